This is an optimization exercise on Yosys and OpenROAD, whose aim is small area, a short achievable clock period and few clock cycles, not a production implementation. At most, simulation tests tie the RTL to the original design; equivalence was not proved. Order is by start time. A run may have started before the one above it ended, and the first run may already hold edits. Some runs may be left out. An edit can pass the tests and still lose a function that they never use. Function not checked in runs 6 to 8, 11, 13, 19, 27 and 29: the RTL went through the layout flow alone. Power is estimated from default activity; no workload was simulated.

==> design/flow/design.v <==
module mat_vec_sequencer #(
    parameter int FRAC_BITS = 16,
    parameter int DIM_W     = 8
) (
    input  logic             clk,
    input  logic             reset,
    input  logic             start,
    input  logic [DIM_W-1:0] m_dim,
    input  logic [DIM_W-1:0] n_dim,
    input  logic             transpose,
    output logic             mat_read,
    output logic [DIM_W-1:0] mat_m_addr,
    output logic [DIM_W-1:0] mat_n_addr,
    output logic             mat_tr,
    input  logic [31:0]      mat_data,
    output logic [DIM_W-1:0] vec_addr,
    input  logic [31:0]      vec_data,
    output logic             y_valid,
    input  logic             y_ready,
    output logic [DIM_W-1:0] y_addr,
    output logic [31:0]      y_data,
    output logic             busy,
    output logic             done
);
    typedef enum logic [2:0] {IDLE, ISSUE, DRAIN, OUT, EMPTY, DONE} state_t;
    state_t state, next;
    logic [DIM_W-1:0] r_len, c_len, r, c;
    logic             tr;
    logic             rd_d, first_d;
    logic [31:0]      acc, term, sum;
    logic signed [63:0] prod;
    always_ff @(posedge clk or posedge reset) begin
        if (reset) state <= IDLE;
        else       state <= next;
    end
    always_comb begin
        next = state;
        case (state)
            IDLE:  if (start) next = (m_dim == '0 || n_dim == '0) ? EMPTY : ISSUE;
            ISSUE: if (c == c_len - 1'b1) next = DRAIN;
            DRAIN: next = OUT;
            OUT:   if (y_ready) next = (r == r_len - 1'b1) ? DONE : ISSUE;
            EMPTY: next = DONE;
            DONE:  next = IDLE;
            default: next = IDLE;
        endcase
    end
    assign prod = $signed(mat_data) * $signed(vec_data);
    assign term = 32'(prod >>> FRAC_BITS);
    assign sum = acc + term;
    always_ff @(posedge clk or posedge reset) begin
        if (reset) begin
            r_len   <= '0;
            c_len   <= '0;
            r       <= '0;
            c       <= '0;
            tr      <= 1'b0;
            rd_d    <= 1'b0;
            first_d <= 1'b0;
            acc     <= '0;
        end else begin
            rd_d    <= (state == ISSUE);
            first_d <= (state == ISSUE) && (c == '0);
            if (state == IDLE && start) begin
                r_len <= transpose ? n_dim : m_dim;
                c_len <= transpose ? m_dim : n_dim;
                tr    <= transpose;
                r     <= '0;
                c     <= '0;
            end
            if (state == ISSUE)
                c <= (c == c_len - 1'b1) ? '0 : c + 1'b1;
            if (state == OUT && y_ready)
                r <= (r == r_len - 1'b1) ? '0 : r + 1'b1;
            if (rd_d)
                acc <= first_d ? term : sum;
            else if (state == OUT && y_ready)
                acc <= '0;
        end
    end
    assign mat_read   = (state == ISSUE);
    assign mat_m_addr = r;
    assign mat_n_addr = c;
    assign vec_addr   = c;
    assign mat_tr     = tr;
    assign y_valid    = (state == OUT);
    assign y_addr     = y_valid ? r : '0;
    assign y_data     = y_valid ? acc : '0;
    assign busy       = (state == ISSUE) || (state == DRAIN) || (state == OUT) || (state == EMPTY);
    assign done       = (state == DONE);
endmodule
==> design/flow/run.sh <==
#!/bin/bash
# synth_recipe.tcl (not shown) runs the flow's synth.tcl, then flattens the netlist and writes it again
# the make line also repeats each setting of config.mk as NAME=value (left out here)
make -C /OpenROAD-flow-scripts/flow DESIGN_CONFIG=/design/flow/config.mk WORK_HOME=/design/flow/orfs CLKGATE_MAP_FILE= SYNTH_SCRIPT=/design/flow/synth_recipe.tcl finish
==> design/flow/config.mk <==
export PLATFORM = sky130hd
export DESIGN_NAME = mat_vec_sequencer
export DESIGN_NICKNAME = mat_vec_sequencer
export VERILOG_FILES = /design/flow/design.v
export SDC_FILE = /design/flow/constraint.sdc
export NUM_CORES = 4
export LEC_CHECK = 0
export CAP_MARGIN = 20
export CORE_MARGIN = 2
export CORE_UTILIZATION = 40
export SLEW_MARGIN = 20
==> design/flow/constraint.sdc <==
create_clock -name core_clock -period 12.0 [get_ports {clk}]
set_input_delay 2.4000 -clock core_clock [delete_from_list [all_inputs] [get_ports {clk}]]
set_output_delay 2.4000 -clock core_clock [all_outputs]
set_load 0.01 [all_outputs]
==> results.toml, run 1 <==
[global_routing]
gr-usage-met1_pct = 29.8
grt-busiest-layer = "met2"
grt_pass1_wl_um = 151000
grt_use_met3_pct = 1.89
grt_pass1_vias = 26900
grt_max_degree = 71
overflow = 0
antenna_found_initial = 3
gr-usage-met2_pct = 39.4
grt_use_total_pct = 22.3

[critical_path]
required_ps = 12210
cp_common_cell = "fa_1"
cp_max_fo = 8
path_buf_inv = 6
cp_top_family = "adder cells"
worstSetupPathType = "in2reg"
cpPeakStageDelay_ps = 740
slowest_stage = "clkdlybuf4s50_1"
worstSetupStartpointType = "input port"
cp-end-kind = "flip-flop"
critPathArrivalTime_ps = 11730

[timing]
rsz0062_at_grt = "no"
fin_worst_skew_ps = 10.7
hold_viol_final = 0
slew_headroom_pct = 34.2
tightestPinTransition_ps = 987
fmax_ghz = 0.0868
finalSetupViolations = 0
slew_viol_final = 0
fin_setup_tns_ps = 0
post-route-min-period_ps = 11520
holdWs_ps = 508
period_share_pct = 96.0

[routing]
vias = 24600
ant_nets = 0
first_iter_violations = 1186
dr.pass1.iters = 5
routed_via_density = 4.94
wl_per_cell_um = 18.4
routed_wirelength_um = 91500
drc = 0

[finish]
final_cell_mix = "fa_1, inv_1, and2_1, nand2_1, ha_1"
final_common_cell = "fa_1"
nets = 4962
layout-drive-gt1-share_pct = 5.00
antenna_cells = 0
multiInputGateArea_um2 = 28400
final_cells = 4977
fin_util_pct = 45.3
nFillCells = 8103
syn2layout_area_growth_pct = 11.8
regArea_um2 = 1750

[die]
core_um2 = 84000
die_x_um = 296
initial_core_util_pct = 40.5
die_area_um2 = 87400
io_pins = 154
rows = 106
die_y_um = 296

[min_path]
worstHoldPathType = "reg2reg"

[yosys]
avgSynthCellArea_um2 = 9.14
yosys_warnings = 1
synth-seq-cells = 70
synth-main-ff-cell = "dfrtp_1"
syn_nets = 4846
syn-instance-count = 3722
yosysUniqueCellTypes = 69
yosysSeqAreaShare_pct = 5.15
netlist_area_um2 = 34000
synthArstFlopShare_pct = 100
synth_edf_count = 0

[cts]
clk_pin_slew_worst_paths_ps = 60
clock_path_buffers = 2
h-tree-depth = 3
cts.sinks = 70
cts_inserted_buffers = 9
cts_tree = "done"
root_buffer = "clkbuf_16"
insertion_delay_ps = 360

[placed_design]
placedCellCount = 4960
place_congestion = 0.860
dpl.hpwl_um = 78000
portBuffers = 153

[outcome]
outcome = "no timing/DRC/antenna violations"

[run]
max-cap-violations = 0
-- worst paths after layout --
kind / to / from / slack, ps / cells past startpoint
min in group asynchronous: r[6] / reset / 2680 / 3
max in group asynchronous: c_len[5] / reset / 8710 / 3
worst min-delay path: tr / tr / 510 / 1
worst min register to register: tr / tr / 510 / 1
worst max register to register: acc[30] / acc[0] / 8680 / 14
worst max-delay path: acc[28] / mat_data[20] / 480 / 31
-- Yosys cell counts (26+ instances only) --
master / n / area, um2
clkbuf_1: 189 / 709
fa_1: 839 / 16800
nor2_1: 72 / 270
inv_1: 822 / 3090
xnor2_1: 87 / 762
o21ai_0: 66 / 330
and2_1: 542 / 3390
nand2_1: 439 / 1650
ha_1: 200 / 2500
xor2_1: 34 / 298
nor2b_1: 26 / 163
dfrtp_1: 70 / 1750
a21oi_1: 83 / 415
-- final cells by class --
class	count	area share [%]
Multi-Input combinational cell	2628	74.7
Inverter	822	8.11
Timing Repair Buffer	307	7.93
Sequential cell	70	4.61
Tap cell	1134	3.73
Clock buffer	9	0.592
Clock inverter	7	0.276
-- stage by stage --
stage	worst slack, ps	area, um2
2_1_floorplan	1050	34000
3_3_place_gp	-58.0	37600
3_5_place_dp	-57.2	37600
4_1_cts	264	38000
5_1_grt	37.9	38000
6_report	479	38000
-- worst reg2reg max path, delay by kind of cell (launching register included) --
kind	cells	cell delay, ps
AO/OA/AOI/OAI	8	1670
XOR/XNOR	1	100
adder cells (fa/ha/maj)	2	580
buffers and inverters	1	60
flip-flops	1	390
AND/OR/NAND/NOR	2	410
-- logic make-up (layout without fill, tap and decap cells) --
logic type	Yosys count	count (layout)	synth area share [%]
DFF	70	70	5.15
xor gates and xnor gates	121	121	3.12
buffers and inverters	1024	1145	11.4
adders and majority gates	1039	1039	56.7
AOI/OAI and AO/OA	259	259	4.81
muxes	23	23	0.684
and+or+nand+nor	1186	1186	18.1
-- what timing repair did --
action,4_1_cts,5_1_grt
setup buffers,0,1
hold buffers,0,0
gates resized for setup,0,12
setup endpoints to repair,0,7
-- flip-flops by register name (all words and copies together), names as in the netlist --
| name | cells |
|---|---|
| r | 8 |
| c_len | 8 |
| first_d | 1 |
| rd_d | 1 |
| r_len | 8 |
| tr | 1 |
| c | 8 |
| state | 3 |
| acc | 32 |
-- layer usage --
| metal | vias to the layer above | wire length, um | share of wire, % |
|---|---|---|---|
| li1 | 11100 | - | - |
| met1 | 12900 | 39200 | 43 |
| met2 | 512 | 46900 | 51 |
| met3 | 103 | 3320 | 3.6 |
| met4 | 0 | 2080 | 2.3 |
| met5 | - | 0 | 0 |
Testbench counts, summed over its fixed seeds: cycles 44,951.
Power of run 1 is left out: the tool's default activity adds up to more than one toggle a clock period on the data nets, which glitch-free logic cannot reach.
==> inputs of run 2 (changes only) <==
==> design/flow/design.v (replaced) <==
module mat_vec_sequencer #(
    parameter int FRAC_BITS = 16,
    parameter int DIM_W     = 8
) (
    input  logic             clk,
    input  logic             reset,
    input  logic             start,
    input  logic [DIM_W-1:0] m_dim,
    input  logic [DIM_W-1:0] n_dim,
    input  logic             transpose,
    output logic             mat_read,
    output logic [DIM_W-1:0] mat_m_addr,
    output logic [DIM_W-1:0] mat_n_addr,
    output logic             mat_tr,
    input  logic [31:0]      mat_data,
    output logic [DIM_W-1:0] vec_addr,
    input  logic [31:0]      vec_data,
    output logic             y_valid,
    input  logic             y_ready,
    output logic [DIM_W-1:0] y_addr,
    output logic [31:0]      y_data,
    output logic             busy,
    output logic             done
);
    logic             busy_q, done_q, rd_q, yv_q, ep;
    logic [DIM_W-1:0] r, c, r_last, c_last, ya;
    logic             tr;
    logic             v1, f1, l1, e1;    
    logic             vA, fA, lA, eA;    
    logic             vB, fB, lB, eB;    
    wire idle    = !busy_q && !done_q;
    wire go      = idle && start;
    wire nz      = (m_dim != '0) && (n_dim != '0);
    wire c_end   = (c == c_last);
    wire r_end   = (r == r_last);
    wire tok     = vB && (eB == ep);
    wire blocked = yv_q && !y_ready;
    wire xfer    = yv_q && y_ready;
    wire drop    = tok && blocked;
    wire fin     = xfer && (ya == r_last);
    always_ff @(posedge clk or posedge reset) begin
        if (reset) begin
            busy_q <= 1'b0;
            done_q <= 1'b0;
            rd_q   <= 1'b0;
            yv_q   <= 1'b0;
            ep     <= 1'b0;
            v1     <= 1'b0;
            vA     <= 1'b0;
            vB     <= 1'b0;
        end else begin
            done_q <= fin || (go && !nz);
            if (go && nz)  busy_q <= 1'b1;
            else if (fin)  busy_q <= 1'b0;
            if (drop)      rd_q <= 1'b1;
            else if (go)   rd_q <= nz;
            else if (c_end && r_end) rd_q <= 1'b0;
            if (drop)      ep <= ~ep;
            v1 <= rd_q;
            vA <= v1;
            vB <= vA;
            if (tok && !blocked) yv_q <= lB;
            else if (xfer)       yv_q <= 1'b0;
        end
    end
    always_ff @(posedge clk) begin
        if (go) begin
            r_last <= (transpose ? n_dim : m_dim) - 1'b1;
            c_last <= (transpose ? m_dim : n_dim) - 1'b1;
            tr     <= transpose;
        end
        if (drop) begin
            r <= ya + 1'b1;
            c <= '0;
        end else if (go) begin
            r <= '0;
            c <= '0;
        end else if (rd_q) begin
            if (c_end) begin
                c <= '0;
                r <= r + 1'b1;
            end else begin
                c <= c + 1'b1;
            end
        end
        f1 <= (c == '0);
        l1 <= c_end;
        e1 <= ep;
        fA <= f1;
        lA <= l1;
        eA <= e1;
        fB <= fA;
        lB <= lA;
        eB <= eA;
        if (go)        ya <= '0;
        else if (xfer) ya <= ya + 1'b1;
    end
    logic [31:0] a_r, b_r, acc;
    logic [63:0] hb;
    logic        ck;
    logic [15:0] bo, bt, bn;
    logic [32:0] bb;
    assign bb = {b_r, 1'b0};
    assign bo[0] = bb[1] ^ bb[0];
    assign bt[0] = (bb[2] & ~bb[1] & ~bb[0]) | (~bb[2] & bb[1] & bb[0]);
    assign bn[0] = bb[2];
    assign bo[1] = bb[3] ^ bb[2];
    assign bt[1] = (bb[4] & ~bb[3] & ~bb[2]) | (~bb[4] & bb[3] & bb[2]);
    assign bn[1] = bb[4];
    assign bo[2] = bb[5] ^ bb[4];
    assign bt[2] = (bb[6] & ~bb[5] & ~bb[4]) | (~bb[6] & bb[5] & bb[4]);
    assign bn[2] = bb[6];
    assign bo[3] = bb[7] ^ bb[6];
    assign bt[3] = (bb[8] & ~bb[7] & ~bb[6]) | (~bb[8] & bb[7] & bb[6]);
    assign bn[3] = bb[8];
    assign bo[4] = bb[9] ^ bb[8];
    assign bt[4] = (bb[10] & ~bb[9] & ~bb[8]) | (~bb[10] & bb[9] & bb[8]);
    assign bn[4] = bb[10];
    assign bo[5] = bb[11] ^ bb[10];
    assign bt[5] = (bb[12] & ~bb[11] & ~bb[10]) | (~bb[12] & bb[11] & bb[10]);
    assign bn[5] = bb[12];
    assign bo[6] = bb[13] ^ bb[12];
    assign bt[6] = (bb[14] & ~bb[13] & ~bb[12]) | (~bb[14] & bb[13] & bb[12]);
    assign bn[6] = bb[14];
    assign bo[7] = bb[15] ^ bb[14];
    assign bt[7] = (bb[16] & ~bb[15] & ~bb[14]) | (~bb[16] & bb[15] & bb[14]);
    assign bn[7] = bb[16];
    assign bo[8] = bb[17] ^ bb[16];
    assign bt[8] = (bb[18] & ~bb[17] & ~bb[16]) | (~bb[18] & bb[17] & bb[16]);
    assign bn[8] = bb[18];
    assign bo[9] = bb[19] ^ bb[18];
    assign bt[9] = (bb[20] & ~bb[19] & ~bb[18]) | (~bb[20] & bb[19] & bb[18]);
    assign bn[9] = bb[20];
    assign bo[10] = bb[21] ^ bb[20];
    assign bt[10] = (bb[22] & ~bb[21] & ~bb[20]) | (~bb[22] & bb[21] & bb[20]);
    assign bn[10] = bb[22];
    assign bo[11] = bb[23] ^ bb[22];
    assign bt[11] = (bb[24] & ~bb[23] & ~bb[22]) | (~bb[24] & bb[23] & bb[22]);
    assign bn[11] = bb[24];
    assign bo[12] = bb[25] ^ bb[24];
    assign bt[12] = (bb[26] & ~bb[25] & ~bb[24]) | (~bb[26] & bb[25] & bb[24]);
    assign bn[12] = bb[26];
    assign bo[13] = bb[27] ^ bb[26];
    assign bt[13] = (bb[28] & ~bb[27] & ~bb[26]) | (~bb[28] & bb[27] & bb[26]);
    assign bn[13] = bb[28];
    assign bo[14] = bb[29] ^ bb[28];
    assign bt[14] = (bb[30] & ~bb[29] & ~bb[28]) | (~bb[30] & bb[29] & bb[28]);
    assign bn[14] = bb[30];
    assign bo[15] = bb[31] ^ bb[30];
    assign bt[15] = (bb[32] & ~bb[31] & ~bb[30]) | (~bb[32] & bb[31] & bb[30]);
    assign bn[15] = bb[32];
    logic [32:0] ae;
    assign ae = {a_r[31], a_r};
    logic [32:0] pp0;
    logic [32:0] pp1;
    logic [32:0] pp2;
    logic [32:0] pp3;
    logic [32:0] pp4;
    logic [32:0] pp5;
    logic [32:0] pp6;
    logic [32:0] pp7;
    logic [32:0] pp8;
    logic [32:0] pp9;
    logic [32:0] pp10;
    logic [32:0] pp11;
    logic [32:0] pp12;
    logic [32:0] pp13;
    logic [32:0] pp14;
    logic [32:0] pp15;
    assign pp0 = (({33{bo[0]}} & ae) | ({33{bt[0]}} & {ae[31:0], 1'b0})) ^ {33{bn[0]}};
    assign pp1 = (({33{bo[1]}} & ae) | ({33{bt[1]}} & {ae[31:0], 1'b0})) ^ {33{bn[1]}};
    assign pp2 = (({33{bo[2]}} & ae) | ({33{bt[2]}} & {ae[31:0], 1'b0})) ^ {33{bn[2]}};
    assign pp3 = (({33{bo[3]}} & ae) | ({33{bt[3]}} & {ae[31:0], 1'b0})) ^ {33{bn[3]}};
    assign pp4 = (({33{bo[4]}} & ae) | ({33{bt[4]}} & {ae[31:0], 1'b0})) ^ {33{bn[4]}};
    assign pp5 = (({33{bo[5]}} & ae) | ({33{bt[5]}} & {ae[31:0], 1'b0})) ^ {33{bn[5]}};
    assign pp6 = (({33{bo[6]}} & ae) | ({33{bt[6]}} & {ae[31:0], 1'b0})) ^ {33{bn[6]}};
    assign pp7 = (({33{bo[7]}} & ae) | ({33{bt[7]}} & {ae[31:0], 1'b0})) ^ {33{bn[7]}};
    assign pp8 = (({33{bo[8]}} & ae) | ({33{bt[8]}} & {ae[31:0], 1'b0})) ^ {33{bn[8]}};
    assign pp9 = (({33{bo[9]}} & ae) | ({33{bt[9]}} & {ae[31:0], 1'b0})) ^ {33{bn[9]}};
    assign pp10 = (({33{bo[10]}} & ae) | ({33{bt[10]}} & {ae[31:0], 1'b0})) ^ {33{bn[10]}};
    assign pp11 = (({33{bo[11]}} & ae) | ({33{bt[11]}} & {ae[31:0], 1'b0})) ^ {33{bn[11]}};
    assign pp12 = (({33{bo[12]}} & ae) | ({33{bt[12]}} & {ae[31:0], 1'b0})) ^ {33{bn[12]}};
    assign pp13 = (({33{bo[13]}} & ae) | ({33{bt[13]}} & {ae[31:0], 1'b0})) ^ {33{bn[13]}};
    assign pp14 = (({33{bo[14]}} & ae) | ({33{bt[14]}} & {ae[31:0], 1'b0})) ^ {33{bn[14]}};
    assign pp15 = (({33{bo[15]}} & ae) | ({33{bt[15]}} & {ae[31:0], 1'b0})) ^ {33{bn[15]}};
    wire bs1 = bn[1] ^ pp0[2];
    wire bc2 = bn[1] & pp0[2];
    wire bs3 = pp0[3] ^ pp1[1];
    wire bc4 = pp0[3] & pp1[1];
    wire bs5 = bn[2] ^ pp0[4] ^ pp1[2];
    wire bc6 = (bn[2] & pp0[4]) | (bn[2] & pp1[2]) | (pp0[4] & pp1[2]);
    wire bs7 = pp2[0] ^ bc4;
    wire bc8 = pp2[0] & bc4;
    wire bs9 = pp0[5] ^ pp1[3] ^ pp2[1];
    wire bc10 = (pp0[5] & pp1[3]) | (pp0[5] & pp2[1]) | (pp1[3] & pp2[1]);
    wire bs11 = bc8 ^ bc6;
    wire bc12 = bc8 & bc6;
    wire bs13 = bn[3] ^ pp0[6] ^ pp1[4];
    wire bc14 = (bn[3] & pp0[6]) | (bn[3] & pp1[4]) | (pp0[6] & pp1[4]);
    wire bs15 = pp2[2] ^ pp3[0] ^ bc10;
    wire bc16 = (pp2[2] & pp3[0]) | (pp2[2] & bc10) | (pp3[0] & bc10);
    wire bs17 = bs13 ^ bc12;
    wire bc18 = bs13 & bc12;
    wire bs19 = pp0[7] ^ pp1[5] ^ pp2[3];
    wire bc20 = (pp0[7] & pp1[5]) | (pp0[7] & pp2[3]) | (pp1[5] & pp2[3]);
    wire bs21 = pp3[1] ^ bc14 ^ bs19;
    wire bc22 = (pp3[1] & bc14) | (pp3[1] & bs19) | (bc14 & bs19);
    wire bs23 = bc18 ^ bc16;
    wire bc24 = bc18 & bc16;
    wire bs25 = bn[4] ^ pp0[8] ^ pp1[6];
    wire bc26 = (bn[4] & pp0[8]) | (bn[4] & pp1[6]) | (pp0[8] & pp1[6]);
    wire bs27 = pp2[4] ^ pp3[2] ^ pp4[0];
    wire bc28 = (pp2[4] & pp3[2]) | (pp2[4] & pp4[0]) | (pp3[2] & pp4[0]);
    wire bs29 = bc20 ^ bs25 ^ bs27;
    wire bc30 = (bc20 & bs25) | (bc20 & bs27) | (bs25 & bs27);
    wire bs31 = bc22 ^ bs29;
    wire bc32 = bc22 & bs29;
    wire bs33 = pp0[9] ^ pp1[7] ^ pp2[5];
    wire bc34 = (pp0[9] & pp1[7]) | (pp0[9] & pp2[5]) | (pp1[7] & pp2[5]);
    wire bs35 = pp3[3] ^ pp4[1] ^ bc26;
    wire bc36 = (pp3[3] & pp4[1]) | (pp3[3] & bc26) | (pp4[1] & bc26);
    wire bs37 = bc28 ^ bs33 ^ bc30;
    wire bc38 = (bc28 & bs33) | (bc28 & bc30) | (bs33 & bc30);
    wire bs39 = bs35 ^ bc32;
    wire bc40 = bs35 & bc32;
    wire bs41 = bn[5] ^ pp0[10] ^ pp1[8];
    wire bc42 = (bn[5] & pp0[10]) | (bn[5] & pp1[8]) | (pp0[10] & pp1[8]);
    wire bs43 = pp2[6] ^ pp3[4] ^ pp4[2];
    wire bc44 = (pp2[6] & pp3[4]) | (pp2[6] & pp4[2]) | (pp3[4] & pp4[2]);
    wire bs45 = pp5[0] ^ bc34 ^ bs41;
    wire bc46 = (pp5[0] & bc34) | (pp5[0] & bs41) | (bc34 & bs41);
    wire bs47 = bs43 ^ bc36 ^ bs45;
    wire bc48 = (bs43 & bc36) | (bs43 & bs45) | (bc36 & bs45);
    wire bs49 = bc38 ^ bc40;
    wire bc50 = bc38 & bc40;
    wire bs51 = pp0[11] ^ pp1[9] ^ pp2[7];
    wire bc52 = (pp0[11] & pp1[9]) | (pp0[11] & pp2[7]) | (pp1[9] & pp2[7]);
    wire bs53 = pp3[5] ^ pp4[3] ^ pp5[1];
    wire bc54 = (pp3[5] & pp4[3]) | (pp3[5] & pp5[1]) | (pp4[3] & pp5[1]);
    wire bs55 = bc42 ^ bc44 ^ bs51;
    wire bc56 = (bc42 & bc44) | (bc42 & bs51) | (bc44 & bs51);
    wire bs57 = bs53 ^ bc46 ^ bs55;
    wire bc58 = (bs53 & bc46) | (bs53 & bs55) | (bc46 & bs55);
    wire bs59 = bc48 ^ bs57;
    wire bc60 = bc48 & bs57;
    wire bs61 = bn[6] ^ pp0[12] ^ pp1[10];
    wire bc62 = (bn[6] & pp0[12]) | (bn[6] & pp1[10]) | (pp0[12] & pp1[10]);
    wire bs63 = pp2[8] ^ pp3[6] ^ pp4[4];
    wire bc64 = (pp2[8] & pp3[6]) | (pp2[8] & pp4[4]) | (pp3[6] & pp4[4]);
    wire bs65 = pp5[2] ^ pp6[0] ^ bc52;
    wire bc66 = (pp5[2] & pp6[0]) | (pp5[2] & bc52) | (pp6[0] & bc52);
    wire bs67 = bc54 ^ bs61 ^ bs63;
    wire bc68 = (bc54 & bs61) | (bc54 & bs63) | (bs61 & bs63);
    wire bs69 = bc56 ^ bs65 ^ bs67;
    wire bc70 = (bc56 & bs65) | (bc56 & bs67) | (bs65 & bs67);
    wire bs71 = bc58 ^ bs69;
    wire bc72 = bc58 & bs69;
    wire bs73 = pp0[13] ^ pp1[11] ^ pp2[9];
    wire bc74 = (pp0[13] & pp1[11]) | (pp0[13] & pp2[9]) | (pp1[11] & pp2[9]);
    wire bs75 = pp3[7] ^ pp4[5] ^ pp5[3];
    wire bc76 = (pp3[7] & pp4[5]) | (pp3[7] & pp5[3]) | (pp4[5] & pp5[3]);
    wire bs77 = pp6[1] ^ bc62 ^ bc64;
    wire bc78 = (pp6[1] & bc62) | (pp6[1] & bc64) | (bc62 & bc64);
    wire bs79 = bs73 ^ bs75 ^ bc66;
    wire bc80 = (bs73 & bs75) | (bs73 & bc66) | (bs75 & bc66);
    wire bs81 = bc68 ^ bs77 ^ bs79;
    wire bc82 = (bc68 & bs77) | (bc68 & bs79) | (bs77 & bs79);
    wire bs83 = bc70 ^ bc72;
    wire bc84 = bc70 & bc72;
    wire bs85 = bn[7] ^ pp0[14] ^ pp1[12];
    wire bc86 = (bn[7] & pp0[14]) | (bn[7] & pp1[12]) | (pp0[14] & pp1[12]);
    wire bs87 = pp2[10] ^ pp3[8] ^ pp4[6];
    wire bc88 = (pp2[10] & pp3[8]) | (pp2[10] & pp4[6]) | (pp3[8] & pp4[6]);
    wire bs89 = pp5[4] ^ pp6[2] ^ pp7[0];
    wire bc90 = (pp5[4] & pp6[2]) | (pp5[4] & pp7[0]) | (pp6[2] & pp7[0]);
    wire bs91 = bc74 ^ bc76 ^ bs85;
    wire bc92 = (bc74 & bc76) | (bc74 & bs85) | (bc76 & bs85);
    wire bs93 = bs87 ^ bs89 ^ bc78;
    wire bc94 = (bs87 & bs89) | (bs87 & bc78) | (bs89 & bc78);
    wire bs95 = bs91 ^ bc80 ^ bs93;
    wire bc96 = (bs91 & bc80) | (bs91 & bs93) | (bc80 & bs93);
    wire bs97 = bc82 ^ bs95;
    wire bc98 = bc82 & bs95;
    wire bs99 = pp0[15] ^ pp1[13] ^ pp2[11];
    wire bc100 = (pp0[15] & pp1[13]) | (pp0[15] & pp2[11]) | (pp1[13] & pp2[11]);
    wire bs101 = pp3[9] ^ pp4[7] ^ pp5[5];
    wire bc102 = (pp3[9] & pp4[7]) | (pp3[9] & pp5[5]) | (pp4[7] & pp5[5]);
    wire bs103 = pp6[3] ^ pp7[1] ^ bc86;
    wire bc104 = (pp6[3] & pp7[1]) | (pp6[3] & bc86) | (pp7[1] & bc86);
    wire bs105 = bc88 ^ bc90 ^ bs99;
    wire bc106 = (bc88 & bc90) | (bc88 & bs99) | (bc90 & bs99);
    wire bs107 = bs101 ^ bc92 ^ bs103;
    wire bc108 = (bs101 & bc92) | (bs101 & bs103) | (bc92 & bs103);
    wire bs109 = bs105 ^ bc94 ^ bs107;
    wire bc110 = (bs105 & bc94) | (bs105 & bs107) | (bc94 & bs107);
    wire bs111 = bc96 ^ bs109;
    wire bc112 = bc96 & bs109;
    wire bs113 = bn[8] ^ pp0[16] ^ pp1[14];
    wire bc114 = (bn[8] & pp0[16]) | (bn[8] & pp1[14]) | (pp0[16] & pp1[14]);
    wire bs115 = pp2[12] ^ pp3[10] ^ pp4[8];
    wire bc116 = (pp2[12] & pp3[10]) | (pp2[12] & pp4[8]) | (pp3[10] & pp4[8]);
    wire bs117 = pp5[6] ^ pp6[4] ^ pp7[2];
    wire bc118 = (pp5[6] & pp6[4]) | (pp5[6] & pp7[2]) | (pp6[4] & pp7[2]);
    wire bs119 = pp8[0] ^ bc100 ^ bc102;
    wire bc120 = (pp8[0] & bc100) | (pp8[0] & bc102) | (bc100 & bc102);
    wire bs121 = bs113 ^ bs115 ^ bs117;
    wire bc122 = (bs113 & bs115) | (bs113 & bs117) | (bs115 & bs117);
    wire bs123 = bc104 ^ bc106 ^ bs119;
    wire bc124 = (bc104 & bc106) | (bc104 & bs119) | (bc106 & bs119);
    wire bs125 = bs121 ^ bc108 ^ bs123;
    wire bc126 = (bs121 & bc108) | (bs121 & bs123) | (bc108 & bs123);
    wire bs127 = bc110 ^ bs125;
    wire bc128 = bc110 & bs125;
    wire bs129 = pp0[17] ^ pp1[15] ^ pp2[13];
    wire bc130 = (pp0[17] & pp1[15]) | (pp0[17] & pp2[13]) | (pp1[15] & pp2[13]);
    wire bs131 = pp3[11] ^ pp4[9] ^ pp5[7];
    wire bc132 = (pp3[11] & pp4[9]) | (pp3[11] & pp5[7]) | (pp4[9] & pp5[7]);
    wire bs133 = pp6[5] ^ pp7[3] ^ pp8[1];
    wire bc134 = (pp6[5] & pp7[3]) | (pp6[5] & pp8[1]) | (pp7[3] & pp8[1]);
    wire bs135 = bc114 ^ bc116 ^ bc118;
    wire bc136 = (bc114 & bc116) | (bc114 & bc118) | (bc116 & bc118);
    wire bs137 = bs129 ^ bs131 ^ bs133;
    wire bc138 = (bs129 & bs131) | (bs129 & bs133) | (bs131 & bs133);
    wire bs139 = bc120 ^ bc122 ^ bs135;
    wire bc140 = (bc120 & bc122) | (bc120 & bs135) | (bc122 & bs135);
    wire bs141 = bs137 ^ bc124 ^ bs139;
    wire bc142 = (bs137 & bc124) | (bs137 & bs139) | (bc124 & bs139);
    wire bs143 = bc126 ^ bs141;
    wire bc144 = bc126 & bs141;
    wire bs145 = bn[9] ^ pp0[18] ^ pp1[16];
    wire bc146 = (bn[9] & pp0[18]) | (bn[9] & pp1[16]) | (pp0[18] & pp1[16]);
    wire bs147 = pp2[14] ^ pp3[12] ^ pp4[10];
    wire bc148 = (pp2[14] & pp3[12]) | (pp2[14] & pp4[10]) | (pp3[12] & pp4[10]);
    wire bs149 = pp5[8] ^ pp6[6] ^ pp7[4];
    wire bc150 = (pp5[8] & pp6[6]) | (pp5[8] & pp7[4]) | (pp6[6] & pp7[4]);
    wire bs151 = pp8[2] ^ pp9[0] ^ bc130;
    wire bc152 = (pp8[2] & pp9[0]) | (pp8[2] & bc130) | (pp9[0] & bc130);
    wire bs153 = bc132 ^ bc134 ^ bs145;
    wire bc154 = (bc132 & bc134) | (bc132 & bs145) | (bc134 & bs145);
    wire bs155 = bs147 ^ bs149 ^ bc136;
    wire bc156 = (bs147 & bs149) | (bs147 & bc136) | (bs149 & bc136);
    wire bs157 = bc138 ^ bs151 ^ bs153;
    wire bc158 = (bc138 & bs151) | (bc138 & bs153) | (bs151 & bs153);
    wire bs159 = bc140 ^ bs155 ^ bs157;
    wire bc160 = (bc140 & bs155) | (bc140 & bs157) | (bs155 & bs157);
    wire bs161 = bc142 ^ bs159;
    wire bc162 = bc142 & bs159;
    wire bs163 = pp0[19] ^ pp1[17] ^ pp2[15];
    wire bc164 = (pp0[19] & pp1[17]) | (pp0[19] & pp2[15]) | (pp1[17] & pp2[15]);
    wire bs165 = pp3[13] ^ pp4[11] ^ pp5[9];
    wire bc166 = (pp3[13] & pp4[11]) | (pp3[13] & pp5[9]) | (pp4[11] & pp5[9]);
    wire bs167 = pp6[7] ^ pp7[5] ^ pp8[3];
    wire bc168 = (pp6[7] & pp7[5]) | (pp6[7] & pp8[3]) | (pp7[5] & pp8[3]);
    wire bs169 = pp9[1] ^ bc146 ^ bc148;
    wire bc170 = (pp9[1] & bc146) | (pp9[1] & bc148) | (bc146 & bc148);
    wire bs171 = bc150 ^ bs163 ^ bs165;
    wire bc172 = (bc150 & bs163) | (bc150 & bs165) | (bs163 & bs165);
    wire bs173 = bs167 ^ bc152 ^ bc154;
    wire bc174 = (bs167 & bc152) | (bs167 & bc154) | (bc152 & bc154);
    wire bs175 = bs169 ^ bs171 ^ bc156;
    wire bc176 = (bs169 & bs171) | (bs169 & bc156) | (bs171 & bc156);
    wire bs177 = bc158 ^ bs173 ^ bs175;
    wire bc178 = (bc158 & bs173) | (bc158 & bs175) | (bs173 & bs175);
    wire bs179 = bc160 ^ bc162;
    wire bc180 = bc160 & bc162;
    wire bs181 = bn[10] ^ pp0[20] ^ pp1[18];
    wire bc182 = (bn[10] & pp0[20]) | (bn[10] & pp1[18]) | (pp0[20] & pp1[18]);
    wire bs183 = pp2[16] ^ pp3[14] ^ pp4[12];
    wire bc184 = (pp2[16] & pp3[14]) | (pp2[16] & pp4[12]) | (pp3[14] & pp4[12]);
    wire bs185 = pp5[10] ^ pp6[8] ^ pp7[6];
    wire bc186 = (pp5[10] & pp6[8]) | (pp5[10] & pp7[6]) | (pp6[8] & pp7[6]);
    wire bs187 = pp8[4] ^ pp9[2] ^ pp10[0];
    wire bc188 = (pp8[4] & pp9[2]) | (pp8[4] & pp10[0]) | (pp9[2] & pp10[0]);
    wire bs189 = bc164 ^ bc166 ^ bc168;
    wire bc190 = (bc164 & bc166) | (bc164 & bc168) | (bc166 & bc168);
    wire bs191 = bs181 ^ bs183 ^ bs185;
    wire bc192 = (bs181 & bs183) | (bs181 & bs185) | (bs183 & bs185);
    wire bs193 = bs187 ^ bc170 ^ bc172;
    wire bc194 = (bs187 & bc170) | (bs187 & bc172) | (bc170 & bc172);
    wire bs195 = bs189 ^ bs191 ^ bc174;
    wire bc196 = (bs189 & bs191) | (bs189 & bc174) | (bs191 & bc174);
    wire bs197 = bs193 ^ bc176 ^ bs195;
    wire bc198 = (bs193 & bc176) | (bs193 & bs195) | (bc176 & bs195);
    wire bs199 = bc178 ^ bs197;
    wire bc200 = bc178 & bs197;
    wire bs201 = pp0[21] ^ pp1[19] ^ pp2[17];
    wire bc202 = (pp0[21] & pp1[19]) | (pp0[21] & pp2[17]) | (pp1[19] & pp2[17]);
    wire bs203 = pp3[15] ^ pp4[13] ^ pp5[11];
    wire bc204 = (pp3[15] & pp4[13]) | (pp3[15] & pp5[11]) | (pp4[13] & pp5[11]);
    wire bs205 = pp6[9] ^ pp7[7] ^ pp8[5];
    wire bc206 = (pp6[9] & pp7[7]) | (pp6[9] & pp8[5]) | (pp7[7] & pp8[5]);
    wire bs207 = pp9[3] ^ pp10[1] ^ bc182;
    wire bc208 = (pp9[3] & pp10[1]) | (pp9[3] & bc182) | (pp10[1] & bc182);
    wire bs209 = bc184 ^ bc186 ^ bc188;
    wire bc210 = (bc184 & bc186) | (bc184 & bc188) | (bc186 & bc188);
    wire bs211 = bs201 ^ bs203 ^ bs205;
    wire bc212 = (bs201 & bs203) | (bs201 & bs205) | (bs203 & bs205);
    wire bs213 = bc190 ^ bc192 ^ bs207;
    wire bc214 = (bc190 & bc192) | (bc190 & bs207) | (bc192 & bs207);
    wire bs215 = bs209 ^ bs211 ^ bc194;
    wire bc216 = (bs209 & bs211) | (bs209 & bc194) | (bs211 & bc194);
    wire bs217 = bs213 ^ bc196 ^ bs215;
    wire bc218 = (bs213 & bc196) | (bs213 & bs215) | (bc196 & bs215);
    wire bs219 = bc198 ^ bs217;
    wire bc220 = bc198 & bs217;
    wire bs221 = bn[11] ^ pp0[22] ^ pp1[20];
    wire bc222 = (bn[11] & pp0[22]) | (bn[11] & pp1[20]) | (pp0[22] & pp1[20]);
    wire bs223 = pp2[18] ^ pp3[16] ^ pp4[14];
    wire bc224 = (pp2[18] & pp3[16]) | (pp2[18] & pp4[14]) | (pp3[16] & pp4[14]);
    wire bs225 = pp5[12] ^ pp6[10] ^ pp7[8];
    wire bc226 = (pp5[12] & pp6[10]) | (pp5[12] & pp7[8]) | (pp6[10] & pp7[8]);
    wire bs227 = pp8[6] ^ pp9[4] ^ pp10[2];
    wire bc228 = (pp8[6] & pp9[4]) | (pp8[6] & pp10[2]) | (pp9[4] & pp10[2]);
    wire bs229 = pp11[0] ^ bc202 ^ bc204;
    wire bc230 = (pp11[0] & bc202) | (pp11[0] & bc204) | (bc202 & bc204);
    wire bs231 = bc206 ^ bs221 ^ bs223;
    wire bc232 = (bc206 & bs221) | (bc206 & bs223) | (bs221 & bs223);
    wire bs233 = bs225 ^ bs227 ^ bc208;
    wire bc234 = (bs225 & bs227) | (bs225 & bc208) | (bs227 & bc208);
    wire bs235 = bc210 ^ bc212 ^ bs229;
    wire bc236 = (bc210 & bc212) | (bc210 & bs229) | (bc212 & bs229);
    wire bs237 = bs231 ^ bc214 ^ bs233;
    wire bc238 = (bs231 & bc214) | (bs231 & bs233) | (bc214 & bs233);
    wire bs239 = bs235 ^ bc216 ^ bs237;
    wire bc240 = (bs235 & bc216) | (bs235 & bs237) | (bc216 & bs237);
    wire bs241 = bc218 ^ bs239;
    wire bc242 = bc218 & bs239;
    wire bs243 = pp0[23] ^ pp1[21] ^ pp2[19];
    wire bc244 = (pp0[23] & pp1[21]) | (pp0[23] & pp2[19]) | (pp1[21] & pp2[19]);
    wire bs245 = pp3[17] ^ pp4[15] ^ pp5[13];
    wire bc246 = (pp3[17] & pp4[15]) | (pp3[17] & pp5[13]) | (pp4[15] & pp5[13]);
    wire bs247 = pp6[11] ^ pp7[9] ^ pp8[7];
    wire bc248 = (pp6[11] & pp7[9]) | (pp6[11] & pp8[7]) | (pp7[9] & pp8[7]);
    wire bs249 = pp9[5] ^ pp10[3] ^ pp11[1];
    wire bc250 = (pp9[5] & pp10[3]) | (pp9[5] & pp11[1]) | (pp10[3] & pp11[1]);
    wire bs251 = bc222 ^ bc224 ^ bc226;
    wire bc252 = (bc222 & bc224) | (bc222 & bc226) | (bc224 & bc226);
    wire bs253 = bc228 ^ bs243 ^ bs245;
    wire bc254 = (bc228 & bs243) | (bc228 & bs245) | (bs243 & bs245);
    wire bs255 = bs247 ^ bs249 ^ bc230;
    wire bc256 = (bs247 & bs249) | (bs247 & bc230) | (bs249 & bc230);
    wire bs257 = bc232 ^ bs251 ^ bs253;
    wire bc258 = (bc232 & bs251) | (bc232 & bs253) | (bs251 & bs253);
    wire bs259 = bc234 ^ bc236 ^ bs255;
    wire bc260 = (bc234 & bc236) | (bc234 & bs255) | (bc236 & bs255);
    wire bs261 = bs257 ^ bc238 ^ bs259;
    wire bc262 = (bs257 & bc238) | (bs257 & bs259) | (bc238 & bs259);
    wire bs263 = bc240 ^ bs261;
    wire bc264 = bc240 & bs261;
    wire bs265 = bn[12] ^ pp0[24] ^ pp1[22];
    wire bc266 = (bn[12] & pp0[24]) | (bn[12] & pp1[22]) | (pp0[24] & pp1[22]);
    wire bs267 = pp2[20] ^ pp3[18] ^ pp4[16];
    wire bc268 = (pp2[20] & pp3[18]) | (pp2[20] & pp4[16]) | (pp3[18] & pp4[16]);
    wire bs269 = pp5[14] ^ pp6[12] ^ pp7[10];
    wire bc270 = (pp5[14] & pp6[12]) | (pp5[14] & pp7[10]) | (pp6[12] & pp7[10]);
    wire bs271 = pp8[8] ^ pp9[6] ^ pp10[4];
    wire bc272 = (pp8[8] & pp9[6]) | (pp8[8] & pp10[4]) | (pp9[6] & pp10[4]);
    wire bs273 = pp11[2] ^ pp12[0] ^ bc244;
    wire bc274 = (pp11[2] & pp12[0]) | (pp11[2] & bc244) | (pp12[0] & bc244);
    wire bs275 = bc246 ^ bc248 ^ bc250;
    wire bc276 = (bc246 & bc248) | (bc246 & bc250) | (bc248 & bc250);
    wire bs277 = bs265 ^ bs267 ^ bs269;
    wire bc278 = (bs265 & bs267) | (bs265 & bs269) | (bs267 & bs269);
    wire bs279 = bs271 ^ bc252 ^ bc254;
    wire bc280 = (bs271 & bc252) | (bs271 & bc254) | (bc252 & bc254);
    wire bs281 = bs273 ^ bs275 ^ bs277;
    wire bc282 = (bs273 & bs275) | (bs273 & bs277) | (bs275 & bs277);
    wire bs283 = bc256 ^ bc258 ^ bs279;
    wire bc284 = (bc256 & bc258) | (bc256 & bs279) | (bc258 & bs279);
    wire bs285 = bs281 ^ bc260 ^ bs283;
    wire bc286 = (bs281 & bc260) | (bs281 & bs283) | (bc260 & bs283);
    wire bs287 = bc262 ^ bs285;
    wire bc288 = bc262 & bs285;
    wire bs289 = pp0[25] ^ pp1[23] ^ pp2[21];
    wire bc290 = (pp0[25] & pp1[23]) | (pp0[25] & pp2[21]) | (pp1[23] & pp2[21]);
    wire bs291 = pp3[19] ^ pp4[17] ^ pp5[15];
    wire bc292 = (pp3[19] & pp4[17]) | (pp3[19] & pp5[15]) | (pp4[17] & pp5[15]);
    wire bs293 = pp6[13] ^ pp7[11] ^ pp8[9];
    wire bc294 = (pp6[13] & pp7[11]) | (pp6[13] & pp8[9]) | (pp7[11] & pp8[9]);
    wire bs295 = pp9[7] ^ pp10[5] ^ pp11[3];
    wire bc296 = (pp9[7] & pp10[5]) | (pp9[7] & pp11[3]) | (pp10[5] & pp11[3]);
    wire bs297 = pp12[1] ^ bc266 ^ bc268;
    wire bc298 = (pp12[1] & bc266) | (pp12[1] & bc268) | (bc266 & bc268);
    wire bs299 = bc270 ^ bc272 ^ bs289;
    wire bc300 = (bc270 & bc272) | (bc270 & bs289) | (bc272 & bs289);
    wire bs301 = bs291 ^ bs293 ^ bs295;
    wire bc302 = (bs291 & bs293) | (bs291 & bs295) | (bs293 & bs295);
    wire bs303 = bc274 ^ bc276 ^ bc278;
    wire bc304 = (bc274 & bc276) | (bc274 & bc278) | (bc276 & bc278);
    wire bs305 = bs297 ^ bs299 ^ bs301;
    wire bc306 = (bs297 & bs299) | (bs297 & bs301) | (bs299 & bs301);
    wire bs307 = bc280 ^ bc282 ^ bs303;
    wire bc308 = (bc280 & bc282) | (bc280 & bs303) | (bc282 & bs303);
    wire bs309 = bs305 ^ bc284 ^ bs307;
    wire bc310 = (bs305 & bc284) | (bs305 & bs307) | (bc284 & bs307);
    wire bs311 = bc286 ^ bs309;
    wire bc312 = bc286 & bs309;
    wire bs313 = bn[13] ^ pp0[26] ^ pp1[24];
    wire bc314 = (bn[13] & pp0[26]) | (bn[13] & pp1[24]) | (pp0[26] & pp1[24]);
    wire bs315 = pp2[22] ^ pp3[20] ^ pp4[18];
    wire bc316 = (pp2[22] & pp3[20]) | (pp2[22] & pp4[18]) | (pp3[20] & pp4[18]);
    wire bs317 = pp5[16] ^ pp6[14] ^ pp7[12];
    wire bc318 = (pp5[16] & pp6[14]) | (pp5[16] & pp7[12]) | (pp6[14] & pp7[12]);
    wire bs319 = pp8[10] ^ pp9[8] ^ pp10[6];
    wire bc320 = (pp8[10] & pp9[8]) | (pp8[10] & pp10[6]) | (pp9[8] & pp10[6]);
    wire bs321 = pp11[4] ^ pp12[2] ^ pp13[0];
    wire bc322 = (pp11[4] & pp12[2]) | (pp11[4] & pp13[0]) | (pp12[2] & pp13[0]);
    wire bs323 = bc290 ^ bc292 ^ bc294;
    wire bc324 = (bc290 & bc292) | (bc290 & bc294) | (bc292 & bc294);
    wire bs325 = bc296 ^ bs313 ^ bs315;
    wire bc326 = (bc296 & bs313) | (bc296 & bs315) | (bs313 & bs315);
    wire bs327 = bs317 ^ bs319 ^ bs321;
    wire bc328 = (bs317 & bs319) | (bs317 & bs321) | (bs319 & bs321);
    wire bs329 = bc298 ^ bc300 ^ bc302;
    wire bc330 = (bc298 & bc300) | (bc298 & bc302) | (bc300 & bc302);
    wire bs331 = bs323 ^ bs325 ^ bs327;
    wire bc332 = (bs323 & bs325) | (bs323 & bs327) | (bs325 & bs327);
    wire bs333 = bc304 ^ bc306 ^ bs329;
    wire bc334 = (bc304 & bc306) | (bc304 & bs329) | (bc306 & bs329);
    wire bs335 = bs331 ^ bc308 ^ bs333;
    wire bc336 = (bs331 & bc308) | (bs331 & bs333) | (bc308 & bs333);
    wire bs337 = bc310 ^ bs335;
    wire bc338 = bc310 & bs335;
    wire bs339 = pp0[27] ^ pp1[25] ^ pp2[23];
    wire bc340 = (pp0[27] & pp1[25]) | (pp0[27] & pp2[23]) | (pp1[25] & pp2[23]);
    wire bs341 = pp3[21] ^ pp4[19] ^ pp5[17];
    wire bc342 = (pp3[21] & pp4[19]) | (pp3[21] & pp5[17]) | (pp4[19] & pp5[17]);
    wire bs343 = pp6[15] ^ pp7[13] ^ pp8[11];
    wire bc344 = (pp6[15] & pp7[13]) | (pp6[15] & pp8[11]) | (pp7[13] & pp8[11]);
    wire bs345 = pp9[9] ^ pp10[7] ^ pp11[5];
    wire bc346 = (pp9[9] & pp10[7]) | (pp9[9] & pp11[5]) | (pp10[7] & pp11[5]);
    wire bs347 = pp12[3] ^ pp13[1] ^ bc314;
    wire bc348 = (pp12[3] & pp13[1]) | (pp12[3] & bc314) | (pp13[1] & bc314);
    wire bs349 = bc316 ^ bc318 ^ bc320;
    wire bc350 = (bc316 & bc318) | (bc316 & bc320) | (bc318 & bc320);
    wire bs351 = bc322 ^ bs339 ^ bs341;
    wire bc352 = (bc322 & bs339) | (bc322 & bs341) | (bs339 & bs341);
    wire bs353 = bs343 ^ bs345 ^ bc324;
    wire bc354 = (bs343 & bs345) | (bs343 & bc324) | (bs345 & bc324);
    wire bs355 = bc326 ^ bc328 ^ bs347;
    wire bc356 = (bc326 & bc328) | (bc326 & bs347) | (bc328 & bs347);
    wire bs357 = bs349 ^ bs351 ^ bc330;
    wire bc358 = (bs349 & bs351) | (bs349 & bc330) | (bs351 & bc330);
    wire bs359 = bs353 ^ bc332 ^ bs355;
    wire bc360 = (bs353 & bc332) | (bs353 & bs355) | (bc332 & bs355);
    wire bs361 = bc334 ^ bs357 ^ bs359;
    wire bc362 = (bc334 & bs357) | (bc334 & bs359) | (bs357 & bs359);
    wire bs363 = bc336 ^ bs361;
    wire bc364 = bc336 & bs361;
    wire bs365 = bn[14] ^ pp0[28] ^ pp1[26];
    wire bc366 = (bn[14] & pp0[28]) | (bn[14] & pp1[26]) | (pp0[28] & pp1[26]);
    wire bs367 = pp2[24] ^ pp3[22] ^ pp4[20];
    wire bc368 = (pp2[24] & pp3[22]) | (pp2[24] & pp4[20]) | (pp3[22] & pp4[20]);
    wire bs369 = pp5[18] ^ pp6[16] ^ pp7[14];
    wire bc370 = (pp5[18] & pp6[16]) | (pp5[18] & pp7[14]) | (pp6[16] & pp7[14]);
    wire bs371 = pp8[12] ^ pp9[10] ^ pp10[8];
    wire bc372 = (pp8[12] & pp9[10]) | (pp8[12] & pp10[8]) | (pp9[10] & pp10[8]);
    wire bs373 = pp11[6] ^ pp12[4] ^ pp13[2];
    wire bc374 = (pp11[6] & pp12[4]) | (pp11[6] & pp13[2]) | (pp12[4] & pp13[2]);
    wire bs375 = pp14[0] ^ bc340 ^ bc342;
    wire bc376 = (pp14[0] & bc340) | (pp14[0] & bc342) | (bc340 & bc342);
    wire bs377 = bc344 ^ bc346 ^ bs365;
    wire bc378 = (bc344 & bc346) | (bc344 & bs365) | (bc346 & bs365);
    wire bs379 = bs367 ^ bs369 ^ bs371;
    wire bc380 = (bs367 & bs369) | (bs367 & bs371) | (bs369 & bs371);
    wire bs381 = bs373 ^ bc348 ^ bc350;
    wire bc382 = (bs373 & bc348) | (bs373 & bc350) | (bc348 & bc350);
    wire bs383 = bc352 ^ bs375 ^ bs377;
    wire bc384 = (bc352 & bs375) | (bc352 & bs377) | (bs375 & bs377);
    wire bs385 = bs379 ^ bc354 ^ bc356;
    wire bc386 = (bs379 & bc354) | (bs379 & bc356) | (bc354 & bc356);
    wire bs387 = bs381 ^ bs383 ^ bc358;
    wire bc388 = (bs381 & bs383) | (bs381 & bc358) | (bs383 & bc358);
    wire bs389 = bc360 ^ bs385 ^ bs387;
    wire bc390 = (bc360 & bs385) | (bc360 & bs387) | (bs385 & bs387);
    wire bs391 = bc362 ^ bc364;
    wire bc392 = bc362 & bc364;
    wire bs393 = pp0[29] ^ pp1[27] ^ pp2[25];
    wire bc394 = (pp0[29] & pp1[27]) | (pp0[29] & pp2[25]) | (pp1[27] & pp2[25]);
    wire bs395 = pp3[23] ^ pp4[21] ^ pp5[19];
    wire bc396 = (pp3[23] & pp4[21]) | (pp3[23] & pp5[19]) | (pp4[21] & pp5[19]);
    wire bs397 = pp6[17] ^ pp7[15] ^ pp8[13];
    wire bc398 = (pp6[17] & pp7[15]) | (pp6[17] & pp8[13]) | (pp7[15] & pp8[13]);
    wire bs399 = pp9[11] ^ pp10[9] ^ pp11[7];
    wire bc400 = (pp9[11] & pp10[9]) | (pp9[11] & pp11[7]) | (pp10[9] & pp11[7]);
    wire bs401 = pp12[5] ^ pp13[3] ^ pp14[1];
    wire bc402 = (pp12[5] & pp13[3]) | (pp12[5] & pp14[1]) | (pp13[3] & pp14[1]);
    wire bs403 = bc366 ^ bc368 ^ bc370;
    wire bc404 = (bc366 & bc368) | (bc366 & bc370) | (bc368 & bc370);
    wire bs405 = bc372 ^ bc374 ^ bs393;
    wire bc406 = (bc372 & bc374) | (bc372 & bs393) | (bc374 & bs393);
    wire bs407 = bs395 ^ bs397 ^ bs399;
    wire bc408 = (bs395 & bs397) | (bs395 & bs399) | (bs397 & bs399);
    wire bs409 = bs401 ^ bc376 ^ bc378;
    wire bc410 = (bs401 & bc376) | (bs401 & bc378) | (bc376 & bc378);
    wire bs411 = bc380 ^ bs403 ^ bs405;
    wire bc412 = (bc380 & bs403) | (bc380 & bs405) | (bs403 & bs405);
    wire bs413 = bs407 ^ bc382 ^ bc384;
    wire bc414 = (bs407 & bc382) | (bs407 & bc384) | (bc382 & bc384);
    wire bs415 = bs409 ^ bs411 ^ bc386;
    wire bc416 = (bs409 & bs411) | (bs409 & bc386) | (bs411 & bc386);
    wire bs417 = bs413 ^ bc388 ^ bs415;
    wire bc418 = (bs413 & bc388) | (bs413 & bs415) | (bc388 & bs415);
    wire bs419 = bc390 ^ bs417;
    wire bc420 = bc390 & bs417;
    wire bs421 = bn[15] ^ pp0[30] ^ pp1[28];
    wire bc422 = (bn[15] & pp0[30]) | (bn[15] & pp1[28]) | (pp0[30] & pp1[28]);
    wire bs423 = pp2[26] ^ pp3[24] ^ pp4[22];
    wire bc424 = (pp2[26] & pp3[24]) | (pp2[26] & pp4[22]) | (pp3[24] & pp4[22]);
    wire bs425 = pp5[20] ^ pp6[18] ^ pp7[16];
    wire bc426 = (pp5[20] & pp6[18]) | (pp5[20] & pp7[16]) | (pp6[18] & pp7[16]);
    wire bs427 = pp8[14] ^ pp9[12] ^ pp10[10];
    wire bc428 = (pp8[14] & pp9[12]) | (pp8[14] & pp10[10]) | (pp9[12] & pp10[10]);
    wire bs429 = pp11[8] ^ pp12[6] ^ pp13[4];
    wire bc430 = (pp11[8] & pp12[6]) | (pp11[8] & pp13[4]) | (pp12[6] & pp13[4]);
    wire bs431 = pp14[2] ^ pp15[0] ^ bc394;
    wire bc432 = (pp14[2] & pp15[0]) | (pp14[2] & bc394) | (pp15[0] & bc394);
    wire bs433 = bc396 ^ bc398 ^ bc400;
    wire bc434 = (bc396 & bc398) | (bc396 & bc400) | (bc398 & bc400);
    wire bs435 = bc402 ^ bs421 ^ bs423;
    wire bc436 = (bc402 & bs421) | (bc402 & bs423) | (bs421 & bs423);
    wire bs437 = bs425 ^ bs427 ^ bs429;
    wire bc438 = (bs425 & bs427) | (bs425 & bs429) | (bs427 & bs429);
    wire bs439 = bc404 ^ bc406 ^ bc408;
    wire bc440 = (bc404 & bc406) | (bc404 & bc408) | (bc406 & bc408);
    wire bs441 = bs431 ^ bs433 ^ bs435;
    wire bc442 = (bs431 & bs433) | (bs431 & bs435) | (bs433 & bs435);
    wire bs443 = bs437 ^ bc410 ^ bc412;
    wire bc444 = (bs437 & bc410) | (bs437 & bc412) | (bc410 & bc412);
    wire bs445 = bs439 ^ bs441 ^ bc414;
    wire bc446 = (bs439 & bs441) | (bs439 & bc414) | (bs441 & bc414);
    wire bs447 = bs443 ^ bc416 ^ bs445;
    wire bc448 = (bs443 & bc416) | (bs443 & bs445) | (bc416 & bs445);
    wire bs449 = bc418 ^ bs447;
    wire bc450 = bc418 & bs447;
    wire bs451 = pp0[31] ^ pp1[29] ^ pp2[27];
    wire bc452 = (pp0[31] & pp1[29]) | (pp0[31] & pp2[27]) | (pp1[29] & pp2[27]);
    wire bs453 = pp3[25] ^ pp4[23] ^ pp5[21];
    wire bc454 = (pp3[25] & pp4[23]) | (pp3[25] & pp5[21]) | (pp4[23] & pp5[21]);
    wire bs455 = pp6[19] ^ pp7[17] ^ pp8[15];
    wire bc456 = (pp6[19] & pp7[17]) | (pp6[19] & pp8[15]) | (pp7[17] & pp8[15]);
    wire bs457 = pp9[13] ^ pp10[11] ^ pp11[9];
    wire bc458 = (pp9[13] & pp10[11]) | (pp9[13] & pp11[9]) | (pp10[11] & pp11[9]);
    wire bs459 = pp12[7] ^ pp13[5] ^ pp14[3];
    wire bc460 = (pp12[7] & pp13[5]) | (pp12[7] & pp14[3]) | (pp13[5] & pp14[3]);
    wire bs461 = pp15[1] ^ bc422 ^ bc424;
    wire bc462 = (pp15[1] & bc422) | (pp15[1] & bc424) | (bc422 & bc424);
    wire bs463 = bc426 ^ bc428 ^ bc430;
    wire bc464 = (bc426 & bc428) | (bc426 & bc430) | (bc428 & bc430);
    wire bs465 = bs451 ^ bs453 ^ bs455;
    wire bc466 = (bs451 & bs453) | (bs451 & bs455) | (bs453 & bs455);
    wire bs467 = bs457 ^ bs459 ^ bc432;
    wire bc468 = (bs457 & bs459) | (bs457 & bc432) | (bs459 & bc432);
    wire bs469 = bc434 ^ bc436 ^ bc438;
    wire bc470 = (bc434 & bc436) | (bc434 & bc438) | (bc436 & bc438);
    wire bs471 = bs461 ^ bs463 ^ bs465;
    wire bc472 = (bs461 & bs463) | (bs461 & bs465) | (bs463 & bs465);
    wire bs473 = bc440 ^ bs467 ^ bc442;
    wire bc474 = (bc440 & bs467) | (bc440 & bc442) | (bs467 & bc442);
    wire bs475 = bs469 ^ bs471 ^ bc444;
    wire bc476 = (bs469 & bs471) | (bs469 & bc444) | (bs471 & bc444);
    wire bs477 = bs473 ^ bc446 ^ bs475;
    wire bc478 = (bs473 & bc446) | (bs473 & bs475) | (bc446 & bs475);
    wire bs479 = bc448 ^ bs477;
    wire bc480 = bc448 & bs477;
    wire bs481 = 1'b1 ^ ~pp0[32] ^ pp1[30];
    wire bc482 = (1'b1 & ~pp0[32]) | (1'b1 & pp1[30]) | (~pp0[32] & pp1[30]);
    wire bs483 = pp2[28] ^ pp3[26] ^ pp4[24];
    wire bc484 = (pp2[28] & pp3[26]) | (pp2[28] & pp4[24]) | (pp3[26] & pp4[24]);
    wire bs485 = pp5[22] ^ pp6[20] ^ pp7[18];
    wire bc486 = (pp5[22] & pp6[20]) | (pp5[22] & pp7[18]) | (pp6[20] & pp7[18]);
    wire bs487 = pp8[16] ^ pp9[14] ^ pp10[12];
    wire bc488 = (pp8[16] & pp9[14]) | (pp8[16] & pp10[12]) | (pp9[14] & pp10[12]);
    wire bs489 = pp11[10] ^ pp12[8] ^ pp13[6];
    wire bc490 = (pp11[10] & pp12[8]) | (pp11[10] & pp13[6]) | (pp12[8] & pp13[6]);
    wire bs491 = pp14[4] ^ pp15[2] ^ bc452;
    wire bc492 = (pp14[4] & pp15[2]) | (pp14[4] & bc452) | (pp15[2] & bc452);
    wire bs493 = bc454 ^ bc456 ^ bc458;
    wire bc494 = (bc454 & bc456) | (bc454 & bc458) | (bc456 & bc458);
    wire bs495 = bc460 ^ bs481 ^ bs483;
    wire bc496 = (bc460 & bs481) | (bc460 & bs483) | (bs481 & bs483);
    wire bs497 = bs485 ^ bs487 ^ bs489;
    wire bc498 = (bs485 & bs487) | (bs485 & bs489) | (bs487 & bs489);
    wire bs499 = bc462 ^ bc464 ^ bc466;
    wire bc500 = (bc462 & bc464) | (bc462 & bc466) | (bc464 & bc466);
    wire bs501 = bs491 ^ bs493 ^ bs495;
    wire bc502 = (bs491 & bs493) | (bs491 & bs495) | (bs493 & bs495);
    wire bs503 = bs497 ^ bc468 ^ bc470;
    wire bc504 = (bs497 & bc468) | (bs497 & bc470) | (bc468 & bc470);
    wire bs505 = bc472 ^ bs499 ^ bs501;
    wire bc506 = (bc472 & bs499) | (bc472 & bs501) | (bs499 & bs501);
    wire bs507 = bc474 ^ bs503 ^ bs505;
    wire bc508 = (bc474 & bs503) | (bc474 & bs505) | (bs503 & bs505);
    wire bs509 = bc476 ^ bs507 ^ bc478;
    wire bc510 = (bc476 & bs507) | (bc476 & bc478) | (bs507 & bc478);
    wire bs511 = 1'b1 ^ pp1[31] ^ pp2[29];
    wire bc512 = (1'b1 & pp1[31]) | (1'b1 & pp2[29]) | (pp1[31] & pp2[29]);
    wire bs513 = pp3[27] ^ pp4[25] ^ pp5[23];
    wire bc514 = (pp3[27] & pp4[25]) | (pp3[27] & pp5[23]) | (pp4[25] & pp5[23]);
    wire bs515 = pp6[21] ^ pp7[19] ^ pp8[17];
    wire bc516 = (pp6[21] & pp7[19]) | (pp6[21] & pp8[17]) | (pp7[19] & pp8[17]);
    wire bs517 = pp9[15] ^ pp10[13] ^ pp11[11];
    wire bc518 = (pp9[15] & pp10[13]) | (pp9[15] & pp11[11]) | (pp10[13] & pp11[11]);
    wire bs519 = pp12[9] ^ pp13[7] ^ pp14[5];
    wire bc520 = (pp12[9] & pp13[7]) | (pp12[9] & pp14[5]) | (pp13[7] & pp14[5]);
    wire bs521 = pp15[3] ^ bc482 ^ bc484;
    wire bc522 = (pp15[3] & bc482) | (pp15[3] & bc484) | (bc482 & bc484);
    wire bs523 = bc486 ^ bc488 ^ bc490;
    wire bc524 = (bc486 & bc488) | (bc486 & bc490) | (bc488 & bc490);
    wire bs525 = bs511 ^ bs513 ^ bs515;
    wire bc526 = (bs511 & bs513) | (bs511 & bs515) | (bs513 & bs515);
    wire bs527 = bs517 ^ bs519 ^ bc492;
    wire bc528 = (bs517 & bs519) | (bs517 & bc492) | (bs519 & bc492);
    wire bs529 = bc494 ^ bc496 ^ bc498;
    wire bc530 = (bc494 & bc496) | (bc494 & bc498) | (bc496 & bc498);
    wire bs531 = bs521 ^ bs523 ^ bs525;
    wire bc532 = (bs521 & bs523) | (bs521 & bs525) | (bs523 & bs525);
    wire bs533 = bc500 ^ bs527 ^ bc502;
    wire bc534 = (bc500 & bs527) | (bc500 & bc502) | (bs527 & bc502);
    wire bs535 = bs529 ^ bs531 ^ bc504;
    wire bc536 = (bs529 & bs531) | (bs529 & bc504) | (bs531 & bc504);
    wire bs537 = bc506 ^ bs533 ^ bs535;
    wire bc538 = (bc506 & bs533) | (bc506 & bs535) | (bs533 & bs535);
    wire bs539 = bc508 ^ bs537;
    wire bc540 = bc508 & bs537;
    wire bs541 = ~pp1[32] ^ pp2[30] ^ pp3[28];
    wire bc542 = (~pp1[32] & pp2[30]) | (~pp1[32] & pp3[28]) | (pp2[30] & pp3[28]);
    wire bs543 = pp4[26] ^ pp5[24] ^ pp6[22];
    wire bc544 = (pp4[26] & pp5[24]) | (pp4[26] & pp6[22]) | (pp5[24] & pp6[22]);
    wire bs545 = pp7[20] ^ pp8[18] ^ pp9[16];
    wire bc546 = (pp7[20] & pp8[18]) | (pp7[20] & pp9[16]) | (pp8[18] & pp9[16]);
    wire bs547 = pp10[14] ^ pp11[12] ^ pp12[10];
    wire bc548 = (pp10[14] & pp11[12]) | (pp10[14] & pp12[10]) | (pp11[12] & pp12[10]);
    wire bs549 = pp13[8] ^ pp14[6] ^ pp15[4];
    wire bc550 = (pp13[8] & pp14[6]) | (pp13[8] & pp15[4]) | (pp14[6] & pp15[4]);
    wire bs551 = bc512 ^ bc514 ^ bc516;
    wire bc552 = (bc512 & bc514) | (bc512 & bc516) | (bc514 & bc516);
    wire bs553 = bc518 ^ bc520 ^ bs541;
    wire bc554 = (bc518 & bc520) | (bc518 & bs541) | (bc520 & bs541);
    wire bs555 = bs543 ^ bs545 ^ bs547;
    wire bc556 = (bs543 & bs545) | (bs543 & bs547) | (bs545 & bs547);
    wire bs557 = bs549 ^ bc522 ^ bc524;
    wire bc558 = (bs549 & bc522) | (bs549 & bc524) | (bc522 & bc524);
    wire bs559 = bc526 ^ bs551 ^ bs553;
    wire bc560 = (bc526 & bs551) | (bc526 & bs553) | (bs551 & bs553);
    wire bs561 = bs555 ^ bc528 ^ bc530;
    wire bc562 = (bs555 & bc528) | (bs555 & bc530) | (bc528 & bc530);
    wire bs563 = bs557 ^ bc532 ^ bs559;
    wire bc564 = (bs557 & bc532) | (bs557 & bs559) | (bc532 & bs559);
    wire bs565 = bc534 ^ bs561 ^ bs563;
    wire bc566 = (bc534 & bs561) | (bc534 & bs563) | (bs561 & bs563);
    wire bs567 = bc536 ^ bs565 ^ bc538;
    wire bc568 = (bc536 & bs565) | (bc536 & bc538) | (bs565 & bc538);
    wire bs569 = 1'b1 ^ pp2[31] ^ pp3[29];
    wire bc570 = (1'b1 & pp2[31]) | (1'b1 & pp3[29]) | (pp2[31] & pp3[29]);
    wire bs571 = pp4[27] ^ pp5[25] ^ pp6[23];
    wire bc572 = (pp4[27] & pp5[25]) | (pp4[27] & pp6[23]) | (pp5[25] & pp6[23]);
    wire bs573 = pp7[21] ^ pp8[19] ^ pp9[17];
    wire bc574 = (pp7[21] & pp8[19]) | (pp7[21] & pp9[17]) | (pp8[19] & pp9[17]);
    wire bs575 = pp10[15] ^ pp11[13] ^ pp12[11];
    wire bc576 = (pp10[15] & pp11[13]) | (pp10[15] & pp12[11]) | (pp11[13] & pp12[11]);
    wire bs577 = pp13[9] ^ pp14[7] ^ pp15[5];
    wire bc578 = (pp13[9] & pp14[7]) | (pp13[9] & pp15[5]) | (pp14[7] & pp15[5]);
    wire bs579 = bc542 ^ bc544 ^ bc546;
    wire bc580 = (bc542 & bc544) | (bc542 & bc546) | (bc544 & bc546);
    wire bs581 = bc548 ^ bc550 ^ bs569;
    wire bc582 = (bc548 & bc550) | (bc548 & bs569) | (bc550 & bs569);
    wire bs583 = bs571 ^ bs573 ^ bs575;
    wire bc584 = (bs571 & bs573) | (bs571 & bs575) | (bs573 & bs575);
    wire bs585 = bs577 ^ bc552 ^ bc554;
    wire bc586 = (bs577 & bc552) | (bs577 & bc554) | (bc552 & bc554);
    wire bs587 = bc556 ^ bs579 ^ bs581;
    wire bc588 = (bc556 & bs579) | (bc556 & bs581) | (bs579 & bs581);
    wire bs589 = bs583 ^ bc558 ^ bc560;
    wire bc590 = (bs583 & bc558) | (bs583 & bc560) | (bc558 & bc560);
    wire bs591 = bs585 ^ bs587 ^ bc562;
    wire bc592 = (bs585 & bs587) | (bs585 & bc562) | (bs587 & bc562);
    wire bs593 = bc564 ^ bs589 ^ bs591;
    wire bc594 = (bc564 & bs589) | (bc564 & bs591) | (bs589 & bs591);
    wire bs595 = bc566 ^ bs593;
    wire bc596 = bc566 & bs593;
    wire bs597 = ~pp2[32] ^ pp3[30] ^ pp4[28];
    wire bc598 = (~pp2[32] & pp3[30]) | (~pp2[32] & pp4[28]) | (pp3[30] & pp4[28]);
    wire bs599 = pp5[26] ^ pp6[24] ^ pp7[22];
    wire bc600 = (pp5[26] & pp6[24]) | (pp5[26] & pp7[22]) | (pp6[24] & pp7[22]);
    wire bs601 = pp8[20] ^ pp9[18] ^ pp10[16];
    wire bc602 = (pp8[20] & pp9[18]) | (pp8[20] & pp10[16]) | (pp9[18] & pp10[16]);
    wire bs603 = pp11[14] ^ pp12[12] ^ pp13[10];
    wire bc604 = (pp11[14] & pp12[12]) | (pp11[14] & pp13[10]) | (pp12[12] & pp13[10]);
    wire bs605 = pp14[8] ^ pp15[6] ^ bc570;
    wire bc606 = (pp14[8] & pp15[6]) | (pp14[8] & bc570) | (pp15[6] & bc570);
    wire bs607 = bc572 ^ bc574 ^ bc576;
    wire bc608 = (bc572 & bc574) | (bc572 & bc576) | (bc574 & bc576);
    wire bs609 = bc578 ^ bs597 ^ bs599;
    wire bc610 = (bc578 & bs597) | (bc578 & bs599) | (bs597 & bs599);
    wire bs611 = bs601 ^ bs603 ^ bc580;
    wire bc612 = (bs601 & bs603) | (bs601 & bc580) | (bs603 & bc580);
    wire bs613 = bc582 ^ bc584 ^ bs605;
    wire bc614 = (bc582 & bc584) | (bc582 & bs605) | (bc584 & bs605);
    wire bs615 = bs607 ^ bs609 ^ bc586;
    wire bc616 = (bs607 & bs609) | (bs607 & bc586) | (bs609 & bc586);
    wire bs617 = bs611 ^ bc588 ^ bs613;
    wire bc618 = (bs611 & bc588) | (bs611 & bs613) | (bc588 & bs613);
    wire bs619 = bc590 ^ bs615 ^ bs617;
    wire bc620 = (bc590 & bs615) | (bc590 & bs617) | (bs615 & bs617);
    wire bs621 = bc592 ^ bs619 ^ bc594;
    wire bc622 = (bc592 & bs619) | (bc592 & bc594) | (bs619 & bc594);
    wire bs623 = 1'b1 ^ pp3[31] ^ pp4[29];
    wire bc624 = (1'b1 & pp3[31]) | (1'b1 & pp4[29]) | (pp3[31] & pp4[29]);
    wire bs625 = pp5[27] ^ pp6[25] ^ pp7[23];
    wire bc626 = (pp5[27] & pp6[25]) | (pp5[27] & pp7[23]) | (pp6[25] & pp7[23]);
    wire bs627 = pp8[21] ^ pp9[19] ^ pp10[17];
    wire bc628 = (pp8[21] & pp9[19]) | (pp8[21] & pp10[17]) | (pp9[19] & pp10[17]);
    wire bs629 = pp11[15] ^ pp12[13] ^ pp13[11];
    wire bc630 = (pp11[15] & pp12[13]) | (pp11[15] & pp13[11]) | (pp12[13] & pp13[11]);
    wire bs631 = pp14[9] ^ pp15[7] ^ bc598;
    wire bc632 = (pp14[9] & pp15[7]) | (pp14[9] & bc598) | (pp15[7] & bc598);
    wire bs633 = bc600 ^ bc602 ^ bc604;
    wire bc634 = (bc600 & bc602) | (bc600 & bc604) | (bc602 & bc604);
    wire bs635 = bs623 ^ bs625 ^ bs627;
    wire bc636 = (bs623 & bs625) | (bs623 & bs627) | (bs625 & bs627);
    wire bs637 = bs629 ^ bc606 ^ bc608;
    wire bc638 = (bs629 & bc606) | (bs629 & bc608) | (bc606 & bc608);
    wire bs639 = bc610 ^ bs631 ^ bs633;
    wire bc640 = (bc610 & bs631) | (bc610 & bs633) | (bs631 & bs633);
    wire bs641 = bs635 ^ bc612 ^ bc614;
    wire bc642 = (bs635 & bc612) | (bs635 & bc614) | (bc612 & bc614);
    wire bs643 = bs637 ^ bs639 ^ bc616;
    wire bc644 = (bs637 & bs639) | (bs637 & bc616) | (bs639 & bc616);
    wire bs645 = bc618 ^ bs641 ^ bs643;
    wire bc646 = (bc618 & bs641) | (bc618 & bs643) | (bs641 & bs643);
    wire bs647 = bc620 ^ bs645;
    wire bc648 = bc620 & bs645;
    wire bs649 = ~pp3[32] ^ pp4[30] ^ pp5[28];
    wire bc650 = (~pp3[32] & pp4[30]) | (~pp3[32] & pp5[28]) | (pp4[30] & pp5[28]);
    wire bs651 = pp6[26] ^ pp7[24] ^ pp8[22];
    wire bc652 = (pp6[26] & pp7[24]) | (pp6[26] & pp8[22]) | (pp7[24] & pp8[22]);
    wire bs653 = pp9[20] ^ pp10[18] ^ pp11[16];
    wire bc654 = (pp9[20] & pp10[18]) | (pp9[20] & pp11[16]) | (pp10[18] & pp11[16]);
    wire bs655 = pp12[14] ^ pp13[12] ^ pp14[10];
    wire bc656 = (pp12[14] & pp13[12]) | (pp12[14] & pp14[10]) | (pp13[12] & pp14[10]);
    wire bs657 = pp15[8] ^ bc624 ^ bc626;
    wire bc658 = (pp15[8] & bc624) | (pp15[8] & bc626) | (bc624 & bc626);
    wire bs659 = bc628 ^ bc630 ^ bs649;
    wire bc660 = (bc628 & bc630) | (bc628 & bs649) | (bc630 & bs649);
    wire bs661 = bs651 ^ bs653 ^ bs655;
    wire bc662 = (bs651 & bs653) | (bs651 & bs655) | (bs653 & bs655);
    wire bs663 = bc632 ^ bc634 ^ bc636;
    wire bc664 = (bc632 & bc634) | (bc632 & bc636) | (bc634 & bc636);
    wire bs665 = bs657 ^ bs659 ^ bs661;
    wire bc666 = (bs657 & bs659) | (bs657 & bs661) | (bs659 & bs661);
    wire bs667 = bc638 ^ bc640 ^ bs663;
    wire bc668 = (bc638 & bc640) | (bc638 & bs663) | (bc640 & bs663);
    wire bs669 = bs665 ^ bc642 ^ bs667;
    wire bc670 = (bs665 & bc642) | (bs665 & bs667) | (bc642 & bs667);
    wire bs671 = bc644 ^ bs669 ^ bc646;
    wire bc672 = (bc644 & bs669) | (bc644 & bc646) | (bs669 & bc646);
    wire bs673 = 1'b1 ^ pp4[31] ^ pp5[29];
    wire bc674 = (1'b1 & pp4[31]) | (1'b1 & pp5[29]) | (pp4[31] & pp5[29]);
    wire bs675 = pp6[27] ^ pp7[25] ^ pp8[23];
    wire bc676 = (pp6[27] & pp7[25]) | (pp6[27] & pp8[23]) | (pp7[25] & pp8[23]);
    wire bs677 = pp9[21] ^ pp10[19] ^ pp11[17];
    wire bc678 = (pp9[21] & pp10[19]) | (pp9[21] & pp11[17]) | (pp10[19] & pp11[17]);
    wire bs679 = pp12[15] ^ pp13[13] ^ pp14[11];
    wire bc680 = (pp12[15] & pp13[13]) | (pp12[15] & pp14[11]) | (pp13[13] & pp14[11]);
    wire bs681 = pp15[9] ^ bc650 ^ bc652;
    wire bc682 = (pp15[9] & bc650) | (pp15[9] & bc652) | (bc650 & bc652);
    wire bs683 = bc654 ^ bc656 ^ bs673;
    wire bc684 = (bc654 & bc656) | (bc654 & bs673) | (bc656 & bs673);
    wire bs685 = bs675 ^ bs677 ^ bs679;
    wire bc686 = (bs675 & bs677) | (bs675 & bs679) | (bs677 & bs679);
    wire bs687 = bc658 ^ bc660 ^ bc662;
    wire bc688 = (bc658 & bc660) | (bc658 & bc662) | (bc660 & bc662);
    wire bs689 = bs681 ^ bs683 ^ bs685;
    wire bc690 = (bs681 & bs683) | (bs681 & bs685) | (bs683 & bs685);
    wire bs691 = bc664 ^ bc666 ^ bs687;
    wire bc692 = (bc664 & bc666) | (bc664 & bs687) | (bc666 & bs687);
    wire bs693 = bs689 ^ bc668 ^ bs691;
    wire bc694 = (bs689 & bc668) | (bs689 & bs691) | (bc668 & bs691);
    wire bs695 = bc670 ^ bs693;
    wire bc696 = bc670 & bs693;
    wire bs697 = ~pp4[32] ^ pp5[30] ^ pp6[28];
    wire bc698 = (~pp4[32] & pp5[30]) | (~pp4[32] & pp6[28]) | (pp5[30] & pp6[28]);
    wire bs699 = pp7[26] ^ pp8[24] ^ pp9[22];
    wire bc700 = (pp7[26] & pp8[24]) | (pp7[26] & pp9[22]) | (pp8[24] & pp9[22]);
    wire bs701 = pp10[20] ^ pp11[18] ^ pp12[16];
    wire bc702 = (pp10[20] & pp11[18]) | (pp10[20] & pp12[16]) | (pp11[18] & pp12[16]);
    wire bs703 = pp13[14] ^ pp14[12] ^ pp15[10];
    wire bc704 = (pp13[14] & pp14[12]) | (pp13[14] & pp15[10]) | (pp14[12] & pp15[10]);
    wire bs705 = bc674 ^ bc676 ^ bc678;
    wire bc706 = (bc674 & bc676) | (bc674 & bc678) | (bc676 & bc678);
    wire bs707 = bc680 ^ bs697 ^ bs699;
    wire bc708 = (bc680 & bs697) | (bc680 & bs699) | (bs697 & bs699);
    wire bs709 = bs701 ^ bs703 ^ bc682;
    wire bc710 = (bs701 & bs703) | (bs701 & bc682) | (bs703 & bc682);
    wire bs711 = bc684 ^ bc686 ^ bs705;
    wire bc712 = (bc684 & bc686) | (bc684 & bs705) | (bc686 & bs705);
    wire bs713 = bs707 ^ bc688 ^ bs709;
    wire bc714 = (bs707 & bc688) | (bs707 & bs709) | (bc688 & bs709);
    wire bs715 = bc690 ^ bs711 ^ bc692;
    wire bc716 = (bc690 & bs711) | (bc690 & bc692) | (bs711 & bc692);
    wire bs717 = bs713 ^ bc694 ^ bs715;
    wire bc718 = (bs713 & bc694) | (bs713 & bs715) | (bc694 & bs715);
    wire bs719 = 1'b1 ^ pp5[31] ^ pp6[29];
    wire bc720 = (1'b1 & pp5[31]) | (1'b1 & pp6[29]) | (pp5[31] & pp6[29]);
    wire bs721 = pp7[27] ^ pp8[25] ^ pp9[23];
    wire bc722 = (pp7[27] & pp8[25]) | (pp7[27] & pp9[23]) | (pp8[25] & pp9[23]);
    wire bs723 = pp10[21] ^ pp11[19] ^ pp12[17];
    wire bc724 = (pp10[21] & pp11[19]) | (pp10[21] & pp12[17]) | (pp11[19] & pp12[17]);
    wire bs725 = pp13[15] ^ pp14[13] ^ pp15[11];
    wire bc726 = (pp13[15] & pp14[13]) | (pp13[15] & pp15[11]) | (pp14[13] & pp15[11]);
    wire bs727 = bc698 ^ bc700 ^ bc702;
    wire bc728 = (bc698 & bc700) | (bc698 & bc702) | (bc700 & bc702);
    wire bs729 = bc704 ^ bs719 ^ bs721;
    wire bc730 = (bc704 & bs719) | (bc704 & bs721) | (bs719 & bs721);
    wire bs731 = bs723 ^ bs725 ^ bc706;
    wire bc732 = (bs723 & bs725) | (bs723 & bc706) | (bs725 & bc706);
    wire bs733 = bc708 ^ bs727 ^ bs729;
    wire bc734 = (bc708 & bs727) | (bc708 & bs729) | (bs727 & bs729);
    wire bs735 = bc710 ^ bc712 ^ bs731;
    wire bc736 = (bc710 & bc712) | (bc710 & bs731) | (bc712 & bs731);
    wire bs737 = bs733 ^ bc714 ^ bs735;
    wire bc738 = (bs733 & bc714) | (bs733 & bs735) | (bc714 & bs735);
    wire bs739 = bc716 ^ bs737;
    wire bc740 = bc716 & bs737;
    wire bs741 = ~pp5[32] ^ pp6[30] ^ pp7[28];
    wire bc742 = (~pp5[32] & pp6[30]) | (~pp5[32] & pp7[28]) | (pp6[30] & pp7[28]);
    wire bs743 = pp8[26] ^ pp9[24] ^ pp10[22];
    wire bc744 = (pp8[26] & pp9[24]) | (pp8[26] & pp10[22]) | (pp9[24] & pp10[22]);
    wire bs745 = pp11[20] ^ pp12[18] ^ pp13[16];
    wire bc746 = (pp11[20] & pp12[18]) | (pp11[20] & pp13[16]) | (pp12[18] & pp13[16]);
    wire bs747 = pp14[14] ^ pp15[12] ^ bc720;
    wire bc748 = (pp14[14] & pp15[12]) | (pp14[14] & bc720) | (pp15[12] & bc720);
    wire bs749 = bc722 ^ bc724 ^ bc726;
    wire bc750 = (bc722 & bc724) | (bc722 & bc726) | (bc724 & bc726);
    wire bs751 = bs741 ^ bs743 ^ bs745;
    wire bc752 = (bs741 & bs743) | (bs741 & bs745) | (bs743 & bs745);
    wire bs753 = bc728 ^ bc730 ^ bs747;
    wire bc754 = (bc728 & bc730) | (bc728 & bs747) | (bc730 & bs747);
    wire bs755 = bs749 ^ bs751 ^ bc732;
    wire bc756 = (bs749 & bs751) | (bs749 & bc732) | (bs751 & bc732);
    wire bs757 = bc734 ^ bs753 ^ bc736;
    wire bc758 = (bc734 & bs753) | (bc734 & bc736) | (bs753 & bc736);
    wire bs759 = bs755 ^ bc738 ^ bs757;
    wire bc760 = (bs755 & bc738) | (bs755 & bs757) | (bc738 & bs757);
    wire bs761 = 1'b1 ^ pp6[31] ^ pp7[29];
    wire bc762 = (1'b1 & pp6[31]) | (1'b1 & pp7[29]) | (pp6[31] & pp7[29]);
    wire bs763 = pp8[27] ^ pp9[25] ^ pp10[23];
    wire bc764 = (pp8[27] & pp9[25]) | (pp8[27] & pp10[23]) | (pp9[25] & pp10[23]);
    wire bs765 = pp11[21] ^ pp12[19] ^ pp13[17];
    wire bc766 = (pp11[21] & pp12[19]) | (pp11[21] & pp13[17]) | (pp12[19] & pp13[17]);
    wire bs767 = pp14[15] ^ pp15[13] ^ bc742;
    wire bc768 = (pp14[15] & pp15[13]) | (pp14[15] & bc742) | (pp15[13] & bc742);
    wire bs769 = bc744 ^ bc746 ^ bs761;
    wire bc770 = (bc744 & bc746) | (bc744 & bs761) | (bc746 & bs761);
    wire bs771 = bs763 ^ bs765 ^ bc748;
    wire bc772 = (bs763 & bs765) | (bs763 & bc748) | (bs765 & bc748);
    wire bs773 = bc750 ^ bc752 ^ bs767;
    wire bc774 = (bc750 & bc752) | (bc750 & bs767) | (bc752 & bs767);
    wire bs775 = bs769 ^ bc754 ^ bs771;
    wire bc776 = (bs769 & bc754) | (bs769 & bs771) | (bc754 & bs771);
    wire bs777 = bs773 ^ bc756 ^ bs775;
    wire bc778 = (bs773 & bc756) | (bs773 & bs775) | (bc756 & bs775);
    wire bs779 = bc758 ^ bs777;
    wire bc780 = bc758 & bs777;
    wire bs781 = ~pp6[32] ^ pp7[30] ^ pp8[28];
    wire bc782 = (~pp6[32] & pp7[30]) | (~pp6[32] & pp8[28]) | (pp7[30] & pp8[28]);
    wire bs783 = pp9[26] ^ pp10[24] ^ pp11[22];
    wire bc784 = (pp9[26] & pp10[24]) | (pp9[26] & pp11[22]) | (pp10[24] & pp11[22]);
    wire bs785 = pp12[20] ^ pp13[18] ^ pp14[16];
    wire bc786 = (pp12[20] & pp13[18]) | (pp12[20] & pp14[16]) | (pp13[18] & pp14[16]);
    wire bs787 = pp15[14] ^ bc762 ^ bc764;
    wire bc788 = (pp15[14] & bc762) | (pp15[14] & bc764) | (bc762 & bc764);
    wire bs789 = bc766 ^ bs781 ^ bs783;
    wire bc790 = (bc766 & bs781) | (bc766 & bs783) | (bs781 & bs783);
    wire bs791 = bs785 ^ bc768 ^ bc770;
    wire bc792 = (bs785 & bc768) | (bs785 & bc770) | (bc768 & bc770);
    wire bs793 = bs787 ^ bs789 ^ bc772;
    wire bc794 = (bs787 & bs789) | (bs787 & bc772) | (bs789 & bc772);
    wire bs795 = bc774 ^ bs791 ^ bc776;
    wire bc796 = (bc774 & bs791) | (bc774 & bc776) | (bs791 & bc776);
    wire bs797 = bs793 ^ bc778 ^ bs795;
    wire bc798 = (bs793 & bc778) | (bs793 & bs795) | (bc778 & bs795);
    wire bs799 = 1'b1 ^ pp7[31] ^ pp8[29];
    wire bc800 = (1'b1 & pp7[31]) | (1'b1 & pp8[29]) | (pp7[31] & pp8[29]);
    wire bs801 = pp9[27] ^ pp10[25] ^ pp11[23];
    wire bc802 = (pp9[27] & pp10[25]) | (pp9[27] & pp11[23]) | (pp10[25] & pp11[23]);
    wire bs803 = pp12[21] ^ pp13[19] ^ pp14[17];
    wire bc804 = (pp12[21] & pp13[19]) | (pp12[21] & pp14[17]) | (pp13[19] & pp14[17]);
    wire bs805 = pp15[15] ^ bc782 ^ bc784;
    wire bc806 = (pp15[15] & bc782) | (pp15[15] & bc784) | (bc782 & bc784);
    wire bs807 = bc786 ^ bs799 ^ bs801;
    wire bc808 = (bc786 & bs799) | (bc786 & bs801) | (bs799 & bs801);
    wire bs809 = bs803 ^ bc788 ^ bc790;
    wire bc810 = (bs803 & bc788) | (bs803 & bc790) | (bc788 & bc790);
    wire bs811 = bs805 ^ bs807 ^ bc792;
    wire bc812 = (bs805 & bs807) | (bs805 & bc792) | (bs807 & bc792);
    wire bs813 = bs809 ^ bc794 ^ bs811;
    wire bc814 = (bs809 & bc794) | (bs809 & bs811) | (bc794 & bs811);
    wire bs815 = bc796 ^ bs813;
    wire bc816 = bc796 & bs813;
    wire bs817 = ~pp7[32] ^ pp8[30] ^ pp9[28];
    wire bc818 = (~pp7[32] & pp8[30]) | (~pp7[32] & pp9[28]) | (pp8[30] & pp9[28]);
    wire bs819 = pp10[26] ^ pp11[24] ^ pp12[22];
    wire bc820 = (pp10[26] & pp11[24]) | (pp10[26] & pp12[22]) | (pp11[24] & pp12[22]);
    wire bs821 = pp13[20] ^ pp14[18] ^ pp15[16];
    wire bc822 = (pp13[20] & pp14[18]) | (pp13[20] & pp15[16]) | (pp14[18] & pp15[16]);
    wire bs823 = bc800 ^ bc802 ^ bc804;
    wire bc824 = (bc800 & bc802) | (bc800 & bc804) | (bc802 & bc804);
    wire bs825 = bs817 ^ bs819 ^ bs821;
    wire bc826 = (bs817 & bs819) | (bs817 & bs821) | (bs819 & bs821);
    wire bs827 = bc806 ^ bc808 ^ bs823;
    wire bc828 = (bc806 & bc808) | (bc806 & bs823) | (bc808 & bs823);
    wire bs829 = bs825 ^ bc810 ^ bs827;
    wire bc830 = (bs825 & bc810) | (bs825 & bs827) | (bc810 & bs827);
    wire bs831 = bc812 ^ bs829 ^ bc814;
    wire bc832 = (bc812 & bs829) | (bc812 & bc814) | (bs829 & bc814);
    wire bs833 = 1'b1 ^ pp8[31] ^ pp9[29];
    wire bc834 = (1'b1 & pp8[31]) | (1'b1 & pp9[29]) | (pp8[31] & pp9[29]);
    wire bs835 = pp10[27] ^ pp11[25] ^ pp12[23];
    wire bc836 = (pp10[27] & pp11[25]) | (pp10[27] & pp12[23]) | (pp11[25] & pp12[23]);
    wire bs837 = pp13[21] ^ pp14[19] ^ pp15[17];
    wire bc838 = (pp13[21] & pp14[19]) | (pp13[21] & pp15[17]) | (pp14[19] & pp15[17]);
    wire bs839 = bc818 ^ bc820 ^ bc822;
    wire bc840 = (bc818 & bc820) | (bc818 & bc822) | (bc820 & bc822);
    wire bs841 = bs833 ^ bs835 ^ bs837;
    wire bc842 = (bs833 & bs835) | (bs833 & bs837) | (bs835 & bs837);
    wire bs843 = bc824 ^ bc826 ^ bs839;
    wire bc844 = (bc824 & bc826) | (bc824 & bs839) | (bc826 & bs839);
    wire bs845 = bs841 ^ bc828 ^ bs843;
    wire bc846 = (bs841 & bc828) | (bs841 & bs843) | (bc828 & bs843);
    wire bs847 = bc830 ^ bs845;
    wire bc848 = bc830 & bs845;
    logic [16:0] lsum;
    assign lsum = {1'b0, {bc98, bc84, bs81, bc60, bc50, bs47, bs37, bc24, bs21, bs15, bs9, bs5, bc2, pp1[0], pp0[1], pp0[0]}} + {1'b0, {bs111, bs97, bs83, bs71, bs59, bs49, bs39, bs31, bs23, bs17, bs11, bs7, bs3, bs1, 1'b0, bn[0]}};
    wire ck_n = lsum[16];
    logic [63:0] hb_n;
    assign hb_n[0] = bc112;
    assign hb_n[1] = bs127;
    assign hb_n[2] = bc128;
    assign hb_n[3] = bs143;
    assign hb_n[4] = bc144;
    assign hb_n[5] = bs161;
    assign hb_n[6] = bs177;
    assign hb_n[7] = bs179;
    assign hb_n[8] = bc180;
    assign hb_n[9] = bs199;
    assign hb_n[10] = bc200;
    assign hb_n[11] = bs219;
    assign hb_n[12] = bc220;
    assign hb_n[13] = bs241;
    assign hb_n[14] = bc242;
    assign hb_n[15] = bs263;
    assign hb_n[16] = bc264;
    assign hb_n[17] = bs287;
    assign hb_n[18] = bc288;
    assign hb_n[19] = bs311;
    assign hb_n[20] = bc312;
    assign hb_n[21] = bs337;
    assign hb_n[22] = bc338;
    assign hb_n[23] = bs363;
    assign hb_n[24] = bs389;
    assign hb_n[25] = bs391;
    assign hb_n[26] = bc392;
    assign hb_n[27] = bs419;
    assign hb_n[28] = bc420;
    assign hb_n[29] = bs449;
    assign hb_n[30] = bc450;
    assign hb_n[31] = bs479;
    assign hb_n[32] = bc480;
    assign hb_n[33] = bs509;
    assign hb_n[34] = bc510;
    assign hb_n[35] = bs539;
    assign hb_n[36] = bc540;
    assign hb_n[37] = bs567;
    assign hb_n[38] = bc568;
    assign hb_n[39] = bs595;
    assign hb_n[40] = bc596;
    assign hb_n[41] = bs621;
    assign hb_n[42] = bc622;
    assign hb_n[43] = bs647;
    assign hb_n[44] = bc648;
    assign hb_n[45] = bs671;
    assign hb_n[46] = bc672;
    assign hb_n[47] = bs695;
    assign hb_n[48] = bc696;
    assign hb_n[49] = bs717;
    assign hb_n[50] = bc718;
    assign hb_n[51] = bs739;
    assign hb_n[52] = bc740;
    assign hb_n[53] = bs759;
    assign hb_n[54] = bc760;
    assign hb_n[55] = bs779;
    assign hb_n[56] = bc780;
    assign hb_n[57] = bs797;
    assign hb_n[58] = bc798;
    assign hb_n[59] = bs815;
    assign hb_n[60] = bc816;
    assign hb_n[61] = bs831;
    assign hb_n[62] = bc832;
    assign hb_n[63] = bs847;
    logic [31:0] acc_in;
    assign acc_in = fB ? 32'd0 : acc;
    wire c16 = ck;
    wire ms849 = hb[0] ^ hb[1] ^ c16;
    wire mc850 = (hb[0] & hb[1]) | (hb[0] & c16) | (hb[1] & c16);
    wire ms851 = hb[2] ^ hb[3] ^ acc_in[1];
    wire mc852 = (hb[2] & hb[3]) | (hb[2] & acc_in[1]) | (hb[3] & acc_in[1]);
    wire ms853 = hb[4] ^ hb[5] ^ acc_in[2];
    wire mc854 = (hb[4] & hb[5]) | (hb[4] & acc_in[2]) | (hb[5] & acc_in[2]);
    wire ms855 = hb[6] ^ hb[7] ^ acc_in[3];
    wire mc856 = (hb[6] & hb[7]) | (hb[6] & acc_in[3]) | (hb[7] & acc_in[3]);
    wire ms857 = hb[8] ^ hb[9] ^ acc_in[4];
    wire mc858 = (hb[8] & hb[9]) | (hb[8] & acc_in[4]) | (hb[9] & acc_in[4]);
    wire ms859 = hb[10] ^ hb[11] ^ acc_in[5];
    wire mc860 = (hb[10] & hb[11]) | (hb[10] & acc_in[5]) | (hb[11] & acc_in[5]);
    wire ms861 = hb[12] ^ hb[13] ^ acc_in[6];
    wire mc862 = (hb[12] & hb[13]) | (hb[12] & acc_in[6]) | (hb[13] & acc_in[6]);
    wire ms863 = hb[14] ^ hb[15] ^ acc_in[7];
    wire mc864 = (hb[14] & hb[15]) | (hb[14] & acc_in[7]) | (hb[15] & acc_in[7]);
    wire ms865 = hb[16] ^ hb[17] ^ acc_in[8];
    wire mc866 = (hb[16] & hb[17]) | (hb[16] & acc_in[8]) | (hb[17] & acc_in[8]);
    wire ms867 = hb[18] ^ hb[19] ^ acc_in[9];
    wire mc868 = (hb[18] & hb[19]) | (hb[18] & acc_in[9]) | (hb[19] & acc_in[9]);
    wire ms869 = hb[20] ^ hb[21] ^ acc_in[10];
    wire mc870 = (hb[20] & hb[21]) | (hb[20] & acc_in[10]) | (hb[21] & acc_in[10]);
    wire ms871 = hb[22] ^ hb[23] ^ acc_in[11];
    wire mc872 = (hb[22] & hb[23]) | (hb[22] & acc_in[11]) | (hb[23] & acc_in[11]);
    wire ms873 = hb[24] ^ hb[25] ^ acc_in[12];
    wire mc874 = (hb[24] & hb[25]) | (hb[24] & acc_in[12]) | (hb[25] & acc_in[12]);
    wire ms875 = hb[26] ^ hb[27] ^ acc_in[13];
    wire mc876 = (hb[26] & hb[27]) | (hb[26] & acc_in[13]) | (hb[27] & acc_in[13]);
    wire ms877 = hb[28] ^ hb[29] ^ acc_in[14];
    wire mc878 = (hb[28] & hb[29]) | (hb[28] & acc_in[14]) | (hb[29] & acc_in[14]);
    wire ms879 = hb[30] ^ hb[31] ^ acc_in[15];
    wire mc880 = (hb[30] & hb[31]) | (hb[30] & acc_in[15]) | (hb[31] & acc_in[15]);
    wire ms881 = hb[32] ^ hb[33] ^ acc_in[16];
    wire mc882 = (hb[32] & hb[33]) | (hb[32] & acc_in[16]) | (hb[33] & acc_in[16]);
    wire ms883 = hb[34] ^ hb[35] ^ acc_in[17];
    wire mc884 = (hb[34] & hb[35]) | (hb[34] & acc_in[17]) | (hb[35] & acc_in[17]);
    wire ms885 = hb[36] ^ hb[37] ^ acc_in[18];
    wire mc886 = (hb[36] & hb[37]) | (hb[36] & acc_in[18]) | (hb[37] & acc_in[18]);
    wire ms887 = hb[38] ^ hb[39] ^ acc_in[19];
    wire mc888 = (hb[38] & hb[39]) | (hb[38] & acc_in[19]) | (hb[39] & acc_in[19]);
    wire ms889 = hb[40] ^ hb[41] ^ acc_in[20];
    wire mc890 = (hb[40] & hb[41]) | (hb[40] & acc_in[20]) | (hb[41] & acc_in[20]);
    wire ms891 = hb[42] ^ hb[43] ^ acc_in[21];
    wire mc892 = (hb[42] & hb[43]) | (hb[42] & acc_in[21]) | (hb[43] & acc_in[21]);
    wire ms893 = hb[44] ^ hb[45] ^ acc_in[22];
    wire mc894 = (hb[44] & hb[45]) | (hb[44] & acc_in[22]) | (hb[45] & acc_in[22]);
    wire ms895 = hb[46] ^ hb[47] ^ acc_in[23];
    wire mc896 = (hb[46] & hb[47]) | (hb[46] & acc_in[23]) | (hb[47] & acc_in[23]);
    wire ms897 = hb[48] ^ hb[49] ^ acc_in[24];
    wire mc898 = (hb[48] & hb[49]) | (hb[48] & acc_in[24]) | (hb[49] & acc_in[24]);
    wire ms899 = hb[50] ^ hb[51] ^ acc_in[25];
    wire mc900 = (hb[50] & hb[51]) | (hb[50] & acc_in[25]) | (hb[51] & acc_in[25]);
    wire ms901 = hb[52] ^ hb[53] ^ acc_in[26];
    wire mc902 = (hb[52] & hb[53]) | (hb[52] & acc_in[26]) | (hb[53] & acc_in[26]);
    wire ms903 = hb[54] ^ hb[55] ^ acc_in[27];
    wire mc904 = (hb[54] & hb[55]) | (hb[54] & acc_in[27]) | (hb[55] & acc_in[27]);
    wire ms905 = hb[56] ^ hb[57] ^ acc_in[28];
    wire mc906 = (hb[56] & hb[57]) | (hb[56] & acc_in[28]) | (hb[57] & acc_in[28]);
    wire ms907 = hb[58] ^ hb[59] ^ acc_in[29];
    wire mc908 = (hb[58] & hb[59]) | (hb[58] & acc_in[29]) | (hb[59] & acc_in[29]);
    wire ms909 = hb[60] ^ hb[61] ^ acc_in[30];
    wire mc910 = (hb[60] & hb[61]) | (hb[60] & acc_in[30]) | (hb[61] & acc_in[30]);
    wire ms911 = hb[62] ^ hb[63] ^ acc_in[31];
    wire mc912 = (hb[62] & hb[63]) | (hb[62] & acc_in[31]) | (hb[63] & acc_in[31]);
    logic [31:0] acc_n;
    assign acc_n = {mc910, mc908, mc906, mc904, mc902, mc900, mc898, mc896, mc894, mc892, mc890, mc888, mc886, mc884, mc882, mc880, mc878, mc876, mc874, mc872, mc870, mc868, mc866, mc864, mc862, mc860, mc858, mc856, mc854, mc852, mc850, acc_in[0]} + {ms911, ms909, ms907, ms905, ms903, ms901, ms899, ms897, ms895, ms893, ms891, ms889, ms887, ms885, ms883, ms881, ms879, ms877, ms875, ms873, ms871, ms869, ms867, ms865, ms863, ms861, ms859, ms857, ms855, ms853, ms851, ms849};
    always_ff @(posedge clk) begin
        a_r <= mat_data;
        b_r <= vec_data;
        hb  <= hb_n;
        ck  <= ck_n;
        if (!blocked) acc <= acc_n;
    end
    assign mat_read   = rd_q;
    assign mat_m_addr = r;
    assign mat_n_addr = c;
    assign vec_addr   = c;
    assign mat_tr     = tr;
    assign y_valid    = yv_q;
    assign y_addr     = ya;
    assign y_data     = acc;
    assign busy       = busy_q;
    assign done       = done_q;
endmodule
==> run 2 against run 1 <==
Final area rose by 2.1%. Worst hold slack worse by 180 ps. Synthesized cell count up 25%. Sequential share of layout area increased by 8.5 points. Worst setup slack gained 5500 ps. Area after synthesis up 6.6%. Die area increased by 6.5%. Global-route usage rose by 5.6 points.
==> results.toml, run 2 <==
[global_routing]
grt_use_total_pct = 27.9
antenna_found_initial = 5
grt_pass1_vias = 31100
grt_pass1_wl_um = 203000
overflow = 0
grt_max_degree = 119

[timing]
fin_setup_tns_ps = 0
rsz0062_at_grt = "no"
hold_viol_final = 0
finalSetupViolations = 0
fmax_ghz = 0.167
slew_headroom_pct = 27.0
slew_viol_final = 0
tightestPinTransition_ps = 1090
period_share_pct = 49.9
post-route-min-period_ps = 5990
fin_worst_skew_ps = 35.4

[cts]
insertion_delay_ps = 660
post_cts_resized = 0
clk_pin_slew_worst_paths_ps = 60
cts_inserted_buffers = 29
cts.sinks = 219
cts_tree = "done"
postCtsSetupRepairBufs = 0
root_buffer = "clkbuf_16"
clock_path_buffers = 3
h-tree-depth = 1
hold_buffers = 0

[yosys]
syn_nets = 5247
syn-instance-count = 4663
yosys-top-cells-area = "fa_1, dfxtp_1, nand2_1"
netlist_area_um2 = 36200
yosysUniqueCellTypes = 71
synth-main-ff-cell = "dfxtp_1"
synth_most_common_cell = "nand2_1"
avgSynthCellArea_um2 = 7.77
synth_commonest_cells = "nand2_1, clkbuf_1, fa_1, a21oi_1, inv_1"
synth-seq-cells = 219
synthArstFlopShare_pct = 3.65
synth_edf_count = 57
yosys.area.top_type = "fa_1"
yosysSeqAreaShare_pct = 13.8
yosys_warnings = 1
synth_top_area_share_pct = 22.3

[run]
max-cap-violations = 0

[critical_path]
worstSetupStartpointType = "flip-flop"
critPathArrivalTime_ps = 6520
r2r_end = "hb[29]"
cp-end-kind = "flip-flop"
worstSetupPathType = "reg2reg"
cp_max_fo = 82
ff2ff_path_depth = 12
rrSetupSlack_ps = 6010
r2r-start = "b_r[17]"
required_ps = 12530

[finish]
syn2layout_area_growth_pct = 7.17
nFillCells = 8901
final_cells = 5556
nets = 4940
largest_reg_flops = 64
final_cell_mix = "nand2_1, fa_1, a21oi_1, inv_1, o21ai_0"
layout-drive-gt1-share_pct = 5.05
regMostFlops = "hb"
final_common_cell = "nand2_1"

[min_path]
worstHoldPathType = "reg2reg"
hold_depth = 0
min_to = "fB"
hp-start = "fA"

[die]
die_x_um = 305
core_um2 = 89900
die_y_um = 305
io_pins = 154
die_area_um2 = 93000
rows = 110
initial_core_util_pct = 40.3

[placed_design]
place_congestion = 0.953
placedCellCount = 5501
portBuffers = 153
dpl.hpwl_um = 93700

[routing]
ant_nets = 0
vias = 34200
wl_per_cell_um = 24.0
routed_via_density = 6.16
dr.pass1.iters = 6
routed_wirelength_um = 133000
first_iter_violations = 4581
drc = 0

[outcome]
outcome = "no timing/DRC/antenna violations"

[power_and_ir_drop]
peakVddDrop_v = 0.000140
p_leak_nw = 15.1
powerDensity_nw_per_um2 = 254
-- run 2: changes by cell type after synthesis, moves of 229 or more --
cell      change
a21oi_1     +296
fa_1        -436
and2_1      -520
o22ai_1     +229
clkbuf_1    +250
inv_1       -448
-- run 2: cells by family (layout without fill, tap and decap cells) --
kind of cell	Yosys count	after routing	share of synthesized area, %
compound gates	1486	1486	26.8
simple gates	1115	1115	13.7
buf+inv	967	683	10.2
fa+ha+maj	697	697	31.0
flops	219	219	13.8
xor+xnor	146	146	3.57
mux	33	33	0.915
other cells	0	1	0
-- run 2: per-layer routing --
layer | vias to the layer above | GRT usage, % | routed length [um]
met4 | 2 | 6.85 | 3870
met3 | 182 | 5.87 | 15100
met2 | 1802 | 40.4 | 55800
met1 | 16600 | 41.9 | 58400
li1 | 15600 | - | -
met5 | - | 0 | 13
-- run 2: final cells by class --
| cell class | count | area [um2] | share of cell area, % |
|---|---|---|---|
| antenna | 1 | 2.50 | 0.00644 |
| inverter | 377 | 1420 | 3.64 |
| tap | 1176 | 1470 | 3.79 |
| timing repair buffer | 252 | 2270 | 5.85 |
| clock inverter | 11 | 130 | 0.335 |
| sequential | 219 | 5070 | 13.1 |
| multi-input combinational | 3477 | 27600 | 71.0 |
| clock buffer | 43 | 883 | 2.27 |
-- run 2: worst max-delay path by stage --
stage / endpoint / cells after the start / slack (ps) / start
3_5_place_dp: hb[29] / 12 / 6080 / b_r[17]
2_1_floorplan: hb[27] / 14 / 7140 / b_r[17]
5_1_grt: hb[37] / 17 / 5770 / b_r[9]
6_report: hb[29] / 12 / 6010 / b_r[17]
4_1_cts: hb[29] / 12 / 6070 / b_r[17]
3_3_place_gp: hb[29] / 12 / 6200 / b_r[17]
-- run 2: power breakdown --
| group | switching (mW) | leakage, nW | internal, mW |
|---|---|---|---|
| combinational | 4.30 | 12.6 | 3.16 |
| clock | 0.395 | 0.500 | 0.555 |
| sequential | 0.205 | 1.96 | 1.26 |
-- run 2: worst max-delay path, cell delays in order (launching register included) --
cell	delay, ps
dfxtp_4	530
buf_4	690
buf_4	740
o311a_1	270
o22ai_1	100
fa_1	570
fa_1	500
fa_1	490
fa_1	490
fa_1	530
fa_1	570
inv_1	50
ha_1	280
-- run 2: per-stage QoR --
step,area [um2],total power [mW],utilization (%),setup WS (ps),hold WS (ps)
finish,38800,9.87,43.2,6010,326
detailed placement,37800,8.88,42.1,6080,312
CTS,38800,9.89,43.2,6070,326
global placement,37800,8.68,42.1,6200,310
global route,38800,11.0,43.2,5770,333
floorplan,36200,6.60,-,7140,310
Testbench counts for the RTL of run 2, summed over its fixed seeds: cycles 39,365.
==> inputs of run 3 (changes only) <==
--- a/design/flow/config.mk
+++ b/design/flow/config.mk
@@ -7,2 +7,3 @@
 export LEC_CHECK = 0
+export ABC_CLOCK_PERIOD_IN_PS = 4000
 export CAP_MARGIN = 20
==> run 3 against run 2 <==
Still clean. Worst setup slack unchanged. Critical path depth unchanged. Wire length unchanged. Die area unchanged. Fmax unchanged. Via count unchanged. Area after synthesis unchanged. Count of clock-buffer cells in the layout unchanged. Register-to-register slack about the same. Highest routed layer unchanged.
==> results.toml, run 3 <==
[outcome]
outcome = "no timing/DRC/antenna violations"

[finish]
final_common_cell = "nand2_1"
final_cell_mix = "nand2_1, fa_1, a21oi_1, inv_1, o21ai_0"
syn2layout_area_growth_pct = 7.17
nFillCells = 8901
regMostFlops = "hb"
final_cells = 5556
layout-drive-gt1-share_pct = 5.05
multiInputGateArea_um2 = 27600
largest_reg_flops = 64
regArea_um2 = 5070
fin_area_um2 = 38800
nets = 4940

[cts]
clk_pin_slew_worst_paths_ps = 60
hold_buffers = 0
insertion_delay_ps = 660
cts_tree = "done"
clock_path_buffers = 3
post_cts_resized = 0
h-tree-depth = 1
cts_inserted_buffers = 29
root_buffer = "clkbuf_16"
postCtsSetupRepairBufs = 0
cts.sinks = 219

[timing]
slew_viol_final = 0
fin_ws_ps = 6010
fin_setup_tns_ps = 0
fmax_ghz = 0.167
post-route-min-period_ps = 5990
period_share_pct = 49.9
rsz0062_at_grt = "no"
tightestPinTransition_ps = 1090
slew_headroom_pct = 27.0
hold_viol_final = 0
finalSetupViolations = 0
fin_worst_skew_ps = 35.4

[yosys]
synth-seq-cells = 219
yosys.area.top_type = "fa_1"
synth_edf_count = 57
yosysSeqAreaShare_pct = 13.8
yosysUniqueCellTypes = 71
syn-instance-count = 4663
yosys-top-cells-area = "fa_1, dfxtp_1, nand2_1"
avgSynthCellArea_um2 = 7.77
synthArstFlopShare_pct = 3.65
synth_top_area_share_pct = 22.3
yosys_warnings = 1
synth-main-ff-cell = "dfxtp_1"
syn_nets = 5247
synth_commonest_cells = "nand2_1, clkbuf_1, fa_1, a21oi_1, inv_1"
netlist_area_um2 = 36200
synth_most_common_cell = "nand2_1"

[placed_design]
post_dp_cell_area_um2 = 37800
portBuffers = 153
place_ws_ps = 6080
dpl.hpwl_um = 93700
placedCellCount = 5501
place_congestion = 0.953

[critical_path]
cp-end-kind = "flip-flop"
cp_cell_sequence = "buf_4 -> buf_4 -> o311a_1 -> o22ai_1 -> fa_1 -> fa_1 -> fa_1 -> fa_1 -> fa_1 -> fa_1 -> inv_1 -> ha_1"
rrSetupSlack_ps = 6010
ff2ff_path_depth = 12
required_ps = 12530
slowest_stage = "buf_4"
critPathArrivalTime_ps = 6520
cp_max_fo = 82
r2r_end = "hb[29]"
cp_common_cell = "fa_1"
path_buf_inv = 3
worstSetupPathType = "reg2reg"
cpPeakStageDelay_ps = 740
r2r-start = "b_r[17]"
cp_top_family = "adder cells"
worstSetupStartpointType = "flip-flop"

[power_and_ir_drop]
total_power_mw = 9.87
powerDensity_nw_per_um2 = 254
peakVddDrop_v = 0.000140
p_leak_nw = 15.1

[routing]
wl_per_cell_um = 24.0
vias = 34200
ant_nets = 0
dr.pass1.iters = 6
drc = 0
first_iter_violations = 4581
routed_wirelength_um = 133000
routed_via_density = 6.16

[global_routing]
grt_use_total_pct = 27.9
grt_max_degree = 119
overflow = 0
grt_pass1_wl_um = 203000
grt_pass1_vias = 31100
antenna_found_initial = 5

[min_path]
worstHoldPathType = "reg2reg"
hold_depth = 0
hp-start = "fA"
min_to = "fB"

[run]
max-cap-violations = 0

[die]
initial_core_util_pct = 40.3
io_pins = 154
die_area_um2 = 93000
die_y_um = 305
die_x_um = 305
core_um2 = 89900
rows = 110
-- run 3: cell counts after synthesis --
Identical to the previous run, type by type.
-- run 3: final cells by class --
cell class | instances | share of cell area, %
antenna | 1 | 0.00644
multi-input combinational | 3477 | 71.0
sequential | 219 | 13.1
timing repair buffer | 252 | 5.85
inverter | 377 | 3.64
tap | 1176 | 3.79
clock inverter | 11 | 0.335
clock buffer | 43 | 2.27
-- run 3: how the worst max path moves through the flow --
stage / from / to / slack [ps] / cells after the start
floorplan: b_r[17] / hb[27] / 7140 / 14
global placement: b_r[17] / hb[29] / 6200 / 12
detailed placement: b_r[17] / hb[29] / 6080 / 12
CTS: b_r[17] / hb[29] / 6070 / 12
global route: b_r[9] / hb[37] / 5770 / 17
finish: b_r[17] / hb[29] / 6010 / 12
-- run 3: power by group --
| part | total, mW | internal [mW] | switching, mW |
|---|---|---|---|
| Clock | 0.950 | 0.555 | 0.395 |
| Combinational | 7.46 | 3.16 | 4.30 |
| Sequential | 1.46 | 1.26 | 0.205 |
| Total | 9.87 | 4.98 | 4.90 |
-- run 3: kinds of logic (layout without fill, tap and decap cells) --
kind of cell    Yosys count  count (layout)  synth area share, %
mux                      33              33                0.915
flops                   219             219                 13.8
other cells               0               1                    0
fa+ha+maj               697             697                 31.0
compound gates         1486            1486                 26.8
buf+inv                 967             683                 10.2
simple gates           1115            1115                 13.7
xor+xnor                146             146                 3.57
-- run 3: per-layer routing --
layer | routed length [um] | GRT usage (%) | vias up
met5 | 13 | 0 | -
met4 | 3870 | 6.85 | 2
met3 | 15100 | 5.87 | 182
met2 | 55800 | 40.4 | 1802
met1 | 58400 | 41.9 | 16600
li1 | - | - | 15600
-- run 3: per-stage QoR --
stage          utilization, %  hold WS [ps]
4_1_cts                  43.2           326
3_5_place_dp             42.1           312
6_report                 43.2           326
5_1_grt                  43.2           333
3_3_place_gp             42.1           310
2_1_floorplan               -           310
==> inputs of run 4 (changes only) <==
--- a/design/flow/config.mk
+++ b/design/flow/config.mk
@@ -7,3 +7,3 @@
 export LEC_CHECK = 0
-export ABC_CLOCK_PERIOD_IN_PS = 4000
+export ABC_AREA = 1
 export CAP_MARGIN = 20
==> run 4 against run 3 <==
Fmax decreased by 4.1%. Area after synthesis decreased by 24%. First-iteration DRC count decreased by 46%. Clock skew increased by 1.7 ps. Wire length decreased by 31%. Critical path type unchanged.
==> results.toml, run 4 <==
[outcome]
outcome = "no timing/DRC/antenna violations"

[timing]
fin_setup_tns_ps = 0
fmax_ghz = 0.160
hold_viol_final = 0
finalSetupViolations = 0
fin_worst_skew_ps = 37.1
tightestPinTransition_ps = 1070
slew_viol_final = 0
post-route-min-period_ps = 6250
rsz0062_at_grt = "no"
holdWs_ps = 321
period_share_pct = 52.0
slew_headroom_pct = 27.7

[critical_path]
r2r_end = "hb[33]"
crit_start = "b_r[9]"
required_ps = 12440
cp_max_fo = 27
crit_end = "hb[33]"
rrSetupSlack_ps = 5750
ff2ff_path_depth = 13
worstSetupStartpointType = "flip-flop"
worstSetupPathType = "reg2reg"
r2r-start = "b_r[9]"
cp-end-kind = "flip-flop"
critPathArrivalTime_ps = 6690

[finish]
final_cell_mix = "inv_1, xor2_1, o22ai_1, fa_1, nand2_1"
fin_util_pct = 44.8
final_common_cell = "inv_1"
regMostFlops = "hb"
syn2layout_area_growth_pct = 11.2
largest_reg_flops = 64
layout-drive-gt1-share_pct = 5.38
antenna_cells = 0
nets = 3669

[routing]
vias = 22500
routed_via_density = 5.63
first_iter_violations = 2478
dr.pass1.iters = 8
wl_per_cell_um = 23.0
ant_nets = 0
drc = 0
routed_wirelength_um = 91900

[yosys]
synth_top_area_share_pct = 29.3
synth_compound_gate_area_share_pct = 13.1
muxShareOfSynthArea_pct = 0
synth_simple_gate_area_share_pct = 7.17
yosys-top-cells-area = "fa_1, xor2_1, dfxtp_1"
synth_edf_count = 57
syn-instance-count = 3064
avgSynthCellArea_um2 = 8.98
yosys_warnings = 1
synth-main-ff-cell = "dfxtp_1"
netlist_area_um2 = 27500
synth_commonest_cells = "inv_1, xor2_1, o22ai_1, fa_1, nand2_1"
synthArstFlopShare_pct = 3.65
yosysUniqueCellTypes = 50
yosysSeqAreaShare_pct = 18.1
synth_xor_xnor_area_share_pct = 16.8
synth_most_common_cell = "inv_1"
synth-seq-cells = 219
synth_comb_area_leader = "adder cells"
syn_nets = 3648
yosys.area.top_type = "fa_1"
synthAdderAreaFrac_pct = 33.7

[cts]
postCtsSetupRepairBufs = 0
cts_inserted_buffers = 27
clk_pin_slew_worst_paths_ps = 60
h-tree-depth = 1
cts.sinks = 219
hold_buffers = 0
clock_path_buffers = 3
root_buffer = "clkbuf_16"
cts_tree = "done"
post_cts_resized = 0
insertion_delay_ps = 600

[min_path]
worstHoldPathType = "reg2reg"

[global_routing]
overflow = 0
grt_pass1_wl_um = 140000
grt_max_degree = 35
antenna_found_initial = 0
grt_use_total_pct = 25.9
grt_pass1_vias = 23000

[die]
core_um2 = 68300
rows = 96
io_pins = 154
initial_core_util_pct = 40.3
die_area_um2 = 70900
die_x_um = 266
die_y_um = 266

[placed_design]
dpl.hpwl_um = 63800
place_congestion = 0.971
portBuffers = 153

[run]
max-cap-violations = 0
run 4: cell types whose count changed after synthesis, moves of 167 or more:
cell | previous run | this run
o22ai_1 | 229 | 433
clkbuf_1 | 439 | 90
xor2_1 | 70 | 494
maj3_1 | 198 | 0
o21ai_0 | 238 | 50
a21oi_1 | 379 | 57
a22oi_1 | 195 | 1
nand2_1 | 545 | 232
nor2b_1 | 167 | 0
run 4: kinds of logic after synthesis:
family	Yosys count
buffers and inverters	772
AOI/OAI and AO/OA	589
xor gates and xnor gates	525
and+or+nand+nor	460
adders and majority gates	499
DFF	219
run 4: metrics by stage:
| stage | std cells | instance area (um2) | setup WS, ps |
|---|---|---|---|
| floorplan | 3064 | 27500 | 7350 |
| global placement | 3938 | 29700 | 5960 |
| detailed placement | 3938 | 29700 | 5870 |
| CTS | 3987 | 30600 | 5810 |
| global route | 3987 | 30600 | 5590 |
| finish | 3987 | 30600 | 5750 |
run 4: per-layer routing:
metal	vias to the layer above	track usage, %	share of wire [%]
met4	0	13.2	5.8
met2	1384	40.2	44
met3	349	7.26	11
li1	9889	-	-
met5	-	0	0
met1	10800	33.0	39
run 4: final cells by class:
| cell class | count | area (um2) |
|---|---|---|
| flip-flops and latches | 219 | 4990 |
| clock inverters | 17 | 231 |
| well taps | 882 | 1100 |
| multi-input cells | 2073 | 19500 |
| inverters | 548 | 2060 |
| repair buffers | 216 | 2000 |
| fillers | 6642 | 37700 |
| clock buffers | 32 | 714 |
run 4: critical path: stages (launching register included):
cell and delay (ps):
dfxtp_1 830, inv_2 540, o21ai_2 740, buf_4 370
o22ai_1 110, xor2_1 190, fa_1 450, fa_1 530
fa_1 490, fa_1 470, fa_1 470, fa_1 410
inv_1 90, fa_1 380
run 4: worst min path at each step:
stage                     startpoint  end  slack [ps]  depth (start not counted)
after floorplan                   e1   eA         310                          0
after global placement            eA   eB         310                          0
after detailed placement          l1   lA         310                          0
after CTS                         l1   lA         330                          0
after global routing              fA   fB         330                          0
final                             l1   lA         320                          0
Power of run 4 is not shown: the default activity estimate is doubtful for this run.
==> inputs of run 5 (changes only) <==
==> design/flow/flow/run.sh (new file) <==
#!/bin/bash
bash standard.sh SETUP_SLACK_MARGIN=7 finish > standard.log 2>&1
==> design/flow/standard.sh (new file) <==
#!/bin/bash
# synth_recipe.tcl (not shown) runs the flow's synth.tcl, then flattens the netlist and writes it again
# the make line also repeats each setting of config.mk as NAME=value (left out here)
make -C /OpenROAD-flow-scripts/flow DESIGN_CONFIG=/design/flow/config.mk WORK_HOME=/design/flow/orfs CLKGATE_MAP_FILE= SYNTH_SCRIPT=/design/flow/synth_recipe.tcl "${@:-finish}"
removed: design/flow/run.sh
==> run 5 against run 4 <==
Wire length increased by 5.7%. Worst hold slack about the same. Synthesized cell count unchanged. Flip-flop and latch count unchanged. Clock skew increased by 3.3 ps. Sequential share of layout area decreased by 0.76 points. Global-route usage increased by 0.34 points. Worst setup slack improved by 1300 ps. Non-clock buffer count increased by 70. Fmax increased by 27%. Via count increased by 3.5%. Highest routed layer unchanged.
==> results.toml, run 5 <==
[outcome]
outcome = "no timing/DRC/antenna violations"

[routing]
drc = 0
wl_per_cell_um = 23.9
first_iter_violations = 2887
routed_wirelength_um = 97100
dr.pass1.iters = 8
routed_via_density = 5.72
ant_nets = 0
vias = 23200

[die]
die_x_um = 266
core_um2 = 68300
die_area_um2 = 70900
rows = 96
die_y_um = 266
io_pins = 154
initial_core_util_pct = 40.3

[cts]
insertion_delay_ps = 600
hold_buffers = 0
cts_tree = "done"
h-tree-depth = 1
cts.sinks = 219
clk_pin_slew_worst_paths_ps = 60
clock_path_buffers = 3
cts_inserted_buffers = 27
root_buffer = "clkbuf_16"

[timing]
period_share_pct = 40.9
hold_viol_final = 0
slew_viol_final = 0
rsz0062_at_grt = "yes"
slew_headroom_pct = 21.0
fmax_ghz = 0.204
fin_setup_tns_ps = 0
finalSetupViolations = 0
post-route-min-period_ps = 4910
fin_ws_ps = 7090
tightestPinTransition_ps = 1170
fin_worst_skew_ps = 40.4

[finish]
syn2layout_area_growth_pct = 17.2
largest_reg_flops = 64
nFillCells = 6460
multiInputGateArea_um2 = 19700
antenna_cells = 0
layout-drive-gt1-share_pct = 9.25
regArea_um2 = 5020
fin_area_um2 = 32200
regMostFlops = "hb"
final_cell_mix = "inv_1, xor2_1, o22ai_1, fa_1, nand2_1"
nets = 3743
final_common_cell = "inv_1"

[critical_path]
rrSetupSlack_ps = 7090
ff2ff_path_depth = 15
required_ps = 12440
r2r_end = "hb[37]"
crit_start = "b_r[27]"
cp-end-kind = "flip-flop"
cp_max_fo = 18
worstSetupStartpointType = "flip-flop"
critPathArrivalTime_ps = 5350
crit_end = "hb[37]"
worstSetupPathType = "reg2reg"
r2r-start = "b_r[27]"

[yosys]
synth_edf_count = 57
syn-instance-count = 3064
yosysUniqueCellTypes = 50
synth_commonest_cells = "inv_1, xor2_1, o22ai_1, fa_1, nand2_1"
yosys-top-cells-area = "fa_1, xor2_1, dfxtp_1"
yosys.area.top_type = "fa_1"
synth_most_common_cell = "inv_1"
synth_comb_area_leader = "adder cells"
synth_xor_xnor_area_share_pct = 16.8
yosys_warnings = 1
synth_compound_gate_area_share_pct = 13.1
avgSynthCellArea_um2 = 8.98
syn_nets = 3648
synth-seq-cells = 219
synth_top_area_share_pct = 29.3
synthArstFlopShare_pct = 3.65
yosysSeqAreaShare_pct = 18.1
synthAdderAreaFrac_pct = 33.7
netlist_area_um2 = 27500
synth-main-ff-cell = "dfxtp_1"
muxShareOfSynthArea_pct = 0
synth_simple_gate_area_share_pct = 7.17

[global_routing]
grt_pass1_vias = 23200
grt_use_total_pct = 26.2
grt_max_degree = 35
grt_pass1_wl_um = 141000
antenna_found_initial = 0
overflow = 0

[placed_design]
place_ws_ps = 5870
post_dp_cell_area_um2 = 29700
dpl.hpwl_um = 63800
portBuffers = 153
place_congestion = 0.971

[run]
max-cap-violations = 0

[min_path]
worstHoldPathType = "reg2reg"
-- run 5: layout make-up --
cell class                 count  share of cell area, %
sequential                   219                   15.6
clock inverter                17                  0.718
tap                          882                   3.42
multi-input combinational   2073                   61.0
clock buffer                  32                   2.22
inverter                     548                   7.09
timing repair buffer         286                   9.88
timing repair inverter         4                 0.0815
-- run 5: through the flow --
stage               std cells  util (%)  hold WS (ps)
floorplan                3064         -           310
global placement         3938      43.4           310
detailed placement       3938      43.4           312
CTS                      3998      45.7           325
global route             4061      47.2           328
finish                   4061      47.2           321
-- run 5: worst max-delay path: stages (launching register included) --
cell and delay, ps:
dfxtp_1 350, buf_12 210, nor2_2 80, nand2_1 70, o21ai_2 60, inv_2 430, o22ai_1 170, xor2_1 200
fa_1 420, inv_1 90, fa_2 480, fa_1 560, inv_1 70, fa_1 530, fa_1 580, fa_1 410
-- run 5: cell families (layout without fill, tap and decap cells) --
kind of cell | after synthesis | count (layout)
AO/OA/AOI/OAI | 589 | 589
adder cells (fa/ha/maj) | 499 | 499
flip-flops | 219 | 219
buffers and inverters | 772 | 887
AND/OR/NAND/NOR | 460 | 460
XOR/XNOR | 525 | 525
-- run 5: worst min-delay path by stage --
stage               depth (start not counted)  endpoint  from  slack (ps)
floorplan                                   0        eA    e1         310
global placement                            0        eB    eA         310
detailed placement                          0        lA    l1         310
CTS                                         0        lA    l1         330
global route                                0        fB    fA         330
finish                                      0        lA    l1         320
-- run 5: metal layers --
metal	global-route usage [%]	vias to the layer above	routed length [um]	part of all wire [%]
met3	7.61	454	12200	13
met4	13.0	0	6460	6.7
met1	33.1	11100	36100	37
met2	41.1	1680	42400	44
met5	0	-	0	0
li1	-	10000	-	-
-- run 5: what timing repair did --
action / CTS / global route
gates cloned: 4 / 14
hold endpoints to repair: 0 / 0
setup endpoints to repair: 64 / 28
setup buffers: 7 / 49
pin swaps: 5 / 15
resized for setup: 123 / 103
Power of run 5 is not shown: the default activity estimate is doubtful for this run.
==> inputs of run 6 (changes only) <==
--- a/design/flow/design.v
+++ b/design/flow/design.v
@@ -24,3 +24,3 @@
 );
-    logic             busy_q, done_q, rd_q, yv_q, ep;
+    logic             busy_q, done_q, rd_q, yv_q, ep, rp;
     logic [DIM_W-1:0] r, c, r_last, c_last, ya;
@@ -35,3 +35,3 @@
     wire r_end   = (r == r_last);
-    wire tok     = vB && (eB == ep);
+    wire tok     = vB && (eB == ep) && !rp;
     wire blocked = yv_q && !y_ready;
@@ -47,2 +47,3 @@
             ep     <= 1'b0;
+            rp     <= 1'b0;
             v1     <= 1'b0;
@@ -54,6 +55,7 @@
             else if (fin)  busy_q <= 1'b0;
-            if (drop)      rd_q <= 1'b1;
+            rp <= drop;
+            if (rp)        rd_q <= 1'b1;
             else if (go)   rd_q <= nz;
             else if (c_end && r_end) rd_q <= 1'b0;
-            if (drop)      ep <= ~ep;
+            if (rp)        ep <= ~ep;
             v1 <= rd_q;
@@ -71,3 +73,3 @@
         end
-        if (drop) begin
+        if (rp) begin
             r <= ya + 1'b1;
@@ -97,56 +99,8 @@
     end
-    logic [31:0] a_r, b_r, acc;
+    logic [31:0] a_r, acc;
+    logic [15:0] bo, bt, bn;
+    logic [32:0] vb;
+    assign vb = {vec_data, 1'b0};
     logic [63:0] hb;
     logic        ck;
-    logic [15:0] bo, bt, bn;
-    logic [32:0] bb;
-    assign bb = {b_r, 1'b0};
-    assign bo[0] = bb[1] ^ bb[0];
-    assign bt[0] = (bb[2] & ~bb[1] & ~bb[0]) | (~bb[2] & bb[1] & bb[0]);
-    assign bn[0] = bb[2];
-    assign bo[1] = bb[3] ^ bb[2];
-    assign bt[1] = (bb[4] & ~bb[3] & ~bb[2]) | (~bb[4] & bb[3] & bb[2]);
-    assign bn[1] = bb[4];
-    assign bo[2] = bb[5] ^ bb[4];
-    assign bt[2] = (bb[6] & ~bb[5] & ~bb[4]) | (~bb[6] & bb[5] & bb[4]);
-    assign bn[2] = bb[6];
-    assign bo[3] = bb[7] ^ bb[6];
-    assign bt[3] = (bb[8] & ~bb[7] & ~bb[6]) | (~bb[8] & bb[7] & bb[6]);
-    assign bn[3] = bb[8];
-    assign bo[4] = bb[9] ^ bb[8];
-    assign bt[4] = (bb[10] & ~bb[9] & ~bb[8]) | (~bb[10] & bb[9] & bb[8]);
-    assign bn[4] = bb[10];
-    assign bo[5] = bb[11] ^ bb[10];
-    assign bt[5] = (bb[12] & ~bb[11] & ~bb[10]) | (~bb[12] & bb[11] & bb[10]);
-    assign bn[5] = bb[12];
-    assign bo[6] = bb[13] ^ bb[12];
-    assign bt[6] = (bb[14] & ~bb[13] & ~bb[12]) | (~bb[14] & bb[13] & bb[12]);
-    assign bn[6] = bb[14];
-    assign bo[7] = bb[15] ^ bb[14];
-    assign bt[7] = (bb[16] & ~bb[15] & ~bb[14]) | (~bb[16] & bb[15] & bb[14]);
-    assign bn[7] = bb[16];
-    assign bo[8] = bb[17] ^ bb[16];
-    assign bt[8] = (bb[18] & ~bb[17] & ~bb[16]) | (~bb[18] & bb[17] & bb[16]);
-    assign bn[8] = bb[18];
-    assign bo[9] = bb[19] ^ bb[18];
-    assign bt[9] = (bb[20] & ~bb[19] & ~bb[18]) | (~bb[20] & bb[19] & bb[18]);
-    assign bn[9] = bb[20];
-    assign bo[10] = bb[21] ^ bb[20];
-    assign bt[10] = (bb[22] & ~bb[21] & ~bb[20]) | (~bb[22] & bb[21] & bb[20]);
-    assign bn[10] = bb[22];
-    assign bo[11] = bb[23] ^ bb[22];
-    assign bt[11] = (bb[24] & ~bb[23] & ~bb[22]) | (~bb[24] & bb[23] & bb[22]);
-    assign bn[11] = bb[24];
-    assign bo[12] = bb[25] ^ bb[24];
-    assign bt[12] = (bb[26] & ~bb[25] & ~bb[24]) | (~bb[26] & bb[25] & bb[24]);
-    assign bn[12] = bb[26];
-    assign bo[13] = bb[27] ^ bb[26];
-    assign bt[13] = (bb[28] & ~bb[27] & ~bb[26]) | (~bb[28] & bb[27] & bb[26]);
-    assign bn[13] = bb[28];
-    assign bo[14] = bb[29] ^ bb[28];
-    assign bt[14] = (bb[30] & ~bb[29] & ~bb[28]) | (~bb[30] & bb[29] & bb[28]);
-    assign bn[14] = bb[30];
-    assign bo[15] = bb[31] ^ bb[30];
-    assign bt[15] = (bb[32] & ~bb[31] & ~bb[30]) | (~bb[32] & bb[31] & bb[30]);
-    assign bn[15] = bb[32];
     logic [32:0] ae;
@@ -1172,3 +1126,7 @@
         a_r <= mat_data;
-        b_r <= vec_data;
+        for (int i = 0; i < 16; i++) begin
+            bo[i] <= vb[2*i+1] ^ vb[2*i];
+            bt[i] <= (vb[2*i+2] & ~vb[2*i+1] & ~vb[2*i]) | (~vb[2*i+2] & vb[2*i+1] & vb[2*i]);
+            bn[i] <= vb[2*i+2];
+        end
         hb  <= hb_n;
==> design/flow/flow/run.sh (replaced) <==
#!/bin/bash
bash standard.sh SYNTH_ARGS=-noabc SETUP_SLACK_MARGIN=${MARGIN:-8} finish > standard.log 2>&1
==> run 6 against run 5 <==
Utilization up 4.1 points. Final cell count decreased by 2.5%. Synthesized cell count decreased by 6.6%. Area after synthesis decreased by 1.7%. Register-to-register slack improved by 620 ps. Count of clock-buffer cells in the layout is 11 higher. Wire length grew 12%. Fmax increased by 14%. Global-route usage grew 4.1 points. Clock skew shrank 14 ps. Still clean on timing, DRC and antenna. Via count grew 4.8%. Critical path depth shrank 4. Critical endpoint is now hb[33]. Largest cell class unchanged.
==> results.toml, run 6 <==
[timing]
tightestPinTransition_ps = 723
holdWs_ps = 324
finalSetupViolations = 0
rsz0062_at_grt = "yes"
post-route-min-period_ps = 4290
fmax_ghz = 0.233
period_share_pct = 35.8
hold_viol_final = 0
fin_setup_tns_ps = 0
slew_headroom_pct = 51.6
slew_viol_final = 0
fin_worst_skew_ps = 26.0

[finish]
nFillCells = 5913
final_common_cell = "xor2_1"
nets = 3650
regMostFlops = "hb"
multiInputGateArea_um2 = 20800
final_cell_mix = "xor2_1, o22ai_1, nand2_1, fa_1, inv_1"
antenna_cells = 0
reg_top3 = "hb x64, a_r x32, acc x32"
syn2layout_area_growth_pct = 27.1
fin_area_um2 = 34400
layout-drive-gt1-share_pct = 21.9
largest_reg_flops = 64
regArea_um2 = 5460

[yosys]
synth_edf_count = 57
yosys_warnings = 1
synth_most_common_cell = "xor2_1"
yosys-top-cells-area = "fa_1, xor2_1, dfxtp_1"
syn-instance-count = 2862
synthAdderAreaFrac_pct = 34.3
yosys.area.top_type = "fa_1"
synth_xor_xnor_area_share_pct = 17.0
muxShareOfSynthArea_pct = 0.624
yosysSeqAreaShare_pct = 19.7
synthArstFlopShare_pct = 3.81
avgSynthCellArea_um2 = 9.46
netlist_area_um2 = 27100
synth-main-ff-cell = "dfxtp_1"
synth-seq-cells = 236
synth_top_area_share_pct = 29.8
yosysUniqueCellTypes = 50
syn_nets = 3448
synth_simple_gate_area_share_pct = 8.25
synth_compound_gate_area_share_pct = 12.7
synth_comb_area_leader = "adder cells"
synth_commonest_cells = "xor2_1, o22ai_1, fa_1, nand2_1, inv_1"

[cts]
insertion_delay_ps = 620
clock_path_buffers = 3
clk_pin_slew_worst_paths_ps = 60
cts_inserted_buffers = 29
h-tree-depth = 1
cts.sinks = 236
cts_tree = "done"
root_buffer = "clkbuf_16"

[placed_design]
place_congestion = 0.900
portBuffers = 153
dpl.hpwl_um = 62900
post_dp_cell_area_um2 = 29200

[critical_path]
cp_max_fo = 15
worstSetupPathType = "reg2reg"
cp-end-kind = "flip-flop"
critPathArrivalTime_ps = 4860
required_ps = 12560
cp_cell_sequence = "inv_2 -> buf_12 -> o22ai_2 -> xor2_1 -> fa_1 -> fa_2 -> fa_2 -> fa_2 -> fa_1 -> fa_2 -> fa_2"
worstSetupStartpointType = "flip-flop"
slowest_stage = "fa_2"
r2r_end = "hb[33]"
crit_start = "bo[3]"
r2r-start = "bo[3]"
cp_common_cell = "fa_2"
cpPeakStageDelay_ps = 530
crit_end = "hb[33]"
rrSetupSlack_ps = 7710
ff2ff_path_depth = 11

[die]
rows = 95
die_x_um = 264
core_um2 = 67000
initial_core_util_pct = 40.4
io_pins = 154
die_y_um = 264
die_area_um2 = 69800

[global_routing]
overflow = 0
grt_max_degree = 35
antenna_found_initial = 4
grt_pass1_wl_um = 159000
grt_use_total_pct = 30.3
grt_pass1_vias = 25200

[outcome]
outcome = "no timing/DRC/antenna violations"

[routing]
drc = 0
vias = 24400
routed_wirelength_um = 109000
wl_per_cell_um = 27.5
ant_nets = 0
routed_via_density = 6.15
first_iter_violations = 3957
dr.pass1.iters = 13

[min_path]
hold_depth = 0
worstHoldPathType = "reg2reg"

[run]
max-cap-violations = 0
==> run 6: cell types whose count changed in the layout (fill, tap and decap cells not counted), sizes merged, moves of 18 or more <==
cell | previous run | this run
dlygate4sd2 | 0 | 18
inv | 533 | 260
o21ai | 66 | 40
nand2 | 238 | 290
buf | 119 | 194
clkdlybuf4s50 | 153 | 124
bufbuf | 4 | 23
==> run 6: critical path: cells and delay by family, from the launching register on <==
family	cells	cell delay, ps
adder cells (fa/ha/maj)	7	3140
buffers and inverters	2	270
XOR/XNOR	1	270
AO/OA/AOI/OAI	1	200
flip-flops	1	350
==> run 6: cell type report <==
type,instances,area share [%]
timing repair inverter,16,0.364
clock inverter,11,0.331
sequential,236,15.9
tap,873,3.18
multi-input combinational,2124,60.4
inverter,283,3.58
clock buffer,43,2.56
timing repair buffer,374,13.7
==> run 6: metal layers <==
layer  vias to the layer above  part of all wire, %  GRT usage, %
met3                       688                   15          13.3
met2                      2167                   41          44.3
met5                         -                 0.16             0
met4                        12                  8.4          18.7
li1                       9888                    -             -
met1                     11600                   35          36.5
==> run 6: what timing repair did <==
| action | 4_1_cts | 5_1_grt |
|---|---|---|
| hold endpoints to repair | 0 | 0 |
| gates cloned | 40 | 4 |
| pin swaps | 70 | 75 |
| setup endpoints to repair | 101 | 58 |
| gates resized for setup | 417 | 147 |
| setup buffers | 105 | 33 |
| hold buffers | 0 | 0 |
==> run 6: cell families after synthesis <==
| logic type | after synthesis |
|---|---|
| adder cells (fa/ha/maj) | 501 |
| buffers and inverters | 502 |
| flip-flops | 236 |
| XOR/XNOR | 525 |
| AO/OA/AOI/OAI | 555 |
| multiplexers | 15 |
| AND/OR/NAND/NOR | 528 |
==> run 6: metrics by stage <==
| step | setup WS, ps | util, % | cells |
|---|---|---|---|
| 2_1_floorplan | 7980 | - | 2862 |
| 3_3_place_gp | 7050 | 43.6 | 3724 |
| 3_5_place_dp | 6990 | 43.6 | 3724 |
| 4_1_cts | 7830 | 49.8 | 3923 |
| 5_1_grt | 7690 | 51.3 | 3960 |
| 6_report | 7710 | 51.3 | 3960 |
==> run 6: worst min path at each step <==
stage,startpoint,to
2_1_floorplan,e1,eA
3_3_place_gp,lA,lB
3_5_place_dp,l1,lA
4_1_cts,l1,lA
5_1_grt,l1,lA
6_report,l1,lA
Power of run 6 is not shown: the default activity estimate is doubtful for this run.
==> inputs of run 7 (changes only) <==
==> design/flow/design.v (replaced) <==
module mat_vec_sequencer #(
    parameter int FRAC_BITS = 16,
    parameter int DIM_W     = 8
) (
    input  logic             clk,
    input  logic             reset,
    input  logic             start,
    input  logic [DIM_W-1:0] m_dim,
    input  logic [DIM_W-1:0] n_dim,
    input  logic             transpose,
    output logic             mat_read,
    output logic [DIM_W-1:0] mat_m_addr,
    output logic [DIM_W-1:0] mat_n_addr,
    output logic             mat_tr,
    input  logic [31:0]      mat_data,
    output logic [DIM_W-1:0] vec_addr,
    input  logic [31:0]      vec_data,
    output logic             y_valid,
    input  logic             y_ready,
    output logic [DIM_W-1:0] y_addr,
    output logic [31:0]      y_data,
    output logic             busy,
    output logic             done
);
    logic             busy_q, done_q, rd_q, yv_q, ep, rp;
    logic [DIM_W-1:0] r, c, r_last, c_last, ya;
    logic             tr;
    logic             v1, f1, l1, e1;    
    logic             vA, fA, lA, eA;    
    logic             vB, fB, lB, eB;    
    wire idle    = !busy_q && !done_q;
    wire go      = idle && start;
    wire nz      = (m_dim != '0) && (n_dim != '0);
    wire c_end   = (c == c_last);
    wire r_end   = (r == r_last);
    wire tok     = vB && (eB == ep) && !rp;
    wire blocked = yv_q && !y_ready;
    wire xfer    = yv_q && y_ready;
    wire drop    = tok && blocked;
    wire fin     = xfer && (ya == r_last);
    always_ff @(posedge clk or posedge reset) begin
        if (reset) begin
            busy_q <= 1'b0;
            done_q <= 1'b0;
            rd_q   <= 1'b0;
            yv_q   <= 1'b0;
            ep     <= 1'b0;
            rp     <= 1'b0;
            v1     <= 1'b0;
            vA     <= 1'b0;
            vB     <= 1'b0;
        end else begin
            done_q <= fin || (go && !nz);
            if (go && nz)  busy_q <= 1'b1;
            else if (fin)  busy_q <= 1'b0;
            rp <= drop;
            if (rp)        rd_q <= 1'b1;
            else if (go)   rd_q <= nz;
            else if (c_end && r_end) rd_q <= 1'b0;
            if (rp)        ep <= ~ep;
            v1 <= rd_q;
            vA <= v1;
            vB <= vA;
            if (tok && !blocked) yv_q <= lB;
            else if (xfer)       yv_q <= 1'b0;
        end
    end
    always_ff @(posedge clk) begin
        if (go) begin
            r_last <= (transpose ? n_dim : m_dim) - 1'b1;
            c_last <= (transpose ? m_dim : n_dim) - 1'b1;
            tr     <= transpose;
        end
        if (rp) begin
            r <= ya + 1'b1;
            c <= '0;
        end else if (go) begin
            r <= '0;
            c <= '0;
        end else if (rd_q) begin
            if (c_end) begin
                c <= '0;
                r <= r + 1'b1;
            end else begin
                c <= c + 1'b1;
            end
        end
        f1 <= (c == '0);
        l1 <= c_end;
        e1 <= ep;
        fA <= f1;
        lA <= l1;
        eA <= e1;
        fB <= fA;
        lB <= lA;
        eB <= eA;
        if (go)        ya <= '0;
        else if (xfer) ya <= ya + 1'b1;
    end
    logic [31:0] a_r, acc;
    logic [15:0] bo, bt, bn;
    logic [32:0] vb;
    assign vb = {vec_data, 1'b0};
    logic [127:0] hb;
    logic        ck;
    logic [32:0] ae;
    assign ae = {a_r[31], a_r};
    logic [32:0] pp0;
    logic [32:0] pp1;
    logic [32:0] pp2;
    logic [32:0] pp3;
    logic [32:0] pp4;
    logic [32:0] pp5;
    logic [32:0] pp6;
    logic [32:0] pp7;
    logic [32:0] pp8;
    logic [32:0] pp9;
    logic [32:0] pp10;
    logic [32:0] pp11;
    logic [32:0] pp12;
    logic [32:0] pp13;
    logic [32:0] pp14;
    logic [32:0] pp15;
    assign pp0 = (({33{bo[0]}} & ae) | ({33{bt[0]}} & {ae[31:0], 1'b0})) ^ {33{bn[0]}};
    assign pp1 = (({33{bo[1]}} & ae) | ({33{bt[1]}} & {ae[31:0], 1'b0})) ^ {33{bn[1]}};
    assign pp2 = (({33{bo[2]}} & ae) | ({33{bt[2]}} & {ae[31:0], 1'b0})) ^ {33{bn[2]}};
    assign pp3 = (({33{bo[3]}} & ae) | ({33{bt[3]}} & {ae[31:0], 1'b0})) ^ {33{bn[3]}};
    assign pp4 = (({33{bo[4]}} & ae) | ({33{bt[4]}} & {ae[31:0], 1'b0})) ^ {33{bn[4]}};
    assign pp5 = (({33{bo[5]}} & ae) | ({33{bt[5]}} & {ae[31:0], 1'b0})) ^ {33{bn[5]}};
    assign pp6 = (({33{bo[6]}} & ae) | ({33{bt[6]}} & {ae[31:0], 1'b0})) ^ {33{bn[6]}};
    assign pp7 = (({33{bo[7]}} & ae) | ({33{bt[7]}} & {ae[31:0], 1'b0})) ^ {33{bn[7]}};
    assign pp8 = (({33{bo[8]}} & ae) | ({33{bt[8]}} & {ae[31:0], 1'b0})) ^ {33{bn[8]}};
    assign pp9 = (({33{bo[9]}} & ae) | ({33{bt[9]}} & {ae[31:0], 1'b0})) ^ {33{bn[9]}};
    assign pp10 = (({33{bo[10]}} & ae) | ({33{bt[10]}} & {ae[31:0], 1'b0})) ^ {33{bn[10]}};
    assign pp11 = (({33{bo[11]}} & ae) | ({33{bt[11]}} & {ae[31:0], 1'b0})) ^ {33{bn[11]}};
    assign pp12 = (({33{bo[12]}} & ae) | ({33{bt[12]}} & {ae[31:0], 1'b0})) ^ {33{bn[12]}};
    assign pp13 = (({33{bo[13]}} & ae) | ({33{bt[13]}} & {ae[31:0], 1'b0})) ^ {33{bn[13]}};
    assign pp14 = (({33{bo[14]}} & ae) | ({33{bt[14]}} & {ae[31:0], 1'b0})) ^ {33{bn[14]}};
    assign pp15 = (({33{bo[15]}} & ae) | ({33{bt[15]}} & {ae[31:0], 1'b0})) ^ {33{bn[15]}};
    wire bs1 = bn[1] ^ pp0[2];
    wire bc2 = bn[1] & pp0[2];
    wire bs3 = pp0[3] ^ pp1[1];
    wire bc4 = pp0[3] & pp1[1];
    wire bs5 = bn[2] ^ pp0[4] ^ pp1[2];
    wire bc6 = (bn[2] & pp0[4]) | (bn[2] & pp1[2]) | (pp0[4] & pp1[2]);
    wire bs7 = pp2[0] ^ bc4;
    wire bc8 = pp2[0] & bc4;
    wire bs9 = pp0[5] ^ pp1[3] ^ pp2[1];
    wire bc10 = (pp0[5] & pp1[3]) | (pp0[5] & pp2[1]) | (pp1[3] & pp2[1]);
    wire bs11 = bc8 ^ bc6;
    wire bc12 = bc8 & bc6;
    wire bs13 = bn[3] ^ pp0[6] ^ pp1[4];
    wire bc14 = (bn[3] & pp0[6]) | (bn[3] & pp1[4]) | (pp0[6] & pp1[4]);
    wire bs15 = pp2[2] ^ pp3[0] ^ bc10;
    wire bc16 = (pp2[2] & pp3[0]) | (pp2[2] & bc10) | (pp3[0] & bc10);
    wire bs17 = bs13 ^ bc12;
    wire bc18 = bs13 & bc12;
    wire bs19 = pp0[7] ^ pp1[5] ^ pp2[3];
    wire bc20 = (pp0[7] & pp1[5]) | (pp0[7] & pp2[3]) | (pp1[5] & pp2[3]);
    wire bs21 = pp3[1] ^ bc14 ^ bs19;
    wire bc22 = (pp3[1] & bc14) | (pp3[1] & bs19) | (bc14 & bs19);
    wire bs23 = bc18 ^ bc16;
    wire bc24 = bc18 & bc16;
    wire bs25 = bn[4] ^ pp0[8] ^ pp1[6];
    wire bc26 = (bn[4] & pp0[8]) | (bn[4] & pp1[6]) | (pp0[8] & pp1[6]);
    wire bs27 = pp2[4] ^ pp3[2] ^ pp4[0];
    wire bc28 = (pp2[4] & pp3[2]) | (pp2[4] & pp4[0]) | (pp3[2] & pp4[0]);
    wire bs29 = bc20 ^ bs25 ^ bs27;
    wire bc30 = (bc20 & bs25) | (bc20 & bs27) | (bs25 & bs27);
    wire bs31 = bc22 ^ bs29;
    wire bc32 = bc22 & bs29;
    wire bs33 = pp0[9] ^ pp1[7] ^ pp2[5];
    wire bc34 = (pp0[9] & pp1[7]) | (pp0[9] & pp2[5]) | (pp1[7] & pp2[5]);
    wire bs35 = pp3[3] ^ pp4[1] ^ bc26;
    wire bc36 = (pp3[3] & pp4[1]) | (pp3[3] & bc26) | (pp4[1] & bc26);
    wire bs37 = bc28 ^ bs33 ^ bc30;
    wire bc38 = (bc28 & bs33) | (bc28 & bc30) | (bs33 & bc30);
    wire bs39 = bs35 ^ bc32;
    wire bc40 = bs35 & bc32;
    wire bs41 = bn[5] ^ pp0[10] ^ pp1[8];
    wire bc42 = (bn[5] & pp0[10]) | (bn[5] & pp1[8]) | (pp0[10] & pp1[8]);
    wire bs43 = pp2[6] ^ pp3[4] ^ pp4[2];
    wire bc44 = (pp2[6] & pp3[4]) | (pp2[6] & pp4[2]) | (pp3[4] & pp4[2]);
    wire bs45 = pp5[0] ^ bc34 ^ bs41;
    wire bc46 = (pp5[0] & bc34) | (pp5[0] & bs41) | (bc34 & bs41);
    wire bs47 = bs43 ^ bc36 ^ bs45;
    wire bc48 = (bs43 & bc36) | (bs43 & bs45) | (bc36 & bs45);
    wire bs49 = bc38 ^ bc40;
    wire bc50 = bc38 & bc40;
    wire bs51 = pp0[11] ^ pp1[9] ^ pp2[7];
    wire bc52 = (pp0[11] & pp1[9]) | (pp0[11] & pp2[7]) | (pp1[9] & pp2[7]);
    wire bs53 = pp3[5] ^ pp4[3] ^ pp5[1];
    wire bc54 = (pp3[5] & pp4[3]) | (pp3[5] & pp5[1]) | (pp4[3] & pp5[1]);
    wire bs55 = bc42 ^ bc44 ^ bs51;
    wire bc56 = (bc42 & bc44) | (bc42 & bs51) | (bc44 & bs51);
    wire bs57 = bs53 ^ bc46 ^ bs55;
    wire bc58 = (bs53 & bc46) | (bs53 & bs55) | (bc46 & bs55);
    wire bs59 = bc48 ^ bs57;
    wire bc60 = bc48 & bs57;
    wire bs61 = bn[6] ^ pp0[12] ^ pp1[10];
    wire bc62 = (bn[6] & pp0[12]) | (bn[6] & pp1[10]) | (pp0[12] & pp1[10]);
    wire bs63 = pp2[8] ^ pp3[6] ^ pp4[4];
    wire bc64 = (pp2[8] & pp3[6]) | (pp2[8] & pp4[4]) | (pp3[6] & pp4[4]);
    wire bs65 = pp5[2] ^ pp6[0] ^ bc52;
    wire bc66 = (pp5[2] & pp6[0]) | (pp5[2] & bc52) | (pp6[0] & bc52);
    wire bs67 = bc54 ^ bs61 ^ bs63;
    wire bc68 = (bc54 & bs61) | (bc54 & bs63) | (bs61 & bs63);
    wire bs69 = bc56 ^ bs65 ^ bs67;
    wire bc70 = (bc56 & bs65) | (bc56 & bs67) | (bs65 & bs67);
    wire bs71 = bc58 ^ bs69;
    wire bc72 = bc58 & bs69;
    wire bs73 = pp0[13] ^ pp1[11] ^ pp2[9];
    wire bc74 = (pp0[13] & pp1[11]) | (pp0[13] & pp2[9]) | (pp1[11] & pp2[9]);
    wire bs75 = pp3[7] ^ pp4[5] ^ pp5[3];
    wire bc76 = (pp3[7] & pp4[5]) | (pp3[7] & pp5[3]) | (pp4[5] & pp5[3]);
    wire bs77 = pp6[1] ^ bc62 ^ bc64;
    wire bc78 = (pp6[1] & bc62) | (pp6[1] & bc64) | (bc62 & bc64);
    wire bs79 = bs73 ^ bs75 ^ bc66;
    wire bc80 = (bs73 & bs75) | (bs73 & bc66) | (bs75 & bc66);
    wire bs81 = bc68 ^ bs77 ^ bs79;
    wire bc82 = (bc68 & bs77) | (bc68 & bs79) | (bs77 & bs79);
    wire bs83 = bc70 ^ bc72;
    wire bc84 = bc70 & bc72;
    wire bs85 = bn[7] ^ pp0[14] ^ pp1[12];
    wire bc86 = (bn[7] & pp0[14]) | (bn[7] & pp1[12]) | (pp0[14] & pp1[12]);
    wire bs87 = pp2[10] ^ pp3[8] ^ pp4[6];
    wire bc88 = (pp2[10] & pp3[8]) | (pp2[10] & pp4[6]) | (pp3[8] & pp4[6]);
    wire bs89 = pp5[4] ^ pp6[2] ^ pp7[0];
    wire bc90 = (pp5[4] & pp6[2]) | (pp5[4] & pp7[0]) | (pp6[2] & pp7[0]);
    wire bs91 = bc74 ^ bc76 ^ bs85;
    wire bc92 = (bc74 & bc76) | (bc74 & bs85) | (bc76 & bs85);
    wire bs93 = bs87 ^ bs89 ^ bc78;
    wire bc94 = (bs87 & bs89) | (bs87 & bc78) | (bs89 & bc78);
    wire bs95 = bs91 ^ bc80 ^ bs93;
    wire bc96 = (bs91 & bc80) | (bs91 & bs93) | (bc80 & bs93);
    wire bs97 = bc82 ^ bs95;
    wire bc98 = bc82 & bs95;
    wire bs99 = pp0[15] ^ pp1[13] ^ pp2[11];
    wire bc100 = (pp0[15] & pp1[13]) | (pp0[15] & pp2[11]) | (pp1[13] & pp2[11]);
    wire bs101 = pp3[9] ^ pp4[7] ^ pp5[5];
    wire bc102 = (pp3[9] & pp4[7]) | (pp3[9] & pp5[5]) | (pp4[7] & pp5[5]);
    wire bs103 = pp6[3] ^ pp7[1] ^ bc86;
    wire bc104 = (pp6[3] & pp7[1]) | (pp6[3] & bc86) | (pp7[1] & bc86);
    wire bs105 = bc88 ^ bc90 ^ bs99;
    wire bc106 = (bc88 & bc90) | (bc88 & bs99) | (bc90 & bs99);
    wire bs107 = bs101 ^ bc92 ^ bs103;
    wire bc108 = (bs101 & bc92) | (bs101 & bs103) | (bc92 & bs103);
    wire bs109 = bs105 ^ bc94 ^ bs107;
    wire bc110 = (bs105 & bc94) | (bs105 & bs107) | (bc94 & bs107);
    wire bs111 = bc96 ^ bs109;
    wire bc112 = bc96 & bs109;
    wire bs113 = bn[8] ^ pp0[16] ^ pp1[14];
    wire bc114 = (bn[8] & pp0[16]) | (bn[8] & pp1[14]) | (pp0[16] & pp1[14]);
    wire bs115 = pp2[12] ^ pp3[10] ^ pp4[8];
    wire bc116 = (pp2[12] & pp3[10]) | (pp2[12] & pp4[8]) | (pp3[10] & pp4[8]);
    wire bs117 = pp5[6] ^ pp6[4] ^ pp7[2];
    wire bc118 = (pp5[6] & pp6[4]) | (pp5[6] & pp7[2]) | (pp6[4] & pp7[2]);
    wire bs119 = pp8[0] ^ bc100 ^ bc102;
    wire bc120 = (pp8[0] & bc100) | (pp8[0] & bc102) | (bc100 & bc102);
    wire bs121 = bs113 ^ bs115 ^ bs117;
    wire bc122 = (bs113 & bs115) | (bs113 & bs117) | (bs115 & bs117);
    wire bs123 = bc104 ^ bc106 ^ bs119;
    wire bc124 = (bc104 & bc106) | (bc104 & bs119) | (bc106 & bs119);
    wire bs125 = bs121 ^ bc108;
    wire bc126 = bs121 & bc108;
    wire bs127 = pp0[17] ^ pp1[15] ^ pp2[13];
    wire bc128 = (pp0[17] & pp1[15]) | (pp0[17] & pp2[13]) | (pp1[15] & pp2[13]);
    wire bs129 = pp3[11] ^ pp4[9] ^ pp5[7];
    wire bc130 = (pp3[11] & pp4[9]) | (pp3[11] & pp5[7]) | (pp4[9] & pp5[7]);
    wire bs131 = pp6[5] ^ pp7[3] ^ pp8[1];
    wire bc132 = (pp6[5] & pp7[3]) | (pp6[5] & pp8[1]) | (pp7[3] & pp8[1]);
    wire bs133 = bc114 ^ bc116 ^ bc118;
    wire bc134 = (bc114 & bc116) | (bc114 & bc118) | (bc116 & bc118);
    wire bs135 = bs127 ^ bs129 ^ bs131;
    wire bc136 = (bs127 & bs129) | (bs127 & bs131) | (bs129 & bs131);
    wire bs137 = bc120 ^ bc122 ^ bs133;
    wire bc138 = (bc120 & bc122) | (bc120 & bs133) | (bc122 & bs133);
    wire bs139 = bn[9] ^ pp0[18] ^ pp1[16];
    wire bc140 = (bn[9] & pp0[18]) | (bn[9] & pp1[16]) | (pp0[18] & pp1[16]);
    wire bs141 = pp2[14] ^ pp3[12] ^ pp4[10];
    wire bc142 = (pp2[14] & pp3[12]) | (pp2[14] & pp4[10]) | (pp3[12] & pp4[10]);
    wire bs143 = pp5[8] ^ pp6[6] ^ pp7[4];
    wire bc144 = (pp5[8] & pp6[6]) | (pp5[8] & pp7[4]) | (pp6[6] & pp7[4]);
    wire bs145 = pp8[2] ^ pp9[0] ^ bc128;
    wire bc146 = (pp8[2] & pp9[0]) | (pp8[2] & bc128) | (pp9[0] & bc128);
    wire bs147 = bc130 ^ bc132 ^ bs139;
    wire bc148 = (bc130 & bc132) | (bc130 & bs139) | (bc132 & bs139);
    wire bs149 = bs141 ^ bs143 ^ bc134;
    wire bc150 = (bs141 & bs143) | (bs141 & bc134) | (bs143 & bc134);
    wire bs151 = bc136 ^ bs145;
    wire bc152 = bc136 & bs145;
    wire bs153 = pp0[19] ^ pp1[17] ^ pp2[15];
    wire bc154 = (pp0[19] & pp1[17]) | (pp0[19] & pp2[15]) | (pp1[17] & pp2[15]);
    wire bs155 = pp3[13] ^ pp4[11] ^ pp5[9];
    wire bc156 = (pp3[13] & pp4[11]) | (pp3[13] & pp5[9]) | (pp4[11] & pp5[9]);
    wire bs157 = pp6[7] ^ pp7[5] ^ pp8[3];
    wire bc158 = (pp6[7] & pp7[5]) | (pp6[7] & pp8[3]) | (pp7[5] & pp8[3]);
    wire bs159 = pp9[1] ^ bc140 ^ bc142;
    wire bc160 = (pp9[1] & bc140) | (pp9[1] & bc142) | (bc140 & bc142);
    wire bs161 = bc144 ^ bs153 ^ bs155;
    wire bc162 = (bc144 & bs153) | (bc144 & bs155) | (bs153 & bs155);
    wire bs163 = bs157 ^ bc146 ^ bc148;
    wire bc164 = (bs157 & bc146) | (bs157 & bc148) | (bc146 & bc148);
    wire bs165 = bs159 ^ bs161;
    wire bc166 = bs159 & bs161;
    wire bs167 = bn[10] ^ pp0[20] ^ pp1[18];
    wire bc168 = (bn[10] & pp0[20]) | (bn[10] & pp1[18]) | (pp0[20] & pp1[18]);
    wire bs169 = pp2[16] ^ pp3[14] ^ pp4[12];
    wire bc170 = (pp2[16] & pp3[14]) | (pp2[16] & pp4[12]) | (pp3[14] & pp4[12]);
    wire bs171 = pp5[10] ^ pp6[8] ^ pp7[6];
    wire bc172 = (pp5[10] & pp6[8]) | (pp5[10] & pp7[6]) | (pp6[8] & pp7[6]);
    wire bs173 = pp8[4] ^ pp9[2] ^ pp10[0];
    wire bc174 = (pp8[4] & pp9[2]) | (pp8[4] & pp10[0]) | (pp9[2] & pp10[0]);
    wire bs175 = bc154 ^ bc156 ^ bc158;
    wire bc176 = (bc154 & bc156) | (bc154 & bc158) | (bc156 & bc158);
    wire bs177 = bs167 ^ bs169 ^ bs171;
    wire bc178 = (bs167 & bs169) | (bs167 & bs171) | (bs169 & bs171);
    wire bs179 = bs173 ^ bc160 ^ bc162;
    wire bc180 = (bs173 & bc160) | (bs173 & bc162) | (bc160 & bc162);
    wire bs181 = bs175 ^ bs177;
    wire bc182 = bs175 & bs177;
    wire bs183 = pp0[21] ^ pp1[19] ^ pp2[17];
    wire bc184 = (pp0[21] & pp1[19]) | (pp0[21] & pp2[17]) | (pp1[19] & pp2[17]);
    wire bs185 = pp3[15] ^ pp4[13] ^ pp5[11];
    wire bc186 = (pp3[15] & pp4[13]) | (pp3[15] & pp5[11]) | (pp4[13] & pp5[11]);
    wire bs187 = pp6[9] ^ pp7[7] ^ pp8[5];
    wire bc188 = (pp6[9] & pp7[7]) | (pp6[9] & pp8[5]) | (pp7[7] & pp8[5]);
    wire bs189 = pp9[3] ^ pp10[1] ^ bc168;
    wire bc190 = (pp9[3] & pp10[1]) | (pp9[3] & bc168) | (pp10[1] & bc168);
    wire bs191 = bc170 ^ bc172 ^ bc174;
    wire bc192 = (bc170 & bc172) | (bc170 & bc174) | (bc172 & bc174);
    wire bs193 = bs183 ^ bs185 ^ bs187;
    wire bc194 = (bs183 & bs185) | (bs183 & bs187) | (bs185 & bs187);
    wire bs195 = bc176 ^ bc178 ^ bs189;
    wire bc196 = (bc176 & bc178) | (bc176 & bs189) | (bc178 & bs189);
    wire bs197 = bs191 ^ bs193;
    wire bc198 = bs191 & bs193;
    wire bs199 = bn[11] ^ pp0[22] ^ pp1[20];
    wire bc200 = (bn[11] & pp0[22]) | (bn[11] & pp1[20]) | (pp0[22] & pp1[20]);
    wire bs201 = pp2[18] ^ pp3[16] ^ pp4[14];
    wire bc202 = (pp2[18] & pp3[16]) | (pp2[18] & pp4[14]) | (pp3[16] & pp4[14]);
    wire bs203 = pp5[12] ^ pp6[10] ^ pp7[8];
    wire bc204 = (pp5[12] & pp6[10]) | (pp5[12] & pp7[8]) | (pp6[10] & pp7[8]);
    wire bs205 = pp8[6] ^ pp9[4] ^ pp10[2];
    wire bc206 = (pp8[6] & pp9[4]) | (pp8[6] & pp10[2]) | (pp9[4] & pp10[2]);
    wire bs207 = pp11[0] ^ bc184 ^ bc186;
    wire bc208 = (pp11[0] & bc184) | (pp11[0] & bc186) | (bc184 & bc186);
    wire bs209 = bc188 ^ bs199 ^ bs201;
    wire bc210 = (bc188 & bs199) | (bc188 & bs201) | (bs199 & bs201);
    wire bs211 = bs203 ^ bs205 ^ bc190;
    wire bc212 = (bs203 & bs205) | (bs203 & bc190) | (bs205 & bc190);
    wire bs213 = bc192 ^ bc194 ^ bs207;
    wire bc214 = (bc192 & bc194) | (bc192 & bs207) | (bc194 & bs207);
    wire bs215 = bs209 ^ bc198;
    wire bc216 = bs209 & bc198;
    wire bs217 = pp0[23] ^ pp1[21] ^ pp2[19];
    wire bc218 = (pp0[23] & pp1[21]) | (pp0[23] & pp2[19]) | (pp1[21] & pp2[19]);
    wire bs219 = pp3[17] ^ pp4[15] ^ pp5[13];
    wire bc220 = (pp3[17] & pp4[15]) | (pp3[17] & pp5[13]) | (pp4[15] & pp5[13]);
    wire bs221 = pp6[11] ^ pp7[9] ^ pp8[7];
    wire bc222 = (pp6[11] & pp7[9]) | (pp6[11] & pp8[7]) | (pp7[9] & pp8[7]);
    wire bs223 = pp9[5] ^ pp10[3] ^ pp11[1];
    wire bc224 = (pp9[5] & pp10[3]) | (pp9[5] & pp11[1]) | (pp10[3] & pp11[1]);
    wire bs225 = bc200 ^ bc202 ^ bc204;
    wire bc226 = (bc200 & bc202) | (bc200 & bc204) | (bc202 & bc204);
    wire bs227 = bc206 ^ bs217 ^ bs219;
    wire bc228 = (bc206 & bs217) | (bc206 & bs219) | (bs217 & bs219);
    wire bs229 = bs221 ^ bs223 ^ bc208;
    wire bc230 = (bs221 & bs223) | (bs221 & bc208) | (bs223 & bc208);
    wire bs231 = bc210 ^ bs225 ^ bs227;
    wire bc232 = (bc210 & bs225) | (bc210 & bs227) | (bs225 & bs227);
    wire bs233 = bc212 ^ bc214;
    wire bc234 = bc212 & bc214;
    wire bs235 = bn[12] ^ pp0[24] ^ pp1[22];
    wire bc236 = (bn[12] & pp0[24]) | (bn[12] & pp1[22]) | (pp0[24] & pp1[22]);
    wire bs237 = pp2[20] ^ pp3[18] ^ pp4[16];
    wire bc238 = (pp2[20] & pp3[18]) | (pp2[20] & pp4[16]) | (pp3[18] & pp4[16]);
    wire bs239 = pp5[14] ^ pp6[12] ^ pp7[10];
    wire bc240 = (pp5[14] & pp6[12]) | (pp5[14] & pp7[10]) | (pp6[12] & pp7[10]);
    wire bs241 = pp8[8] ^ pp9[6] ^ pp10[4];
    wire bc242 = (pp8[8] & pp9[6]) | (pp8[8] & pp10[4]) | (pp9[6] & pp10[4]);
    wire bs243 = pp11[2] ^ pp12[0] ^ bc218;
    wire bc244 = (pp11[2] & pp12[0]) | (pp11[2] & bc218) | (pp12[0] & bc218);
    wire bs245 = bc220 ^ bc222 ^ bc224;
    wire bc246 = (bc220 & bc222) | (bc220 & bc224) | (bc222 & bc224);
    wire bs247 = bs235 ^ bs237 ^ bs239;
    wire bc248 = (bs235 & bs237) | (bs235 & bs239) | (bs237 & bs239);
    wire bs249 = bs241 ^ bc226 ^ bc228;
    wire bc250 = (bs241 & bc226) | (bs241 & bc228) | (bc226 & bc228);
    wire bs251 = bs243 ^ bs245 ^ bs247;
    wire bc252 = (bs243 & bs245) | (bs243 & bs247) | (bs245 & bs247);
    wire bs253 = bc230 ^ bc232;
    wire bc254 = bc230 & bc232;
    wire bs255 = pp0[25] ^ pp1[23] ^ pp2[21];
    wire bc256 = (pp0[25] & pp1[23]) | (pp0[25] & pp2[21]) | (pp1[23] & pp2[21]);
    wire bs257 = pp3[19] ^ pp4[17] ^ pp5[15];
    wire bc258 = (pp3[19] & pp4[17]) | (pp3[19] & pp5[15]) | (pp4[17] & pp5[15]);
    wire bs259 = pp6[13] ^ pp7[11] ^ pp8[9];
    wire bc260 = (pp6[13] & pp7[11]) | (pp6[13] & pp8[9]) | (pp7[11] & pp8[9]);
    wire bs261 = pp9[7] ^ pp10[5] ^ pp11[3];
    wire bc262 = (pp9[7] & pp10[5]) | (pp9[7] & pp11[3]) | (pp10[5] & pp11[3]);
    wire bs263 = pp12[1] ^ bc236 ^ bc238;
    wire bc264 = (pp12[1] & bc236) | (pp12[1] & bc238) | (bc236 & bc238);
    wire bs265 = bc240 ^ bc242 ^ bs255;
    wire bc266 = (bc240 & bc242) | (bc240 & bs255) | (bc242 & bs255);
    wire bs267 = bs257 ^ bs259 ^ bs261;
    wire bc268 = (bs257 & bs259) | (bs257 & bs261) | (bs259 & bs261);
    wire bs269 = bc244 ^ bc246 ^ bc248;
    wire bc270 = (bc244 & bc246) | (bc244 & bc248) | (bc246 & bc248);
    wire bs271 = bs263 ^ bs265 ^ bs267;
    wire bc272 = (bs263 & bs265) | (bs263 & bs267) | (bs265 & bs267);
    wire bs273 = bc250 ^ bc252;
    wire bc274 = bc250 & bc252;
    wire bs275 = bn[13] ^ pp0[26] ^ pp1[24];
    wire bc276 = (bn[13] & pp0[26]) | (bn[13] & pp1[24]) | (pp0[26] & pp1[24]);
    wire bs277 = pp2[22] ^ pp3[20] ^ pp4[18];
    wire bc278 = (pp2[22] & pp3[20]) | (pp2[22] & pp4[18]) | (pp3[20] & pp4[18]);
    wire bs279 = pp5[16] ^ pp6[14] ^ pp7[12];
    wire bc280 = (pp5[16] & pp6[14]) | (pp5[16] & pp7[12]) | (pp6[14] & pp7[12]);
    wire bs281 = pp8[10] ^ pp9[8] ^ pp10[6];
    wire bc282 = (pp8[10] & pp9[8]) | (pp8[10] & pp10[6]) | (pp9[8] & pp10[6]);
    wire bs283 = pp11[4] ^ pp12[2] ^ pp13[0];
    wire bc284 = (pp11[4] & pp12[2]) | (pp11[4] & pp13[0]) | (pp12[2] & pp13[0]);
    wire bs285 = bc256 ^ bc258 ^ bc260;
    wire bc286 = (bc256 & bc258) | (bc256 & bc260) | (bc258 & bc260);
    wire bs287 = bc262 ^ bs275 ^ bs277;
    wire bc288 = (bc262 & bs275) | (bc262 & bs277) | (bs275 & bs277);
    wire bs289 = bs279 ^ bs281 ^ bs283;
    wire bc290 = (bs279 & bs281) | (bs279 & bs283) | (bs281 & bs283);
    wire bs291 = bc264 ^ bc266 ^ bc268;
    wire bc292 = (bc264 & bc266) | (bc264 & bc268) | (bc266 & bc268);
    wire bs293 = bs285 ^ bs287 ^ bs289;
    wire bc294 = (bs285 & bs287) | (bs285 & bs289) | (bs287 & bs289);
    wire bs295 = bc270 ^ bc272;
    wire bc296 = bc270 & bc272;
    wire bs297 = pp0[27] ^ pp1[25] ^ pp2[23];
    wire bc298 = (pp0[27] & pp1[25]) | (pp0[27] & pp2[23]) | (pp1[25] & pp2[23]);
    wire bs299 = pp3[21] ^ pp4[19] ^ pp5[17];
    wire bc300 = (pp3[21] & pp4[19]) | (pp3[21] & pp5[17]) | (pp4[19] & pp5[17]);
    wire bs301 = pp6[15] ^ pp7[13] ^ pp8[11];
    wire bc302 = (pp6[15] & pp7[13]) | (pp6[15] & pp8[11]) | (pp7[13] & pp8[11]);
    wire bs303 = pp9[9] ^ pp10[7] ^ pp11[5];
    wire bc304 = (pp9[9] & pp10[7]) | (pp9[9] & pp11[5]) | (pp10[7] & pp11[5]);
    wire bs305 = pp12[3] ^ pp13[1] ^ bc276;
    wire bc306 = (pp12[3] & pp13[1]) | (pp12[3] & bc276) | (pp13[1] & bc276);
    wire bs307 = bc278 ^ bc280 ^ bc282;
    wire bc308 = (bc278 & bc280) | (bc278 & bc282) | (bc280 & bc282);
    wire bs309 = bc284 ^ bs297 ^ bs299;
    wire bc310 = (bc284 & bs297) | (bc284 & bs299) | (bs297 & bs299);
    wire bs311 = bs301 ^ bs303 ^ bc286;
    wire bc312 = (bs301 & bs303) | (bs301 & bc286) | (bs303 & bc286);
    wire bs313 = bc288 ^ bc290 ^ bs305;
    wire bc314 = (bc288 & bc290) | (bc288 & bs305) | (bc290 & bs305);
    wire bs315 = bs307 ^ bs309 ^ bc292;
    wire bc316 = (bs307 & bs309) | (bs307 & bc292) | (bs309 & bc292);
    wire bs317 = bs311 ^ bc294;
    wire bc318 = bs311 & bc294;
    wire bs319 = bn[14] ^ pp0[28] ^ pp1[26];
    wire bc320 = (bn[14] & pp0[28]) | (bn[14] & pp1[26]) | (pp0[28] & pp1[26]);
    wire bs321 = pp2[24] ^ pp3[22] ^ pp4[20];
    wire bc322 = (pp2[24] & pp3[22]) | (pp2[24] & pp4[20]) | (pp3[22] & pp4[20]);
    wire bs323 = pp5[18] ^ pp6[16] ^ pp7[14];
    wire bc324 = (pp5[18] & pp6[16]) | (pp5[18] & pp7[14]) | (pp6[16] & pp7[14]);
    wire bs325 = pp8[12] ^ pp9[10] ^ pp10[8];
    wire bc326 = (pp8[12] & pp9[10]) | (pp8[12] & pp10[8]) | (pp9[10] & pp10[8]);
    wire bs327 = pp11[6] ^ pp12[4] ^ pp13[2];
    wire bc328 = (pp11[6] & pp12[4]) | (pp11[6] & pp13[2]) | (pp12[4] & pp13[2]);
    wire bs329 = pp14[0] ^ bc298 ^ bc300;
    wire bc330 = (pp14[0] & bc298) | (pp14[0] & bc300) | (bc298 & bc300);
    wire bs331 = bc302 ^ bc304 ^ bs319;
    wire bc332 = (bc302 & bc304) | (bc302 & bs319) | (bc304 & bs319);
    wire bs333 = bs321 ^ bs323 ^ bs325;
    wire bc334 = (bs321 & bs323) | (bs321 & bs325) | (bs323 & bs325);
    wire bs335 = bs327 ^ bc306 ^ bc308;
    wire bc336 = (bs327 & bc306) | (bs327 & bc308) | (bc306 & bc308);
    wire bs337 = bc310 ^ bs329 ^ bs331;
    wire bc338 = (bc310 & bs329) | (bc310 & bs331) | (bs329 & bs331);
    wire bs339 = bs333 ^ bc312 ^ bc314;
    wire bc340 = (bs333 & bc312) | (bs333 & bc314) | (bc312 & bc314);
    wire bs341 = bs335 ^ bs337;
    wire bc342 = bs335 & bs337;
    wire bs343 = pp0[29] ^ pp1[27] ^ pp2[25];
    wire bc344 = (pp0[29] & pp1[27]) | (pp0[29] & pp2[25]) | (pp1[27] & pp2[25]);
    wire bs345 = pp3[23] ^ pp4[21] ^ pp5[19];
    wire bc346 = (pp3[23] & pp4[21]) | (pp3[23] & pp5[19]) | (pp4[21] & pp5[19]);
    wire bs347 = pp6[17] ^ pp7[15] ^ pp8[13];
    wire bc348 = (pp6[17] & pp7[15]) | (pp6[17] & pp8[13]) | (pp7[15] & pp8[13]);
    wire bs349 = pp9[11] ^ pp10[9] ^ pp11[7];
    wire bc350 = (pp9[11] & pp10[9]) | (pp9[11] & pp11[7]) | (pp10[9] & pp11[7]);
    wire bs351 = pp12[5] ^ pp13[3] ^ pp14[1];
    wire bc352 = (pp12[5] & pp13[3]) | (pp12[5] & pp14[1]) | (pp13[3] & pp14[1]);
    wire bs353 = bc320 ^ bc322 ^ bc324;
    wire bc354 = (bc320 & bc322) | (bc320 & bc324) | (bc322 & bc324);
    wire bs355 = bc326 ^ bc328 ^ bs343;
    wire bc356 = (bc326 & bc328) | (bc326 & bs343) | (bc328 & bs343);
    wire bs357 = bs345 ^ bs347 ^ bs349;
    wire bc358 = (bs345 & bs347) | (bs345 & bs349) | (bs347 & bs349);
    wire bs359 = bs351 ^ bc330 ^ bc332;
    wire bc360 = (bs351 & bc330) | (bs351 & bc332) | (bc330 & bc332);
    wire bs361 = bc334 ^ bs353 ^ bs355;
    wire bc362 = (bc334 & bs353) | (bc334 & bs355) | (bs353 & bs355);
    wire bs363 = bs357 ^ bc336 ^ bc338;
    wire bc364 = (bs357 & bc336) | (bs357 & bc338) | (bc336 & bc338);
    wire bs365 = bs359 ^ bs361;
    wire bc366 = bs359 & bs361;
    wire bs367 = bn[15] ^ pp0[30] ^ pp1[28];
    wire bc368 = (bn[15] & pp0[30]) | (bn[15] & pp1[28]) | (pp0[30] & pp1[28]);
    wire bs369 = pp2[26] ^ pp3[24] ^ pp4[22];
    wire bc370 = (pp2[26] & pp3[24]) | (pp2[26] & pp4[22]) | (pp3[24] & pp4[22]);
    wire bs371 = pp5[20] ^ pp6[18] ^ pp7[16];
    wire bc372 = (pp5[20] & pp6[18]) | (pp5[20] & pp7[16]) | (pp6[18] & pp7[16]);
    wire bs373 = pp8[14] ^ pp9[12] ^ pp10[10];
    wire bc374 = (pp8[14] & pp9[12]) | (pp8[14] & pp10[10]) | (pp9[12] & pp10[10]);
    wire bs375 = pp11[8] ^ pp12[6] ^ pp13[4];
    wire bc376 = (pp11[8] & pp12[6]) | (pp11[8] & pp13[4]) | (pp12[6] & pp13[4]);
    wire bs377 = pp14[2] ^ pp15[0] ^ bc344;
    wire bc378 = (pp14[2] & pp15[0]) | (pp14[2] & bc344) | (pp15[0] & bc344);
    wire bs379 = bc346 ^ bc348 ^ bc350;
    wire bc380 = (bc346 & bc348) | (bc346 & bc350) | (bc348 & bc350);
    wire bs381 = bc352 ^ bs367 ^ bs369;
    wire bc382 = (bc352 & bs367) | (bc352 & bs369) | (bs367 & bs369);
    wire bs383 = bs371 ^ bs373 ^ bs375;
    wire bc384 = (bs371 & bs373) | (bs371 & bs375) | (bs373 & bs375);
    wire bs385 = bc354 ^ bc356 ^ bc358;
    wire bc386 = (bc354 & bc356) | (bc354 & bc358) | (bc356 & bc358);
    wire bs387 = bs377 ^ bs379 ^ bs381;
    wire bc388 = (bs377 & bs379) | (bs377 & bs381) | (bs379 & bs381);
    wire bs389 = bs383 ^ bc360 ^ bc362;
    wire bc390 = (bs383 & bc360) | (bs383 & bc362) | (bc360 & bc362);
    wire bs391 = bs385 ^ bs387;
    wire bc392 = bs385 & bs387;
    wire bs393 = pp0[31] ^ pp1[29] ^ pp2[27];
    wire bc394 = (pp0[31] & pp1[29]) | (pp0[31] & pp2[27]) | (pp1[29] & pp2[27]);
    wire bs395 = pp3[25] ^ pp4[23] ^ pp5[21];
    wire bc396 = (pp3[25] & pp4[23]) | (pp3[25] & pp5[21]) | (pp4[23] & pp5[21]);
    wire bs397 = pp6[19] ^ pp7[17] ^ pp8[15];
    wire bc398 = (pp6[19] & pp7[17]) | (pp6[19] & pp8[15]) | (pp7[17] & pp8[15]);
    wire bs399 = pp9[13] ^ pp10[11] ^ pp11[9];
    wire bc400 = (pp9[13] & pp10[11]) | (pp9[13] & pp11[9]) | (pp10[11] & pp11[9]);
    wire bs401 = pp12[7] ^ pp13[5] ^ pp14[3];
    wire bc402 = (pp12[7] & pp13[5]) | (pp12[7] & pp14[3]) | (pp13[5] & pp14[3]);
    wire bs403 = pp15[1] ^ bc368 ^ bc370;
    wire bc404 = (pp15[1] & bc368) | (pp15[1] & bc370) | (bc368 & bc370);
    wire bs405 = bc372 ^ bc374 ^ bc376;
    wire bc406 = (bc372 & bc374) | (bc372 & bc376) | (bc374 & bc376);
    wire bs407 = bs393 ^ bs395 ^ bs397;
    wire bc408 = (bs393 & bs395) | (bs393 & bs397) | (bs395 & bs397);
    wire bs409 = bs399 ^ bs401 ^ bc378;
    wire bc410 = (bs399 & bs401) | (bs399 & bc378) | (bs401 & bc378);
    wire bs411 = bc380 ^ bc382 ^ bc384;
    wire bc412 = (bc380 & bc382) | (bc380 & bc384) | (bc382 & bc384);
    wire bs413 = bs403 ^ bs405 ^ bs407;
    wire bc414 = (bs403 & bs405) | (bs403 & bs407) | (bs405 & bs407);
    wire bs415 = bc386 ^ bs409 ^ bc388;
    wire bc416 = (bc386 & bs409) | (bc386 & bc388) | (bs409 & bc388);
    wire bs417 = bs411 ^ bs413;
    wire bc418 = bs411 & bs413;
    wire bs419 = 1'b1 ^ ~pp0[32] ^ pp1[30];
    wire bc420 = (1'b1 & ~pp0[32]) | (1'b1 & pp1[30]) | (~pp0[32] & pp1[30]);
    wire bs421 = pp2[28] ^ pp3[26] ^ pp4[24];
    wire bc422 = (pp2[28] & pp3[26]) | (pp2[28] & pp4[24]) | (pp3[26] & pp4[24]);
    wire bs423 = pp5[22] ^ pp6[20] ^ pp7[18];
    wire bc424 = (pp5[22] & pp6[20]) | (pp5[22] & pp7[18]) | (pp6[20] & pp7[18]);
    wire bs425 = pp8[16] ^ pp9[14] ^ pp10[12];
    wire bc426 = (pp8[16] & pp9[14]) | (pp8[16] & pp10[12]) | (pp9[14] & pp10[12]);
    wire bs427 = pp11[10] ^ pp12[8] ^ pp13[6];
    wire bc428 = (pp11[10] & pp12[8]) | (pp11[10] & pp13[6]) | (pp12[8] & pp13[6]);
    wire bs429 = pp14[4] ^ pp15[2] ^ bc394;
    wire bc430 = (pp14[4] & pp15[2]) | (pp14[4] & bc394) | (pp15[2] & bc394);
    wire bs431 = bc396 ^ bc398 ^ bc400;
    wire bc432 = (bc396 & bc398) | (bc396 & bc400) | (bc398 & bc400);
    wire bs433 = bc402 ^ bs419 ^ bs421;
    wire bc434 = (bc402 & bs419) | (bc402 & bs421) | (bs419 & bs421);
    wire bs435 = bs423 ^ bs425 ^ bs427;
    wire bc436 = (bs423 & bs425) | (bs423 & bs427) | (bs425 & bs427);
    wire bs437 = bc404 ^ bc406 ^ bc408;
    wire bc438 = (bc404 & bc406) | (bc404 & bc408) | (bc406 & bc408);
    wire bs439 = bs429 ^ bs431 ^ bs433;
    wire bc440 = (bs429 & bs431) | (bs429 & bs433) | (bs431 & bs433);
    wire bs441 = bs435 ^ bc410 ^ bc412;
    wire bc442 = (bs435 & bc410) | (bs435 & bc412) | (bc410 & bc412);
    wire bs443 = bc414 ^ bs437 ^ bs439;
    wire bc444 = (bc414 & bs437) | (bc414 & bs439) | (bs437 & bs439);
    wire bs445 = 1'b1 ^ pp1[31] ^ pp2[29];
    wire bc446 = (1'b1 & pp1[31]) | (1'b1 & pp2[29]) | (pp1[31] & pp2[29]);
    wire bs447 = pp3[27] ^ pp4[25] ^ pp5[23];
    wire bc448 = (pp3[27] & pp4[25]) | (pp3[27] & pp5[23]) | (pp4[25] & pp5[23]);
    wire bs449 = pp6[21] ^ pp7[19] ^ pp8[17];
    wire bc450 = (pp6[21] & pp7[19]) | (pp6[21] & pp8[17]) | (pp7[19] & pp8[17]);
    wire bs451 = pp9[15] ^ pp10[13] ^ pp11[11];
    wire bc452 = (pp9[15] & pp10[13]) | (pp9[15] & pp11[11]) | (pp10[13] & pp11[11]);
    wire bs453 = pp12[9] ^ pp13[7] ^ pp14[5];
    wire bc454 = (pp12[9] & pp13[7]) | (pp12[9] & pp14[5]) | (pp13[7] & pp14[5]);
    wire bs455 = pp15[3] ^ bc420 ^ bc422;
    wire bc456 = (pp15[3] & bc420) | (pp15[3] & bc422) | (bc420 & bc422);
    wire bs457 = bc424 ^ bc426 ^ bc428;
    wire bc458 = (bc424 & bc426) | (bc424 & bc428) | (bc426 & bc428);
    wire bs459 = bs445 ^ bs447 ^ bs449;
    wire bc460 = (bs445 & bs447) | (bs445 & bs449) | (bs447 & bs449);
    wire bs461 = bs451 ^ bs453 ^ bc430;
    wire bc462 = (bs451 & bs453) | (bs451 & bc430) | (bs453 & bc430);
    wire bs463 = bc432 ^ bc434 ^ bc436;
    wire bc464 = (bc432 & bc434) | (bc432 & bc436) | (bc434 & bc436);
    wire bs465 = bs455 ^ bs457 ^ bs459;
    wire bc466 = (bs455 & bs457) | (bs455 & bs459) | (bs457 & bs459);
    wire bs467 = bc438 ^ bs461 ^ bc440;
    wire bc468 = (bc438 & bs461) | (bc438 & bc440) | (bs461 & bc440);
    wire bs469 = bs463 ^ bs465;
    wire bc470 = bs463 & bs465;
    wire bs471 = ~pp1[32] ^ pp2[30] ^ pp3[28];
    wire bc472 = (~pp1[32] & pp2[30]) | (~pp1[32] & pp3[28]) | (pp2[30] & pp3[28]);
    wire bs473 = pp4[26] ^ pp5[24] ^ pp6[22];
    wire bc474 = (pp4[26] & pp5[24]) | (pp4[26] & pp6[22]) | (pp5[24] & pp6[22]);
    wire bs475 = pp7[20] ^ pp8[18] ^ pp9[16];
    wire bc476 = (pp7[20] & pp8[18]) | (pp7[20] & pp9[16]) | (pp8[18] & pp9[16]);
    wire bs477 = pp10[14] ^ pp11[12] ^ pp12[10];
    wire bc478 = (pp10[14] & pp11[12]) | (pp10[14] & pp12[10]) | (pp11[12] & pp12[10]);
    wire bs479 = pp13[8] ^ pp14[6] ^ pp15[4];
    wire bc480 = (pp13[8] & pp14[6]) | (pp13[8] & pp15[4]) | (pp14[6] & pp15[4]);
    wire bs481 = bc446 ^ bc448 ^ bc450;
    wire bc482 = (bc446 & bc448) | (bc446 & bc450) | (bc448 & bc450);
    wire bs483 = bc452 ^ bc454 ^ bs471;
    wire bc484 = (bc452 & bc454) | (bc452 & bs471) | (bc454 & bs471);
    wire bs485 = bs473 ^ bs475 ^ bs477;
    wire bc486 = (bs473 & bs475) | (bs473 & bs477) | (bs475 & bs477);
    wire bs487 = bs479 ^ bc456 ^ bc458;
    wire bc488 = (bs479 & bc456) | (bs479 & bc458) | (bc456 & bc458);
    wire bs489 = bc460 ^ bs481 ^ bs483;
    wire bc490 = (bc460 & bs481) | (bc460 & bs483) | (bs481 & bs483);
    wire bs491 = bs485 ^ bc462 ^ bc464;
    wire bc492 = (bs485 & bc462) | (bs485 & bc464) | (bc462 & bc464);
    wire bs493 = bs487 ^ bc466 ^ bs489;
    wire bc494 = (bs487 & bc466) | (bs487 & bs489) | (bc466 & bs489);
    wire bs495 = 1'b1 ^ pp2[31] ^ pp3[29];
    wire bc496 = (1'b1 & pp2[31]) | (1'b1 & pp3[29]) | (pp2[31] & pp3[29]);
    wire bs497 = pp4[27] ^ pp5[25] ^ pp6[23];
    wire bc498 = (pp4[27] & pp5[25]) | (pp4[27] & pp6[23]) | (pp5[25] & pp6[23]);
    wire bs499 = pp7[21] ^ pp8[19] ^ pp9[17];
    wire bc500 = (pp7[21] & pp8[19]) | (pp7[21] & pp9[17]) | (pp8[19] & pp9[17]);
    wire bs501 = pp10[15] ^ pp11[13] ^ pp12[11];
    wire bc502 = (pp10[15] & pp11[13]) | (pp10[15] & pp12[11]) | (pp11[13] & pp12[11]);
    wire bs503 = pp13[9] ^ pp14[7] ^ pp15[5];
    wire bc504 = (pp13[9] & pp14[7]) | (pp13[9] & pp15[5]) | (pp14[7] & pp15[5]);
    wire bs505 = bc472 ^ bc474 ^ bc476;
    wire bc506 = (bc472 & bc474) | (bc472 & bc476) | (bc474 & bc476);
    wire bs507 = bc478 ^ bc480 ^ bs495;
    wire bc508 = (bc478 & bc480) | (bc478 & bs495) | (bc480 & bs495);
    wire bs509 = bs497 ^ bs499 ^ bs501;
    wire bc510 = (bs497 & bs499) | (bs497 & bs501) | (bs499 & bs501);
    wire bs511 = bs503 ^ bc482 ^ bc484;
    wire bc512 = (bs503 & bc482) | (bs503 & bc484) | (bc482 & bc484);
    wire bs513 = bc486 ^ bs505 ^ bs507;
    wire bc514 = (bc486 & bs505) | (bc486 & bs507) | (bs505 & bs507);
    wire bs515 = bs509 ^ bc488 ^ bc490;
    wire bc516 = (bs509 & bc488) | (bs509 & bc490) | (bc488 & bc490);
    wire bs517 = bs511 ^ bs513;
    wire bc518 = bs511 & bs513;
    wire bs519 = ~pp2[32] ^ pp3[30] ^ pp4[28];
    wire bc520 = (~pp2[32] & pp3[30]) | (~pp2[32] & pp4[28]) | (pp3[30] & pp4[28]);
    wire bs521 = pp5[26] ^ pp6[24] ^ pp7[22];
    wire bc522 = (pp5[26] & pp6[24]) | (pp5[26] & pp7[22]) | (pp6[24] & pp7[22]);
    wire bs523 = pp8[20] ^ pp9[18] ^ pp10[16];
    wire bc524 = (pp8[20] & pp9[18]) | (pp8[20] & pp10[16]) | (pp9[18] & pp10[16]);
    wire bs525 = pp11[14] ^ pp12[12] ^ pp13[10];
    wire bc526 = (pp11[14] & pp12[12]) | (pp11[14] & pp13[10]) | (pp12[12] & pp13[10]);
    wire bs527 = pp14[8] ^ pp15[6] ^ bc496;
    wire bc528 = (pp14[8] & pp15[6]) | (pp14[8] & bc496) | (pp15[6] & bc496);
    wire bs529 = bc498 ^ bc500 ^ bc502;
    wire bc530 = (bc498 & bc500) | (bc498 & bc502) | (bc500 & bc502);
    wire bs531 = bc504 ^ bs519 ^ bs521;
    wire bc532 = (bc504 & bs519) | (bc504 & bs521) | (bs519 & bs521);
    wire bs533 = bs523 ^ bs525 ^ bc506;
    wire bc534 = (bs523 & bs525) | (bs523 & bc506) | (bs525 & bc506);
    wire bs535 = bc508 ^ bc510 ^ bs527;
    wire bc536 = (bc508 & bc510) | (bc508 & bs527) | (bc510 & bs527);
    wire bs537 = bs529 ^ bs531 ^ bc512;
    wire bc538 = (bs529 & bs531) | (bs529 & bc512) | (bs531 & bc512);
    wire bs539 = bs533 ^ bc514 ^ bs535;
    wire bc540 = (bs533 & bc514) | (bs533 & bs535) | (bc514 & bs535);
    wire bs541 = 1'b1 ^ pp3[31] ^ pp4[29];
    wire bc542 = (1'b1 & pp3[31]) | (1'b1 & pp4[29]) | (pp3[31] & pp4[29]);
    wire bs543 = pp5[27] ^ pp6[25] ^ pp7[23];
    wire bc544 = (pp5[27] & pp6[25]) | (pp5[27] & pp7[23]) | (pp6[25] & pp7[23]);
    wire bs545 = pp8[21] ^ pp9[19] ^ pp10[17];
    wire bc546 = (pp8[21] & pp9[19]) | (pp8[21] & pp10[17]) | (pp9[19] & pp10[17]);
    wire bs547 = pp11[15] ^ pp12[13] ^ pp13[11];
    wire bc548 = (pp11[15] & pp12[13]) | (pp11[15] & pp13[11]) | (pp12[13] & pp13[11]);
    wire bs549 = pp14[9] ^ pp15[7] ^ bc520;
    wire bc550 = (pp14[9] & pp15[7]) | (pp14[9] & bc520) | (pp15[7] & bc520);
    wire bs551 = bc522 ^ bc524 ^ bc526;
    wire bc552 = (bc522 & bc524) | (bc522 & bc526) | (bc524 & bc526);
    wire bs553 = bs541 ^ bs543 ^ bs545;
    wire bc554 = (bs541 & bs543) | (bs541 & bs545) | (bs543 & bs545);
    wire bs555 = bs547 ^ bc528 ^ bc530;
    wire bc556 = (bs547 & bc528) | (bs547 & bc530) | (bc528 & bc530);
    wire bs557 = bc532 ^ bs549 ^ bs551;
    wire bc558 = (bc532 & bs549) | (bc532 & bs551) | (bs549 & bs551);
    wire bs559 = bs553 ^ bc534 ^ bc536;
    wire bc560 = (bs553 & bc534) | (bs553 & bc536) | (bc534 & bc536);
    wire bs561 = bs555 ^ bs557;
    wire bc562 = bs555 & bs557;
    wire bs563 = ~pp3[32] ^ pp4[30] ^ pp5[28];
    wire bc564 = (~pp3[32] & pp4[30]) | (~pp3[32] & pp5[28]) | (pp4[30] & pp5[28]);
    wire bs565 = pp6[26] ^ pp7[24] ^ pp8[22];
    wire bc566 = (pp6[26] & pp7[24]) | (pp6[26] & pp8[22]) | (pp7[24] & pp8[22]);
    wire bs567 = pp9[20] ^ pp10[18] ^ pp11[16];
    wire bc568 = (pp9[20] & pp10[18]) | (pp9[20] & pp11[16]) | (pp10[18] & pp11[16]);
    wire bs569 = pp12[14] ^ pp13[12] ^ pp14[10];
    wire bc570 = (pp12[14] & pp13[12]) | (pp12[14] & pp14[10]) | (pp13[12] & pp14[10]);
    wire bs571 = pp15[8] ^ bc542 ^ bc544;
    wire bc572 = (pp15[8] & bc542) | (pp15[8] & bc544) | (bc542 & bc544);
    wire bs573 = bc546 ^ bc548 ^ bs563;
    wire bc574 = (bc546 & bc548) | (bc546 & bs563) | (bc548 & bs563);
    wire bs575 = bs565 ^ bs567 ^ bs569;
    wire bc576 = (bs565 & bs567) | (bs565 & bs569) | (bs567 & bs569);
    wire bs577 = bc550 ^ bc552 ^ bc554;
    wire bc578 = (bc550 & bc552) | (bc550 & bc554) | (bc552 & bc554);
    wire bs579 = bs571 ^ bs573 ^ bs575;
    wire bc580 = (bs571 & bs573) | (bs571 & bs575) | (bs573 & bs575);
    wire bs581 = bc556 ^ bc558 ^ bs577;
    wire bc582 = (bc556 & bc558) | (bc556 & bs577) | (bc558 & bs577);
    wire bs583 = 1'b1 ^ pp4[31] ^ pp5[29];
    wire bc584 = (1'b1 & pp4[31]) | (1'b1 & pp5[29]) | (pp4[31] & pp5[29]);
    wire bs585 = pp6[27] ^ pp7[25] ^ pp8[23];
    wire bc586 = (pp6[27] & pp7[25]) | (pp6[27] & pp8[23]) | (pp7[25] & pp8[23]);
    wire bs587 = pp9[21] ^ pp10[19] ^ pp11[17];
    wire bc588 = (pp9[21] & pp10[19]) | (pp9[21] & pp11[17]) | (pp10[19] & pp11[17]);
    wire bs589 = pp12[15] ^ pp13[13] ^ pp14[11];
    wire bc590 = (pp12[15] & pp13[13]) | (pp12[15] & pp14[11]) | (pp13[13] & pp14[11]);
    wire bs591 = pp15[9] ^ bc564 ^ bc566;
    wire bc592 = (pp15[9] & bc564) | (pp15[9] & bc566) | (bc564 & bc566);
    wire bs593 = bc568 ^ bc570 ^ bs583;
    wire bc594 = (bc568 & bc570) | (bc568 & bs583) | (bc570 & bs583);
    wire bs595 = bs585 ^ bs587 ^ bs589;
    wire bc596 = (bs585 & bs587) | (bs585 & bs589) | (bs587 & bs589);
    wire bs597 = bc572 ^ bc574 ^ bc576;
    wire bc598 = (bc572 & bc574) | (bc572 & bc576) | (bc574 & bc576);
    wire bs599 = bs591 ^ bs593 ^ bs595;
    wire bc600 = (bs591 & bs593) | (bs591 & bs595) | (bs593 & bs595);
    wire bs601 = bc578 ^ bc580;
    wire bc602 = bc578 & bc580;
    wire bs603 = ~pp4[32] ^ pp5[30] ^ pp6[28];
    wire bc604 = (~pp4[32] & pp5[30]) | (~pp4[32] & pp6[28]) | (pp5[30] & pp6[28]);
    wire bs605 = pp7[26] ^ pp8[24] ^ pp9[22];
    wire bc606 = (pp7[26] & pp8[24]) | (pp7[26] & pp9[22]) | (pp8[24] & pp9[22]);
    wire bs607 = pp10[20] ^ pp11[18] ^ pp12[16];
    wire bc608 = (pp10[20] & pp11[18]) | (pp10[20] & pp12[16]) | (pp11[18] & pp12[16]);
    wire bs609 = pp13[14] ^ pp14[12] ^ pp15[10];
    wire bc610 = (pp13[14] & pp14[12]) | (pp13[14] & pp15[10]) | (pp14[12] & pp15[10]);
    wire bs611 = bc584 ^ bc586 ^ bc588;
    wire bc612 = (bc584 & bc586) | (bc584 & bc588) | (bc586 & bc588);
    wire bs613 = bc590 ^ bs603 ^ bs605;
    wire bc614 = (bc590 & bs603) | (bc590 & bs605) | (bs603 & bs605);
    wire bs615 = bs607 ^ bs609 ^ bc592;
    wire bc616 = (bs607 & bs609) | (bs607 & bc592) | (bs609 & bc592);
    wire bs617 = bc594 ^ bc596 ^ bs611;
    wire bc618 = (bc594 & bc596) | (bc594 & bs611) | (bc596 & bs611);
    wire bs619 = bs613 ^ bc598 ^ bs615;
    wire bc620 = (bs613 & bc598) | (bs613 & bs615) | (bc598 & bs615);
    wire bs621 = 1'b1 ^ pp5[31] ^ pp6[29];
    wire bc622 = (1'b1 & pp5[31]) | (1'b1 & pp6[29]) | (pp5[31] & pp6[29]);
    wire bs623 = pp7[27] ^ pp8[25] ^ pp9[23];
    wire bc624 = (pp7[27] & pp8[25]) | (pp7[27] & pp9[23]) | (pp8[25] & pp9[23]);
    wire bs625 = pp10[21] ^ pp11[19] ^ pp12[17];
    wire bc626 = (pp10[21] & pp11[19]) | (pp10[21] & pp12[17]) | (pp11[19] & pp12[17]);
    wire bs627 = pp13[15] ^ pp14[13] ^ pp15[11];
    wire bc628 = (pp13[15] & pp14[13]) | (pp13[15] & pp15[11]) | (pp14[13] & pp15[11]);
    wire bs629 = bc604 ^ bc606 ^ bc608;
    wire bc630 = (bc604 & bc606) | (bc604 & bc608) | (bc606 & bc608);
    wire bs631 = bc610 ^ bs621 ^ bs623;
    wire bc632 = (bc610 & bs621) | (bc610 & bs623) | (bs621 & bs623);
    wire bs633 = bs625 ^ bs627 ^ bc612;
    wire bc634 = (bs625 & bs627) | (bs625 & bc612) | (bs627 & bc612);
    wire bs635 = bc614 ^ bs629 ^ bs631;
    wire bc636 = (bc614 & bs629) | (bc614 & bs631) | (bs629 & bs631);
    wire bs637 = bc616 ^ bc618;
    wire bc638 = bc616 & bc618;
    wire bs639 = ~pp5[32] ^ pp6[30] ^ pp7[28];
    wire bc640 = (~pp5[32] & pp6[30]) | (~pp5[32] & pp7[28]) | (pp6[30] & pp7[28]);
    wire bs641 = pp8[26] ^ pp9[24] ^ pp10[22];
    wire bc642 = (pp8[26] & pp9[24]) | (pp8[26] & pp10[22]) | (pp9[24] & pp10[22]);
    wire bs643 = pp11[20] ^ pp12[18] ^ pp13[16];
    wire bc644 = (pp11[20] & pp12[18]) | (pp11[20] & pp13[16]) | (pp12[18] & pp13[16]);
    wire bs645 = pp14[14] ^ pp15[12] ^ bc622;
    wire bc646 = (pp14[14] & pp15[12]) | (pp14[14] & bc622) | (pp15[12] & bc622);
    wire bs647 = bc624 ^ bc626 ^ bc628;
    wire bc648 = (bc624 & bc626) | (bc624 & bc628) | (bc626 & bc628);
    wire bs649 = bs639 ^ bs641 ^ bs643;
    wire bc650 = (bs639 & bs641) | (bs639 & bs643) | (bs641 & bs643);
    wire bs651 = bc630 ^ bc632 ^ bs645;
    wire bc652 = (bc630 & bc632) | (bc630 & bs645) | (bc632 & bs645);
    wire bs653 = bs647 ^ bs649 ^ bc634;
    wire bc654 = (bs647 & bs649) | (bs647 & bc634) | (bs649 & bc634);
    wire bs655 = 1'b1 ^ pp6[31] ^ pp7[29];
    wire bc656 = (1'b1 & pp6[31]) | (1'b1 & pp7[29]) | (pp6[31] & pp7[29]);
    wire bs657 = pp8[27] ^ pp9[25] ^ pp10[23];
    wire bc658 = (pp8[27] & pp9[25]) | (pp8[27] & pp10[23]) | (pp9[25] & pp10[23]);
    wire bs659 = pp11[21] ^ pp12[19] ^ pp13[17];
    wire bc660 = (pp11[21] & pp12[19]) | (pp11[21] & pp13[17]) | (pp12[19] & pp13[17]);
    wire bs661 = pp14[15] ^ pp15[13] ^ bc640;
    wire bc662 = (pp14[15] & pp15[13]) | (pp14[15] & bc640) | (pp15[13] & bc640);
    wire bs663 = bc642 ^ bc644 ^ bs655;
    wire bc664 = (bc642 & bc644) | (bc642 & bs655) | (bc644 & bs655);
    wire bs665 = bs657 ^ bs659 ^ bc646;
    wire bc666 = (bs657 & bs659) | (bs657 & bc646) | (bs659 & bc646);
    wire bs667 = bc648 ^ bc650 ^ bs661;
    wire bc668 = (bc648 & bc650) | (bc648 & bs661) | (bc650 & bs661);
    wire bs669 = bs663 ^ bc652;
    wire bc670 = bs663 & bc652;
    wire bs671 = ~pp6[32] ^ pp7[30] ^ pp8[28];
    wire bc672 = (~pp6[32] & pp7[30]) | (~pp6[32] & pp8[28]) | (pp7[30] & pp8[28]);
    wire bs673 = pp9[26] ^ pp10[24] ^ pp11[22];
    wire bc674 = (pp9[26] & pp10[24]) | (pp9[26] & pp11[22]) | (pp10[24] & pp11[22]);
    wire bs675 = pp12[20] ^ pp13[18] ^ pp14[16];
    wire bc676 = (pp12[20] & pp13[18]) | (pp12[20] & pp14[16]) | (pp13[18] & pp14[16]);
    wire bs677 = pp15[14] ^ bc656 ^ bc658;
    wire bc678 = (pp15[14] & bc656) | (pp15[14] & bc658) | (bc656 & bc658);
    wire bs679 = bc660 ^ bs671 ^ bs673;
    wire bc680 = (bc660 & bs671) | (bc660 & bs673) | (bs671 & bs673);
    wire bs681 = bs675 ^ bc662 ^ bc664;
    wire bc682 = (bs675 & bc662) | (bs675 & bc664) | (bc662 & bc664);
    wire bs683 = bs677 ^ bs679 ^ bc666;
    wire bc684 = (bs677 & bs679) | (bs677 & bc666) | (bs679 & bc666);
    wire bs685 = 1'b1 ^ pp7[31] ^ pp8[29];
    wire bc686 = (1'b1 & pp7[31]) | (1'b1 & pp8[29]) | (pp7[31] & pp8[29]);
    wire bs687 = pp9[27] ^ pp10[25] ^ pp11[23];
    wire bc688 = (pp9[27] & pp10[25]) | (pp9[27] & pp11[23]) | (pp10[25] & pp11[23]);
    wire bs689 = pp12[21] ^ pp13[19] ^ pp14[17];
    wire bc690 = (pp12[21] & pp13[19]) | (pp12[21] & pp14[17]) | (pp13[19] & pp14[17]);
    wire bs691 = pp15[15] ^ bc672 ^ bc674;
    wire bc692 = (pp15[15] & bc672) | (pp15[15] & bc674) | (bc672 & bc674);
    wire bs693 = bc676 ^ bs685 ^ bs687;
    wire bc694 = (bc676 & bs685) | (bc676 & bs687) | (bs685 & bs687);
    wire bs695 = bs689 ^ bc678 ^ bc680;
    wire bc696 = (bs689 & bc678) | (bs689 & bc680) | (bc678 & bc680);
    wire bs697 = bs691 ^ bs693;
    wire bc698 = bs691 & bs693;
    wire bs699 = ~pp7[32] ^ pp8[30] ^ pp9[28];
    wire bc700 = (~pp7[32] & pp8[30]) | (~pp7[32] & pp9[28]) | (pp8[30] & pp9[28]);
    wire bs701 = pp10[26] ^ pp11[24] ^ pp12[22];
    wire bc702 = (pp10[26] & pp11[24]) | (pp10[26] & pp12[22]) | (pp11[24] & pp12[22]);
    wire bs703 = pp13[20] ^ pp14[18] ^ pp15[16];
    wire bc704 = (pp13[20] & pp14[18]) | (pp13[20] & pp15[16]) | (pp14[18] & pp15[16]);
    wire bs705 = bc686 ^ bc688 ^ bc690;
    wire bc706 = (bc686 & bc688) | (bc686 & bc690) | (bc688 & bc690);
    wire bs707 = bs699 ^ bs701 ^ bs703;
    wire bc708 = (bs699 & bs701) | (bs699 & bs703) | (bs701 & bs703);
    wire bs709 = bc692 ^ bc694 ^ bs705;
    wire bc710 = (bc692 & bc694) | (bc692 & bs705) | (bc694 & bs705);
    wire bs711 = 1'b1 ^ pp8[31] ^ pp9[29];
    wire bc712 = (1'b1 & pp8[31]) | (1'b1 & pp9[29]) | (pp8[31] & pp9[29]);
    wire bs713 = pp10[27] ^ pp11[25] ^ pp12[23];
    wire bc714 = (pp10[27] & pp11[25]) | (pp10[27] & pp12[23]) | (pp11[25] & pp12[23]);
    wire bs715 = pp13[21] ^ pp14[19] ^ pp15[17];
    wire bc716 = (pp13[21] & pp14[19]) | (pp13[21] & pp15[17]) | (pp14[19] & pp15[17]);
    wire bs717 = bc700 ^ bc702 ^ bc704;
    wire bc718 = (bc700 & bc702) | (bc700 & bc704) | (bc702 & bc704);
    wire bs719 = bs711 ^ bs713 ^ bs715;
    wire bc720 = (bs711 & bs713) | (bs711 & bs715) | (bs713 & bs715);
    wire bs721 = bc706 ^ bc708;
    wire bc722 = bc706 & bc708;
    logic [16:0] lsum;
    assign lsum = {1'b0, {bc98, bc84, bs81, bc60, bc50, bs47, bs37, bc24, bs21, bs15, bs9, bs5, bc2, pp1[0], pp0[1], pp0[0]}} + {1'b0, {bs111, bs97, bs83, bs71, bs59, bs49, bs39, bs31, bs23, bs17, bs11, bs7, bs3, bs1, 1'b0, bn[0]}};
    wire ck_n = lsum[16];
    logic [127:0] hb_n;
    assign hb_n[0] = bs123;
    assign hb_n[1] = bc110;
    assign hb_n[2] = bc112;
    assign hb_n[3] = bs125;
    assign hb_n[4] = bs135;
    assign hb_n[5] = bc124;
    assign hb_n[6] = bc126;
    assign hb_n[7] = bs137;
    assign hb_n[8] = bs147;
    assign hb_n[9] = bc138;
    assign hb_n[10] = bs149;
    assign hb_n[11] = bs151;
    assign hb_n[12] = bc152;
    assign hb_n[13] = bc150;
    assign hb_n[14] = bs163;
    assign hb_n[15] = bs165;
    assign hb_n[16] = bc166;
    assign hb_n[17] = bc164;
    assign hb_n[18] = bs179;
    assign hb_n[19] = bs181;
    assign hb_n[20] = bc182;
    assign hb_n[21] = bc180;
    assign hb_n[22] = bs195;
    assign hb_n[23] = bs197;
    assign hb_n[24] = bc196;
    assign hb_n[25] = bs211;
    assign hb_n[26] = bs213;
    assign hb_n[27] = bs215;
    assign hb_n[28] = bs229;
    assign hb_n[29] = bc216;
    assign hb_n[30] = bs231;
    assign hb_n[31] = bs233;
    assign hb_n[32] = bs249;
    assign hb_n[33] = bs251;
    assign hb_n[34] = bc234;
    assign hb_n[35] = bs253;
    assign hb_n[36] = bs269;
    assign hb_n[37] = bs271;
    assign hb_n[38] = bc254;
    assign hb_n[39] = bs273;
    assign hb_n[40] = bs291;
    assign hb_n[41] = bs293;
    assign hb_n[42] = bc274;
    assign hb_n[43] = bs295;
    assign hb_n[44] = bs313;
    assign hb_n[45] = bc296;
    assign hb_n[46] = bs315;
    assign hb_n[47] = bs317;
    assign hb_n[48] = bc318;
    assign hb_n[49] = bc316;
    assign hb_n[50] = bs339;
    assign hb_n[51] = bs341;
    assign hb_n[52] = bc342;
    assign hb_n[53] = bc340;
    assign hb_n[54] = bs363;
    assign hb_n[55] = bs365;
    assign hb_n[56] = bc366;
    assign hb_n[57] = bc364;
    assign hb_n[58] = bs389;
    assign hb_n[59] = bs391;
    assign hb_n[60] = bc392;
    assign hb_n[61] = bc390;
    assign hb_n[62] = bs415;
    assign hb_n[63] = bs417;
    assign hb_n[64] = bc418;
    assign hb_n[65] = bc416;
    assign hb_n[66] = bs441;
    assign hb_n[67] = bs443;
    assign hb_n[68] = bc442;
    assign hb_n[69] = bc444;
    assign hb_n[70] = bs467;
    assign hb_n[71] = bs469;
    assign hb_n[72] = bc470;
    assign hb_n[73] = bc468;
    assign hb_n[74] = bs491;
    assign hb_n[75] = bs493;
    assign hb_n[76] = bc492;
    assign hb_n[77] = bc494;
    assign hb_n[78] = bs515;
    assign hb_n[79] = bs517;
    assign hb_n[80] = bc518;
    assign hb_n[81] = bc516;
    assign hb_n[82] = bs537;
    assign hb_n[83] = bs539;
    assign hb_n[84] = bc538;
    assign hb_n[85] = bc540;
    assign hb_n[86] = bs559;
    assign hb_n[87] = bs561;
    assign hb_n[88] = bs579;
    assign hb_n[89] = bc562;
    assign hb_n[90] = bc560;
    assign hb_n[91] = bs581;
    assign hb_n[92] = bs597;
    assign hb_n[93] = bs599;
    assign hb_n[94] = bc582;
    assign hb_n[95] = bs601;
    assign hb_n[96] = bc600;
    assign hb_n[97] = bs617;
    assign hb_n[98] = bc602;
    assign hb_n[99] = bs619;
    assign hb_n[100] = bs633;
    assign hb_n[101] = bs635;
    assign hb_n[102] = bc620;
    assign hb_n[103] = bs637;
    assign hb_n[104] = bc636;
    assign hb_n[105] = bs651;
    assign hb_n[106] = bc638;
    assign hb_n[107] = bs653;
    assign hb_n[108] = bs665;
    assign hb_n[109] = bs667;
    assign hb_n[110] = bc654;
    assign hb_n[111] = bs669;
    assign hb_n[112] = bc668;
    assign hb_n[113] = bs681;
    assign hb_n[114] = bc670;
    assign hb_n[115] = bs683;
    assign hb_n[116] = bc682;
    assign hb_n[117] = bs695;
    assign hb_n[118] = bc684;
    assign hb_n[119] = bs697;
    assign hb_n[120] = bs707;
    assign hb_n[121] = bc698;
    assign hb_n[122] = bc696;
    assign hb_n[123] = bs709;
    assign hb_n[124] = bs717;
    assign hb_n[125] = bs719;
    assign hb_n[126] = bc710;
    assign hb_n[127] = bs721;
    logic [31:0] acc_in;
    assign acc_in = fB ? 32'd0 : acc;
    wire c16 = ck;
    wire ms723 = hb[0] ^ hb[1] ^ hb[2];
    wire mc724 = (hb[0] & hb[1]) | (hb[0] & hb[2]) | (hb[1] & hb[2]);
    wire ms725 = hb[3] ^ c16 ^ acc_in[0];
    wire mc726 = (hb[3] & c16) | (hb[3] & acc_in[0]) | (c16 & acc_in[0]);
    wire ms727 = hb[4] ^ hb[5] ^ hb[6];
    wire mc728 = (hb[4] & hb[5]) | (hb[4] & hb[6]) | (hb[5] & hb[6]);
    wire ms729 = hb[7] ^ acc_in[1] ^ mc724;
    wire mc730 = (hb[7] & acc_in[1]) | (hb[7] & mc724) | (acc_in[1] & mc724);
    wire ms731 = ms727 ^ mc726;
    wire mc732 = ms727 & mc726;
    wire ms733 = hb[8] ^ hb[9] ^ hb[10];
    wire mc734 = (hb[8] & hb[9]) | (hb[8] & hb[10]) | (hb[9] & hb[10]);
    wire ms735 = hb[11] ^ acc_in[2] ^ mc728;
    wire mc736 = (hb[11] & acc_in[2]) | (hb[11] & mc728) | (acc_in[2] & mc728);
    wire ms737 = ms733 ^ mc732 ^ mc730;
    wire mc738 = (ms733 & mc732) | (ms733 & mc730) | (mc732 & mc730);
    wire ms739 = hb[12] ^ hb[13] ^ hb[14];
    wire mc740 = (hb[12] & hb[13]) | (hb[12] & hb[14]) | (hb[13] & hb[14]);
    wire ms741 = hb[15] ^ acc_in[3] ^ mc734;
    wire mc742 = (hb[15] & acc_in[3]) | (hb[15] & mc734) | (acc_in[3] & mc734);
    wire ms743 = ms739 ^ mc736 ^ ms741;
    wire mc744 = (ms739 & mc736) | (ms739 & ms741) | (mc736 & ms741);
    wire ms745 = hb[16] ^ hb[17] ^ hb[18];
    wire mc746 = (hb[16] & hb[17]) | (hb[16] & hb[18]) | (hb[17] & hb[18]);
    wire ms747 = hb[19] ^ acc_in[4] ^ mc740;
    wire mc748 = (hb[19] & acc_in[4]) | (hb[19] & mc740) | (acc_in[4] & mc740);
    wire ms749 = ms745 ^ mc742 ^ ms747;
    wire mc750 = (ms745 & mc742) | (ms745 & ms747) | (mc742 & ms747);
    wire ms751 = hb[20] ^ hb[21] ^ hb[22];
    wire mc752 = (hb[20] & hb[21]) | (hb[20] & hb[22]) | (hb[21] & hb[22]);
    wire ms753 = hb[23] ^ acc_in[5] ^ mc746;
    wire mc754 = (hb[23] & acc_in[5]) | (hb[23] & mc746) | (acc_in[5] & mc746);
    wire ms755 = ms751 ^ mc748 ^ ms753;
    wire mc756 = (ms751 & mc748) | (ms751 & ms753) | (mc748 & ms753);
    wire ms757 = hb[24] ^ hb[25] ^ hb[26];
    wire mc758 = (hb[24] & hb[25]) | (hb[24] & hb[26]) | (hb[25] & hb[26]);
    wire ms759 = hb[27] ^ acc_in[6] ^ mc752;
    wire mc760 = (hb[27] & acc_in[6]) | (hb[27] & mc752) | (acc_in[6] & mc752);
    wire ms761 = ms757 ^ mc754 ^ ms759;
    wire mc762 = (ms757 & mc754) | (ms757 & ms759) | (mc754 & ms759);
    wire ms763 = hb[28] ^ hb[29] ^ hb[30];
    wire mc764 = (hb[28] & hb[29]) | (hb[28] & hb[30]) | (hb[29] & hb[30]);
    wire ms765 = hb[31] ^ acc_in[7] ^ mc758;
    wire mc766 = (hb[31] & acc_in[7]) | (hb[31] & mc758) | (acc_in[7] & mc758);
    wire ms767 = ms763 ^ mc760 ^ ms765;
    wire mc768 = (ms763 & mc760) | (ms763 & ms765) | (mc760 & ms765);
    wire ms769 = hb[32] ^ hb[33] ^ hb[34];
    wire mc770 = (hb[32] & hb[33]) | (hb[32] & hb[34]) | (hb[33] & hb[34]);
    wire ms771 = hb[35] ^ acc_in[8] ^ mc764;
    wire mc772 = (hb[35] & acc_in[8]) | (hb[35] & mc764) | (acc_in[8] & mc764);
    wire ms773 = ms769 ^ mc766 ^ ms771;
    wire mc774 = (ms769 & mc766) | (ms769 & ms771) | (mc766 & ms771);
    wire ms775 = hb[36] ^ hb[37] ^ hb[38];
    wire mc776 = (hb[36] & hb[37]) | (hb[36] & hb[38]) | (hb[37] & hb[38]);
    wire ms777 = hb[39] ^ acc_in[9] ^ mc770;
    wire mc778 = (hb[39] & acc_in[9]) | (hb[39] & mc770) | (acc_in[9] & mc770);
    wire ms779 = ms775 ^ mc772 ^ ms777;
    wire mc780 = (ms775 & mc772) | (ms775 & ms777) | (mc772 & ms777);
    wire ms781 = hb[40] ^ hb[41] ^ hb[42];
    wire mc782 = (hb[40] & hb[41]) | (hb[40] & hb[42]) | (hb[41] & hb[42]);
    wire ms783 = hb[43] ^ acc_in[10] ^ mc776;
    wire mc784 = (hb[43] & acc_in[10]) | (hb[43] & mc776) | (acc_in[10] & mc776);
    wire ms785 = ms781 ^ mc778 ^ ms783;
    wire mc786 = (ms781 & mc778) | (ms781 & ms783) | (mc778 & ms783);
    wire ms787 = hb[44] ^ hb[45] ^ hb[46];
    wire mc788 = (hb[44] & hb[45]) | (hb[44] & hb[46]) | (hb[45] & hb[46]);
    wire ms789 = hb[47] ^ acc_in[11] ^ mc782;
    wire mc790 = (hb[47] & acc_in[11]) | (hb[47] & mc782) | (acc_in[11] & mc782);
    wire ms791 = ms787 ^ mc784 ^ ms789;
    wire mc792 = (ms787 & mc784) | (ms787 & ms789) | (mc784 & ms789);
    wire ms793 = hb[48] ^ hb[49] ^ hb[50];
    wire mc794 = (hb[48] & hb[49]) | (hb[48] & hb[50]) | (hb[49] & hb[50]);
    wire ms795 = hb[51] ^ acc_in[12] ^ mc788;
    wire mc796 = (hb[51] & acc_in[12]) | (hb[51] & mc788) | (acc_in[12] & mc788);
    wire ms797 = ms793 ^ mc790 ^ ms795;
    wire mc798 = (ms793 & mc790) | (ms793 & ms795) | (mc790 & ms795);
    wire ms799 = hb[52] ^ hb[53] ^ hb[54];
    wire mc800 = (hb[52] & hb[53]) | (hb[52] & hb[54]) | (hb[53] & hb[54]);
    wire ms801 = hb[55] ^ acc_in[13] ^ mc794;
    wire mc802 = (hb[55] & acc_in[13]) | (hb[55] & mc794) | (acc_in[13] & mc794);
    wire ms803 = ms799 ^ mc796 ^ ms801;
    wire mc804 = (ms799 & mc796) | (ms799 & ms801) | (mc796 & ms801);
    wire ms805 = hb[56] ^ hb[57] ^ hb[58];
    wire mc806 = (hb[56] & hb[57]) | (hb[56] & hb[58]) | (hb[57] & hb[58]);
    wire ms807 = hb[59] ^ acc_in[14] ^ mc800;
    wire mc808 = (hb[59] & acc_in[14]) | (hb[59] & mc800) | (acc_in[14] & mc800);
    wire ms809 = ms805 ^ mc802 ^ ms807;
    wire mc810 = (ms805 & mc802) | (ms805 & ms807) | (mc802 & ms807);
    wire ms811 = hb[60] ^ hb[61] ^ hb[62];
    wire mc812 = (hb[60] & hb[61]) | (hb[60] & hb[62]) | (hb[61] & hb[62]);
    wire ms813 = hb[63] ^ acc_in[15] ^ mc806;
    wire mc814 = (hb[63] & acc_in[15]) | (hb[63] & mc806) | (acc_in[15] & mc806);
    wire ms815 = ms811 ^ mc808 ^ ms813;
    wire mc816 = (ms811 & mc808) | (ms811 & ms813) | (mc808 & ms813);
    wire ms817 = hb[64] ^ hb[65] ^ hb[66];
    wire mc818 = (hb[64] & hb[65]) | (hb[64] & hb[66]) | (hb[65] & hb[66]);
    wire ms819 = hb[67] ^ acc_in[16] ^ mc812;
    wire mc820 = (hb[67] & acc_in[16]) | (hb[67] & mc812) | (acc_in[16] & mc812);
    wire ms821 = ms817 ^ mc814 ^ ms819;
    wire mc822 = (ms817 & mc814) | (ms817 & ms819) | (mc814 & ms819);
    wire ms823 = hb[68] ^ hb[69] ^ hb[70];
    wire mc824 = (hb[68] & hb[69]) | (hb[68] & hb[70]) | (hb[69] & hb[70]);
    wire ms825 = hb[71] ^ acc_in[17] ^ mc818;
    wire mc826 = (hb[71] & acc_in[17]) | (hb[71] & mc818) | (acc_in[17] & mc818);
    wire ms827 = ms823 ^ mc820 ^ ms825;
    wire mc828 = (ms823 & mc820) | (ms823 & ms825) | (mc820 & ms825);
    wire ms829 = hb[72] ^ hb[73] ^ hb[74];
    wire mc830 = (hb[72] & hb[73]) | (hb[72] & hb[74]) | (hb[73] & hb[74]);
    wire ms831 = hb[75] ^ acc_in[18] ^ mc824;
    wire mc832 = (hb[75] & acc_in[18]) | (hb[75] & mc824) | (acc_in[18] & mc824);
    wire ms833 = ms829 ^ mc826 ^ ms831;
    wire mc834 = (ms829 & mc826) | (ms829 & ms831) | (mc826 & ms831);
    wire ms835 = hb[76] ^ hb[77] ^ hb[78];
    wire mc836 = (hb[76] & hb[77]) | (hb[76] & hb[78]) | (hb[77] & hb[78]);
    wire ms837 = hb[79] ^ acc_in[19] ^ mc830;
    wire mc838 = (hb[79] & acc_in[19]) | (hb[79] & mc830) | (acc_in[19] & mc830);
    wire ms839 = ms835 ^ mc832 ^ ms837;
    wire mc840 = (ms835 & mc832) | (ms835 & ms837) | (mc832 & ms837);
    wire ms841 = hb[80] ^ hb[81] ^ hb[82];
    wire mc842 = (hb[80] & hb[81]) | (hb[80] & hb[82]) | (hb[81] & hb[82]);
    wire ms843 = hb[83] ^ acc_in[20] ^ mc836;
    wire mc844 = (hb[83] & acc_in[20]) | (hb[83] & mc836) | (acc_in[20] & mc836);
    wire ms845 = ms841 ^ mc838 ^ ms843;
    wire mc846 = (ms841 & mc838) | (ms841 & ms843) | (mc838 & ms843);
    wire ms847 = hb[84] ^ hb[85] ^ hb[86];
    wire mc848 = (hb[84] & hb[85]) | (hb[84] & hb[86]) | (hb[85] & hb[86]);
    wire ms849 = hb[87] ^ acc_in[21] ^ mc842;
    wire mc850 = (hb[87] & acc_in[21]) | (hb[87] & mc842) | (acc_in[21] & mc842);
    wire ms851 = ms847 ^ mc844 ^ ms849;
    wire mc852 = (ms847 & mc844) | (ms847 & ms849) | (mc844 & ms849);
    wire ms853 = hb[88] ^ hb[89] ^ hb[90];
    wire mc854 = (hb[88] & hb[89]) | (hb[88] & hb[90]) | (hb[89] & hb[90]);
    wire ms855 = hb[91] ^ acc_in[22] ^ mc848;
    wire mc856 = (hb[91] & acc_in[22]) | (hb[91] & mc848) | (acc_in[22] & mc848);
    wire ms857 = ms853 ^ mc850 ^ ms855;
    wire mc858 = (ms853 & mc850) | (ms853 & ms855) | (mc850 & ms855);
    wire ms859 = hb[92] ^ hb[93] ^ hb[94];
    wire mc860 = (hb[92] & hb[93]) | (hb[92] & hb[94]) | (hb[93] & hb[94]);
    wire ms861 = hb[95] ^ acc_in[23] ^ mc854;
    wire mc862 = (hb[95] & acc_in[23]) | (hb[95] & mc854) | (acc_in[23] & mc854);
    wire ms863 = ms859 ^ mc856 ^ ms861;
    wire mc864 = (ms859 & mc856) | (ms859 & ms861) | (mc856 & ms861);
    wire ms865 = hb[96] ^ hb[97] ^ hb[98];
    wire mc866 = (hb[96] & hb[97]) | (hb[96] & hb[98]) | (hb[97] & hb[98]);
    wire ms867 = hb[99] ^ acc_in[24] ^ mc860;
    wire mc868 = (hb[99] & acc_in[24]) | (hb[99] & mc860) | (acc_in[24] & mc860);
    wire ms869 = ms865 ^ mc862 ^ ms867;
    wire mc870 = (ms865 & mc862) | (ms865 & ms867) | (mc862 & ms867);
    wire ms871 = hb[100] ^ hb[101] ^ hb[102];
    wire mc872 = (hb[100] & hb[101]) | (hb[100] & hb[102]) | (hb[101] & hb[102]);
    wire ms873 = hb[103] ^ acc_in[25] ^ mc866;
    wire mc874 = (hb[103] & acc_in[25]) | (hb[103] & mc866) | (acc_in[25] & mc866);
    wire ms875 = ms871 ^ mc868 ^ ms873;
    wire mc876 = (ms871 & mc868) | (ms871 & ms873) | (mc868 & ms873);
    wire ms877 = hb[104] ^ hb[105] ^ hb[106];
    wire mc878 = (hb[104] & hb[105]) | (hb[104] & hb[106]) | (hb[105] & hb[106]);
    wire ms879 = hb[107] ^ acc_in[26] ^ mc872;
    wire mc880 = (hb[107] & acc_in[26]) | (hb[107] & mc872) | (acc_in[26] & mc872);
    wire ms881 = ms877 ^ mc874 ^ ms879;
    wire mc882 = (ms877 & mc874) | (ms877 & ms879) | (mc874 & ms879);
    wire ms883 = hb[108] ^ hb[109] ^ hb[110];
    wire mc884 = (hb[108] & hb[109]) | (hb[108] & hb[110]) | (hb[109] & hb[110]);
    wire ms885 = hb[111] ^ acc_in[27] ^ mc878;
    wire mc886 = (hb[111] & acc_in[27]) | (hb[111] & mc878) | (acc_in[27] & mc878);
    wire ms887 = ms883 ^ mc880 ^ ms885;
    wire mc888 = (ms883 & mc880) | (ms883 & ms885) | (mc880 & ms885);
    wire ms889 = hb[112] ^ hb[113] ^ hb[114];
    wire mc890 = (hb[112] & hb[113]) | (hb[112] & hb[114]) | (hb[113] & hb[114]);
    wire ms891 = hb[115] ^ acc_in[28] ^ mc884;
    wire mc892 = (hb[115] & acc_in[28]) | (hb[115] & mc884) | (acc_in[28] & mc884);
    wire ms893 = ms889 ^ mc886 ^ ms891;
    wire mc894 = (ms889 & mc886) | (ms889 & ms891) | (mc886 & ms891);
    wire ms895 = hb[116] ^ hb[117] ^ hb[118];
    wire mc896 = (hb[116] & hb[117]) | (hb[116] & hb[118]) | (hb[117] & hb[118]);
    wire ms897 = hb[119] ^ acc_in[29] ^ mc890;
    wire mc898 = (hb[119] & acc_in[29]) | (hb[119] & mc890) | (acc_in[29] & mc890);
    wire ms899 = ms895 ^ mc892 ^ ms897;
    wire mc900 = (ms895 & mc892) | (ms895 & ms897) | (mc892 & ms897);
    wire ms901 = hb[120] ^ hb[121] ^ hb[122];
    wire mc902 = (hb[120] & hb[121]) | (hb[120] & hb[122]) | (hb[121] & hb[122]);
    wire ms903 = hb[123] ^ acc_in[30] ^ mc896;
    wire mc904 = (hb[123] & acc_in[30]) | (hb[123] & mc896) | (acc_in[30] & mc896);
    wire ms905 = ms901 ^ mc898 ^ ms903;
    wire mc906 = (ms901 & mc898) | (ms901 & ms903) | (mc898 & ms903);
    wire ms907 = hb[124] ^ hb[125] ^ hb[126];
    wire mc908 = (hb[124] & hb[125]) | (hb[124] & hb[126]) | (hb[125] & hb[126]);
    wire ms909 = hb[127] ^ acc_in[31] ^ mc902;
    wire mc910 = (hb[127] & acc_in[31]) | (hb[127] & mc902) | (acc_in[31] & mc902);
    wire ms911 = ms907 ^ mc904 ^ ms909;
    wire mc912 = (ms907 & mc904) | (ms907 & ms909) | (mc904 & ms909);
    logic [31:0] acc_n;
    assign acc_n = {mc906, mc900, mc894, mc888, mc882, mc876, mc870, mc864, mc858, mc852, mc846, mc840, mc834, mc828, mc822, mc816, mc810, mc804, mc798, mc792, mc786, mc780, mc774, mc768, mc762, mc756, mc750, mc744, mc738, ms735, ms729, ms723} + {ms911, ms905, ms899, ms893, ms887, ms881, ms875, ms869, ms863, ms857, ms851, ms845, ms839, ms833, ms827, ms821, ms815, ms809, ms803, ms797, ms791, ms785, ms779, ms773, ms767, ms761, ms755, ms749, ms743, ms737, ms731, ms725};
    always_ff @(posedge clk) begin
        a_r <= mat_data;
        for (int i = 0; i < 16; i++) begin
            bo[i] <= vb[2*i+1] ^ vb[2*i];
            bt[i] <= (vb[2*i+2] & ~vb[2*i+1] & ~vb[2*i]) | (~vb[2*i+2] & vb[2*i+1] & vb[2*i]);
            bn[i] <= vb[2*i+2];
        end
        hb  <= hb_n;
        ck  <= ck_n;
        if (!blocked) acc <= acc_n;
    end
    assign mat_read   = rd_q;
    assign mat_m_addr = r;
    assign mat_n_addr = c;
    assign vec_addr   = c;
    assign mat_tr     = tr;
    assign y_valid    = yv_q;
    assign y_addr     = ya;
    assign y_data     = acc;
    assign busy       = busy_q;
    assign done       = done_q;
endmodule
==> design/flow/flow/run.sh (replaced) <==
#!/bin/bash
bash standard.sh SYNTH_ARGS=-noabc SETUP_SLACK_MARGIN=${MARGIN:-8.5} finish > standard.log 2>&1
==> run 7 against run 6 <==
Critical path depth grew 3. Utilization shrank 3.2 points. Final cell count grew 2.1%. First-iteration DRC count shrank 29%. Non-clock buffer count shrank 35. Highest routed layer unchanged.
==> results.toml, run 7 <==
[outcome]
outcome = "no timing/DRC/antenna violations"

[routing]
first_iter_violations = 2814
ant_nets = 0
highest_layer = "met5"
wl_met3_um = 13400
routed_wirelength_um = 103000
vias = 23400
routed_via_density = 5.80
drc = 0
wl_per_cell_um = 25.4
met2_length_um = 43600
wl_met1_um = 39100
dr.pass1.iters = 6

[placed_design]
place_ws_ps = 7190
place_congestion = 0.911
dpl.hpwl_um = 65400
post_dp_cell_area_um2 = 30400
portBuffers = 153

[timing]
finalSetupViolations = 0
rsz0062_at_grt = "yes"
fmax_ghz = 0.264
period_share_pct = 31.5
slew_viol_final = 0
fin_ws_ps = 8220
tightestPinTransition_ps = 1050
hold_viol_final = 0
post-route-min-period_ps = 3780
slew_headroom_pct = 29.3
fin_worst_skew_ps = 45.3
fin_setup_tns_ps = 0

[cts]
root_buffer = "clkbuf_16"
clock_path_buffers = 3
cts_tree = "done"
cts_inserted_buffers = 37
hold_buffers = 0
h-tree-depth = 2
insertion_delay_ps = 580
clk_pin_slew_worst_paths_ps = 60
cts.sinks = 300

[finish]
fin_area_um2 = 33600
nFillCells = 6530
fin_util_pct = 48.1
reg_top3 = "hb x128, a_r x32, acc x32"
regMostFlops = "hb"
antenna_cells = 0
final_cell_mix = "xor2_1, o22ai_1, fa_1, nand2_1, inv_1"
syn2layout_area_growth_pct = 19.0
regArea_um2 = 6720
multiInputGateArea_um2 = 19900
nets = 3661
layout-drive-gt1-share_pct = 16.4
final_common_cell = "xor2_1"
largest_reg_flops = 128

[yosys]
syn_nets = 3489
yosysUniqueCellTypes = 53
synth-main-ff-cell = "dfxtp_1"
synth_edf_count = 57
yosys.area.top_type = "fa_1"
syn-instance-count = 2903
synth_top_area_share_pct = 28.6
synth_most_common_cell = "xor2_1"
yosys_warnings = 1
synthArstFlopShare_pct = 3.00
yosys-top-cells-area = "fa_1, dfxtp_1, xor2_1"
avgSynthCellArea_um2 = 9.72
synth-seq-cells = 300
netlist_area_um2 = 28200
yosysSeqAreaShare_pct = 23.5
synth_commonest_cells = "xor2_1, o22ai_1, fa_1, nand2_1, inv_1"

[critical_path]
worstSetupPathType = "reg2reg"
slowest_stage = "fa_1"
cp_max_fo = 5
cpPeakStageDelay_ps = 530
worstSetupStartpointType = "flip-flop"
critPathArrivalTime_ps = 4240
required_ps = 12450
cp-end-kind = "flip-flop"
cp_cell_sequence = "clkinvlp_4 -> buf_12 -> o22ai_2 -> xor2_1 -> fa_2 -> fa_2 -> fa_1 -> fa_1 -> ha_4 -> ha_4 -> a21oi_1 -> o21ai_0 -> a21oi_1 -> nand2_1"

[global_routing]
grt_pass1_vias = 24400
grt_pass1_wl_um = 153000
grt_use_total_pct = 27.6
grt_max_degree = 35
antenna_found_initial = 2
overflow = 0

[die]
die_x_um = 270
initial_core_util_pct = 40.4
die_y_um = 270
io_pins = 154
rows = 97
core_um2 = 69900
die_area_um2 = 72700

[min_path]
worstHoldPathType = "reg2reg"

[run]
max-cap-violations = 0
[run 7: what timing repair did]
item | in CTS | in global routing
pin swaps | 8 | 5
gates cloned | 22 | 4
endpoints found under the setup margin | 195 | 108
hold endpoints to repair | 0 | 0
setup buffers | 102 | 23
resized for setup | 462 | 64
[run 7: per-stage QoR]
step                      hold slack [ps]  instances
after floorplan                       310       2903
after global placement                312       3825
after detailed placement              315       3825
after CTS                             329       4015
after global routing                  332       4042
final                                 326       4042
[run 7: area by class of cell]
| cell class | count | area share [%] |
|---|---|---|
| multi-input cells | 2114 | 59.3 |
| clock inverters | 18 | 0.447 |
| repair inverters | 15 | 0.320 |
| repair buffers | 339 | 9.83 |
| inverters | 268 | 3.27 |
| well taps | 940 | 3.50 |
| clock buffers | 48 | 3.34 |
| flip-flops and latches | 300 | 20.0 |
[run 7: worst paths after layout]
check,depth (start not counted),end,from,slack (ps)
setup / recovery,14,ck,bt[0],8220
hold / removal,0,lB,lA,330
setup reg to reg,14,ck,bt[0],8220
hold reg to reg,0,lB,lA,330
max in group asynchronous,2,yv_q,reset,9560
min in group asynchronous,2,done_q,reset,2130
[run 7: critical path, delay by kind of cell (launching register included)]
kind	cells	cell delay, ps
compound gates	4	440
buf+inv	2	270
xor+xnor	1	200
simple gates	1	60
fa+ha+maj	6	2320
flops	1	360
[run 7: per-layer routing]
layer	global-route usage, %	up-vias
li1	-	9965
met1	34.9	11300
met2	41.3	1704
met3	10.1	421
met4	14.7	4
met5	0	-
[run 7: logic make-up (layout without fill, tap and decap cells)]
| group | count (synthesis) | after routing | synth area share [%] |
|---|---|---|---|
| adder cells (fa/ha/maj) | 501 | 501 | 32.9 |
| multiplexers | 15 | 15 | 0.599 |
| AO/OA/AOI/OAI | 567 | 567 | 12.3 |
| flip-flops | 300 | 300 | 23.5 |
| AND/OR/NAND/NOR | 504 | 504 | 7.43 |
| XOR/XNOR | 527 | 527 | 16.4 |
| buffers and inverters | 489 | 688 | 6.93 |
Power of run 7 is left out: the tool's default activity adds up to more than one toggle a clock period on the data nets, which glitch-free logic cannot reach.
==> inputs of run 8 (changes only) <==
--- a/design/flow/design.v
+++ b/design/flow/design.v
@@ -104,2 +104,3 @@
     logic [127:0] hb;
+    logic [7:0] lb;
     logic        ck;
@@ -861,5 +862,5 @@
     wire bc722 = bc706 & bc708;
-    logic [16:0] lsum;
-    assign lsum = {1'b0, {bc98, bc84, bs81, bc60, bc50, bs47, bs37, bc24, bs21, bs15, bs9, bs5, bc2, pp1[0], pp0[1], pp0[0]}} + {1'b0, {bs111, bs97, bs83, bs71, bs59, bs49, bs39, bs31, bs23, bs17, bs11, bs7, bs3, bs1, 1'b0, bn[0]}};
-    wire ck_n = lsum[16];
+    logic [12:0] lsum;
+    assign lsum = {1'b0, {bc50, bs47, bs37, bc24, bs21, bs15, bs9, bs5, bc2, pp1[0], pp0[1], pp0[0]}} + {1'b0, {bs59, bs49, bs39, bs31, bs23, bs17, bs11, bs7, bs3, bs1, 1'b0, bn[0]}};
+    wire ck_n = lsum[12];
     logic [127:0] hb_n;
@@ -993,9 +994,20 @@
     assign hb_n[127] = bs721;
+    logic [7:0] lb_n;
+    assign lb_n[0] = bc60;
+    assign lb_n[1] = bs71;
+    assign lb_n[2] = bs81;
+    assign lb_n[3] = bs83;
+    assign lb_n[4] = bc84;
+    assign lb_n[5] = bs97;
+    assign lb_n[6] = bc98;
+    assign lb_n[7] = bs111;
     logic [31:0] acc_in;
     assign acc_in = fB ? 32'd0 : acc;
-    wire c16 = ck;
+    logic [5:0] csum;
+    assign csum = {1'b0, {lb[6], lb[4], lb[2], lb[0]}, 1'b1} + {1'b0, {lb[7], lb[5], lb[3], lb[1]}, ck};
+    wire c16 = csum[5];
     wire ms723 = hb[0] ^ hb[1] ^ hb[2];
     wire mc724 = (hb[0] & hb[1]) | (hb[0] & hb[2]) | (hb[1] & hb[2]);
-    wire ms725 = hb[3] ^ c16 ^ acc_in[0];
-    wire mc726 = (hb[3] & c16) | (hb[3] & acc_in[0]) | (c16 & acc_in[0]);
+    wire ms725 = hb[3] ^ acc_in[0] ^ ms723;
+    wire mc726 = (hb[3] & acc_in[0]) | (hb[3] & ms723) | (acc_in[0] & ms723);
     wire ms727 = hb[4] ^ hb[5] ^ hb[6];
@@ -1010,4 +1022,4 @@
     wire mc736 = (hb[11] & acc_in[2]) | (hb[11] & mc728) | (acc_in[2] & mc728);
-    wire ms737 = ms733 ^ mc732 ^ mc730;
-    wire mc738 = (ms733 & mc732) | (ms733 & mc730) | (mc732 & mc730);
+    wire ms737 = ms733 ^ mc730 ^ ms735;
+    wire mc738 = (ms733 & mc730) | (ms733 & ms735) | (mc730 & ms735);
     wire ms739 = hb[12] ^ hb[13] ^ hb[14];
@@ -1187,3 +1199,3 @@
     logic [31:0] acc_n;
-    assign acc_n = {mc906, mc900, mc894, mc888, mc882, mc876, mc870, mc864, mc858, mc852, mc846, mc840, mc834, mc828, mc822, mc816, mc810, mc804, mc798, mc792, mc786, mc780, mc774, mc768, mc762, mc756, mc750, mc744, mc738, ms735, ms729, ms723} + {ms911, ms905, ms899, ms893, ms887, ms881, ms875, ms869, ms863, ms857, ms851, ms845, ms839, ms833, ms827, ms821, ms815, ms809, ms803, ms797, ms791, ms785, ms779, ms773, ms767, ms761, ms755, ms749, ms743, ms737, ms731, ms725};
+    assign acc_n = {mc906, mc900, mc894, mc888, mc882, mc876, mc870, mc864, mc858, mc852, mc846, mc840, mc834, mc828, mc822, mc816, mc810, mc804, mc798, mc792, mc786, mc780, mc774, mc768, mc762, mc756, mc750, mc744, mc738, mc732, ms729, c16} + {ms911, ms905, ms899, ms893, ms887, ms881, ms875, ms869, ms863, ms857, ms851, ms845, ms839, ms833, ms827, ms821, ms815, ms809, ms803, ms797, ms791, ms785, ms779, ms773, ms767, ms761, ms755, ms749, ms743, ms737, ms731, ms725};
     always_ff @(posedge clk) begin
@@ -1196,2 +1208,3 @@
         hb  <= hb_n;
+            lb <= lb_n;
         ck  <= ck_n;
==> run 8 against run 7 <==
Area after synthesis rose by 1.1%. Critical endpoint is now mat_m_addr[3]. Still clean. Worst hold slack got worse by 1.1 ps. Non-clock buffer count fell by 30. Flip-flop and latch count rose by 8. Sequential share of layout area rose by 0.55 points. Die area rose by 1.1%. Register-to-register slack improved by 240 ps. Via count rose by 0.87%.
==> results.toml, run 8 <==
[outcome]
outcome = "no timing/DRC/antenna violations"

[yosys]
yosysSeqAreaShare_pct = 23.8
synth-seq-cells = 308
synth_most_common_cell = "xor2_1"
synth_edf_count = 57
syn_nets = 3540
synth_commonest_cells = "xor2_1, o22ai_1, fa_1, nand2_1, inv_1"
yosys-top-cells-area = "fa_1, dfxtp_1, xor2_1"
synth-main-ff-cell = "dfxtp_1"
yosys_warnings = 1
netlist_area_um2 = 28500
yosysUniqueCellTypes = 45
yosys.area.top_type = "fa_1"
syn-instance-count = 2954
avgSynthCellArea_um2 = 9.66
synth_top_area_share_pct = 28.3
synthArstFlopShare_pct = 2.92

[global_routing]
grt_pass1_wl_um = 149000
antenna_found_initial = 3
overflow = 0
grt_use_total_pct = 26.4
grt_pass1_vias = 24800
grt_max_degree = 35

[timing]
fin_setup_tns_ps = 0
fin_worst_skew_ps = 33.7
fmax_ghz = 0.276
finalSetupViolations = 0
hold_viol_final = 0
period_share_pct = 30.2
slew_viol_final = 0
post-route-min-period_ps = 3630
tightestPinTransition_ps = 780
rsz0062_at_grt = "yes"
slew_headroom_pct = 47.5

[critical_path]
critPathArrivalTime_ps = 1230
slowest_stage = "edfxtp_1"
rrSetupSlack_ps = 8460
cp-end-kind = "primary output"
worstSetupStartpointType = "flip-flop"
cp_top_family = "flip-flops"
cp_cell_sequence = "buf_2"
worstSetupPathType = "reg2out"
required_ps = 9600
cp_max_fo = 4
cpPeakStageDelay_ps = 470
path_buf_inv = 1

[cts]
cts.sinks = 308
hold_buffers = 0
cts_tree = "done"
cts_inserted_buffers = 37
clock_path_buffers = 3
clk_pin_slew_worst_paths_ps = 60
root_buffer = "clkbuf_16"
insertion_delay_ps = 570
h-tree-depth = 2

[routing]
ant_nets = 0
first_iter_violations = 2621
drc = 0
routed_via_density = 5.82
vias = 23600
routed_wirelength_um = 99200
wl_per_cell_um = 24.4
dr.pass1.iters = 8

[die]
initial_core_util_pct = 40.6
core_um2 = 70300
die_area_um2 = 73500
die_x_um = 271
io_pins = 154
rows = 97
die_y_um = 271

[placed_design]
place_congestion = 0.925
dpl.hpwl_um = 65100
portBuffers = 153

[finish]
largest_reg_flops = 128
reg_top3 = "hb x128, a_r x32, acc x32"
syn2layout_area_growth_pct = 17.0
final_common_cell = "xor2_1"
nets = 3678
antenna_cells = 0
layout-drive-gt1-share_pct = 14.5
final_cell_mix = "xor2_1, o22ai_1, fa_1, nand2_1, inv_1"
regMostFlops = "hb"

[run]
max-cap-violations = 0

[min_path]
worstHoldPathType = "reg2reg"
==> run 8: changes by cell type in the layout (fill, tap and decap cells not counted), sizes merged, moves of 6 or more <==
cell	before	now
nand2	283	312
inv	246	269
buf	245	223
nand3	45	60
bufbuf	11	1
clkinvlp	34	25
dfxtp	234	242
o21ai	61	53
nor3	14	7
xor2	496	503
xnor2	31	25
==> run 8: repair_timing <==
action,4_1_cts,5_1_grt
setup buffers,62,34
setup endpoints to repair,184,129
hold endpoints to repair,0,0
cloned,7,4
gates resized for setup,404,86
pin swaps,5,11
==> run 8: cell families after synthesis <==
group / Yosys count / synth area share (%)
xor+xnor: 528 / 16.2
mux: 15 / 0.592
fa+ha+maj: 501 / 32.6
simple gates: 532 / 7.71
flops: 308 / 23.8
buf+inv: 509 / 7.09
compound gates: 561 / 12.1
==> run 8: area by class of cell <==
class	instances	area, um2
clock inverters	22	319
inverters	289	1160
flip-flops and latches	308	6860
clock buffers	45	997
well taps	940	1180
repair inverters	10	72.6
multi-input cells	2137	20000
fillers	6433	36900
repair buffers	309	2770
==> run 8: routing by layer <==
metal	part of all wire (%)	up-vias	wire (um)	global-route usage, %
li1	-	9990	-	-
met1	39	11400	38200	33.8
met2	42	1772	41700	39.5
met3	13	493	13300	9.12
met4	6.0	6	5960	13.2
met5	0.040	-	40	0
==> run 8: metrics by stage <==
stage / util (%) / setup WS, ps / instances / instance area (um2) / hold slack (ps)
after detailed placement: 43.8 / 7610 / 3886 / 30800 / 312
after global placement: 43.8 / 7640 / 3886 / 30800 / 312
after floorplan: - / 8460 / 2954 / 28600 / 310
after global routing: 47.5 / 8340 / 4060 / 33400 / 340
after CTS: 46.6 / 8300 / 4022 / 32800 / 327
final: 47.5 / 8370 / 4060 / 33400 / 325
==> run 8: path summary, 6_finish.rpt <==
check                             start             to  cells past startpoint
worst max register to register  a_r[20]         hb[78]                      7
max in group asynchronous         reset           rd_q                      2
worst min-delay path                 e1             eA                      0
worst min register to register       e1             eA                      0
worst max-delay path               r[3]  mat_m_addr[3]                      1
min in group asynchronous         reset         busy_q                      2
Power of run 8 is left out for the same reason.
==> inputs of run 9 (changes only) <==
--- a/design/flow/design.v
+++ b/design/flow/design.v
@@ -104,3 +104,3 @@
     logic [127:0] hb;
-    logic [7:0] lb;
+    logic [15:0] lb;
     logic        ck;
@@ -862,5 +862,5 @@
     wire bc722 = bc706 & bc708;
-    logic [12:0] lsum;
-    assign lsum = {1'b0, {bc50, bs47, bs37, bc24, bs21, bs15, bs9, bs5, bc2, pp1[0], pp0[1], pp0[0]}} + {1'b0, {bs59, bs49, bs39, bs31, bs23, bs17, bs11, bs7, bs3, bs1, 1'b0, bn[0]}};
-    wire ck_n = lsum[12];
+    logic [8:0] lsum;
+    assign lsum = {1'b0, {bs21, bs15, bs9, bs5, bc2, pp1[0], pp0[1], pp0[0]}} + {1'b0, {bs23, bs17, bs11, bs7, bs3, bs1, 1'b0, bn[0]}};
+    wire ck_n = lsum[8];
     logic [127:0] hb_n;
@@ -994,16 +994,24 @@
     assign hb_n[127] = bs721;
-    logic [7:0] lb_n;
-    assign lb_n[0] = bc60;
-    assign lb_n[1] = bs71;
-    assign lb_n[2] = bs81;
-    assign lb_n[3] = bs83;
-    assign lb_n[4] = bc84;
-    assign lb_n[5] = bs97;
-    assign lb_n[6] = bc98;
-    assign lb_n[7] = bs111;
+    logic [15:0] lb_n;
+    assign lb_n[0] = bc24;
+    assign lb_n[1] = bs31;
+    assign lb_n[2] = bs37;
+    assign lb_n[3] = bs39;
+    assign lb_n[4] = bs47;
+    assign lb_n[5] = bs49;
+    assign lb_n[6] = bc50;
+    assign lb_n[7] = bs59;
+    assign lb_n[8] = bc60;
+    assign lb_n[9] = bs71;
+    assign lb_n[10] = bs81;
+    assign lb_n[11] = bs83;
+    assign lb_n[12] = bc84;
+    assign lb_n[13] = bs97;
+    assign lb_n[14] = bc98;
+    assign lb_n[15] = bs111;
     logic [31:0] acc_in;
     assign acc_in = fB ? 32'd0 : acc;
-    logic [5:0] csum;
-    assign csum = {1'b0, {lb[6], lb[4], lb[2], lb[0]}, 1'b1} + {1'b0, {lb[7], lb[5], lb[3], lb[1]}, ck};
-    wire c16 = csum[5];
+    logic [9:0] csum;
+    assign csum = {1'b0, {lb[14], lb[12], lb[10], lb[8], lb[6], lb[4], lb[2], lb[0]}, 1'b1} + {1'b0, {lb[15], lb[13], lb[11], lb[9], lb[7], lb[5], lb[3], lb[1]}, ck};
+    wire c16 = csum[9];
     wire ms723 = hb[0] ^ hb[1] ^ hb[2];
==> run 9 against run 8 <==
Still clean on timing, DRC and antenna. Non-clock buffer count is the same. Utilization shrank 0.98 points. Count of clock-buffer cells in the layout grew 6. Wire length shrank 5.4%. Critical path type unchanged. Critical endpoint is now mat_m_addr[1]. Highest routed layer is now met4.
==> results.toml, run 9 <==
[finish]
final_cells = 4076
syn2layout_area_growth_pct = 15.7
nFillCells = 6880
antenna_cells = 0
regArea_um2 = 7010
regMostFlops = "hb"
largest_reg_flops = 128
multiInputGateArea_um2 = 19800
final_cell_mix = "xor2_1, o22ai_1, fa_1, nand2_1, inv_1"
layout-drive-gt1-share_pct = 13.1
final_common_cell = "xor2_1"
reg_top3 = "hb x128, a_r x32, acc x32"
nets = 3683

[min_path]
hp-start = "l1"
hold_depth = 0
worstHoldPathType = "reg2reg"

[routing]
routed_wirelength_um = 93900
dr.pass1.iters = 7
vias = 22700
first_iter_violations = 2494
drc = 0
ant_nets = 0
wl_per_cell_um = 23.0
routed_via_density = 5.56

[yosys]
synthArstFlopShare_pct = 2.85
synth_top_area_share_pct = 28.2
yosysSeqAreaShare_pct = 24.3
yosys.area.top_type = "fa_1"
netlist_area_um2 = 28600
yosys-top-cells-area = "fa_1, dfxtp_1, xor2_1"
synth-main-ff-cell = "dfxtp_1"
synth_most_common_cell = "xor2_1"
synth-seq-cells = 316
yosys_warnings = 1
syn-instance-count = 2963
syn_nets = 3549
synth_commonest_cells = "xor2_1, o22ai_1, fa_1, nand2_1, inv_1"
avgSynthCellArea_um2 = 9.65
yosysUniqueCellTypes = 38
synth_edf_count = 57

[critical_path]
critPathArrivalTime_ps = 1230
cp_max_fo = 5
cp-end-kind = "primary output"
required_ps = 9600
cpPeakStageDelay_ps = 470
path_depth = 1
worstSetupPathType = "reg2out"
ff2ff_path_depth = 8
worstSetupStartpointType = "flip-flop"
crit_start = "r[1]"
slowest_stage = "edfxtp_1"
path_buf_inv = 1
cp_cell_sequence = "buf_2"
r2r-start = "a_r[26]"
cp_top_family = "flip-flops"

[cts]
clock_path_buffers = 3
hold_buffers = 0
cts.sinks = 316
cts_inserted_buffers = 38
insertion_delay_ps = 580
root_buffer = "clkbuf_16"
clk_pin_slew_worst_paths_ps = 60
h-tree-depth = 2
cts_tree = "done"

[placed_design]
placedCellCount = 3908
dpl.hpwl_um = 62600
portBuffers = 153
place_congestion = 0.897

[global_routing]
antenna_found_initial = 2
grt_pass1_wl_um = 142000
grt_pass1_vias = 23200
overflow = 0
grt_max_degree = 35
grt_use_total_pct = 25.2

[die]
core_um2 = 71100
initial_core_util_pct = 40.2
die_x_um = 271
die_area_um2 = 73600
die_y_um = 271
io_pins = 154
rows = 98

[timing]
slew_headroom_pct = 37.4
holdWs_ps = 327
fmax_ghz = 0.276
slew_viol_final = 0
rsz0062_at_grt = "yes"
post-route-min-period_ps = 3630
finalSetupViolations = 0
tightestPinTransition_ps = 936
period_share_pct = 30.2
fin_worst_skew_ps = 19.2
hold_viol_final = 0
fin_setup_tns_ps = 0

[run]
max-cap-violations = 0

[outcome]
outcome = "no timing/DRC/antenna violations"
## run 9: cell count changes after synthesis, sizes merged, moves of 3 or more
cell,previous run,this run
dfxtp,242,250
buf,77,71
nand2,312,318
nand3,60,68
o21ai,53,46
nor3,7,10
nor2,130,126
clkbuf,143,150
## run 9: cells by family after synthesis
kind of cell	synth area share, %
compound gates	11.8
simple gates	7.69
xor+xnor	16.1
buf+inv	7.02
fa+ha+maj	32.5
flops	24.3
mux	0.591
## run 9: through the flow
| step | setup WS (ps) | cell area, um2 | util [%] |
|---|---|---|---|
| after floorplan | 8490 | 28700 | - |
| after global placement | 7140 | 30900 | 43.5 |
| after detailed placement | 7100 | 30900 | 43.5 |
| after CTS | 8330 | 32500 | 45.8 |
| after global routing | 8340 | 33100 | 46.5 |
| final | 8370 | 33100 | 46.5 |
## run 9: per-layer routing
layer / vias up / routed length, um / GRT usage, %
li1: 10000 / - / -
met1: 10900 / 38500 / 33.9
met2: 1410 / 39700 / 37.2
met3: 301 / 11600 / 8.48
met4: 0 / 4090 / 10.2
met5: - / 0 / 0
## run 9: repair_timing
action / in CTS / in global routing
pin swaps: 0 / 4
endpoints found under the setup margin: 176 / 167
resized for setup: 355 / 84
setup buffers: 59 / 34
cloned: 4 / 2
## run 9: layout make-up
cell class | count | share of cell area, %
repair buffers | 309 | 7.82
repair inverters | 6 | 0.129
well taps | 950 | 3.59
clock inverters | 18 | 0.567
clock buffers | 51 | 3.40
inverters | 288 | 3.49
multi-input cells | 2138 | 59.8
flip-flops and latches | 316 | 21.2
## run 9: worst register-to-register path: cells and delay by family (launching register included)
family          cells  cell delay [ps]
fa+ha+maj           4             2020
compound gates      1              210
xor+xnor            1              240
buf+inv             2              360
flops               1              570
## run 9: final timing paths
kind	endpoint	slack, ps
setup / recovery	mat_m_addr[1]	8370
hold / removal	lA	330
setup reg to reg	hb[75]	8480
hold reg to reg	lA	330
max in group asynchronous	rd_q	9580
min in group asynchronous	vA	2110
Testbench counts for the RTL of run 9, summed over its fixed seeds: cycles 39,365.
Power of run 9 is left out for the same reason.
==> inputs of run 10 (changes only) <==
==> design/flow/flow/run.sh (replaced) <==
#!/bin/bash
# The standard layout (standard.sh) with these changes:
# - Yosys's generic abc pass before full-adder extraction is skipped (-noabc), so extract_fa
#   sees the adder trees as written and does not put inverters between full adders;
# - port buffers are buf_2 rather than the delay buffer buffer_ports picks by itself;
# - clock tree: larger sink clusters and no dummy loads.
# Registers are untouched by all of them.
bash standard.sh SYNTH_ARGS=-noabc SETUP_SLACK_MARGIN=${MARGIN:-8.5} \
  "BUFFER_PORTS_ARGS=-buffer_cell sky130_fd_sc_hd__buf_2" \
  "CTS_ARGS=-sink_clustering_enable -repair_clock_nets -dont_use_dummy_load -sink_clustering_size 30 -sink_clustering_max_diameter 150" \
  finish > standard.log 2>&1
==> run 10 against run 9 <==
Area after synthesis unchanged. Largest cell class unchanged. Critical path type unchanged. Register-to-register slack is essentially flat. Wire length up 0.56%. Final cell count fell by 1.7%. First-iteration DRC count rose by 7.1%. Utilization shrank 2.1 points. Synthesized cell count unchanged. Clock skew up 3.5 ps.
==> results.toml, run 10 <==
[yosys]
yosysUniqueCellTypes = 38
synth_most_common_cell = "xor2_1"
yosys-top-cells-area = "fa_1, dfxtp_1, xor2_1"
synth-seq-cells = 316
yosys_warnings = 1
yosysSeqAreaShare_pct = 24.3
synth_edf_count = 57
yosys.area.top_type = "fa_1"
synth_top_area_share_pct = 28.2
syn_nets = 3549
netlist_area_um2 = 28600
synth_commonest_cells = "xor2_1, o22ai_1, fa_1, nand2_1, inv_1"
synth-main-ff-cell = "dfxtp_1"
synthArstFlopShare_pct = 2.85
avgSynthCellArea_um2 = 9.65
syn-instance-count = 2963

[critical_path]
cp_top_family = "flip-flops"
cpPeakStageDelay_ps = 480
slowest_stage = "edfxtp_1"
required_ps = 9600
cp_cell_sequence = "buf_2"
worstSetupPathType = "reg2out"
cp-end-kind = "primary output"
r2r_end = "hb[67]"
cp_max_fo = 2
r2r-start = "bo[13]"
rrSetupSlack_ps = 8490
critPathArrivalTime_ps = 1210
worstSetupStartpointType = "flip-flop"
path_buf_inv = 1
ff2ff_path_depth = 7

[global_routing]
grt_max_degree = 35
grt_use_total_pct = 25.1
grt_pass1_vias = 23000
overflow = 0
antenna_found_initial = 2
grt_pass1_wl_um = 142000

[routing]
routed_via_density = 5.62
dr.pass1.iters = 7
drc = 0
wl_per_cell_um = 23.6
vias = 22500
routed_wirelength_um = 94400
first_iter_violations = 2670
ant_nets = 0

[finish]
syn2layout_area_growth_pct = 10.4
layout-drive-gt1-share_pct = 13.5
nFillCells = 6944
regMostFlops = "hb"
reg_top3 = "hb x128, a_r x32, acc x32"
fin_area_um2 = 31500
final_cell_mix = "xor2_1, o22ai_1, fa_1, nand2_1, inv_1"
final_common_cell = "xor2_1"
final_cells = 4008
largest_reg_flops = 128
nets = 3645

[timing]
fin_worst_skew_ps = 22.7
tightestPinTransition_ps = 920
holdWs_ps = 334
fin_setup_tns_ps = 0
rsz0062_at_grt = "yes"
hold_viol_final = 0
slew_viol_final = 0
finalSetupViolations = 0
post-route-min-period_ps = 3610
period_share_pct = 30.1
slew_headroom_pct = 38.6
fmax_ghz = 0.277

[die]
rows = 98
die_x_um = 271
die_area_um2 = 73600
die_y_um = 271
initial_core_util_pct = 40.2
core_um2 = 71100
io_pins = 154

[cts]
h-tree-depth = 1
cts.sinks = 316
root_buffer = "clkbuf_16"
clk_pin_slew_worst_paths_ps = 120
insertion_delay_ps = 550
cts_inserted_buffers = 14
clock_path_buffers = 3
cts_tree = "done"

[placed_design]
portBuffers = 153
placedCellCount = 3908
dpl.hpwl_um = 62400
place_congestion = 0.911
post_dp_cell_area_um2 = 30200

[min_path]
min_to = "fB"
hold_depth = 0
hp-start = "fA"
worstHoldPathType = "reg2reg"

[outcome]
outcome = "no timing/DRC/antenna violations"

[run]
max-cap-violations = 0
## run 10: cell count changes in the layout (fill, tap and decap cells not counted), moves of 5 or more
cell / before / now
buf_4: 125 / 111
clkinv_2: 14 / 6
clkbuf_8: 9 / 2
clkbuf_16: 41 / 14
clkinv_1: 5 / 10
inv_2: 8 / 2
buf_2: 58 / 145
clkdlybuf4s50_1: 80 / 0
nand2_1: 306 / 312
## run 10: per-layer routing
layer  vias to the layer above  track usage [%]  wire (um)
met4                         2             10.4       4520
met3                       316             8.59      11700
met5                         -                0          9
met2                      1464             36.5      39400
met1                     10800             34.0      38800
li1                       9902                -          -
## run 10: logic make-up after synthesis
| group | Yosys count | synth area share (%) |
|---|---|---|
| AND/OR/NAND/NOR | 543 | 7.69 |
| AO/OA/AOI/OAI | 552 | 11.8 |
| buffers and inverters | 509 | 7.02 |
| XOR/XNOR | 527 | 16.1 |
| flip-flops | 316 | 24.3 |
| adder cells (fa/ha/maj) | 501 | 32.5 |
| multiplexers | 15 | 0.591 |
## run 10: worst max-delay path by stage
stage,start,endpoint,slack (ps),depth (start not counted)
after floorplan,transpose,c_last[6],8490,6
final,acc[24],y_data[24],8390,1
after global routing,acc[24],y_data[24],8360,1
after global placement,transpose,r_last[6],8000,8
after CTS,acc[25],y_data[25],8350,1
after detailed placement,transpose,r_last[6],7970,8
## run 10: worst reg2reg max path, stage by stage, from the launching register on
cell	delay, ps
dfxtp_1	540
clkinvlp_4	390
o22ai_1	290
xor2_1	130
fa_1	440
fa_1	600
fa_1	440
fa_1	530
## run 10: area by class of cell
class / instances / area [um2] / area share [%]
antenna: 1 / 2.50 / 0.00793
clock buffer: 14 / 350 / 1.11
inverter: 288 / 1150 / 3.65
multi-input combinational: 2138 / 19800 / 62.7
sequential: 316 / 7010 / 22.2
tap: 950 / 1190 / 3.77
timing repair buffer: 295 / 2030 / 6.44
timing repair inverter: 6 / 45.0 / 0.143
## run 10: metrics by stage
step	utilization, %	worst slack [ps]
floorplan	-	8490
CTS	43.6	8350
global placement	42.4	8000
finish	44.4	8390
global route	44.4	8360
detailed placement	42.4	7970
## run 10: what timing repair did
| action | in CTS | in global routing |
|---|---|---|
| cloned | 4 | 2 |
| setup buffers | 49 | 30 |
| pin swaps | 0 | 0 |
| hold buffers | 0 | 0 |
| setup endpoints to repair | 134 | 113 |
| gates resized for setup | 52 | 75 |
| hold endpoints to repair | 0 | 0 |
Power of run 10 is left out for the same reason.
==> run 11: too many edits to list; what changed since run 10 <==
design/flow/design.v: 1231 -> 1215 lines; modules unchanged: 0
  mat_vec_sequencer: edited, 1231 -> 1215 lines, shown in part
==> module mat_vec_sequencer as of run 11, first 51 of 1215 lines <==
module mat_vec_sequencer #(
    parameter int FRAC_BITS = 16,
    parameter int DIM_W     = 8
) (
    input  logic             clk,
    input  logic             reset,
    input  logic             start,
    input  logic [DIM_W-1:0] m_dim,
    input  logic [DIM_W-1:0] n_dim,
    input  logic             transpose,
    output logic             mat_read,
    output logic [DIM_W-1:0] mat_m_addr,
    output logic [DIM_W-1:0] mat_n_addr,
    output logic             mat_tr,
    input  logic [31:0]      mat_data,
    output logic [DIM_W-1:0] vec_addr,
    input  logic [31:0]      vec_data,
    output logic             y_valid,
    input  logic             y_ready,
    output logic [DIM_W-1:0] y_addr,
    output logic [31:0]      y_data,
    output logic             busy,
    output logic             done
);
    logic             busy_q, done_q, rd_q, yv_q, ep, rp;
    logic [DIM_W-1:0] r, c, r_last, c_last, ya;
    logic             tr;
    logic             v1, f1, l1, e1;    
    logic             vA, fA, lA, eA;    
    logic             vB, fB, lB, eB;    
    wire idle    = !busy_q && !done_q;
    wire go      = idle && start;
    wire nz      = (m_dim != '0) && (n_dim != '0);
    wire c_end   = (c == c_last);
    wire r_end   = (r == r_last);
    wire tok     = vB && (eB == ep) && !rp;
    wire blocked = yv_q && !y_ready;
    wire xfer    = yv_q && y_ready;
    wire drop    = tok && blocked;
    wire fin     = xfer && (ya == r_last);
    always_ff @(posedge clk or posedge reset) begin
        if (reset) begin
            busy_q <= 1'b0;
            done_q <= 1'b0;
            rd_q   <= 1'b0;
            yv_q   <= 1'b0;
            ep     <= 1'b0;
            rp     <= 1'b0;
            v1     <= 1'b0;
            vA     <= 1'b0;
            vB     <= 1'b0;
--- a/design/flow/flow/run.sh
+++ b/design/flow/flow/run.sh
@@ -9,3 +9,3 @@
   "BUFFER_PORTS_ARGS=-buffer_cell sky130_fd_sc_hd__buf_2" \
-  "CTS_ARGS=-sink_clustering_enable -repair_clock_nets -dont_use_dummy_load -sink_clustering_size 30 -sink_clustering_max_diameter 150" \
+  "CTS_ARGS=-sink_clustering_enable -repair_clock_nets -dont_use_dummy_load -sink_clustering_size 24 -sink_clustering_max_diameter 120" \
   finish > standard.log 2>&1
==> run 11 against run 10 <==
Still clean. Clock skew increased by 19 ps. Final area increased by 0.70%. Final cell count decreased by 1.3%.
==> results.toml, run 11 <==
[yosys]
synth-main-ff-cell = "dfxtp_1"
syn_nets = 3473
synth_compound_gate_area_share_pct = 12.5
yosys.area.top_type = "fa_1"
synth_edf_count = 57
yosys_warnings = 1
avgSynthCellArea_um2 = 9.77
synth_comb_area_leader = "adder cells"
synth_commonest_cells = "xor2_1, o22ai_1, fa_1, nand2_1, inv_1"
synth_most_common_cell = "xor2_1"
netlist_area_um2 = 28200
syn-instance-count = 2885
synth_simple_gate_area_share_pct = 7.24
synthArstFlopShare_pct = 3.04
synth_xor_xnor_area_share_pct = 16.6
synth-seq-cells = 296
muxShareOfSynthArea_pct = 0.599
yosysSeqAreaShare_pct = 23.2
synthAdderAreaFrac_pct = 33.1
yosysUniqueCellTypes = 52
synth_top_area_share_pct = 28.6
yosys-top-cells-area = "fa_1, dfxtp_1, xor2_1"

[critical_path]
worstSetupStartpointType = "flip-flop"
worstSetupPathType = "reg2out"
cp_top_family = "flip-flops"
cp-end-kind = "primary output"
ff2ff_path_depth = 8
cp_cell_sequence = "buf_2"
slowest_stage = "edfxtp_1"
path_depth = 1
cp_max_fo = 2
required_ps = 9600
critPathArrivalTime_ps = 1250
path_buf_inv = 1
cpPeakStageDelay_ps = 510

[routing]
vias = 22800
routed_via_density = 5.77
routed_wirelength_um = 96700
wl_per_cell_um = 24.4
dr.pass1.iters = 6
drc = 0
first_iter_violations = 2614
ant_nets = 0

[timing]
fin_setup_tns_ps = 0
tightestPinTransition_ps = 853
fin_worst_skew_ps = 41.8
period_share_pct = 30.4
slew_viol_final = 0
post-route-min-period_ps = 3650
slew_headroom_pct = 42.9
finalSetupViolations = 0
fmax_ghz = 0.274
hold_viol_final = 0
rsz0062_at_grt = "yes"

[finish]
final_cell_mix = "xor2_1, o22ai_1, fa_1, nand2_1, inv_1"
nets = 3606
regMostFlops = "hb"
antenna_cells = 0
reg_top3 = "hb x108, a_r x32, acc x32"
layout-drive-gt1-share_pct = 17.1
largest_reg_flops = 108
syn2layout_area_growth_pct = 12.7
final_common_cell = "xor2_1"

[die]
die_x_um = 269
die_area_um2 = 72600
io_pins = 154
die_y_um = 269
rows = 97
initial_core_util_pct = 40.3
core_um2 = 69900

[placed_design]
place_congestion = 0.952
dpl.hpwl_um = 63600
portBuffers = 153

[cts]
h-tree-depth = 1
hold_buffers = 0
cts_inserted_buffers = 17
cts_tree = "done"
clk_pin_slew_worst_paths_ps = 110
clock_path_buffers = 3
cts.sinks = 296
root_buffer = "clkbuf_16"
insertion_delay_ps = 560

[global_routing]
grt_max_degree = 35
grt_pass1_wl_um = 145000
grt_use_total_pct = 26.0
overflow = 0
antenna_found_initial = 0
grt_pass1_vias = 23300

[min_path]
hold_depth = 0
worstHoldPathType = "reg2reg"

[outcome]
outcome = "no timing/DRC/antenna violations"

[run]
max-cap-violations = 0
run 11: logic make-up (layout without fill, tap and decap cells):
logic type	count (synthesis)	count (layout)
AND/OR/NAND/NOR	481	481
XOR/XNOR	533	533
multiplexers	15	15
AO/OA/AOI/OAI	574	574
buffers and inverters	483	614
adder cells (fa/ha/maj)	503	503
flip-flops	296	296
run 11: final timing paths:
kind                       slack, ps  startpoint          to
setup / recovery                8350     acc[24]  y_data[24]
hold / removal                   330          eA          eB
setup reg to reg                8500       bn[1]      hb[63]
hold reg to reg                  330          eA          eB
max in group asynchronous       9920       reset          vB
min in group asynchronous       1790       reset      done_q
run 11: metal layers:
layer,global-route usage (%),wire length [um],up-vias
li1,-,-,9816
met1,34.5,38000,11000
met2,38.1,40200,1581
met3,9.17,12900,446
met4,12.0,5730,0
met5,0,0,-
run 11: repair_timing:
action                     4_1_cts  5_1_grt
setup buffers                   78       33
setup endpoints to repair      142      108
resized for setup               85      130
gates cloned                    10        3
pin swaps                        0        8
run 11: final cells by class:
| class | count | area, um2 |
|---|---|---|
| Tap cell | 940 | 1180 |
| Fill cell | 6746 | 38100 |
| Timing Repair Buffer | 325 | 2410 |
| Inverter | 262 | 1090 |
| Sequential cell | 296 | 6650 |
| Clock buffer | 17 | 425 |
| Multi-Input combinational cell | 2106 | 19900 |
| Timing Repair inverter | 10 | 75.1 |
run 11: per-stage QoR:
stage | setup slack, ps | hold WS (ps) | cells | utilization [%] | cell area [um2]
final | 8350 | 333 | 3956 | 45.4 | 31800
after global routing | 8330 | 340 | 3956 | 45.4 | 31800
after CTS | 8330 | 335 | 3920 | 44.4 | 31000
after detailed placement | 8050 | 313 | 3815 | 42.5 | 29700
after global placement | 8080 | 311 | 3815 | 42.5 | 29700
after floorplan | 8470 | 310 | 2885 | - | 28300
Power of run 11 is not shown: the default activity estimate is doubtful for this run.
==> inputs of run 12 (changes only) <==
==> design/flow/design.v: back to that of run 9 <==
--- a/design/flow/config.mk
+++ b/design/flow/config.mk
@@ -10,3 +10,4 @@
 export CORE_MARGIN = 2
-export CORE_UTILIZATION = 40
+export CORE_UTILIZATION = 60
+export PLACE_DENSITY = 0.75
 export SLEW_MARGIN = 20
==> run 12 against run 11 <==
Via count increased by 3.5%. Die area down 32%. Worst hold slack better by 3.7 ps. Register-to-register slack got worse by 100 ps. Final area decreased by 2.0%. Count of clock-buffer cells in the layout unchanged. Clock skew is 20 ps lower. Critical path depth is the same. Worst setup slack better by 39 ps. Synthesized cell count is 2.7% higher. Flip-flop and latch count is 20 higher.
==> results.toml, run 12 <==
[routing]
vias = 23600
drc = 0
routed_via_density = 6.46
dr.pass1.iters = 8
routed_wirelength_um = 89700
ant_nets = 0
first_iter_violations = 3260
wl_per_cell_um = 24.5

[global_routing]
overflow = 0
antenna_found_initial = 4
grt_use_total_pct = 35.9
grt_pass1_wl_um = 137000
grt_max_degree = 35
grt_pass1_vias = 24500

[finish]
syn2layout_area_growth_pct = 8.85
multiInputGateArea_um2 = 19900
layout-drive-gt1-share_pct = 14.2
nets = 3632
final_common_cell = "xor2_1"
regMostFlops = "hb"
final_cells = 3655
nFillCells = 3687
final_cell_mix = "xor2_1, o22ai_1, fa_1, nand2_1, inv_1"
reg_top3 = "hb x128, a_r x32, acc x32"
regArea_um2 = 7010
fin_util_pct = 66.6
largest_reg_flops = 128

[critical_path]
cp-end-kind = "primary output"
path_buf_inv = 1
ff2ff_path_depth = 7
cp_max_fo = 5
required_ps = 9600
worstSetupPathType = "reg2out"
cp_cell_sequence = "buf_2"
cp_top_family = "flip-flops"
worstSetupStartpointType = "flip-flop"
rrSetupSlack_ps = 8400
critPathArrivalTime_ps = 1210
cpPeakStageDelay_ps = 490
slowest_stage = "edfxtp_1"
r2r-start = "a_r[23]"
r2r_end = "hb[71]"

[yosys]
synth-seq-cells = 316
syn-instance-count = 2963
netlist_area_um2 = 28600
synth_edf_count = 57
synth_commonest_cells = "xor2_1, o22ai_1, fa_1, nand2_1, inv_1"
yosys_warnings = 1
syn_nets = 3549
synthArstFlopShare_pct = 2.85
yosysSeqAreaShare_pct = 24.3
synth_top_area_share_pct = 28.2
yosys.area.top_type = "fa_1"
avgSynthCellArea_um2 = 9.65
yosys-top-cells-area = "fa_1, dfxtp_1, xor2_1"
synth_most_common_cell = "xor2_1"
synth-main-ff-cell = "dfxtp_1"
yosysUniqueCellTypes = 38

[die]
die_y_um = 222
die_x_um = 222
initial_core_util_pct = 61.2
io_pins = 154
core_um2 = 46800
rows = 79
die_area_um2 = 49400

[timing]
hold_viol_final = 0
tightestPinTransition_ps = 852
period_share_pct = 30.1
fmax_ghz = 0.277
post-route-min-period_ps = 3610
finalSetupViolations = 0
rsz0062_at_grt = "yes"
fin_setup_tns_ps = 0
holdWs_ps = 336
slew_viol_final = 0
fin_worst_skew_ps = 21.3
slew_headroom_pct = 43.2

[cts]
clk_pin_slew_worst_paths_ps = 90
root_buffer = "clkbuf_16"
cts_inserted_buffers = 17
clock_path_buffers = 3
hold_buffers = 0
h-tree-depth = 1
insertion_delay_ps = 540
cts_tree = "done"
cts.sinks = 316

[run]
max-cap-violations = 0

[placed_design]
place_congestion = 0.922
placedCellCount = 3553
dpl.hpwl_um = 61000
portBuffers = 153

[min_path]
min_to = "eA"
hp-start = "e1"
worstHoldPathType = "reg2reg"
hold_depth = 0

[outcome]
outcome = "no timing/DRC/antenna violations"
[run 12: how the worst max path moves through the flow]
stage | from | endpoint | slack [ps] | cells after the start
global placement | transpose | r_last[6] | 7990 | 8
floorplan | transpose | c_last[6] | 8490 | 6
global route | acc[25] | y_data[25] | 8380 | 1
detailed placement | transpose | r_last[6] | 7970 | 8
finish | r[2] | mat_m_addr[2] | 8390 | 1
CTS | r[2] | mat_m_addr[2] | 8370 | 1
[run 12: logic make-up (layout without fill, tap and decap cells)]
kind of cell | Yosys count | in the layout | share of synthesized area (%)
DFF | 316 | 316 | 24.3
and+or+nand+nor | 543 | 543 | 7.69
other | 0 | 4 | 0
AOI/OAI and AO/OA | 552 | 552 | 11.8
buffers and inverters | 509 | 590 | 7.02
adders and majority gates | 501 | 501 | 32.5
muxes | 15 | 15 | 0.591
xor gates and xnor gates | 527 | 527 | 16.1
[run 12: layer usage]
layer,GRT usage [%],vias to the layer above,wire (um)
li1,-,9899,-
met1,45.3,11400,32300
met2,55.5,1838,39800
met3,10.8,498,11800
met4,19.5,0,5820
met5,0,-,0
[run 12: layout make-up]
cell class | instances | area share [%]
multi-input cells | 2138 | 63.8
repair buffers | 276 | 5.83
repair inverters | 9 | 0.201
flip-flops and latches | 316 | 22.5
diodes | 4 | 0.0322
inverters | 288 | 3.83
well taps | 607 | 2.44
clock buffers | 17 | 1.37
[run 12: per-stage QoR]
step           instance area, um2  setup WS, ps
3_5_place_dp                29600          7970
6_report                    31100          8390
3_3_place_gp                29600          7990
2_1_floorplan               28700          8490
5_1_grt                     31100          8380
4_1_cts                     30500          8370
[run 12: timing repair]
action                                  4_1_cts  5_1_grt
pin swaps                                     0        3
endpoints found under the setup margin      137      128
cloned                                        1        8
setup buffers                                45       27
gates resized for setup                      52       91
Testbench counts for the RTL of run 12, summed over its fixed seeds: cycles 39,365.
Power of run 12 is left out: the tool's default activity adds up to more than one toggle a clock period on the data nets, which glitch-free logic cannot reach.
==> inputs of run 13 (changes only) <==
==> design/flow/design.v: back to that of run 11 <==
--- a/design/flow/flow/run.sh
+++ b/design/flow/flow/run.sh
@@ -7,3 +7,3 @@
 # Registers are untouched by all of them.
-bash standard.sh SYNTH_ARGS=-noabc SETUP_SLACK_MARGIN=${MARGIN:-8.5} \
+bash standard.sh SYNTH_ARGS=-noabc SETUP_SLACK_MARGIN=${MARGIN:-8.5} MATCH_CELL_FOOTPRINT=0 \
   "BUFFER_PORTS_ARGS=-buffer_cell sky130_fd_sc_hd__buf_2" \
--- a/design/flow/config.mk
+++ b/design/flow/config.mk
@@ -10,4 +10,3 @@
 export CORE_MARGIN = 2
-export CORE_UTILIZATION = 60
-export PLACE_DENSITY = 0.75
+export CORE_UTILIZATION = 40
 export SLEW_MARGIN = 20
==> run 13 against run 12 <==
Still clean on timing, DRC and antenna. Non-clock buffer count up 62. Register-to-register slack better by 80 ps. Synthesized cell count down 2.6%. Flip-flop and latch count down 20. Worst setup slack worse by 35 ps. Critical path type unchanged. Highest routed layer is now met5.
==> results.toml, run 13 <==
[critical_path]
cp-end-kind = "primary output"
required_ps = 9600
cpPeakStageDelay_ps = 500
cp_max_fo = 2
cp_top_family = "flip-flops"
path_buf_inv = 1
cp_cell_sequence = "buf_2"
worstSetupPathType = "reg2out"
worstSetupStartpointType = "flip-flop"
slowest_stage = "edfxtp_1"
critPathArrivalTime_ps = 1240

[global_routing]
grt_pass1_vias = 22900
antenna_found_initial = 3
overflow = 0
grt_max_degree = 35
grt_use_total_pct = 25.5
grt_pass1_wl_um = 142000

[routing]
drc = 0
routed_wirelength_um = 95700
routed_via_density = 5.77
ant_nets = 0
vias = 22900
first_iter_violations = 2796
wl_per_cell_um = 24.1
dr.pass1.iters = 9

[finish]
final_common_cell = "xor2_1"
layout-drive-gt1-share_pct = 17.8
nFillCells = 6727
multiInputGateArea_um2 = 20000
regMostFlops = "hb"
nets = 3618
syn2layout_area_growth_pct = 13.1
largest_reg_flops = 108
reg_top3 = "hb x108, a_r x32, acc x32"
final_cell_mix = "xor2_1, o22ai_1, fa_1, nand2_1, inv_1"
regArea_um2 = 6640

[yosys]
synth_edf_count = 57
synth_most_common_cell = "xor2_1"
yosys-top-cells-area = "fa_1, dfxtp_1, xor2_1"
synth-seq-cells = 296
synth_commonest_cells = "xor2_1, o22ai_1, fa_1, nand2_1, inv_1"
yosys.area.top_type = "fa_1"
syn_nets = 3473
synthArstFlopShare_pct = 3.04
synth_top_area_share_pct = 28.6
netlist_area_um2 = 28200
avgSynthCellArea_um2 = 9.77
syn-instance-count = 2885
yosys_warnings = 1
yosysSeqAreaShare_pct = 23.2
yosysUniqueCellTypes = 52
synth-main-ff-cell = "dfxtp_1"

[run]
max-cap-violations = 0

[cts]
h-tree-depth = 1
insertion_delay_ps = 560
root_buffer = "clkbuf_16"
cts_inserted_buffers = 16
cts_tree = "done"
hold_buffers = 0
clk_pin_slew_worst_paths_ps = 90
clock_path_buffers = 3
cts.sinks = 296

[die]
die_area_um2 = 72600
rows = 97
io_pins = 154
initial_core_util_pct = 40.3
die_y_um = 269
core_um2 = 69900
die_x_um = 269

[timing]
fin_worst_skew_ps = 37.3
finalSetupViolations = 0
post-route-min-period_ps = 3640
fmax_ghz = 0.275
period_share_pct = 30.3
tightestPinTransition_ps = 898
hold_viol_final = 0
fin_setup_tns_ps = 0
slew_viol_final = 0
slew_headroom_pct = 39.9
rsz0062_at_grt = "yes"

[placed_design]
place_congestion = 0.953
dpl.hpwl_um = 63300
portBuffers = 153

[min_path]
worstHoldPathType = "reg2reg"

[outcome]
outcome = "no timing/DRC/antenna violations"
-- run 13: routing by layer --
layer / wire, um / vias to the layer above / global-route usage, %
met2: 40100 / 1569 / 37.6
met1: 37800 / 11100 / 33.9
met5: 18 / - / 0
li1: - / 9840 / -
met3: 13000 / 402 / 8.57
met4: 4840 / 2 / 11.3
-- run 13: cells by family after synthesis --
| kind of cell | synth area share, % |
|---|---|
| AOI/OAI and AO/OA | 12.5 |
| buffers and inverters | 6.83 |
| DFF | 23.2 |
| and+or+nand+nor | 7.24 |
| muxes | 0.599 |
| adders and majority gates | 33.1 |
| xor gates and xnor gates | 16.6 |
-- run 13: worst reg2reg max path: stages (launching register included) --
cell     delay, ps
dfxtp_2        550
buf_4          510
xor2_1         260
fa_1           470
fa_1           400
fa_1           420
inv_1           60
nand2_1         60
nand2_1         80
nand3_1         60
nand2_1         90
inv_1           50
nand3_1         70
nand2_1         70
inv_1           50
nand2_1         60
nand2_1         50
nand2_1         50
nand2_1         50
inv_1           30
-- run 13: final cells by class --
class | instances | share of cell area [%]
antenna | 2 | 0.0157
clock buffer | 16 | 1.26
inverter | 262 | 3.47
multi-input combinational | 2106 | 62.6
sequential | 296 | 20.8
tap | 940 | 3.69
timing repair buffer | 338 | 7.89
timing repair inverter | 10 | 0.236
-- run 13: what timing repair did --
item	CTS	global route
endpoints found under the setup margin	140	113
gates resized for setup	93	123
setup buffers	73	53
pin swaps	0	9
cloned	10	1
-- run 13: metrics by stage --
| step | utilization, % | hold WS (ps) | instances | area (um2) | setup slack [ps] |
|---|---|---|---|---|---|
| final | 45.6 | 334 | 3970 | 31900 | 8360 |
| after global routing | 45.6 | 343 | 3968 | 31900 | 8320 |
| after CTS | 44.3 | 335 | 3914 | 31000 | 8310 |
| after detailed placement | 42.5 | 312 | 3815 | 29700 | 8070 |
| after global placement | 42.5 | 310 | 3814 | 29700 | 8080 |
| after floorplan | - | 310 | 2885 | 28200 | 8460 |
-- run 13: worst paths after layout --
kind	start	end	slack [ps]	depth (start not counted)
max reg2reg	bn[11]	hb[107]	8480	19
max in group asynchronous	reset	rd_q	9950	2
min	lA	lB	330	0
max	acc[24]	y_data[24]	8360	1
min in group asynchronous	reset	done_q	1770	2
min reg2reg	lA	lB	330	0
Power of run 13 is not shown: the default activity estimate is doubtful for this run.
==> inputs of run 14 (changes only) <==
--- a/design/flow/design.v
+++ b/design/flow/design.v
@@ -99,4 +99,4 @@
     end
-    logic [31:0] a_r, acc;
-    logic [15:0] bo, bt, bn;
+    logic [31:0] an_r, acc;
+    logic [15:0] bon, btn, bn;
     logic [32:0] vb;
@@ -106,4 +106,4 @@
     logic        ck;
-    logic [32:0] ae;
-    assign ae = {a_r[31], a_r};
+    logic [32:0] aen;
+    assign aen = {an_r[31], an_r};
     logic [32:0] pp0;
@@ -124,18 +124,18 @@
     logic [32:0] pp15;
-    assign pp0 = (({33{bo[0]}} & ae) | ({33{bt[0]}} & {ae[31:0], 1'b0})) ^ {33{bn[0]}};
-    assign pp1 = (({33{bo[1]}} & ae) | ({33{bt[1]}} & {ae[31:0], 1'b0})) ^ {33{bn[1]}};
-    assign pp2 = (({33{bo[2]}} & ae) | ({33{bt[2]}} & {ae[31:0], 1'b0})) ^ {33{bn[2]}};
-    assign pp3 = (({33{bo[3]}} & ae) | ({33{bt[3]}} & {ae[31:0], 1'b0})) ^ {33{bn[3]}};
-    assign pp4 = (({33{bo[4]}} & ae) | ({33{bt[4]}} & {ae[31:0], 1'b0})) ^ {33{bn[4]}};
-    assign pp5 = (({33{bo[5]}} & ae) | ({33{bt[5]}} & {ae[31:0], 1'b0})) ^ {33{bn[5]}};
-    assign pp6 = (({33{bo[6]}} & ae) | ({33{bt[6]}} & {ae[31:0], 1'b0})) ^ {33{bn[6]}};
-    assign pp7 = (({33{bo[7]}} & ae) | ({33{bt[7]}} & {ae[31:0], 1'b0})) ^ {33{bn[7]}};
-    assign pp8 = (({33{bo[8]}} & ae) | ({33{bt[8]}} & {ae[31:0], 1'b0})) ^ {33{bn[8]}};
-    assign pp9 = (({33{bo[9]}} & ae) | ({33{bt[9]}} & {ae[31:0], 1'b0})) ^ {33{bn[9]}};
-    assign pp10 = (({33{bo[10]}} & ae) | ({33{bt[10]}} & {ae[31:0], 1'b0})) ^ {33{bn[10]}};
-    assign pp11 = (({33{bo[11]}} & ae) | ({33{bt[11]}} & {ae[31:0], 1'b0})) ^ {33{bn[11]}};
-    assign pp12 = (({33{bo[12]}} & ae) | ({33{bt[12]}} & {ae[31:0], 1'b0})) ^ {33{bn[12]}};
-    assign pp13 = (({33{bo[13]}} & ae) | ({33{bt[13]}} & {ae[31:0], 1'b0})) ^ {33{bn[13]}};
-    assign pp14 = (({33{bo[14]}} & ae) | ({33{bt[14]}} & {ae[31:0], 1'b0})) ^ {33{bn[14]}};
-    assign pp15 = (({33{bo[15]}} & ae) | ({33{bt[15]}} & {ae[31:0], 1'b0})) ^ {33{bn[15]}};
+    assign pp0 = ~(({33{bon[0]}} | aen) & ({33{btn[0]}} | {aen[31:0], 1'b1})) ^ {33{bn[0]}};
+    assign pp1 = ~(({33{bon[1]}} | aen) & ({33{btn[1]}} | {aen[31:0], 1'b1})) ^ {33{bn[1]}};
+    assign pp2 = ~(({33{bon[2]}} | aen) & ({33{btn[2]}} | {aen[31:0], 1'b1})) ^ {33{bn[2]}};
+    assign pp3 = ~(({33{bon[3]}} | aen) & ({33{btn[3]}} | {aen[31:0], 1'b1})) ^ {33{bn[3]}};
+    assign pp4 = ~(({33{bon[4]}} | aen) & ({33{btn[4]}} | {aen[31:0], 1'b1})) ^ {33{bn[4]}};
+    assign pp5 = ~(({33{bon[5]}} | aen) & ({33{btn[5]}} | {aen[31:0], 1'b1})) ^ {33{bn[5]}};
+    assign pp6 = ~(({33{bon[6]}} | aen) & ({33{btn[6]}} | {aen[31:0], 1'b1})) ^ {33{bn[6]}};
+    assign pp7 = ~(({33{bon[7]}} | aen) & ({33{btn[7]}} | {aen[31:0], 1'b1})) ^ {33{bn[7]}};
+    assign pp8 = ~(({33{bon[8]}} | aen) & ({33{btn[8]}} | {aen[31:0], 1'b1})) ^ {33{bn[8]}};
+    assign pp9 = ~(({33{bon[9]}} | aen) & ({33{btn[9]}} | {aen[31:0], 1'b1})) ^ {33{bn[9]}};
+    assign pp10 = ~(({33{bon[10]}} | aen) & ({33{btn[10]}} | {aen[31:0], 1'b1})) ^ {33{bn[10]}};
+    assign pp11 = ~(({33{bon[11]}} | aen) & ({33{btn[11]}} | {aen[31:0], 1'b1})) ^ {33{bn[11]}};
+    assign pp12 = ~(({33{bon[12]}} | aen) & ({33{btn[12]}} | {aen[31:0], 1'b1})) ^ {33{bn[12]}};
+    assign pp13 = ~(({33{bon[13]}} | aen) & ({33{btn[13]}} | {aen[31:0], 1'b1})) ^ {33{bn[13]}};
+    assign pp14 = ~(({33{bon[14]}} | aen) & ({33{btn[14]}} | {aen[31:0], 1'b1})) ^ {33{bn[14]}};
+    assign pp15 = ~(({33{bon[15]}} | aen) & ({33{btn[15]}} | {aen[31:0], 1'b1})) ^ {33{bn[15]}};
     wire bs1 = bn[1] ^ pp0[2];
@@ -1193,6 +1193,6 @@
     always_ff @(posedge clk) begin
-        a_r <= mat_data;
+        an_r <= ~mat_data;
         for (int i = 0; i < 16; i++) begin
-            bo[i] <= vb[2*i+1] ^ vb[2*i];
-            bt[i] <= (vb[2*i+2] & ~vb[2*i+1] & ~vb[2*i]) | (~vb[2*i+2] & vb[2*i+1] & vb[2*i]);
+            bon[i] <= ~(vb[2*i+1] ^ vb[2*i]);
+            btn[i] <= ~((vb[2*i+2] & ~vb[2*i+1] & ~vb[2*i]) | (~vb[2*i+2] & vb[2*i+1] & vb[2*i]));
             bn[i] <= vb[2*i+2];
--- a/design/flow/flow/run.sh
+++ b/design/flow/flow/run.sh
@@ -7,3 +7,3 @@
 # Registers are untouched by all of them.
-bash standard.sh SYNTH_ARGS=-noabc SETUP_SLACK_MARGIN=${MARGIN:-8.5} MATCH_CELL_FOOTPRINT=0 \
+bash standard.sh SYNTH_ARGS=-noabc SETUP_SLACK_MARGIN=${MARGIN:-8.5} \
   "BUFFER_PORTS_ARGS=-buffer_cell sky130_fd_sc_hd__buf_2" \
==> run 14 against run 13 <==
Via count is 3.2% lower. Final area fell by 2.5%. Still clean on timing, DRC and antenna. Largest cell class unchanged. Area after synthesis increased by 0.15%. Highest routed layer unchanged.
==> results.toml, run 14 <==
[run]
max-cap-violations = 0

[cts]
cts.sinks = 296
clk_pin_slew_worst_paths_ps = 90
cts_tree = "done"
root_buffer = "clkbuf_16"
clock_path_buffers = 3
insertion_delay_ps = 570
h-tree-depth = 1
cts_inserted_buffers = 16
hold_buffers = 0

[placed_design]
place_ws_ps = 7970
place_congestion = 0.945
placedCellCount = 3778
dpl.hpwl_um = 58400
portBuffers = 153

[timing]
hold_viol_final = 0
finalSetupViolations = 0
rsz0062_at_grt = "yes"
fmax_ghz = 0.276
fin_ws_ps = 8380
fin_worst_skew_ps = 65.9
slew_headroom_pct = 42.4
tightestPinTransition_ps = 861
fin_setup_tns_ps = 0
period_share_pct = 30.2
slew_viol_final = 0
post-route-min-period_ps = 3620

[die]
die_x_um = 270
die_area_um2 = 72700
core_um2 = 69900
rows = 97
io_pins = 154
die_y_um = 270
initial_core_util_pct = 40.4

[global_routing]
grt_pass1_wl_um = 137000
grt_use_total_pct = 24.3
grt_max_degree = 35
antenna_found_initial = 6
grt_pass1_vias = 22400
overflow = 0

[yosys]
yosysSeqAreaShare_pct = 23.2
yosys-top-cells-area = "fa_1, dfxtp_1, xor2_1"
synth_commonest_cells = "xor2_1, o22ai_1, fa_1, dfxtp_1, inv_1"
yosys_warnings = 1
synth-main-ff-cell = "dfxtp_1"
yosys.area.top_type = "fa_1"
synth_most_common_cell = "xor2_1"
syn_nets = 3484
syn-instance-count = 2896
avgSynthCellArea_um2 = 9.75
synthArstFlopShare_pct = 3.04
yosysUniqueCellTypes = 45
synth_top_area_share_pct = 28.6
netlist_area_um2 = 28200
synth_edf_count = 57
synth-seq-cells = 296

[routing]
routed_via_density = 5.73
wl_per_cell_um = 23.9
drc = 0
ant_nets = 0
vias = 22200
routed_wirelength_um = 92400
dr.pass1.iters = 7
first_iter_violations = 2643

[finish]
final_cells = 3866
final_common_cell = "xor2_1"
final_cell_mix = "xor2_1, o22ai_1, fa_1, inv_1, nand2_1"
nFillCells = 6715
fin_util_pct = 44.5
regMostFlops = "hb"
layout-drive-gt1-share_pct = 14.1
nets = 3514
syn2layout_area_growth_pct = 10.1
largest_reg_flops = 108
reg_top3 = "hb x108, acc x32, an_r x32"

[critical_path]
path_buf_inv = 1
worstSetupStartpointType = "flip-flop"
cp_top_family = "flip-flops"
slowest_stage = "edfxtp_1"
critPathArrivalTime_ps = 1220
required_ps = 9600
cp_max_fo = 4
cp_cell_sequence = "buf_2"
cpPeakStageDelay_ps = 480
cp-end-kind = "primary output"
worstSetupPathType = "reg2out"

[min_path]
worstHoldPathType = "reg2reg"

[outcome]
outcome = "no timing/DRC/antenna violations"
==> run 14: cell families (layout without fill, tap and decap cells) <==
logic type               count (synthesis)  after routing  synth area share (%)
AO/OA/AOI/OAI                          611            611                  13.2
XOR/XNOR                               547            547                  17.0
adder cells (fa/ha/maj)                503            503                  33.0
buffers and inverters                  493            521                  6.98
flip-flops                             296            296                  23.2
other                                    0              2                     0
AND/OR/NAND/NOR                        446            446                  6.70
==> run 14: stage by stage <==
| stage | hold WS (ps) | instance area [um2] |
|---|---|---|
| floorplan | 310 | 28300 |
| global placement | 312 | 29500 |
| detailed placement | 312 | 29500 |
| CTS | 334 | 30400 |
| global route | 346 | 31100 |
| finish | 332 | 31100 |
==> run 14: worst paths after layout <==
check                           startpoint       endpoint  slack (ps)  cells past startpoint
min in group asynchronous            reset         done_q        1800                      2
worst max-delay path                  r[2]  mat_m_addr[2]        8380                      1
worst min-delay path                    fA             fB         330                      0
worst min register to register          fA             fB         330                      0
worst max register to register       bn[6]         hb[95]        8520                      8
max in group asynchronous            reset           rd_q        9890                      2
==> run 14: final cells by class <==
type                            count  area, um2  area share, %
Tap cell                          940       1180           3.78
Sequential cell                   296       6720           21.6
Clock buffer                       16        400           1.29
Timing Repair Buffer              270       2010           6.47
Inverter                          235        886           2.85
Antenna cell                        2       5.00         0.0161
Multi-Input combinational cell   2107      19900           64.0
==> run 14: worst reg2reg max path: stages, from the launching register on <==
cell and delay, ps:
dfxtp_2 340, buf_6 410, inv_1 300, xor2_1 230, fa_1 520, inv_1 80
fa_1 450, fa_1 560, fa_1 420
==> run 14: timing repair <==
action | 4_1_cts | 5_1_grt
pin swaps | 1 | 3
setup endpoints to repair | 127 | 83
gates resized for setup | 82 | 63
cloned | 0 | 1
setup buffers | 34 | 35
==> run 14: layer usage <==
layer | routed length [um] | up-vias | GRT usage (%) | share of wire [%]
li1 | - | 9664 | - | -
met2 | 38900 | 1501 | 36.2 | 42
met4 | 4190 | 12 | 9.39 | 4.5
met5 | 149 | - | 0.921 | 0.16
met1 | 37000 | 10700 | 32.3 | 40
met3 | 12100 | 336 | 8.34 | 13
Testbench counts for the RTL of run 14, summed over its fixed seeds: cycles 39,365.
Power of run 14 is left out: the tool's default activity adds up to more than one toggle a clock period on the data nets, which glitch-free logic cannot reach.
==> inputs of run 15 (changes only) <==
--- a/design/flow/config.mk
+++ b/design/flow/config.mk
@@ -12 +12,2 @@
 export SLEW_MARGIN = 20
+export TNS_END_PERCENT = 5
==> run 15 against run 14 <==
Via count is 0.35% lower. Sequential share of layout area increased by 0.22 points. Global-route usage decreased by 0.31 points. First-iteration DRC count fell by 2.1%. Register-to-register slack lost 100 ps. Final area decreased by 1.6%. Clock skew shrank 9.5 ps. Critical endpoint is now y_addr[0]. Largest cell class unchanged.
==> results.toml, run 15 <==
[routing]
vias = 22100
routed_wirelength_um = 91800
dr.pass1.iters = 6
wl_per_cell_um = 24.0
drc = 0
first_iter_violations = 2588
ant_nets = 0
routed_via_density = 5.79

[finish]
final_cell_mix = "xor2_1, o22ai_1, fa_1, inv_1, nand2_1"
reg_top3 = "hb x108, acc x32, an_r x32"
final_common_cell = "xor2_1"
antenna_cells = 0
final_cells = 3818
syn2layout_area_growth_pct = 8.31
nets = 3468
layout-drive-gt1-share_pct = 11.8
regMostFlops = "hb"
largest_reg_flops = 108

[die]
io_pins = 154
die_area_um2 = 72700
rows = 97
core_um2 = 69900
die_x_um = 270
initial_core_util_pct = 40.4
die_y_um = 270

[placed_design]
dpl.hpwl_um = 58300
portBuffers = 153
placedCellCount = 3780
place_congestion = 0.913

[critical_path]
cp_max_fo = 5
worstSetupStartpointType = "flip-flop"
required_ps = 9600
slowest_stage = "dfxtp_1"
path_buf_inv = 1
critPathArrivalTime_ps = 1190
cp_cell_sequence = "buf_2"
cp_top_family = "flip-flops"
worstSetupPathType = "reg2out"
crit_start = "ya[0]"
cp-end-kind = "primary output"
r2r-start = "an_r[13]"
cpPeakStageDelay_ps = 460

[timing]
hold_viol_final = 0
tightestPinTransition_ps = 826
finalSetupViolations = 0
post-route-min-period_ps = 3590
rsz0062_at_grt = "yes"
fin_worst_skew_ps = 56.4
fin_setup_tns_ps = 0
slew_headroom_pct = 44.7
period_share_pct = 29.9
fmax_ghz = 0.278
slew_viol_final = 0

[outcome]
outcome = "no timing/DRC/antenna violations"

[yosys]
synth-seq-cells = 296
synthArstFlopShare_pct = 3.04
synth_top_area_share_pct = 28.6
synth_commonest_cells = "xor2_1, o22ai_1, fa_1, dfxtp_1, inv_1"
avgSynthCellArea_um2 = 9.75
syn_nets = 3484
yosysSeqAreaShare_pct = 23.2
syn-instance-count = 2896
synth-main-ff-cell = "dfxtp_1"
yosys-top-cells-area = "fa_1, dfxtp_1, xor2_1"
synth_edf_count = 57
yosys.area.top_type = "fa_1"
yosys_warnings = 1
yosysUniqueCellTypes = 45
synth_most_common_cell = "xor2_1"
netlist_area_um2 = 28200

[cts]
clock_path_buffers = 3
cts.sinks = 296
insertion_delay_ps = 550
cts_inserted_buffers = 16
clk_pin_slew_worst_paths_ps = 100
root_buffer = "clkbuf_16"
cts_tree = "done"
hold_buffers = 0
h-tree-depth = 1

[global_routing]
grt_pass1_wl_um = 135000
overflow = 0
grt_use_total_pct = 24.0
grt_max_degree = 35
grt_pass1_vias = 22400
antenna_found_initial = 0

[min_path]
hp-start = "fA"
worstHoldPathType = "reg2reg"

[run]
max-cap-violations = 0
run 15: per-stage QoR:
| stage | setup slack, ps | utilization (%) | hold slack, ps | cell area, um2 |
|---|---|---|---|---|
| 2_1_floorplan | 8480 | - | 310 | 28300 |
| 3_3_place_gp | 7960 | 42.2 | 311 | 29500 |
| 4_1_cts | 8380 | 43.1 | 318 | 30100 |
| 6_report | 8410 | 43.7 | 314 | 30600 |
| 5_1_grt | 8360 | 43.7 | 325 | 30600 |
| 3_5_place_dp | 7980 | 42.2 | 313 | 29500 |
run 15: routing by layer:
| metal | wire length, um | part of all wire [%] | vias up | global-route usage (%) |
|---|---|---|---|---|
| li1 | - | - | 9565 | - |
| met1 | 36900 | 40 | 10600 | 32.2 |
| met2 | 38900 | 42 | 1540 | 35.8 |
| met3 | 12100 | 13 | 341 | 7.95 |
| met4 | 3840 | 4.2 | 0 | 8.90 |
| met5 | 0 | 0 | - | 0 |
run 15: cell type report:
class | count | area [um2]
well taps | 940 | 1180
flip-flops and latches | 296 | 6680
fillers | 6767 | 39300
inverters | 235 | 886
repair buffers | 224 | 1610
multi-input cells | 2107 | 19800
clock buffers | 16 | 400
run 15: cell families (layout without fill, tap and decap cells):
group / count (synthesis) / count (layout) / share of synthesized area [%]
AOI/OAI and AO/OA: 611 / 611 / 13.2
and+or+nand+nor: 446 / 446 / 6.70
buffers and inverters: 493 / 475 / 6.98
xor gates and xnor gates: 547 / 547 / 17.0
DFF: 296 / 296 / 23.2
adders and majority gates: 503 / 503 / 33.0
run 15: final timing paths:
kind	end	slack [ps]	cells after the start
max in group asynchronous	rd_q	9910	2
worst max-delay path	y_addr[0]	8410	1
worst max register to register	hb[31]	8420	8
min in group asynchronous	done_q	1800	2
worst min register to register	fB	310	0
worst min-delay path	fB	310	0
run 15: timing repair:
action / CTS / global route
setup buffers: 10 / 12
resized for setup: 47 / 53
setup endpoints to repair: 94 / 101
gates cloned: 0 / 0
pin swaps: 0 / 1
Power of run 15 is not shown: the default activity estimate is doubtful for this run.
==> inputs of run 16 (changes only) <==
--- a/design/flow/flow/run.sh
+++ b/design/flow/flow/run.sh
@@ -9,3 +9,3 @@
   "BUFFER_PORTS_ARGS=-buffer_cell sky130_fd_sc_hd__buf_2" \
-  "CTS_ARGS=-sink_clustering_enable -repair_clock_nets -dont_use_dummy_load -sink_clustering_size 24 -sink_clustering_max_diameter 120" \
+  "CTS_ARGS=-sink_clustering_enable -repair_clock_nets -dont_use_dummy_load -sink_clustering_size 27 -sink_clustering_max_diameter 135" \
   finish > standard.log 2>&1
==> run 16 against run 15 <==
Critical path depth did not move. Critical path type unchanged. Critical endpoint is now mat_m_addr[3]. Count of clock-buffer cells in the layout fell by 1. Area after synthesis unchanged. Non-clock buffer count decreased by 3. Die area unchanged. Final cell count is 0.10% lower.
==> results.toml, run 16 <==
[die]
initial_core_util_pct = 40.4
die_area_um2 = 72700
rows = 97
die_y_um = 270
core_um2 = 69900
io_pins = 154
die_x_um = 270

[yosys]
netlist_area_um2 = 28200
synth_xor_xnor_area_share_pct = 17.0
synth_most_common_cell = "xor2_1"
synth-seq-cells = 296
syn_nets = 3484
synth_simple_gate_area_share_pct = 6.70
yosys_warnings = 1
synthArstFlopShare_pct = 3.04
yosysUniqueCellTypes = 45
yosys.area.top_type = "fa_1"
syn-instance-count = 2896
synth_top_area_share_pct = 28.6
yosys-top-cells-area = "fa_1, dfxtp_1, xor2_1"
synthAdderAreaFrac_pct = 33.0
avgSynthCellArea_um2 = 9.75
synth_compound_gate_area_share_pct = 13.2
synth-main-ff-cell = "dfxtp_1"
synth_edf_count = 57
synth_commonest_cells = "xor2_1, o22ai_1, fa_1, dfxtp_1, inv_1"
synth_comb_area_leader = "adder cells"
yosysSeqAreaShare_pct = 23.2
muxShareOfSynthArea_pct = 0

[finish]
final_common_cell = "xor2_1"
nets = 3464
layout-drive-gt1-share_pct = 11.6
regMostFlops = "hb"
antenna_cells = 0
final_cell_mix = "xor2_1, o22ai_1, fa_1, inv_1, nand2_1"
regArea_um2 = 6680
syn2layout_area_growth_pct = 8.08
multiInputGateArea_um2 = 19800
nFillCells = 6774
reg_top3 = "hb x108, acc x32, an_r x32"
largest_reg_flops = 108
fin_area_um2 = 30500

[global_routing]
grt_max_degree = 35
grt_pass1_wl_um = 135000
grt_pass1_vias = 22400
antenna_found_initial = 1
grt_use_total_pct = 24.0
overflow = 0

[outcome]
outcome = "no timing/DRC/antenna violations"

[cts]
cts.sinks = 296
cts_tree = "done"
insertion_delay_ps = 560
clock_path_buffers = 3
root_buffer = "clkbuf_16"
clk_pin_slew_worst_paths_ps = 100
cts_inserted_buffers = 15
hold_buffers = 0
h-tree-depth = 1

[timing]
fin_worst_skew_ps = 55.8
period_share_pct = 30.0
tightestPinTransition_ps = 831
slew_viol_final = 0
post-route-min-period_ps = 3600
fmax_ghz = 0.278
hold_viol_final = 0
slew_headroom_pct = 44.4
finalSetupViolations = 0
fin_setup_tns_ps = 0
rsz0062_at_grt = "yes"

[critical_path]
cpPeakStageDelay_ps = 470
cp_top_family = "flip-flops"
path_buf_inv = 1
critPathArrivalTime_ps = 1200
cp_max_fo = 2
worstSetupPathType = "reg2out"
cp-end-kind = "primary output"
cp_cell_sequence = "buf_2"
required_ps = 9600
worstSetupStartpointType = "flip-flop"
slowest_stage = "edfxtp_1"

[routing]
ant_nets = 0
dr.pass1.iters = 7
first_iter_violations = 2610
wl_per_cell_um = 24.0
vias = 22000
routed_via_density = 5.76
routed_wirelength_um = 91500
drc = 0

[min_path]
worstHoldPathType = "reg2reg"

[placed_design]
post_dp_cell_area_um2 = 29500
portBuffers = 153
place_congestion = 0.913
dpl.hpwl_um = 58300

[run]
max-cap-violations = 0
[run 16: changes by cell type in the layout (fill, tap and decap cells not counted), sizes merged]
| cell | delta |
|---|---|
| clkbuf | -2 |
| buf | -2 |
[run 16: cell type report]
| class | count | area share [%] |
|---|---|---|
| Sequential cell | 296 | 21.9 |
| Clock buffer | 15 | 1.23 |
| Tap cell | 940 | 3.85 |
| Timing Repair Buffer | 221 | 5.18 |
| Multi-Input combinational cell | 2107 | 64.9 |
| Inverter | 235 | 2.90 |
[run 16: routing by layer]
| metal | part of all wire (%) | global-route usage [%] |
|---|---|---|
| met1 | 40 | 32.1 |
| met5 | 0.014 | 0 |
| met2 | 42 | 35.7 |
| met3 | 13 | 8.30 |
| met4 | 4.1 | 8.83 |
[run 16: cells by family after synthesis]
family,count (synthesis)
simple gates,446
fa+ha+maj,503
xor+xnor,547
flops,296
buf+inv,493
compound gates,611
[run 16: final timing paths]
path / start / end / slack [ps] / cells after the start
setup / recovery: r[3] / mat_m_addr[3] / 8400 / 1
hold / removal: fA / fB / 330 / 0
setup reg to reg: an_r[13] / hb[31] / 8420 / 8
hold reg to reg: fA / fB / 330 / 0
max in group asynchronous: reset / rd_q / 9910 / 2
min in group asynchronous: reset / done_q / 1800 / 2
[run 16: repair_timing]
action	in CTS	in global routing
pin swaps	0	1
setup endpoints to repair	92	106
gates cloned	0	0
setup buffers	10	9
resized for setup	46	58
endpoints found under the hold margin	0	0
[run 16: per-stage QoR]
step / hold WS, ps / utilization (%) / worst slack (ps) / instances
final: 335 / 43.7 / 8400 / 3814
after global routing: 346 / 43.7 / 8350 / 3814
after CTS: 338 / 43.0 / 8370 / 3805
after detailed placement: 313 / 42.2 / 7980 / 3780
after global placement: 311 / 42.2 / 7960 / 3780
after floorplan: 310 / - / 8480 / 2896
Power of run 16 is not shown: the default activity estimate is doubtful for this run.
==> inputs of run 17 (changes only) <==
--- a/design/flow/flow/run.sh
+++ b/design/flow/flow/run.sh
@@ -9,3 +9,3 @@
   "BUFFER_PORTS_ARGS=-buffer_cell sky130_fd_sc_hd__buf_2" \
-  "CTS_ARGS=-sink_clustering_enable -repair_clock_nets -dont_use_dummy_load -sink_clustering_size 27 -sink_clustering_max_diameter 135" \
+  "CTS_ARGS=-sink_clustering_enable -repair_clock_nets -dont_use_dummy_load -sink_clustering_size 24 -sink_clustering_max_diameter 120" \
   finish > standard.log 2>&1
--- a/design/flow/config.mk
+++ b/design/flow/config.mk
@@ -12,2 +12,2 @@
 export SLEW_MARGIN = 20
-export TNS_END_PERCENT = 5
+export TNS_END_PERCENT = 0
==> run 17 against run 16 <==
Still clean. Final area down 1.1%. Worst setup slack worse by 38 ps. Global-route usage up 0.24 points. Sequential share of layout area up 0.22 points. Synthesized cell count unchanged. Critical endpoint is now mat_m_addr[2]. Largest cell class unchanged.
==> results.toml, run 17 <==
[outcome]
outcome = "no timing/DRC/antenna violations"

[placed_design]
place_congestion = 0.942
portBuffers = 153
dpl.hpwl_um = 58200

[timing]
slew_headroom_pct = 43.5
slew_viol_final = 0
fmax_ghz = 0.275
finalSetupViolations = 0
tightestPinTransition_ps = 844
hold_viol_final = 0
fin_setup_tns_ps = 0
post-route-min-period_ps = 3640
rsz0062_at_grt = "yes"
fin_worst_skew_ps = 56.1
period_share_pct = 30.3

[critical_path]
required_ps = 9600
cp_cell_sequence = "buf_2"
path_buf_inv = 1
cp-end-kind = "primary output"
crit_start = "r[2]"
cp_top_family = "flip-flops"
critPathArrivalTime_ps = 1240
worstSetupPathType = "reg2out"
worstSetupStartpointType = "flip-flop"
cp_max_fo = 4
r2r-start = "bn[4]"
cpPeakStageDelay_ps = 490
slowest_stage = "edfxtp_1"

[routing]
first_iter_violations = 2447
routed_via_density = 5.77
dr.pass1.iters = 6
drc = 0
vias = 22000
wl_per_cell_um = 23.7
routed_wirelength_um = 90200
ant_nets = 0

[global_routing]
antenna_found_initial = 2
grt_pass1_wl_um = 137000
overflow = 0
grt_pass1_vias = 22300
grt_max_degree = 35
grt_use_total_pct = 24.2

[yosys]
yosysSeqAreaShare_pct = 23.2
synth-main-ff-cell = "dfxtp_1"
synth_edf_count = 57
synth-seq-cells = 296
synth_commonest_cells = "xor2_1, o22ai_1, fa_1, dfxtp_1, inv_1"
synthArstFlopShare_pct = 3.04
netlist_area_um2 = 28200
synth_most_common_cell = "xor2_1"
yosysUniqueCellTypes = 45
yosys-top-cells-area = "fa_1, dfxtp_1, xor2_1"
avgSynthCellArea_um2 = 9.75
synth_top_area_share_pct = 28.6
yosys.area.top_type = "fa_1"
syn-instance-count = 2896
syn_nets = 3484
yosys_warnings = 1

[die]
die_area_um2 = 72700
initial_core_util_pct = 40.4
core_um2 = 69900
die_y_um = 270
die_x_um = 270
io_pins = 154
rows = 97

[finish]
antenna_cells = 0
final_cell_mix = "xor2_1, o22ai_1, fa_1, inv_1, nand2_1"
final_common_cell = "xor2_1"
layout-drive-gt1-share_pct = 11.2
syn2layout_area_growth_pct = 6.94
regMostFlops = "hb"
largest_reg_flops = 108
nets = 3460
reg_top3 = "hb x108, acc x32, an_r x32"

[cts]
cts.sinks = 296
clock_path_buffers = 3
h-tree-depth = 1
cts_tree = "done"
hold_buffers = 0
clk_pin_slew_worst_paths_ps = 90
insertion_delay_ps = 560
cts_inserted_buffers = 16
root_buffer = "clkbuf_16"

[run]
max-cap-violations = 0

[min_path]
worstHoldPathType = "reg2reg"
hp-start = "fA"
## run 17: changes by cell type in the layout (fill, tap and decap cells not counted), sizes merged
cell  change
buf       -4
## run 17: cell families after synthesis
| kind of cell | share of synthesized area, % |
|---|---|
| AO/OA/AOI/OAI | 13.2 |
| XOR/XNOR | 17.0 |
| adder cells (fa/ha/maj) | 33.0 |
| buffers and inverters | 6.98 |
| flip-flops | 23.2 |
| AND/OR/NAND/NOR | 6.70 |
## run 17: layout make-up
cell class	instances	area (um2)
multi-input cells	2107	19800
flip-flops and latches	296	6680
fillers	6821	39700
well taps	940	1180
clock buffers	16	400
inverters	235	886
repair buffers	216	1300
## run 17: repair_timing
item / 4_1_cts / 5_1_grt
setup buffers: 0 / 14
setup endpoints to repair: 101 / 156
resized for setup: 12 / 44
pin swaps: 0 / 1
## run 17: final timing paths
check                                     end  slack [ps]  cells past startpoint
worst min register to register             fB         330                      0
min in group asynchronous              done_q        1810                      2
worst min-delay path                       fB         330                      0
max in group asynchronous                rd_q        9880                      2
worst max-delay path            mat_m_addr[2]        8360                      1
worst max register to register         hb[81]        8440                      9
## run 17: stage by stage
step	area [um2]	hold slack (ps)	util (%)	instances	worst slack, ps
3_5_place_dp	29500	314	42.2	3780	7960
4_1_cts	30000	333	42.8	3796	8300
5_1_grt	30200	348	43.2	3810	8340
6_report	30200	330	43.2	3810	8360
2_1_floorplan	28300	310	-	2896	8480
3_3_place_gp	29500	311	42.2	3780	7970
## run 17: metal layers
| layer | routed length, um | vias to the layer above | GRT usage [%] |
|---|---|---|---|
| met3 | 11700 | 323 | 8.69 |
| li1 | - | 9548 | - |
| met4 | 3600 | 4 | 8.70 |
| met2 | 38300 | 1415 | 36.3 |
| met1 | 36600 | 10700 | 32.1 |
| met5 | 16 | - | 0 |
Power of run 17 is not shown: default switching activity piles up to over one toggle a cycle in this logic, so the estimate is an artifact.
==> inputs of run 18 (changes only) <==
--- a/design/flow/flow/run.sh
+++ b/design/flow/flow/run.sh
@@ -7,3 +7,3 @@
 # Registers are untouched by all of them.
-bash standard.sh SYNTH_ARGS=-noabc SETUP_SLACK_MARGIN=${MARGIN:-8.5} \
+bash standard.sh SYNTH_ARGS=-noabc SETUP_SLACK_MARGIN=${MARGIN:-8.3} \
   "BUFFER_PORTS_ARGS=-buffer_cell sky130_fd_sc_hd__buf_2" \
==> run 18 against run 17 <==
Count of clock-buffer cells in the layout increased by 1. Wire length rose by 0.71%. Non-clock buffer count decreased by 12. Register-to-register slack worse by 220 ps. Critical path type is now reg2reg. Largest cell class unchanged.
==> results.toml, run 18 <==
[critical_path]
r2r_end = "hb[31]"
worstSetupPathType = "reg2reg"
required_ps = 12440
slowest_stage = "dfxtp_2"
cp_common_cell = "fa_1"
critPathArrivalTime_ps = 4220
cpPeakStageDelay_ps = 920
cp_max_fo = 32
cp-end-kind = "flip-flop"
worstSetupStartpointType = "flip-flop"
cp_cell_sequence = "o22ai_1 -> xor2_1 -> fa_1 -> fa_1 -> fa_1 -> ha_1 -> fa_1"
rrSetupSlack_ps = 8220
ff2ff_path_depth = 7
r2r-start = "an_r[6]"

[routing]
wl_per_cell_um = 23.9
vias = 21900
routed_via_density = 5.77
drc = 0
first_iter_violations = 2529
dr.pass1.iters = 8
ant_nets = 0
routed_wirelength_um = 90800

[timing]
period_share_pct = 31.5
finalSetupViolations = 0
fin_setup_tns_ps = 0
fmax_ghz = 0.265
slew_viol_final = 0
hold_viol_final = 0
rsz0062_at_grt = "yes"
post-route-min-period_ps = 3780
slew_headroom_pct = 36.2
fin_worst_skew_ps = 73.7
tightestPinTransition_ps = 956
fin_ws_ps = 8220

[cts]
root_buffer = "clkbuf_16"
cts_inserted_buffers = 17
cts_tree = "done"
clock_path_buffers = 3
cts.sinks = 296
h-tree-depth = 1
clk_pin_slew_worst_paths_ps = 100
insertion_delay_ps = 560
hold_buffers = 0

[finish]
regMostFlops = "hb"
layout-drive-gt1-share_pct = 10.2
syn2layout_area_growth_pct = 6.23
nets = 3449
final_common_cell = "xor2_1"
antenna_cells = 0
largest_reg_flops = 108
nFillCells = 6814
final_cells = 3799
final_cell_mix = "xor2_1, o22ai_1, fa_1, inv_1, nand2_1"
fin_util_pct = 42.9
reg_top3 = "hb x108, acc x32, an_r x32"

[placed_design]
place_congestion = 0.900
dpl.hpwl_um = 58000
place_ws_ps = 7840
portBuffers = 153
placedCellCount = 3779

[yosys]
synth-seq-cells = 296
yosys-top-cells-area = "fa_1, dfxtp_1, xor2_1"
yosys.area.top_type = "fa_1"
synth_edf_count = 57
yosysUniqueCellTypes = 45
netlist_area_um2 = 28200
synth_most_common_cell = "xor2_1"
synth_top_area_share_pct = 28.6
syn_nets = 3484
syn-instance-count = 2896
synth-main-ff-cell = "dfxtp_1"
avgSynthCellArea_um2 = 9.75
synth_commonest_cells = "xor2_1, o22ai_1, fa_1, dfxtp_1, inv_1"
yosys_warnings = 1
yosysSeqAreaShare_pct = 23.2
synthArstFlopShare_pct = 3.04

[outcome]
outcome = "no timing/DRC/antenna violations"

[global_routing]
grt_pass1_vias = 22500
grt_max_degree = 35
grt_use_total_pct = 24.5
overflow = 0
antenna_found_initial = 2
grt_pass1_wl_um = 138000

[die]
die_y_um = 270
io_pins = 154
core_um2 = 69900
die_area_um2 = 72700
initial_core_util_pct = 40.4
die_x_um = 270
rows = 97

[min_path]
min_to = "fB"
hold_depth = 0
worstHoldPathType = "reg2reg"
hp-start = "fA"

[run]
max-cap-violations = 0
==> run 18: cells by family (layout without fill, tap and decap cells) <==
| kind of cell | count (synthesis) | in the layout | synth area share [%] |
|---|---|---|---|
| fa+ha+maj | 503 | 503 | 33.0 |
| buf+inv | 493 | 456 | 6.98 |
| xor+xnor | 547 | 547 | 17.0 |
| compound gates | 611 | 611 | 13.2 |
| simple gates | 446 | 446 | 6.70 |
| flops | 296 | 296 | 23.2 |
==> run 18: layout make-up <==
type                    instances  area, um2  share of cell area, %
repair buffers                204       1160                   3.85
well taps                     940       1180                   3.92
inverters                     235        886                   2.95
flip-flops and latches        296       6630                   22.1
clock buffers                  17        425                   1.42
multi-input cells            2107      19700                   65.8
==> run 18: worst max path at each step <==
stage | from | endpoint | slack (ps) | depth (start not counted)
finish | an_r[6] | hb[31] | 8220 | 7
global route | bn[7] | hb[107] | 8180 | 18
CTS | an_r[14] | hb[31] | 8260 | 7
detailed placement | start | r[2] | 7840 | 5
global placement | start | r[3] | 7870 | 5
floorplan | start | r[0] | 8340 | 4
==> run 18: metrics by stage <==
step / hold WS [ps] / instance area [um2]
after floorplan: 310 / 28200
after global placement: 310 / 29500
after detailed placement: 312 / 29500
after CTS: 331 / 29900
after global routing: 339 / 30000
final: 326 / 30000
==> run 18: critical path, delay by kind of cell (launching register included) <==
family | cells | cell delay (ps)
AOI/OAI and AO/OA | 1 | 240
adders and majority gates | 5 | 2270
DFF | 1 | 920
xor gates and xnor gates | 1 | 220
==> run 18: what timing repair did <==
item                                    4_1_cts  5_1_grt
hold endpoints to repair                      0        0
setup buffers                                 0        3
gates resized for setup                       6       16
endpoints found under the setup margin       12       50
==> run 18: layer usage <==
layer	GRT usage, %	vias to the layer above	part of all wire (%)
met5	0	-	0.021
met1	32.7	10600	40
met2	36.4	1452	43
met4	9.24	4	4.1
met3	8.77	337	13
li1	-	9513	-
Power of run 18 is not shown: the default activity estimate is doubtful for this run.
==> inputs of run 19 (changes only) <==
--- a/design/flow/design.v
+++ b/design/flow/design.v
@@ -104,3 +104,3 @@
     logic [107:0] hb;
-    logic [15:0] lb;
+    logic [7:0] lb;
     logic        ck;
@@ -886,5 +886,5 @@
     wire bc746 = (bs741 & bc730) | (bs741 & bs743) | (bc730 & bs743);
-    logic [8:0] lsum;
-    assign lsum = {1'b0, {bs21, bs15, bs9, bs5, bc2, pp1[0], pp0[1], pp0[0]}} + {1'b0, {bs23, bs17, bs11, bs7, bs3, bs1, 1'b0, bn[0]}};
-    wire ck_n = lsum[8];
+    logic [12:0] lsum;
+    assign lsum = {1'b0, {bc50, bs47, bs37, bc24, bs21, bs15, bs9, bs5, bc2, pp1[0], pp0[1], pp0[0]}} + {1'b0, {bs59, bs49, bs39, bs31, bs23, bs17, bs11, bs7, bs3, bs1, 1'b0, bn[0]}};
+    wire ck_n = lsum[12];
     logic [107:0] hb_n;
@@ -998,24 +998,16 @@
     assign hb_n[107] = bs745;
-    logic [15:0] lb_n;
-    assign lb_n[0] = bc24;
-    assign lb_n[1] = bs31;
-    assign lb_n[2] = bs37;
-    assign lb_n[3] = bs39;
-    assign lb_n[4] = bs47;
-    assign lb_n[5] = bs49;
-    assign lb_n[6] = bc50;
-    assign lb_n[7] = bs59;
-    assign lb_n[8] = bc60;
-    assign lb_n[9] = bs71;
-    assign lb_n[10] = bs81;
-    assign lb_n[11] = bs83;
-    assign lb_n[12] = bc84;
-    assign lb_n[13] = bs97;
-    assign lb_n[14] = bc98;
-    assign lb_n[15] = bs111;
+    logic [7:0] lb_n;
+    assign lb_n[0] = bc60;
+    assign lb_n[1] = bs71;
+    assign lb_n[2] = bs81;
+    assign lb_n[3] = bs83;
+    assign lb_n[4] = bc84;
+    assign lb_n[5] = bs97;
+    assign lb_n[6] = bc98;
+    assign lb_n[7] = bs111;
     logic [31:0] acc_in;
     assign acc_in = fB ? 32'd0 : acc;
-    logic [9:0] csum;
-    assign csum = {1'b0, {lb[14], lb[12], lb[10], lb[8], lb[6], lb[4], lb[2], lb[0]}, 1'b1} + {1'b0, {lb[15], lb[13], lb[11], lb[9], lb[7], lb[5], lb[3], lb[1]}, ck};
-    wire c16 = csum[9];
+    logic [5:0] csum;
+    assign csum = {1'b0, {lb[6], lb[4], lb[2], lb[0]}, 1'b1} + {1'b0, {lb[7], lb[5], lb[3], lb[1]}, ck};
+    wire c16 = csum[5];
     wire ms747 = hb[0] ^ hb[1] ^ hb[2];
--- a/design/flow/flow/run.sh
+++ b/design/flow/flow/run.sh
@@ -7,3 +7,3 @@
 # Registers are untouched by all of them.
-bash standard.sh SYNTH_ARGS=-noabc SETUP_SLACK_MARGIN=${MARGIN:-8.3} \
+bash standard.sh SYNTH_ARGS=-noabc SETUP_SLACK_MARGIN=${MARGIN:-8.8} \
   "BUFFER_PORTS_ARGS=-buffer_cell sky130_fd_sc_hd__buf_2" \
==> run 19 against run 18 <==
Via count increased by 0.46%. Register-to-register slack improved by 210 ps. Sequential share of layout area decreased by 0.80 points. Critical path depth decreased by 6. Wire length increased by 1.2%. Critical endpoint is now mat_m_addr[3]. Largest cell class unchanged.
==> results.toml, run 19 <==
[yosys]
synth_commonest_cells = "xor2_1, o22ai_1, fa_1, nand2_1, inv_1"
yosysSeqAreaShare_pct = 22.7
syn_nets = 3497
yosys_warnings = 1
avgSynthCellArea_um2 = 9.67
yosys-top-cells-area = "fa_1, dfxtp_1, xor2_1"
yosys.area.top_type = "fa_1"
netlist_area_um2 = 28100
synthArstFlopShare_pct = 3.13
synth_most_common_cell = "xor2_1"
synth_edf_count = 57
yosysUniqueCellTypes = 48
synth_top_area_share_pct = 28.7
synth-seq-cells = 288
synth-main-ff-cell = "dfxtp_1"
syn-instance-count = 2909

[placed_design]
place_ws_ps = 7970
portBuffers = 153
place_congestion = 0.915
dpl.hpwl_um = 59200
placedCellCount = 3809

[finish]
layout-drive-gt1-share_pct = 11.3
fin_util_pct = 43.5
final_cell_mix = "xor2_1, o22ai_1, fa_1, nand2_1, inv_1"
nets = 3486
nFillCells = 6682
reg_top3 = "hb x108, acc x32, an_r x32"
regMostFlops = "hb"
multiInputGateArea_um2 = 19900
final_common_cell = "xor2_1"
antenna_cells = 0
largest_reg_flops = 108
syn2layout_area_growth_pct = 8.06
regArea_um2 = 6470
final_cells = 3836

[routing]
ant_nets = 0
first_iter_violations = 2760
wl_per_cell_um = 24.0
dr.pass1.iters = 7
routed_wirelength_um = 91900
routed_via_density = 5.74
drc = 0
vias = 22000

[cts]
cts_tree = "done"
h-tree-depth = 1
insertion_delay_ps = 550
clk_pin_slew_worst_paths_ps = 100
clock_path_buffers = 3
root_buffer = "clkbuf_16"
cts_inserted_buffers = 16
cts.sinks = 288

[die]
die_area_um2 = 72400
rows = 97
initial_core_util_pct = 40.3
core_um2 = 69800
die_x_um = 269
die_y_um = 269
io_pins = 154

[timing]
slew_viol_final = 0
period_share_pct = 30.2
fin_ws_ps = 8370
fmax_ghz = 0.276
rsz0062_at_grt = "yes"
fin_setup_tns_ps = 0
hold_viol_final = 0
post-route-min-period_ps = 3630
tightestPinTransition_ps = 877
slew_headroom_pct = 41.4
fin_worst_skew_ps = 43.4
finalSetupViolations = 0

[outcome]
outcome = "no timing/DRC/antenna violations"

[critical_path]
required_ps = 9600
cp_cell_sequence = "buf_2"
cp_max_fo = 4
cpPeakStageDelay_ps = 490
path_buf_inv = 1
rrSetupSlack_ps = 8430
slowest_stage = "edfxtp_1"
r2r_end = "hb[81]"
cp-end-kind = "primary output"
path_depth = 1
critPathArrivalTime_ps = 1230
worstSetupPathType = "reg2out"
cp_top_family = "flip-flops"
ff2ff_path_depth = 8
r2r-start = "an_r[31]"
worstSetupStartpointType = "flip-flop"

[global_routing]
grt_pass1_wl_um = 138000
gr-usage-met1_pct = 33.9
grt_pass1_vias = 22300
grt_use_met3_pct = 7.59
gr-usage-met2_pct = 36.3
overflow = 0
grt_max_degree = 35
grt_use_total_pct = 24.6
grt-busiest-layer = "met2"
antenna_found_initial = 2

[min_path]
min_to = "eB"
hold_depth = 0
worstHoldPathType = "reg2reg"
hp-start = "eA"

[run]
max-cap-violations = 0
-- run 19: cell types whose count changed in the layout (fill, tap and decap cells not counted), moves of 7 or more --
cell	previous run	this run
nand2_1	222	251
buf_6	2	15
nand3_1	51	61
o21ai_1	14	4
xor2_1	508	498
buf_12	0	8
buf_4	49	42
inv_1	227	234
xnor2_1	39	46
-- run 19: worst max-delay path by stage --
stage               startpoint             to
detailed placement      btn[1]             ck
finish                    r[3]  mat_m_addr[3]
global placement        bon[1]             ck
floorplan            transpose      c_last[6]
global route          an_r[11]             ck
CTS                       r[3]  mat_m_addr[3]
-- run 19: cell families after synthesis --
| logic type | count (synthesis) | share of synthesized area [%] |
|---|---|---|
| XOR/XNOR | 546 | 17.0 |
| buffers and inverters | 493 | 7.05 |
| AO/OA/AOI/OAI | 584 | 12.6 |
| AND/OR/NAND/NOR | 495 | 7.52 |
| flip-flops | 288 | 22.7 |
| adder cells (fa/ha/maj) | 503 | 33.1 |
-- run 19: stage by stage --
stage	hold WS (ps)	cell area, um2
6_report	334	30400
4_1_cts	335	30000
5_1_grt	343	30400
3_3_place_gp	311	29500
3_5_place_dp	312	29500
2_1_floorplan	310	28200
-- run 19: routing by layer --
layer  wire [um]  part of all wire, %
met4        3840                  4.2
met3       11700                   13
met1       37600                   41
met2       38800                   42
met5          25                0.027
-- run 19: layout make-up --
type                    instances  area share, %
clock buffers                  16           1.32
inverters                     238           2.95
multi-input cells            2128           65.4
flip-flops and latches        288           21.3
well taps                     940           3.87
repair buffers                226           5.13
-- run 19: timing repair --
| action | 4_1_cts | 5_1_grt |
|---|---|---|
| pin swaps | 0 | 1 |
| hold buffers | 0 | 0 |
| setup buffers | 4 | 5 |
| resized for setup | 21 | 80 |
| cloned | 0 | 2 |
| setup endpoints to repair | 222 | 228 |
| endpoints found under the hold margin | 0 | 0 |
Power of run 19 is not shown: default switching activity piles up to over one toggle a cycle in this logic, so the estimate is an artifact.
==> inputs of run 20 (changes only) <==
--- a/design/flow/design.v
+++ b/design/flow/design.v
@@ -104,3 +104,3 @@
     logic [107:0] hb;
-    logic [7:0] lb;
+    logic [15:0] lb;
     logic        ck;
@@ -886,5 +886,5 @@
     wire bc746 = (bs741 & bc730) | (bs741 & bs743) | (bc730 & bs743);
-    logic [12:0] lsum;
-    assign lsum = {1'b0, {bc50, bs47, bs37, bc24, bs21, bs15, bs9, bs5, bc2, pp1[0], pp0[1], pp0[0]}} + {1'b0, {bs59, bs49, bs39, bs31, bs23, bs17, bs11, bs7, bs3, bs1, 1'b0, bn[0]}};
-    wire ck_n = lsum[12];
+    logic [8:0] lsum;
+    assign lsum = {1'b0, {bs21, bs15, bs9, bs5, bc2, pp1[0], pp0[1], pp0[0]}} + {1'b0, {bs23, bs17, bs11, bs7, bs3, bs1, 1'b0, bn[0]}};
+    wire ck_n = lsum[8];
     logic [107:0] hb_n;
@@ -998,16 +998,24 @@
     assign hb_n[107] = bs745;
-    logic [7:0] lb_n;
-    assign lb_n[0] = bc60;
-    assign lb_n[1] = bs71;
-    assign lb_n[2] = bs81;
-    assign lb_n[3] = bs83;
-    assign lb_n[4] = bc84;
-    assign lb_n[5] = bs97;
-    assign lb_n[6] = bc98;
-    assign lb_n[7] = bs111;
+    logic [15:0] lb_n;
+    assign lb_n[0] = bc24;
+    assign lb_n[1] = bs31;
+    assign lb_n[2] = bs37;
+    assign lb_n[3] = bs39;
+    assign lb_n[4] = bs47;
+    assign lb_n[5] = bs49;
+    assign lb_n[6] = bc50;
+    assign lb_n[7] = bs59;
+    assign lb_n[8] = bc60;
+    assign lb_n[9] = bs71;
+    assign lb_n[10] = bs81;
+    assign lb_n[11] = bs83;
+    assign lb_n[12] = bc84;
+    assign lb_n[13] = bs97;
+    assign lb_n[14] = bc98;
+    assign lb_n[15] = bs111;
     logic [31:0] acc_in;
     assign acc_in = fB ? 32'd0 : acc;
-    logic [5:0] csum;
-    assign csum = {1'b0, {lb[6], lb[4], lb[2], lb[0]}, 1'b1} + {1'b0, {lb[7], lb[5], lb[3], lb[1]}, ck};
-    wire c16 = csum[5];
+    logic [9:0] csum;
+    assign csum = {1'b0, {lb[14], lb[12], lb[10], lb[8], lb[6], lb[4], lb[2], lb[0]}, 1'b1} + {1'b0, {lb[15], lb[13], lb[11], lb[9], lb[7], lb[5], lb[3], lb[1]}, ck};
+    wire c16 = csum[9];
     wire ms747 = hb[0] ^ hb[1] ^ hb[2];
--- a/design/flow/flow/run.sh
+++ b/design/flow/flow/run.sh
@@ -7,3 +7,3 @@
 # Registers are untouched by all of them.
-bash standard.sh SYNTH_ARGS=-noabc SETUP_SLACK_MARGIN=${MARGIN:-8.8} \
+bash standard.sh SYNTH_ARGS=-noabc SETUP_SLACK_MARGIN=${MARGIN:-9.2} \
   "BUFFER_PORTS_ARGS=-buffer_cell sky130_fd_sc_hd__buf_2" \
==> run 20 against run 19 <==
Area after synthesis rose by 0.40%. Count of clock-buffer cells in the layout rose by 1. Worst hold slack got worse by 31 ps. Still clean. Register-to-register slack barely moved. Non-clock buffer count fell by 13. Sequential share of layout area rose by 0.81 points. Largest cell class unchanged. Critical path type unchanged.
==> results.toml, run 20 <==
[outcome]
outcome = "no timing/DRC/antenna violations"

[global_routing]
grt_pass1_vias = 22300
grt_use_total_pct = 24.2
grt_pass1_wl_um = 136000
grt_max_degree = 35
antenna_found_initial = 8
overflow = 0

[finish]
nets = 3458
regArea_um2 = 6680
final_cell_mix = "xor2_1, o22ai_1, fa_1, inv_1, nand2_1"
layout-drive-gt1-share_pct = 11.2
largest_reg_flops = 108
regMostFlops = "hb"
syn2layout_area_growth_pct = 6.98
multiInputGateArea_um2 = 19800
final_common_cell = "xor2_1"
reg_top3 = "hb x108, acc x32, an_r x32"
nFillCells = 6827

[routing]
dr.pass1.iters = 8
ant_nets = 0
routed_wirelength_um = 89400
routed_via_density = 5.73
drc = 0
first_iter_violations = 2361
vias = 21800
wl_per_cell_um = 23.5

[timing]
fin_worst_skew_ps = 67.9
fin_setup_tns_ps = 0
finalSetupViolations = 0
slew_viol_final = 0
slew_headroom_pct = 43.7
post-route-min-period_ps = 3620
tightestPinTransition_ps = 841
rsz0062_at_grt = "yes"
period_share_pct = 30.1
fmax_ghz = 0.277
hold_viol_final = 0

[critical_path]
worstSetupPathType = "reg2out"
path_buf_inv = 1
cp_top_family = "flip-flops"
slowest_stage = "edfxtp_1"
rrSetupSlack_ps = 8430
worstSetupStartpointType = "flip-flop"
cp_max_fo = 4
cpPeakStageDelay_ps = 480
cp_cell_sequence = "buf_2"
critPathArrivalTime_ps = 1220
cp-end-kind = "primary output"
required_ps = 9600

[yosys]
avgSynthCellArea_um2 = 9.75
synth_commonest_cells = "xor2_1, o22ai_1, fa_1, dfxtp_1, inv_1"
yosysSeqAreaShare_pct = 23.2
yosysUniqueCellTypes = 45
synth_simple_gate_area_share_pct = 6.70
yosys.area.top_type = "fa_1"
syn-instance-count = 2896
synth_compound_gate_area_share_pct = 13.2
yosys_warnings = 1
yosys-top-cells-area = "fa_1, dfxtp_1, xor2_1"
synth-main-ff-cell = "dfxtp_1"
synth_edf_count = 57
synth_top_area_share_pct = 28.6
synth_xor_xnor_area_share_pct = 17.0
muxShareOfSynthArea_pct = 0
synth-seq-cells = 296
synthArstFlopShare_pct = 3.04
syn_nets = 3484
synthAdderAreaFrac_pct = 33.0
synth_comb_area_leader = "adder cells"
netlist_area_um2 = 28200
synth_most_common_cell = "xor2_1"

[cts]
cts_inserted_buffers = 17
clk_pin_slew_worst_paths_ps = 100
root_buffer = "clkbuf_16"
insertion_delay_ps = 550
clock_path_buffers = 3
cts_tree = "done"
h-tree-depth = 1
cts.sinks = 296

[min_path]
worstHoldPathType = "reg2reg"

[die]
die_x_um = 270
die_y_um = 270
die_area_um2 = 72700
core_um2 = 69900
io_pins = 154
rows = 97
initial_core_util_pct = 40.4

[placed_design]
portBuffers = 153
place_congestion = 0.940
dpl.hpwl_um = 57900

[run]
max-cap-violations = 0
==> run 20: cell types whose count changed after synthesis, sizes merged, moves of 4 or more <==
cell,change
a21oi,+4
dfxtp,+8
nand4,-6
nand3,-12
xor2,+8
xnor2,-7
or2,-4
o21ai,+11
nand2,-31
a21o,+6
==> run 20: final cells by class <==
cell class                      instances  area share (%)
Inverter                              235            2.93
Multi-Input combinational cell       2107            65.4
Timing Repair Buffer                  213            4.22
Sequential cell                       296            22.1
Tap cell                              940            3.89
Antenna cell                            2          0.0166
Clock buffer                           17            1.41
==> run 20: what timing repair did <==
action | 4_1_cts | 5_1_grt
pin swaps | 0 | 1
setup buffers | 6 | 4
gates resized for setup | 19 | 42
hold buffers | 0 | 0
endpoints found under the setup margin | 313 | 317
==> run 20: final timing paths <==
kind,start,end,depth (start not counted)
min reg2reg,fA,fB,0
max reg2reg,bon[5],hb[31],8
min,fA,fB,0
min in group asynchronous,reset,rd_q,2
max in group asynchronous,reset,rd_q,2
max,r[6],mat_m_addr[6],1
==> run 20: cell families after synthesis <==
group	count (synthesis)
AOI/OAI and AO/OA	611
xor gates and xnor gates	547
adders and majority gates	503
buffers and inverters	493
DFF	296
and+or+nand+nor	446
==> run 20: per-stage QoR <==
stage	area [um2]	setup WS (ps)	util (%)	std cells	hold WS (ps)
3_3_place_gp	29500	7960	42.3	3781	311
5_1_grt	30200	8360	43.2	3809	318
3_5_place_dp	29500	7980	42.3	3781	312
4_1_cts	30000	8330	43.0	3804	313
6_report	30200	8380	43.2	3810	303
2_1_floorplan	28300	8490	-	2896	310
==> run 20: metal layers <==
metal	up-vias	wire length, um	share of wire [%]	GRT usage [%]
met3	345	11200	13	8.39
met1	10500	36000	40	32.1
met2	1440	38200	43	36.1
li1	9537	-	-	-
met5	-	63	0.071	0.197
met4	10	3850	4.3	9.46
Testbench counts for the RTL of run 20, summed over its fixed seeds: cycles 39,365.
Power of run 20 is not shown: the default activity estimate is doubtful for this run.
==> inputs of run 21 (changes only) <==
--- a/design/flow/flow/run.sh
+++ b/design/flow/flow/run.sh
@@ -7,3 +7,3 @@
 # Registers are untouched by all of them.
-bash standard.sh SYNTH_ARGS=-noabc SETUP_SLACK_MARGIN=${MARGIN:-9.2} \
+bash standard.sh SYNTH_ARGS=-noabc SETUP_SLACK_MARGIN=${MARGIN:-8.8} \
   "BUFFER_PORTS_ARGS=-buffer_cell sky130_fd_sc_hd__buf_2" \
==> run 21 against run 20 <==
Worst hold slack did not move. Die area unchanged. First-iteration DRC count unchanged. Flip-flop and latch count unchanged. Area after synthesis unchanged. Utilization did not move. Sequential share of layout area did not move. Worst setup slack unchanged. Non-clock buffer count unchanged. Fmax unchanged. Via count stayed put. Highest routed layer unchanged.
==> results.toml, run 21 <==
[timing]
period_share_pct = 30.1
hold_viol_final = 0
finalSetupViolations = 0
fin_ws_ps = 8380
rsz0062_at_grt = "yes"
fin_worst_skew_ps = 67.9
slew_viol_final = 0
tightestPinTransition_ps = 841
fin_setup_tns_ps = 0
slew_headroom_pct = 43.7
post-route-min-period_ps = 3620
fmax_ghz = 0.277

[yosys]
synth_edf_count = 57
yosys-top-cells-area = "fa_1, dfxtp_1, xor2_1"
synth_commonest_cells = "xor2_1, o22ai_1, fa_1, dfxtp_1, inv_1"
synth_top_area_share_pct = 28.6
synth-main-ff-cell = "dfxtp_1"
syn_nets = 3484
avgSynthCellArea_um2 = 9.75
syn-instance-count = 2896
synth_most_common_cell = "xor2_1"
synth-seq-cells = 296
synthArstFlopShare_pct = 3.04
yosysUniqueCellTypes = 45
netlist_area_um2 = 28200
yosysSeqAreaShare_pct = 23.2
yosys_warnings = 1
yosys.area.top_type = "fa_1"

[finish]
reg_top3 = "hb x108, acc x32, an_r x32"
nets = 3458
final_cell_mix = "xor2_1, o22ai_1, fa_1, inv_1, nand2_1"
syn2layout_area_growth_pct = 6.98
final_cells = 3810
regMostFlops = "hb"
layout-drive-gt1-share_pct = 11.2
final_common_cell = "xor2_1"
largest_reg_flops = 108
fin_util_pct = 43.2

[routing]
wl_met1_um = 36000
met2_length_um = 38200
wl_met3_um = 11200
vias = 21800
highest_layer = "met5"
wl_per_cell_um = 23.5
dr.pass1.iters = 8
first_iter_violations = 2361
drc = 0
ant_nets = 0
routed_wirelength_um = 89400
routed_via_density = 5.73

[global_routing]
grt_pass1_wl_um = 136000
overflow = 0
grt_pass1_vias = 22300
antenna_found_initial = 8
grt_use_total_pct = 24.2
grt_max_degree = 35

[cts]
cts_tree = "done"
root_buffer = "clkbuf_16"
clock_path_buffers = 3
hold_buffers = 0
cts_inserted_buffers = 17
insertion_delay_ps = 550
cts.sinks = 296
h-tree-depth = 1
clk_pin_slew_worst_paths_ps = 100

[critical_path]
worstSetupStartpointType = "flip-flop"
r2r-start = "bon[5]"
slowest_stage = "edfxtp_1"
cpPeakStageDelay_ps = 480
cp_cell_sequence = "buf_2"
path_buf_inv = 1
crit_start = "r[6]"
cp_top_family = "flip-flops"
critPathArrivalTime_ps = 1220
required_ps = 9600
cp-end-kind = "primary output"
cp_max_fo = 4
worstSetupPathType = "reg2out"

[die]
io_pins = 154
die_x_um = 270
die_y_um = 270
die_area_um2 = 72700
rows = 97
initial_core_util_pct = 40.4
core_um2 = 69900

[placed_design]
place_ws_ps = 7980
portBuffers = 153
placedCellCount = 3781
dpl.hpwl_um = 57900
place_congestion = 0.940

[run]
max-cap-violations = 0

[min_path]
hp-start = "fA"
worstHoldPathType = "reg2reg"

[outcome]
outcome = "no timing/DRC/antenna violations"
-- run 21: stage by stage --
stage          hold slack (ps)  instance area, um2
2_1_floorplan              310               28300
3_3_place_gp               311               29500
3_5_place_dp               312               29500
4_1_cts                    313               30000
5_1_grt                    318               30200
6_report                   303               30200
-- run 21: layer usage --
layer / GRT usage, % / vias to the layer above
li1: - / 9537
met1: 32.1 / 10500
met2: 36.1 / 1440
met3: 8.39 / 345
met4: 9.46 / 10
met5: 0.197 / -
-- run 21: logic make-up after synthesis --
family | synth area share [%]
and+or+nand+nor | 6.70
adders and majority gates | 33.0
buffers and inverters | 6.98
DFF | 23.2
AOI/OAI and AO/OA | 13.2
xor gates and xnor gates | 17.0
-- run 21: final timing paths --
| check | end | slack [ps] | cells after the start |
|---|---|---|---|
| max | mat_m_addr[6] | 8380 | 1 |
| min | fB | 300 | 0 |
| max reg2reg | hb[31] | 8430 | 8 |
| min reg2reg | fB | 300 | 0 |
| max in group asynchronous | rd_q | 9900 | 2 |
| min in group asynchronous | rd_q | 1800 | 2 |
-- run 21: area by class of cell --
cell class / instances / area (um2)
Fill cell: 6827 / 39700
Multi-Input combinational cell: 2107 / 19800
Sequential cell: 296 / 6680
Timing Repair Buffer: 213 / 1280
Tap cell: 940 / 1180
Inverter: 235 / 886
Clock buffer: 17 / 425
Antenna cell: 2 / 5.00
-- run 21: timing repair --
action / CTS / global route
setup endpoints to repair: 215 / 233
setup buffers: 6 / 4
resized for setup: 19 / 42
pin swaps: 0 / 1
Power of run 21 is not shown: the default activity estimate is doubtful for this run.
==> inputs of run 22 (changes only) <==
--- a/design/flow/design.v
+++ b/design/flow/design.v
@@ -25,3 +25,3 @@
     logic             busy_q, done_q, rd_q, yv_q, ep, rp;
-    logic [DIM_W-1:0] r, c, r_last, c_last, ya;
+    logic [DIM_W-1:0] r, c, r_len, c_len, ya;
     logic             tr;
@@ -29,3 +29,3 @@
     logic             vA, fA, lA, eA;    
-    logic             vB, fB, lB, eB;    
+    logic             vB, nfB, lB, eB;   
     wire idle    = !busy_q && !done_q;
@@ -33,4 +33,7 @@
     wire nz      = (m_dim != '0) && (n_dim != '0);
-    wire c_end   = (c == c_last);
-    wire r_end   = (r == r_last);
+    wire [DIM_W-1:0] c_inc = c + 1'b1;
+    wire [DIM_W-1:0] r_inc = r + 1'b1;
+    wire [DIM_W-1:0] ya_inc = ya + 1'b1;
+    wire c_end   = (c_inc == c_len);
+    wire r_end   = (r_inc == r_len);
     wire tok     = vB && (eB == ep) && !rp;
@@ -39,3 +42,3 @@
     wire drop    = tok && blocked;
-    wire fin     = xfer && (ya == r_last);
+    wire fin     = xfer && (ya_inc == r_len);
     always_ff @(posedge clk or posedge reset) begin
@@ -58,3 +61,3 @@
             else if (go)   rd_q <= nz;
-            else if (c_end && r_end) rd_q <= 1'b0;
+            else if (rd_q && c_end && r_end) rd_q <= 1'b0;
             if (rp)        ep <= ~ep;
@@ -69,4 +72,4 @@
         if (go) begin
-            r_last <= (transpose ? n_dim : m_dim) - 1'b1;
-            c_last <= (transpose ? m_dim : n_dim) - 1'b1;
+            r_len <= transpose ? n_dim : m_dim;
+            c_len <= transpose ? m_dim : n_dim;
             tr     <= transpose;
@@ -74,3 +77,3 @@
         if (rp) begin
-            r <= ya + 1'b1;
+            r <= ya_inc;
             c <= '0;
@@ -82,5 +85,5 @@
                 c <= '0;
-                r <= r + 1'b1;
+                r <= r_inc;
             end else begin
-                c <= c + 1'b1;
+                c <= c_inc;
             end
@@ -93,3 +96,3 @@
         eA <= e1;
-        fB <= fA;
+        nfB <= ~fA;
         lB <= lA;
@@ -97,3 +100,3 @@
         if (go)        ya <= '0;
-        else if (xfer) ya <= ya + 1'b1;
+        else if (xfer) ya <= ya_inc;
     end
@@ -1016,3 +1019,3 @@
     logic [31:0] acc_in;
-    assign acc_in = fB ? 32'd0 : acc;
+    assign acc_in = acc & {32{nfB}};
     logic [9:0] csum;
--- a/design/flow/flow/run.sh
+++ b/design/flow/flow/run.sh
@@ -10,2 +10,2 @@
   "CTS_ARGS=-sink_clustering_enable -repair_clock_nets -dont_use_dummy_load -sink_clustering_size 24 -sink_clustering_max_diameter 120" \
-  finish > standard.log 2>&1
+  SKIP_GATE_CLONING=1 finish > standard.log 2>&1
==> run 22 against run 21 <==
Still clean on timing, DRC and antenna. Wire length up 0.18%. Clock skew up 1.9 ps. Die area about the same. Critical path type unchanged.
==> results.toml, run 22 <==
[die]
io_pins = 154
rows = 97
initial_core_util_pct = 40.3
die_y_um = 270
die_x_um = 270
core_um2 = 70000
die_area_um2 = 72800

[global_routing]
grt_pass1_wl_um = 137000
grt_pass1_vias = 22400
overflow = 0
antenna_found_initial = 0
grt_max_degree = 35
grt_use_total_pct = 24.2

[critical_path]
critPathArrivalTime_ps = 1180
worstSetupPathType = "reg2out"
cp_cell_sequence = "buf_2"
path_buf_inv = 1
required_ps = 9600
slowest_stage = "edfxtp_1"
cpPeakStageDelay_ps = 450
cp_max_fo = 3
cp-end-kind = "primary output"
worstSetupStartpointType = "flip-flop"
cp_top_family = "flip-flops"

[routing]
wl_per_cell_um = 23.0
dr.pass1.iters = 7
vias = 22200
routed_wirelength_um = 89500
drc = 0
first_iter_violations = 2474
routed_via_density = 5.70
ant_nets = 0

[placed_design]
dpl.hpwl_um = 59200
place_congestion = 0.946
place_ws_ps = 7990
portBuffers = 153

[yosys]
synth_top_area_share_pct = 28.6
syn-instance-count = 2973
syn_nets = 3559
synth_edf_count = 57
yosys-top-cells-area = "fa_1, dfxtp_1, xor2_1"
synthArstFlopShare_pct = 3.04
yosysSeqAreaShare_pct = 23.2
synth_most_common_cell = "xor2_1"
synth-seq-cells = 296
synth_commonest_cells = "xor2_1, o22ai_1, fa_1, nand2_1, inv_1"
synth-main-ff-cell = "dfxtp_1"
avgSynthCellArea_um2 = 9.50
yosysUniqueCellTypes = 40
yosys.area.top_type = "fa_1"
netlist_area_um2 = 28300
yosys_warnings = 1

[cts]
root_buffer = "clkbuf_16"
h-tree-depth = 1
cts_inserted_buffers = 17
insertion_delay_ps = 560
cts_tree = "done"
clock_path_buffers = 3
cts.sinks = 296
clk_pin_slew_worst_paths_ps = 90

[finish]
largest_reg_flops = 108
syn2layout_area_growth_pct = 7.17
nFillCells = 6844
reg_top3 = "hb x108, acc x32, an_r x32"
final_cell_mix = "xor2_1, o22ai_1, fa_1, nand2_1, inv_1"
regMostFlops = "hb"
layout-drive-gt1-share_pct = 10.6
final_common_cell = "xor2_1"
nets = 3535

[run]
max-cap-violations = 0

[timing]
slew_headroom_pct = 38.7
fin_setup_tns_ps = 0
tightestPinTransition_ps = 918
finalSetupViolations = 0
fin_ws_ps = 8420
slew_viol_final = 0
period_share_pct = 29.9
fin_worst_skew_ps = 69.8
hold_viol_final = 0
rsz0062_at_grt = "yes"
fmax_ghz = 0.279
post-route-min-period_ps = 3580

[outcome]
outcome = "no timing/DRC/antenna violations"

[min_path]
worstHoldPathType = "reg2reg"
run 22: cell types whose count changed after synthesis, moves of 7 or more:
cell / previous run / this run
inv_1: 228 / 236
a21oi_1: 57 / 67
o21ai_2: 7 / 0
nand2_1: 222 / 341
clkbuf_1: 160 / 189
nor2_1: 121 / 102
xnor2_1: 39 / 29
xor2_1: 508 / 485
o21ai_1: 13 / 2
nand3_1: 51 / 76
buf_2: 63 / 40
run 22: area by class of cell:
type	count	area (um2)	area share [%]
repair buffers	218	1310	4.33
diodes	1	2.50	0.00827
inverters	238	893	2.95
well taps	940	1180	3.88
clock buffers	17	425	1.41
flip-flops and latches	296	6640	21.9
multi-input cells	2178	19800	65.5
run 22: kinds of logic after synthesis:
group / Yosys count / share of synthesized area [%]
xor+xnor: 514 / 15.9
compound gates: 600 / 12.8
fa+ha+maj: 501 / 32.9
buf+inv: 499 / 6.94
simple gates: 563 / 8.24
flops: 296 / 23.2
run 22: path summary, 6_finish.rpt:
kind	startpoint	to	slack [ps]	cells after the start
min in group asynchronous	reset	ep	1800	2
min	eA	eB	320	0
max in group asynchronous	reset	rd_q	9920	2
max	r[1]	mat_m_addr[1]	8420	1
max reg2reg	bon[15]	hb[95]	8470	7
min reg2reg	eA	eB	320	0
run 22: timing repair:
action | in CTS | in global routing
resized for setup | 29 | 53
hold endpoints to repair | 0 | 0
pin swaps | 0 | 1
cloned | 0 | 0
hold buffers | 0 | 0
endpoints found under the setup margin | 219 | 229
setup buffers | 5 | 2
run 22: layer usage:
layer / GRT usage [%] / routed length [um] / vias to the layer above
met4: 8.95 / 3760 / 0
met5: 0 / 0 / -
met3: 7.04 / 10200 / 292
met2: 36.8 / 38400 / 1430
met1: 32.7 / 37100 / 10700
li1: - / - / 9765
run 22: stage by stage:
| stage | cells | instance area [um2] | hold slack [ps] | util (%) |
|---|---|---|---|---|
| detailed placement | 3863 | 29600 | 312 | 42.3 |
| finish | 3888 | 30300 | 319 | 43.2 |
| global placement | 3863 | 29600 | 312 | 42.3 |
| global route | 3887 | 30300 | 323 | 43.2 |
| CTS | 3885 | 30100 | 320 | 43.0 |
| floorplan | 2973 | 28300 | 310 | - |
Testbench counts for the RTL of run 22, summed over its fixed seeds: cycles 39,365.
Power of run 22 is not shown: the default activity estimate is doubtful for this run.
==> inputs of run 23 (changes only) <==
==> design/flow/flow/run.sh (replaced) <==
#!/bin/bash
# The standard layout (standard.sh) with these changes:
# - synthesis: flow/synth.tcl, which is synth_recipe.tcl with Yosys's generic abc pass before
#   full-adder extraction skipped (-noabc, so extract_fa sees the adder trees as written and
#   puts no inverters between full adders) and an area-oriented final mapping
#   (flow/abc_area.script); registers are untouched;
# - port buffers are buf_2 rather than the delay buffer buffer_ports picks by itself;
# - clock tree: larger sink clusters and no dummy loads.
export FLOW_FLOW_ABC_SCRIPT=$PWD/flow/abc_area.script
bash standard.sh SYNTH_SCRIPT=$PWD/flow/synth.tcl SYNTH_ARGS=-noabc SETUP_SLACK_MARGIN=${MARGIN:-8.8} \
  "BUFFER_PORTS_ARGS=-buffer_cell sky130_fd_sc_hd__buf_2" \
  "CTS_ARGS=-sink_clustering_enable -repair_clock_nets -dont_use_dummy_load -sink_clustering_size 24 -sink_clustering_max_diameter 120" \
  finish > standard.log 2>&1
==> design/flow/flow/abc_area.script (new file) <==
&get -n
&st
&dch -f
&nf -a
&put
topo
stime -c
==> design/flow/flow/synth.tcl (new file) <==
proc synth {args} { yosys synth -nofsm -noshare {*}$args }
proc abc {args} {
  set i [lsearch $args -script]
  if {$i >= 0} { lset args [expr {$i + 1}] $::env(FLOW_FLOW_ABC_SCRIPT) }
  yosys abc {*}$args
}
source $::env(SCRIPTS_DIR)/synth.tcl
# left out here: clear keep_hierarchy, flatten, clean up, hide names made inside functions, write 1_2_yosys.v
==> run 23 against run 22 <==
Fmax shrank 1.1%. Area after synthesis shrank 7.7%. Flip-flop and latch count is the same. Final cell count shrank 14%. First-iteration DRC count shrank 17%. Via count shrank 7.0%. Critical path type is now reg2reg. Count of clock-buffer cells in the layout shrank 1. Critical path depth grew 7.
==> results.toml, run 23 <==
[routing]
drc = 0
ant_nets = 0
first_iter_violations = 2052
wl_per_cell_um = 25.8
dr.pass1.iters = 6
routed_via_density = 6.15
routed_wirelength_um = 86400
vias = 20600

[yosys]
synth_commonest_cells = "xor2_1, o22ai_1, fa_1, dfxtp_1, ha_1"
yosys-top-cells-area = "fa_1, dfxtp_1, xor2_1"
synthAdderAreaFrac_pct = 35.7
syn_nets = 2868
synth-main-ff-cell = "dfxtp_1"
synth_edf_count = 57
netlist_area_um2 = 26100
syn-instance-count = 2282
synth_xor_xnor_area_share_pct = 19.5
synth_comb_area_leader = "adder cells"
avgSynthCellArea_um2 = 11.4
synth-seq-cells = 296
yosys.area.top_type = "fa_1"
synthArstFlopShare_pct = 3.04
synth_simple_gate_area_share_pct = 3.87
synth_top_area_share_pct = 30.9
yosysUniqueCellTypes = 44
yosysSeqAreaShare_pct = 25.1
muxShareOfSynthArea_pct = 0.691
yosys_warnings = 1
synth_compound_gate_area_share_pct = 13.8
synth_most_common_cell = "xor2_1"

[cts]
cts_inserted_buffers = 16
clk_pin_slew_worst_paths_ps = 100
cts_tree = "done"
insertion_delay_ps = 550
hold_buffers = 0
clock_path_buffers = 3
cts.sinks = 296
h-tree-depth = 1
root_buffer = "clkbuf_16"

[global_routing]
grt_pass1_vias = 22100
grt_max_degree = 35
grt_pass1_wl_um = 132000
overflow = 0
antenna_found_initial = 10
grt_use_total_pct = 25.6

[die]
die_x_um = 259
die_area_um2 = 67200
initial_core_util_pct = 40.4
die_y_um = 259
core_um2 = 64500
io_pins = 154
rows = 93

[outcome]
outcome = "no timing/DRC/antenna violations"

[timing]
period_share_pct = 30.2
slew_headroom_pct = 33.6
tightestPinTransition_ps = 995
slew_viol_final = 0
finalSetupViolations = 0
fin_ws_ps = 8380
fin_setup_tns_ps = 0
hold_viol_final = 0
fmax_ghz = 0.276
rsz0062_at_grt = "yes"
fin_worst_skew_ps = 68.8
post-route-min-period_ps = 3620

[finish]
largest_reg_flops = 108
regMostFlops = "hb"
final_cells = 3352
final_cell_mix = "xor2_1, o22ai_1, fa_1, dfxtp_1, buf_2"
nets = 3078
reg_top3 = "hb x108, acc x32, an_r x32"
syn2layout_area_growth_pct = 12.6
layout-drive-gt1-share_pct = 14.3
final_common_cell = "xor2_1"

[critical_path]
critPathArrivalTime_ps = 4000
worstSetupPathType = "reg2reg"
cp_max_fo = 18
required_ps = 12370
worstSetupStartpointType = "flip-flop"
cp-end-kind = "flip-flop"

[placed_design]
portBuffers = 153
place_ws_ps = 7870
place_congestion = 0.894
placedCellCount = 3308
dpl.hpwl_um = 55800

[run]
max-cap-violations = 0

[min_path]
worstHoldPathType = "reg2reg"
[run 23: final timing paths]
path,endpoint,start,slack (ps),cells past startpoint
min in group asynchronous,rp,reset,1760,2
hold / removal,lB,lA,330,0
setup reg to reg,hb[81],bn[5],8380,8
hold reg to reg,lB,lA,330,0
setup / recovery,hb[81],bn[5],8380,8
max in group asynchronous,rd_q,reset,10000,2
[run 23: metrics by stage]
stage          area [um2]  hold WS [ps]  util [%]
3_3_place_gp        28200           312      43.8
2_1_floorplan       26300           310         -
5_1_grt             29400           347      45.5
3_5_place_dp        28200           312      43.8
6_report            29400           334      45.5
4_1_cts             29000           335      45.0
[run 23: timing repair]
action | CTS | global route
resized for setup | 74 | 71
setup buffers | 15 | 6
pin swaps | 14 | 22
endpoints found under the setup margin | 197 | 193
[run 23: cell type report]
type | instances | area [um2]
antenna | 7 | 17.5
sequential | 296 | 6740
clock buffer | 16 | 400
multi-input combinational | 1901 | 19700
timing repair buffer | 200 | 1160
tap | 855 | 1070
inverter | 77 | 294
fill | 6008 | 35100
[run 23: logic make-up (layout without fill, tap and decap cells)]
family / count (synthesis) / count (layout)
other: 0 / 7
and+or+nand+nor: 215 / 215
AOI/OAI and AO/OA: 589 / 589
adders and majority gates: 501 / 501
muxes: 16 / 16
DFF: 296 / 296
buffers and inverters: 85 / 293
xor gates and xnor gates: 580 / 580
[run 23: per-layer routing]
metal	part of all wire (%)	vias to the layer above	wire, um	GRT usage, %
li1	-	8559	-	-
met1	39	10300	33300	33.1
met2	45	1412	38500	39.5
met3	11	314	9370	6.37
met4	5.9	6	5130	13.5
met5	0.041	-	35	0
[run 23: worst max-delay path, cell delays in order (launching register included)]
cell and delay [ps]:
dfxtp_4 620, buf_4 410, xnor2_1 140, fa_1 500, clkinv_1 80, fa_1 470, fa_1 460, ha_1 310
fa_1 450
Power of run 23 is left out: the tool's default activity adds up to more than one toggle a clock period on the data nets, which glitch-free logic cannot reach.
==> inputs of run 24 (changes only) <==
==> design/flow/flow/abc_area.script (replaced) <==
strash
dch
map -a
topo
stime -c
==> run 24 against run 23 <==
Highest routed layer unchanged. Final cell count is 3.5% higher. Area after synthesis is 0.64% higher. Largest cell class unchanged. Fmax is 7.6% lower. Utilization is 0.45 points lower. First-iteration DRC count is 11% higher. Critical endpoint is now lb[15]. Worst hold slack better by 2.0 ps.
==> results.toml, run 24 <==
[outcome]
outcome = "no timing/DRC/antenna violations"

[timing]
post-route-min-period_ps = 3920
rsz0062_at_grt = "yes"
slew_headroom_pct = 24.0
hold_viol_final = 0
slew_viol_final = 0
fin_worst_skew_ps = 65.7
tightestPinTransition_ps = 1140
period_share_pct = 32.7
fin_setup_tns_ps = 0
fmax_ghz = 0.255
finalSetupViolations = 0

[finish]
layout-drive-gt1-share_pct = 12.9
nFillCells = 6156
regMostFlops = "hb"
syn2layout_area_growth_pct = 11.2
reg_top3 = "hb x108, acc x32, an_r x32"
final_cell_mix = "xor2_1, o22ai_1, fa_1, dfxtp_1, clkinv_1"
regArea_um2 = 6620
multiInputGateArea_um2 = 19300
largest_reg_flops = 108
final_common_cell = "xor2_1"
nets = 3202

[critical_path]
critPathArrivalTime_ps = 4300
r2r_end = "lb[15]"
ff2ff_path_depth = 7
worstSetupPathType = "reg2reg"
cp-end-kind = "flip-flop"
path_depth = 7
cp_max_fo = 32
required_ps = 12380
slowest_stage = "dfxtp_2"
worstSetupStartpointType = "flip-flop"
cp_top_family = "adder cells"
cp_common_cell = "fa_1"
cpPeakStageDelay_ps = 980
r2r-start = "an_r[11]"
cp_cell_sequence = "o22ai_1 -> xor2_1 -> fa_1 -> fa_1 -> fa_1 -> fa_1 -> ha_1"
path_buf_inv = 0
rrSetupSlack_ps = 8080

[run]
max-cap-violations = 0

[die]
die_area_um2 = 67700
core_um2 = 64700
rows = 93
io_pins = 154
die_y_um = 260
die_x_um = 260
initial_core_util_pct = 40.6

[cts]
h-tree-depth = 1
clk_pin_slew_worst_paths_ps = 90
root_buffer = "clkbuf_16"
insertion_delay_ps = 550
cts_tree = "done"
cts.sinks = 296
clock_path_buffers = 3
hold_buffers = 0
cts_inserted_buffers = 16

[routing]
routed_wirelength_um = 87100
routed_via_density = 6.04
drc = 0
ant_nets = 0
dr.pass1.iters = 5
first_iter_violations = 2272
vias = 21000
wl_per_cell_um = 25.1

[yosys]
synthArstFlopShare_pct = 3.04
yosysSeqAreaShare_pct = 24.9
synth-seq-cells = 296
synth-main-ff-cell = "dfxtp_1"
yosys_warnings = 1
synth_most_common_cell = "xor2_1"
syn_nets = 2986
netlist_area_um2 = 26200
avgSynthCellArea_um2 = 10.9
synth_top_area_share_pct = 30.8
yosysUniqueCellTypes = 35
yosys.area.top_type = "fa_1"
yosys-top-cells-area = "fa_1, dfxtp_1, xor2_1"
syn-instance-count = 2400
synth_commonest_cells = "xor2_1, o22ai_1, fa_1, dfxtp_1, clkinv_1"
synth_edf_count = 57

[global_routing]
grt_pass1_wl_um = 133000
grt_use_total_pct = 25.5
grt_max_degree = 35
antenna_found_initial = 2
overflow = 0
grt_pass1_vias = 22500

[min_path]
hp-start = "lA"
hold_depth = 0
worstHoldPathType = "reg2reg"
min_to = "lB"

[placed_design]
place_congestion = 0.869
portBuffers = 153
dpl.hpwl_um = 56500
## run 24: how the worst max path moves through the flow
stage | start | to
3_3_place_gp | nfB | acc[29]
3_5_place_dp | nfB | acc[29]
5_1_grt | nfB | acc[30]
4_1_cts | lb[0] | acc[30]
2_1_floorplan | lb[0] | acc[30]
6_report | an_r[11] | lb[15]
## run 24: cell type report
cell class | count | area share, %
Clock buffer | 16 | 1.37
Timing Repair inverter | 2 | 0.0600
Timing Repair Buffer | 204 | 3.95
Multi-Input combinational cell | 1925 | 66.0
Inverter | 171 | 2.26
Tap cell | 855 | 3.67
Antenna cell | 1 | 0.00858
Sequential cell | 296 | 22.7
## run 24: cell families after synthesis
group,synth area share [%]
flops,24.9
simple gates,3.85
compound gates,14.5
fa+ha+maj,35.4
xor+xnor,18.6
buf+inv,2.68
## run 24: worst reg2reg max path: cells and delay by family (launching register included)
family / cells / cell delay (ps)
adder cells (fa/ha/maj): 5 / 2310
AO/OA/AOI/OAI: 1 / 270
XOR/XNOR: 1 / 210
flip-flops: 1 / 980
## run 24: stage by stage
step	util [%]	area, um2	instances	hold slack [ps]	setup WS (ps)
5_1_grt	45.1	29200	3469	353	7950
3_3_place_gp	43.9	28400	3434	310	7690
4_1_cts	44.8	29000	3458	339	8120
2_1_floorplan	-	26300	2400	310	8420
3_5_place_dp	43.9	28400	3434	317	7570
6_report	45.1	29200	3470	336	8080
## run 24: per-layer routing
layer / vias to the layer above / track usage (%) / wire [um]
li1: 8848 / - / -
met4: 2 / 14.5 / 5660
met1: 10400 / 32.4 / 33500
met2: 1378 / 40.0 / 39100
met3: 343 / 5.90 / 8840
met5: - / 0 / 15
## run 24: repair_timing
item | 4_1_cts | 5_1_grt
pin swaps | 12 | 13
gates cloned | 1 | 1
resized for setup | 34 | 27
setup buffers | 7 | 10
endpoints found under the setup margin | 242 | 271
Power of run 24 is left out for the same reason.
==> inputs of run 25 (changes only) <==
==> design/flow/flow/run.sh (replaced) <==
#!/bin/bash
# The standard layout (standard.sh) with these changes:
# - Yosys's generic abc pass before full-adder extraction is skipped (-noabc), so extract_fa
#   sees the adder trees as written and does not put inverters between full adders;
# - port buffers are buf_2 rather than the delay buffer buffer_ports picks by itself;
# - clock tree: larger sink clusters and no dummy loads.
# Registers are untouched by all of them.
bash standard.sh SYNTH_ARGS=-noabc SETUP_SLACK_MARGIN=${MARGIN:-8.8} \
  "BUFFER_PORTS_ARGS=-buffer_cell sky130_fd_sc_hd__buf_2" \
  "CTS_ARGS=-sink_clustering_enable -repair_clock_nets -dont_use_dummy_load -sink_clustering_size 24 -sink_clustering_max_diameter 120" \
  finish > standard.log 2>&1
--- a/design/flow/config.mk
+++ b/design/flow/config.mk
@@ -11,2 +11,3 @@
 export CORE_UTILIZATION = 40
+export GPL_TIMING_DRIVEN = 0
 export SLEW_MARGIN = 20
removed: design/flow/flow/abc_area.script
removed: design/flow/flow/synth.tcl
==> run 25 against run 24 <==
Worst hold slack got worse by 13 ps. Non-clock buffer count grew 219. Final area up 7.8%. Still clean on timing, DRC and antenna. Die area up 7.6%.
==> results.toml, run 25 <==
[critical_path]
critPathArrivalTime_ps = 4080
r2r_end = "hb[31]"
r2r-start = "btn[11]"
cp_max_fo = 10
required_ps = 12440
worstSetupStartpointType = "flip-flop"
cp-end-kind = "flip-flop"
worstSetupPathType = "reg2reg"
ff2ff_path_depth = 9
rrSetupSlack_ps = 8360

[run]
max-cap-violations = 0

[routing]
first_iter_violations = 2533
ant_nets = 0
dr.pass1.iters = 6
routed_wirelength_um = 112000
vias = 23400
drc = 0
wl_per_cell_um = 27.3
routed_via_density = 5.71

[cts]
h-tree-depth = 1
root_buffer = "clkbuf_16"
cts.sinks = 296
cts_inserted_buffers = 17
hold_buffers = 0
clk_pin_slew_worst_paths_ps = 100
cts_tree = "done"
insertion_delay_ps = 560
clock_path_buffers = 3

[global_routing]
grt_pass1_vias = 23700
overflow = 0
grt_use_total_pct = 30.3
grt_max_degree = 35
grt_pass1_wl_um = 162000
antenna_found_initial = 0

[finish]
final_cell_mix = "xor2_1, o22ai_1, fa_1, nand2_1, inv_1"
nets = 3740
fin_area_um2 = 31500
layout-drive-gt1-share_pct = 16.1
final_common_cell = "xor2_1"
antenna_cells = 0
syn2layout_area_growth_pct = 11.3
largest_reg_flops = 108
reg_top3 = "hb x108, acc x32, an_r x32"
final_cells = 4092
regMostFlops = "hb"

[timing]
fin_worst_skew_ps = 38.9
slew_headroom_pct = 39.0
fin_setup_tns_ps = 0
tightestPinTransition_ps = 912
rsz0062_at_grt = "yes"
slew_viol_final = 0
hold_viol_final = 0
finalSetupViolations = 0
period_share_pct = 30.3
holdWs_ps = 323
fmax_ghz = 0.275
post-route-min-period_ps = 3640

[die]
die_y_um = 270
die_x_um = 270
die_area_um2 = 72800
initial_core_util_pct = 40.3
io_pins = 154
rows = 97
core_um2 = 70000

[yosys]
syn_nets = 3559
netlist_area_um2 = 28300
syn-instance-count = 2973
yosys_warnings = 1
synth_commonest_cells = "xor2_1, o22ai_1, fa_1, nand2_1, inv_1"
synth_most_common_cell = "xor2_1"
synth-seq-cells = 296
synth_edf_count = 57
yosysSeqAreaShare_pct = 23.2
synth_top_area_share_pct = 28.6
yosys-top-cells-area = "fa_1, dfxtp_1, xor2_1"
synthArstFlopShare_pct = 3.04
yosys.area.top_type = "fa_1"
avgSynthCellArea_um2 = 9.50
yosysUniqueCellTypes = 40
synth-main-ff-cell = "dfxtp_1"

[placed_design]
place_congestion = 1.04
portBuffers = 153
dpl.hpwl_um = 90800
post_dp_cell_area_um2 = 30200
placedCellCount = 4066

[min_path]
min_to = "lB"
hp-start = "lA"
worstHoldPathType = "reg2reg"
hold_depth = 0

[outcome]
outcome = "no timing/DRC/antenna violations"
==> run 25: cell types whose count changed in the layout (fill, tap and decap cells not counted), moves of 18 or more <==
| cell | delta |
|---|---|
| a21oi_1 | -21 |
| buf_2 | +34 |
| clkbuf_1 | +18 |
| clkbuf_2 | +128 |
| clkbuf_4 | +33 |
| clkinv_1 | -164 |
| dfxtp_1 | +33 |
| dfxtp_2 | -33 |
| inv_1 | +235 |
| nand2_1 | +266 |
| nand3_1 | +54 |
| xnor2_1 | -20 |
| xor2_1 | -30 |
==> run 25: cell type report <==
| cell class | instances | area (um2) |
|---|---|---|
| plain buffers | 261 | 1530 |
| clock buffers | 17 | 425 |
| fillers | 6879 | 38600 |
| inverters | 238 | 893 |
| multi-input cells | 2178 | 20000 |
| flip-flops and latches | 296 | 6580 |
| well taps | 940 | 1180 |
| repair buffers | 162 | 833 |
==> run 25: critical path: stages (launching register included) <==
cell and delay [ps]:
dfxtp_1 310, clkbuf_2 250, clkbuf_2 350, o22ai_1 130, xor2_1 410, fa_1 530, fa_1 470, fa_1 380
ha_1 290, fa_1 420
==> run 25: worst max path at each step <==
stage / startpoint / end / cells after the start
floorplan: an_r[23] / hb[25] / 9
global placement: nfB / acc[29] / 13
detailed placement: nfB / acc[29] / 13
CTS: acc[19] / y_data[19] / 1
global route: an_r[30] / hb[81] / 10
finish: btn[11] / hb[31] / 9
==> run 25: cells by family after synthesis <==
kind of cell    after synthesis  share of synthesized area, %
compound gates              600                          12.8
simple gates                563                          8.24
xor+xnor                    514                          15.9
buf+inv                     499                          6.94
flops                       296                          23.2
fa+ha+maj                   501                          32.9
==> run 25: metrics by stage <==
stage,util [%],setup WS (ps)
floorplan,-,8740
global placement,43.2,7410
detailed placement,43.2,7400
CTS,44.4,8360
global route,44.9,8350
finish,44.9,8360
==> run 25: layer usage <==
| layer | up-vias | wire, um | GRT usage (%) |
|---|---|---|---|
| li1 | 10200 | - | - |
| met1 | 11500 | 44900 | 39.1 |
| met2 | 1384 | 48800 | 46.8 |
| met3 | 353 | 11400 | 7.98 |
| met4 | 0 | 6710 | 15.3 |
| met5 | - | 0 | 0 |
==> run 25: what timing repair did <==
item	in CTS	in global routing
pin swaps	0	4
setup buffers	4	5
endpoints found under the setup margin	221	200
cloned	0	0
gates resized for setup	215	214
Power of run 25 is not shown: the default activity estimate is doubtful for this run.
==> inputs of run 26 (changes only) <==
--- a/design/flow/config.mk
+++ b/design/flow/config.mk
@@ -11,3 +11,3 @@
 export CORE_UTILIZATION = 40
-export GPL_TIMING_DRIVEN = 0
+export PLACE_DENSITY = 0.72
 export SLEW_MARGIN = 20
==> run 26 against run 25 <==
Highest routed layer is now met5. Die area did not move. Still clean. Via count fell by 2.0%. Worst hold slack improved by 8.0 ps.
==> results.toml, run 26 <==
[routing]
routed_wirelength_um = 89200
first_iter_violations = 2625
dr.pass1.iters = 7
wl_per_cell_um = 23.0
vias = 22900
drc = 0
ant_nets = 0
routed_via_density = 5.90

[yosys]
synth_most_common_cell = "xor2_1"
yosysUniqueCellTypes = 40
syn_nets = 3559
synth_top_area_share_pct = 28.6
syn-instance-count = 2973
synth-seq-cells = 296
synth_edf_count = 57
synth-main-ff-cell = "dfxtp_1"
yosysSeqAreaShare_pct = 23.2
yosys-top-cells-area = "fa_1, dfxtp_1, xor2_1"
yosys.area.top_type = "fa_1"
synth_commonest_cells = "xor2_1, o22ai_1, fa_1, nand2_1, inv_1"
synthArstFlopShare_pct = 3.04
avgSynthCellArea_um2 = 9.50
yosys_warnings = 1
netlist_area_um2 = 28300

[cts]
cts.sinks = 296
cts_inserted_buffers = 18
clock_path_buffers = 3
h-tree-depth = 1
insertion_delay_ps = 570
hold_buffers = 0
clk_pin_slew_worst_paths_ps = 80
root_buffer = "clkbuf_16"
cts_tree = "done"

[finish]
final_common_cell = "xor2_1"
fin_util_pct = 43.3
nets = 3531
final_cell_mix = "xor2_1, o22ai_1, fa_1, nand2_1, inv_1"
largest_reg_flops = 108
regMostFlops = "hb"
syn2layout_area_growth_pct = 7.23
layout-drive-gt1-share_pct = 10.9
nFillCells = 6773
reg_top3 = "hb x108, acc x32, an_r x32"

[critical_path]
r2r-start = "an_r[14]"
rrSetupSlack_ps = 8400
worstSetupStartpointType = "flip-flop"
cp_max_fo = 32
worstSetupPathType = "reg2reg"
r2r_end = "hb[95]"
required_ps = 12350
critPathArrivalTime_ps = 3950
ff2ff_path_depth = 7
cp-end-kind = "flip-flop"

[timing]
fmax_ghz = 0.278
slew_headroom_pct = 37.2
post-route-min-period_ps = 3600
finalSetupViolations = 0
rsz0062_at_grt = "yes"
fin_setup_tns_ps = 0
fin_worst_skew_ps = 78.2
hold_viol_final = 0
period_share_pct = 30.0
slew_viol_final = 0
tightestPinTransition_ps = 943

[min_path]
worstHoldPathType = "reg2reg"
hold_depth = 0
min_to = "lB"
hp-start = "lA"

[global_routing]
grt_pass1_wl_um = 137000
overflow = 0
grt_pass1_vias = 23500
antenna_found_initial = 1
grt_use_total_pct = 23.9
grt_max_degree = 35

[placed_design]
place_congestion = 0.920
portBuffers = 153
dpl.hpwl_um = 58100

[outcome]
outcome = "no timing/DRC/antenna violations"

[die]
die_y_um = 270
die_area_um2 = 72800
initial_core_util_pct = 40.3
io_pins = 154
die_x_um = 270
rows = 97
core_um2 = 70000

[run]
max-cap-violations = 0
## run 26: cell counts after synthesis
No cell type changed its count.
## run 26: worst max-delay path by stage
stage	from	to	slack (ps)	depth (start not counted)
after floorplan	an_r[23]	hb[25]	8740	9
after global placement	start	r[2]	7970	4
after detailed placement	nfB	acc[31]	7850	14
after CTS	acc[25]	y_data[25]	8380	1
after global routing	hb[32]	acc[21]	8330	12
final	an_r[14]	hb[95]	8400	7
## run 26: per-stage QoR
| step | hold slack, ps | instance area [um2] | worst slack (ps) | instances |
|---|---|---|---|---|
| detailed placement | 314 | 29500 | 7850 | 3848 |
| floorplan | 310 | 28300 | 8740 | 2973 |
| finish | 331 | 30300 | 8400 | 3884 |
| CTS | 334 | 30100 | 8380 | 3875 |
| global route | 350 | 30300 | 8330 | 3883 |
| global placement | 311 | 29500 | 7970 | 3848 |
## run 26: worst max-delay path, stage by stage (launching register included)
cell     delay (ps)
dfxtp_4         710
o22ai_1         210
xor2_1          200
fa_1            510
fa_1            460
fa_1            430
ha_1            330
fa_1            490
## run 26: layout make-up
class,instances,area [um2],area share [%]
Multi-Input combinational cell,2178,19800,65.4
Inverter,238,893,2.95
Tap cell,940,1180,3.88
Clock buffer,18,450,1.49
Antenna cell,1,2.50,0.00826
Sequential cell,296,6710,22.1
Timing Repair Buffer,213,1260,4.18
## run 26: layer usage
layer	global-route usage, %	up-vias	part of all wire [%]
li1	-	9755	-
met1	30.6	10900	39
met2	36.5	1758	43
met3	8.30	478	14
met4	10.6	2	5.2
met5	0	-	0.015
## run 26: cell families (layout without fill, tap and decap cells)
logic type	Yosys count	in the layout	share of synthesized area, %
DFF	296	296	23.2
other	0	1	0
and+or+nand+nor	563	563	8.24
adders and majority gates	501	501	32.9
AOI/OAI and AO/OA	600	600	12.8
xor gates and xnor gates	514	514	15.9
buffers and inverters	499	469	6.94
## run 26: timing repair
item | CTS | global route
setup buffers | 9 | 8
gates resized for setup | 51 | 35
endpoints found under the setup margin | 205 | 225
hold endpoints to repair | 0 | 0
pin swaps | 0 | 1
Power of run 26 is not shown: the default activity estimate is doubtful for this run.
==> inputs of run 27 (changes only) <==
--- a/design/flow/design.v
+++ b/design/flow/design.v
@@ -107,3 +107,3 @@
     logic [107:0] hb;
-    logic [15:0] lb;
+    logic [7:0] lb;
     logic        ck;
@@ -889,5 +889,5 @@
     wire bc746 = (bs741 & bc730) | (bs741 & bs743) | (bc730 & bs743);
-    logic [8:0] lsum;
-    assign lsum = {1'b0, {bs21, bs15, bs9, bs5, bc2, pp1[0], pp0[1], pp0[0]}} + {1'b0, {bs23, bs17, bs11, bs7, bs3, bs1, 1'b0, bn[0]}};
-    wire ck_n = lsum[8];
+    logic [12:0] lsum;
+    assign lsum = {1'b0, {bc50, bs47, bs37, bc24, bs21, bs15, bs9, bs5, bc2, pp1[0], pp0[1], pp0[0]}} + {1'b0, {bs59, bs49, bs39, bs31, bs23, bs17, bs11, bs7, bs3, bs1, 1'b0, bn[0]}};
+    wire ck_n = lsum[12];
     logic [107:0] hb_n;
@@ -1001,24 +1001,16 @@
     assign hb_n[107] = bs745;
-    logic [15:0] lb_n;
-    assign lb_n[0] = bc24;
-    assign lb_n[1] = bs31;
-    assign lb_n[2] = bs37;
-    assign lb_n[3] = bs39;
-    assign lb_n[4] = bs47;
-    assign lb_n[5] = bs49;
-    assign lb_n[6] = bc50;
-    assign lb_n[7] = bs59;
-    assign lb_n[8] = bc60;
-    assign lb_n[9] = bs71;
-    assign lb_n[10] = bs81;
-    assign lb_n[11] = bs83;
-    assign lb_n[12] = bc84;
-    assign lb_n[13] = bs97;
-    assign lb_n[14] = bc98;
-    assign lb_n[15] = bs111;
+    logic [7:0] lb_n;
+    assign lb_n[0] = bc60;
+    assign lb_n[1] = bs71;
+    assign lb_n[2] = bs81;
+    assign lb_n[3] = bs83;
+    assign lb_n[4] = bc84;
+    assign lb_n[5] = bs97;
+    assign lb_n[6] = bc98;
+    assign lb_n[7] = bs111;
     logic [31:0] acc_in;
     assign acc_in = acc & {32{nfB}};
-    logic [9:0] csum;
-    assign csum = {1'b0, {lb[14], lb[12], lb[10], lb[8], lb[6], lb[4], lb[2], lb[0]}, 1'b1} + {1'b0, {lb[15], lb[13], lb[11], lb[9], lb[7], lb[5], lb[3], lb[1]}, ck};
-    wire c16 = csum[9];
+    logic [5:0] csum;
+    assign csum = {1'b0, {lb[6], lb[4], lb[2], lb[0]}, 1'b1} + {1'b0, {lb[7], lb[5], lb[3], lb[1]}, ck};
+    wire c16 = csum[5];
     wire ms747 = hb[0] ^ hb[1] ^ hb[2];
--- a/design/flow/config.mk
+++ b/design/flow/config.mk
@@ -11,3 +11,2 @@
 export CORE_UTILIZATION = 40
-export PLACE_DENSITY = 0.72
 export SLEW_MARGIN = 20
==> run 27 against run 26 <==
Critical path depth fell by 6. Wire length is 5.2% higher. Global-route usage up 0.79 points. Still clean on timing, DRC and antenna. Die area fell by 0.11%. Via count decreased by 1.9%. Sequential share of layout area decreased by 0.98 points. Area after synthesis is 0.12% lower. Critical endpoint is now mat_m_addr[6]. Non-clock buffer count rose by 21. Final area increased by 1.7%.
==> results.toml, run 27 <==
[critical_path]
cp-end-kind = "primary output"
critPathArrivalTime_ps = 1210
cp_max_fo = 4
cpPeakStageDelay_ps = 470
worstSetupPathType = "reg2out"
slowest_stage = "edfxtp_1"
required_ps = 9600
cp_cell_sequence = "buf_2"
cp_top_family = "flip-flops"
worstSetupStartpointType = "flip-flop"
path_buf_inv = 1

[global_routing]
antenna_found_initial = 1
grt_pass1_vias = 22900
overflow = 0
grt_pass1_wl_um = 139000
grt_use_total_pct = 24.7
grt_max_degree = 35

[die]
core_um2 = 69900
rows = 97
initial_core_util_pct = 40.4
die_area_um2 = 72700
die_y_um = 270
io_pins = 154
die_x_um = 270

[routing]
ant_nets = 0
routed_wirelength_um = 93800
vias = 22500
drc = 0
dr.pass1.iters = 7
first_iter_violations = 2426
wl_per_cell_um = 23.9
routed_via_density = 5.72

[timing]
tightestPinTransition_ps = 865
fin_setup_tns_ps = 0
post-route-min-period_ps = 3610
hold_viol_final = 0
fmax_ghz = 0.277
slew_viol_final = 0
slew_headroom_pct = 42.3
finalSetupViolations = 0
period_share_pct = 30.1
fin_worst_skew_ps = 50.6
rsz0062_at_grt = "yes"

[finish]
layout-drive-gt1-share_pct = 11.5
regMostFlops = "hb"
nets = 3575
nFillCells = 6778
final_cell_mix = "xor2_1, o22ai_1, fa_1, nand2_1, inv_1"
final_common_cell = "xor2_1"
reg_top3 = "hb x108, acc x32, an_r x32"
largest_reg_flops = 108
antenna_cells = 0
fin_area_um2 = 30800
fin_util_pct = 44.1
syn2layout_area_growth_pct = 9.15

[yosys]
syn_nets = 3579
synth_compound_gate_area_share_pct = 12.8
synth_simple_gate_area_share_pct = 8.26
synthArstFlopShare_pct = 3.13
synth_comb_area_leader = "adder cells"
yosys_warnings = 1
syn-instance-count = 2993
synth_top_area_share_pct = 28.6
yosysUniqueCellTypes = 40
netlist_area_um2 = 28200
yosys-top-cells-area = "fa_1, dfxtp_1, xor2_1"
avgSynthCellArea_um2 = 9.43
synth-seq-cells = 288
synth-main-ff-cell = "dfxtp_1"
yosysSeqAreaShare_pct = 22.6
muxShareOfSynthArea_pct = 0
synth_most_common_cell = "xor2_1"
synthAdderAreaFrac_pct = 32.9
synth_xor_xnor_area_share_pct = 16.0
synth_edf_count = 57
yosys.area.top_type = "fa_1"
synth_commonest_cells = "xor2_1, o22ai_1, fa_1, nand2_1, inv_1"

[run]
max-cap-violations = 0

[cts]
cts.sinks = 288
root_buffer = "clkbuf_16"
cts_tree = "done"
clk_pin_slew_worst_paths_ps = 90
h-tree-depth = 1
clock_path_buffers = 3
hold_buffers = 0
cts_inserted_buffers = 17
insertion_delay_ps = 560

[placed_design]
dpl.hpwl_um = 59400
place_congestion = 0.895
post_dp_cell_area_um2 = 29600
portBuffers = 153

[min_path]
worstHoldPathType = "reg2reg"

[outcome]
outcome = "no timing/DRC/antenna violations"
==> run 27: changes by cell type after synthesis, sizes merged, moves of 4 or more <==
cell    delta
buf       +11
o21ai     +10
inv       +39
dfxtp      -8
clkbuf    -15
nand3      -6
or2        -4
==> run 27: cell families (layout without fill, tap and decap cells) <==
group	count (synthesis)	in the layout
AOI/OAI and AO/OA	599	599
and+or+nand+nor	558	558
buffers and inverters	534	528
xor gates and xnor gates	513	513
adders and majority gates	501	501
DFF	288	288
==> run 27: final timing paths <==
| kind | startpoint | slack, ps | cells past startpoint | to |
|---|---|---|---|---|
| worst min register to register | e1 | 330 | 0 | eA |
| max in group asynchronous | reset | 9900 | 2 | rd_q |
| worst max register to register | bn[6] | 8430 | 8 | hb[95] |
| min in group asynchronous | reset | 1800 | 2 | v1 |
| worst min-delay path | e1 | 330 | 0 | eA |
| worst max-delay path | r[6] | 8390 | 1 | mat_m_addr[6] |
==> run 27: through the flow <==
step           setup slack (ps)  hold WS (ps)  std cells
6_report                   8390           334       3927
5_1_grt                    8350           340       3927
3_3_place_gp               8000           311       3881
4_1_cts                    8380           333       3910
3_5_place_dp               7980           313       3881
2_1_floorplan              8510           310       2993
==> run 27: timing repair <==
action	CTS	global route
setup buffers	12	15
gates resized for setup	57	83
setup endpoints to repair	219	204
cloned	0	2
pin swaps	0	1
==> run 27: metal layers <==
layer / GRT usage (%) / share of wire, % / vias to the layer above
met3: 8.67 / 13 / 368
met5: 0 / 0.012 / -
met1: 32.7 / 40 / 10700
li1: - / - / 9839
met4: 9.25 / 5.2 / 2
met2: 37.1 / 42 / 1550
==> run 27: area by class of cell <==
cell class | instances | area, um2 | area share, %
repair buffers | 234 | 1800 | 5.84
inverters | 277 | 1040 | 3.39
well taps | 940 | 1180 | 3.82
flip-flops and latches | 288 | 6520 | 21.2
multi-input cells | 2171 | 19800 | 64.4
clock buffers | 17 | 425 | 1.38
Power of run 27 is not shown: the default activity estimate is doubtful for this run.
==> inputs of run 28 (changes only) <==
--- a/design/flow/design.v
+++ b/design/flow/design.v
@@ -107,3 +107,3 @@
     logic [107:0] hb;
-    logic [7:0] lb;
+    logic [15:0] lb;
     logic        ck;
@@ -889,5 +889,5 @@
     wire bc746 = (bs741 & bc730) | (bs741 & bs743) | (bc730 & bs743);
-    logic [12:0] lsum;
-    assign lsum = {1'b0, {bc50, bs47, bs37, bc24, bs21, bs15, bs9, bs5, bc2, pp1[0], pp0[1], pp0[0]}} + {1'b0, {bs59, bs49, bs39, bs31, bs23, bs17, bs11, bs7, bs3, bs1, 1'b0, bn[0]}};
-    wire ck_n = lsum[12];
+    logic [8:0] lsum;
+    assign lsum = {1'b0, {bs21, bs15, bs9, bs5, bc2, pp1[0], pp0[1], pp0[0]}} + {1'b0, {bs23, bs17, bs11, bs7, bs3, bs1, 1'b0, bn[0]}};
+    wire ck_n = lsum[8];
     logic [107:0] hb_n;
@@ -1001,16 +1001,24 @@
     assign hb_n[107] = bs745;
-    logic [7:0] lb_n;
-    assign lb_n[0] = bc60;
-    assign lb_n[1] = bs71;
-    assign lb_n[2] = bs81;
-    assign lb_n[3] = bs83;
-    assign lb_n[4] = bc84;
-    assign lb_n[5] = bs97;
-    assign lb_n[6] = bc98;
-    assign lb_n[7] = bs111;
+    logic [15:0] lb_n;
+    assign lb_n[0] = bc24;
+    assign lb_n[1] = bs31;
+    assign lb_n[2] = bs37;
+    assign lb_n[3] = bs39;
+    assign lb_n[4] = bs47;
+    assign lb_n[5] = bs49;
+    assign lb_n[6] = bc50;
+    assign lb_n[7] = bs59;
+    assign lb_n[8] = bc60;
+    assign lb_n[9] = bs71;
+    assign lb_n[10] = bs81;
+    assign lb_n[11] = bs83;
+    assign lb_n[12] = bc84;
+    assign lb_n[13] = bs97;
+    assign lb_n[14] = bc98;
+    assign lb_n[15] = bs111;
     logic [31:0] acc_in;
     assign acc_in = acc & {32{nfB}};
-    logic [5:0] csum;
-    assign csum = {1'b0, {lb[6], lb[4], lb[2], lb[0]}, 1'b1} + {1'b0, {lb[7], lb[5], lb[3], lb[1]}, ck};
-    wire c16 = csum[5];
+    logic [9:0] csum;
+    assign csum = {1'b0, {lb[14], lb[12], lb[10], lb[8], lb[6], lb[4], lb[2], lb[0]}, 1'b1} + {1'b0, {lb[15], lb[13], lb[11], lb[9], lb[7], lb[5], lb[3], lb[1]}, ck};
+    wire c16 = csum[9];
     wire ms747 = hb[0] ^ hb[1] ^ hb[2];
==> run 28 against run 27 <==
Register-to-register slack gained 40 ps. Fmax grew 0.76%. Clock skew grew 19 ps. Via count shrank 1.3%. Die area grew 0.12%. Count of clock-buffer cells in the layout is the same. Critical endpoint is now mat_m_addr[1].
==> results.toml, run 28 <==
[routing]
drc = 0
routed_wirelength_um = 89500
ant_nets = 0
vias = 22200
dr.pass1.iters = 7
routed_via_density = 5.70
wl_per_cell_um = 23.0
first_iter_violations = 2474

[critical_path]
critPathArrivalTime_ps = 1180
cp_cell_sequence = "buf_2"
path_buf_inv = 1
cp-end-kind = "primary output"
worstSetupStartpointType = "flip-flop"
rrSetupSlack_ps = 8470
cpPeakStageDelay_ps = 450
slowest_stage = "edfxtp_1"
cp_max_fo = 3
cp_top_family = "flip-flops"
worstSetupPathType = "reg2out"
required_ps = 9600

[yosys]
yosysUniqueCellTypes = 40
netlist_area_um2 = 28300
yosys.area.top_type = "fa_1"
synth_top_area_share_pct = 28.6
yosys-top-cells-area = "fa_1, dfxtp_1, xor2_1"
synth-main-ff-cell = "dfxtp_1"
synth_edf_count = 57
synth_most_common_cell = "xor2_1"
yosysSeqAreaShare_pct = 23.2
yosys_warnings = 1
synth_commonest_cells = "xor2_1, o22ai_1, fa_1, nand2_1, inv_1"
synth-seq-cells = 296
avgSynthCellArea_um2 = 9.50
syn-instance-count = 2973
syn_nets = 3559
synthArstFlopShare_pct = 3.04

[cts]
hold_buffers = 0
h-tree-depth = 1
insertion_delay_ps = 560
cts_inserted_buffers = 17
cts.sinks = 296
root_buffer = "clkbuf_16"
clock_path_buffers = 3
clk_pin_slew_worst_paths_ps = 90
cts_tree = "done"

[placed_design]
place_congestion = 0.946
post_dp_cell_area_um2 = 29600
place_ws_ps = 7990
portBuffers = 153
placedCellCount = 3863
dpl.hpwl_um = 59200

[finish]
reg_top3 = "hb x108, acc x32, an_r x32"
final_common_cell = "xor2_1"
regMostFlops = "hb"
syn2layout_area_growth_pct = 7.17
fin_area_um2 = 30300
final_cells = 3888
layout-drive-gt1-share_pct = 10.6
nets = 3535
largest_reg_flops = 108
nFillCells = 6844
final_cell_mix = "xor2_1, o22ai_1, fa_1, nand2_1, inv_1"

[die]
die_x_um = 270
initial_core_util_pct = 40.3
core_um2 = 70000
io_pins = 154
die_y_um = 270
die_area_um2 = 72800
rows = 97

[timing]
fin_ws_ps = 8420
post-route-min-period_ps = 3580
finalSetupViolations = 0
fmax_ghz = 0.279
hold_viol_final = 0
tightestPinTransition_ps = 918
fin_setup_tns_ps = 0
fin_worst_skew_ps = 69.8
period_share_pct = 29.9
slew_headroom_pct = 38.7
slew_viol_final = 0
rsz0062_at_grt = "yes"

[outcome]
outcome = "no timing/DRC/antenna violations"

[global_routing]
overflow = 0
grt_use_total_pct = 24.2
grt_max_degree = 35
grt_pass1_vias = 22400
grt_pass1_wl_um = 137000
antenna_found_initial = 0

[min_path]
worstHoldPathType = "reg2reg"

[run]
max-cap-violations = 0
==> run 28: changes by cell type in the layout (fill, tap and decap cells not counted), moves of 5 or more <==
cell | before | now
buf_12 | 14 | 1
dfxtp_4 | 26 | 19
inv_1 | 272 | 236
dfxtp_2 | 28 | 23
o21ai_0 | 72 | 60
nand3_1 | 69 | 74
dfxtp_1 | 168 | 188
buf_6 | 19 | 8
buf_16 | 5 | 0
buf_4 | 35 | 54
o22ai_1 | 433 | 439
==> run 28: metrics by stage <==
stage | utilization, % | hold WS [ps]
final | 43.2 | 319
after global routing | 43.2 | 323
after CTS | 43.0 | 320
after detailed placement | 42.3 | 312
after global placement | 42.3 | 312
after floorplan | - | 310
==> run 28: area by class of cell <==
type	count	area, um2	area share [%]
flip-flops and latches	296	6640	21.9
well taps	940	1180	3.88
multi-input cells	2178	19800	65.5
clock buffers	17	425	1.41
repair buffers	218	1310	4.33
diodes	1	2.50	0.00827
inverters	238	893	2.95
==> run 28: cell families (layout without fill, tap and decap cells) <==
family	count (synthesis)	count (layout)	synth area share, %
other	0	1	0
xor gates and xnor gates	514	514	15.9
DFF	296	296	23.2
adders and majority gates	501	501	32.9
buffers and inverters	499	473	6.94
AOI/OAI and AO/OA	600	600	12.8
and+or+nand+nor	563	563	8.24
==> run 28: worst paths after layout <==
kind / to / cells after the start / from
min in group asynchronous: ep / 2 / reset
max reg2reg: hb[95] / 7 / bon[15]
max in group asynchronous: rd_q / 2 / reset
max: mat_m_addr[1] / 1 / r[1]
min reg2reg: eB / 0 / eA
min: eB / 0 / eA
==> run 28: metal layers <==
metal	GRT usage (%)	routed length, um	vias up
li1	-	-	9765
met1	32.7	37100	10700
met2	36.8	38400	1430
met3	7.04	10200	292
met4	8.95	3760	0
met5	0	0	-
==> run 28: timing repair <==
action	in CTS	in global routing
pin swaps	0	1
endpoints found under the setup margin	219	229
resized for setup	29	53
hold endpoints to repair	0	0
setup buffers	5	2
Testbench counts for the RTL of run 28, summed over its fixed seeds: cycles 39,365.
Power of run 28 is not shown: the default activity estimate is doubtful for this run.
==> inputs of run 29 (changes only) <==
--- a/design/flow/design.v
+++ b/design/flow/design.v
@@ -107,3 +107,2 @@
     logic [107:0] hb;
-    logic [15:0] lb;
     logic        ck;
@@ -889,5 +888,5 @@
     wire bc746 = (bs741 & bc730) | (bs741 & bs743) | (bc730 & bs743);
-    logic [8:0] lsum;
-    assign lsum = {1'b0, {bs21, bs15, bs9, bs5, bc2, pp1[0], pp0[1], pp0[0]}} + {1'b0, {bs23, bs17, bs11, bs7, bs3, bs1, 1'b0, bn[0]}};
-    wire ck_n = lsum[8];
+    logic [16:0] lsum;
+    assign lsum = {1'b0, {bc98, bc84, bs81, bc60, bc50, bs47, bs37, bc24, bs21, bs15, bs9, bs5, bc2, pp1[0], pp0[1], pp0[0]}} + {1'b0, {bs111, bs97, bs83, bs71, bs59, bs49, bs39, bs31, bs23, bs17, bs11, bs7, bs3, bs1, 1'b0, bn[0]}};
+    wire ck_n = lsum[16];
     logic [107:0] hb_n;
@@ -1001,32 +1000,13 @@
     assign hb_n[107] = bs745;
-    logic [15:0] lb_n;
-    assign lb_n[0] = bc24;
-    assign lb_n[1] = bs31;
-    assign lb_n[2] = bs37;
-    assign lb_n[3] = bs39;
-    assign lb_n[4] = bs47;
-    assign lb_n[5] = bs49;
-    assign lb_n[6] = bc50;
-    assign lb_n[7] = bs59;
-    assign lb_n[8] = bc60;
-    assign lb_n[9] = bs71;
-    assign lb_n[10] = bs81;
-    assign lb_n[11] = bs83;
-    assign lb_n[12] = bc84;
-    assign lb_n[13] = bs97;
-    assign lb_n[14] = bc98;
-    assign lb_n[15] = bs111;
     logic [31:0] acc_in;
     assign acc_in = acc & {32{nfB}};
-    logic [9:0] csum;
-    assign csum = {1'b0, {lb[14], lb[12], lb[10], lb[8], lb[6], lb[4], lb[2], lb[0]}, 1'b1} + {1'b0, {lb[15], lb[13], lb[11], lb[9], lb[7], lb[5], lb[3], lb[1]}, ck};
-    wire c16 = csum[9];
+    wire c16 = ck;
     wire ms747 = hb[0] ^ hb[1] ^ hb[2];
     wire mc748 = (hb[0] & hb[1]) | (hb[0] & hb[2]) | (hb[1] & hb[2]);
-    wire ms749 = hb[3] ^ acc_in[0] ^ ms747;
-    wire mc750 = (hb[3] & acc_in[0]) | (hb[3] & ms747) | (acc_in[0] & ms747);
+    wire ms749 = hb[3] ^ c16 ^ acc_in[0];
+    wire mc750 = (hb[3] & c16) | (hb[3] & acc_in[0]) | (c16 & acc_in[0]);
     wire ms751 = hb[4] ^ hb[5] ^ acc_in[1];
     wire mc752 = (hb[4] & hb[5]) | (hb[4] & acc_in[1]) | (hb[5] & acc_in[1]);
-    wire ms753 = mc748 ^ ms751;
-    wire mc754 = mc748 & ms751;
+    wire ms753 = mc748 ^ mc750;
+    wire mc754 = mc748 & mc750;
     wire ms755 = hb[6] ^ hb[7] ^ acc_in[2];
@@ -1194,3 +1174,3 @@
     logic [31:0] acc_n;
-    assign acc_n = {mc912, mc908, mc902, mc896, mc892, mc886, mc880, mc874, mc870, mc864, mc858, mc852, mc846, mc840, mc834, mc828, mc822, mc816, mc810, mc804, mc798, mc794, mc788, mc784, mc778, mc774, mc768, mc764, ms761, mc754, mc750, c16} + {ms915, ms911, ms907, ms901, ms895, ms891, ms885, ms879, ms873, ms869, ms863, ms857, ms851, ms845, ms839, ms833, ms827, ms821, ms815, ms809, ms803, ms797, ms793, ms787, ms783, ms777, ms773, ms767, ms763, ms757, ms753, ms749};
+    assign acc_n = {mc912, mc908, mc902, mc896, mc892, mc886, mc880, mc874, mc870, mc864, mc858, mc852, mc846, mc840, mc834, mc828, mc822, mc816, mc810, mc804, mc798, mc794, mc788, mc784, mc778, mc774, mc768, mc764, ms761, mc754, ms751, ms747} + {ms915, ms911, ms907, ms901, ms895, ms891, ms885, ms879, ms873, ms869, ms863, ms857, ms851, ms845, ms839, ms833, ms827, ms821, ms815, ms809, ms803, ms797, ms793, ms787, ms783, ms777, ms773, ms767, ms763, ms757, ms753, ms749};
     always_ff @(posedge clk) begin
@@ -1203,3 +1183,2 @@
         hb  <= hb_n;
-            lb <= lb_n;
         ck  <= ck_n;
==> run 29 against run 28 <==
Critical endpoint is now ck. Synthesized cell count is 1.0% higher. Largest cell class unchanged. Final cell count is 1.5% higher. Worst hold slack better by 16 ps. First-iteration DRC count is 8.7% lower. Register-to-register slack worse by 300 ps. Wire length is 2.3% higher. Fmax is 6.5% lower. Final area is 2.4% higher.
==> results.toml, run 29 <==
[global_routing]
grt_max_degree = 35
overflow = 0
grt_use_total_pct = 24.6
grt_pass1_wl_um = 139000
antenna_found_initial = 2
grt_pass1_vias = 22500

[cts]
insertion_delay_ps = 550
root_buffer = "clkbuf_16"
cts.sinks = 280
cts_inserted_buffers = 17
clock_path_buffers = 3
h-tree-depth = 1
clk_pin_slew_worst_paths_ps = 100
hold_buffers = 0
cts_tree = "done"

[critical_path]
r2r_end = "ck"
r2r-start = "an_r[14]"
cp_max_fo = 16
worstSetupStartpointType = "flip-flop"
critPathArrivalTime_ps = 4290
required_ps = 12460
cp-end-kind = "flip-flop"
worstSetupPathType = "reg2reg"
rrSetupSlack_ps = 8170
ff2ff_path_depth = 15

[yosys]
synth_edf_count = 57
yosys.area.top_type = "fa_1"
synth-main-ff-cell = "dfxtp_1"
synth_top_area_share_pct = 28.6
syn_nets = 3589
synth-seq-cells = 280
synth_most_common_cell = "xor2_1"
avgSynthCellArea_um2 = 9.38
synthArstFlopShare_pct = 3.21
syn-instance-count = 3003
yosysSeqAreaShare_pct = 22.1
netlist_area_um2 = 28200
yosysUniqueCellTypes = 39
yosys-top-cells-area = "fa_1, dfxtp_1, xor2_1"
synth_commonest_cells = "xor2_1, o22ai_1, fa_1, nand2_1, inv_1"
yosys_warnings = 1

[die]
initial_core_util_pct = 40.3
die_y_um = 269
die_area_um2 = 72600
rows = 97
die_x_um = 269
core_um2 = 69900
io_pins = 154

[finish]
layout-drive-gt1-share_pct = 11.2
final_cell_mix = "xor2_1, o22ai_1, fa_1, nand2_1, inv_1"
final_common_cell = "xor2_1"
nFillCells = 6745
nets = 3592
largest_reg_flops = 108
syn2layout_area_growth_pct = 10.0
reg_top3 = "hb x108, acc x32, an_r x32"
regMostFlops = "hb"

[timing]
slew_viol_final = 0
post-route-min-period_ps = 3830
fin_worst_skew_ps = 46.5
period_share_pct = 31.9
rsz0062_at_grt = "yes"
finalSetupViolations = 0
fin_setup_tns_ps = 0
fin_ws_ps = 8170
hold_viol_final = 0
fmax_ghz = 0.261
slew_headroom_pct = 35.0
tightestPinTransition_ps = 975

[placed_design]
dpl.hpwl_um = 62100
portBuffers = 153
place_ws_ps = 7590
place_congestion = 0.910

[routing]
first_iter_violations = 2258
routed_wirelength_um = 91500
wl_per_cell_um = 23.2
ant_nets = 0
routed_via_density = 5.68
dr.pass1.iters = 9
drc = 0
vias = 22400

[run]
max-cap-violations = 0

[min_path]
hp-start = "l1"
worstHoldPathType = "reg2reg"
min_to = "lA"
hold_depth = 0

[outcome]
outcome = "no timing/DRC/antenna violations"
[run 29: changes by cell type after synthesis, sizes merged, moves of 5 or more]
cell	delta
o21ai	+24
inv	+29
nand4	+5
dfxtp	-16
nor3	+5
buf	+23
clkbuf	-22
[run 29: worst max path at each step]
stage | from | endpoint | slack [ps] | depth (start not counted)
after global placement | start | r[3] | 7650 | 6
after global routing | an_r[14] | ck | 8030 | 15
after CTS | an_r[12] | ck | 8200 | 15
after floorplan | bon[0] | ck | 8300 | 16
final | an_r[14] | ck | 8170 | 15
after detailed placement | start | r[3] | 7590 | 6
[run 29: layer usage]
| layer | vias to the layer above | GRT usage (%) | part of all wire, % |
|---|---|---|---|
| met5 | - | 0 | 0.024 |
| met4 | 4 | 8.96 | 4.6 |
| met3 | 308 | 7.08 | 12 |
| met2 | 1474 | 37.7 | 43 |
| met1 | 10700 | 33.1 | 41 |
| li1 | 9900 | - | - |
[run 29: cell type report]
class	count	area (um2)	area share, %
diodes	1	2.50	0.00807
clock buffers	17	425	1.37
inverters	266	1000	3.23
multi-input cells	2195	20000	64.4
flip-flops and latches	280	6290	20.3
well taps	940	1180	3.79
repair buffers	246	2140	6.90
[run 29: metrics by stage]
stage               std cells  area (um2)  util (%)  hold slack, ps
floorplan                3003       28300         -             310
global placement         3900       29600      42.3             311
detailed placement       3900       29600      42.3             313
CTS                      3942       30800      44.1             336
global route             3944       31000      44.3             344
finish                   3945       31000      44.3             335
[run 29: repair_timing]
item / CTS / global route
pin swaps: 2 / 4
setup buffers: 14 / 0
cloned: 11 / 2
hold endpoints to repair: 0 / 0
gates resized for setup: 93 / 21
setup endpoints to repair: 213 / 210
[run 29: critical path, stage by stage, from the launching register on]
cell and delay (ps):
dfxtp_4 380, buf_12 170, o22ai_4 190, xor2_2 190, fa_2 470, fa_2 410, fa_1 570, fa_1 460
ha_4 300, ha_4 190, nand2_1 80, inv_1 60, nand3_2 70, inv_1 50, a21oi_1 130, nand2_1 60
[run 29: kinds of logic (layout without fill, tap and decap cells)]
| group | Yosys count | in the layout | synth area share, % |
|---|---|---|---|
| AOI/OAI and AO/OA | 618 | 618 | 13.2 |
| adders and majority gates | 501 | 501 | 33.0 |
| buffers and inverters | 528 | 529 | 7.43 |
| other | 0 | 1 | 0 |
| DFF | 280 | 280 | 22.1 |
| xor gates and xnor gates | 514 | 514 | 16.0 |
| and+or+nand+nor | 562 | 562 | 8.33 |
Power of run 29 is not shown: default switching activity piles up to over one toggle a cycle in this logic, so the estimate is an artifact.
==> inputs of run 30 (changes only) <==
==> design/flow/design.v: back to that of run 22 <==
--- a/design/flow/flow/run.sh
+++ b/design/flow/flow/run.sh
@@ -10,2 +10,2 @@
   "CTS_ARGS=-sink_clustering_enable -repair_clock_nets -dont_use_dummy_load -sink_clustering_size 24 -sink_clustering_max_diameter 120" \
-  finish > standard.log 2>&1
+  CAP_MARGIN=0 SLEW_MARGIN=0 finish > standard.log 2>&1
--- a/design/flow/config.mk
+++ b/design/flow/config.mk
@@ -8,6 +8,6 @@
 export ABC_AREA = 1
-export CAP_MARGIN = 20
+export CAP_MARGIN = 0
 export CORE_MARGIN = 2
 export CORE_UTILIZATION = 40
-export SLEW_MARGIN = 20
+export SLEW_MARGIN = 0
 export TNS_END_PERCENT = 0
==> run 30 against run 29 <==
Flip-flop and latch count increased by 16. Worst hold slack got worse by 16 ps. Synthesized cell count decreased by 1.0%. Final cell count decreased by 1.4%. Clock skew increased by 23 ps. Wire length decreased by 2.2%. Critical endpoint is now mat_m_addr[1]. Fmax increased by 7.0%. Largest cell class unchanged.
==> results.toml, run 30 <==
[global_routing]
grt_max_degree = 35
gr-usage-met1_pct = 32.7
overflow = 0
grt_pass1_vias = 22400
grt_use_met3_pct = 7.04
grt-busiest-layer = "met2"
grt_pass1_wl_um = 137000
grt_use_total_pct = 24.2
gr-usage-met2_pct = 36.8
antenna_found_initial = 0

[cts]
h-tree-depth = 1
clk_pin_slew_worst_paths_ps = 90
cts_inserted_buffers = 17
root_buffer = "clkbuf_16"
cts_tree = "done"
clock_path_buffers = 3
hold_buffers = 0
insertion_delay_ps = 560
cts.sinks = 296

[placed_design]
portBuffers = 153
dpl.hpwl_um = 59200
place_congestion = 0.946

[yosys]
synth-main-ff-cell = "dfxtp_1"
synthArstFlopShare_pct = 3.04
yosys-top-cells-area = "fa_1, dfxtp_1, xor2_1"
yosysSeqAreaShare_pct = 23.2
synth-seq-cells = 296
avgSynthCellArea_um2 = 9.50
synth_top_area_share_pct = 28.6
syn-instance-count = 2973
synth_edf_count = 57
yosys_warnings = 1
yosys.area.top_type = "fa_1"
synth_most_common_cell = "xor2_1"
netlist_area_um2 = 28300
synth_commonest_cells = "xor2_1, o22ai_1, fa_1, nand2_1, inv_1"
yosysUniqueCellTypes = 40
syn_nets = 3559

[timing]
slew_viol_final = 0
fin_worst_skew_ps = 69.8
rsz0062_at_grt = "yes"
finalSetupViolations = 0
tightestPinTransition_ps = 918
fmax_ghz = 0.279
hold_viol_final = 0
post-route-min-period_ps = 3580
fin_setup_tns_ps = 0
slew_headroom_pct = 38.7
period_share_pct = 29.9

[critical_path]
cp_cell_sequence = "buf_2"
critPathArrivalTime_ps = 1180
cp_max_fo = 3
path_buf_inv = 1
path_depth = 1
crit_start = "r[1]"
rrSetupSlack_ps = 8470
cp-end-kind = "primary output"
crit_end = "mat_m_addr[1]"
worstSetupStartpointType = "flip-flop"
r2r-start = "bon[15]"
cpPeakStageDelay_ps = 450
worstSetupPathType = "reg2out"
cp_top_family = "flip-flops"
ff2ff_path_depth = 7
required_ps = 9600
slowest_stage = "edfxtp_1"
r2r_end = "hb[95]"

[routing]
ant_nets = 0
first_iter_violations = 2474
dr.pass1.iters = 7
routed_via_density = 5.70
drc = 0
wl_per_cell_um = 23.0
routed_wirelength_um = 89500
vias = 22200

[run]
max-cap-violations = 0

[finish]
syn2layout_area_growth_pct = 7.17
regMostFlops = "hb"
nets = 3535
final_common_cell = "xor2_1"
fin_util_pct = 43.2
largest_reg_flops = 108
nFillCells = 6844
final_cell_mix = "xor2_1, o22ai_1, fa_1, nand2_1, inv_1"
reg_top3 = "hb x108, acc x32, an_r x32"
layout-drive-gt1-share_pct = 10.6

[die]
rows = 97
die_y_um = 270
die_area_um2 = 72800
core_um2 = 70000
initial_core_util_pct = 40.3
die_x_um = 270
io_pins = 154

[outcome]
outcome = "no timing/DRC/antenna violations"

[min_path]
worstHoldPathType = "reg2reg"
## run 30: changes by cell type after synthesis, sizes merged, moves of 4 or more
cell and delta:
o21ai -24, nand4 -5, dfxtp +16, xnor2 -4, nor3 -5, a21oi -4, buf -23, clkbuf +22
xor2 +4, inv -29
## run 30: stage by stage
step                cell area [um2]  setup WS, ps  hold WS, ps  instances
finish                        30300          8420          319       3888
floorplan                     28300          8740          310       2973
global route                  30300          8370          323       3887
CTS                           30100          8380          320       3885
global placement              29600          8000          312       3863
detailed placement            29600          7990          312       3863
## run 30: repair_timing
item,4_1_cts,5_1_grt
gates resized for setup,29,53
setup endpoints to repair,219,229
setup buffers,5,2
pin swaps,0,1
## run 30: how the worst min path moves through the flow
stage,from,endpoint,slack [ps],depth (start not counted)
final,eA,eB,320,0
after global routing,eA,eB,320,0
after CTS,eA,eB,320,0
after detailed placement,eA,eB,310,0
after global placement,eA,eB,310,0
after floorplan,e1,eA,310,0
## run 30: layout make-up
type	count	area, um2	share of cell area [%]
antenna	1	2.50	0.00827
clock buffer	17	425	1.41
inverter	238	893	2.95
multi-input combinational	2178	19800	65.5
sequential	296	6640	21.9
tap	940	1180	3.88
timing repair buffer	218	1310	4.33
## run 30: kinds of logic after synthesis
kind of cell               after synthesis  share of synthesized area (%)
DFF                                    296                           23.2
buffers and inverters                  499                           6.94
and+or+nand+nor                        563                           8.24
adders and majority gates              501                           32.9
xor gates and xnor gates               514                           15.9
AOI/OAI and AO/OA                      600                           12.8
## run 30: layer usage
layer  vias up  wire length (um)
li1       9765                 -
met1     10700             37100
met2      1430             38400
met3       292             10200
met4         0              3760
met5         -                 0
Testbench counts for the RTL of run 30, summed over its fixed seeds: cycles 39,365.
Power of run 30 is not shown: the default activity estimate is doubtful for this run.
==> inputs of run 31 (changes only) <==
==> design/flow/flow/run.sh (replaced) <==
#!/bin/bash
# The standard layout (standard.sh) with these changes:
# - synthesis: flow/synth.tcl, which is synth_recipe.tcl with Yosys's generic abc pass before
#   full-adder extraction skipped (-noabc, so extract_fa sees the adder trees as written and
#   puts no inverters between full adders) and an area-oriented final mapping
#   (flow/abc_area.script); registers are untouched;
# - port buffers are buf_2 rather than the delay buffer buffer_ports picks by itself;
# - clock tree: larger sink clusters and no dummy loads.
export FLOW_FLOW_ABC_SCRIPT=$PWD/flow/abc_area.script
bash standard.sh SYNTH_SCRIPT=$PWD/flow/synth.tcl SYNTH_ARGS=-noabc SETUP_SLACK_MARGIN=${MARGIN:-8.8} \
  "BUFFER_PORTS_ARGS=-buffer_cell sky130_fd_sc_hd__buf_2" \
  "CTS_ARGS=-sink_clustering_enable -repair_clock_nets -dont_use_dummy_load -sink_clustering_size 24 -sink_clustering_max_diameter 120" \
  finish > standard.log 2>&1
==> design/flow/flow/abc_area.script (new file) <==
&get -n
&st
&dch -f
&nf -a
&put
topo
stime -c
==> design/flow/flow/synth.tcl (new file) <==
proc synth {args} { yosys synth -nofsm -noshare {*}$args }
proc abc {args} {
  set i [lsearch $args -script]
  if {$i >= 0} { lset args [expr {$i + 1}] $::env(FLOW_FLOW_ABC_SCRIPT) }
  yosys abc {*}$args
}
source $::env(SCRIPTS_DIR)/synth.tcl
# left out here: clear keep_hierarchy, flatten, clean up, hide names made inside functions, write 1_2_yosys.v
--- a/design/flow/config.mk
+++ b/design/flow/config.mk
@@ -8,6 +8,6 @@
 export ABC_AREA = 1
-export CAP_MARGIN = 0
+export CAP_MARGIN = 20
 export CORE_MARGIN = 2
 export CORE_UTILIZATION = 40
-export SLEW_MARGIN = 0
-export TNS_END_PERCENT = 0
+export SLEW_MARGIN = 20
+export TNS_END_PERCENT = 5
==> run 31 against run 30 <==
Critical path depth unchanged. Count of clock-buffer cells in the layout is the same. Global-route usage increased by 1.4 points. Via count up 4.0%. First-iteration DRC count grew 29%. Final area is 8.1% higher. Worst setup slack lost 77 ps. Area after synthesis shrank 7.7%. Non-clock buffer count up 178. Sequential share of layout area shrank 1.1 points. Synthesized cell count shrank 23%. Critical path type unchanged. Highest routed layer is now met5.
==> results.toml, run 31 <==
[outcome]
outcome = "no timing/DRC/antenna violations"

[yosys]
netlist_area_um2 = 26100
syn_nets = 2868
yosys.area.top_type = "fa_1"
synth_most_common_cell = "xor2_1"
yosysSeqAreaShare_pct = 25.1
synth-main-ff-cell = "dfxtp_1"
syn-instance-count = 2282
yosys_warnings = 1
yosys-top-cells-area = "fa_1, dfxtp_1, xor2_1"
synth-seq-cells = 296
synth_top_area_share_pct = 30.9
synth_edf_count = 57
synthArstFlopShare_pct = 3.04
yosysUniqueCellTypes = 44
avgSynthCellArea_um2 = 11.4
synth_commonest_cells = "xor2_1, o22ai_1, fa_1, dfxtp_1, ha_1"

[routing]
dr.pass1.iters = 8
drc = 0
routed_via_density = 6.50
vias = 23100
routed_wirelength_um = 107000
wl_per_cell_um = 30.0
first_iter_violations = 3192
ant_nets = 0

[finish]
final_cell_mix = "xor2_1, o22ai_1, fa_1, buf_2, dfxtp_1"
final_common_cell = "xor2_1"
reg_top3 = "hb x108, acc x32, an_r x32"
syn2layout_area_growth_pct = 25.5
regMostFlops = "hb"
nets = 3275
largest_reg_flops = 108
layout-drive-gt1-share_pct = 22.9

[critical_path]
r2r-start = "hb[22]"
cp-end-kind = "primary output"
path_buf_inv = 1
required_ps = 9600
r2r_end = "acc[25]"
slowest_stage = "edfxtp_1"
rrSetupSlack_ps = 8380
crit_start = "acc[28]"
critPathArrivalTime_ps = 1260
cp_cell_sequence = "buf_2"
worstSetupStartpointType = "flip-flop"
ff2ff_path_depth = 11
worstSetupPathType = "reg2out"
cp_max_fo = 2
cp_top_family = "flip-flops"
cpPeakStageDelay_ps = 520

[cts]
cts.sinks = 296
cts_inserted_buffers = 17
insertion_delay_ps = 570
root_buffer = "clkbuf_16"
h-tree-depth = 1
clk_pin_slew_worst_paths_ps = 100
clock_path_buffers = 3
cts_tree = "done"

[global_routing]
antenna_found_initial = 6
grt_max_degree = 35
grt_pass1_vias = 22200
grt_use_total_pct = 25.6
grt_pass1_wl_um = 132000
overflow = 0

[timing]
fin_ws_ps = 8340
rsz0062_at_grt = "yes"
fin_worst_skew_ps = 58.7
slew_viol_final = 0
period_share_pct = 30.5
post-route-min-period_ps = 3660
hold_viol_final = 0
tightestPinTransition_ps = 973
fmax_ghz = 0.273
finalSetupViolations = 0
fin_setup_tns_ps = 0
slew_headroom_pct = 35.0

[min_path]
hp-start = "l1"
hold_depth = 0
worstHoldPathType = "reg2reg"
min_to = "lA"

[die]
die_area_um2 = 67200
core_um2 = 64500
die_x_um = 259
io_pins = 154
rows = 93
die_y_um = 259
initial_core_util_pct = 40.4

[placed_design]
dpl.hpwl_um = 56200
place_congestion = 0.919
place_ws_ps = 7870
portBuffers = 153

[run]
max-cap-violations = 0
[run 31: cell types whose count changed after synthesis, moves of 40 or more]
cell	change
xnor2_1	+64
inv_1	-236
clkbuf_1	-189
nand3_1	-58
clkinv_1	+76
nand2_1	-264
buf_2	-40
nor2_1	-51
[run 31: worst register-to-register path: cells and delay by family (launching register included)]
| kind | cells | cell delay (ps) |
|---|---|---|
| flops | 1 | 330 |
| simple gates | 2 | 320 |
| xor+xnor | 1 | 140 |
| compound gates | 4 | 850 |
| fa+ha+maj | 4 | 1730 |
[run 31: cell type report]
type | instances | area, um2
flip-flops and latches | 296 | 6810
diodes | 8 | 20.0
fillers | 5661 | 31700
clock buffers | 17 | 425
repair buffers | 396 | 4100
well taps | 855 | 1070
inverters | 77 | 294
multi-input cells | 1901 | 20000
[run 31: how the worst max path moves through the flow]
stage	endpoint	slack (ps)	cells after the start
floorplan	acc[28]	8710	11
finish	y_data[28]	8340	1
global route	acc[25]	8280	11
CTS	y_data[24]	8330	1
detailed placement	acc[28]	7870	12
global placement	acc[28]	7950	12
[run 31: metal layers]
layer	wire, um	up-vias	track usage [%]	share of wire, %
li1	-	8963	-	-
met1	36800	11500	33.3	35
met2	44100	2003	39.7	41
met3	16800	649	5.84	16
met4	8830	2	14.0	8.3
met5	68	-	0	0.064
[run 31: repair_timing]
action	4_1_cts	5_1_grt
pin swaps	14	40
setup buffers	12	218
gates resized for setup	91	156
gates cloned	0	1
endpoints found under the setup margin	190	195
hold buffers	0	0
[run 31: kinds of logic (layout without fill, tap and decap cells)]
| group | Yosys count | count (layout) | synth area share [%] |
|---|---|---|---|
| mux | 16 | 16 | 0.691 |
| buf+inv | 85 | 490 | 1.34 |
| other cells | 0 | 8 | 0 |
| flops | 296 | 296 | 25.1 |
| simple gates | 215 | 215 | 3.87 |
| fa+ha+maj | 501 | 501 | 35.7 |
| xor+xnor | 580 | 580 | 19.5 |
| compound gates | 589 | 589 | 13.8 |
[run 31: per-stage QoR]
stage          instance area (um2)  util (%)  instances  hold slack (ps)
2_1_floorplan                26300         -       2282              310
5_1_grt                      32700      50.7       3544              271
3_5_place_dp                 28200      43.7       3294              316
3_3_place_gp                 28200      43.7       3294              311
4_1_cts                      29100      45.2       3323              272
6_report                     32700      50.8       3550              270
Power of run 31 is not shown: the default activity estimate is doubtful for this run.
==> inputs of run 32 (changes only) <==
==> design/flow/flow/run.sh (replaced) <==
#!/bin/bash
# The standard layout (standard.sh) with these changes:
# - Yosys's generic abc pass before full-adder extraction is skipped (-noabc), so extract_fa
#   sees the adder trees as written and does not put inverters between full adders;
# - port buffers are buf_2 rather than the delay buffer buffer_ports picks by itself;
# - clock tree: larger sink clusters and no dummy loads.
# Registers are untouched by all of them.
bash standard.sh SYNTH_ARGS=-noabc SETUP_SLACK_MARGIN=${MARGIN:-8.8} \
  "BUFFER_PORTS_ARGS=-buffer_cell sky130_fd_sc_hd__buf_2" \
  "CTS_ARGS=-sink_clustering_enable -repair_clock_nets -dont_use_dummy_load -sink_clustering_size 24 -sink_clustering_max_diameter 120" \
  finish > standard.log 2>&1
--- a/design/flow/config.mk
+++ b/design/flow/config.mk
@@ -12,2 +12,2 @@
 export SLEW_MARGIN = 20
-export TNS_END_PERCENT = 5
+export TNS_END_PERCENT = 1
removed: design/flow/flow/abc_area.script
removed: design/flow/flow/synth.tcl
==> run 32 against run 31 <==
Non-clock buffer count is 174 lower. Flip-flop and latch count stayed put. Worst hold slack better by 49 ps. Still clean. Worst setup slack better by 75 ps.
==> results.toml, run 32 <==
[outcome]
outcome = "no timing/DRC/antenna violations"

[yosys]
syn_nets = 3559
yosys-top-cells-area = "fa_1, dfxtp_1, xor2_1"
synthArstFlopShare_pct = 3.04
synth-seq-cells = 296
synth-main-ff-cell = "dfxtp_1"
synth_most_common_cell = "xor2_1"
yosys.area.top_type = "fa_1"
synth_edf_count = 57
syn-instance-count = 2973
yosysSeqAreaShare_pct = 23.2
synth_top_area_share_pct = 28.6
yosysUniqueCellTypes = 40
avgSynthCellArea_um2 = 9.50
netlist_area_um2 = 28300
yosys_warnings = 1
synth_commonest_cells = "xor2_1, o22ai_1, fa_1, nand2_1, inv_1"

[routing]
routed_via_density = 5.69
ant_nets = 0
wl_per_cell_um = 23.1
routed_wirelength_um = 89900
dr.pass1.iters = 5
first_iter_violations = 2487
drc = 0
vias = 22100

[cts]
clock_path_buffers = 3
clk_pin_slew_worst_paths_ps = 90
root_buffer = "clkbuf_16"
hold_buffers = 0
h-tree-depth = 1
cts.sinks = 296
insertion_delay_ps = 560
cts_inserted_buffers = 17
cts_tree = "done"

[critical_path]
critPathArrivalTime_ps = 1190
ff2ff_path_depth = 7
slowest_stage = "dfrtp_2"
cp_top_family = "flip-flops"
cpPeakStageDelay_ps = 470
path_buf_inv = 1
r2r_end = "hb[95]"
r2r-start = "bon[15]"
worstSetupPathType = "reg2out"
worstSetupStartpointType = "flip-flop"
rrSetupSlack_ps = 8460
path_depth = 1
required_ps = 9600
cp_max_fo = 5
cp-end-kind = "primary output"
cp_cell_sequence = "buf_2"

[finish]
syn2layout_area_growth_pct = 8.01
reg_top3 = "hb x108, acc x32, an_r x32"
nets = 3539
final_cell_mix = "xor2_1, o22ai_1, fa_1, nand2_1, inv_1"
antenna_cells = 0
final_common_cell = "xor2_1"
largest_reg_flops = 108
regMostFlops = "hb"
layout-drive-gt1-share_pct = 11.6

[timing]
period_share_pct = 29.9
fin_setup_tns_ps = 0
slew_headroom_pct = 37.2
post-route-min-period_ps = 3590
slew_viol_final = 0
rsz0062_at_grt = "yes"
fin_worst_skew_ps = 65.4
finalSetupViolations = 0
hold_viol_final = 0
tightestPinTransition_ps = 941
fmax_ghz = 0.279

[die]
die_x_um = 270
core_um2 = 70000
die_area_um2 = 72800
die_y_um = 270
initial_core_util_pct = 40.3
io_pins = 154
rows = 97

[placed_design]
place_congestion = 0.946
dpl.hpwl_um = 59200
portBuffers = 153

[global_routing]
antenna_found_initial = 0
grt_use_total_pct = 24.2
grt_pass1_vias = 22400
overflow = 0
grt_max_degree = 35
grt_pass1_wl_um = 137000

[min_path]
hp-start = "eA"
hold_depth = 0
min_to = "eB"
worstHoldPathType = "reg2reg"

[run]
max-cap-violations = 0
==> run 32: what timing repair did <==
action | in CTS | in global routing
endpoints found under the setup margin | 219 | 228
cloned | 0 | 1
gates resized for setup | 30 | 87
setup buffers | 6 | 4
pin swaps | 0 | 7
==> run 32: area by class of cell <==
class / count / area [um2]
repair buffers: 222 / 1360
flip-flops and latches: 296 / 6640
well taps: 940 / 1180
inverters: 238 / 893
fillers: 6819 / 39500
multi-input cells: 2178 / 20000
clock buffers: 17 / 425
==> run 32: cells by family (layout without fill, tap and decap cells) <==
group / count (synthesis) / count (layout) / synth area share, %
flip-flops: 296 / 296 / 23.2
AO/OA/AOI/OAI: 600 / 600 / 12.8
AND/OR/NAND/NOR: 563 / 563 / 8.24
buffers and inverters: 499 / 477 / 6.94
XOR/XNOR: 514 / 514 / 15.9
adder cells (fa/ha/maj): 501 / 501 / 32.9
==> run 32: stage by stage <==
| stage | cell area, um2 | hold WS (ps) | std cells | setup slack [ps] | utilization, % |
|---|---|---|---|---|---|
| 3_3_place_gp | 29600 | 312 | 3863 | 8000 | 42.3 |
| 2_1_floorplan | 28300 | 310 | 2973 | 8740 | - |
| 5_1_grt | 30500 | 323 | 3891 | 8360 | 43.6 |
| 4_1_cts | 30100 | 320 | 3886 | 8380 | 43.0 |
| 3_5_place_dp | 29600 | 312 | 3863 | 7990 | 42.3 |
| 6_report | 30500 | 319 | 3891 | 8410 | 43.6 |
==> run 32: how the worst max path moves through the flow <==
| stage | startpoint | to | slack [ps] |
|---|---|---|---|
| finish | rd_q | mat_read | 8410 |
| global route | hb[36] | acc[31] | 8360 |
| CTS | r[1] | mat_m_addr[1] | 8380 |
| detailed placement | start | r[7] | 7990 |
| global placement | start | r[3] | 8000 |
| floorplan | an_r[23] | hb[25] | 8740 |
==> run 32: layer usage <==
layer  track usage, %  wire (um)
met1             32.7      37100
met2             36.8      38800
met3             7.04      10200
met4             8.96       3740
met5                0          0
Power of run 32 is left out: the tool's default activity adds up to more than one toggle a clock period on the data nets, which glitch-free logic cannot reach.

## separate check: timing with driven ports
Ports are ideal in the flow. The routed layouts listed here were re-timed in OpenROAD.
Step 1: set_driving_cell puts a clkbuf_16 on clk and a buf_2 on each other input, an assumption about the parent block.
Step 2 adds t to the input delays and takes it off the output delays; t is the mean of the earliest and latest rising clock arrival at the registers after step 1. Input paths then give back, and output paths get back, about the clock's delay inside the block.
Slacks: no drivers / after step 1 / after step 2; pairs: no drivers / after step 1.
run | shift t [ns] | setup WS [ns] | worst hold slack (ns) | worst register clock-pin slew, ns
run 1 | 0.399 | 0.479 / 0.495 / 0.097 | 0.508 / 0.508 / 0.508 | 0.07 / 0.07
run 2 | 0.702 | 6.010 / 6.010 / 6.010 | 0.326 / 0.326 / 0.326 | 0.07 / 0.07
run 3 | 0.702 | 6.010 / 6.010 / 6.010 | 0.326 / 0.326 / 0.326 | 0.07 / 0.07
run 4 | 0.643 | 5.754 / 5.754 / 5.754 | 0.321 / 0.321 / 0.321 | 0.06 / 0.06
run 5 | 0.646 | 7.089 / 7.089 / 6.749 | 0.321 / 0.321 / 0.321 | 0.06 / 0.06
run 6 | 0.674 | 7.707 / 7.707 / 7.656 | 0.324 / 0.324 / 0.324 | 0.06 / 0.06
run 7 | 0.630 | 8.215 / 8.215 / 8.026 | 0.326 / 0.326 / 0.326 | 0.07 / 0.07
run 8 | 0.616 | 8.372 / 8.314 / 7.944 | 0.325 / 0.325 / 0.325 | 0.07 / 0.07
run 9 | 0.626 | 8.373 / 8.314 / 7.996 | 0.327 / 0.327 / 0.327 | 0.06 / 0.06
run 10 | 0.599 | 8.388 / 8.327 / 8.119 | 0.334 / 0.334 / 0.334 | 0.12 / 0.12
run 11 | 0.600 | 8.355 / 8.295 / 8.063 | 0.333 / 0.333 / 0.333 | 0.11 / 0.11
run 12 | 0.591 | 8.393 / 8.335 / 8.112 | 0.336 / 0.336 / 0.336 | 0.10 / 0.10
run 13 | 0.601 | 8.358 / 8.297 / 8.114 | 0.334 / 0.334 / 0.334 | 0.10 / 0.10
run 14 | 0.598 | 8.378 / 8.313 / 8.061 | 0.332 / 0.332 / 0.332 | 0.10 / 0.10
run 15 | 0.593 | 8.408 / 8.340 / 7.965 | 0.314 / 0.314 / 0.314 | 0.10 / 0.10
run 16 | 0.590 | 8.402 / 8.340 / 7.975 | 0.335 / 0.335 / 0.335 | 0.10 / 0.10
run 17 | 0.595 | 8.364 / 8.299 / 7.989 | 0.330 / 0.330 / 0.330 | 0.10 / 0.10
run 18 | 0.593 | 8.220 / 8.220 / 8.010 | 0.326 / 0.326 / 0.326 | 0.11 / 0.11
run 19 | 0.595 | 8.374 / 8.305 / 7.983 | 0.334 / 0.334 / 0.334 | 0.11 / 0.11
run 20 | 0.591 | 8.384 / 8.315 / 7.975 | 0.303 / 0.303 / 0.303 | 0.10 / 0.10
run 21 | 0.591 | 8.384 / 8.315 / 7.975 | 0.303 / 0.303 / 0.303 | 0.10 / 0.10
run 22 | 0.591 | 8.417 / 8.352 / 8.017 | 0.319 / 0.319 / 0.319 | 0.10 / 0.10
run 23 | 0.575 | 8.376 / 8.325 / 8.359 | 0.334 / 0.334 / 0.334 | 0.10 / 0.10
run 24 | 0.585 | 8.079 / 8.079 / 8.079 | 0.336 / 0.336 / 0.336 | 0.10 / 0.10
run 25 | 0.603 | 8.359 / 8.330 / 8.341 | 0.323 / 0.323 / 0.323 | 0.10 / 0.10
run 26 | 0.591 | 8.402 / 8.353 / 8.103 | 0.331 / 0.331 / 0.331 | 0.10 / 0.10
run 27 | 0.605 | 8.390 / 8.323 / 8.050 | 0.334 / 0.334 / 0.334 | 0.10 / 0.10
run 28 | 0.591 | 8.417 / 8.352 / 8.017 | 0.319 / 0.319 / 0.319 | 0.10 / 0.10
run 29 | 0.595 | 8.167 / 8.167 / 8.032 | 0.335 / 0.335 / 0.335 | 0.10 / 0.10
run 30 | 0.591 | 8.417 / 8.352 / 8.017 | 0.319 / 0.319 / 0.319 | 0.10 / 0.10
run 31 | 0.597 | 8.340 / 8.283 / 8.343 | 0.270 / 0.270 / 0.270 | 0.11 / 0.11
run 32 | 0.589 | 8.415 / 8.350 / 8.023 | 0.319 / 0.319 / 0.319 | 0.10 / 0.10
After both steps setup and hold are still met in every run listed. The setup slack of run 15, which loses most, moves by -0.068 ns with the drivers and by -0.443 ns with both steps.
